What follows belongs to an exercise in optimizing a design on an open flow for small area and a short achievable clock period; a production flow would make more cautious choices.
At most, simulation tests tie the RTL to the original design; equivalence was not proved.
Runs are listed by start time; runs that overlapped did not see each other's results, and the first one shown may already differ from the original design.
Some runs may be left out. An edit can pass the tests and still lose a function that they never use.
Function not checked in runs 1, 5 and 6: the RTL went through the layout flow alone.
No activity file was given, so power comes from the tool's default toggle rates.

### flow/config.mk
export PLATFORM = sky130hd
export DESIGN_NAME = virtual_fabric
export DESIGN_NICKNAME = virtual_fabric
export VERILOG_FILES = /design/flow/design.v
export SDC_FILE = /design/flow/constraint.sdc
export NUM_CORES = 4
export LEC_CHECK = 0
export CAP_MARGIN = 20
export CORE_MARGIN = 2
export CORE_UTILIZATION = 40
export SLEW_MARGIN = 20
### flow/constraint.sdc
create_clock -name core_clock -period 8.0 [get_ports {clk}]
set_input_delay 1.6000 -clock core_clock [delete_from_list [all_inputs] [get_ports {clk}]]
set_output_delay 1.6000 -clock core_clock [all_outputs]
set_load 0.01 [all_outputs]
### flow/design.v
`timescale 1ns/1ps
package fabric_pkg;
  localparam int WORD_W   = 16;
  localparam int PE_IDX_W = 4;   
  typedef struct packed {
    logic [WORD_W-1:0] d;
    logic [WORD_W-1:0] p;
    logic [WORD_W-1:0] b;
  } lane_bundle_t;
  typedef enum logic [2:0] {
    OP_PASS = 3'd0,   
    OP_MUL  = 3'd1,   
    OP_MAC  = 3'd2,   
    OP_MSUB = 3'd3,   
    OP_ADD  = 3'd4    
  } pe_op_e;
  typedef enum logic [1:0] {
    SRC_UP_D = 2'd0,
    SRC_UP_P = 2'd1,
    SRC_UP_B = 2'd2,
    SRC_IMM  = 2'd3
  } route_src_e;
  typedef struct packed {
    pe_op_e            op;
    route_src_e        src_d;
    route_src_e        src_p;
    route_src_e        src_b;
    logic [WORD_W-1:0] d_im;
    logic [WORD_W-1:0] p_im;
    logic [WORD_W-1:0] b_im;
  } pe_cfg_t;
  typedef enum logic [1:0] {
    FIELD_CTRL = 2'd0,   
    FIELD_D_IM = 2'd1,
    FIELD_P_IM = 2'd2,
    FIELD_B_IM = 2'd3
  } cfg_field_e;
  typedef struct packed {
    logic [PE_IDX_W-1:0] pe_idx;
    cfg_field_e          field;
    logic [WORD_W-1:0]   data;
  } cfg_write_t;
  localparam pe_cfg_t PE_CFG_DEFAULT = {
    OP_PASS, SRC_UP_D, SRC_UP_P, SRC_UP_B,
    {WORD_W{1'b0}}, {WORD_W{1'b0}}, {WORD_W{1'b0}}
  };
endpackage
`timescale 1ns/1ps
module config_port
#(
  parameter int NUM_PE = 3
) (
  input  logic                   clk,
  input  logic                   rst,
  input  logic                   cfg_req,
  input  fabric_pkg::cfg_write_t cfg_wr,
  output logic                   cfg_ack,
  output logic [NUM_PE*57-1:0]   cfg_array   
);
  typedef enum logic {
    CFG_IDLE,
    CFG_ACK
  } cfg_state_e;
  localparam int CFG_W = 9 + 3*fabric_pkg::WORD_W;
  cfg_state_e state;
  fabric_pkg::pe_cfg_t                 nxt_one;
  logic [NUM_PE*CFG_W-1:0] nxt_cfg;
  always_comb
  begin
    for (int i = 0; i < NUM_PE; i++)
    begin
      nxt_one = cfg_array[i*CFG_W +: CFG_W];
      case (cfg_wr.field)
        fabric_pkg::FIELD_CTRL:
        begin
          nxt_one.op    = fabric_pkg::pe_op_e'(cfg_wr.data[2:0]);
          nxt_one.src_d = fabric_pkg::route_src_e'(cfg_wr.data[4:3]);
          nxt_one.src_p = fabric_pkg::route_src_e'(cfg_wr.data[6:5]);
          nxt_one.src_b = fabric_pkg::route_src_e'(cfg_wr.data[8:7]);
        end
        fabric_pkg::FIELD_D_IM: nxt_one.d_im = cfg_wr.data;
        fabric_pkg::FIELD_P_IM: nxt_one.p_im = cfg_wr.data;
        fabric_pkg::FIELD_B_IM: nxt_one.b_im = cfg_wr.data;
        default:    ;
      endcase
      nxt_cfg[i*CFG_W +: CFG_W] = nxt_one;
    end
  end
  always_ff @(posedge clk)
  begin
    if (rst)
    begin
      state <= CFG_IDLE;
      for (int i = 0; i < NUM_PE; i++)
        cfg_array[i*CFG_W +: CFG_W] <= fabric_pkg::PE_CFG_DEFAULT;
    end
    else
    begin
      case (state)
        CFG_IDLE:
          if (cfg_req)
          begin
            state <= CFG_ACK;
            for (int i = 0; i < NUM_PE; i++)
              if (cfg_wr.pe_idx == i)
                cfg_array[i*CFG_W +: CFG_W] <= nxt_cfg[i*CFG_W +: CFG_W];
          end
        CFG_ACK:
          if (!cfg_req)
            state <= CFG_IDLE;
        default: state <= CFG_IDLE;
      endcase
    end
  end
  assign cfg_ack = (state == CFG_ACK);
endmodule
`timescale 1ns/1ps
module dsp_slice
(
  input  logic              clk,
  input  logic              rst,
  input  logic              en,
  input  fabric_pkg::pe_op_e op,
  input  logic [fabric_pkg::WORD_W-1:0] d,
  input  logic [fabric_pkg::WORD_W-1:0] p,
  input  logic [fabric_pkg::WORD_W-1:0] b,
  output logic [fabric_pkg::WORD_W-1:0] result
);
  fabric_pkg::pe_op_e            op_q;   
  logic [fabric_pkg::WORD_W-1:0] d_q;
  logic [fabric_pkg::WORD_W-1:0] p_q;
  logic [fabric_pkg::WORD_W-1:0] b_q;
  logic [fabric_pkg::WORD_W-1:0] res;
  always_ff @(posedge clk)
  begin
    if (rst)
    begin
      op_q <= fabric_pkg::OP_PASS;
      d_q  <= '0;
      p_q  <= '0;
      b_q  <= '0;
    end
    else if (en)
    begin
      op_q <= op;
      d_q  <= d;
      p_q  <= p;
      b_q  <= b;
    end
  end
  always_comb
  begin
    case (op_q)
      fabric_pkg::OP_PASS: res = p_q;
      fabric_pkg::OP_MUL:  res = d_q * b_q;
      fabric_pkg::OP_MAC:  res = d_q * b_q + p_q;
      fabric_pkg::OP_MSUB: res = p_q - d_q * b_q;
      fabric_pkg::OP_ADD:  res = d_q + p_q;
      default: res = '0;
    endcase
  end
  always_ff @(posedge clk)
  begin
    if (rst)
      result <= '0;
    else if (en)
      result <= res;
  end
endmodule
`timescale 1ns/1ps
module pe
(
  input  logic         clk,
  input  logic         rst,
  input  logic         en,
  input  fabric_pkg::pe_cfg_t cfg,
  input  fabric_pkg::lane_bundle_t up,
  output fabric_pkg::lane_bundle_t out
);
  logic [fabric_pkg::WORD_W-1:0] d_sel;
  logic [fabric_pkg::WORD_W-1:0] p_sel;
  logic [fabric_pkg::WORD_W-1:0] b_sel;
  logic [fabric_pkg::WORD_W-1:0] d_q1;
  logic [fabric_pkg::WORD_W-1:0] d_q2;
  logic [fabric_pkg::WORD_W-1:0] b_q1;
  logic [fabric_pkg::WORD_W-1:0] b_q2;
  logic [fabric_pkg::WORD_W-1:0] slice_res;
  function automatic logic [fabric_pkg::WORD_W-1:0] pick(logic [1:0] src, logic [fabric_pkg::WORD_W-1:0] up_d,
                                             logic [fabric_pkg::WORD_W-1:0] up_p, logic [fabric_pkg::WORD_W-1:0] up_b,
                                             logic [fabric_pkg::WORD_W-1:0] imm);
    case (src)
      fabric_pkg::SRC_UP_D: pick = up_d;
      fabric_pkg::SRC_UP_P: pick = up_p;
      fabric_pkg::SRC_UP_B: pick = up_b;
      default:  pick = imm;
    endcase
  endfunction
  assign d_sel = pick(cfg.src_d, up.d, up.p, up.b, cfg.d_im);
  assign p_sel = pick(cfg.src_p, up.d, up.p, up.b, cfg.p_im);
  assign b_sel = pick(cfg.src_b, up.d, up.p, up.b, cfg.b_im);
  dsp_slice u_dsp (
    .clk    (clk),
    .rst    (rst),
    .en     (en),
    .op     (cfg.op),
    .d      (d_sel),
    .p      (p_sel),
    .b      (b_sel),
    .result (slice_res)
  );
  always_ff @(posedge clk)
  begin
    if (rst)
    begin
      d_q1 <= '0;
      d_q2 <= '0;
      b_q1 <= '0;
      b_q2 <= '0;
    end
    else if (en)
    begin
      d_q1 <= d_sel;
      d_q2 <= d_q1;
      b_q1 <= b_sel;
      b_q2 <= b_q1;
    end
  end
  assign out = {d_q2, slice_res, b_q2};   
endmodule
`timescale 1ns/1ps
module virtual_fabric
#(
  parameter int NUM_PE = 8
) (
  input  logic                  clk,
  input  logic                  rst,
  input  logic                  en,
  input  logic [31:0]                 data_in,    
  output logic [31:0]                 data_out,   
  input  logic                  cfg_req,
  input  logic [21:0]             cfg_wr,     
  output logic                  cfg_ack
);
  localparam int CFG_W  = 9 + 3*fabric_pkg::WORD_W;
  localparam int LANE_W = 3*fabric_pkg::WORD_W;
  logic [NUM_PE*CFG_W-1:0]      cfg_array;
  logic [(NUM_PE+1)*LANE_W-1:0] chain;   
  config_port #(
    .NUM_PE (NUM_PE)
  ) u_cfg (
    .clk       (clk),
    .rst       (rst),
    .cfg_req   (cfg_req),
    .cfg_wr    (fabric_pkg::cfg_write_t'(cfg_wr)),
    .cfg_ack   (cfg_ack),
    .cfg_array (cfg_array)
  );
  assign chain[0 +: LANE_W] = {{fabric_pkg::WORD_W{1'b0}}, data_in};   
  for (genvar i = 0; i < NUM_PE; i++)
  begin : g_pe
    pe u_pe (
      .clk (clk),
      .rst (rst),
      .en  (en),
      .cfg (cfg_array[i*CFG_W +: CFG_W]),
      .up  (chain[i*LANE_W +: LANE_W]),
      .out (chain[(i+1)*LANE_W +: LANE_W])
    );
  end
  assign data_out = chain[NUM_PE*LANE_W +: 2*fabric_pkg::WORD_W];   
endmodule
### flow/run.sh
#!/bin/bash
# synth_recipe.tcl (not shown) runs the flow's synth.tcl, then flattens the netlist and writes it again
# the make line also repeats each setting of config.mk as NAME=value (left out here)
make -C /OpenROAD-flow-scripts/flow DESIGN_CONFIG=/design/flow/config.mk WORK_HOME=/design/flow/orfs CLKGATE_MAP_FILE= SYNTH_SCRIPT=/design/flow/synth_recipe.tcl finish
==> results_tabular.tex, run 1 <==
\begin{tabular}{lr}
\hline
Metric & Value \\
\hline
\multicolumn{2}{l}{\textbf{Run status}} \\
\quad Result of the run & finished clean \\
\multicolumn{2}{l}{\textbf{Detailed routing}} \\
\quad Total DRC errors in the routed layout & 0 \\
\quad Routed wirelength normalized by instance count & 23.4 um \\
\quad Routed vias/inst & 5.64 \\
\quad Number of vias after detailed routing & 79.1k \\
\quad Starting DRC count in detailed routing & 7538 \\
\quad Drt total wl & 329 mm \\
\quad Number of nets with antenna violations after routing & 0 \\
\quad Detailed Routing Iterations Pass 1 & 6 \\
\multicolumn{2}{l}{\textbf{Layout}} \\
\quad Nets & 12.0k \\
\quad Fin util & 43.8\% \\
\quad Share of layout cells above drive strength 1 & 8.62\% \\
\quad Layout filler cell count & 23.3k \\
\quad Non-filler instance count after layout & 14.0k \\
\quad Finished layout cell area & 0.105 mm\^{}2 \\
\quad Synth-to-layout area growth & 9.24\% \\
\multicolumn{2}{l}{\textbf{Power}} \\
\quad Maximum resistive drop on vdd & 149 uV \\
\quad Pwr per Cell Area & 133 mW/mm\^{}2 \\
\quad Standby leakage power & 0.0441 uW \\
\multicolumn{2}{l}{\textbf{STA}} \\
\quad Max Transition Viols Final & 0 \\
\quad Worst clock skew & 0.0349 ns \\
\quad Final Hold Fails & 0 \\
\quad Fin Setup TNS & 0 ns \\
\quad Unrepaired setup endpoints after global routing & false \\
\quad Part of the cycle the worst path needs & 94.5\% \\
\quad Relative slew slack & 19.8\% \\
\quad Final setup viols & 0 \\
\quad Crit path time final & 7.56 ns \\
\quad Transition time at the pin with the least slew margin & 1.17 ns \\
\quad Max Clk Rate & 132 MHz \\
\multicolumn{2}{l}{\textbf{Placed design}} \\
\quad DP HPWL & 239 mm \\
\quad RePlAce Congestion & 0.930 \\
\quad Count of input and output buffers & 90 \\
\quad Post-Place Cells & 13.8k \\
\quad DP Area & 0.100 mm\^{}2 \\
\multicolumn{2}{l}{\textbf{Logic synthesis}} \\
\quad Fraction of synthesis flops using an asynchronous set or reset pin & 0\% \\
\quad Post-Syn Instances & 11.0k \\
\quad Synthesized area divided by synthesized cell count & 8.78 um\^{}2 \\
\quad Predominant post-synthesis flop cell & sky130\_fd\_sc\_hd\_\_dfxtp\_1 \\
\quad \#FFs+latches synth & 1233 \\
\quad Yosys synthesis warning count & 3 \\
\quad Top area cells in the synthesized netlist & sky130\_fd\_sc\_hd\_\_dfxtp\_1 (26\%), sky130\_fd\_sc\_hd\_\_fa\_1 (13\%), sky130\_fd\_sc\_hd\_\_mux4\_2 (7.9\%) \\
\quad Synth Cell Area & 0.0963 mm\^{}2 \\
\quad Number of enable-type register cells in the synthesized netlist & 0 \\
\quad Syn\_nets & 12.2k \\
\quad Register area share after synthesis & 25.6\% \\
\quad Area share of the largest cell type after synthesis & 25.6\% \\
\quad Number of distinct standard cells referenced by the synthesized netlist & 86 \\
\quad Largest area contributor in the netlist & sky130\_fd\_sc\_hd\_\_dfxtp\_1 \\
\multicolumn{2}{l}{\textbf{Setup path}} \\
\quad Register-to-Register Path Depth & 27 \\
\quad Critical Path Start Type & flop \\
\quad Flop2flop setup slack & 0.44 ns \\
\quad Data arrival at the endpoint of the critical path & 8.26 ns \\
\quad Kind of capture point of the worst setup path & flop \\
\quad CP Class & reg2reg \\
\quad Origin of the critical flop-to-flop path & g\_pe[7].u\_pe.b\_q1[2]\$\_SDFFE\_PP0P\_ \\
\quad Highest fanout seen on the critical path & 16 \\
\quad Worst Path Required & 8.70 ns \\
\quad Worst R2R End & g\_pe[7].u\_pe.u\_dsp.result[15]\$\_SDFFE\_PP0P\_ \\
\multicolumn{2}{l}{\textbf{Worst hold path}} \\
\quad Class of the worst hold path & reg2reg \\
\quad Worst Hold Path Cells & 2 \\
\quad Hold wc startpoint & u\_cfg.cfg\_array[248]\$\_SDFFE\_PP0P\_ \\
\quad Worst Hold Endpoint & u\_cfg.cfg\_array[248]\$\_SDFFE\_PP0P\_ \\
\multicolumn{2}{l}{\textbf{CTS}} \\
\quad TritonCTS sink count & 1233 \\
\quad Number of buffers added to fix hold violations after cts & 0 \\
\quad TritonCTS clock tree & done \\
\quad CTS H-tree depth & 4 \\
\quad TritonCTS Buffers & 142 \\
\quad Clk pin slew, worst setup/hold paths & 0.06 ns \\
\quad Bufs on Longest Clock Path & 3 \\
\quad Clock insertion delay at the later pin of the skew report & 0.82 ns \\
\quad Root buf cell & sky130\_fd\_sc\_hd\_\_clkbuf\_16 \\
\multicolumn{2}{l}{\textbf{Floorplan}} \\
\quad Number of top-level pins & 91 \\
\quad Total number of placement rows & 180 \\
\quad DIE AREA & 0.245 mm\^{}2 \\
\quad Die extent in x & 495 um \\
\quad Die H & 495 um \\
\quad Placeable core region & 0.240 mm\^{}2 \\
\quad Initial standard-cell utilization of the core & 40.1\% \\
\multicolumn{2}{l}{\textbf{Global route}} \\
\quad Maximum number of pins on one net before global-route repair & 197 \\
\quad Global routing usage summed across all routing layers & 26.7\% \\
\quad Global-route wire length before repair & 501 mm \\
\quad Number of antenna violations at the first check in global routing & 8 \\
\quad Number of global-route vias before repair & 79.2k \\
\quad GRT overflow & 0 \\
\multicolumn{2}{l}{\textbf{Job}} \\
\quad Count of max-cap constraint violations & 0 \\
\hline
\end{tabular}
-- per-stage QoR --
step | hold slack (ns) | total power, uW | setup WS (ns)
detailed placement | 0.443 | 7480 | 0.361
global placement | 0.438 | 7470 | 0.445
CTS | 0.451 | 14100 | 0.311
global route | 0.464 | 14400 | 0.00664
floorplan | 0.433 | 7070 | 0.982
finish | 0.452 | 14000 | 0.438
-- cell families after synthesis --
group           count (synthesis)  synth area share (%)
simple gates                 3758                  17.3
buf+inv                      1720                  6.71
compound gates               1483                  9.54
flops                        1233                  25.6
fa+ha+maj                    1168                  20.2
mux                          1129                  16.2
xor+xnor                      476                  4.36
-- layer usage --
metal | GRT usage [%] | wire length (um) | vias up
met3 | 4.39 | 24100 | 553
met4 | 9.24 | 12100 | 4
li1 | - | - | 35997
met1 | 36.2 | 141000 | 39583
met5 | 0 | 31 | -
met2 | 42.9 | 151000 | 2944
-- cell usage in the layout (no fill, tap or decap), types with 123 or more instances in the layout --
master and count:
sky130_fd_sc_hd__dfxtp_1 1230, sky130_fd_sc_hd__nand2_1 1583, sky130_fd_sc_hd__xor2_1 148, sky130_fd_sc_hd__nor2_1 1080
sky130_fd_sc_hd__mux2i_1 741, sky130_fd_sc_hd__mux4_2 336, sky130_fd_sc_hd__xnor2_1 325, sky130_fd_sc_hd__inv_1 994
sky130_fd_sc_hd__nor3_1 142, sky130_fd_sc_hd__buf_4 250, sky130_fd_sc_hd__a22oi_1 123, sky130_fd_sc_hd__ha_1 520
sky130_fd_sc_hd__a21oi_1 655, sky130_fd_sc_hd__and2_1 652, sky130_fd_sc_hd__o21ai_0 231, sky130_fd_sc_hd__clkbuf_16 146
sky130_fd_sc_hd__fa_1 648
-- synthesized netlist by cell type (all sizes together) (34+ instances only) --
| cell | number |
|---|---|
| a21o | 47 |
| o21a | 37 |
| nand3 | 63 |
| nor3 | 147 |
| buf | 108 |
| a211oi | 38 |
| o22ai | 47 |
| nor2 | 1083 |
| nor2b | 53 |
| o21ai | 232 |
| dfxtp | 1233 |
| ha | 520 |
| a21oi | 656 |
| fa | 648 |
| inv | 996 |
| a22oi | 123 |
| a221oi | 58 |
| and2 | 652 |
| nand2b | 34 |
| nand2 | 1583 |
| xor2 | 148 |
| mux2 | 52 |
| xnor2 | 326 |
| mux2i | 741 |
| clkbuf | 614 |
| mux4 | 336 |
-- how the worst max path moves through the flow --
stage	startpoint	endpoint	slack, ns
3_3_place_gp	g_pe[1].u_pe.b_q1[1]$_SDFFE_PP0P_	g_pe[1].u_pe.u_dsp.result[15]$_SDFFE_PP0P_	0.44
2_1_floorplan	g_pe[1].u_pe.b_q1[1]$_SDFFE_PP0P_	g_pe[1].u_pe.u_dsp.result[15]$_SDFFE_PP0P_	0.98
3_5_place_dp	g_pe[7].u_pe.u_dsp.d_q[5]$_SDFFE_PP0P_	g_pe[7].u_pe.u_dsp.result[15]$_SDFFE_PP0P_	0.36
6_report	g_pe[7].u_pe.b_q1[2]$_SDFFE_PP0P_	g_pe[7].u_pe.u_dsp.result[15]$_SDFFE_PP0P_	0.44
5_1_grt	g_pe[7].u_pe.b_q1[2]$_SDFFE_PP0P_	g_pe[7].u_pe.u_dsp.result[15]$_SDFFE_PP0P_	0.007
4_1_cts	g_pe[7].u_pe.u_dsp.d_q[5]$_SDFFE_PP0P_	g_pe[7].u_pe.u_dsp.result[15]$_SDFFE_PP0P_	0.31
-- power by group --
group          leakage (uW)  total (uW)  internal (uW)  switching [uW]
Clock               0.00234        6680           3840            2840
Combinational        0.0318        1090            371             721
Sequential          0.00995        6270           6180            84.6
-- what timing repair did --
| item | CTS | global route |
|---|---|---|
| setup endpoints to repair | 0 | 4 |
| setup buffers | 0 | 0 |
| resized for setup | 0 | 5 |
-- critical path, cell delays in order, from the launching register on --
cell and delay (ns):
sky130_fd_sc_hd__dfxtp_1 0.74, sky130_fd_sc_hd__and2_1 0.25, sky130_fd_sc_hd__fa_1 0.44, sky130_fd_sc_hd__fa_1 0.49
sky130_fd_sc_hd__ha_1 0.22, sky130_fd_sc_hd__fa_1 0.48, sky130_fd_sc_hd__inv_1 0.05, sky130_fd_sc_hd__fa_1 0.48
sky130_fd_sc_hd__fa_1 0.50, sky130_fd_sc_hd__inv_1 0.04, sky130_fd_sc_hd__ha_1 0.29, sky130_fd_sc_hd__o21ai_0 0.14
sky130_fd_sc_hd__o21ai_0 0.25, sky130_fd_sc_hd__a21oi_1 0.12, sky130_fd_sc_hd__xnor2_1 0.47, sky130_fd_sc_hd__nand3b_1 0.24
sky130_fd_sc_hd__nor3_1 0.08, sky130_fd_sc_hd__xnor2_1 0.16, sky130_fd_sc_hd__nor2_1 0.05, sky130_fd_sc_hd__a31oi_1 0.16
sky130_fd_sc_hd__ha_1 0.31, sky130_fd_sc_hd__and3_1 0.18, sky130_fd_sc_hd__a211oi_1 0.44, sky130_fd_sc_hd__o21bai_1 0.16
sky130_fd_sc_hd__a21oi_1 0.20, sky130_fd_sc_hd__xnor2_1 0.15, sky130_fd_sc_hd__xnor2_1 0.08, sky130_fd_sc_hd__a311o_1 0.26
-- area by class of cell --
type	count	area [um^2]	area share, %
flip-flops and latches	1233	24700	23.5
clock buffers	202	4190	3.99
diodes	4	10.0	0.00952
repair buffers	344	2830	2.69
well taps	3185	3990	3.79
multi-input cells	8014	65200	62.0
inverters	998	3750	3.57
clock inverters	52	538	0.512
-- sequential cells by signal, indices dropped and copies added (netlist names) --
register,cells
u_cfg.cfg_array,456
g_pe.u_pe.d_q2,112
g_pe.u_pe.u_dsp.b_q,16
g_pe.u_pe.u_dsp.p_q,128
u_cfg.state,1
g_pe.u_pe.b_q1,112
g_pe.u_pe.b_q2,128
g_pe.u_pe.u_dsp.result,128
g_pe.u_pe.u_dsp.op_q,24
g_pe.u_pe.d_q1,96
g_pe.u_pe.u_dsp.d_q,32
==> inputs of run 2 (changes only) <==
--- a/flow/design.v
+++ b/flow/design.v
@@ -115,64 +115,1311 @@
   assign cfg_ack = (state == CFG_ACK);
 endmodule
 `timescale 1ns/1ps
-module dsp_slice
+module dsp_slice_l0d0b
 (
-  input  logic              clk,
-  input  logic              rst,
-  input  logic              en,
-  input  fabric_pkg::pe_op_e op,
-  input  logic [fabric_pkg::WORD_W-1:0] d,
-  input  logic [fabric_pkg::WORD_W-1:0] p,
-  input  logic [fabric_pkg::WORD_W-1:0] b,
-  output logic [fabric_pkg::WORD_W-1:0] result
-);
-  fabric_pkg::pe_op_e            op_q;   
-  logic [fabric_pkg::WORD_W-1:0] d_q;
-  logic [fabric_pkg::WORD_W-1:0] p_q;
-  logic [fabric_pkg::WORD_W-1:0] b_q;
-  logic [fabric_pkg::WORD_W-1:0] res;
+  input  logic        clk,
+  input  logic        rst,
+  input  logic        en,
+  input  logic        s1_valid,   
+  input  logic [2:0]  op,
+  input  logic [15:0] d,
+  input  logic [15:0] p,
+  input  logic [15:0] b,
+  input  logic [15:0] dq,   
+  input  logic [15:0] bq,
+  output logic [15:0] result
+);
+  wire mul  = (op == 3'd1) | (op == 3'd2) | (op == 3'd3);
+  wire neg  = (op == 3'd3);
+  wire usep = (op == 3'd0) | (op == 3'd2) | (op == 3'd3) | (op == 3'd4);
+  wire addd = (op == 3'd4);
+  wire [15:0] beff = (b & {16{mul}}) | {15'd0, addd};
+  wire [15:0] peff = (p ^ {16{neg}}) & {16{usep}};
+  wire a_one1 = beff[0] ^ 1'b0;
+  wire a_two2 = (beff[1] & ~beff[0] & ~1'b0) | (~beff[1] & beff[0] & 1'b0);
+  wire a_sel3 = a_one1 & d[0];
+  wire a_sel4 = (a_one1 & d[1]) | (a_two2 & d[0]);
+  wire a_sel5 = (a_one1 & d[2]) | (a_two2 & d[1]);
+  wire a_sel6 = (a_one1 & d[3]) | (a_two2 & d[2]);
+  wire a_sel7 = (a_one1 & d[4]) | (a_two2 & d[3]);
+  wire a_sel8 = (a_one1 & d[5]) | (a_two2 & d[4]);
+  wire a_sel9 = (a_one1 & d[6]) | (a_two2 & d[5]);
+  wire a_sel10 = (a_one1 & d[7]) | (a_two2 & d[6]);
+  wire a_sel11 = (a_one1 & d[8]) | (a_two2 & d[7]);
+  wire a_sel12 = (a_one1 & d[9]) | (a_two2 & d[8]);
+  wire a_sel13 = (a_one1 & d[10]) | (a_two2 & d[9]);
+  wire a_sel14 = (a_one1 & d[11]) | (a_two2 & d[10]);
+  wire a_sel15 = (a_one1 & d[12]) | (a_two2 & d[11]);
+  wire a_sel16 = (a_one1 & d[13]) | (a_two2 & d[12]);
+  wire a_sel17 = (a_one1 & d[14]) | (a_two2 & d[13]);
+  wire a_sel18 = (a_one1 & d[15]) | (a_two2 & d[14]);
+  wire a_bp19 = a_sel3 ^ beff[1];
+  wire a_bp20 = a_sel4 ^ beff[1];
+  wire a_bp21 = a_sel5 ^ beff[1];
+  wire a_bp22 = a_sel6 ^ beff[1];
+  wire a_bp23 = a_sel7 ^ beff[1];
+  wire a_bp24 = a_sel8 ^ beff[1];
+  wire a_bp25 = a_sel9 ^ beff[1];
+  wire a_bp26 = a_sel10 ^ beff[1];
+  wire a_bp27 = a_sel11 ^ beff[1];
+  wire a_bp28 = a_sel12 ^ beff[1];
+  wire a_bp29 = a_sel13 ^ beff[1];
+  wire a_bp30 = a_sel14 ^ beff[1];
+  wire a_bp31 = a_sel15 ^ beff[1];
+  wire a_bp32 = a_sel16 ^ beff[1];
+  wire a_bp33 = a_sel17 ^ beff[1];
+  wire a_bp34 = a_sel18 ^ beff[1];
+  wire a_one35 = beff[2] ^ beff[1];
+  wire a_two36 = (beff[3] & ~beff[2] & ~beff[1]) | (~beff[3] & beff[2] & beff[1]);
+  wire a_sel37 = a_one35 & d[0];
+  wire a_sel38 = (a_one35 & d[1]) | (a_two36 & d[0]);
+  wire a_sel39 = (a_one35 & d[2]) | (a_two36 & d[1]);
+  wire a_sel40 = (a_one35 & d[3]) | (a_two36 & d[2]);
+  wire a_sel41 = (a_one35 & d[4]) | (a_two36 & d[3]);
+  wire a_sel42 = (a_one35 & d[5]) | (a_two36 & d[4]);
+  wire a_sel43 = (a_one35 & d[6]) | (a_two36 & d[5]);
+  wire a_sel44 = (a_one35 & d[7]) | (a_two36 & d[6]);
+  wire a_sel45 = (a_one35 & d[8]) | (a_two36 & d[7]);
+  wire a_sel46 = (a_one35 & d[9]) | (a_two36 & d[8]);
+  wire a_sel47 = (a_one35 & d[10]) | (a_two36 & d[9]);
+  wire a_sel48 = (a_one35 & d[11]) | (a_two36 & d[10]);
+  wire a_sel49 = (a_one35 & d[12]) | (a_two36 & d[11]);
+  wire a_sel50 = (a_one35 & d[13]) | (a_two36 & d[12]);
+  wire a_bp51 = a_sel37 ^ beff[3];
+  wire a_bp52 = a_sel38 ^ beff[3];
+  wire a_bp53 = a_sel39 ^ beff[3];
+  wire a_bp54 = a_sel40 ^ beff[3];
+  wire a_bp55 = a_sel41 ^ beff[3];
+  wire a_bp56 = a_sel42 ^ beff[3];
+  wire a_bp57 = a_sel43 ^ beff[3];
+  wire a_bp58 = a_sel44 ^ beff[3];
+  wire a_bp59 = a_sel45 ^ beff[3];
+  wire a_bp60 = a_sel46 ^ beff[3];
+  wire a_bp61 = a_sel47 ^ beff[3];
+  wire a_bp62 = a_sel48 ^ beff[3];
+  wire a_bp63 = a_sel49 ^ beff[3];
+  wire a_bp64 = a_sel50 ^ beff[3];
+  wire a_one65 = beff[4] ^ beff[3];
+  wire a_two66 = (beff[5] & ~beff[4] & ~beff[3]) | (~beff[5] & beff[4] & beff[3]);
+  wire a_sel67 = a_one65 & d[0];
+  wire a_sel68 = (a_one65 & d[1]) | (a_two66 & d[0]);
+  wire a_sel69 = (a_one65 & d[2]) | (a_two66 & d[1]);
+  wire a_sel70 = (a_one65 & d[3]) | (a_two66 & d[2]);
+  wire a_sel71 = (a_one65 & d[4]) | (a_two66 & d[3]);
+  wire a_sel72 = (a_one65 & d[5]) | (a_two66 & d[4]);
+  wire a_sel73 = (a_one65 & d[6]) | (a_two66 & d[5]);
+  wire a_sel74 = (a_one65 & d[7]) | (a_two66 & d[6]);
+  wire a_sel75 = (a_one65 & d[8]) | (a_two66 & d[7]);
+  wire a_sel76 = (a_one65 & d[9]) | (a_two66 & d[8]);
+  wire a_sel77 = (a_one65 & d[10]) | (a_two66 & d[9]);
+  wire a_sel78 = (a_one65 & d[11]) | (a_two66 & d[10]);
+  wire a_bp79 = a_sel67 ^ beff[5];
+  wire a_bp80 = a_sel68 ^ beff[5];
+  wire a_bp81 = a_sel69 ^ beff[5];
+  wire a_bp82 = a_sel70 ^ beff[5];
+  wire a_bp83 = a_sel71 ^ beff[5];
+  wire a_bp84 = a_sel72 ^ beff[5];
+  wire a_bp85 = a_sel73 ^ beff[5];
+  wire a_bp86 = a_sel74 ^ beff[5];
+  wire a_bp87 = a_sel75 ^ beff[5];
+  wire a_bp88 = a_sel76 ^ beff[5];
+  wire a_bp89 = a_sel77 ^ beff[5];
+  wire a_bp90 = a_sel78 ^ beff[5];
+  wire a_one91 = beff[6] ^ beff[5];
+  wire a_two92 = (beff[7] & ~beff[6] & ~beff[5]) | (~beff[7] & beff[6] & beff[5]);
+  wire a_sel93 = a_one91 & d[0];
+  wire a_sel94 = (a_one91 & d[1]) | (a_two92 & d[0]);
+  wire a_sel95 = (a_one91 & d[2]) | (a_two92 & d[1]);
+  wire a_sel96 = (a_one91 & d[3]) | (a_two92 & d[2]);
+  wire a_sel97 = (a_one91 & d[4]) | (a_two92 & d[3]);
+  wire a_sel98 = (a_one91 & d[5]) | (a_two92 & d[4]);
+  wire a_sel99 = (a_one91 & d[6]) | (a_two92 & d[5]);
+  wire a_sel100 = (a_one91 & d[7]) | (a_two92 & d[6]);
+  wire a_sel101 = (a_one91 & d[8]) | (a_two92 & d[7]);
+  wire a_sel102 = (a_one91 & d[9]) | (a_two92 & d[8]);
+  wire a_bp103 = a_sel93 ^ beff[7];
+  wire a_bp104 = a_sel94 ^ beff[7];
+  wire a_bp105 = a_sel95 ^ beff[7];
+  wire a_bp106 = a_sel96 ^ beff[7];
+  wire a_bp107 = a_sel97 ^ beff[7];
+  wire a_bp108 = a_sel98 ^ beff[7];
+  wire a_bp109 = a_sel99 ^ beff[7];
+  wire a_bp110 = a_sel100 ^ beff[7];
+  wire a_bp111 = a_sel101 ^ beff[7];
+  wire a_bp112 = a_sel102 ^ beff[7];
+  wire a_one113 = beff[8] ^ beff[7];
+  wire a_two114 = (beff[9] & ~beff[8] & ~beff[7]) | (~beff[9] & beff[8] & beff[7]);
+  wire a_sel115 = a_one113 & d[0];
+  wire a_sel116 = (a_one113 & d[1]) | (a_two114 & d[0]);
+  wire a_sel117 = (a_one113 & d[2]) | (a_two114 & d[1]);
+  wire a_sel118 = (a_one113 & d[3]) | (a_two114 & d[2]);
+  wire a_sel119 = (a_one113 & d[4]) | (a_two114 & d[3]);
+  wire a_sel120 = (a_one113 & d[5]) | (a_two114 & d[4]);
+  wire a_sel121 = (a_one113 & d[6]) | (a_two114 & d[5]);
+  wire a_sel122 = (a_one113 & d[7]) | (a_two114 & d[6]);
+  wire a_bp123 = a_sel115 ^ beff[9];
+  wire a_bp124 = a_sel116 ^ beff[9];
+  wire a_bp125 = a_sel117 ^ beff[9];
+  wire a_bp126 = a_sel118 ^ beff[9];
+  wire a_bp127 = a_sel119 ^ beff[9];
+  wire a_bp128 = a_sel120 ^ beff[9];
+  wire a_bp129 = a_sel121 ^ beff[9];
+  wire a_bp130 = a_sel122 ^ beff[9];
+  wire a_one131 = beff[10] ^ beff[9];
+  wire a_two132 = (beff[11] & ~beff[10] & ~beff[9]) | (~beff[11] & beff[10] & beff[9]);
+  wire a_sel133 = a_one131 & d[0];
+  wire a_sel134 = (a_one131 & d[1]) | (a_two132 & d[0]);
+  wire a_sel135 = (a_one131 & d[2]) | (a_two132 & d[1]);
+  wire a_sel136 = (a_one131 & d[3]) | (a_two132 & d[2]);
+  wire a_sel137 = (a_one131 & d[4]) | (a_two132 & d[3]);
+  wire a_sel138 = (a_one131 & d[5]) | (a_two132 & d[4]);
+  wire a_bp139 = a_sel133 ^ beff[11];
+  wire a_bp140 = a_sel134 ^ beff[11];
+  wire a_bp141 = a_sel135 ^ beff[11];
+  wire a_bp142 = a_sel136 ^ beff[11];
+  wire a_bp143 = a_sel137 ^ beff[11];
+  wire a_bp144 = a_sel138 ^ beff[11];
+  wire a_one145 = beff[12] ^ beff[11];
+  wire a_two146 = (beff[13] & ~beff[12] & ~beff[11]) | (~beff[13] & beff[12] & beff[11]);
+  wire a_sel147 = a_one145 & d[0];
+  wire a_sel148 = (a_one145 & d[1]) | (a_two146 & d[0]);
+  wire a_sel149 = (a_one145 & d[2]) | (a_two146 & d[1]);
+  wire a_sel150 = (a_one145 & d[3]) | (a_two146 & d[2]);
+  wire a_bp151 = a_sel147 ^ beff[13];
+  wire a_bp152 = a_sel148 ^ beff[13];
+  wire a_bp153 = a_sel149 ^ beff[13];
+  wire a_bp154 = a_sel150 ^ beff[13];
+  wire a_one155 = beff[14] ^ beff[13];
+  wire a_two156 = (beff[15] & ~beff[14] & ~beff[13]) | (~beff[15] & beff[14] & beff[13]);
+  wire a_sel157 = a_one155 & d[0];
+  wire a_sel158 = (a_one155 & d[1]) | (a_two156 & d[0]);
+  wire a_bp159 = a_sel158 ^ (beff[15] & a_sel157);
+  logic [94:0] s1_q;
+  always_ff @(posedge clk)
+  begin
+    if (en)
+      s1_q <= {a_bp159, a_bp154, a_bp144, a_bp130, a_bp112, a_bp90, a_bp64, a_bp34, peff[15], a_sel157, a_bp153, a_bp143, a_bp129, a_bp111, a_bp89, a_bp63, a_bp33, peff[14], a_bp152, a_bp142, a_bp128, a_bp110, a_bp88, a_bp62, a_bp32, peff[13], beff[13], a_bp151, a_bp141, a_bp127, a_bp109, a_bp87, a_bp61, a_bp31, peff[12], a_bp140, a_bp126, a_bp108, a_bp86, a_bp60, a_bp30, peff[11], beff[11], a_bp139, a_bp125, a_bp107, a_bp85, a_bp59, a_bp29, peff[10], a_bp124, a_bp106, a_bp84, a_bp58, a_bp28, peff[9], beff[9], a_bp123, a_bp105, a_bp83, a_bp57, a_bp27, peff[8], a_bp104, a_bp82, a_bp56, a_bp26, peff[7], beff[7], a_bp103, a_bp81, a_bp55, a_bp25, peff[6], a_bp80, a_bp54, a_bp24, peff[5], beff[5], a_bp79, a_bp53, a_bp23, peff[4], a_bp52, a_bp22, peff[3], beff[3], a_bp51, a_bp21, peff[2], a_bp20, peff[1], beff[1], a_bp19, peff[0]};
+  end
+  logic neg_q;
+  always_ff @(posedge clk)
+  begin
+    if (en)
+      neg_q <= neg;
+  end
+  wire b_s1 = s1_q[32] ^ s1_q[33];
+  wire b_c2 = s1_q[32] & s1_q[33];
+  wire b_s3 = s1_q[39] ^ s1_q[40];
+  wire b_c4 = s1_q[39] & s1_q[40];
+  wire b_s5 = s1_q[45] ^ s1_q[46] ^ s1_q[47];
+  wire b_c6 = (s1_q[45] & s1_q[46]) | (s1_q[45] & s1_q[47]) | (s1_q[46] & s1_q[47]);
+  wire b_s7 = s1_q[48] ^ s1_q[49];
+  wire b_c8 = s1_q[48] & s1_q[49];
+  wire b_s9 = s1_q[53] ^ s1_q[54] ^ s1_q[55];
+  wire b_c10 = (s1_q[53] & s1_q[54]) | (s1_q[53] & s1_q[55]) | (s1_q[54] & s1_q[55]);
+  wire b_s11 = s1_q[56] ^ s1_q[57];
+  wire b_c12 = s1_q[56] & s1_q[57];
+  wire b_s13 = s1_q[60] ^ s1_q[61] ^ s1_q[62];
+  wire b_c14 = (s1_q[60] & s1_q[61]) | (s1_q[60] & s1_q[62]) | (s1_q[61] & s1_q[62]);
+  wire b_s15 = s1_q[63] ^ s1_q[64] ^ s1_q[65];
+  wire b_c16 = (s1_q[63] & s1_q[64]) | (s1_q[63] & s1_q[65]) | (s1_q[64] & s1_q[65]);
+  wire b_s17 = s1_q[66] ^ s1_q[67];
+  wire b_c18 = s1_q[66] & s1_q[67];
+  wire b_s19 = s1_q[69] ^ s1_q[70] ^ s1_q[71];
+  wire b_c20 = (s1_q[69] & s1_q[70]) | (s1_q[69] & s1_q[71]) | (s1_q[70] & s1_q[71]);
+  wire b_s21 = s1_q[72] ^ s1_q[73] ^ s1_q[74];
+  wire b_c22 = (s1_q[72] & s1_q[73]) | (s1_q[72] & s1_q[74]) | (s1_q[73] & s1_q[74]);
+  wire b_s23 = s1_q[75] ^ s1_q[76];
+  wire b_c24 = s1_q[75] & s1_q[76];
+  wire b_s25 = s1_q[77] ^ s1_q[78] ^ s1_q[79];
+  wire b_c26 = (s1_q[77] & s1_q[78]) | (s1_q[77] & s1_q[79]) | (s1_q[78] & s1_q[79]);
+  wire b_s27 = s1_q[80] ^ s1_q[81] ^ s1_q[82];
+  wire b_c28 = (s1_q[80] & s1_q[81]) | (s1_q[80] & s1_q[82]) | (s1_q[81] & s1_q[82]);
+  wire b_s29 = s1_q[83] ^ s1_q[84] ^ s1_q[85];
+  wire b_c30 = (s1_q[83] & s1_q[84]) | (s1_q[83] & s1_q[85]) | (s1_q[84] & s1_q[85]);
+  wire b_x31 = s1_q[86] ^ s1_q[87] ^ s1_q[88];
+  wire b_x32 = s1_q[89] ^ s1_q[90] ^ s1_q[91];
+  wire b_x33 = s1_q[92] ^ s1_q[93] ^ s1_q[94];
+  wire b_x34 = b_x31 ^ b_x32 ^ b_x33;
+  wire b_s35 = s1_q[12] ^ s1_q[13];
+  wire b_c36 = s1_q[12] & s1_q[13];
+  wire b_s37 = s1_q[17] ^ s1_q[18];
+  wire b_c38 = s1_q[17] & s1_q[18];
+  wire b_s39 = s1_q[21] ^ s1_q[22] ^ s1_q[23];
+  wire b_c40 = (s1_q[21] & s1_q[22]) | (s1_q[21] & s1_q[23]) | (s1_q[22] & s1_q[23]);
+  wire b_s41 = s1_q[24] ^ s1_q[25];
+  wire b_c42 = s1_q[24] & s1_q[25];
+  wire b_s43 = s1_q[27] ^ s1_q[28] ^ s1_q[29];
+  wire b_c44 = (s1_q[27] & s1_q[28]) | (s1_q[27] & s1_q[29]) | (s1_q[28] & s1_q[29]);
+  wire b_s45 = s1_q[30] ^ s1_q[31];
+  wire b_c46 = s1_q[30] & s1_q[31];
+  wire b_s47 = b_s1 ^ s1_q[34] ^ s1_q[35];
+  wire b_c48 = (b_s1 & s1_q[34]) | (b_s1 & s1_q[35]) | (s1_q[34] & s1_q[35]);
+  wire b_s49 = s1_q[36] ^ s1_q[37] ^ s1_q[38];
+  wire b_c50 = (s1_q[36] & s1_q[37]) | (s1_q[36] & s1_q[38]) | (s1_q[37] & s1_q[38]);
+  wire b_s51 = b_c2 ^ b_s3 ^ s1_q[41];
+  wire b_c52 = (b_c2 & b_s3) | (b_c2 & s1_q[41]) | (b_s3 & s1_q[41]);
+  wire b_s53 = s1_q[42] ^ s1_q[43] ^ s1_q[44];
+  wire b_c54 = (s1_q[42] & s1_q[43]) | (s1_q[42] & s1_q[44]) | (s1_q[43] & s1_q[44]);
+  wire b_s55 = b_c4 ^ b_s5 ^ b_s7;
+  wire b_c56 = (b_c4 & b_s5) | (b_c4 & b_s7) | (b_s5 & b_s7);
+  wire b_s57 = s1_q[50] ^ s1_q[51] ^ s1_q[52];
+  wire b_c58 = (s1_q[50] & s1_q[51]) | (s1_q[50] & s1_q[52]) | (s1_q[51] & s1_q[52]);
+  wire b_s59 = b_c6 ^ b_c8 ^ b_s9;
+  wire b_c60 = (b_c6 & b_c8) | (b_c6 & b_s9) | (b_c8 & b_s9);
+  wire b_s61 = b_s11 ^ s1_q[58] ^ s1_q[59];
+  wire b_c62 = (b_s11 & s1_q[58]) | (b_s11 & s1_q[59]) | (s1_q[58] & s1_q[59]);
+  wire b_s63 = b_c10 ^ b_c12 ^ b_s13;
+  wire b_c64 = (b_c10 & b_c12) | (b_c10 & b_s13) | (b_c12 & b_s13);
+  wire b_s65 = b_s15 ^ b_s17 ^ s1_q[68];
+  wire b_c66 = (b_s15 & b_s17) | (b_s15 & s1_q[68]) | (b_s17 & s1_q[68]);
+  wire b_s67 = b_c14 ^ b_c16 ^ b_c18;
+  wire b_c68 = (b_c14 & b_c16) | (b_c14 & b_c18) | (b_c16 & b_c18);
+  wire b_s69 = b_s19 ^ b_s21 ^ b_s23;
+  wire b_c70 = (b_s19 & b_s21) | (b_s19 & b_s23) | (b_s21 & b_s23);
+  wire b_s71 = b_c20 ^ b_c22 ^ b_c24;
+  wire b_c72 = (b_c20 & b_c22) | (b_c20 & b_c24) | (b_c22 & b_c24);
+  wire b_s73 = b_s25 ^ b_s27 ^ b_s29;
+  wire b_c74 = (b_s25 & b_s27) | (b_s25 & b_s29) | (b_s27 & b_s29);
+  wire b_s75 = s1_q[5] ^ s1_q[6];
+  wire b_c76 = s1_q[5] & s1_q[6];
+  wire b_s77 = s1_q[9] ^ s1_q[10];
+  wire b_c78 = s1_q[9] & s1_q[10];
+  wire b_s79 = b_s35 ^ s1_q[14] ^ s1_q[15];
+  wire b_c80 = (b_s35 & s1_q[14]) | (b_s35 & s1_q[15]) | (s1_q[14] & s1_q[15]);
+  wire b_s81 = b_c36 ^ b_s37 ^ s1_q[19];
+  wire b_c82 = (b_c36 & b_s37) | (b_c36 & s1_q[19]) | (b_s37 & s1_q[19]);
+  wire b_s83 = b_c38 ^ b_s39 ^ b_s41;
+  wire b_c84 = (b_c38 & b_s39) | (b_c38 & b_s41) | (b_s39 & b_s41);
+  wire b_s85 = b_c40 ^ b_c42 ^ b_s43;
+  wire b_c86 = (b_c40 & b_c42) | (b_c40 & b_s43) | (b_c42 & b_s43);
+  wire b_s87 = b_c44 ^ b_c46 ^ b_s47;
+  wire b_c88 = (b_c44 & b_c46) | (b_c44 & b_s47) | (b_c46 & b_s47);
+  wire b_s89 = b_c48 ^ b_c50 ^ b_s51;
+  wire b_c90 = (b_c48 & b_c50) | (b_c48 & b_s51) | (b_c50 & b_s51);
+  wire b_s91 = b_c52 ^ b_c54 ^ b_s55;
+  wire b_c92 = (b_c52 & b_c54) | (b_c52 & b_s55) | (b_c54 & b_s55);
+  wire b_s93 = b_c56 ^ b_c58 ^ b_s59;
+  wire b_c94 = (b_c56 & b_c58) | (b_c56 & b_s59) | (b_c58 & b_s59);
+  wire b_s95 = b_c60 ^ b_c62 ^ b_s63;
+  wire b_c96 = (b_c60 & b_c62) | (b_c60 & b_s63) | (b_c62 & b_s63);
+  wire b_s97 = b_c64 ^ b_c66 ^ b_s67;
+  wire b_c98 = (b_c64 & b_c66) | (b_c64 & b_s67) | (b_c66 & b_s67);
+  wire b_s99 = b_c68 ^ b_c70 ^ b_s71;
+  wire b_c100 = (b_c68 & b_c70) | (b_c68 & b_s71) | (b_c70 & b_s71);
+  wire b_s101 = s1_q[0] ^ s1_q[1];
+  wire b_c102 = s1_q[0] & s1_q[1];
+  wire b_s103 = s1_q[3] ^ s1_q[4];
+  wire b_c104 = s1_q[3] & s1_q[4];
+  wire b_s105 = b_s75 ^ s1_q[7] ^ s1_q[8];
+  wire b_c106 = (b_s75 & s1_q[7]) | (b_s75 & s1_q[8]) | (s1_q[7] & s1_q[8]);
+  wire b_s107 = b_c76 ^ b_s77 ^ s1_q[11];
+  wire b_c108 = (b_c76 & b_s77) | (b_c76 & s1_q[11]) | (b_s77 & s1_q[11]);
+  wire b_s109 = b_c78 ^ b_s79 ^ s1_q[16];
+  wire b_c110 = (b_c78 & b_s79) | (b_c78 & s1_q[16]) | (b_s79 & s1_q[16]);
+  wire b_s111 = b_c80 ^ b_s81 ^ s1_q[20];
+  wire b_c112 = (b_c80 & b_s81) | (b_c80 & s1_q[20]) | (b_s81 & s1_q[20]);
+  wire b_s113 = b_c82 ^ b_s83 ^ s1_q[26];
+  wire b_c114 = (b_c82 & b_s83) | (b_c82 & s1_q[26]) | (b_s83 & s1_q[26]);
+  wire b_s115 = b_c84 ^ b_s85 ^ b_s45;
+  wire b_c116 = (b_c84 & b_s85) | (b_c84 & b_s45) | (b_s85 & b_s45);
+  wire b_s117 = b_c86 ^ b_s87 ^ b_s49;
+  wire b_c118 = (b_c86 & b_s87) | (b_c86 & b_s49) | (b_s87 & b_s49);
+  wire b_s119 = b_c88 ^ b_s89 ^ b_s53;
+  wire b_c120 = (b_c88 & b_s89) | (b_c88 & b_s53) | (b_s89 & b_s53);
+  wire b_s121 = b_c90 ^ b_s91 ^ b_s57;
+  wire b_c122 = (b_c90 & b_s91) | (b_c90 & b_s57) | (b_s91 & b_s57);
+  wire b_s123 = b_c92 ^ b_s93 ^ b_s61;
+  wire b_c124 = (b_c92 & b_s93) | (b_c92 & b_s61) | (b_s93 & b_s61);
+  wire b_s125 = b_c94 ^ b_s95 ^ b_s65;
+  wire b_c126 = (b_c94 & b_s95) | (b_c94 & b_s65) | (b_s95 & b_s65);
+  wire b_s127 = b_c96 ^ b_s97 ^ b_s69;
+  wire b_c128 = (b_c96 & b_s97) | (b_c96 & b_s69) | (b_s97 & b_s69);
+  wire b_s129 = b_c98 ^ b_s99 ^ b_s73;
+  wire b_c130 = (b_c98 & b_s99) | (b_c98 & b_s73) | (b_s99 & b_s73);
+  wire b_x131 = b_c130 ^ b_x34 ^ b_c100;
+  wire b_x132 = b_c72 ^ b_c74 ^ b_c26;
+  wire b_x133 = b_c28 ^ b_c30;
+  wire b_x134 = b_x131 ^ b_x132 ^ b_x133;
+  wire [15:0] row0 = {b_x134, b_c128, b_c126, b_c124, b_c122, b_c120, b_c118, b_c116, b_c114, b_c112, b_c110, b_c108, b_c106, b_c104, b_c102, b_s101};
+  wire [15:0] row1 = {1'b0, b_s129, b_s127, b_s125, b_s123, b_s121, b_s119, b_s117, b_s115, b_s113, b_s111, b_s109, b_s107, b_s105, b_s103, s1_q[2]};
+  wire [15:0] g0 = row0 & row1;
+  wire [15:0] p0 = row0 ^ row1;
+  wire g1_1 = g0[1] | (p0[1] & g0[0]);
+  wire g1_2 = g0[2] | (p0[2] & g0[1]);
+  wire p1_2 = p0[2] & p0[1];
+  wire g1_3 = g0[3] | (p0[3] & g0[2]);
+  wire p1_3 = p0[3] & p0[2];
+  wire g1_4 = g0[4] | (p0[4] & g0[3]);
+  wire p1_4 = p0[4] & p0[3];
+  wire g1_5 = g0[5] | (p0[5] & g0[4]);
+  wire p1_5 = p0[5] & p0[4];
+  wire g1_6 = g0[6] | (p0[6] & g0[5]);
+  wire p1_6 = p0[6] & p0[5];
+  wire g1_7 = g0[7] | (p0[7] & g0[6]);
+  wire p1_7 = p0[7] & p0[6];
+  wire g1_8 = g0[8] | (p0[8] & g0[7]);
+  wire p1_8 = p0[8] & p0[7];
+  wire g1_9 = g0[9] | (p0[9] & g0[8]);
+  wire p1_9 = p0[9] & p0[8];
+  wire g1_10 = g0[10] | (p0[10] & g0[9]);
+  wire p1_10 = p0[10] & p0[9];
+  wire g1_11 = g0[11] | (p0[11] & g0[10]);
+  wire p1_11 = p0[11] & p0[10];
+  wire g1_12 = g0[12] | (p0[12] & g0[11]);
+  wire p1_12 = p0[12] & p0[11];
+  wire g1_13 = g0[13] | (p0[13] & g0[12]);
+  wire p1_13 = p0[13] & p0[12];
+  wire g1_14 = g0[14] | (p0[14] & g0[13]);
+  wire p1_14 = p0[14] & p0[13];
+  wire g1_15 = g0[15] | (p0[15] & g0[14]);
+  wire p1_15 = p0[15] & p0[14];
+  wire g2_2 = g1_2 | (p1_2 & g0[0]);
+  wire g2_3 = g1_3 | (p1_3 & g1_1);
+  wire g2_4 = g1_4 | (p1_4 & g1_2);
+  wire p2_4 = p1_4 & p1_2;
+  wire g2_5 = g1_5 | (p1_5 & g1_3);
+  wire p2_5 = p1_5 & p1_3;
+  wire g2_6 = g1_6 | (p1_6 & g1_4);
+  wire p2_6 = p1_6 & p1_4;
+  wire g2_7 = g1_7 | (p1_7 & g1_5);
+  wire p2_7 = p1_7 & p1_5;
+  wire g2_8 = g1_8 | (p1_8 & g1_6);
+  wire p2_8 = p1_8 & p1_6;
+  wire g2_9 = g1_9 | (p1_9 & g1_7);
+  wire p2_9 = p1_9 & p1_7;
+  wire g2_10 = g1_10 | (p1_10 & g1_8);
+  wire p2_10 = p1_10 & p1_8;
+  wire g2_11 = g1_11 | (p1_11 & g1_9);
+  wire p2_11 = p1_11 & p1_9;
+  wire g2_12 = g1_12 | (p1_12 & g1_10);
+  wire p2_12 = p1_12 & p1_10;
+  wire g2_13 = g1_13 | (p1_13 & g1_11);
+  wire p2_13 = p1_13 & p1_11;
+  wire g2_14 = g1_14 | (p1_14 & g1_12);
+  wire p2_14 = p1_14 & p1_12;
+  wire g2_15 = g1_15 | (p1_15 & g1_13);
+  wire p2_15 = p1_15 & p1_13;
+  wire g3_4 = g2_4 | (p2_4 & g0[0]);
+  wire g3_5 = g2_5 | (p2_5 & g1_1);
+  wire g3_6 = g2_6 | (p2_6 & g2_2);
+  wire g3_7 = g2_7 | (p2_7 & g2_3);
+  wire g3_8 = g2_8 | (p2_8 & g2_4);
+  wire p3_8 = p2_8 & p2_4;
+  wire g3_9 = g2_9 | (p2_9 & g2_5);
+  wire p3_9 = p2_9 & p2_5;
+  wire g3_10 = g2_10 | (p2_10 & g2_6);
+  wire p3_10 = p2_10 & p2_6;
+  wire g3_11 = g2_11 | (p2_11 & g2_7);
+  wire p3_11 = p2_11 & p2_7;
+  wire g3_12 = g2_12 | (p2_12 & g2_8);
+  wire p3_12 = p2_12 & p2_8;
+  wire g3_13 = g2_13 | (p2_13 & g2_9);
+  wire p3_13 = p2_13 & p2_9;
+  wire g3_14 = g2_14 | (p2_14 & g2_10);
+  wire p3_14 = p2_14 & p2_10;
+  wire g3_15 = g2_15 | (p2_15 & g2_11);
+  wire p3_15 = p2_15 & p2_11;
+  wire g4_8 = g3_8 | (p3_8 & g0[0]);
+  wire g4_9 = g3_9 | (p3_9 & g1_1);
+  wire g4_10 = g3_10 | (p3_10 & g2_2);
+  wire g4_11 = g3_11 | (p3_11 & g2_3);
+  wire g4_12 = g3_12 | (p3_12 & g3_4);
+  wire g4_13 = g3_13 | (p3_13 & g3_5);
+  wire g4_14 = g3_14 | (p3_14 & g3_6);
+  wire g4_15 = g3_15 | (p3_15 & g3_7);
+  wire [15:0] cy = {g4_14, g4_13, g4_12, g4_11, g4_10, g4_9, g4_8, g3_7, g3_6, g3_5, g3_4, g2_3, g2_2, g1_1, g0[0], 1'b0};
+  wire [15:0] sum = p0 ^ cy;
   always_ff @(posedge clk)
   begin
     if (rst)
-    begin
-      op_q <= fabric_pkg::OP_PASS;
-      d_q  <= '0;
-      p_q  <= '0;
-      b_q  <= '0;
-    end
+      result <= '0;
     else if (en)
-    begin
-      op_q <= op;
-      d_q  <= d;
-      p_q  <= p;
-      b_q  <= b;
-    end
+      result <= s1_valid ? (sum ^ {16{neg_q}}) : '0;
   end
-  always_comb
+endmodule
+module dsp_slice_l1d0b
+(
+  input  logic        clk,
+  input  logic        rst,
+  input  logic        en,
+  input  logic        s1_valid,   
+  input  logic [2:0]  op,
+  input  logic [15:0] d,
+  input  logic [15:0] p,
+  input  logic [15:0] b,
+  input  logic [15:0] dq,   
+  input  logic [15:0] bq,
+  output logic [15:0] result
+);
+  wire mul  = (op == 3'd1) | (op == 3'd2) | (op == 3'd3);
+  wire neg  = (op == 3'd3);
+  wire usep = (op == 3'd0) | (op == 3'd2) | (op == 3'd3) | (op == 3'd4);
+  wire addd = (op == 3'd4);
+  wire [15:0] beff = (b & {16{mul}}) | {15'd0, addd};
+  wire [15:0] peff = (p ^ {16{neg}}) & {16{usep}};
+  wire a_one1 = beff[0] ^ 1'b0;
+  wire a_two2 = (beff[1] & ~beff[0] & ~1'b0) | (~beff[1] & beff[0] & 1'b0);
+  wire a_sel3 = a_one1 & d[0];
+  wire a_sel4 = (a_one1 & d[1]) | (a_two2 & d[0]);
+  wire a_sel5 = (a_one1 & d[2]) | (a_two2 & d[1]);
+  wire a_sel6 = (a_one1 & d[3]) | (a_two2 & d[2]);
+  wire a_sel7 = (a_one1 & d[4]) | (a_two2 & d[3]);
+  wire a_sel8 = (a_one1 & d[5]) | (a_two2 & d[4]);
+  wire a_sel9 = (a_one1 & d[6]) | (a_two2 & d[5]);
+  wire a_sel10 = (a_one1 & d[7]) | (a_two2 & d[6]);
+  wire a_sel11 = (a_one1 & d[8]) | (a_two2 & d[7]);
+  wire a_sel12 = (a_one1 & d[9]) | (a_two2 & d[8]);
+  wire a_sel13 = (a_one1 & d[10]) | (a_two2 & d[9]);
+  wire a_sel14 = (a_one1 & d[11]) | (a_two2 & d[10]);
+  wire a_sel15 = (a_one1 & d[12]) | (a_two2 & d[11]);
+  wire a_sel16 = (a_one1 & d[13]) | (a_two2 & d[12]);
+  wire a_sel17 = (a_one1 & d[14]) | (a_two2 & d[13]);
+  wire a_sel18 = (a_one1 & d[15]) | (a_two2 & d[14]);
+  wire a_bp19 = a_sel3 ^ beff[1];
+  wire a_bp20 = a_sel4 ^ beff[1];
+  wire a_bp21 = a_sel5 ^ beff[1];
+  wire a_bp22 = a_sel6 ^ beff[1];
+  wire a_bp23 = a_sel7 ^ beff[1];
+  wire a_bp24 = a_sel8 ^ beff[1];
+  wire a_bp25 = a_sel9 ^ beff[1];
+  wire a_bp26 = a_sel10 ^ beff[1];
+  wire a_bp27 = a_sel11 ^ beff[1];
+  wire a_bp28 = a_sel12 ^ beff[1];
+  wire a_bp29 = a_sel13 ^ beff[1];
+  wire a_bp30 = a_sel14 ^ beff[1];
+  wire a_bp31 = a_sel15 ^ beff[1];
+  wire a_bp32 = a_sel16 ^ beff[1];
+  wire a_bp33 = a_sel17 ^ beff[1];
+  wire a_bp34 = a_sel18 ^ beff[1];
+  wire a_one35 = beff[2] ^ beff[1];
+  wire a_two36 = (beff[3] & ~beff[2] & ~beff[1]) | (~beff[3] & beff[2] & beff[1]);
+  wire a_sel37 = a_one35 & d[0];
+  wire a_sel38 = (a_one35 & d[1]) | (a_two36 & d[0]);
+  wire a_sel39 = (a_one35 & d[2]) | (a_two36 & d[1]);
+  wire a_sel40 = (a_one35 & d[3]) | (a_two36 & d[2]);
+  wire a_sel41 = (a_one35 & d[4]) | (a_two36 & d[3]);
+  wire a_sel42 = (a_one35 & d[5]) | (a_two36 & d[4]);
+  wire a_sel43 = (a_one35 & d[6]) | (a_two36 & d[5]);
+  wire a_sel44 = (a_one35 & d[7]) | (a_two36 & d[6]);
+  wire a_sel45 = (a_one35 & d[8]) | (a_two36 & d[7]);
+  wire a_sel46 = (a_one35 & d[9]) | (a_two36 & d[8]);
+  wire a_sel47 = (a_one35 & d[10]) | (a_two36 & d[9]);
+  wire a_sel48 = (a_one35 & d[11]) | (a_two36 & d[10]);
+  wire a_sel49 = (a_one35 & d[12]) | (a_two36 & d[11]);
+  wire a_sel50 = (a_one35 & d[13]) | (a_two36 & d[12]);
+  wire a_bp51 = a_sel37 ^ beff[3];
+  wire a_bp52 = a_sel38 ^ beff[3];
+  wire a_bp53 = a_sel39 ^ beff[3];
+  wire a_bp54 = a_sel40 ^ beff[3];
+  wire a_bp55 = a_sel41 ^ beff[3];
+  wire a_bp56 = a_sel42 ^ beff[3];
+  wire a_bp57 = a_sel43 ^ beff[3];
+  wire a_bp58 = a_sel44 ^ beff[3];
+  wire a_bp59 = a_sel45 ^ beff[3];
+  wire a_bp60 = a_sel46 ^ beff[3];
+  wire a_bp61 = a_sel47 ^ beff[3];
+  wire a_bp62 = a_sel48 ^ beff[3];
+  wire a_bp63 = a_sel49 ^ beff[3];
+  wire a_bp64 = a_sel50 ^ beff[3];
+  wire a_one65 = beff[4] ^ beff[3];
+  wire a_two66 = (beff[5] & ~beff[4] & ~beff[3]) | (~beff[5] & beff[4] & beff[3]);
+  wire a_sel67 = a_one65 & d[0];
+  wire a_sel68 = (a_one65 & d[1]) | (a_two66 & d[0]);
+  wire a_sel69 = (a_one65 & d[2]) | (a_two66 & d[1]);
+  wire a_sel70 = (a_one65 & d[3]) | (a_two66 & d[2]);
+  wire a_sel71 = (a_one65 & d[4]) | (a_two66 & d[3]);
+  wire a_sel72 = (a_one65 & d[5]) | (a_two66 & d[4]);
+  wire a_sel73 = (a_one65 & d[6]) | (a_two66 & d[5]);
+  wire a_sel74 = (a_one65 & d[7]) | (a_two66 & d[6]);
+  wire a_sel75 = (a_one65 & d[8]) | (a_two66 & d[7]);
+  wire a_sel76 = (a_one65 & d[9]) | (a_two66 & d[8]);
+  wire a_sel77 = (a_one65 & d[10]) | (a_two66 & d[9]);
+  wire a_sel78 = (a_one65 & d[11]) | (a_two66 & d[10]);
+  wire a_bp79 = a_sel67 ^ beff[5];
+  wire a_bp80 = a_sel68 ^ beff[5];
+  wire a_bp81 = a_sel69 ^ beff[5];
+  wire a_bp82 = a_sel70 ^ beff[5];
+  wire a_bp83 = a_sel71 ^ beff[5];
+  wire a_bp84 = a_sel72 ^ beff[5];
+  wire a_bp85 = a_sel73 ^ beff[5];
+  wire a_bp86 = a_sel74 ^ beff[5];
+  wire a_bp87 = a_sel75 ^ beff[5];
+  wire a_bp88 = a_sel76 ^ beff[5];
+  wire a_bp89 = a_sel77 ^ beff[5];
+  wire a_bp90 = a_sel78 ^ beff[5];
+  wire a_one91 = beff[6] ^ beff[5];
+  wire a_two92 = (beff[7] & ~beff[6] & ~beff[5]) | (~beff[7] & beff[6] & beff[5]);
+  wire a_sel93 = a_one91 & d[0];
+  wire a_sel94 = (a_one91 & d[1]) | (a_two92 & d[0]);
+  wire a_sel95 = (a_one91 & d[2]) | (a_two92 & d[1]);
+  wire a_sel96 = (a_one91 & d[3]) | (a_two92 & d[2]);
+  wire a_sel97 = (a_one91 & d[4]) | (a_two92 & d[3]);
+  wire a_sel98 = (a_one91 & d[5]) | (a_two92 & d[4]);
+  wire a_sel99 = (a_one91 & d[6]) | (a_two92 & d[5]);
+  wire a_sel100 = (a_one91 & d[7]) | (a_two92 & d[6]);
+  wire a_sel101 = (a_one91 & d[8]) | (a_two92 & d[7]);
+  wire a_sel102 = (a_one91 & d[9]) | (a_two92 & d[8]);
+  wire a_bp103 = a_sel93 ^ beff[7];
+  wire a_bp104 = a_sel94 ^ beff[7];
+  wire a_bp105 = a_sel95 ^ beff[7];
+  wire a_bp106 = a_sel96 ^ beff[7];
+  wire a_bp107 = a_sel97 ^ beff[7];
+  wire a_bp108 = a_sel98 ^ beff[7];
+  wire a_bp109 = a_sel99 ^ beff[7];
+  wire a_bp110 = a_sel100 ^ beff[7];
+  wire a_bp111 = a_sel101 ^ beff[7];
+  wire a_bp112 = a_sel102 ^ beff[7];
+  wire a_one113 = beff[8] ^ beff[7];
+  wire a_two114 = (beff[9] & ~beff[8] & ~beff[7]) | (~beff[9] & beff[8] & beff[7]);
+  wire a_sel115 = a_one113 & d[0];
+  wire a_sel116 = (a_one113 & d[1]) | (a_two114 & d[0]);
+  wire a_sel117 = (a_one113 & d[2]) | (a_two114 & d[1]);
+  wire a_sel118 = (a_one113 & d[3]) | (a_two114 & d[2]);
+  wire a_sel119 = (a_one113 & d[4]) | (a_two114 & d[3]);
+  wire a_sel120 = (a_one113 & d[5]) | (a_two114 & d[4]);
+  wire a_sel121 = (a_one113 & d[6]) | (a_two114 & d[5]);
+  wire a_sel122 = (a_one113 & d[7]) | (a_two114 & d[6]);
+  wire a_bp123 = a_sel115 ^ beff[9];
+  wire a_bp124 = a_sel116 ^ beff[9];
+  wire a_bp125 = a_sel117 ^ beff[9];
+  wire a_bp126 = a_sel118 ^ beff[9];
+  wire a_bp127 = a_sel119 ^ beff[9];
+  wire a_bp128 = a_sel120 ^ beff[9];
+  wire a_bp129 = a_sel121 ^ beff[9];
+  wire a_bp130 = a_sel122 ^ beff[9];
+  wire a_one131 = beff[10] ^ beff[9];
+  wire a_two132 = (beff[11] & ~beff[10] & ~beff[9]) | (~beff[11] & beff[10] & beff[9]);
+  wire a_sel133 = a_one131 & d[0];
+  wire a_sel134 = (a_one131 & d[1]) | (a_two132 & d[0]);
+  wire a_sel135 = (a_one131 & d[2]) | (a_two132 & d[1]);
+  wire a_sel136 = (a_one131 & d[3]) | (a_two132 & d[2]);
+  wire a_sel137 = (a_one131 & d[4]) | (a_two132 & d[3]);
+  wire a_sel138 = (a_one131 & d[5]) | (a_two132 & d[4]);
+  wire a_bp139 = a_sel133 ^ beff[11];
+  wire a_bp140 = a_sel134 ^ beff[11];
+  wire a_bp141 = a_sel135 ^ beff[11];
+  wire a_bp142 = a_sel136 ^ beff[11];
+  wire a_bp143 = a_sel137 ^ beff[11];
+  wire a_bp144 = a_sel138 ^ beff[11];
+  wire a_one145 = beff[12] ^ beff[11];
+  wire a_two146 = (beff[13] & ~beff[12] & ~beff[11]) | (~beff[13] & beff[12] & beff[11]);
+  wire a_sel147 = a_one145 & d[0];
+  wire a_sel148 = (a_one145 & d[1]) | (a_two146 & d[0]);
+  wire a_sel149 = (a_one145 & d[2]) | (a_two146 & d[1]);
+  wire a_sel150 = (a_one145 & d[3]) | (a_two146 & d[2]);
+  wire a_bp151 = a_sel147 ^ beff[13];
+  wire a_bp152 = a_sel148 ^ beff[13];
+  wire a_bp153 = a_sel149 ^ beff[13];
+  wire a_bp154 = a_sel150 ^ beff[13];
+  wire a_one155 = beff[14] ^ beff[13];
+  wire a_two156 = (beff[15] & ~beff[14] & ~beff[13]) | (~beff[15] & beff[14] & beff[13]);
+  wire a_sel157 = a_one155 & d[0];
+  wire a_sel158 = (a_one155 & d[1]) | (a_two156 & d[0]);
+  wire a_bp159 = a_sel158 ^ (beff[15] & a_sel157);
+  wire a_s160 = peff[8] ^ a_bp27;
+  wire a_c161 = peff[8] & a_bp27;
+  wire a_s162 = peff[9] ^ a_bp28;
+  wire a_c163 = peff[9] & a_bp28;
+  wire a_s164 = peff[10] ^ a_bp29 ^ a_bp59;
+  wire a_c165 = (peff[10] & a_bp29) | (peff[10] & a_bp59) | (a_bp29 & a_bp59);
+  wire a_s166 = a_bp85 ^ a_bp107;
+  wire a_c167 = a_bp85 & a_bp107;
+  wire a_s168 = peff[11] ^ a_bp30 ^ a_bp60;
+  wire a_c169 = (peff[11] & a_bp30) | (peff[11] & a_bp60) | (a_bp30 & a_bp60);
+  wire a_s170 = a_bp86 ^ a_bp108;
+  wire a_c171 = a_bp86 & a_bp108;
+  wire a_s172 = peff[12] ^ a_bp31 ^ a_bp61;
+  wire a_c173 = (peff[12] & a_bp31) | (peff[12] & a_bp61) | (a_bp31 & a_bp61);
+  wire a_s174 = a_bp87 ^ a_bp109 ^ a_bp127;
+  wire a_c175 = (a_bp87 & a_bp109) | (a_bp87 & a_bp127) | (a_bp109 & a_bp127);
+  wire a_s176 = a_bp141 ^ a_bp151;
+  wire a_c177 = a_bp141 & a_bp151;
+  wire a_s178 = peff[13] ^ a_bp32 ^ a_bp62;
+  wire a_c179 = (peff[13] & a_bp32) | (peff[13] & a_bp62) | (a_bp32 & a_bp62);
+  wire a_s180 = a_bp88 ^ a_bp110 ^ a_bp128;
+  wire a_c181 = (a_bp88 & a_bp110) | (a_bp88 & a_bp128) | (a_bp110 & a_bp128);
+  wire a_s182 = a_bp142 ^ a_bp152;
+  wire a_c183 = a_bp142 & a_bp152;
+  wire a_s184 = peff[14] ^ a_bp33 ^ a_bp63;
+  wire a_c185 = (peff[14] & a_bp33) | (peff[14] & a_bp63) | (a_bp33 & a_bp63);
+  wire a_s186 = a_bp89 ^ a_bp111 ^ a_bp129;
+  wire a_c187 = (a_bp89 & a_bp111) | (a_bp89 & a_bp129) | (a_bp111 & a_bp129);
+  wire a_s188 = a_bp143 ^ a_bp153 ^ a_sel157;
+  wire a_c189 = (a_bp143 & a_bp153) | (a_bp143 & a_sel157) | (a_bp153 & a_sel157);
+  wire a_x190 = peff[15] ^ a_bp34 ^ a_bp64;
+  wire a_x191 = a_bp90 ^ a_bp112 ^ a_bp130;
+  wire a_x192 = a_bp144 ^ a_bp154 ^ a_bp159;
+  wire a_x193 = a_x190 ^ a_x191 ^ a_x192;
+  logic [77:0] s1_q;
+  always_ff @(posedge clk)
   begin
-    case (op_q)
-      fabric_pkg::OP_PASS: res = p_q;
-      fabric_pkg::OP_MUL:  res = d_q * b_q;
-      fabric_pkg::OP_MAC:  res = d_q * b_q + p_q;
-      fabric_pkg::OP_MSUB: res = p_q - d_q * b_q;
-      fabric_pkg::OP_ADD:  res = d_q + p_q;
-      default: res = '0;
-    endcase
+    if (en)
+      s1_q <= {a_x193, a_c189, a_c187, a_c185, a_s188, a_s186, a_s184, a_c183, a_c181, a_c179, a_s182, a_s180, a_s178, a_c177, a_c175, a_c173, beff[13], a_s176, a_s174, a_s172, a_c171, a_c169, a_bp140, a_bp126, a_s170, a_s168, a_c167, a_c165, beff[11], a_bp139, a_bp125, a_s166, a_s164, a_c163, a_bp124, a_bp106, a_bp84, a_bp58, a_s162, a_c161, beff[9], a_bp123, a_bp105, a_bp83, a_bp57, a_s160, a_bp104, a_bp82, a_bp56, a_bp26, peff[7], beff[7], a_bp103, a_bp81, a_bp55, a_bp25, peff[6], a_bp80, a_bp54, a_bp24, peff[5], beff[5], a_bp79, a_bp53, a_bp23, peff[4], a_bp52, a_bp22, peff[3], beff[3], a_bp51, a_bp21, peff[2], a_bp20, peff[1], beff[1], a_bp19, peff[0]};
+  end
+  logic neg_q;
+  always_ff @(posedge clk)
+  begin
+    if (en)
+      neg_q <= neg;
+  end
+  wire b_s1 = s1_q[12] ^ s1_q[13];
+  wire b_c2 = s1_q[12] & s1_q[13];
+  wire b_s3 = s1_q[17] ^ s1_q[18];
+  wire b_c4 = s1_q[17] & s1_q[18];
+  wire b_s5 = s1_q[21] ^ s1_q[22] ^ s1_q[23];
+  wire b_c6 = (s1_q[21] & s1_q[22]) | (s1_q[21] & s1_q[23]) | (s1_q[22] & s1_q[23]);
+  wire b_s7 = s1_q[24] ^ s1_q[25];
+  wire b_c8 = s1_q[24] & s1_q[25];
+  wire b_s9 = s1_q[27] ^ s1_q[28] ^ s1_q[29];
+  wire b_c10 = (s1_q[27] & s1_q[28]) | (s1_q[27] & s1_q[29]) | (s1_q[28] & s1_q[29]);
+  wire b_s11 = s1_q[30] ^ s1_q[31];
+  wire b_c12 = s1_q[30] & s1_q[31];
+  wire b_s13 = s1_q[32] ^ s1_q[33] ^ s1_q[34];
+  wire b_c14 = (s1_q[32] & s1_q[33]) | (s1_q[32] & s1_q[34]) | (s1_q[33] & s1_q[34]);
+  wire b_s15 = s1_q[35] ^ s1_q[36] ^ s1_q[37];
+  wire b_c16 = (s1_q[35] & s1_q[36]) | (s1_q[35] & s1_q[37]) | (s1_q[36] & s1_q[37]);
+  wire b_s17 = s1_q[38] ^ s1_q[39] ^ s1_q[40];
+  wire b_c18 = (s1_q[38] & s1_q[39]) | (s1_q[38] & s1_q[40]) | (s1_q[39] & s1_q[40]);
+  wire b_s19 = s1_q[41] ^ s1_q[42] ^ s1_q[43];
+  wire b_c20 = (s1_q[41] & s1_q[42]) | (s1_q[41] & s1_q[43]) | (s1_q[42] & s1_q[43]);
+  wire b_s21 = s1_q[44] ^ s1_q[45] ^ s1_q[46];
+  wire b_c22 = (s1_q[44] & s1_q[45]) | (s1_q[44] & s1_q[46]) | (s1_q[45] & s1_q[46]);
+  wire b_s23 = s1_q[47] ^ s1_q[48] ^ s1_q[49];
+  wire b_c24 = (s1_q[47] & s1_q[48]) | (s1_q[47] & s1_q[49]) | (s1_q[48] & s1_q[49]);
+  wire b_s25 = s1_q[50] ^ s1_q[51] ^ s1_q[52];
+  wire b_c26 = (s1_q[50] & s1_q[51]) | (s1_q[50] & s1_q[52]) | (s1_q[51] & s1_q[52]);
+  wire b_s27 = s1_q[53] ^ s1_q[54] ^ s1_q[55];
+  wire b_c28 = (s1_q[53] & s1_q[54]) | (s1_q[53] & s1_q[55]) | (s1_q[54] & s1_q[55]);
+  wire b_s29 = s1_q[56] ^ s1_q[57] ^ s1_q[58];
+  wire b_c30 = (s1_q[56] & s1_q[57]) | (s1_q[56] & s1_q[58]) | (s1_q[57] & s1_q[58]);
+  wire b_s31 = s1_q[59] ^ s1_q[60] ^ s1_q[61];
+  wire b_c32 = (s1_q[59] & s1_q[60]) | (s1_q[59] & s1_q[61]) | (s1_q[60] & s1_q[61]);
+  wire b_s33 = s1_q[62] ^ s1_q[63] ^ s1_q[64];
+  wire b_c34 = (s1_q[62] & s1_q[63]) | (s1_q[62] & s1_q[64]) | (s1_q[63] & s1_q[64]);
+  wire b_s35 = s1_q[65] ^ s1_q[66] ^ s1_q[67];
+  wire b_c36 = (s1_q[65] & s1_q[66]) | (s1_q[65] & s1_q[67]) | (s1_q[66] & s1_q[67]);
+  wire b_s37 = s1_q[68] ^ s1_q[69] ^ s1_q[70];
+  wire b_c38 = (s1_q[68] & s1_q[69]) | (s1_q[68] & s1_q[70]) | (s1_q[69] & s1_q[70]);
+  wire b_s39 = s1_q[71] ^ s1_q[72] ^ s1_q[73];
+  wire b_c40 = (s1_q[71] & s1_q[72]) | (s1_q[71] & s1_q[73]) | (s1_q[72] & s1_q[73]);
+  wire b_x41 = s1_q[74] ^ s1_q[75] ^ s1_q[76];
+  wire b_x42 = b_x41 ^ s1_q[77];
+  wire b_s43 = s1_q[5] ^ s1_q[6];
+  wire b_c44 = s1_q[5] & s1_q[6];
+  wire b_s45 = s1_q[9] ^ s1_q[10];
+  wire b_c46 = s1_q[9] & s1_q[10];
+  wire b_s47 = b_s1 ^ s1_q[14] ^ s1_q[15];
+  wire b_c48 = (b_s1 & s1_q[14]) | (b_s1 & s1_q[15]) | (s1_q[14] & s1_q[15]);
+  wire b_s49 = b_c2 ^ b_s3 ^ s1_q[19];
+  wire b_c50 = (b_c2 & b_s3) | (b_c2 & s1_q[19]) | (b_s3 & s1_q[19]);
+  wire b_s51 = b_c4 ^ b_s5 ^ b_s7;
+  wire b_c52 = (b_c4 & b_s5) | (b_c4 & b_s7) | (b_s5 & b_s7);
+  wire b_s53 = b_c6 ^ b_c8 ^ b_s9;
+  wire b_c54 = (b_c6 & b_c8) | (b_c6 & b_s9) | (b_c8 & b_s9);
+  wire b_s55 = b_c10 ^ b_c12 ^ b_s13;
+  wire b_c56 = (b_c10 & b_c12) | (b_c10 & b_s13) | (b_c12 & b_s13);
+  wire b_s57 = b_c14 ^ b_c16 ^ b_s17;
+  wire b_c58 = (b_c14 & b_c16) | (b_c14 & b_s17) | (b_c16 & b_s17);
+  wire b_s59 = b_c18 ^ b_c20 ^ b_s21;
+  wire b_c60 = (b_c18 & b_c20) | (b_c18 & b_s21) | (b_c20 & b_s21);
+  wire b_s61 = b_c22 ^ b_c24 ^ b_s25;
+  wire b_c62 = (b_c22 & b_c24) | (b_c22 & b_s25) | (b_c24 & b_s25);
+  wire b_s63 = b_c26 ^ b_c28 ^ b_s29;
+  wire b_c64 = (b_c26 & b_c28) | (b_c26 & b_s29) | (b_c28 & b_s29);
+  wire b_s65 = b_c30 ^ b_c32 ^ b_s33;
+  wire b_c66 = (b_c30 & b_c32) | (b_c30 & b_s33) | (b_c32 & b_s33);
+  wire b_s67 = b_c34 ^ b_c36 ^ b_s37;
+  wire b_c68 = (b_c34 & b_c36) | (b_c34 & b_s37) | (b_c36 & b_s37);
+  wire b_s69 = s1_q[0] ^ s1_q[1];
+  wire b_c70 = s1_q[0] & s1_q[1];
+  wire b_s71 = s1_q[3] ^ s1_q[4];
+  wire b_c72 = s1_q[3] & s1_q[4];
+  wire b_s73 = b_s43 ^ s1_q[7] ^ s1_q[8];
+  wire b_c74 = (b_s43 & s1_q[7]) | (b_s43 & s1_q[8]) | (s1_q[7] & s1_q[8]);
+  wire b_s75 = b_c44 ^ b_s45 ^ s1_q[11];
+  wire b_c76 = (b_c44 & b_s45) | (b_c44 & s1_q[11]) | (b_s45 & s1_q[11]);
+  wire b_s77 = b_c46 ^ b_s47 ^ s1_q[16];
+  wire b_c78 = (b_c46 & b_s47) | (b_c46 & s1_q[16]) | (b_s47 & s1_q[16]);
+  wire b_s79 = b_c48 ^ b_s49 ^ s1_q[20];
+  wire b_c80 = (b_c48 & b_s49) | (b_c48 & s1_q[20]) | (b_s49 & s1_q[20]);
+  wire b_s81 = b_c50 ^ b_s51 ^ s1_q[26];
+  wire b_c82 = (b_c50 & b_s51) | (b_c50 & s1_q[26]) | (b_s51 & s1_q[26]);
+  wire b_s83 = b_c52 ^ b_s53 ^ b_s11;
+  wire b_c84 = (b_c52 & b_s53) | (b_c52 & b_s11) | (b_s53 & b_s11);
+  wire b_s85 = b_c54 ^ b_s55 ^ b_s15;
+  wire b_c86 = (b_c54 & b_s55) | (b_c54 & b_s15) | (b_s55 & b_s15);
+  wire b_s87 = b_c56 ^ b_s57 ^ b_s19;
+  wire b_c88 = (b_c56 & b_s57) | (b_c56 & b_s19) | (b_s57 & b_s19);
+  wire b_s89 = b_c58 ^ b_s59 ^ b_s23;
+  wire b_c90 = (b_c58 & b_s59) | (b_c58 & b_s23) | (b_s59 & b_s23);
+  wire b_s91 = b_c60 ^ b_s61 ^ b_s27;
+  wire b_c92 = (b_c60 & b_s61) | (b_c60 & b_s27) | (b_s61 & b_s27);
+  wire b_s93 = b_c62 ^ b_s63 ^ b_s31;
+  wire b_c94 = (b_c62 & b_s63) | (b_c62 & b_s31) | (b_s63 & b_s31);
+  wire b_s95 = b_c64 ^ b_s65 ^ b_s35;
+  wire b_c96 = (b_c64 & b_s65) | (b_c64 & b_s35) | (b_s65 & b_s35);
+  wire b_s97 = b_c66 ^ b_s67 ^ b_s39;
+  wire b_c98 = (b_c66 & b_s67) | (b_c66 & b_s39) | (b_s67 & b_s39);
+  wire b_x99 = b_c98 ^ b_x42 ^ b_c68;
+  wire b_x100 = b_c38 ^ b_c40;
+  wire b_x101 = b_x99 ^ b_x100;
+  wire [15:0] row0 = {b_x101, b_c96, b_c94, b_c92, b_c90, b_c88, b_c86, b_c84, b_c82, b_c80, b_c78, b_c76, b_c74, b_c72, b_c70, b_s69};
+  wire [15:0] row1 = {1'b0, b_s97, b_s95, b_s93, b_s91, b_s89, b_s87, b_s85, b_s83, b_s81, b_s79, b_s77, b_s75, b_s73, b_s71, s1_q[2]};
+  wire [15:0] g0 = row0 & row1;
+  wire [15:0] p0 = row0 ^ row1;
+  wire g1_1 = g0[1] | (p0[1] & g0[0]);
+  wire g1_2 = g0[2] | (p0[2] & g0[1]);
+  wire p1_2 = p0[2] & p0[1];
+  wire g1_3 = g0[3] | (p0[3] & g0[2]);
+  wire p1_3 = p0[3] & p0[2];
+  wire g1_4 = g0[4] | (p0[4] & g0[3]);
+  wire p1_4 = p0[4] & p0[3];
+  wire g1_5 = g0[5] | (p0[5] & g0[4]);
+  wire p1_5 = p0[5] & p0[4];
+  wire g1_6 = g0[6] | (p0[6] & g0[5]);
+  wire p1_6 = p0[6] & p0[5];
+  wire g1_7 = g0[7] | (p0[7] & g0[6]);
+  wire p1_7 = p0[7] & p0[6];
+  wire g1_8 = g0[8] | (p0[8] & g0[7]);
+  wire p1_8 = p0[8] & p0[7];
+  wire g1_9 = g0[9] | (p0[9] & g0[8]);
+  wire p1_9 = p0[9] & p0[8];
+  wire g1_10 = g0[10] | (p0[10] & g0[9]);
+  wire p1_10 = p0[10] & p0[9];
+  wire g1_11 = g0[11] | (p0[11] & g0[10]);
+  wire p1_11 = p0[11] & p0[10];
+  wire g1_12 = g0[12] | (p0[12] & g0[11]);
+  wire p1_12 = p0[12] & p0[11];
+  wire g1_13 = g0[13] | (p0[13] & g0[12]);
+  wire p1_13 = p0[13] & p0[12];
+  wire g1_14 = g0[14] | (p0[14] & g0[13]);
+  wire p1_14 = p0[14] & p0[13];
+  wire g1_15 = g0[15] | (p0[15] & g0[14]);
+  wire p1_15 = p0[15] & p0[14];
+  wire g2_2 = g1_2 | (p1_2 & g0[0]);
+  wire g2_3 = g1_3 | (p1_3 & g1_1);
+  wire g2_4 = g1_4 | (p1_4 & g1_2);
+  wire p2_4 = p1_4 & p1_2;
+  wire g2_5 = g1_5 | (p1_5 & g1_3);
+  wire p2_5 = p1_5 & p1_3;
+  wire g2_6 = g1_6 | (p1_6 & g1_4);
+  wire p2_6 = p1_6 & p1_4;
+  wire g2_7 = g1_7 | (p1_7 & g1_5);
+  wire p2_7 = p1_7 & p1_5;
+  wire g2_8 = g1_8 | (p1_8 & g1_6);
+  wire p2_8 = p1_8 & p1_6;
+  wire g2_9 = g1_9 | (p1_9 & g1_7);
+  wire p2_9 = p1_9 & p1_7;
+  wire g2_10 = g1_10 | (p1_10 & g1_8);
+  wire p2_10 = p1_10 & p1_8;
+  wire g2_11 = g1_11 | (p1_11 & g1_9);
+  wire p2_11 = p1_11 & p1_9;
+  wire g2_12 = g1_12 | (p1_12 & g1_10);
+  wire p2_12 = p1_12 & p1_10;
+  wire g2_13 = g1_13 | (p1_13 & g1_11);
+  wire p2_13 = p1_13 & p1_11;
+  wire g2_14 = g1_14 | (p1_14 & g1_12);
+  wire p2_14 = p1_14 & p1_12;
+  wire g2_15 = g1_15 | (p1_15 & g1_13);
+  wire p2_15 = p1_15 & p1_13;
+  wire g3_4 = g2_4 | (p2_4 & g0[0]);
+  wire g3_5 = g2_5 | (p2_5 & g1_1);
+  wire g3_6 = g2_6 | (p2_6 & g2_2);
+  wire g3_7 = g2_7 | (p2_7 & g2_3);
+  wire g3_8 = g2_8 | (p2_8 & g2_4);
+  wire p3_8 = p2_8 & p2_4;
+  wire g3_9 = g2_9 | (p2_9 & g2_5);
+  wire p3_9 = p2_9 & p2_5;
+  wire g3_10 = g2_10 | (p2_10 & g2_6);
+  wire p3_10 = p2_10 & p2_6;
+  wire g3_11 = g2_11 | (p2_11 & g2_7);
+  wire p3_11 = p2_11 & p2_7;
+  wire g3_12 = g2_12 | (p2_12 & g2_8);
+  wire p3_12 = p2_12 & p2_8;
+  wire g3_13 = g2_13 | (p2_13 & g2_9);
+  wire p3_13 = p2_13 & p2_9;
+  wire g3_14 = g2_14 | (p2_14 & g2_10);
+  wire p3_14 = p2_14 & p2_10;
+  wire g3_15 = g2_15 | (p2_15 & g2_11);
+  wire p3_15 = p2_15 & p2_11;
+  wire g4_8 = g3_8 | (p3_8 & g0[0]);
+  wire g4_9 = g3_9 | (p3_9 & g1_1);
+  wire g4_10 = g3_10 | (p3_10 & g2_2);
+  wire g4_11 = g3_11 | (p3_11 & g2_3);
+  wire g4_12 = g3_12 | (p3_12 & g3_4);
+  wire g4_13 = g3_13 | (p3_13 & g3_5);
+  wire g4_14 = g3_14 | (p3_14 & g3_6);
+  wire g4_15 = g3_15 | (p3_15 & g3_7);
+  wire [15:0] cy = {g4_14, g4_13, g4_12, g4_11, g4_10, g4_9, g4_8, g3_7, g3_6, g3_5, g3_4, g2_3, g2_2, g1_1, g0[0], 1'b0};
+  wire [15:0] sum = p0 ^ cy;
+  always_ff @(posedge clk)
+  begin
+    if (rst)
+      result <= '0;
+    else if (en)
+      result <= s1_valid ? (sum ^ {16{neg_q}}) : '0;
+  end
+endmodule
+module dsp_slice_l2d0b
+(
+  input  logic        clk,
+  input  logic        rst,
+  input  logic        en,
+  input  logic        s1_valid,   
+  input  logic [2:0]  op,
+  input  logic [15:0] d,
+  input  logic [15:0] p,
+  input  logic [15:0] b,
+  input  logic [15:0] dq,   
+  input  logic [15:0] bq,
+  output logic [15:0] result
+);
+  wire mul  = (op == 3'd1) | (op == 3'd2) | (op == 3'd3);
+  wire neg  = (op == 3'd3);
+  wire usep = (op == 3'd0) | (op == 3'd2) | (op == 3'd3) | (op == 3'd4);
+  wire addd = (op == 3'd4);
+  wire [15:0] beff = (b & {16{mul}}) | {15'd0, addd};
+  wire [15:0] peff = (p ^ {16{neg}}) & {16{usep}};
+  wire a_one1 = beff[0] ^ 1'b0;
+  wire a_two2 = (beff[1] & ~beff[0] & ~1'b0) | (~beff[1] & beff[0] & 1'b0);
+  wire a_sel3 = a_one1 & d[0];
+  wire a_sel4 = (a_one1 & d[1]) | (a_two2 & d[0]);
+  wire a_sel5 = (a_one1 & d[2]) | (a_two2 & d[1]);
+  wire a_sel6 = (a_one1 & d[3]) | (a_two2 & d[2]);
+  wire a_sel7 = (a_one1 & d[4]) | (a_two2 & d[3]);
+  wire a_sel8 = (a_one1 & d[5]) | (a_two2 & d[4]);
+  wire a_sel9 = (a_one1 & d[6]) | (a_two2 & d[5]);
+  wire a_sel10 = (a_one1 & d[7]) | (a_two2 & d[6]);
+  wire a_sel11 = (a_one1 & d[8]) | (a_two2 & d[7]);
+  wire a_sel12 = (a_one1 & d[9]) | (a_two2 & d[8]);
+  wire a_sel13 = (a_one1 & d[10]) | (a_two2 & d[9]);
+  wire a_sel14 = (a_one1 & d[11]) | (a_two2 & d[10]);
+  wire a_sel15 = (a_one1 & d[12]) | (a_two2 & d[11]);
+  wire a_sel16 = (a_one1 & d[13]) | (a_two2 & d[12]);
+  wire a_sel17 = (a_one1 & d[14]) | (a_two2 & d[13]);
+  wire a_sel18 = (a_one1 & d[15]) | (a_two2 & d[14]);
+  wire a_bp19 = a_sel3 ^ beff[1];
+  wire a_bp20 = a_sel4 ^ beff[1];
+  wire a_bp21 = a_sel5 ^ beff[1];
+  wire a_bp22 = a_sel6 ^ beff[1];
+  wire a_bp23 = a_sel7 ^ beff[1];
+  wire a_bp24 = a_sel8 ^ beff[1];
+  wire a_bp25 = a_sel9 ^ beff[1];
+  wire a_bp26 = a_sel10 ^ beff[1];
+  wire a_bp27 = a_sel11 ^ beff[1];
+  wire a_bp28 = a_sel12 ^ beff[1];
+  wire a_bp29 = a_sel13 ^ beff[1];
+  wire a_bp30 = a_sel14 ^ beff[1];
+  wire a_bp31 = a_sel15 ^ beff[1];
+  wire a_bp32 = a_sel16 ^ beff[1];
+  wire a_bp33 = a_sel17 ^ beff[1];
+  wire a_bp34 = a_sel18 ^ beff[1];
+  wire a_one35 = beff[2] ^ beff[1];
+  wire a_two36 = (beff[3] & ~beff[2] & ~beff[1]) | (~beff[3] & beff[2] & beff[1]);
+  wire a_sel37 = a_one35 & d[0];
+  wire a_sel38 = (a_one35 & d[1]) | (a_two36 & d[0]);
+  wire a_sel39 = (a_one35 & d[2]) | (a_two36 & d[1]);
+  wire a_sel40 = (a_one35 & d[3]) | (a_two36 & d[2]);
+  wire a_sel41 = (a_one35 & d[4]) | (a_two36 & d[3]);
+  wire a_sel42 = (a_one35 & d[5]) | (a_two36 & d[4]);
+  wire a_sel43 = (a_one35 & d[6]) | (a_two36 & d[5]);
+  wire a_sel44 = (a_one35 & d[7]) | (a_two36 & d[6]);
+  wire a_sel45 = (a_one35 & d[8]) | (a_two36 & d[7]);
+  wire a_sel46 = (a_one35 & d[9]) | (a_two36 & d[8]);
+  wire a_sel47 = (a_one35 & d[10]) | (a_two36 & d[9]);
+  wire a_sel48 = (a_one35 & d[11]) | (a_two36 & d[10]);
+  wire a_sel49 = (a_one35 & d[12]) | (a_two36 & d[11]);
+  wire a_sel50 = (a_one35 & d[13]) | (a_two36 & d[12]);
+  wire a_bp51 = a_sel37 ^ beff[3];
+  wire a_bp52 = a_sel38 ^ beff[3];
+  wire a_bp53 = a_sel39 ^ beff[3];
+  wire a_bp54 = a_sel40 ^ beff[3];
+  wire a_bp55 = a_sel41 ^ beff[3];
+  wire a_bp56 = a_sel42 ^ beff[3];
+  wire a_bp57 = a_sel43 ^ beff[3];
+  wire a_bp58 = a_sel44 ^ beff[3];
+  wire a_bp59 = a_sel45 ^ beff[3];
+  wire a_bp60 = a_sel46 ^ beff[3];
+  wire a_bp61 = a_sel47 ^ beff[3];
+  wire a_bp62 = a_sel48 ^ beff[3];
+  wire a_bp63 = a_sel49 ^ beff[3];
+  wire a_bp64 = a_sel50 ^ beff[3];
+  wire a_one65 = beff[4] ^ beff[3];
+  wire a_two66 = (beff[5] & ~beff[4] & ~beff[3]) | (~beff[5] & beff[4] & beff[3]);
+  wire a_sel67 = a_one65 & d[0];
+  wire a_sel68 = (a_one65 & d[1]) | (a_two66 & d[0]);
+  wire a_sel69 = (a_one65 & d[2]) | (a_two66 & d[1]);
+  wire a_sel70 = (a_one65 & d[3]) | (a_two66 & d[2]);
+  wire a_sel71 = (a_one65 & d[4]) | (a_two66 & d[3]);
+  wire a_sel72 = (a_one65 & d[5]) | (a_two66 & d[4]);
+  wire a_sel73 = (a_one65 & d[6]) | (a_two66 & d[5]);
+  wire a_sel74 = (a_one65 & d[7]) | (a_two66 & d[6]);
+  wire a_sel75 = (a_one65 & d[8]) | (a_two66 & d[7]);
+  wire a_sel76 = (a_one65 & d[9]) | (a_two66 & d[8]);
+  wire a_sel77 = (a_one65 & d[10]) | (a_two66 & d[9]);
+  wire a_sel78 = (a_one65 & d[11]) | (a_two66 & d[10]);
+  wire a_bp79 = a_sel67 ^ beff[5];
+  wire a_bp80 = a_sel68 ^ beff[5];
+  wire a_bp81 = a_sel69 ^ beff[5];
+  wire a_bp82 = a_sel70 ^ beff[5];
+  wire a_bp83 = a_sel71 ^ beff[5];
+  wire a_bp84 = a_sel72 ^ beff[5];
+  wire a_bp85 = a_sel73 ^ beff[5];
+  wire a_bp86 = a_sel74 ^ beff[5];
+  wire a_bp87 = a_sel75 ^ beff[5];
+  wire a_bp88 = a_sel76 ^ beff[5];
+  wire a_bp89 = a_sel77 ^ beff[5];
+  wire a_bp90 = a_sel78 ^ beff[5];
+  wire a_one91 = beff[6] ^ beff[5];
+  wire a_two92 = (beff[7] & ~beff[6] & ~beff[5]) | (~beff[7] & beff[6] & beff[5]);
+  wire a_sel93 = a_one91 & d[0];
+  wire a_sel94 = (a_one91 & d[1]) | (a_two92 & d[0]);
+  wire a_sel95 = (a_one91 & d[2]) | (a_two92 & d[1]);
+  wire a_sel96 = (a_one91 & d[3]) | (a_two92 & d[2]);
+  wire a_sel97 = (a_one91 & d[4]) | (a_two92 & d[3]);
+  wire a_sel98 = (a_one91 & d[5]) | (a_two92 & d[4]);
+  wire a_sel99 = (a_one91 & d[6]) | (a_two92 & d[5]);
+  wire a_sel100 = (a_one91 & d[7]) | (a_two92 & d[6]);
+  wire a_sel101 = (a_one91 & d[8]) | (a_two92 & d[7]);
+  wire a_sel102 = (a_one91 & d[9]) | (a_two92 & d[8]);
+  wire a_bp103 = a_sel93 ^ beff[7];
+  wire a_bp104 = a_sel94 ^ beff[7];
+  wire a_bp105 = a_sel95 ^ beff[7];
+  wire a_bp106 = a_sel96 ^ beff[7];
+  wire a_bp107 = a_sel97 ^ beff[7];
+  wire a_bp108 = a_sel98 ^ beff[7];
+  wire a_bp109 = a_sel99 ^ beff[7];
+  wire a_bp110 = a_sel100 ^ beff[7];
+  wire a_bp111 = a_sel101 ^ beff[7];
+  wire a_bp112 = a_sel102 ^ beff[7];
+  wire a_one113 = beff[8] ^ beff[7];
+  wire a_two114 = (beff[9] & ~beff[8] & ~beff[7]) | (~beff[9] & beff[8] & beff[7]);
+  wire a_sel115 = a_one113 & d[0];
+  wire a_sel116 = (a_one113 & d[1]) | (a_two114 & d[0]);
+  wire a_sel117 = (a_one113 & d[2]) | (a_two114 & d[1]);
+  wire a_sel118 = (a_one113 & d[3]) | (a_two114 & d[2]);
+  wire a_sel119 = (a_one113 & d[4]) | (a_two114 & d[3]);
+  wire a_sel120 = (a_one113 & d[5]) | (a_two114 & d[4]);
+  wire a_sel121 = (a_one113 & d[6]) | (a_two114 & d[5]);
+  wire a_sel122 = (a_one113 & d[7]) | (a_two114 & d[6]);
+  wire a_bp123 = a_sel115 ^ beff[9];
+  wire a_bp124 = a_sel116 ^ beff[9];
+  wire a_bp125 = a_sel117 ^ beff[9];
+  wire a_bp126 = a_sel118 ^ beff[9];
+  wire a_bp127 = a_sel119 ^ beff[9];
+  wire a_bp128 = a_sel120 ^ beff[9];
+  wire a_bp129 = a_sel121 ^ beff[9];
+  wire a_bp130 = a_sel122 ^ beff[9];
+  wire a_one131 = beff[10] ^ beff[9];
+  wire a_two132 = (beff[11] & ~beff[10] & ~beff[9]) | (~beff[11] & beff[10] & beff[9]);
+  wire a_sel133 = a_one131 & d[0];
+  wire a_sel134 = (a_one131 & d[1]) | (a_two132 & d[0]);
+  wire a_sel135 = (a_one131 & d[2]) | (a_two132 & d[1]);
+  wire a_sel136 = (a_one131 & d[3]) | (a_two132 & d[2]);
+  wire a_sel137 = (a_one131 & d[4]) | (a_two132 & d[3]);
+  wire a_sel138 = (a_one131 & d[5]) | (a_two132 & d[4]);
+  wire a_bp139 = a_sel133 ^ beff[11];
+  wire a_bp140 = a_sel134 ^ beff[11];
+  wire a_bp141 = a_sel135 ^ beff[11];
+  wire a_bp142 = a_sel136 ^ beff[11];
+  wire a_bp143 = a_sel137 ^ beff[11];
+  wire a_bp144 = a_sel138 ^ beff[11];
+  wire a_one145 = beff[12] ^ beff[11];
+  wire a_two146 = (beff[13] & ~beff[12] & ~beff[11]) | (~beff[13] & beff[12] & beff[11]);
+  wire a_sel147 = a_one145 & d[0];
+  wire a_sel148 = (a_one145 & d[1]) | (a_two146 & d[0]);
+  wire a_sel149 = (a_one145 & d[2]) | (a_two146 & d[1]);
+  wire a_sel150 = (a_one145 & d[3]) | (a_two146 & d[2]);
+  wire a_bp151 = a_sel147 ^ beff[13];
+  wire a_bp152 = a_sel148 ^ beff[13];
+  wire a_bp153 = a_sel149 ^ beff[13];
+  wire a_bp154 = a_sel150 ^ beff[13];
+  wire a_one155 = beff[14] ^ beff[13];
+  wire a_two156 = (beff[15] & ~beff[14] & ~beff[13]) | (~beff[15] & beff[14] & beff[13]);
+  wire a_sel157 = a_one155 & d[0];
+  wire a_sel158 = (a_one155 & d[1]) | (a_two156 & d[0]);
+  wire a_bp159 = a_sel158 ^ (beff[15] & a_sel157);
+  wire a_s160 = peff[8] ^ a_bp27;
+  wire a_c161 = peff[8] & a_bp27;
+  wire a_s162 = peff[9] ^ a_bp28;
+  wire a_c163 = peff[9] & a_bp28;
+  wire a_s164 = peff[10] ^ a_bp29 ^ a_bp59;
+  wire a_c165 = (peff[10] & a_bp29) | (peff[10] & a_bp59) | (a_bp29 & a_bp59);
+  wire a_s166 = a_bp85 ^ a_bp107;
+  wire a_c167 = a_bp85 & a_bp107;
+  wire a_s168 = peff[11] ^ a_bp30 ^ a_bp60;
+  wire a_c169 = (peff[11] & a_bp30) | (peff[11] & a_bp60) | (a_bp30 & a_bp60);
+  wire a_s170 = a_bp86 ^ a_bp108;
+  wire a_c171 = a_bp86 & a_bp108;
+  wire a_s172 = peff[12] ^ a_bp31 ^ a_bp61;
+  wire a_c173 = (peff[12] & a_bp31) | (peff[12] & a_bp61) | (a_bp31 & a_bp61);
+  wire a_s174 = a_bp87 ^ a_bp109 ^ a_bp127;
+  wire a_c175 = (a_bp87 & a_bp109) | (a_bp87 & a_bp127) | (a_bp109 & a_bp127);
+  wire a_s176 = a_bp141 ^ a_bp151;
+  wire a_c177 = a_bp141 & a_bp151;
+  wire a_s178 = peff[13] ^ a_bp32 ^ a_bp62;
+  wire a_c179 = (peff[13] & a_bp32) | (peff[13] & a_bp62) | (a_bp32 & a_bp62);
+  wire a_s180 = a_bp88 ^ a_bp110 ^ a_bp128;
+  wire a_c181 = (a_bp88 & a_bp110) | (a_bp88 & a_bp128) | (a_bp110 & a_bp128);
+  wire a_s182 = a_bp142 ^ a_bp152;
+  wire a_c183 = a_bp142 & a_bp152;
+  wire a_s184 = peff[14] ^ a_bp33 ^ a_bp63;
+  wire a_c185 = (peff[14] & a_bp33) | (peff[14] & a_bp63) | (a_bp33 & a_bp63);
+  wire a_s186 = a_bp89 ^ a_bp111 ^ a_bp129;
+  wire a_c187 = (a_bp89 & a_bp111) | (a_bp89 & a_bp129) | (a_bp111 & a_bp129);
+  wire a_s188 = a_bp143 ^ a_bp153 ^ a_sel157;
+  wire a_c189 = (a_bp143 & a_bp153) | (a_bp143 & a_sel157) | (a_bp153 & a_sel157);
+  wire a_x190 = peff[15] ^ a_bp34 ^ a_bp64;
+  wire a_x191 = a_bp90 ^ a_bp112 ^ a_bp130;
+  wire a_x192 = a_bp144 ^ a_bp154 ^ a_bp159;
+  wire a_x193 = a_x190 ^ a_x191 ^ a_x192;
+  wire a_s194 = peff[4] ^ a_bp23;
+  wire a_c195 = peff[4] & a_bp23;
+  wire a_s196 = peff[5] ^ a_bp24;
+  wire a_c197 = peff[5] & a_bp24;
+  wire a_s198 = peff[6] ^ a_bp25 ^ a_bp55;
+  wire a_c199 = (peff[6] & a_bp25) | (peff[6] & a_bp55) | (a_bp25 & a_bp55);
+  wire a_s200 = a_bp81 ^ a_bp103;
+  wire a_c201 = a_bp81 & a_bp103;
+  wire a_s202 = peff[7] ^ a_bp26 ^ a_bp56;
+  wire a_c203 = (peff[7] & a_bp26) | (peff[7] & a_bp56) | (a_bp26 & a_bp56);
+  wire a_s204 = a_bp82 ^ a_bp104;
+  wire a_c205 = a_bp82 & a_bp104;
+  wire a_s206 = a_s160 ^ a_bp57 ^ a_bp83;
+  wire a_c207 = (a_s160 & a_bp57) | (a_s160 & a_bp83) | (a_bp57 & a_bp83);
+  wire a_s208 = a_bp105 ^ a_bp123 ^ beff[9];
+  wire a_c209 = (a_bp105 & a_bp123) | (a_bp105 & beff[9]) | (a_bp123 & beff[9]);
+  wire a_s210 = a_c161 ^ a_s162 ^ a_bp58;
+  wire a_c211 = (a_c161 & a_s162) | (a_c161 & a_bp58) | (a_s162 & a_bp58);
+  wire a_s212 = a_bp84 ^ a_bp106 ^ a_bp124;
+  wire a_c213 = (a_bp84 & a_bp106) | (a_bp84 & a_bp124) | (a_bp106 & a_bp124);
+  wire a_s214 = a_c163 ^ a_s164 ^ a_s166;
+  wire a_c215 = (a_c163 & a_s164) | (a_c163 & a_s166) | (a_s164 & a_s166);
+  wire a_s216 = a_bp125 ^ a_bp139 ^ beff[11];
+  wire a_c217 = (a_bp125 & a_bp139) | (a_bp125 & beff[11]) | (a_bp139 & beff[11]);
+  wire a_s218 = a_c165 ^ a_c167 ^ a_s168;
+  wire a_c219 = (a_c165 & a_c167) | (a_c165 & a_s168) | (a_c167 & a_s168);
+  wire a_s220 = a_s170 ^ a_bp126 ^ a_bp140;
+  wire a_c221 = (a_s170 & a_bp126) | (a_s170 & a_bp140) | (a_bp126 & a_bp140);
+  wire a_s222 = a_c169 ^ a_c171 ^ a_s172;
+  wire a_c223 = (a_c169 & a_c171) | (a_c169 & a_s172) | (a_c171 & a_s172);
+  wire a_s224 = a_s174 ^ a_s176 ^ beff[13];
+  wire a_c225 = (a_s174 & a_s176) | (a_s174 & beff[13]) | (a_s176 & beff[13]);
+  wire a_s226 = a_c173 ^ a_c175 ^ a_c177;
+  wire a_c227 = (a_c173 & a_c175) | (a_c173 & a_c177) | (a_c175 & a_c177);
+  wire a_s228 = a_s178 ^ a_s180 ^ a_s182;
+  wire a_c229 = (a_s178 & a_s180) | (a_s178 & a_s182) | (a_s180 & a_s182);
+  wire a_s230 = a_c179 ^ a_c181 ^ a_c183;
+  wire a_c231 = (a_c179 & a_c181) | (a_c179 & a_c183) | (a_c181 & a_c183);
+  wire a_s232 = a_s184 ^ a_s186 ^ a_s188;
+  wire a_c233 = (a_s184 & a_s186) | (a_s184 & a_s188) | (a_s186 & a_s188);
+  logic [61:0] s1_q;
+  always_ff @(posedge clk)
+  begin
+    if (en)
+      s1_q <= {a_c189, a_c187, a_c185, a_x193, a_c233, a_c231, a_s232, a_s230, a_c229, a_c227, a_s228, a_s226, a_c225, a_c223, a_s224, a_s222, a_c221, a_c219, a_s220, a_s218, a_c217, a_c215, a_s216, a_s214, a_c213, a_c211, a_s212, a_s210, a_c209, a_c207, a_s208, a_s206, a_c205, a_c203, a_s204, a_s202, a_c201, a_c199, beff[7], a_s200, a_s198, a_c197, a_bp80, a_bp54, a_s196, a_c195, beff[5], a_bp79, a_bp53, a_s194, a_bp52, a_bp22, peff[3], beff[3], a_bp51, a_bp21, peff[2], a_bp20, peff[1], beff[1], a_bp19, peff[0]};
   end
+  logic neg_q;
+  always_ff @(posedge clk)
+  begin
+    if (en)
+      neg_q <= neg;
+  end
+  wire b_s1 = s1_q[5] ^ s1_q[6];
+  wire b_c2 = s1_q[5] & s1_q[6];
+  wire b_s3 = s1_q[9] ^ s1_q[10];
+  wire b_c4 = s1_q[9] & s1_q[10];
+  wire b_s5 = s1_q[12] ^ s1_q[13] ^ s1_q[14];
+  wire b_c6 = (s1_q[12] & s1_q[13]) | (s1_q[12] & s1_q[14]) | (s1_q[13] & s1_q[14]);
+  wire b_s7 = s1_q[16] ^ s1_q[17] ^ s1_q[18];
+  wire b_c8 = (s1_q[16] & s1_q[17]) | (s1_q[16] & s1_q[18]) | (s1_q[17] & s1_q[18]);
+  wire b_s9 = s1_q[20] ^ s1_q[21] ^ s1_q[22];
+  wire b_c10 = (s1_q[20] & s1_q[21]) | (s1_q[20] & s1_q[22]) | (s1_q[21] & s1_q[22]);
+  wire b_s11 = s1_q[24] ^ s1_q[25] ^ s1_q[26];
+  wire b_c12 = (s1_q[24] & s1_q[25]) | (s1_q[24] & s1_q[26]) | (s1_q[25] & s1_q[26]);
+  wire b_s13 = s1_q[28] ^ s1_q[29] ^ s1_q[30];
+  wire b_c14 = (s1_q[28] & s1_q[29]) | (s1_q[28] & s1_q[30]) | (s1_q[29] & s1_q[30]);
+  wire b_s15 = s1_q[32] ^ s1_q[33] ^ s1_q[34];
+  wire b_c16 = (s1_q[32] & s1_q[33]) | (s1_q[32] & s1_q[34]) | (s1_q[33] & s1_q[34]);
+  wire b_s17 = s1_q[36] ^ s1_q[37] ^ s1_q[38];
+  wire b_c18 = (s1_q[36] & s1_q[37]) | (s1_q[36] & s1_q[38]) | (s1_q[37] & s1_q[38]);
+  wire b_s19 = s1_q[40] ^ s1_q[41] ^ s1_q[42];
+  wire b_c20 = (s1_q[40] & s1_q[41]) | (s1_q[40] & s1_q[42]) | (s1_q[41] & s1_q[42]);
+  wire b_s21 = s1_q[44] ^ s1_q[45] ^ s1_q[46];
+  wire b_c22 = (s1_q[44] & s1_q[45]) | (s1_q[44] & s1_q[46]) | (s1_q[45] & s1_q[46]);
+  wire b_s23 = s1_q[48] ^ s1_q[49] ^ s1_q[50];
+  wire b_c24 = (s1_q[48] & s1_q[49]) | (s1_q[48] & s1_q[50]) | (s1_q[49] & s1_q[50]);
+  wire b_s25 = s1_q[52] ^ s1_q[53] ^ s1_q[54];
+  wire b_c26 = (s1_q[52] & s1_q[53]) | (s1_q[52] & s1_q[54]) | (s1_q[53] & s1_q[54]);
+  wire b_x27 = s1_q[56] ^ s1_q[57] ^ s1_q[58];
+  wire b_x28 = s1_q[59] ^ s1_q[60] ^ s1_q[61];
+  wire b_x29 = b_x27 ^ b_x28;
+  wire b_s30 = s1_q[0] ^ s1_q[1];
+  wire b_c31 = s1_q[0] & s1_q[1];
+  wire b_s32 = s1_q[3] ^ s1_q[4];
+  wire b_c33 = s1_q[3] & s1_q[4];
+  wire b_s34 = b_s1 ^ s1_q[7] ^ s1_q[8];
+  wire b_c35 = (b_s1 & s1_q[7]) | (b_s1 & s1_q[8]) | (s1_q[7] & s1_q[8]);
+  wire b_s36 = b_c2 ^ b_s3 ^ s1_q[11];
+  wire b_c37 = (b_c2 & b_s3) | (b_c2 & s1_q[11]) | (b_s3 & s1_q[11]);
+  wire b_s38 = b_c4 ^ b_s5 ^ s1_q[15];
+  wire b_c39 = (b_c4 & b_s5) | (b_c4 & s1_q[15]) | (b_s5 & s1_q[15]);
+  wire b_s40 = b_c6 ^ b_s7 ^ s1_q[19];
+  wire b_c41 = (b_c6 & b_s7) | (b_c6 & s1_q[19]) | (b_s7 & s1_q[19]);
+  wire b_s42 = b_c8 ^ b_s9 ^ s1_q[23];
+  wire b_c43 = (b_c8 & b_s9) | (b_c8 & s1_q[23]) | (b_s9 & s1_q[23]);
+  wire b_s44 = b_c10 ^ b_s11 ^ s1_q[27];
+  wire b_c45 = (b_c10 & b_s11) | (b_c10 & s1_q[27]) | (b_s11 & s1_q[27]);
+  wire b_s46 = b_c12 ^ b_s13 ^ s1_q[31];
+  wire b_c47 = (b_c12 & b_s13) | (b_c12 & s1_q[31]) | (b_s13 & s1_q[31]);
+  wire b_s48 = b_c14 ^ b_s15 ^ s1_q[35];
+  wire b_c49 = (b_c14 & b_s15) | (b_c14 & s1_q[35]) | (b_s15 & s1_q[35]);
+  wire b_s50 = b_c16 ^ b_s17 ^ s1_q[39];
+  wire b_c51 = (b_c16 & b_s17) | (b_c16 & s1_q[39]) | (b_s17 & s1_q[39]);
+  wire b_s52 = b_c18 ^ b_s19 ^ s1_q[43];
+  wire b_c53 = (b_c18 & b_s19) | (b_c18 & s1_q[43]) | (b_s19 & s1_q[43]);
+  wire b_s54 = b_c20 ^ b_s21 ^ s1_q[47];
+  wire b_c55 = (b_c20 & b_s21) | (b_c20 & s1_q[47]) | (b_s21 & s1_q[47]);
+  wire b_s56 = b_c22 ^ b_s23 ^ s1_q[51];
+  wire b_c57 = (b_c22 & b_s23) | (b_c22 & s1_q[51]) | (b_s23 & s1_q[51]);
+  wire b_s58 = b_c24 ^ b_s25 ^ s1_q[55];
+  wire b_c59 = (b_c24 & b_s25) | (b_c24 & s1_q[55]) | (b_s25 & s1_q[55]);
+  wire b_x60 = b_c59 ^ b_x29 ^ b_c26;
+  wire [15:0] row0 = {b_x60, b_c57, b_c55, b_c53, b_c51, b_c49, b_c47, b_c45, b_c43, b_c41, b_c39, b_c37, b_c35, b_c33, b_c31, b_s30};
+  wire [15:0] row1 = {1'b0, b_s58, b_s56, b_s54, b_s52, b_s50, b_s48, b_s46, b_s44, b_s42, b_s40, b_s38, b_s36, b_s34, b_s32, s1_q[2]};
+  wire [15:0] g0 = row0 & row1;
+  wire [15:0] p0 = row0 ^ row1;
+  wire g1_1 = g0[1] | (p0[1] & g0[0]);
+  wire g1_2 = g0[2] | (p0[2] & g0[1]);
+  wire p1_2 = p0[2] & p0[1];
+  wire g1_3 = g0[3] | (p0[3] & g0[2]);
+  wire p1_3 = p0[3] & p0[2];
+  wire g1_4 = g0[4] | (p0[4] & g0[3]);
+  wire p1_4 = p0[4] & p0[3];
+  wire g1_5 = g0[5] | (p0[5] & g0[4]);
+  wire p1_5 = p0[5] & p0[4];
+  wire g1_6 = g0[6] | (p0[6] & g0[5]);
+  wire p1_6 = p0[6] & p0[5];
+  wire g1_7 = g0[7] | (p0[7] & g0[6]);
+  wire p1_7 = p0[7] & p0[6];
+  wire g1_8 = g0[8] | (p0[8] & g0[7]);
+  wire p1_8 = p0[8] & p0[7];
+  wire g1_9 = g0[9] | (p0[9] & g0[8]);
+  wire p1_9 = p0[9] & p0[8];
+  wire g1_10 = g0[10] | (p0[10] & g0[9]);
+  wire p1_10 = p0[10] & p0[9];
+  wire g1_11 = g0[11] | (p0[11] & g0[10]);
+  wire p1_11 = p0[11] & p0[10];
+  wire g1_12 = g0[12] | (p0[12] & g0[11]);
+  wire p1_12 = p0[12] & p0[11];
+  wire g1_13 = g0[13] | (p0[13] & g0[12]);
+  wire p1_13 = p0[13] & p0[12];
+  wire g1_14 = g0[14] | (p0[14] & g0[13]);
+  wire p1_14 = p0[14] & p0[13];
+  wire g1_15 = g0[15] | (p0[15] & g0[14]);
+  wire p1_15 = p0[15] & p0[14];
+  wire g2_2 = g1_2 | (p1_2 & g0[0]);
+  wire g2_3 = g1_3 | (p1_3 & g1_1);
+  wire g2_4 = g1_4 | (p1_4 & g1_2);
+  wire p2_4 = p1_4 & p1_2;
+  wire g2_5 = g1_5 | (p1_5 & g1_3);
+  wire p2_5 = p1_5 & p1_3;
+  wire g2_6 = g1_6 | (p1_6 & g1_4);
+  wire p2_6 = p1_6 & p1_4;
+  wire g2_7 = g1_7 | (p1_7 & g1_5);
+  wire p2_7 = p1_7 & p1_5;
+  wire g2_8 = g1_8 | (p1_8 & g1_6);
+  wire p2_8 = p1_8 & p1_6;
+  wire g2_9 = g1_9 | (p1_9 & g1_7);
+  wire p2_9 = p1_9 & p1_7;
+  wire g2_10 = g1_10 | (p1_10 & g1_8);
+  wire p2_10 = p1_10 & p1_8;
+  wire g2_11 = g1_11 | (p1_11 & g1_9);
+  wire p2_11 = p1_11 & p1_9;
+  wire g2_12 = g1_12 | (p1_12 & g1_10);
+  wire p2_12 = p1_12 & p1_10;
+  wire g2_13 = g1_13 | (p1_13 & g1_11);
+  wire p2_13 = p1_13 & p1_11;
+  wire g2_14 = g1_14 | (p1_14 & g1_12);
+  wire p2_14 = p1_14 & p1_12;
+  wire g2_15 = g1_15 | (p1_15 & g1_13);
+  wire p2_15 = p1_15 & p1_13;
+  wire g3_4 = g2_4 | (p2_4 & g0[0]);
+  wire g3_5 = g2_5 | (p2_5 & g1_1);
+  wire g3_6 = g2_6 | (p2_6 & g2_2);
+  wire g3_7 = g2_7 | (p2_7 & g2_3);
+  wire g3_8 = g2_8 | (p2_8 & g2_4);
+  wire p3_8 = p2_8 & p2_4;
+  wire g3_9 = g2_9 | (p2_9 & g2_5);
+  wire p3_9 = p2_9 & p2_5;
+  wire g3_10 = g2_10 | (p2_10 & g2_6);
+  wire p3_10 = p2_10 & p2_6;
+  wire g3_11 = g2_11 | (p2_11 & g2_7);
+  wire p3_11 = p2_11 & p2_7;
+  wire g3_12 = g2_12 | (p2_12 & g2_8);
+  wire p3_12 = p2_12 & p2_8;
+  wire g3_13 = g2_13 | (p2_13 & g2_9);
+  wire p3_13 = p2_13 & p2_9;
+  wire g3_14 = g2_14 | (p2_14 & g2_10);
+  wire p3_14 = p2_14 & p2_10;
+  wire g3_15 = g2_15 | (p2_15 & g2_11);
+  wire p3_15 = p2_15 & p2_11;
+  wire g4_8 = g3_8 | (p3_8 & g0[0]);
+  wire g4_9 = g3_9 | (p3_9 & g1_1);
+  wire g4_10 = g3_10 | (p3_10 & g2_2);
+  wire g4_11 = g3_11 | (p3_11 & g2_3);
+  wire g4_12 = g3_12 | (p3_12 & g3_4);
+  wire g4_13 = g3_13 | (p3_13 & g3_5);
+  wire g4_14 = g3_14 | (p3_14 & g3_6);
+  wire g4_15 = g3_15 | (p3_15 & g3_7);
+  wire [15:0] cy = {g4_14, g4_13, g4_12, g4_11, g4_10, g4_9, g4_8, g3_7, g3_6, g3_5, g3_4, g2_3, g2_2, g1_1, g0[0], 1'b0};
+  wire [15:0] sum = p0 ^ cy;
   always_ff @(posedge clk)
   begin
     if (rst)
       result <= '0;
     else if (en)
-      result <= res;
+      result <= s1_valid ? (sum ^ {16{neg_q}}) : '0;
   end
 endmodule
+module dsp_slice
+#(
+  parameter int L1  = 4,   
+  parameter int DFR = 0,   
+  parameter int BOOTH = 0  
+) (
+  input  logic        clk,
+  input  logic        rst,
+  input  logic        en,
+  input  logic        s1_valid,
+  input  logic [2:0]  op,
+  input  logic [15:0] d,
+  input  logic [15:0] p,
+  input  logic [15:0] b,
+  input  logic [15:0] dq,
+  input  logic [15:0] bq,
+  output logic [15:0] result
+);
+  generate
+    if (L1 == 0 && DFR == 0 && BOOTH == 1)
+      dsp_slice_l0d0b u_s (.clk(clk), .rst(rst), .en(en), .s1_valid(s1_valid), .op(op), .d(d), .p(p), .b(b), .dq(dq), .bq(bq), .result(result));
+    else if (L1 == 1 && DFR == 0 && BOOTH == 1)
+      dsp_slice_l1d0b u_s (.clk(clk), .rst(rst), .en(en), .s1_valid(s1_valid), .op(op), .d(d), .p(p), .b(b), .dq(dq), .bq(bq), .result(result));
+    else if (L1 == 2 && DFR == 0 && BOOTH == 1)
+      dsp_slice_l2d0b u_s (.clk(clk), .rst(rst), .en(en), .s1_valid(s1_valid), .op(op), .d(d), .p(p), .b(b), .dq(dq), .bq(bq), .result(result));
+  endgenerate
+endmodule
 `timescale 1ns/1ps
 module pe
-(
+#(
+  parameter int L1  = 4,   
+  parameter int DFR = 0,   
+  parameter int BOOTH = 0  
+) (
   input  logic         clk,
   input  logic         rst,
   input  logic         en,
+  input  logic         s1_valid,   
   input  fabric_pkg::pe_cfg_t cfg,
   input  fabric_pkg::lane_bundle_t up,
   output fabric_pkg::lane_bundle_t out
@@ -198,31 +1445,42 @@
   assign d_sel = pick(cfg.src_d, up.d, up.p, up.b, cfg.d_im);
   assign p_sel = pick(cfg.src_p, up.d, up.p, up.b, cfg.p_im);
   assign b_sel = pick(cfg.src_b, up.d, up.p, up.b, cfg.b_im);
-  dsp_slice u_dsp (
-    .clk    (clk),
-    .rst    (rst),
-    .en     (en),
-    .op     (cfg.op),
-    .d      (d_sel),
-    .p      (p_sel),
-    .b      (b_sel),
-    .result (slice_res)
+  dsp_slice #(
+    .L1  (L1),
+    .DFR   (DFR),
+    .BOOTH (BOOTH)
+  ) u_dsp (
+    .clk      (clk),
+    .rst      (rst),
+    .en       (en),
+    .s1_valid (s1_valid),
+    .op       (cfg.op),
+    .d        (d_sel),
+    .p        (p_sel),
+    .b        (b_sel),
+    .dq       (d_q1),
+    .bq       (b_q1),
+    .result   (slice_res)
   );
   always_ff @(posedge clk)
   begin
+    if (en)
+    begin
+      d_q1 <= d_sel;
+      b_q1 <= b_sel;
+    end
+  end
+  always_ff @(posedge clk)
+  begin
     if (rst)
     begin
-      d_q1 <= '0;
       d_q2 <= '0;
-      b_q1 <= '0;
       b_q2 <= '0;
     end
     else if (en)
     begin
-      d_q1 <= d_sel;
-      d_q2 <= d_q1;
-      b_q1 <= b_sel;
-      b_q2 <= b_q1;
+      d_q2 <= s1_valid ? d_q1 : '0;
+      b_q2 <= s1_valid ? b_q1 : '0;
     end
   end
   assign out = {d_q2, slice_res, b_q2};   
@@ -230,7 +1488,10 @@
 `timescale 1ns/1ps
 module virtual_fabric
 #(
-  parameter int NUM_PE = 8
+  parameter int NUM_PE = 8,
+  parameter logic [31:0] L1_MAP  = 32'h2222_2221,
+  parameter logic [31:0] DFR_MAP = 32'h0000_0000,
+  parameter logic [7:0]  BOOTH_MAP = 8'hff   
 ) (
   input  logic                  clk,
   input  logic                  rst,
@@ -255,13 +1516,26 @@
     .cfg_ack   (cfg_ack),
     .cfg_array (cfg_array)
   );
+  logic s1_valid;
+  always_ff @(posedge clk)
+  begin
+    if (rst)
+      s1_valid <= 1'b0;
+    else if (en)
+      s1_valid <= 1'b1;
+  end
   assign chain[0 +: LANE_W] = {{fabric_pkg::WORD_W{1'b0}}, data_in};   
   for (genvar i = 0; i < NUM_PE; i++)
   begin : g_pe
-    pe u_pe (
-      .clk (clk),
-      .rst (rst),
-      .en  (en),
+    pe #(
+      .L1  (int'(L1_MAP[i*4 +: 4])),
+      .DFR   (int'(DFR_MAP[i*4 +: 4])),
+      .BOOTH (int'(BOOTH_MAP[i]))
+    ) u_pe (
+      .clk      (clk),
+      .rst      (rst),
+      .en       (en),
+      .s1_valid (s1_valid),
       .cfg (cfg_array[i*CFG_W +: CFG_W]),
       .up  (chain[i*LANE_W +: LANE_W]),
       .out (chain[(i+1)*LANE_W +: LANE_W])
--- a/flow/config.mk
+++ b/flow/config.mk
@@ -5,7 +5,9 @@
 export SDC_FILE = /design/flow/constraint.sdc
 export NUM_CORES = 4
 export LEC_CHECK = 0
+export ABC_AREA = 1
 export CAP_MARGIN = 20
 export CORE_MARGIN = 2
 export CORE_UTILIZATION = 40
+export SETUP_SLACK_MARGIN = 4.3
 export SLEW_MARGIN = 20
==> run 2 against run 1 <==
  * Wire length is 5.2% higher
  * Core utilization rose by 1.4 points
  * Design area is 2.1% higher
  * Hold slack improved by 0.0070 ns
  * Power is 47% higher
  * Combinational power grew to 2.8 times the previous value
  * Clock power rose by 28%
  * Fmax grew 100%
  * Count of clock-buffer cells in the layout is 48 higher
  * Non-clock buffer count grew 38
  * First-iteration DRC count increased by 25%
  * Setup slack gained 3.8 ns
  * Critical endpoint is now u_cfg.cfg_array[238]$_SDFFE_PP0P_
  * Highest routed layer unchanged
==> results_tabular.tex, run 2 <==
\begin{tabular}{lr}
\hline
Metric & Value \\
\hline
\multicolumn{2}{l}{\textbf{Run status}} \\
\quad Result of the run & finished clean (unchanged) \\
\multicolumn{2}{l}{\textbf{Detailed routing}} \\
\quad Number of vias after detailed routing & 81.7k (was 79.1k) \\
\quad Routed wirelength normalized by instance count & 23.3 um (was 23.4 um) \\
\quad Routed vias/inst & 5.49 (was 5.64) \\
\quad Routed wl met2 & 153 mm (was 151 mm) \\
\quad Starting DRC count in detailed routing & 9387 (was 7538) \\
\quad Detailed Routing Iterations Pass 1 & 7 (was 6) \\
\quad Number of nets with antenna violations after routing & 0 (unchanged) \\
\quad Met3 WL & 26.0 mm (was 24.1 mm) \\
\quad Uppermost metal layer occupied by signal nets & met5 (unchanged) \\
\quad Total DRC errors in the routed layout & 0 (unchanged) \\
\quad Drt total wl & 346 mm (was 329 mm) \\
\quad Wire length on met1 & 153 mm (was 141 mm) \\
\multicolumn{2}{l}{\textbf{CTS}} \\
\quad TritonCTS sink count & 1586 (was 1233) \\
\quad TritonCTS Buffers & 183 (was 142) \\
\quad TritonCTS clock tree & done (unchanged) \\
\quad Bufs on Longest Clock Path & 3 (unchanged) \\
\quad Clk pin slew, worst setup/hold paths & 0.06 ns (about the same) \\
\quad Clock insertion delay at the later pin of the skew report & 0.85 ns (was 0.82 ns) \\
\quad Root buf cell & sky130\_fd\_sc\_hd\_\_clkbuf\_16 (unchanged) \\
\quad CTS H-tree depth & 4 (unchanged) \\
\multicolumn{2}{l}{\textbf{STA}} \\
\quad Transition time at the pin with the least slew margin & 1.30 ns (was 1.17 ns) \\
\quad Final Hold Fails & 0 (unchanged) \\
\quad Unrepaired setup endpoints after global routing & true (was false) \\
\quad Fin Setup TNS & 0 ns (unchanged) \\
\quad Crit path time final & 3.73 ns (was 7.56 ns) \\
\quad Worst clock skew & 0.0255 ns (was 0.0349 ns) \\
\quad Final worst slack & 4.27 ns (was 0.438 ns) \\
\quad Part of the cycle the worst path needs & 46.7\% (was 94.5\%) \\
\quad Relative slew slack & 13.4\% (was 19.8\%) \\
\quad Max Clk Rate & 268 MHz (was 132 MHz) \\
\quad Final setup viols & 0 (unchanged) \\
\quad Max Transition Viols Final & 0 (unchanged) \\
\quad Hold slack & 0.458 ns (was 0.452 ns) \\
\multicolumn{2}{l}{\textbf{Setup path}} \\
\quad Cell-by-cell listing of the critical path & clkdlybuf4s50\_1 > inv\_1 > nor3\_1 > inv\_1 > nor2\_2 > clkinv\_1 > o21ai\_0 > a21oi\_1 \\
\quad Register-to-Register Path Depth & 16 (was 27) \\
\quad CP Class & in2reg (was reg2reg) \\
\quad Critical Path Start Type & input pin (was flop) \\
\quad CP max stage delay & 0.67 ns (was 0.74 ns) \\
\quad Flop2flop setup slack & 4.39 ns (was 0.44 ns) \\
\quad Worst Path Required & 8.72 ns (was 8.70 ns) \\
\quad Kind of capture point of the worst setup path & flop (unchanged) \\
\quad Worst Setup SP & cfg\_wr[16] (was g\_pe[7].u\_pe.b\_q1[2]\$\_SDFFE\_PP0P\_) \\
\quad Most frequent cell on the critical path & sky130\_fd\_sc\_hd\_\_inv\_1 (was sky130\_fd\_sc\_hd\_\_fa\_1) \\
\quad Data arrival at the endpoint of the critical path & 4.45 ns (was 8.26 ns) \\
\quad Slowest-stage cell, CP & sky130\_fd\_sc\_hd\_\_nor2\_2 (was sky130\_fd\_sc\_hd\_\_dfxtp\_1) \\
\quad Critical Path Sink & u\_cfg.cfg\_array[238]\$\_SDFFE\_PP0P\_ (was g\_pe[7].u\_pe.u\_dsp.result[15]\$\_SDFFE\_PP0P\_) \\
\quad Origin of the critical flop-to-flop path & u\_cfg.cfg\_array[277]\$\_SDFFE\_PP1P\_ (was g\_pe[7].u\_pe.b\_q1[2]\$\_SDFFE\_PP0P\_) \\
\quad Highest fanout seen on the critical path & 17 (was 16) \\
\multicolumn{2}{l}{\textbf{Placed design}} \\
\quad DP HPWL & 251 mm (was 239 mm) \\
\quad RePlAce Congestion & 0.953 (was 0.930) \\
\quad Count of input and output buffers & 90 (unchanged) \\
\quad Setup WS pre-CTS & 2.70 ns (was 0.361 ns) \\
\multicolumn{2}{l}{\textbf{Layout}} \\
\quad Flip-flop count of the largest register after layout & 456 (unchanged) \\
\quad Commonest cells after routing, fill and taps aside & sky130\_fd\_sc\_hd\_\_nand2\_1 (2478), sky130\_fd\_sc\_hd\_\_nor2\_1 (1116), sky130\_fd\_sc\_hd\_\_inv\_1 (1056) (was sky130\_fd\_sc\_hd\_\_nand2\_1 (1583), sky130\_fd\_sc\_hd\_\_dfxtp\_1 (1230), sky130\_fd\_sc\_hd\_\_nor2\_1 (1080)) \\
\quad Share of layout cells above drive strength 1 & 9.39\% (was 8.62\%) \\
\quad Synth-to-layout area growth & 12.6\% (was 9.24\%) \\
\quad Top reg by flops & u\_cfg.cfg\_array (unchanged) \\
\quad Most common cell after layout, fill and taps aside & sky130\_fd\_sc\_hd\_\_nand2\_1 (unchanged) \\
\quad Nets & 12.2k (was 12.0k) \\
\quad Leading registers by flop count & u\_cfg.cfg\_array (456), g\_pe.u\_pe.u\_dsp.genblk1.genblk1.genblk1.u\_s.s1\_q (434) \\
\quad Fin util & 45.2\% (was 43.8\%) \\
\multicolumn{2}{l}{\textbf{Logic synthesis}} \\
\quad Number of distinct standard cells referenced by the synthesized netlist & 64 (was 86) \\
\quad Syn\_nets & 12.2k (about the same) \\
\quad Number of enable-type register cells in the synthesized netlist & 760 (was 0) \\
\quad Post-Syn Instances & 11.5k (was 11.0k) \\
\quad Fraction of synthesis flops using an asynchronous set or reset pin & 0\% (unchanged) \\
\quad Synth Cell Area & 0.0953 mm\^{}2 (was 0.0963 mm\^{}2) \\
\quad \#FFs+latches synth & 1586 (was 1233) \\
\quad Leading cell type by number of instances after synthesis & sky130\_fd\_sc\_hd\_\_nand2\_1 (unchanged) \\
\quad Largest area contributor in the netlist & sky130\_fd\_sc\_hd\_\_edfxtp\_1 (was sky130\_fd\_sc\_hd\_\_dfxtp\_1) \\
\quad Yosys synthesis warning count & 6 (was 3) \\
\quad Area share of the largest cell type after synthesis & 23.9\% (was 25.6\%) \\
\quad Most instantiated cells after synthesis & sky130\_fd\_sc\_hd\_\_nand2\_1 (2527), sky130\_fd\_sc\_hd\_\_nor2\_1 (1145), sky130\_fd\_sc\_hd\_\_inv\_1 (1080), sky130\_fd\_sc\_hd\_\_o21ai\_0 (837), sky130\_fd\_sc\_hd\_\_dfxtp\_1 (826) (was sky130\_fd\_sc\_hd\_\_nand2\_1 (1583), sky130\_fd\_sc\_hd\_\_dfxtp\_1 (1233), sky130\_fd\_sc\_hd\_\_nor2\_1 (1083), sky130\_fd\_sc\_hd\_\_inv\_1 (996), sky130\_fd\_sc\_hd\_\_mux2i\_1 (741)) \\
\quad Top area cells in the synthesized netlist & sky130\_fd\_sc\_hd\_\_edfxtp\_1 (24\%), sky130\_fd\_sc\_hd\_\_dfxtp\_1 (17\%), sky130\_fd\_sc\_hd\_\_nand2\_1 (10\%) (was sky130\_fd\_sc\_hd\_\_dfxtp\_1 (26\%), sky130\_fd\_sc\_hd\_\_fa\_1 (13\%), sky130\_fd\_sc\_hd\_\_mux4\_2 (7.9\%)) \\
\quad Register area share after synthesis & 41.3\% (was 25.6\%) \\
\quad Predominant post-synthesis flop cell & sky130\_fd\_sc\_hd\_\_dfxtp\_1 (unchanged) \\
\quad Synthesized area divided by synthesized cell count & 8.28 um\^{}2 (was 8.78 um\^{}2) \\
\multicolumn{2}{l}{\textbf{Worst hold path}} \\
\quad Class of the worst hold path & reg2reg (unchanged) \\
\quad Worst Hold Path Cells & 2 (unchanged) \\
\multicolumn{2}{l}{\textbf{Power}} \\
\quad Standby leakage power & 0.0468 uW (was 0.0441 uW) \\
\quad Part of the total power dissipated in sequential elements & 43.7\% (was 44.7\%) \\
\quad Power spent charging and discharging nets & 5890 uW (was 3640 uW) \\
\quad Internal power of the cells & 14800 uW (was 10400 uW) \\
\quad Fraction of power spent switching nets & 28.5\% (was 26.0\%) \\
\quad Maximum resistive drop on vdd & 147 uV (was 149 uV) \\
\quad Share of power burned in combinational logic & 14.9\% (was 7.8\%) \\
\quad Clk pwr share & 41.4\% (was 47.6\%) \\
\quad Pwr per Cell Area & 192 mW/mm\^{}2 (was 133 mW/mm\^{}2) \\
\multicolumn{2}{l}{\textbf{Global route}} \\
\quad Number of global-route vias before repair & 77.1k (was 79.2k) \\
\quad GRT overflow & 0 (unchanged) \\
\quad Number of antenna violations at the first check in global routing & 10 (was 8) \\
\quad Maximum number of pins on one net before global-route repair & 186 (was 197) \\
\quad Global-route wire length before repair & 510 mm (was 501 mm) \\
\quad Global routing usage summed across all routing layers & 27.8\% (was 26.7\%) \\
\multicolumn{2}{l}{\textbf{Floorplan}} \\
\quad DIE AREA & 0.242 mm\^{}2 (was 0.245 mm\^{}2) \\
\quad Initial standard-cell utilization of the core & 40.2\% (was 40.1\%) \\
\quad Total number of placement rows & 179 (was 180) \\
\quad Number of top-level pins & 91 (unchanged) \\
\quad Die H & 492 um (was 495 um) \\
\quad Die extent in x & 492 um (was 495 um) \\
\quad Placeable core region & 0.237 mm\^{}2 (was 0.240 mm\^{}2) \\
\multicolumn{2}{l}{\textbf{Job}} \\
\quad Count of max-cap constraint violations & 0 (unchanged) \\
\hline
\end{tabular}
-- run 2: changes by cell type in the layout (fill, tap and decap cells not counted), moves of 429 or more --
cell,delta
sky130_fd_sc_hd__dfxtp_1,-429
sky130_fd_sc_hd__and2_1,-642
sky130_fd_sc_hd__mux2i_1,-733
sky130_fd_sc_hd__nand2_1,+895
sky130_fd_sc_hd__edfxtp_1,+760
sky130_fd_sc_hd__xor2_1,+499
sky130_fd_sc_hd__o21ai_0,+591
-- run 2: worst min path at each step --
| stage | startpoint | end | slack [ns] |
|---|---|---|---|
| global placement | u_cfg.cfg_array[295]$_SDFFE_PP0P_ | u_cfg.cfg_array[295]$_SDFFE_PP0P_ | 0.44 |
| global route | u_cfg.cfg_array[238]$_SDFFE_PP0P_ | u_cfg.cfg_array[238]$_SDFFE_PP0P_ | 0.48 |
| finish | u_cfg.cfg_array[287]$_SDFFE_PP0P_ | u_cfg.cfg_array[287]$_SDFFE_PP0P_ | 0.46 |
| CTS | u_cfg.cfg_array[287]$_SDFFE_PP0P_ | u_cfg.cfg_array[287]$_SDFFE_PP0P_ | 0.46 |
| floorplan | u_cfg.cfg_array[430]$_SDFFE_PP0P_ | u_cfg.cfg_array[430]$_SDFFE_PP0P_ | 0.43 |
| detailed placement | u_cfg.cfg_array[260]$_SDFFE_PP0P_ | u_cfg.cfg_array[260]$_SDFFE_PP0P_ | 0.45 |
-- run 2: stage by stage --
step	area, um^2	total power [uW]	std cells
after detailed placement	98900	12100	14348
after global routing	107000	21500	14870
after floorplan	95300	11000	11510
final	107000	20700	14872
after CTS	106000	20700	14772
after global placement	98900	12100	14348
-- run 2: metal layers --
metal | up-vias | track usage, %
met5 | - | 0
met4 | 6 | 10.4
met3 | 591 | 4.05
met2 | 3400 | 42.7
met1 | 39414 | 39.6
li1 | 38253 | -
-- run 2: cell type report --
| cell class | count | area [um^2] |
|---|---|---|
| Multi-Input combinational cell | 8196 | 49800 |
| Timing Repair inverter | 1 | 6.26 |
| Clock inverter | 97 | 943 |
| Tap cell | 3167 | 3960 |
| Antenna cell | 4 | 10.0 |
| Inverter | 1189 | 4740 |
| Fill cell | 23316 | 130000 |
| Clock buffer | 250 | 5170 |
| Sequential cell | 1586 | 39400 |
| Timing Repair Buffer | 382 | 3230 |
-- run 2: logic make-up after synthesis --
group / after synthesis / share of synthesized area, %
xor gates and xnor gates: 733 / 6.74
DFF: 1586 / 41.3
AOI/OAI and AO/OA: 2334 / 14.0
adders and majority gates: 618 / 11.2
muxes: 8 / 0.0840
and+or+nand+nor: 4501 / 19.6
buffers and inverters: 1730 / 7.16
-- run 2: timing repair --
action | CTS | global route
gates cloned | 2 | 1
gates resized for setup | 148 | 164
pin swaps | 30 | 53
setup buffers | 75 | 95
setup endpoints to repair | 441 | 317
hold buffers | 0 | 0
-- run 2: power by group through the flow --
stage	Clock [uW]	Sequential, uW	Combinational (uW)
floorplan	0	9070	1920
detailed placement	0	9200	2940
global placement	0	9190	2910
finish	8560	9030	3070
global route	9010	9050	3400
CTS	8700	9020	2990
-- run 2: critical path, delay by kind of cell --
family | cells | cell delay, ns
and+or+nand+nor | 2 | 0.84
AOI/OAI and AO/OA | 2 | 0.35
buffers and inverters | 4 | 1.59
==> inputs of run 3 (changes only) <==
--- a/flow/config.mk
+++ b/flow/config.mk
@@ -8,6 +8,6 @@
 export ABC_AREA = 1
 export CAP_MARGIN = 20
 export CORE_MARGIN = 2
-export CORE_UTILIZATION = 40
-export SETUP_SLACK_MARGIN = 4.3
+export CORE_UTILIZATION = 55
+export SETUP_SLACK_MARGIN = 4.8
 export SLEW_MARGIN = 20
==> run 3 against run 2 <==
  * Non-clock buffer count up 584
  * Setup slack better by 0.30 ns
  * Power up 2.5%
  * Final cell count down 2.0%
  * Combinational power up about 20%
  * Fmax up 8.6%
  * Die area down 27%
  * Critical path type is now reg2reg
==> results_tabular.tex, run 3 <==
\begin{tabular}{lr}
\hline
Metric & Value \\
\hline
\multicolumn{2}{l}{\textbf{Placed design}} \\
\quad RePlAce Congestion & 0.969 (was 0.953) \\
\quad DP HPWL & 223 mm (was 251 mm) \\
\quad Count of input and output buffers & 90 (unchanged) \\
\quad Post-Place Cells & 13.5k (was 14.3k) \\
\quad Setup WS pre-CTS & 2.68 ns (was 2.70 ns) \\
\multicolumn{2}{l}{\textbf{STA}} \\
\quad Max Clk Rate & 291 MHz (was 268 MHz) \\
\quad Final worst slack & 4.56 ns (was 4.27 ns) \\
\quad Final setup viols & 0 (unchanged) \\
\quad Max Transition Viols Final & 0 (unchanged) \\
\quad Final Hold Fails & 0 (unchanged) \\
\quad Worst clock skew & 0.0303 ns (was 0.0255 ns) \\
\quad Relative slew slack & 24.7\% (was 13.4\%) \\
\quad Part of the cycle the worst path needs & 43.0\% (was 46.7\%) \\
\quad Fin Setup TNS & 0 ns (unchanged) \\
\quad Crit path time final & 3.44 ns (was 3.73 ns) \\
\quad Hold slack & 0.459 ns (was 0.458 ns) \\
\quad Unrepaired setup endpoints after global routing & true (unchanged) \\
\quad Transition time at the pin with the least slew margin & 1.13 ns (was 1.30 ns) \\
\multicolumn{2}{l}{\textbf{Floorplan}} \\
\quad Number of top-level pins & 91 (unchanged) \\
\quad Total number of placement rows & 152 (was 179) \\
\quad Die H & 420 um (was 492 um) \\
\quad Initial standard-cell utilization of the core & 55.4\% (was 40.2\%) \\
\quad Placeable core region & 0.172 mm\^{}2 (was 0.237 mm\^{}2) \\
\quad Die extent in x & 420 um (was 492 um) \\
\quad DIE AREA & 0.177 mm\^{}2 (was 0.242 mm\^{}2) \\
\multicolumn{2}{l}{\textbf{CTS}} \\
\quad TritonCTS Buffers & 171 (was 183) \\
\quad CTS H-tree depth & 4 (unchanged) \\
\quad Root buf cell & sky130\_fd\_sc\_hd\_\_clkbuf\_16 (unchanged) \\
\quad Clk pin slew, worst setup/hold paths & 0.06 ns (about the same) \\
\quad Bufs on Longest Clock Path & 3 (unchanged) \\
\quad TritonCTS clock tree & done (unchanged) \\
\quad TritonCTS sink count & 1586 (unchanged) \\
\quad Clock insertion delay at the later pin of the skew report & 0.85 ns (about the same) \\
\multicolumn{2}{l}{\textbf{Detailed routing}} \\
\quad Detailed Routing Iterations Pass 1 & 9 (was 7) \\
\quad Routed wirelength normalized by instance count & 22.9 um (was 23.3 um) \\
\quad Starting DRC count in detailed routing & 10.7k (was 9387) \\
\quad Total DRC errors in the routed layout & 0 (unchanged) \\
\quad Number of vias after detailed routing & 86.5k (was 81.7k) \\
\quad Routed vias/inst & 5.93 (was 5.49) \\
\quad Drt total wl & 334 mm (was 346 mm) \\
\quad Number of nets with antenna violations after routing & 0 (unchanged) \\
\multicolumn{2}{l}{\textbf{Setup path}} \\
\quad Data arrival at the endpoint of the critical path & 4.20 ns (was 4.45 ns) \\
\quad CP max stage delay & 0.63 ns (was 0.67 ns) \\
\quad Cell-by-cell listing of the critical path & inv\_1 > fa\_2 > inv\_2 > fa\_1 > fa\_1 > ha\_4 > a21oi\_4 > o21ai\_2 > inv\_1 > nand2\_2 > a21boi\_2 > nand2b\_1 > nand2\_1 > nand2\_1 > nand3\_1 > a21oi\_1 (was clkdlybuf4s50\_1 > inv\_1 > nor3\_1 > inv\_1 > nor2\_2 > clkinv\_1 > o21ai\_0 > a21oi\_1) \\
\quad CP Class & reg2reg (was in2reg) \\
\quad Slowest-stage cell, CP & sky130\_fd\_sc\_hd\_\_fa\_2 (was sky130\_fd\_sc\_hd\_\_nor2\_2) \\
\quad Critical Path Start Type & flop (was input pin) \\
\quad Worst Path Required & 8.76 ns (was 8.72 ns) \\
\quad Kind of capture point of the worst setup path & flop (unchanged) \\
\quad Highest fanout seen on the critical path & 4 (was 17) \\
\multicolumn{2}{l}{\textbf{Logic synthesis}} \\
\quad Post-Syn Instances & 11.5k (unchanged) \\
\quad Fraction of synthesis flops using an asynchronous set or reset pin & 0\% (unchanged) \\
\quad Area share of the largest cell type after synthesis & 23.9\% (unchanged) \\
\quad Predominant post-synthesis flop cell & sky130\_fd\_sc\_hd\_\_dfxtp\_1 (unchanged) \\
\quad Largest area contributor in the netlist & sky130\_fd\_sc\_hd\_\_edfxtp\_1 (unchanged) \\
\quad Number of enable-type register cells in the synthesized netlist & 760 (unchanged) \\
\quad Yosys synthesis warning count & 6 (unchanged) \\
\quad Syn\_nets & 12.2k (unchanged) \\
\quad Top area cells in the synthesized netlist & sky130\_fd\_sc\_hd\_\_edfxtp\_1 (24\%), sky130\_fd\_sc\_hd\_\_dfxtp\_1 (17\%), sky130\_fd\_sc\_hd\_\_nand2\_1 (10\%) (unchanged) \\
\quad \#FFs+latches synth & 1586 (unchanged) \\
\quad Most instantiated cells after synthesis & sky130\_fd\_sc\_hd\_\_nand2\_1 (2527), sky130\_fd\_sc\_hd\_\_nor2\_1 (1145), sky130\_fd\_sc\_hd\_\_inv\_1 (1080), sky130\_fd\_sc\_hd\_\_o21ai\_0 (837), sky130\_fd\_sc\_hd\_\_dfxtp\_1 (826) (unchanged) \\
\quad Leading cell type by number of instances after synthesis & sky130\_fd\_sc\_hd\_\_nand2\_1 (unchanged) \\
\quad Number of distinct standard cells referenced by the synthesized netlist & 64 (unchanged) \\
\quad Synth Cell Area & 0.0953 mm\^{}2 (unchanged) \\
\quad Synthesized area divided by synthesized cell count & 8.28 um\^{}2 (unchanged) \\
\quad Register area share after synthesis & 41.3\% (unchanged) \\
\multicolumn{2}{l}{\textbf{Layout}} \\
\quad Leading registers by flop count & u\_cfg.cfg\_array (456), g\_pe.u\_pe.u\_dsp.genblk1.genblk1.genblk1.u\_s.s1\_q (434) (unchanged) \\
\quad Non-filler instance count after layout & 14.6k (was 14.9k) \\
\quad Top reg by flops & u\_cfg.cfg\_array (unchanged) \\
\quad Synth-to-layout area growth & 22.6\% (was 12.6\%) \\
\quad Flip-flop count of the largest register after layout & 456 (unchanged) \\
\quad Commonest cells after routing, fill and taps aside & sky130\_fd\_sc\_hd\_\_nand2\_1 (2286), sky130\_fd\_sc\_hd\_\_nor2\_1 (1061), sky130\_fd\_sc\_hd\_\_inv\_1 (976) (was sky130\_fd\_sc\_hd\_\_nand2\_1 (2478), sky130\_fd\_sc\_hd\_\_nor2\_1 (1116), sky130\_fd\_sc\_hd\_\_inv\_1 (1056)) \\
\quad Layout filler cell count & 13.9k (was 23.3k) \\
\quad Nets & 12.8k (was 12.2k) \\
\quad Most common cell after layout, fill and taps aside & sky130\_fd\_sc\_hd\_\_nand2\_1 (unchanged) \\
\quad Share of layout cells above drive strength 1 & 20.1\% (was 9.39\%) \\
\multicolumn{2}{l}{\textbf{Job}} \\
\quad Count of max-cap constraint violations & 0 (unchanged) \\
\multicolumn{2}{l}{\textbf{Power}} \\
\quad Internal power of the cells & 15200 uW (was 14800 uW) \\
\quad Maximum resistive drop on vdd & 263 uV (was 147 uV) \\
\quad Part of the total power dissipated in sequential elements & 42.6\% (was 43.7\%) \\
\quad Pwr per Cell Area & 181 mW/mm\^{}2 (was 192 mW/mm\^{}2) \\
\quad Fraction of power spent switching nets & 28.4\% (was 28.5\%) \\
\quad Share of power burned in combinational logic & 17.4\% (was 14.9\%) \\
\quad Clk pwr share & 40.0\% (was 41.4\%) \\
\quad Power spent charging and discharging nets & 6010 uW (was 5890 uW) \\
\quad Standby leakage power & 0.0510 uW (was 0.0468 uW) \\
\multicolumn{2}{l}{\textbf{Run status}} \\
\quad Result of the run & finished clean (unchanged) \\
\multicolumn{2}{l}{\textbf{Global route}} \\
\quad Global-route wire length before repair & 487 mm (was 510 mm) \\
\quad Number of antenna violations at the first check in global routing & 2 (was 10) \\
\quad Number of global-route vias before repair & 79.4k (was 77.1k) \\
\quad Maximum number of pins on one net before global-route repair & 264 (was 186) \\
\quad GRT overflow & 0 (unchanged) \\
\quad Global routing usage summed across all routing layers & 36.1\% (was 27.8\%) \\
\multicolumn{2}{l}{\textbf{Worst hold path}} \\
\quad Class of the worst hold path & reg2reg (unchanged) \\
\hline
\end{tabular}
-- run 3: metrics by stage --
step	total power (uW)	util, %	cell area, um^2
floorplan	11000	-	95500
global placement	12000	57.0	98000
detailed placement	12000	57.0	98000
CTS	20800	64.0	110000
global route	21900	67.9	117000
finish	21200	67.9	117000
-- run 3: repair_timing --
item	CTS	global route
setup buffers	392	351
hold buffers	0	0
endpoints found under the setup margin	1005	555
pin swaps	236	455
gates cloned	10	6
resized for setup	771	909
-- run 3: path summary, 6_finish.rpt --
path | cells past startpoint | slack, ns | to | from
min | 2 | 0.46 | g_pe[7].u_pe.b_q2[2]$_SDFFE_PP0P_ | g_pe[7].u_pe.b_q2[2]$_SDFFE_PP0P_
min reg2reg | 2 | 0.46 | g_pe[7].u_pe.b_q2[2]$_SDFFE_PP0P_ | g_pe[7].u_pe.b_q2[2]$_SDFFE_PP0P_
max reg2reg | 16 | 4.56 | flop | g_pe[0].u_pe.u_dsp.genblk1.genblk1.u_s.s1_q[29]$_DFFE_PP_
max | 16 | 4.56 | flop | g_pe[0].u_pe.u_dsp.genblk1.genblk1.u_s.s1_q[29]$_DFFE_PP_
-- run 3: critical path: cells and delay by family (launching register included) --
family	cells	cell delay (ns)
DFF	1	0.32
AOI/OAI and AO/OA	4	0.57
buffers and inverters	3	0.20
and+or+nand+nor	5	0.39
adders and majority gates	4	1.89
-- run 3: power groups by stage --
stage | clock network [uW] | logic [uW] | registers (uW)
6_report | 8480 | 3680 | 9010
5_1_grt | 8880 | 4010 | 9030
4_1_cts | 8570 | 3220 | 9000
3_5_place_dp | 0 | 2860 | 9190
3_3_place_gp | 0 | 2820 | 9180
2_1_floorplan | 0 | 1920 | 9070
-- run 3: kinds of logic (layout without fill, tap and decap cells) --
logic type,count (synthesis),in the layout,share of synthesized area [%]
buffers and inverters,1730,2485,7.16
multiplexers,8,8,0.0840
XOR/XNOR,733,733,6.74
flip-flops,1586,1586,41.3
other,0,3,0
AND/OR/NAND/NOR,4501,4504,19.6
adder cells (fa/ha/maj),618,618,11.2
AO/OA/AOI/OAI,2334,2334,14.0
-- run 3: area by class of cell --
cell class	count	area [um^2]	area share [%]
Multi-Input combinational cell	8197	55000	47.0
Sequential cell	1586	39500	33.8
Timing Repair Buffer	966	8400	7.19
Inverter	1189	5050	4.33
Clock buffer	235	4910	4.21
Tap cell	2310	2890	2.47
Clock inverter	89	1080	0.928
Timing Repair inverter	6	41.3	0.0353
Antenna cell	3	7.51	0.00643
-- run 3: metal layers --
layer	vias up	global-route usage [%]	routed length [um]
li1	39380	-	-
met1	41464	51.1	137000
met2	4704	55.4	149000
met3	937	5.27	31600
met4	0	15.4	16500
met5	-	0	0
==> inputs of run 4 (changes only) <==
--- a/flow/config.mk
+++ b/flow/config.mk
@@ -8,6 +8,6 @@
 export ABC_AREA = 1
 export CAP_MARGIN = 20
 export CORE_MARGIN = 2
-export CORE_UTILIZATION = 55
-export SETUP_SLACK_MARGIN = 4.8
+export CORE_UTILIZATION = 40
+export SETUP_SLACK_MARGIN = 5.0
 export SLEW_MARGIN = 20
==> run 4 against run 3 <==
  * Still clean on timing, DRC and antenna
  * Sequential power hardly changed
  * Register-to-register slack improved by 0.03 ns
  * Clock skew up 0.015 ns
  * Setup slack improved by 0.031 ns
  * Hold slack about the same
  * Via count grew 1.7%
  * Count of clock-buffer cells in the layout up 8
  * First-iteration DRC count decreased by 5.7%
  * Highest routed layer is now met5
==> results_tabular.tex, run 4 <==
\begin{tabular}{lr}
\hline
Metric & Value \\
\hline
\multicolumn{2}{l}{\textbf{Power}} \\
\quad Part of the total power dissipated in sequential elements & 40.8\% (was 42.6\%) \\
\quad Internal power of the cells & 15600 uW (was 15200 uW) \\
\quad Power spent charging and discharging nets & 6450 uW (was 6010 uW) \\
\quad Standby leakage power & 0.0536 uW (was 0.0510 uW) \\
\quad Maximum resistive drop on vdd & 163 uV (was 263 uV) \\
\quad Share of power burned in combinational logic & 18.8\% (was 17.4\%) \\
\quad Clk pwr share & 40.4\% (was 40.0\%) \\
\quad Fraction of power spent switching nets & 29.2\% (was 28.4\%) \\
\quad Pwr per Cell Area & 177 mW/mm\^{}2 (was 181 mW/mm\^{}2) \\
\multicolumn{2}{l}{\textbf{Logic synthesis}} \\
\quad Synthesized area divided by synthesized cell count & 8.28 um\^{}2 (unchanged) \\
\quad \#FFs+latches synth & 1586 (unchanged) \\
\quad Largest area contributor in the netlist & sky130\_fd\_sc\_hd\_\_edfxtp\_1 (unchanged) \\
\quad Leading cell type by number of instances after synthesis & sky130\_fd\_sc\_hd\_\_nand2\_1 (unchanged) \\
\quad Most instantiated cells after synthesis & sky130\_fd\_sc\_hd\_\_nand2\_1 (2527), sky130\_fd\_sc\_hd\_\_nor2\_1 (1145), sky130\_fd\_sc\_hd\_\_inv\_1 (1080), sky130\_fd\_sc\_hd\_\_o21ai\_0 (837), sky130\_fd\_sc\_hd\_\_dfxtp\_1 (826) (unchanged) \\
\quad Syn\_nets & 12.2k (unchanged) \\
\quad Yosys synthesis warning count & 6 (unchanged) \\
\quad Post-Syn Instances & 11.5k (unchanged) \\
\quad Area share of the largest cell type after synthesis & 23.9\% (unchanged) \\
\quad Predominant post-synthesis flop cell & sky130\_fd\_sc\_hd\_\_dfxtp\_1 (unchanged) \\
\quad Top area cells in the synthesized netlist & sky130\_fd\_sc\_hd\_\_edfxtp\_1 (24\%), sky130\_fd\_sc\_hd\_\_dfxtp\_1 (17\%), sky130\_fd\_sc\_hd\_\_nand2\_1 (10\%) (unchanged) \\
\quad Register area share after synthesis & 41.3\% (unchanged) \\
\quad Number of enable-type register cells in the synthesized netlist & 760 (unchanged) \\
\quad Number of distinct standard cells referenced by the synthesized netlist & 64 (unchanged) \\
\quad Synth Cell Area & 0.0953 mm\^{}2 (unchanged) \\
\quad Fraction of synthesis flops using an asynchronous set or reset pin & 0\% (unchanged) \\
\multicolumn{2}{l}{\textbf{Floorplan}} \\
\quad Placeable core region & 0.237 mm\^{}2 (was 0.172 mm\^{}2) \\
\quad Number of top-level pins & 91 (unchanged) \\
\quad Total number of placement rows & 179 (was 152) \\
\quad Initial standard-cell utilization of the core & 40.2\% (was 55.4\%) \\
\quad Die H & 492 um (was 420 um) \\
\quad DIE AREA & 0.242 mm\^{}2 (was 0.177 mm\^{}2) \\
\quad Die extent in x & 492 um (was 420 um) \\
\multicolumn{2}{l}{\textbf{Detailed routing}} \\
\quad Detailed Routing Iterations Pass 1 & 9 (unchanged) \\
\quad Total DRC errors in the routed layout & 0 (unchanged) \\
\quad Routed vias/inst & 5.58 (was 5.93) \\
\quad Drt total wl & 375 mm (was 334 mm) \\
\quad Number of vias after detailed routing & 88.0k (was 86.5k) \\
\quad Routed wirelength normalized by instance count & 23.8 um (was 22.9 um) \\
\quad Number of nets with antenna violations after routing & 0 (unchanged) \\
\quad Starting DRC count in detailed routing & 10.1k (was 10.7k) \\
\multicolumn{2}{l}{\textbf{Setup path}} \\
\quad Kind of capture point of the worst setup path & flop (unchanged) \\
\quad Data arrival at the endpoint of the critical path & 4.02 ns (was 4.20 ns) \\
\quad Cell family with most CP delay & adder cells (unchanged) \\
\quad Slowest-stage cell, CP & sky130\_fd\_sc\_hd\_\_fa\_2 (unchanged) \\
\quad Worst Setup SP & u\_cfg.cfg\_array[219]\$\_SDFFE\_PP0P\_ (was g\_pe[0].u\_pe.u\_dsp.genblk1.genblk1.u\_s.s1\_q[29]\$\_DFFE\_PP\_) \\
\quad Critical Path Start Type & flop (unchanged) \\
\quad Highest fanout seen on the critical path & 7 (was 4) \\
\quad Bufs and invs on worst path & 5 (was 3) \\
\quad CP Class & reg2reg (unchanged) \\
\quad Cell-by-cell listing of the critical path & nor2\_4 > buf\_12 > buf\_16 > nand2\_2 > o211ai\_1 > nand2\_2 > nor2\_4 > nand3\_2 > o21ai\_4 > clkinv\_4 > o22ai\_4 > xor2\_2 > fa\_2 > inv\_2 > fa\_2 > inv\_1 (was inv\_1 > fa\_2 > inv\_2 > fa\_1 > fa\_1 > ha\_4 > a21oi\_4 > o21ai\_2 > inv\_1 > nand2\_2 > a21boi\_2 > nand2b\_1 > nand2\_1 > nand2\_1 > nand3\_1 > a21oi\_1) \\
\quad Origin of the critical flop-to-flop path & u\_cfg.cfg\_array[219]\$\_SDFFE\_PP0P\_ (was g\_pe[0].u\_pe.u\_dsp.genblk1.genblk1.u\_s.s1\_q[29]\$\_DFFE\_PP\_) \\
\quad Worst Path Required & 8.61 ns (was 8.76 ns) \\
\quad CP max stage delay & 0.55 ns (was 0.63 ns) \\
\multicolumn{2}{l}{\textbf{Layout}} \\
\quad Flip-flop count of the largest register after layout & 456 (unchanged) \\
\quad Leading registers by flop count & u\_cfg.cfg\_array (456), g\_pe.u\_pe.u\_dsp.genblk1.genblk1.genblk1.u\_s.s1\_q (434) (unchanged) \\
\quad Top reg by flops & u\_cfg.cfg\_array (unchanged) \\
\quad Nets & 13.1k (was 12.8k) \\
\quad Commonest cells after routing, fill and taps aside & sky130\_fd\_sc\_hd\_\_nand2\_1 (2168), sky130\_fd\_sc\_hd\_\_nor2\_1 (1044), sky130\_fd\_sc\_hd\_\_inv\_1 (902) (was sky130\_fd\_sc\_hd\_\_nand2\_1 (2286), sky130\_fd\_sc\_hd\_\_nor2\_1 (1061), sky130\_fd\_sc\_hd\_\_inv\_1 (976)) \\
\quad Most common cell after layout, fill and taps aside & sky130\_fd\_sc\_hd\_\_nand2\_1 (unchanged) \\
\quad Layout filler cell count & 21.5k (was 13.9k) \\
\quad Synth-to-layout area growth & 31.2\% (was 22.6\%) \\
\quad Share of layout cells above drive strength 1 & 26.9\% (was 20.1\%) \\
\quad Fin util & 52.7\% (was 67.9\%) \\
\multicolumn{2}{l}{\textbf{STA}} \\
\quad Part of the cycle the worst path needs & 42.6\% (was 43.0\%) \\
\quad Fin Setup TNS & 0 ns (unchanged) \\
\quad Transition time at the pin with the least slew margin & 1.09 ns (was 1.13 ns) \\
\quad Unrepaired setup endpoints after global routing & true (unchanged) \\
\quad Final Hold Fails & 0 (unchanged) \\
\quad Crit path time final & 3.41 ns (was 3.44 ns) \\
\quad Max Transition Viols Final & 0 (unchanged) \\
\quad Worst clock skew & 0.0454 ns (was 0.0303 ns) \\
\quad Final setup viols & 0 (unchanged) \\
\quad Relative slew slack & 27.1\% (was 24.7\%) \\
\quad Max Clk Rate & 293 MHz (was 291 MHz) \\
\multicolumn{2}{l}{\textbf{CTS}} \\
\quad Number of buffers added to fix hold violations after cts & 0 (unchanged) \\
\quad Bufs on Longest Clock Path & 3 (unchanged) \\
\quad Clk pin slew, worst setup/hold paths & 0.06 ns (about the same) \\
\quad Clock insertion delay at the later pin of the skew report & 0.87 ns (was 0.85 ns) \\
\quad TritonCTS sink count & 1586 (unchanged) \\
\quad TritonCTS Buffers & 183 (was 171) \\
\quad TritonCTS clock tree & done (unchanged) \\
\quad Root buf cell & sky130\_fd\_sc\_hd\_\_clkbuf\_16 (unchanged) \\
\quad CTS H-tree depth & 4 (unchanged) \\
\multicolumn{2}{l}{\textbf{Placed design}} \\
\quad RePlAce Congestion & 0.952 (was 0.969) \\
\quad DP HPWL & 249 mm (was 223 mm) \\
\quad Count of input and output buffers & 90 (unchanged) \\
\multicolumn{2}{l}{\textbf{Global route}} \\
\quad Number of antenna violations at the first check in global routing & 18 (was 2) \\
\quad Number of global-route vias before repair & 82.7k (was 79.4k) \\
\quad Global-route wire length before repair & 537 mm (was 487 mm) \\
\quad Global routing usage summed across all routing layers & 29.2\% (was 36.1\%) \\
\quad GRT overflow & 0 (unchanged) \\
\quad Maximum number of pins on one net before global-route repair & 163 (was 264) \\
\multicolumn{2}{l}{\textbf{Run status}} \\
\quad Result of the run & finished clean (unchanged) \\
\multicolumn{2}{l}{\textbf{Worst hold path}} \\
\quad Class of the worst hold path & reg2reg (unchanged) \\
\quad Hold wc startpoint & u\_cfg.cfg\_array[287]\$\_SDFFE\_PP0P\_ (was g\_pe[7].u\_pe.b\_q2[2]\$\_SDFFE\_PP0P\_) \\
\multicolumn{2}{l}{\textbf{Job}} \\
\quad Count of max-cap constraint violations & 0 (unchanged) \\
\hline
\end{tabular}
## run 4: cell count changes in the layout (fill, tap and decap cells not counted), sizes merged, moves of 2 or more
cell and change:
clkinvlp +11, clkinv +20, nor2 +2, dlygate4sd2 -24
dlymetal6s2s +15, inv -15, buf +312, clkbuf +19
clkdlybuf4s50 -28, diode +6
## run 4: logic make-up after synthesis
kind of cell               share of synthesized area (%)
AOI/OAI and AO/OA                                   14.0
xor gates and xnor gates                            6.74
adders and majority gates                           11.2
buffers and inverters                               7.16
DFF                                                 41.3
muxes                                             0.0840
and+or+nand+nor                                     19.6
## run 4: cell type report
type | count | area [um^2] | area share (%)
timing repair buffer | 1254 | 11300 | 9.08
timing repair inverter | 7 | 48.8 | 0.0390
clock inverter | 105 | 1250 | 1.00
sequential | 1586 | 39500 | 31.6
antenna | 9 | 22.5 | 0.0180
clock buffer | 243 | 5130 | 4.10
inverter | 1189 | 5230 | 4.18
multi-input combinational | 8199 | 58500 | 46.8
tap | 3167 | 3960 | 3.17
## run 4: path summary, 6_finish.rpt
check                                            to  cells past startpoint  slack, ns
hold reg to reg   u_cfg.cfg_array[287]$_SDFFE_PP0P_                      2       0.46
setup / recovery                               flop                     16       4.59
hold / removal    u_cfg.cfg_array[287]$_SDFFE_PP0P_                      2       0.46
setup reg to reg                               flop                     16       4.59
## run 4: layer usage
metal | GRT usage (%) | share of wire, % | up-vias
li1 | - | - | 39983
met1 | 40.5 | 42 | 42990
met2 | 45.2 | 45 | 4098
met3 | 4.23 | 7.7 | 916
met4 | 13.2 | 5.2 | 8
met5 | 0 | 0.013 | -
## run 4: worst register-to-register path, stage by stage, from the launching register on
cell                       delay [ns]
sky130_fd_sc_hd__dfxtp_4         0.39
sky130_fd_sc_hd__nor2_4          0.16
sky130_fd_sc_hd__buf_12          0.13
sky130_fd_sc_hd__buf_16          0.11
sky130_fd_sc_hd__nand2_2         0.04
sky130_fd_sc_hd__o211ai_1        0.16
sky130_fd_sc_hd__nand2_2         0.19
sky130_fd_sc_hd__nor2_4          0.19
sky130_fd_sc_hd__nand3_2         0.12
sky130_fd_sc_hd__o21ai_4         0.10
sky130_fd_sc_hd__clkinv_4        0.18
sky130_fd_sc_hd__o22ai_4         0.17
sky130_fd_sc_hd__xor2_2          0.10
sky130_fd_sc_hd__fa_2            0.55
sky130_fd_sc_hd__inv_2           0.04
sky130_fd_sc_hd__fa_2            0.51
sky130_fd_sc_hd__inv_1           0.03
## run 4: metrics by stage
stage                     hold WS [ns]  power (uW)  instances  instance area (um^2)  worst slack (ns)
after floorplan                  0.430       11000      11510                 95800              4.64
after global placement           0.441       12100      14350                 99200              2.90
after detailed placement         0.448       12100      14350                 99200              2.80
after CTS                        0.458       21500      15410                117000              4.57
after global routing             0.477       22900      15753                125000              4.49
final                            0.459       22100      15759                125000              4.59
## run 4: timing repair
action                     4_1_cts  5_1_grt
cloned                          10       14
pin swaps                      557      731
setup endpoints to repair     1141      927
gates resized for setup       1626     1162
setup buffers                  702      325
## run 4: power groups by stage
stage	clock, uW	combinational, uW	sequential, uW
6_report	8930	4140	9020
5_1_grt	9350	4480	9040
4_1_cts	9050	3410	9010
3_5_place_dp	0	2920	9190
3_3_place_gp	0	2890	9190
2_1_floorplan	0	1950	9070
==> inputs of run 5 (changes only) <==
--- a/flow/design.v
+++ b/flow/design.v
@@ -445,88 +445,69 @@
   wire [15:0] g0 = row0 & row1;
   wire [15:0] p0 = row0 ^ row1;
   wire g1_1 = g0[1] | (p0[1] & g0[0]);
-  wire g1_2 = g0[2] | (p0[2] & g0[1]);
-  wire p1_2 = p0[2] & p0[1];
+  wire p1_1 = p0[1] & p0[0];
   wire g1_3 = g0[3] | (p0[3] & g0[2]);
   wire p1_3 = p0[3] & p0[2];
-  wire g1_4 = g0[4] | (p0[4] & g0[3]);
-  wire p1_4 = p0[4] & p0[3];
   wire g1_5 = g0[5] | (p0[5] & g0[4]);
   wire p1_5 = p0[5] & p0[4];
-  wire g1_6 = g0[6] | (p0[6] & g0[5]);
-  wire p1_6 = p0[6] & p0[5];
   wire g1_7 = g0[7] | (p0[7] & g0[6]);
   wire p1_7 = p0[7] & p0[6];
-  wire g1_8 = g0[8] | (p0[8] & g0[7]);
-  wire p1_8 = p0[8] & p0[7];
   wire g1_9 = g0[9] | (p0[9] & g0[8]);
   wire p1_9 = p0[9] & p0[8];
-  wire g1_10 = g0[10] | (p0[10] & g0[9]);
-  wire p1_10 = p0[10] & p0[9];
   wire g1_11 = g0[11] | (p0[11] & g0[10]);
   wire p1_11 = p0[11] & p0[10];
-  wire g1_12 = g0[12] | (p0[12] & g0[11]);
-  wire p1_12 = p0[12] & p0[11];
   wire g1_13 = g0[13] | (p0[13] & g0[12]);
   wire p1_13 = p0[13] & p0[12];
-  wire g1_14 = g0[14] | (p0[14] & g0[13]);
-  wire p1_14 = p0[14] & p0[13];
   wire g1_15 = g0[15] | (p0[15] & g0[14]);
   wire p1_15 = p0[15] & p0[14];
-  wire g2_2 = g1_2 | (p1_2 & g0[0]);
+  wire g2_2 = g0[2] | (p0[2] & g1_1);
+  wire p2_2 = p0[2] & p1_1;
   wire g2_3 = g1_3 | (p1_3 & g1_1);
-  wire g2_4 = g1_4 | (p1_4 & g1_2);
-  wire p2_4 = p1_4 & p1_2;
-  wire g2_5 = g1_5 | (p1_5 & g1_3);
-  wire p2_5 = p1_5 & p1_3;
-  wire g2_6 = g1_6 | (p1_6 & g1_4);
-  wire p2_6 = p1_6 & p1_4;
+  wire p2_3 = p1_3 & p1_1;
+  wire g2_6 = g0[6] | (p0[6] & g1_5);
+  wire p2_6 = p0[6] & p1_5;
   wire g2_7 = g1_7 | (p1_7 & g1_5);
   wire p2_7 = p1_7 & p1_5;
-  wire g2_8 = g1_8 | (p1_8 & g1_6);
-  wire p2_8 = p1_8 & p1_6;
-  wire g2_9 = g1_9 | (p1_9 & g1_7);
-  wire p2_9 = p1_9 & p1_7;
-  wire g2_10 = g1_10 | (p1_10 & g1_8);
-  wire p2_10 = p1_10 & p1_8;
+  wire g2_10 = g0[10] | (p0[10] & g1_9);
+  wire p2_10 = p0[10] & p1_9;
   wire g2_11 = g1_11 | (p1_11 & g1_9);
   wire p2_11 = p1_11 & p1_9;
-  wire g2_12 = g1_12 | (p1_12 & g1_10);
-  wire p2_12 = p1_12 & p1_10;
-  wire g2_13 = g1_13 | (p1_13 & g1_11);
-  wire p2_13 = p1_13 & p1_11;
-  wire g2_14 = g1_14 | (p1_14 & g1_12);
-  wire p2_14 = p1_14 & p1_12;
+  wire g2_14 = g0[14] | (p0[14] & g1_13);
+  wire p2_14 = p0[14] & p1_13;
   wire g2_15 = g1_15 | (p1_15 & g1_13);
   wire p2_15 = p1_15 & p1_13;
-  wire g3_4 = g2_4 | (p2_4 & g0[0]);
-  wire g3_5 = g2_5 | (p2_5 & g1_1);
-  wire g3_6 = g2_6 | (p2_6 & g2_2);
+  wire g3_4 = g0[4] | (p0[4] & g2_3);
+  wire p3_4 = p0[4] & p2_3;
+  wire g3_5 = g1_5 | (p1_5 & g2_3);
+  wire p3_5 = p1_5 & p2_3;
+  wire g3_6 = g2_6 | (p2_6 & g2_3);
+  wire p3_6 = p2_6 & p2_3;
   wire g3_7 = g2_7 | (p2_7 & g2_3);
-  wire g3_8 = g2_8 | (p2_8 & g2_4);
-  wire p3_8 = p2_8 & p2_4;
-  wire g3_9 = g2_9 | (p2_9 & g2_5);
-  wire p3_9 = p2_9 & p2_5;
-  wire g3_10 = g2_10 | (p2_10 & g2_6);
-  wire p3_10 = p2_10 & p2_6;
-  wire g3_11 = g2_11 | (p2_11 & g2_7);
-  wire p3_11 = p2_11 & p2_7;
-  wire g3_12 = g2_12 | (p2_12 & g2_8);
-  wire p3_12 = p2_12 & p2_8;
-  wire g3_13 = g2_13 | (p2_13 & g2_9);
-  wire p3_13 = p2_13 & p2_9;
-  wire g3_14 = g2_14 | (p2_14 & g2_10);
-  wire p3_14 = p2_14 & p2_10;
+  wire p3_7 = p2_7 & p2_3;
+  wire g3_12 = g0[12] | (p0[12] & g2_11);
+  wire p3_12 = p0[12] & p2_11;
+  wire g3_13 = g1_13 | (p1_13 & g2_11);
+  wire p3_13 = p1_13 & p2_11;
+  wire g3_14 = g2_14 | (p2_14 & g2_11);
+  wire p3_14 = p2_14 & p2_11;
   wire g3_15 = g2_15 | (p2_15 & g2_11);
   wire p3_15 = p2_15 & p2_11;
-  wire g4_8 = g3_8 | (p3_8 & g0[0]);
-  wire g4_9 = g3_9 | (p3_9 & g1_1);
-  wire g4_10 = g3_10 | (p3_10 & g2_2);
-  wire g4_11 = g3_11 | (p3_11 & g2_3);
-  wire g4_12 = g3_12 | (p3_12 & g3_4);
-  wire g4_13 = g3_13 | (p3_13 & g3_5);
-  wire g4_14 = g3_14 | (p3_14 & g3_6);
+  wire g4_8 = g0[8] | (p0[8] & g3_7);
+  wire p4_8 = p0[8] & p3_7;
+  wire g4_9 = g1_9 | (p1_9 & g3_7);
+  wire p4_9 = p1_9 & p3_7;
+  wire g4_10 = g2_10 | (p2_10 & g3_7);
+  wire p4_10 = p2_10 & p3_7;
+  wire g4_11 = g2_11 | (p2_11 & g3_7);
+  wire p4_11 = p2_11 & p3_7;
+  wire g4_12 = g3_12 | (p3_12 & g3_7);
+  wire p4_12 = p3_12 & p3_7;
+  wire g4_13 = g3_13 | (p3_13 & g3_7);
+  wire p4_13 = p3_13 & p3_7;
+  wire g4_14 = g3_14 | (p3_14 & g3_7);
+  wire p4_14 = p3_14 & p3_7;
   wire g4_15 = g3_15 | (p3_15 & g3_7);
+  wire p4_15 = p3_15 & p3_7;
   wire [15:0] cy = {g4_14, g4_13, g4_12, g4_11, g4_10, g4_9, g4_8, g3_7, g3_6, g3_5, g3_4, g2_3, g2_2, g1_1, g0[0], 1'b0};
   wire [15:0] sum = p0 ^ cy;
   always_ff @(posedge clk)
@@ -868,88 +849,69 @@
   wire [15:0] g0 = row0 & row1;
   wire [15:0] p0 = row0 ^ row1;
   wire g1_1 = g0[1] | (p0[1] & g0[0]);
-  wire g1_2 = g0[2] | (p0[2] & g0[1]);
-  wire p1_2 = p0[2] & p0[1];
+  wire p1_1 = p0[1] & p0[0];
   wire g1_3 = g0[3] | (p0[3] & g0[2]);
   wire p1_3 = p0[3] & p0[2];
-  wire g1_4 = g0[4] | (p0[4] & g0[3]);
-  wire p1_4 = p0[4] & p0[3];
   wire g1_5 = g0[5] | (p0[5] & g0[4]);
   wire p1_5 = p0[5] & p0[4];
-  wire g1_6 = g0[6] | (p0[6] & g0[5]);
-  wire p1_6 = p0[6] & p0[5];
   wire g1_7 = g0[7] | (p0[7] & g0[6]);
   wire p1_7 = p0[7] & p0[6];
-  wire g1_8 = g0[8] | (p0[8] & g0[7]);
-  wire p1_8 = p0[8] & p0[7];
   wire g1_9 = g0[9] | (p0[9] & g0[8]);
   wire p1_9 = p0[9] & p0[8];
-  wire g1_10 = g0[10] | (p0[10] & g0[9]);
-  wire p1_10 = p0[10] & p0[9];
   wire g1_11 = g0[11] | (p0[11] & g0[10]);
   wire p1_11 = p0[11] & p0[10];
-  wire g1_12 = g0[12] | (p0[12] & g0[11]);
-  wire p1_12 = p0[12] & p0[11];
   wire g1_13 = g0[13] | (p0[13] & g0[12]);
   wire p1_13 = p0[13] & p0[12];
-  wire g1_14 = g0[14] | (p0[14] & g0[13]);
-  wire p1_14 = p0[14] & p0[13];
   wire g1_15 = g0[15] | (p0[15] & g0[14]);
   wire p1_15 = p0[15] & p0[14];
-  wire g2_2 = g1_2 | (p1_2 & g0[0]);
+  wire g2_2 = g0[2] | (p0[2] & g1_1);
+  wire p2_2 = p0[2] & p1_1;
   wire g2_3 = g1_3 | (p1_3 & g1_1);
-  wire g2_4 = g1_4 | (p1_4 & g1_2);
-  wire p2_4 = p1_4 & p1_2;
-  wire g2_5 = g1_5 | (p1_5 & g1_3);
-  wire p2_5 = p1_5 & p1_3;
-  wire g2_6 = g1_6 | (p1_6 & g1_4);
-  wire p2_6 = p1_6 & p1_4;
+  wire p2_3 = p1_3 & p1_1;
+  wire g2_6 = g0[6] | (p0[6] & g1_5);
+  wire p2_6 = p0[6] & p1_5;
   wire g2_7 = g1_7 | (p1_7 & g1_5);
   wire p2_7 = p1_7 & p1_5;
-  wire g2_8 = g1_8 | (p1_8 & g1_6);
-  wire p2_8 = p1_8 & p1_6;
-  wire g2_9 = g1_9 | (p1_9 & g1_7);
-  wire p2_9 = p1_9 & p1_7;
-  wire g2_10 = g1_10 | (p1_10 & g1_8);
-  wire p2_10 = p1_10 & p1_8;
+  wire g2_10 = g0[10] | (p0[10] & g1_9);
+  wire p2_10 = p0[10] & p1_9;
   wire g2_11 = g1_11 | (p1_11 & g1_9);
   wire p2_11 = p1_11 & p1_9;
-  wire g2_12 = g1_12 | (p1_12 & g1_10);
-  wire p2_12 = p1_12 & p1_10;
-  wire g2_13 = g1_13 | (p1_13 & g1_11);
-  wire p2_13 = p1_13 & p1_11;
-  wire g2_14 = g1_14 | (p1_14 & g1_12);
-  wire p2_14 = p1_14 & p1_12;
+  wire g2_14 = g0[14] | (p0[14] & g1_13);
+  wire p2_14 = p0[14] & p1_13;
   wire g2_15 = g1_15 | (p1_15 & g1_13);
   wire p2_15 = p1_15 & p1_13;
-  wire g3_4 = g2_4 | (p2_4 & g0[0]);
-  wire g3_5 = g2_5 | (p2_5 & g1_1);
-  wire g3_6 = g2_6 | (p2_6 & g2_2);
+  wire g3_4 = g0[4] | (p0[4] & g2_3);
+  wire p3_4 = p0[4] & p2_3;
+  wire g3_5 = g1_5 | (p1_5 & g2_3);
+  wire p3_5 = p1_5 & p2_3;
+  wire g3_6 = g2_6 | (p2_6 & g2_3);
+  wire p3_6 = p2_6 & p2_3;
   wire g3_7 = g2_7 | (p2_7 & g2_3);
-  wire g3_8 = g2_8 | (p2_8 & g2_4);
-  wire p3_8 = p2_8 & p2_4;
-  wire g3_9 = g2_9 | (p2_9 & g2_5);
-  wire p3_9 = p2_9 & p2_5;
-  wire g3_10 = g2_10 | (p2_10 & g2_6);
-  wire p3_10 = p2_10 & p2_6;
-  wire g3_11 = g2_11 | (p2_11 & g2_7);
-  wire p3_11 = p2_11 & p2_7;
-  wire g3_12 = g2_12 | (p2_12 & g2_8);
-  wire p3_12 = p2_12 & p2_8;
-  wire g3_13 = g2_13 | (p2_13 & g2_9);
-  wire p3_13 = p2_13 & p2_9;
-  wire g3_14 = g2_14 | (p2_14 & g2_10);
-  wire p3_14 = p2_14 & p2_10;
+  wire p3_7 = p2_7 & p2_3;
+  wire g3_12 = g0[12] | (p0[12] & g2_11);
+  wire p3_12 = p0[12] & p2_11;
+  wire g3_13 = g1_13 | (p1_13 & g2_11);
+  wire p3_13 = p1_13 & p2_11;
+  wire g3_14 = g2_14 | (p2_14 & g2_11);
+  wire p3_14 = p2_14 & p2_11;
   wire g3_15 = g2_15 | (p2_15 & g2_11);
   wire p3_15 = p2_15 & p2_11;
-  wire g4_8 = g3_8 | (p3_8 & g0[0]);
-  wire g4_9 = g3_9 | (p3_9 & g1_1);
-  wire g4_10 = g3_10 | (p3_10 & g2_2);
-  wire g4_11 = g3_11 | (p3_11 & g2_3);
-  wire g4_12 = g3_12 | (p3_12 & g3_4);
-  wire g4_13 = g3_13 | (p3_13 & g3_5);
-  wire g4_14 = g3_14 | (p3_14 & g3_6);
+  wire g4_8 = g0[8] | (p0[8] & g3_7);
+  wire p4_8 = p0[8] & p3_7;
+  wire g4_9 = g1_9 | (p1_9 & g3_7);
+  wire p4_9 = p1_9 & p3_7;
+  wire g4_10 = g2_10 | (p2_10 & g3_7);
+  wire p4_10 = p2_10 & p3_7;
+  wire g4_11 = g2_11 | (p2_11 & g3_7);
+  wire p4_11 = p2_11 & p3_7;
+  wire g4_12 = g3_12 | (p3_12 & g3_7);
+  wire p4_12 = p3_12 & p3_7;
+  wire g4_13 = g3_13 | (p3_13 & g3_7);
+  wire p4_13 = p3_13 & p3_7;
+  wire g4_14 = g3_14 | (p3_14 & g3_7);
+  wire p4_14 = p3_14 & p3_7;
   wire g4_15 = g3_15 | (p3_15 & g3_7);
+  wire p4_15 = p3_15 & p3_7;
   wire [15:0] cy = {g4_14, g4_13, g4_12, g4_11, g4_10, g4_9, g4_8, g3_7, g3_6, g3_5, g3_4, g2_3, g2_2, g1_1, g0[0], 1'b0};
   wire [15:0] sum = p0 ^ cy;
   always_ff @(posedge clk)
@@ -1290,88 +1252,69 @@
   wire [15:0] g0 = row0 & row1;
   wire [15:0] p0 = row0 ^ row1;
   wire g1_1 = g0[1] | (p0[1] & g0[0]);
-  wire g1_2 = g0[2] | (p0[2] & g0[1]);
-  wire p1_2 = p0[2] & p0[1];
+  wire p1_1 = p0[1] & p0[0];
   wire g1_3 = g0[3] | (p0[3] & g0[2]);
   wire p1_3 = p0[3] & p0[2];
-  wire g1_4 = g0[4] | (p0[4] & g0[3]);
-  wire p1_4 = p0[4] & p0[3];
   wire g1_5 = g0[5] | (p0[5] & g0[4]);
   wire p1_5 = p0[5] & p0[4];
-  wire g1_6 = g0[6] | (p0[6] & g0[5]);
-  wire p1_6 = p0[6] & p0[5];
   wire g1_7 = g0[7] | (p0[7] & g0[6]);
   wire p1_7 = p0[7] & p0[6];
-  wire g1_8 = g0[8] | (p0[8] & g0[7]);
-  wire p1_8 = p0[8] & p0[7];
   wire g1_9 = g0[9] | (p0[9] & g0[8]);
   wire p1_9 = p0[9] & p0[8];
-  wire g1_10 = g0[10] | (p0[10] & g0[9]);
-  wire p1_10 = p0[10] & p0[9];
   wire g1_11 = g0[11] | (p0[11] & g0[10]);
   wire p1_11 = p0[11] & p0[10];
-  wire g1_12 = g0[12] | (p0[12] & g0[11]);
-  wire p1_12 = p0[12] & p0[11];
   wire g1_13 = g0[13] | (p0[13] & g0[12]);
   wire p1_13 = p0[13] & p0[12];
-  wire g1_14 = g0[14] | (p0[14] & g0[13]);
-  wire p1_14 = p0[14] & p0[13];
   wire g1_15 = g0[15] | (p0[15] & g0[14]);
   wire p1_15 = p0[15] & p0[14];
-  wire g2_2 = g1_2 | (p1_2 & g0[0]);
+  wire g2_2 = g0[2] | (p0[2] & g1_1);
+  wire p2_2 = p0[2] & p1_1;
   wire g2_3 = g1_3 | (p1_3 & g1_1);
-  wire g2_4 = g1_4 | (p1_4 & g1_2);
-  wire p2_4 = p1_4 & p1_2;
-  wire g2_5 = g1_5 | (p1_5 & g1_3);
-  wire p2_5 = p1_5 & p1_3;
-  wire g2_6 = g1_6 | (p1_6 & g1_4);
-  wire p2_6 = p1_6 & p1_4;
+  wire p2_3 = p1_3 & p1_1;
+  wire g2_6 = g0[6] | (p0[6] & g1_5);
+  wire p2_6 = p0[6] & p1_5;
   wire g2_7 = g1_7 | (p1_7 & g1_5);
   wire p2_7 = p1_7 & p1_5;
-  wire g2_8 = g1_8 | (p1_8 & g1_6);
-  wire p2_8 = p1_8 & p1_6;
-  wire g2_9 = g1_9 | (p1_9 & g1_7);
-  wire p2_9 = p1_9 & p1_7;
-  wire g2_10 = g1_10 | (p1_10 & g1_8);
-  wire p2_10 = p1_10 & p1_8;
+  wire g2_10 = g0[10] | (p0[10] & g1_9);
+  wire p2_10 = p0[10] & p1_9;
   wire g2_11 = g1_11 | (p1_11 & g1_9);
   wire p2_11 = p1_11 & p1_9;
-  wire g2_12 = g1_12 | (p1_12 & g1_10);
-  wire p2_12 = p1_12 & p1_10;
-  wire g2_13 = g1_13 | (p1_13 & g1_11);
-  wire p2_13 = p1_13 & p1_11;
-  wire g2_14 = g1_14 | (p1_14 & g1_12);
-  wire p2_14 = p1_14 & p1_12;
+  wire g2_14 = g0[14] | (p0[14] & g1_13);
+  wire p2_14 = p0[14] & p1_13;
   wire g2_15 = g1_15 | (p1_15 & g1_13);
   wire p2_15 = p1_15 & p1_13;
-  wire g3_4 = g2_4 | (p2_4 & g0[0]);
-  wire g3_5 = g2_5 | (p2_5 & g1_1);
-  wire g3_6 = g2_6 | (p2_6 & g2_2);
+  wire g3_4 = g0[4] | (p0[4] & g2_3);
+  wire p3_4 = p0[4] & p2_3;
+  wire g3_5 = g1_5 | (p1_5 & g2_3);
+  wire p3_5 = p1_5 & p2_3;
+  wire g3_6 = g2_6 | (p2_6 & g2_3);
+  wire p3_6 = p2_6 & p2_3;
   wire g3_7 = g2_7 | (p2_7 & g2_3);
-  wire g3_8 = g2_8 | (p2_8 & g2_4);
-  wire p3_8 = p2_8 & p2_4;
-  wire g3_9 = g2_9 | (p2_9 & g2_5);
-  wire p3_9 = p2_9 & p2_5;
-  wire g3_10 = g2_10 | (p2_10 & g2_6);
-  wire p3_10 = p2_10 & p2_6;
-  wire g3_11 = g2_11 | (p2_11 & g2_7);
-  wire p3_11 = p2_11 & p2_7;
-  wire g3_12 = g2_12 | (p2_12 & g2_8);
-  wire p3_12 = p2_12 & p2_8;
-  wire g3_13 = g2_13 | (p2_13 & g2_9);
-  wire p3_13 = p2_13 & p2_9;
-  wire g3_14 = g2_14 | (p2_14 & g2_10);
-  wire p3_14 = p2_14 & p2_10;
+  wire p3_7 = p2_7 & p2_3;
+  wire g3_12 = g0[12] | (p0[12] & g2_11);
+  wire p3_12 = p0[12] & p2_11;
+  wire g3_13 = g1_13 | (p1_13 & g2_11);
+  wire p3_13 = p1_13 & p2_11;
+  wire g3_14 = g2_14 | (p2_14 & g2_11);
+  wire p3_14 = p2_14 & p2_11;
   wire g3_15 = g2_15 | (p2_15 & g2_11);
   wire p3_15 = p2_15 & p2_11;
-  wire g4_8 = g3_8 | (p3_8 & g0[0]);
-  wire g4_9 = g3_9 | (p3_9 & g1_1);
-  wire g4_10 = g3_10 | (p3_10 & g2_2);
-  wire g4_11 = g3_11 | (p3_11 & g2_3);
-  wire g4_12 = g3_12 | (p3_12 & g3_4);
-  wire g4_13 = g3_13 | (p3_13 & g3_5);
-  wire g4_14 = g3_14 | (p3_14 & g3_6);
+  wire g4_8 = g0[8] | (p0[8] & g3_7);
+  wire p4_8 = p0[8] & p3_7;
+  wire g4_9 = g1_9 | (p1_9 & g3_7);
+  wire p4_9 = p1_9 & p3_7;
+  wire g4_10 = g2_10 | (p2_10 & g3_7);
+  wire p4_10 = p2_10 & p3_7;
+  wire g4_11 = g2_11 | (p2_11 & g3_7);
+  wire p4_11 = p2_11 & p3_7;
+  wire g4_12 = g3_12 | (p3_12 & g3_7);
+  wire p4_12 = p3_12 & p3_7;
+  wire g4_13 = g3_13 | (p3_13 & g3_7);
+  wire p4_13 = p3_13 & p3_7;
+  wire g4_14 = g3_14 | (p3_14 & g3_7);
+  wire p4_14 = p3_14 & p3_7;
   wire g4_15 = g3_15 | (p3_15 & g3_7);
+  wire p4_15 = p3_15 & p3_7;
   wire [15:0] cy = {g4_14, g4_13, g4_12, g4_11, g4_10, g4_9, g4_8, g3_7, g3_6, g3_5, g3_4, g2_3, g2_2, g1_1, g0[0], 1'b0};
   wire [15:0] sum = p0 ^ cy;
   always_ff @(posedge clk)
--- a/flow/config.mk
+++ b/flow/config.mk
@@ -9,5 +9,5 @@
 export CAP_MARGIN = 20
 export CORE_MARGIN = 2
 export CORE_UTILIZATION = 40
-export SETUP_SLACK_MARGIN = 5.0
+export SETUP_SLACK_MARGIN = 4.8
 export SLEW_MARGIN = 20
==> run 5 against run 4 <==
  * Still clean on timing, DRC and antenna
  * Hold slack improved by 0.0011 ns
  * Clock skew fell by 0.011 ns
  * Sequential power barely moved
  * Power fell by 5.0%
  * Core utilization fell by 2.0 points
  * Critical path depth did not move
  * Via count fell by 4.2%
  * Critical path type unchanged
  * Highest routed layer unchanged
==> results_tabular.tex, run 5 <==
\begin{tabular}{lr}
\hline
Metric & Value \\
\hline
\multicolumn{2}{l}{\textbf{Logic synthesis}} \\
\quad Yosys synthesis warning count & 6 (unchanged) \\
\quad Simple-gate area share of the yosys netlist & 20.2\% (was 19.6\%) \\
\quad Leading cell type by number of instances after synthesis & sky130\_fd\_sc\_hd\_\_nand2\_1 (unchanged) \\
\quad Dominant combinational cell family by area after synthesis & simple AND/OR/NAND/NOR gates (unchanged) \\
\quad Fraction of synthesis flops using an asynchronous set or reset pin & 0\% (unchanged) \\
\quad Adder and majority cell fraction of the synthesized area & 11.7\% (was 11.2\%) \\
\quad Synthesized area divided by synthesized cell count & 8.29 um\^{}2 (was 8.28 um\^{}2) \\
\quad Synth Cell Area & 0.0938 mm\^{}2 (was 0.0953 mm\^{}2) \\
\quad Area share of the largest cell type after synthesis & 24.3\% (was 23.9\%) \\
\quad Post-synthesis mux area share & 0.0961\% (was 0.0840\%) \\
\quad Largest area contributor in the netlist & sky130\_fd\_sc\_hd\_\_edfxtp\_1 (unchanged) \\
\quad Post-Syn Instances & 11.3k (was 11.5k) \\
\quad Number of distinct standard cells referenced by the synthesized netlist & 59 (was 64) \\
\quad Xor/xnor share of the synthesized area & 6.36\% (was 6.74\%) \\
\quad Number of enable-type register cells in the synthesized netlist & 760 (unchanged) \\
\quad Most instantiated cells after synthesis & sky130\_fd\_sc\_hd\_\_nand2\_1 (2592), sky130\_fd\_sc\_hd\_\_nor2\_1 (1163), sky130\_fd\_sc\_hd\_\_inv\_1 (1006), sky130\_fd\_sc\_hd\_\_dfxtp\_1 (826), sky130\_fd\_sc\_hd\_\_o21ai\_0 (800) (was sky130\_fd\_sc\_hd\_\_nand2\_1 (2527), sky130\_fd\_sc\_hd\_\_nor2\_1 (1145), sky130\_fd\_sc\_hd\_\_inv\_1 (1080), sky130\_fd\_sc\_hd\_\_o21ai\_0 (837), sky130\_fd\_sc\_hd\_\_dfxtp\_1 (826)) \\
\quad Predominant post-synthesis flop cell & sky130\_fd\_sc\_hd\_\_dfxtp\_1 (unchanged) \\
\quad Compound-cell area share of the yosys netlist & 12.8\% (was 14.0\%) \\
\quad Register area share after synthesis & 42.0\% (was 41.3\%) \\
\quad \#FFs+latches synth & 1586 (unchanged) \\
\quad Syn\_nets & 12.0k (was 12.2k) \\
\quad Top area cells in the synthesized netlist & sky130\_fd\_sc\_hd\_\_edfxtp\_1 (24\%), sky130\_fd\_sc\_hd\_\_dfxtp\_1 (18\%), sky130\_fd\_sc\_hd\_\_nand2\_1 (10\%) (was sky130\_fd\_sc\_hd\_\_edfxtp\_1 (24\%), sky130\_fd\_sc\_hd\_\_dfxtp\_1 (17\%), sky130\_fd\_sc\_hd\_\_nand2\_1 (10\%)) \\
\multicolumn{2}{l}{\textbf{Detailed routing}} \\
\quad Number of vias after detailed routing & 84.3k (was 88.0k) \\
\quad Number of nets with antenna violations after routing & 0 (unchanged) \\
\quad Starting DRC count in detailed routing & 9092 (was 10.1k) \\
\quad Routed vias/inst & 5.52 (was 5.58) \\
\quad Uppermost metal layer occupied by signal nets & met5 (unchanged) \\
\quad Wire length on met1 & 154 mm (was 158 mm) \\
\quad Total DRC errors in the routed layout & 0 (unchanged) \\
\quad Detailed Routing Iterations Pass 1 & 7 (was 9) \\
\quad Routed wirelength normalized by instance count & 22.8 um (was 23.8 um) \\
\quad Met3 WL & 27.5 mm (was 29.0 mm) \\
\quad Routed wl met2 & 154 mm (was 168 mm) \\
\quad Drt total wl & 348 mm (was 375 mm) \\
\multicolumn{2}{l}{\textbf{Layout}} \\
\quad Finished layout cell area & 0.118 mm\^{}2 (was 0.125 mm\^{}2) \\
\quad Most common cell after layout, fill and taps aside & sky130\_fd\_sc\_hd\_\_nand2\_1 (unchanged) \\
\quad Nets & 12.7k (was 13.1k) \\
\quad Commonest cells after routing, fill and taps aside & sky130\_fd\_sc\_hd\_\_nand2\_1 (2264), sky130\_fd\_sc\_hd\_\_nor2\_1 (1076), sky130\_fd\_sc\_hd\_\_inv\_1 (878) (was sky130\_fd\_sc\_hd\_\_nand2\_1 (2168), sky130\_fd\_sc\_hd\_\_nor2\_1 (1044), sky130\_fd\_sc\_hd\_\_inv\_1 (902)) \\
\quad Share of layout cells above drive strength 1 & 21.7\% (was 26.9\%) \\
\quad Flip-flop count of the largest register after layout & 456 (unchanged) \\
\quad Synth-to-layout area growth & 25.6\% (was 31.2\%) \\
\quad Top reg by flops & u\_cfg.cfg\_array (unchanged) \\
\quad Leading registers by flop count & u\_cfg.cfg\_array (456), g\_pe.u\_pe.u\_dsp.genblk1.genblk1.genblk1.u\_s.s1\_q (434) (unchanged) \\
\quad Non-filler instance count after layout & 15.3k (was 15.8k) \\
\multicolumn{2}{l}{\textbf{STA}} \\
\quad Transition time at the pin with the least slew margin & 1.07 ns (was 1.09 ns) \\
\quad Max Transition Viols Final & 0 (unchanged) \\
\quad Max Clk Rate & 283 MHz (was 293 MHz) \\
\quad Relative slew slack & 28.5\% (was 27.1\%) \\
\quad Worst clock skew & 0.0345 ns (was 0.0454 ns) \\
\quad Final setup viols & 0 (unchanged) \\
\quad Final Hold Fails & 0 (unchanged) \\
\quad Unrepaired setup endpoints after global routing & true (unchanged) \\
\quad Fin Setup TNS & 0 ns (unchanged) \\
\quad Hold slack & 0.460 ns (was 0.459 ns) \\
\quad Part of the cycle the worst path needs & 44.2\% (was 42.6\%) \\
\quad Crit path time final & 3.54 ns (was 3.41 ns) \\
\multicolumn{2}{l}{\textbf{Worst hold path}} \\
\quad Class of the worst hold path & reg2reg (unchanged) \\
\quad Hold wc startpoint & u\_cfg.cfg\_array[32]\$\_SDFFE\_PP0P\_ (was u\_cfg.cfg\_array[287]\$\_SDFFE\_PP0P\_) \\
\quad Worst Hold Path Cells & 2 (unchanged) \\
\quad Worst Hold Endpoint & u\_cfg.cfg\_array[32]\$\_SDFFE\_PP0P\_ (was u\_cfg.cfg\_array[287]\$\_SDFFE\_PP0P\_) \\
\multicolumn{2}{l}{\textbf{Global route}} \\
\quad Number of global-route vias before repair & 78.1k (was 82.7k) \\
\quad Maximum number of pins on one net before global-route repair & 195 (was 163) \\
\quad Global-route wire length before repair & 504 mm (was 537 mm) \\
\quad GRT overflow & 0 (unchanged) \\
\quad Global routing usage summed across all routing layers & 28.0\% (was 29.2\%) \\
\quad Number of antenna violations at the first check in global routing & 9 (was 18) \\
\multicolumn{2}{l}{\textbf{Power}} \\
\quad Pwr per Cell Area & 178 mW/mm\^{}2 (was 177 mW/mm\^{}2) \\
\quad Clk pwr share & 41.2\% (was 40.4\%) \\
\quad Fraction of power spent switching nets & 28.2\% (was 29.2\%) \\
\quad Part of the total power dissipated in sequential elements & 42.9\% (was 40.8\%) \\
\quad Maximum resistive drop on vdd & 228 uV (was 163 uV) \\
\quad Standby leakage power & 0.0508 uW (was 0.0536 uW) \\
\quad Power spent charging and discharging nets & 5920 uW (was 6450 uW) \\
\quad Share of power burned in combinational logic & 15.9\% (was 18.8\%) \\
\quad Internal power of the cells & 15100 uW (was 15600 uW) \\
\multicolumn{2}{l}{\textbf{CTS}} \\
\quad Bufs on Longest Clock Path & 3 (unchanged) \\
\quad TritonCTS clock tree & done (unchanged) \\
\quad CTS H-tree depth & 4 (unchanged) \\
\quad Number of buffers added to fix hold violations after cts & 0 (unchanged) \\
\quad Root buf cell & sky130\_fd\_sc\_hd\_\_clkbuf\_16 (unchanged) \\
\quad Clock insertion delay at the later pin of the skew report & 0.87 ns (about the same) \\
\quad Clk pin slew, worst setup/hold paths & 0.07 ns (was 0.06 ns) \\
\quad TritonCTS Buffers & 180 (was 183) \\
\quad TritonCTS sink count & 1586 (unchanged) \\
\multicolumn{2}{l}{\textbf{Setup path}} \\
\quad Worst Setup SP & g\_pe[0].u\_pe.u\_dsp.genblk1.genblk1.u\_s.s1\_q[17]\$\_DFFE\_PP\_ (was u\_cfg.cfg\_array[219]\$\_SDFFE\_PP0P\_) \\
\quad Highest fanout seen on the critical path & 3 (was 7) \\
\quad CP max stage delay & 0.52 ns (was 0.55 ns) \\
\quad Origin of the critical flop-to-flop path & g\_pe[0].u\_pe.u\_dsp.genblk1.genblk1.u\_s.s1\_q[17]\$\_DFFE\_PP\_ (was u\_cfg.cfg\_array[219]\$\_SDFFE\_PP0P\_) \\
\quad CP Class & reg2reg (unchanged) \\
\quad Cell-by-cell listing of the critical path & ha\_1 > inv\_1 > fa\_1 > fa\_1 > inv\_2 > ha\_4 > nand3\_2 > nand2\_2 > nand2\_2 > nand3b\_1 > o21ai\_2 > fa\_2 > xor2\_2 > or2\_4 > nand3\_2 > a21oi\_1 (was nor2\_4 > buf\_12 > buf\_16 > nand2\_2 > o211ai\_1 > nand2\_2 > nor2\_4 > nand3\_2 > o21ai\_4 > clkinv\_4 > o22ai\_4 > xor2\_2 > fa\_2 > inv\_2 > fa\_2 > inv\_1) \\
\quad Cell family with most CP delay & adder cells (unchanged) \\
\quad Critical Path Start Type & flop (unchanged) \\
\quad Data arrival at the endpoint of the critical path & 4.22 ns (was 4.02 ns) \\
\quad Worst Path Required & 8.68 ns (was 8.61 ns) \\
\quad Bufs and invs on worst path & 2 (was 5) \\
\quad Register-to-Register Path Depth & 16 (unchanged) \\
\quad Kind of capture point of the worst setup path & flop (unchanged) \\
\quad Slowest-stage cell, CP & sky130\_fd\_sc\_hd\_\_fa\_1 (was sky130\_fd\_sc\_hd\_\_fa\_2) \\
\quad Flop2flop setup slack & 4.46 ns (was 4.59 ns) \\
\multicolumn{2}{l}{\textbf{Floorplan}} \\
\quad Total number of placement rows & 177 (was 179) \\
\quad DIE AREA & 0.238 mm\^{}2 (was 0.242 mm\^{}2) \\
\quad Die H & 488 um (was 492 um) \\
\quad Placeable core region & 0.233 mm\^{}2 (was 0.237 mm\^{}2) \\
\quad Number of top-level pins & 91 (unchanged) \\
\quad Initial standard-cell utilization of the core & 40.3\% (was 40.2\%) \\
\quad Die extent in x & 488 um (was 492 um) \\
\multicolumn{2}{l}{\textbf{Placed design}} \\
\quad RePlAce Congestion & 0.954 (was 0.952) \\
\quad DP HPWL & 235 mm (was 249 mm) \\
\quad Count of input and output buffers & 90 (unchanged) \\
\quad DP Area & 0.0976 mm\^{}2 (was 0.0992 mm\^{}2) \\
\quad Post-Place Cells & 14.1k (was 14.4k) \\
\multicolumn{2}{l}{\textbf{Run status}} \\
\quad Result of the run & finished clean (unchanged) \\
\multicolumn{2}{l}{\textbf{Job}} \\
\quad Count of max-cap constraint violations & 0 (unchanged) \\
\hline
\end{tabular}
run 5: cell types whose count changed after synthesis, moves of 25 or more:
| cell | delta |
|---|---|
| sky130_fd_sc_hd__xor2_1 | -49 |
| sky130_fd_sc_hd__a21oi_1 | -66 |
| sky130_fd_sc_hd__nand2_1 | +65 |
| sky130_fd_sc_hd__a21o_1 | -30 |
| sky130_fd_sc_hd__nand3_1 | +62 |
| sky130_fd_sc_hd__inv_1 | -74 |
| sky130_fd_sc_hd__o21ai_0 | -37 |
| sky130_fd_sc_hd__or2_2 | +25 |
run 5: how the worst max path moves through the flow:
stage	end	slack (ns)	depth (start not counted)
after floorplan	flop	4.59	14
after global placement	u_cfg.cfg_array[125]$_SDFFE_PP0P_	2.74	10
after detailed placement	u_cfg.cfg_array[125]$_SDFFE_PP0P_	2.71	10
after CTS	flop	4.42	16
after global routing	flop	4.31	16
final	flop	4.46	16
run 5: layout make-up:
class,instances,area (um^2)
Antenna cell,3,7.51
Clock buffer,256,5130
Clock inverter,83,1010
Fill cell,21513,115000
Inverter,1101,4710
Multi-Input combinational cell,8092,54500
Sequential cell,1586,39500
Tap cell,3132,3920
Timing Repair Buffer,1027,9000
Timing Repair inverter,5,36.3
run 5: worst reg2reg max path, cell delays in order (launching register included):
cell and delay [ns]:
sky130_fd_sc_hd__edfxtp_1 0.44, sky130_fd_sc_hd__ha_1 0.30, sky130_fd_sc_hd__inv_1 0.05, sky130_fd_sc_hd__fa_1 0.47, sky130_fd_sc_hd__fa_1 0.53, sky130_fd_sc_hd__inv_2 0.05
sky130_fd_sc_hd__ha_4 0.28, sky130_fd_sc_hd__nand3_2 0.07, sky130_fd_sc_hd__nand2_2 0.08, sky130_fd_sc_hd__nand2_2 0.05, sky130_fd_sc_hd__nand3b_1 0.09, sky130_fd_sc_hd__o21ai_2 0.07
sky130_fd_sc_hd__fa_2 0.35, sky130_fd_sc_hd__xor2_2 0.17, sky130_fd_sc_hd__or2_4 0.23, sky130_fd_sc_hd__nand3_2 0.07, sky130_fd_sc_hd__a21oi_1 0.07
run 5: cell families after synthesis:
| family | count (synthesis) |
|---|---|
| simple gates | 4617 |
| compound gates | 2148 |
| buf+inv | 1641 |
| flops | 1586 |
| xor+xnor | 681 |
| fa+ha+maj | 634 |
| mux | 9 |
run 5: layer usage:
| layer | vias to the layer above | track usage, % |
|---|---|---|
| met4 | 2 | 9.38 |
| met1 | 41252 | 40.5 |
| li1 | 38817 | - |
| met5 | - | 0 |
| met3 | 671 | 4.15 |
| met2 | 3558 | 42.6 |
run 5: what timing repair did:
action / CTS / global route
pin swaps: 316 / 517
setup endpoints to repair: 959 / 760
setup buffers: 473 / 332
gates cloned: 8 / 10
endpoints found under the hold margin: 0 / 0
gates resized for setup: 964 / 985
run 5: power by group through the flow:
| stage | combinational (uW) | sequential, uW | clock (uW) |
|---|---|---|---|
| 2_1_floorplan | 1770 | 9060 | 0 |
| 3_3_place_gp | 2580 | 9170 | 0 |
| 3_5_place_dp | 2630 | 9170 | 0 |
| 4_1_cts | 2990 | 8990 | 8790 |
| 5_1_grt | 3680 | 9020 | 9090 |
| 6_report | 3340 | 9000 | 8640 |
run 5: through the flow:
stage / util [%] / total power [uW] / setup slack [ns]
floorplan: - / 10800 / 4.59
global placement: 41.9 / 11700 / 2.74
detailed placement: 41.9 / 11800 / 2.71
CTS: 47.6 / 20800 / 4.42
global route: 50.6 / 21800 / 4.31
finish: 50.6 / 21000 / 4.46
==> inputs of run 6 (changes only) <==
--- a/flow/config.mk
+++ b/flow/config.mk
@@ -5,7 +5,6 @@
 export SDC_FILE = /design/flow/constraint.sdc
 export NUM_CORES = 4
 export LEC_CHECK = 0
-export ABC_AREA = 1
 export CAP_MARGIN = 20
 export CORE_MARGIN = 2
 export CORE_UTILIZATION = 40
==> run 6 against run 5 <==
  * Wire length down 12%
  * Sequential share of layout area grew 1.7 points
  * Register-to-register slack lost 0.22 ns
  * Setup slack worse by 0.22 ns
  * Count of clock-buffer cells in the layout rose by 10
  * Largest cell class unchanged
  * Largest power group unchanged
==> results_tabular.tex, run 6 <==
\begin{tabular}{lr}
\hline
Metric & Value \\
\hline
\multicolumn{2}{l}{\textbf{Global route}} \\
\quad Number of antenna violations at the first check in global routing & 18 (was 9) \\
\quad Global routing usage summed across all routing layers & 25.0\% (was 28.0\%) \\
\quad Maximum number of pins on one net before global-route repair & 199 (was 195) \\
\quad GRT overflow & 0 (unchanged) \\
\quad Number of global-route vias before repair & 69.5k (was 78.1k) \\
\quad Global-route wire length before repair & 450 mm (was 504 mm) \\
\multicolumn{2}{l}{\textbf{Layout}} \\
\quad Most common cell after layout, fill and taps aside & sky130\_fd\_sc\_hd\_\_nand2\_1 (unchanged) \\
\quad Top reg by flops & u\_cfg.cfg\_array (unchanged) \\
\quad Commonest cells after routing, fill and taps aside & sky130\_fd\_sc\_hd\_\_nand2\_1 (1127), sky130\_fd\_sc\_hd\_\_dfxtp\_1 (807), sky130\_fd\_sc\_hd\_\_edfxtp\_1 (760) (was sky130\_fd\_sc\_hd\_\_nand2\_1 (2264), sky130\_fd\_sc\_hd\_\_nor2\_1 (1076), sky130\_fd\_sc\_hd\_\_inv\_1 (878)) \\
\quad Flip-flop count of the largest register after layout & 456 (unchanged) \\
\quad Share of layout cells above drive strength 1 & 23.7\% (was 21.7\%) \\
\quad Nets & 9753 (was 12.7k) \\
\quad Synth-to-layout area growth & 19.8\% (was 25.6\%) \\
\quad Leading registers by flop count & u\_cfg.cfg\_array (456), g\_pe.u\_pe.u\_dsp.genblk1.genblk1.genblk1.u\_s.s1\_q (434) (unchanged) \\
\multicolumn{2}{l}{\textbf{STA}} \\
\quad Transition time at the pin with the least slew margin & 1.29 ns (was 1.07 ns) \\
\quad Fin Setup TNS & 0 ns (unchanged) \\
\quad Part of the cycle the worst path needs & 47.0\% (was 44.2\%) \\
\quad Worst clock skew & 0.0398 ns (was 0.0345 ns) \\
\quad Crit path time final & 3.76 ns (was 3.54 ns) \\
\quad Final Hold Fails & 0 (unchanged) \\
\quad Max Transition Viols Final & 0 (unchanged) \\
\quad Relative slew slack & 13.8\% (was 28.5\%) \\
\quad Final worst slack & 4.24 ns (was 4.46 ns) \\
\quad Unrepaired setup endpoints after global routing & true (unchanged) \\
\quad Final setup viols & 0 (unchanged) \\
\quad Max Clk Rate & 266 MHz (was 283 MHz) \\
\multicolumn{2}{l}{\textbf{Power}} \\
\quad Internal power of the cells & 15500 uW (was 15100 uW) \\
\quad Fraction of power spent switching nets & 28.1\% (was 28.2\%) \\
\quad Standby leakage power & 0.0413 uW (was 0.0508 uW) \\
\quad Maximum resistive drop on vdd & 200 uV (was 228 uV) \\
\quad Part of the total power dissipated in sequential elements & 42.0\% (was 42.9\%) \\
\quad Clk pwr share & 39.4\% (was 41.2\%) \\
\quad Pwr per Cell Area & 192 mW/mm\^{}2 (was 178 mW/mm\^{}2) \\
\quad Post-layout power & 21500 uW (was 21000 uW) \\
\quad Power spent charging and discharging nets & 6030 uW (was 5920 uW) \\
\quad Share of power burned in combinational logic & 18.6\% (was 15.9\%) \\
\multicolumn{2}{l}{\textbf{Detailed routing}} \\
\quad Starting DRC count in detailed routing & 8586 (was 9092) \\
\quad Drt total wl & 307 mm (was 348 mm) \\
\quad Number of nets with antenna violations after routing & 0 (unchanged) \\
\quad Routed wirelength normalized by instance count & 25.0 um (was 22.8 um) \\
\quad Number of vias after detailed routing & 71.6k (was 84.3k) \\
\quad Routed vias/inst & 5.83 (was 5.52) \\
\quad Total DRC errors in the routed layout & 0 (unchanged) \\
\quad Detailed Routing Iterations Pass 1 & 6 (was 7) \\
\multicolumn{2}{l}{\textbf{Setup path}} \\
\quad Worst Setup SP & g\_pe[0].u\_pe.u\_dsp.genblk1.genblk1.u\_s.s1\_q[12]\$\_DFFE\_PP\_ (was g\_pe[0].u\_pe.u\_dsp.genblk1.genblk1.u\_s.s1\_q[17]\$\_DFFE\_PP\_) \\
\quad Highest fanout seen on the critical path & 3 (unchanged) \\
\quad Data arrival at the endpoint of the critical path & 4.46 ns (was 4.22 ns) \\
\quad CP Class & reg2reg (unchanged) \\
\quad Origin of the critical flop-to-flop path & g\_pe[0].u\_pe.u\_dsp.genblk1.genblk1.u\_s.s1\_q[12]\$\_DFFE\_PP\_ (was g\_pe[0].u\_pe.u\_dsp.genblk1.genblk1.u\_s.s1\_q[17]\$\_DFFE\_PP\_) \\
\quad Worst Path Required & 8.70 ns (was 8.68 ns) \\
\quad Kind of capture point of the worst setup path & flop (unchanged) \\
\quad Critical Path Start Type & flop (unchanged) \\
\multicolumn{2}{l}{\textbf{Job}} \\
\quad Count of max-cap constraint violations & 0 (unchanged) \\
\multicolumn{2}{l}{\textbf{Floorplan}} \\
\quad Placeable core region & 0.232 mm\^{}2 (was 0.233 mm\^{}2) \\
\quad Die extent in x & 487 um (was 488 um) \\
\quad DIE AREA & 0.237 mm\^{}2 (was 0.238 mm\^{}2) \\
\quad Die H & 487 um (was 488 um) \\
\quad Initial standard-cell utilization of the core & 40.2\% (was 40.3\%) \\
\quad Number of top-level pins & 91 (unchanged) \\
\quad Total number of placement rows & 177 (unchanged) \\
\multicolumn{2}{l}{\textbf{CTS}} \\
\quad TritonCTS clock tree & done (unchanged) \\
\quad Bufs on Longest Clock Path & 3 (unchanged) \\
\quad Clk pin slew, worst setup/hold paths & 0.06 ns (was 0.07 ns) \\
\quad TritonCTS sink count & 1586 (unchanged) \\
\quad Root buf cell & sky130\_fd\_sc\_hd\_\_clkbuf\_16 (unchanged) \\
\quad CTS H-tree depth & 4 (unchanged) \\
\quad Number of buffers added to fix hold violations after cts & 0 (unchanged) \\
\quad Clock insertion delay at the later pin of the skew report & 0.85 ns (was 0.87 ns) \\
\quad TritonCTS Buffers & 180 (unchanged) \\
\multicolumn{2}{l}{\textbf{Logic synthesis}} \\
\quad Predominant post-synthesis flop cell & sky130\_fd\_sc\_hd\_\_dfxtp\_1 (unchanged) \\
\quad Top area cells in the synthesized netlist & sky130\_fd\_sc\_hd\_\_edfxtp\_1 (24\%), sky130\_fd\_sc\_hd\_\_dfxtp\_1 (18\%), sky130\_fd\_sc\_hd\_\_fa\_1 (8.8\%) (was sky130\_fd\_sc\_hd\_\_edfxtp\_1 (24\%), sky130\_fd\_sc\_hd\_\_dfxtp\_1 (18\%), sky130\_fd\_sc\_hd\_\_nand2\_1 (10\%)) \\
\quad Number of distinct standard cells referenced by the synthesized netlist & 79 (was 59) \\
\quad Most instantiated cells after synthesis & sky130\_fd\_sc\_hd\_\_nand2\_1 (1174), sky130\_fd\_sc\_hd\_\_dfxtp\_1 (826), sky130\_fd\_sc\_hd\_\_edfxtp\_1 (760), sky130\_fd\_sc\_hd\_\_xnor2\_1 (666), sky130\_fd\_sc\_hd\_\_a22oi\_1 (644) (was sky130\_fd\_sc\_hd\_\_nand2\_1 (2592), sky130\_fd\_sc\_hd\_\_nor2\_1 (1163), sky130\_fd\_sc\_hd\_\_inv\_1 (1006), sky130\_fd\_sc\_hd\_\_dfxtp\_1 (826), sky130\_fd\_sc\_hd\_\_o21ai\_0 (800)) \\
\quad Synthesized area divided by synthesized cell count & 10.6 um\^{}2 (was 8.29 um\^{}2) \\
\quad Post-Syn Instances & 8808 (was 11.3k) \\
\quad Number of enable-type register cells in the synthesized netlist & 760 (unchanged) \\
\quad Synth Cell Area & 0.0934 mm\^{}2 (was 0.0938 mm\^{}2) \\
\quad Register area share after synthesis & 42.1\% (was 42.0\%) \\
\quad Fraction of synthesis flops using an asynchronous set or reset pin & 0\% (unchanged) \\
\quad Largest area contributor in the netlist & sky130\_fd\_sc\_hd\_\_edfxtp\_1 (unchanged) \\
\quad Area share of the largest cell type after synthesis & 24.4\% (was 24.3\%) \\
\quad Yosys synthesis warning count & 6 (unchanged) \\
\quad Leading cell type by number of instances after synthesis & sky130\_fd\_sc\_hd\_\_nand2\_1 (unchanged) \\
\quad \#FFs+latches synth & 1586 (unchanged) \\
\quad Syn\_nets & 9500 (was 12.0k) \\
\multicolumn{2}{l}{\textbf{Run status}} \\
\quad Result of the run & finished clean (unchanged) \\
\multicolumn{2}{l}{\textbf{Placed design}} \\
\quad RePlAce Congestion & 0.894 (was 0.954) \\
\quad Count of input and output buffers & 90 (unchanged) \\
\quad Setup WS pre-CTS & 3.03 ns (was 2.71 ns) \\
\quad DP HPWL & 198 mm (was 235 mm) \\
\multicolumn{2}{l}{\textbf{Worst hold path}} \\
\quad Class of the worst hold path & reg2reg (unchanged) \\
\hline
\end{tabular}
-- run 6: changes by cell type after synthesis, moves of 325 or more --
| cell | previous run | this run |
|---|---|---|
| sky130_fd_sc_hd__nand2_1 | 2592 | 1174 |
| sky130_fd_sc_hd__a22oi_1 | 4 | 644 |
| sky130_fd_sc_hd__o22ai_1 | 424 | 99 |
| sky130_fd_sc_hd__inv_1 | 1006 | 476 |
| sky130_fd_sc_hd__nand3_1 | 536 | 89 |
| sky130_fd_sc_hd__o21ai_0 | 800 | 244 |
| sky130_fd_sc_hd__xnor2_1 | 82 | 666 |
| sky130_fd_sc_hd__nor2_1 | 1163 | 602 |
| sky130_fd_sc_hd__mux4_2 | 0 | 326 |
| sky130_fd_sc_hd__xor2_1 | 599 | 129 |
-- run 6: worst max-delay path, stage by stage (launching register included) --
cell and delay, ns:
sky130_fd_sc_hd__edfxtp_1 0.37, sky130_fd_sc_hd__ha_1 0.32, sky130_fd_sc_hd__fa_1 0.51, sky130_fd_sc_hd__inv_2 0.05
sky130_fd_sc_hd__fa_1 0.51, sky130_fd_sc_hd__inv_1 0.05, sky130_fd_sc_hd__ha_1 0.26, sky130_fd_sc_hd__o21a_1 0.11
sky130_fd_sc_hd__o21ai_1 0.13, sky130_fd_sc_hd__nand2b_1 0.14, sky130_fd_sc_hd__a21o_1 0.21, sky130_fd_sc_hd__a21oi_2 0.15
sky130_fd_sc_hd__fa_2 0.46, sky130_fd_sc_hd__xnor2_1 0.14, sky130_fd_sc_hd__a22oi_1 0.15, sky130_fd_sc_hd__nor2_1 0.06
-- run 6: cell type report --
type                    count  area [um^2]
fillers                 20586       120000
multi-input cells        6051        53800
flip-flops and latches   1586        39400
repair buffers            736         6670
clock buffers             266         5430
well taps                3043         3810
inverters                 506         1970
clock inverters            75          718
diodes                     10         25.0
-- run 6: timing repair --
item	CTS	global route
pin swaps	323	361
cloned	10	3
setup buffers	374	145
endpoints found under the setup margin	990	937
resized for setup	672	442
-- run 6: per-stage QoR --
| step | utilization (%) | hold slack, ns | std cells | area (um^2) |
|---|---|---|---|---|
| after floorplan | - | 0.433 | 8808 | 94300 |
| after global placement | 41.7 | 0.438 | 11389 | 96900 |
| after detailed placement | 41.7 | 0.444 | 11389 | 96900 |
| after CTS | 46.8 | 0.452 | 12114 | 109000 |
| after global routing | 48.2 | 0.463 | 12270 | 112000 |
| final | 48.2 | 0.444 | 12273 | 112000 |
-- run 6: kinds of logic after synthesis --
group                      Yosys count  synth area share [%]
and+or+nand+nor                   2139                  9.54
AOI/OAI and AO/OA                 1816                  12.5
buffers and inverters             1183                  5.04
muxes                              639                  11.3
DFF                               1586                  42.1
xor gates and xnor gates           799                  7.53
adders and majority gates          646                  11.9
-- run 6: final timing paths --
check	slack [ns]	endpoint	cells past startpoint
setup / recovery	4.24	flop	15
hold / removal	0.44	flop	2
setup reg to reg	4.24	flop	15
hold reg to reg	0.44	flop	2
-- run 6: routing by layer --
metal	vias up	wire (um)	global-route usage, %
li1	31504	-	-
met1	35651	120000	33.3
met2	3635	143000	40.3
met3	778	27100	3.85
met4	8	15800	11.3
met5	-	52	0
-- run 6: power groups by stage --
stage / clock network [uW] / logic (uW) / registers, uW
3_3_place_gp: 0 / 3140 / 9180
6_report: 8480 / 3990 / 9020
2_1_floorplan: 0 / 2200 / 9080
3_5_place_dp: 0 / 3190 / 9190
4_1_cts: 8600 / 3700 / 9020
5_1_grt: 8930 / 4310 / 9050
==> inputs of run 7 (changes only) <==
==> flow/design.v: back to that of run 2 <==
--- a/flow/config.mk
+++ b/flow/config.mk
@@ -5,6 +5,7 @@
 export SDC_FILE = /design/flow/constraint.sdc
 export NUM_CORES = 4
 export LEC_CHECK = 0
+export ABC_AREA = 1
 export CAP_MARGIN = 20
 export CORE_MARGIN = 2
 export CORE_UTILIZATION = 40
==> run 7 against run 6 <==
  * Die area increased by 2.1%
  * Design area rose by 5.9%
  * Still clean
  * Critical path type unchanged
  * Synthesized cell count is 31% higher
  * Synthesized area grew 2.1%
  * Final cell count is 26% higher
  * Hold slack better by 0.011 ns
  * Sequential power about the same
  * Fmax increased by 11%
==> results_tabular.tex, run 7 <==
\begin{tabular}{lr}
\hline
Metric & Value \\
\hline
\multicolumn{2}{l}{\textbf{Detailed routing}} \\
\quad Number of vias after detailed routing & 86.1k (was 71.6k) \\
\quad Routed wirelength normalized by instance count & 23.0 um (was 25.0 um) \\
\quad Starting DRC count in detailed routing & 9464 (was 8586) \\
\quad Number of nets with antenna violations after routing & 0 (unchanged) \\
\quad Total DRC errors in the routed layout & 0 (unchanged) \\
\quad Routed vias/inst & 5.57 (was 5.83) \\
\quad Detailed Routing Iterations Pass 1 & 7 (was 6) \\
\quad Drt total wl & 356 mm (was 307 mm) \\
\multicolumn{2}{l}{\textbf{STA}} \\
\quad Part of the cycle the worst path needs & 42.2\% (was 47.0\%) \\
\quad Worst clock skew & 0.0442 ns (was 0.0398 ns) \\
\quad Transition time at the pin with the least slew margin & 1.13 ns (was 1.29 ns) \\
\quad Max Transition Viols Final & 0 (unchanged) \\
\quad Final Hold Fails & 0 (unchanged) \\
\quad Unrepaired setup endpoints after global routing & true (unchanged) \\
\quad Relative slew slack & 24.8\% (was 13.8\%) \\
\quad Final setup viols & 0 (unchanged) \\
\quad Fin Setup TNS & 0 ns (unchanged) \\
\quad Crit path time final & 3.37 ns (was 3.76 ns) \\
\quad Max Clk Rate & 296 MHz (was 266 MHz) \\
\multicolumn{2}{l}{\textbf{Logic synthesis}} \\
\quad Area share of the largest cell type after synthesis & 23.9\% (was 24.4\%) \\
\quad Leading cell type by number of instances after synthesis & sky130\_fd\_sc\_hd\_\_nand2\_1 (unchanged) \\
\quad Register area share after synthesis & 41.3\% (was 42.1\%) \\
\quad Top area cells in the synthesized netlist & sky130\_fd\_sc\_hd\_\_edfxtp\_1 (24\%), sky130\_fd\_sc\_hd\_\_dfxtp\_1 (17\%), sky130\_fd\_sc\_hd\_\_nand2\_1 (10\%) (was sky130\_fd\_sc\_hd\_\_edfxtp\_1 (24\%), sky130\_fd\_sc\_hd\_\_dfxtp\_1 (18\%), sky130\_fd\_sc\_hd\_\_fa\_1 (8.8\%)) \\
\quad Predominant post-synthesis flop cell & sky130\_fd\_sc\_hd\_\_dfxtp\_1 (unchanged) \\
\quad Fraction of synthesis flops using an asynchronous set or reset pin & 0\% (unchanged) \\
\quad Synth Cell Area & 0.0953 mm\^{}2 (was 0.0934 mm\^{}2) \\
\quad Synthesized area divided by synthesized cell count & 8.28 um\^{}2 (was 10.6 um\^{}2) \\
\quad Syn\_nets & 12.2k (was 9500) \\
\quad Most instantiated cells after synthesis & sky130\_fd\_sc\_hd\_\_nand2\_1 (2527), sky130\_fd\_sc\_hd\_\_nor2\_1 (1145), sky130\_fd\_sc\_hd\_\_inv\_1 (1080), sky130\_fd\_sc\_hd\_\_o21ai\_0 (837), sky130\_fd\_sc\_hd\_\_dfxtp\_1 (826) (was sky130\_fd\_sc\_hd\_\_nand2\_1 (1174), sky130\_fd\_sc\_hd\_\_dfxtp\_1 (826), sky130\_fd\_sc\_hd\_\_edfxtp\_1 (760), sky130\_fd\_sc\_hd\_\_xnor2\_1 (666), sky130\_fd\_sc\_hd\_\_a22oi\_1 (644)) \\
\quad Largest area contributor in the netlist & sky130\_fd\_sc\_hd\_\_edfxtp\_1 (unchanged) \\
\quad Number of enable-type register cells in the synthesized netlist & 760 (unchanged) \\
\quad Yosys synthesis warning count & 6 (unchanged) \\
\quad \#FFs+latches synth & 1586 (unchanged) \\
\quad Number of distinct standard cells referenced by the synthesized netlist & 64 (was 79) \\
\quad Post-Syn Instances & 11.5k (was 8808) \\
\multicolumn{2}{l}{\textbf{Layout}} \\
\quad Layout filler cell count & 22.0k (was 20.6k) \\
\quad Fin util & 49.9\% (was 48.2\%) \\
\quad Synth-to-layout area growth & 24.3\% (was 19.8\%) \\
\quad Non-filler instance count after layout & 15.5k (was 12.3k) \\
\quad Flip-flop count of the largest register after layout & 456 (unchanged) \\
\quad Leading registers by flop count & u\_cfg.cfg\_array (456), g\_pe.u\_pe.u\_dsp.genblk1.genblk1.genblk1.u\_s.s1\_q (434) (unchanged) \\
\quad Nets & 12.8k (was 9753) \\
\quad Top reg by flops & u\_cfg.cfg\_array (unchanged) \\
\quad Share of layout cells above drive strength 1 & 20.2\% (was 23.7\%) \\
\quad Most common cell after layout, fill and taps aside & sky130\_fd\_sc\_hd\_\_nand2\_1 (unchanged) \\
\quad Commonest cells after routing, fill and taps aside & sky130\_fd\_sc\_hd\_\_nand2\_1 (2290), sky130\_fd\_sc\_hd\_\_nor2\_1 (1070), sky130\_fd\_sc\_hd\_\_inv\_1 (975) (was sky130\_fd\_sc\_hd\_\_nand2\_1 (1127), sky130\_fd\_sc\_hd\_\_dfxtp\_1 (807), sky130\_fd\_sc\_hd\_\_edfxtp\_1 (760)) \\
\quad Finished layout cell area & 0.118 mm\^{}2 (was 0.112 mm\^{}2) \\
\multicolumn{2}{l}{\textbf{Power}} \\
\quad Clk pwr share & 40.6\% (was 39.4\%) \\
\quad Share of power burned in combinational logic & 16.9\% (was 18.6\%) \\
\quad Part of the total power dissipated in sequential elements & 42.5\% (was 42.0\%) \\
\quad Internal power of the cells & 15100 uW (was 15500 uW) \\
\quad Power spent charging and discharging nets & 6140 uW (was 6030 uW) \\
\quad Post-layout power & 21200 uW (was 21500 uW) \\
\quad Maximum resistive drop on vdd & 176 uV (was 200 uV) \\
\quad Fraction of power spent switching nets & 28.9\% (was 28.1\%) \\
\quad Standby leakage power & 0.0512 uW (was 0.0413 uW) \\
\quad Pwr per Cell Area & 179 mW/mm\^{}2 (was 192 mW/mm\^{}2) \\
\multicolumn{2}{l}{\textbf{CTS}} \\
\quad Bufs on Longest Clock Path & 3 (unchanged) \\
\quad Clock insertion delay at the later pin of the skew report & 0.86 ns (was 0.85 ns) \\
\quad Clk pin slew, worst setup/hold paths & 0.06 ns (about the same) \\
\quad TritonCTS Buffers & 180 (unchanged) \\
\quad CTS H-tree depth & 4 (unchanged) \\
\quad TritonCTS clock tree & done (unchanged) \\
\quad Root buf cell & sky130\_fd\_sc\_hd\_\_clkbuf\_16 (unchanged) \\
\quad TritonCTS sink count & 1586 (unchanged) \\
\multicolumn{2}{l}{\textbf{Placed design}} \\
\quad Post-Place Cells & 14.3k (was 11.4k) \\
\quad RePlAce Congestion & 0.965 (was 0.894) \\
\quad DP HPWL & 240 mm (was 198 mm) \\
\quad Count of input and output buffers & 90 (unchanged) \\
\quad DP Area & 0.0991 mm\^{}2 (was 0.0969 mm\^{}2) \\
\multicolumn{2}{l}{\textbf{Global route}} \\
\quad Global-route wire length before repair & 514 mm (was 450 mm) \\
\quad Maximum number of pins on one net before global-route repair & 232 (was 199) \\
\quad Number of global-route vias before repair & 80.3k (was 69.5k) \\
\quad Global routing usage summed across all routing layers & 27.8\% (was 25.0\%) \\
\quad GRT overflow & 0 (unchanged) \\
\quad Number of antenna violations at the first check in global routing & 15 (was 18) \\
\multicolumn{2}{l}{\textbf{Setup path}} \\
\quad CP Class & reg2reg (unchanged) \\
\quad Data arrival at the endpoint of the critical path & 3.97 ns (was 4.46 ns) \\
\quad Critical Path Start Type & flop (unchanged) \\
\quad Worst Path Required & 8.60 ns (was 8.70 ns) \\
\quad Kind of capture point of the worst setup path & flop (unchanged) \\
\quad Highest fanout seen on the critical path & 6 (was 3) \\
\quad Flop2flop setup slack & 4.63 ns (was 4.24 ns) \\
\quad Register-to-Register Path Depth & 13 (was 15) \\
\multicolumn{2}{l}{\textbf{Worst hold path}} \\
\quad Worst Hold Path Cells & 2 (unchanged) \\
\quad Class of the worst hold path & reg2reg (unchanged) \\
\multicolumn{2}{l}{\textbf{Run status}} \\
\quad Result of the run & finished clean (unchanged) \\
\multicolumn{2}{l}{\textbf{Floorplan}} \\
\quad Number of top-level pins & 91 (unchanged) \\
\quad Initial standard-cell utilization of the core & 40.2\% (about the same) \\
\quad Total number of placement rows & 179 (was 177) \\
\quad DIE AREA & 0.242 mm\^{}2 (was 0.237 mm\^{}2) \\
\quad Die extent in x & 492 um (was 487 um) \\
\quad Die H & 492 um (was 487 um) \\
\quad Placeable core region & 0.237 mm\^{}2 (was 0.232 mm\^{}2) \\
\multicolumn{2}{l}{\textbf{Job}} \\
\quad Count of max-cap constraint violations & 0 (unchanged) \\
\hline
\end{tabular}
-- run 7: cell types whose count changed after synthesis, sizes merged, moves of 236 or more --
cell / change
inv: +660
o21ai: +669
xor2: +518
mux2i: -236
mux4: -326
nand2: +1412
o22ai: +316
nand3: +392
xnor2: -583
nor2: +578
a22oi: -642
-- run 7: area by class of cell --
| cell class | instances | area (um^2) | area share (%) |
|---|---|---|---|
| sequential | 1586 | 39500 | 33.3 |
| timing repair buffer | 986 | 8710 | 7.36 |
| clock buffer | 248 | 5150 | 4.35 |
| inverter | 1189 | 5070 | 4.28 |
| clock inverter | 91 | 997 | 0.842 |
| timing repair inverter | 2 | 13.8 | 0.0116 |
| antenna | 5 | 12.5 | 0.0106 |
| multi-input combinational | 8196 | 55100 | 46.5 |
| tap | 3167 | 3960 | 3.35 |
-- run 7: critical path, stage by stage, from the launching register on --
cell and delay [ns]:
sky130_fd_sc_hd__dfxtp_4 0.43, sky130_fd_sc_hd__clkinvlp_4 0.21, sky130_fd_sc_hd__nor2_4 0.19, sky130_fd_sc_hd__nand2_1 0.06
sky130_fd_sc_hd__nand4_1 0.22, sky130_fd_sc_hd__buf_4 0.19, sky130_fd_sc_hd__nand3_2 0.06, sky130_fd_sc_hd__nand2_2 0.10
sky130_fd_sc_hd__clkinvlp_4 0.18, sky130_fd_sc_hd__buf_6 0.17, sky130_fd_sc_hd__o22ai_4 0.13, sky130_fd_sc_hd__xor2_2 0.11
sky130_fd_sc_hd__fa_2 0.63, sky130_fd_sc_hd__fa_2 0.44
-- run 7: cell families (layout without fill, tap and decap cells) --
logic type	after synthesis	count (layout)	synth area share [%]
xor+xnor	733	733	6.74
other cells	0	5	0
simple gates	4501	4503	19.6
flops	1586	1586	41.3
compound gates	2334	2334	14.0
fa+ha+maj	618	618	11.2
buf+inv	1730	2516	7.16
mux	8	8	0.0840
-- run 7: metrics by stage --
| stage | hold slack [ns] | worst slack, ns |
|---|---|---|
| finish | 0.454 | 4.63 |
| global route | 0.469 | 4.51 |
| global placement | 0.440 | 2.91 |
| floorplan | 0.430 | 4.63 |
| detailed placement | 0.448 | 2.83 |
| CTS | 0.458 | 4.59 |
-- run 7: what timing repair did --
item	CTS	global route
cloned	8	7
gates resized for setup	808	913
pin swaps	276	518
hold buffers	0	0
setup buffers	442	321
endpoints found under the setup margin	764	503
-- run 7: power by group through the flow --
stage	combinational, uW	sequential (uW)	clock [uW]
finish	3590	9020	8600
global route	3930	9040	9050
CTS	3140	9010	8750
detailed placement	2880	9190	0
global placement	2850	9180	0
floorplan	1920	9070	0
-- run 7: path summary, 6_finish.rpt --
kind	start	to
max reg2reg	u_cfg.cfg_array[448]$_SDFFE_PP1P_	flop
max	u_cfg.cfg_array[448]$_SDFFE_PP1P_	flop
min	u_cfg.cfg_array[238]$_SDFFE_PP0P_	u_cfg.cfg_array[238]$_SDFFE_PP0P_
min reg2reg	u_cfg.cfg_array[238]$_SDFFE_PP0P_	u_cfg.cfg_array[238]$_SDFFE_PP0P_
-- run 7: metal layers --
layer  share of wire (%)  GRT usage [%]  up-vias
met1                  43           38.8    41747
met5               0.013              0        -
met4                 5.1           12.2        8
li1                    -              -    39457
met2                  45           43.0     4008
met3                 7.9           4.12      897
==> inputs of run 8 (changes only) <==
--- a/flow/config.mk
+++ b/flow/config.mk
@@ -11,3 +11,4 @@
 export CORE_UTILIZATION = 40
 export SETUP_SLACK_MARGIN = 4.8
 export SLEW_MARGIN = 20
+export TNS_END_PERCENT = 10
==> run 8 against run 7 <==
  * Design area down 4.4%
  * Die area unchanged
  * Highest routed layer unchanged
  * Synthesized area unchanged
  * Synthesized cell count unchanged
==> results_tabular.tex, run 8 <==
\begin{tabular}{lr}
\hline
Metric & Value \\
\hline
\multicolumn{2}{l}{\textbf{CTS}} \\
\quad TritonCTS Buffers & 181 (was 180) \\
\quad Clk pin slew, worst setup/hold paths & 0.06 ns (about the same) \\
\quad CTS H-tree depth & 4 (unchanged) \\
\quad Bufs on Longest Clock Path & 3 (unchanged) \\
\quad Clock insertion delay at the later pin of the skew report & 0.87 ns (was 0.86 ns) \\
\quad Root buf cell & sky130\_fd\_sc\_hd\_\_clkbuf\_16 (unchanged) \\
\quad TritonCTS clock tree & done (unchanged) \\
\quad Number of buffers added to fix hold violations after cts & 0 (unchanged) \\
\quad TritonCTS sink count & 1586 (unchanged) \\
\multicolumn{2}{l}{\textbf{Setup path}} \\
\quad Origin of the critical flop-to-flop path & g\_pe[0].u\_pe.u\_dsp.genblk1.genblk1.u\_s.s1\_q[38]\$\_DFFE\_PP\_ (was u\_cfg.cfg\_array[448]\$\_SDFFE\_PP1P\_) \\
\quad Cell family with most CP delay & buffers and inverters (was adder cells) \\
\quad Highest fanout seen on the critical path & 2 (was 6) \\
\quad CP max stage delay & 0.67 ns (was 0.63 ns) \\
\quad Register-to-Register Path Depth & 15 (was 13) \\
\quad Kind of capture point of the worst setup path & primary output (was flop) \\
\quad Slowest-stage cell, CP & sky130\_fd\_sc\_hd\_\_clkdlybuf4s50\_1 (was sky130\_fd\_sc\_hd\_\_fa\_2) \\
\quad Critical Path Start Type & flop (unchanged) \\
\quad Bufs and invs on worst path & 1 (was 4) \\
\quad Worst Path Required & 6.40 ns (was 8.60 ns) \\
\quad Data arrival at the endpoint of the critical path & 1.88 ns (was 3.97 ns) \\
\quad CP Class & reg2out (was reg2reg) \\
\quad Cell-by-cell listing of the critical path & clkdlybuf4s50\_1 (was clkinvlp\_4 > nor2\_4 > nand2\_1 > nand4\_1 > buf\_4 > nand3\_2 > nand2\_2 > clkinvlp\_4 > buf\_6 > o22ai\_4 > xor2\_2 > fa\_2 > fa\_2) \\
\quad Flop2flop setup slack & 4.55 ns (was 4.63 ns) \\
\multicolumn{2}{l}{\textbf{Layout}} \\
\quad Fin util & 47.7\% (was 49.9\%) \\
\quad Share of layout cells above drive strength 1 & 15.3\% (was 20.2\%) \\
\quad Nets & 12.5k (was 12.8k) \\
\quad Layout filler cell count & 22.8k (was 22.0k) \\
\quad Most common cell after layout, fill and taps aside & sky130\_fd\_sc\_hd\_\_nand2\_1 (unchanged) \\
\quad Area taken by multi-input logic gates & 0.0525 mm\^{}2 (was 0.0551 mm\^{}2) \\
\quad Leading registers by flop count & u\_cfg.cfg\_array (456), g\_pe.u\_pe.u\_dsp.genblk1.genblk1.genblk1.u\_s.s1\_q (434) (unchanged) \\
\quad Commonest cells after routing, fill and taps aside & sky130\_fd\_sc\_hd\_\_nand2\_1 (2378), sky130\_fd\_sc\_hd\_\_nor2\_1 (1091), sky130\_fd\_sc\_hd\_\_inv\_1 (1018) (was sky130\_fd\_sc\_hd\_\_nand2\_1 (2290), sky130\_fd\_sc\_hd\_\_nor2\_1 (1070), sky130\_fd\_sc\_hd\_\_inv\_1 (975)) \\
\quad Finished layout cell area & 0.113 mm\^{}2 (was 0.118 mm\^{}2) \\
\quad Total area of sequential cells & 0.0395 mm\^{}2 (about the same) \\
\quad Top reg by flops & u\_cfg.cfg\_array (unchanged) \\
\quad Synth-to-layout area growth & 18.8\% (was 24.3\%) \\
\quad Flip-flop count of the largest register after layout & 456 (unchanged) \\
\multicolumn{2}{l}{\textbf{Power}} \\
\quad Post-layout power & 21100 uW (was 21200 uW) \\
\quad Standby leakage power & 0.0493 uW (was 0.0512 uW) \\
\quad Maximum resistive drop on vdd & 169 uV (was 176 uV) \\
\quad Pwr per Cell Area & 186 mW/mm\^{}2 (was 179 mW/mm\^{}2) \\
\multicolumn{2}{l}{\textbf{STA}} \\
\quad Transition time at the pin with the least slew margin & 1.20 ns (was 1.13 ns) \\
\quad Max Clk Rate & 288 MHz (was 296 MHz) \\
\quad Unrepaired setup endpoints after global routing & true (unchanged) \\
\quad Max Transition Viols Final & 0 (unchanged) \\
\quad Worst clock skew & 0.0476 ns (was 0.0442 ns) \\
\quad Final Hold Fails & 0 (unchanged) \\
\quad Final setup viols & 0 (unchanged) \\
\quad Fin Setup TNS & 0 ns (unchanged) \\
\quad Part of the cycle the worst path needs & 43.4\% (was 42.2\%) \\
\quad Crit path time final & 3.48 ns (was 3.37 ns) \\
\quad Relative slew slack & 20.2\% (was 24.8\%) \\
\multicolumn{2}{l}{\textbf{Run status}} \\
\quad Result of the run & finished clean (unchanged) \\
\multicolumn{2}{l}{\textbf{Logic synthesis}} \\
\quad Number of distinct standard cells referenced by the synthesized netlist & 64 (unchanged) \\
\quad Number of enable-type register cells in the synthesized netlist & 760 (unchanged) \\
\quad Top area cells in the synthesized netlist & sky130\_fd\_sc\_hd\_\_edfxtp\_1 (24\%), sky130\_fd\_sc\_hd\_\_dfxtp\_1 (17\%), sky130\_fd\_sc\_hd\_\_nand2\_1 (10\%) (unchanged) \\
\quad Leading cell type by number of instances after synthesis & sky130\_fd\_sc\_hd\_\_nand2\_1 (unchanged) \\
\quad Post-Syn Instances & 11.5k (unchanged) \\
\quad Synth Cell Area & 0.0953 mm\^{}2 (unchanged) \\
\quad Predominant post-synthesis flop cell & sky130\_fd\_sc\_hd\_\_dfxtp\_1 (unchanged) \\
\quad Synthesized area divided by synthesized cell count & 8.28 um\^{}2 (unchanged) \\
\quad Area share of the largest cell type after synthesis & 23.9\% (unchanged) \\
\quad Most instantiated cells after synthesis & sky130\_fd\_sc\_hd\_\_nand2\_1 (2527), sky130\_fd\_sc\_hd\_\_nor2\_1 (1145), sky130\_fd\_sc\_hd\_\_inv\_1 (1080), sky130\_fd\_sc\_hd\_\_o21ai\_0 (837), sky130\_fd\_sc\_hd\_\_dfxtp\_1 (826) (unchanged) \\
\quad Largest area contributor in the netlist & sky130\_fd\_sc\_hd\_\_edfxtp\_1 (unchanged) \\
\quad Fraction of synthesis flops using an asynchronous set or reset pin & 0\% (unchanged) \\
\quad Yosys synthesis warning count & 6 (unchanged) \\
\quad Register area share after synthesis & 41.3\% (unchanged) \\
\quad Syn\_nets & 12.2k (unchanged) \\
\quad \#FFs+latches synth & 1586 (unchanged) \\
\multicolumn{2}{l}{\textbf{Floorplan}} \\
\quad Number of top-level pins & 91 (unchanged) \\
\quad DIE AREA & 0.242 mm\^{}2 (unchanged) \\
\quad Total number of placement rows & 179 (unchanged) \\
\quad Die extent in x & 492 um (unchanged) \\
\quad Die H & 492 um (unchanged) \\
\quad Placeable core region & 0.237 mm\^{}2 (unchanged) \\
\quad Initial standard-cell utilization of the core & 40.2\% (unchanged) \\
\multicolumn{2}{l}{\textbf{Detailed routing}} \\
\quad Routed vias/inst & 5.56 (was 5.57) \\
\quad Routed wirelength normalized by instance count & 23.2 um (was 23.0 um) \\
\quad Total DRC errors in the routed layout & 0 (unchanged) \\
\quad Detailed Routing Iterations Pass 1 & 8 (was 7) \\
\quad Drt total wl & 352 mm (was 356 mm) \\
\quad Number of nets with antenna violations after routing & 0 (unchanged) \\
\quad Starting DRC count in detailed routing & 9178 (was 9464) \\
\quad Number of vias after detailed routing & 84.5k (was 86.1k) \\
\multicolumn{2}{l}{\textbf{Worst hold path}} \\
\quad Class of the worst hold path & reg2reg (unchanged) \\
\quad Worst Hold Path Cells & 2 (unchanged) \\
\quad Worst Hold Endpoint & u\_cfg.cfg\_array[89]\$\_SDFFE\_PP0P\_ (was u\_cfg.cfg\_array[238]\$\_SDFFE\_PP0P\_) \\
\quad Hold wc startpoint & u\_cfg.cfg\_array[89]\$\_SDFFE\_PP0P\_ (was u\_cfg.cfg\_array[238]\$\_SDFFE\_PP0P\_) \\
\multicolumn{2}{l}{\textbf{Global route}} \\
\quad Number of global-route vias before repair & 80.3k (about the same) \\
\quad GRT overflow & 0 (unchanged) \\
\quad Number of antenna violations at the first check in global routing & 12 (was 15) \\
\quad Global-route wire length before repair & 519 mm (was 514 mm) \\
\quad Maximum number of pins on one net before global-route repair & 174 (was 232) \\
\quad Global routing usage summed across all routing layers & 28.1\% (was 27.8\%) \\
\multicolumn{2}{l}{\textbf{Placed design}} \\
\quad DP Area & 0.0990 mm\^{}2 (was 0.0991 mm\^{}2) \\
\quad DP HPWL & 244 mm (was 240 mm) \\
\quad RePlAce Congestion & 0.942 (was 0.965) \\
\quad Count of input and output buffers & 90 (unchanged) \\
\multicolumn{2}{l}{\textbf{Job}} \\
\quad Count of max-cap constraint violations & 0 (unchanged) \\
\hline
\end{tabular}
## run 8: logic make-up (layout without fill, tap and decap cells)
logic type,count (synthesis),in the layout,synth area share [%]
flip-flops,1586,1586,41.3
XOR/XNOR,733,733,6.74
adder cells (fa/ha/maj),618,618,11.2
multiplexers,8,8,0.0840
buffers and inverters,1730,2241,7.16
AO/OA/AOI/OAI,2334,2334,14.0
AND/OR/NAND/NOR,4501,4505,19.6
other,0,6,0
## run 8: repair_timing
item	4_1_cts	5_1_grt
setup buffers	400	86
setup endpoints to repair	1135	1045
gates resized for setup	723	293
hold endpoints to repair	0	0
cloned	6	6
pin swaps	284	108
## run 8: worst max path at each step
stage                                                              start                                                        end  slack [ns]  depth (start not counted)
6_report                                                            flop                                               data_out[21]        4.52                          1
3_5_place_dp                                                  cfg_wr[21]                           u_cfg.cfg_array[59]$_SDFFE_PP0P_        2.82                          9
5_1_grt        g_pe[0].u_pe.u_dsp.genblk1.genblk1.u_s.s1_q[27]$_DFFE_PP_                                                       flop        4.45                         15
3_3_place_gp                                                  cfg_wr[21]                           u_cfg.cfg_array[59]$_SDFFE_PP0P_        2.86                          9
2_1_floorplan                                                data_in[21]  g_pe[0].u_pe.u_dsp.genblk1.genblk1.u_s.s1_q[72]$_DFFE_PP_        4.63                         10
4_1_cts        g_pe[0].u_pe.u_dsp.genblk1.genblk1.u_s.s1_q[12]$_DFFE_PP_                                                       flop        4.46                         18
## run 8: worst min-delay path: stages (launching register included)
cell and delay [ns]:
sky130_fd_sc_hd__dfxtp_1 0.29, sky130_fd_sc_hd__inv_1 0.06, sky130_fd_sc_hd__a21oi_1 0.06
## run 8: area by class of cell
type	instances	area share [%]
antenna	6	0.0133
clock buffer	240	4.46
clock inverter	99	0.954
inverter	1189	4.36
multi-input combinational	8198	46.4
sequential	1586	34.8
tap	3167	3.50
timing repair buffer	711	5.48
timing repair inverter	2	0.0133
## run 8: through the flow
step	instances	worst slack, ns	hold slack (ns)
2_1_floorplan	11510	4.63	0.430
3_3_place_gp	14355	2.86	0.442
3_5_place_dp	14355	2.82	0.447
4_1_cts	15100	4.46	0.456
5_1_grt	15194	4.45	0.471
6_report	15198	4.52	0.455
## run 8: routing by layer
layer  vias up  wire length, um  part of all wire, %  GRT usage (%)
li1      38912                -                    -              -
met1     40926           152000                   43           39.4
met2      3820           155000                   44           43.0
met3       808            27600                  7.8           4.13
met4         6            17200                  4.9           12.5
met5         -              274                0.078              0
## run 8: power by group
group	internal [uW]	switching [uW]	total (uW)
clock	5020	3640	8660
sequential	8780	239	9020
combinational	1220	2180	3400
==> inputs of run 9 (changes only) <==
--- a/flow/config.mk
+++ b/flow/config.mk
@@ -9,6 +9,6 @@
 export CAP_MARGIN = 20
 export CORE_MARGIN = 2
 export CORE_UTILIZATION = 40
+export CTS_BUF_LIST = sky130_fd_sc_hd__clkbuf_4 sky130_fd_sc_hd__clkbuf_8
 export SETUP_SLACK_MARGIN = 4.8
 export SLEW_MARGIN = 20
-export TNS_END_PERCENT = 10
==> run 9 against run 8 <==
  * Fmax is 3.4% higher
  * First-iteration DRC count increased by 1.4%
  * Die area unchanged
  * Still clean
==> results_tabular.tex, run 9 <==
\begin{tabular}{lr}
\hline
Metric & Value \\
\hline
\multicolumn{2}{l}{\textbf{Floorplan}} \\
\quad Placeable core region & 0.237 mm\^{}2 (unchanged) \\
\quad Total number of placement rows & 179 (unchanged) \\
\quad Die H & 492 um (unchanged) \\
\quad DIE AREA & 0.242 mm\^{}2 (unchanged) \\
\quad Initial standard-cell utilization of the core & 40.2\% (unchanged) \\
\quad Die extent in x & 492 um (unchanged) \\
\quad Number of top-level pins & 91 (unchanged) \\
\multicolumn{2}{l}{\textbf{Worst hold path}} \\
\quad Class of the worst hold path & reg2reg (unchanged) \\
\multicolumn{2}{l}{\textbf{CTS}} \\
\quad Bufs on Longest Clock Path & 4 (was 3) \\
\quad Number of buffers added to fix hold violations after cts & 0 (unchanged) \\
\quad Root buf cell & sky130\_fd\_sc\_hd\_\_clkbuf\_8 (was sky130\_fd\_sc\_hd\_\_clkbuf\_16) \\
\quad TritonCTS Buffers & 308 (was 181) \\
\quad Clock insertion delay at the later pin of the skew report & 1.09 ns (was 0.87 ns) \\
\quad Clk pin slew, worst setup/hold paths & 0.06 ns (about the same) \\
\quad TritonCTS clock tree & done (unchanged) \\
\quad TritonCTS sink count & 1586 (unchanged) \\
\quad CTS H-tree depth & 5 (was 4) \\
\multicolumn{2}{l}{\textbf{STA}} \\
\quad Final setup viols & 0 (unchanged) \\
\quad Final Hold Fails & 0 (unchanged) \\
\quad Transition time at the pin with the least slew margin & 1.16 ns (was 1.20 ns) \\
\quad Max Transition Viols Final & 0 (unchanged) \\
\quad Max Clk Rate & 298 MHz (was 288 MHz) \\
\quad Crit path time final & 3.36 ns (was 3.48 ns) \\
\quad Part of the cycle the worst path needs & 42.0\% (was 43.4\%) \\
\quad Unrepaired setup endpoints after global routing & true (unchanged) \\
\quad Worst clock skew & 0.0792 ns (was 0.0476 ns) \\
\quad Fin Setup TNS & 0 ns (unchanged) \\
\quad Relative slew slack & 22.8\% (was 20.2\%) \\
\multicolumn{2}{l}{\textbf{Logic synthesis}} \\
\quad Most instantiated cells after synthesis & sky130\_fd\_sc\_hd\_\_nand2\_1 (2527), sky130\_fd\_sc\_hd\_\_nor2\_1 (1145), sky130\_fd\_sc\_hd\_\_inv\_1 (1080), sky130\_fd\_sc\_hd\_\_o21ai\_0 (837), sky130\_fd\_sc\_hd\_\_dfxtp\_1 (826) (unchanged) \\
\quad Post-Syn Instances & 11.5k (unchanged) \\
\quad Largest area contributor in the netlist & sky130\_fd\_sc\_hd\_\_edfxtp\_1 (unchanged) \\
\quad Top area cells in the synthesized netlist & sky130\_fd\_sc\_hd\_\_edfxtp\_1 (24\%), sky130\_fd\_sc\_hd\_\_dfxtp\_1 (17\%), sky130\_fd\_sc\_hd\_\_nand2\_1 (10\%) (unchanged) \\
\quad Number of enable-type register cells in the synthesized netlist & 760 (unchanged) \\
\quad Syn\_nets & 12.2k (unchanged) \\
\quad Predominant post-synthesis flop cell & sky130\_fd\_sc\_hd\_\_dfxtp\_1 (unchanged) \\
\quad Synth Cell Area & 0.0953 mm\^{}2 (unchanged) \\
\quad Yosys synthesis warning count & 6 (unchanged) \\
\quad Synthesized area divided by synthesized cell count & 8.28 um\^{}2 (unchanged) \\
\quad \#FFs+latches synth & 1586 (unchanged) \\
\quad Number of distinct standard cells referenced by the synthesized netlist & 64 (unchanged) \\
\quad Leading cell type by number of instances after synthesis & sky130\_fd\_sc\_hd\_\_nand2\_1 (unchanged) \\
\quad Area share of the largest cell type after synthesis & 23.9\% (unchanged) \\
\quad Fraction of synthesis flops using an asynchronous set or reset pin & 0\% (unchanged) \\
\quad Register area share after synthesis & 41.3\% (unchanged) \\
\multicolumn{2}{l}{\textbf{Setup path}} \\
\quad Kind of capture point of the worst setup path & flop (was primary output) \\
\quad Critical Path Start Type & flop (unchanged) \\
\quad Data arrival at the endpoint of the critical path & 4.30 ns (was 1.88 ns) \\
\quad Highest fanout seen on the critical path & 4 (was 2) \\
\quad CP Class & reg2reg (was reg2out) \\
\quad Worst Path Required & 8.94 ns (was 6.40 ns) \\
\multicolumn{2}{l}{\textbf{Power}} \\
\quad Standby leakage power & 0.0512 uW (was 0.0493 uW) \\
\quad Pwr per Cell Area & 181 mW/mm\^{}2 (was 186 mW/mm\^{}2) \\
\quad Maximum resistive drop on vdd & 166 uV (was 169 uV) \\
\multicolumn{2}{l}{\textbf{Layout}} \\
\quad Top reg by flops & u\_cfg.cfg\_array (unchanged) \\
\quad Layout filler cell count & 22.3k (was 22.8k) \\
\quad Fin util & 49.6\% (was 47.7\%) \\
\quad Area taken by multi-input logic gates & 0.0545 mm\^{}2 (was 0.0525 mm\^{}2) \\
\quad Total area of sequential cells & 0.0395 mm\^{}2 (about the same) \\
\quad Commonest cells after routing, fill and taps aside & sky130\_fd\_sc\_hd\_\_nand2\_1 (2309), sky130\_fd\_sc\_hd\_\_nor2\_1 (1078), sky130\_fd\_sc\_hd\_\_inv\_1 (991) (was sky130\_fd\_sc\_hd\_\_nand2\_1 (2378), sky130\_fd\_sc\_hd\_\_nor2\_1 (1091), sky130\_fd\_sc\_hd\_\_inv\_1 (1018)) \\
\quad Flip-flop count of the largest register after layout & 456 (unchanged) \\
\quad Nets & 12.9k (was 12.5k) \\
\quad Share of layout cells above drive strength 1 & 21.2\% (was 15.3\%) \\
\quad Synth-to-layout area growth & 23.5\% (was 18.8\%) \\
\quad Leading registers by flop count & u\_cfg.cfg\_array (456), g\_pe.u\_pe.u\_dsp.genblk1.genblk1.genblk1.u\_s.s1\_q (434) (unchanged) \\
\quad Most common cell after layout, fill and taps aside & sky130\_fd\_sc\_hd\_\_nand2\_1 (unchanged) \\
\multicolumn{2}{l}{\textbf{Global route}} \\
\quad Number of antenna violations at the first check in global routing & 13 (was 12) \\
\quad GRT overflow & 0 (unchanged) \\
\quad Global-route wire length before repair & 519 mm (about the same) \\
\quad Number of global-route vias before repair & 81.7k (was 80.3k) \\
\quad Maximum number of pins on one net before global-route repair & 232 (was 174) \\
\quad Global routing usage summed across all routing layers & 28.1\% (about the same) \\
\multicolumn{2}{l}{\textbf{Run status}} \\
\quad Result of the run & finished clean (unchanged) \\
\multicolumn{2}{l}{\textbf{Detailed routing}} \\
\quad Total DRC errors in the routed layout & 0 (unchanged) \\
\quad Routed vias/inst & 5.51 (was 5.56) \\
\quad Drt total wl & 356 mm (was 352 mm) \\
\quad Routed wirelength normalized by instance count & 22.8 um (was 23.2 um) \\
\quad Number of vias after detailed routing & 86.1k (was 84.5k) \\
\quad Starting DRC count in detailed routing & 9302 (was 9178) \\
\quad Detailed Routing Iterations Pass 1 & 8 (unchanged) \\
\quad Number of nets with antenna violations after routing & 0 (unchanged) \\
\multicolumn{2}{l}{\textbf{Placed design}} \\
\quad RePlAce Congestion & 0.965 (was 0.942) \\
\quad Count of input and output buffers & 90 (unchanged) \\
\quad DP HPWL & 240 mm (was 244 mm) \\
\multicolumn{2}{l}{\textbf{Job}} \\
\quad Count of max-cap constraint violations & 0 (unchanged) \\
\hline
\end{tabular}
-- run 9: cell counts after synthesis --
Identical to the previous run, type by type.
-- run 9: final timing paths --
kind	start	endpoint	slack, ns	depth (start not counted)
min reg2reg	u_cfg.cfg_array[89]$_SDFFE_PP0P_	u_cfg.cfg_array[89]$_SDFFE_PP0P_	0.46	2
max	g_pe[0].u_pe.u_dsp.genblk1.genblk1.u_s.s1_q[52]$_DFFE_PP_	flop	4.64	14
max reg2reg	g_pe[0].u_pe.u_dsp.genblk1.genblk1.u_s.s1_q[52]$_DFFE_PP_	flop	4.64	14
min	u_cfg.cfg_array[89]$_SDFFE_PP0P_	u_cfg.cfg_array[89]$_SDFFE_PP0P_	0.46	2
-- run 9: power breakdown --
group          total [uW]  internal, uW  switching (uW)
Clock                8720          5040            3680
Sequential           9020          8790             237
Combinational        3550          1310            2240
-- run 9: critical path, stage by stage (launching register included) --
cell and delay (ns):
sky130_fd_sc_hd__edfxtp_1 0.38, sky130_fd_sc_hd__inv_1 0.08, sky130_fd_sc_hd__fa_1 0.43, sky130_fd_sc_hd__fa_1 0.50
sky130_fd_sc_hd__inv_1 0.06, sky130_fd_sc_hd__fa_1 0.52, sky130_fd_sc_hd__ha_4 0.32, sky130_fd_sc_hd__nand2_2 0.09
sky130_fd_sc_hd__nor2_2 0.16, sky130_fd_sc_hd__nand2_1 0.09, sky130_fd_sc_hd__o211ai_1 0.11, sky130_fd_sc_hd__a21oi_2 0.06
sky130_fd_sc_hd__or2_4 0.25, sky130_fd_sc_hd__nand3_2 0.08, sky130_fd_sc_hd__a21oi_1 0.08
-- run 9: cell type report --
class	instances	share of cell area [%]
multi-input combinational	8198	46.3
clock buffer	447	4.71
inverter	1189	4.26
sequential	1586	33.5
timing repair buffer	926	7.00
tap	3167	3.36
timing repair inverter	1	0.00531
clock inverter	101	0.812
antenna	4	0.00850
-- run 9: cell families after synthesis --
group	synth area share (%)
buffers and inverters	7.16
xor gates and xnor gates	6.74
DFF	41.3
AOI/OAI and AO/OA	14.0
adders and majority gates	11.2
and+or+nand+nor	19.6
muxes	0.0840
-- run 9: routing by layer --
metal | track usage (%) | wire (um)
met1 | 38.8 | 151000
met2 | 42.9 | 158000
met3 | 4.72 | 28300
met4 | 13.0 | 18600
met5 | 0 | 21
-- run 9: timing repair --
item | in CTS | in global routing
cloned | 9 | 4
setup endpoints to repair | 701 | 524
pin swaps | 252 | 417
resized for setup | 939 | 796
setup buffers | 428 | 278
-- run 9: metrics by stage --
step / worst slack (ns) / instance area, um^2 / cells / power [uW] / hold WS, ns
after floorplan: 4.63 / 95500 / 11510 / 11000 / 0.430
after global placement: 2.91 / 99100 / 14348 / 12000 / 0.440
after detailed placement: 2.83 / 99100 / 14348 / 12100 / 0.448
after CTS: 4.49 / 112000 / 15333 / 21100 / 0.458
after global routing: 4.49 / 118000 / 15616 / 22200 / 0.472
final: 4.64 / 118000 / 15619 / 21300 / 0.457
==> inputs of run 10 (changes only) <==
--- a/flow/config.mk
+++ b/flow/config.mk
@@ -9,6 +9,6 @@
 export CAP_MARGIN = 20
 export CORE_MARGIN = 2
 export CORE_UTILIZATION = 40
-export CTS_BUF_LIST = sky130_fd_sc_hd__clkbuf_4 sky130_fd_sc_hd__clkbuf_8
 export SETUP_SLACK_MARGIN = 4.8
 export SLEW_MARGIN = 20
+export TNS_END_PERCENT = 0
==> run 10 against run 9 <==
  * First-iteration DRC count decreased by 1.8%
  * Global-route usage is 0.51 points lower
  * Combinational power is 9.9% lower
  * Sequential share of layout area rose by 2.4 points
  * Register-to-register slack worse by 0.14 ns
  * Critical path type is now in2reg
  * Hold slack got worse by 0.0014 ns
  * Via count shrank 3.6%
  * Wire length shrank 2.8%
  * Fmax decreased by 4.2%
  * Highest routed layer unchanged
  * Count of clock-buffer cells in the layout decreased by 207
  * Clock power is 0.7% lower
  * Sequential power hardly changed
==> results_tabular.tex, run 10 <==
\begin{tabular}{lr}
\hline
Metric & Value \\
\hline
\multicolumn{2}{l}{\textbf{Power}} \\
\quad Standby leakage power & 0.0478 uW (was 0.0512 uW) \\
\quad Pwr per Cell Area & 190 mW/mm\^{}2 (was 181 mW/mm\^{}2) \\
\quad Maximum resistive drop on vdd & 167 uV (was 166 uV) \\
\multicolumn{2}{l}{\textbf{Logic synthesis}} \\
\quad Fraction of synthesis flops using an asynchronous set or reset pin & 0\% (unchanged) \\
\quad Synth Cell Area & 0.0953 mm\^{}2 (unchanged) \\
\quad Number of enable-type register cells in the synthesized netlist & 760 (unchanged) \\
\quad Syn\_nets & 12.2k (unchanged) \\
\quad Leading cell type by number of instances after synthesis & sky130\_fd\_sc\_hd\_\_nand2\_1 (unchanged) \\
\quad Number of distinct standard cells referenced by the synthesized netlist & 64 (unchanged) \\
\quad Yosys synthesis warning count & 6 (unchanged) \\
\quad Predominant post-synthesis flop cell & sky130\_fd\_sc\_hd\_\_dfxtp\_1 (unchanged) \\
\quad Most instantiated cells after synthesis & sky130\_fd\_sc\_hd\_\_nand2\_1 (2527), sky130\_fd\_sc\_hd\_\_nor2\_1 (1145), sky130\_fd\_sc\_hd\_\_inv\_1 (1080), sky130\_fd\_sc\_hd\_\_o21ai\_0 (837), sky130\_fd\_sc\_hd\_\_dfxtp\_1 (826) (unchanged) \\
\quad Top area cells in the synthesized netlist & sky130\_fd\_sc\_hd\_\_edfxtp\_1 (24\%), sky130\_fd\_sc\_hd\_\_dfxtp\_1 (17\%), sky130\_fd\_sc\_hd\_\_nand2\_1 (10\%) (unchanged) \\
\quad Area share of the largest cell type after synthesis & 23.9\% (unchanged) \\
\quad Largest area contributor in the netlist & sky130\_fd\_sc\_hd\_\_edfxtp\_1 (unchanged) \\
\quad \#FFs+latches synth & 1586 (unchanged) \\
\quad Synthesized area divided by synthesized cell count & 8.28 um\^{}2 (unchanged) \\
\quad Post-Syn Instances & 11.5k (unchanged) \\
\quad Register area share after synthesis & 41.3\% (unchanged) \\
\multicolumn{2}{l}{\textbf{Floorplan}} \\
\quad Number of top-level pins & 91 (unchanged) \\
\quad DIE AREA & 0.242 mm\^{}2 (unchanged) \\
\quad Placeable core region & 0.237 mm\^{}2 (unchanged) \\
\quad Die H & 492 um (unchanged) \\
\quad Total number of placement rows & 179 (unchanged) \\
\quad Die extent in x & 492 um (unchanged) \\
\quad Initial standard-cell utilization of the core & 40.2\% (unchanged) \\
\multicolumn{2}{l}{\textbf{Placed design}} \\
\quad Count of input and output buffers & 90 (unchanged) \\
\quad DP HPWL & 244 mm (was 240 mm) \\
\quad DP Area & 0.0990 mm\^{}2 (was 0.0991 mm\^{}2) \\
\quad Post-Place Cells & 14.4k (was 14.3k) \\
\quad RePlAce Congestion & 0.942 (was 0.965) \\
\multicolumn{2}{l}{\textbf{Worst hold path}} \\
\quad Class of the worst hold path & reg2reg (unchanged) \\
\quad Worst Hold Path Cells & 2 (unchanged) \\
\quad Worst Hold Endpoint & u\_cfg.cfg\_array[287]\$\_SDFFE\_PP0P\_ (was u\_cfg.cfg\_array[89]\$\_SDFFE\_PP0P\_) \\
\quad Hold wc startpoint & u\_cfg.cfg\_array[287]\$\_SDFFE\_PP0P\_ (was u\_cfg.cfg\_array[89]\$\_SDFFE\_PP0P\_) \\
\multicolumn{2}{l}{\textbf{STA}} \\
\quad Final Hold Fails & 0 (unchanged) \\
\quad Transition time at the pin with the least slew margin & 1.19 ns (was 1.16 ns) \\
\quad Crit path time final & 3.51 ns (was 3.36 ns) \\
\quad Final setup viols & 0 (unchanged) \\
\quad Relative slew slack & 20.4\% (was 22.8\%) \\
\quad Worst clock skew & 0.0487 ns (was 0.0792 ns) \\
\quad Part of the cycle the worst path needs & 43.9\% (was 42.0\%) \\
\quad Unrepaired setup endpoints after global routing & true (unchanged) \\
\quad Max Transition Viols Final & 0 (unchanged) \\
\quad Max Clk Rate & 285 MHz (was 298 MHz) \\
\quad Fin Setup TNS & 0 ns (unchanged) \\
\multicolumn{2}{l}{\textbf{Layout}} \\
\quad Share of layout cells above drive strength 1 & 11.6\% (was 21.2\%) \\
\quad Non-filler instance count after layout & 15.0k (was 15.6k) \\
\quad Most common cell after layout, fill and taps aside & sky130\_fd\_sc\_hd\_\_nand2\_1 (unchanged) \\
\quad Commonest cells after routing, fill and taps aside & sky130\_fd\_sc\_hd\_\_nand2\_1 (2437), sky130\_fd\_sc\_hd\_\_nor2\_1 (1105), sky130\_fd\_sc\_hd\_\_inv\_1 (1039) (was sky130\_fd\_sc\_hd\_\_nand2\_1 (2309), sky130\_fd\_sc\_hd\_\_nor2\_1 (1078), sky130\_fd\_sc\_hd\_\_inv\_1 (991)) \\
\quad Top reg by flops & u\_cfg.cfg\_array (unchanged) \\
\quad Finished layout cell area & 0.110 mm\^{}2 (was 0.118 mm\^{}2) \\
\quad Leading registers by flop count & u\_cfg.cfg\_array (456), g\_pe.u\_pe.u\_dsp.genblk1.genblk1.genblk1.u\_s.s1\_q (434) (unchanged) \\
\quad Synth-to-layout area growth & 15.0\% (was 23.5\%) \\
\quad Nets & 12.3k (was 12.9k) \\
\quad Fin util & 46.2\% (was 49.6\%) \\
\quad Flip-flop count of the largest register after layout & 456 (unchanged) \\
\multicolumn{2}{l}{\textbf{Detailed routing}} \\
\quad Drt total wl & 346 mm (was 356 mm) \\
\quad Number of vias after detailed routing & 83.0k (was 86.1k) \\
\quad Starting DRC count in detailed routing & 9130 (was 9302) \\
\quad Number of nets with antenna violations after routing & 0 (unchanged) \\
\quad Detailed Routing Iterations Pass 1 & 8 (unchanged) \\
\quad Total DRC errors in the routed layout & 0 (unchanged) \\
\quad Routed wirelength normalized by instance count & 23.1 um (was 22.8 um) \\
\quad Routed vias/inst & 5.54 (was 5.51) \\
\multicolumn{2}{l}{\textbf{Setup path}} \\
\quad Register-to-Register Path Depth & 12 (was 14) \\
\quad Critical Path Start Type & input pin (was flop) \\
\quad Highest fanout seen on the critical path & 7 (was 4) \\
\quad Kind of capture point of the worst setup path & flop (unchanged) \\
\quad Data arrival at the endpoint of the critical path & 4.11 ns (was 4.30 ns) \\
\quad Worst Path Required & 8.60 ns (was 8.94 ns) \\
\quad CP Class & in2reg (was reg2reg) \\
\quad Origin of the critical flop-to-flop path & u\_cfg.cfg\_array[276]\$\_SDFFE\_PP0P\_ (was g\_pe[0].u\_pe.u\_dsp.genblk1.genblk1.u\_s.s1\_q[52]\$\_DFFE\_PP\_) \\
\quad Flop2flop setup slack & 4.50 ns (was 4.64 ns) \\
\multicolumn{2}{l}{\textbf{CTS}} \\
\quad Bufs on Longest Clock Path & 3 (was 4) \\
\quad Number of buffers added to fix hold violations after cts & 0 (unchanged) \\
\quad Root buf cell & sky130\_fd\_sc\_hd\_\_clkbuf\_16 (was sky130\_fd\_sc\_hd\_\_clkbuf\_8) \\
\quad Clock insertion delay at the later pin of the skew report & 0.87 ns (was 1.09 ns) \\
\quad Clk pin slew, worst setup/hold paths & 0.06 ns (about the same) \\
\quad TritonCTS sink count & 1586 (unchanged) \\
\quad TritonCTS Buffers & 181 (was 308) \\
\quad TritonCTS clock tree & done (unchanged) \\
\quad CTS H-tree depth & 4 (was 5) \\
\multicolumn{2}{l}{\textbf{Global route}} \\
\quad Global-route wire length before repair & 508 mm (was 519 mm) \\
\quad Number of antenna violations at the first check in global routing & 10 (was 13) \\
\quad GRT overflow & 0 (unchanged) \\
\quad Maximum number of pins on one net before global-route repair & 174 (was 232) \\
\quad Number of global-route vias before repair & 78.1k (was 81.7k) \\
\quad Global routing usage summed across all routing layers & 27.6\% (was 28.1\%) \\
\multicolumn{2}{l}{\textbf{Job}} \\
\quad Count of max-cap constraint violations & 0 (unchanged) \\
\multicolumn{2}{l}{\textbf{Run status}} \\
\quad Result of the run & finished clean (unchanged) \\
\hline
\end{tabular}
-- run 10: cell types whose count changed in the layout (fill, tap and decap cells not counted), sizes merged, moves of 10 or more --
cell           previous run  this run
clkinv                   95        80
clkbuf                  450       245
inv                    1129      1153
clkdlybuf4s50            39        71
clkinvlp                 48        38
buf                     882       413
-- run 10: layout make-up --
class / count / area (um^2)
tap: 3167 / 3960
timing repair inverter: 1 / 8.76
timing repair buffer: 490 / 4290
clock buffer: 240 / 5050
antenna: 6 / 15.0
fill: 23063 / 128000
clock inverter: 99 / 1080
inverter: 1189 / 4860
multi-input combinational: 8195 / 50900
sequential: 1586 / 39400
-- run 10: how the worst max path moves through the flow --
stage,startpoint,end,slack (ns)
2_1_floorplan,data_in[21],g_pe[0].u_pe.u_dsp.genblk1.genblk1.u_s.s1_q[72]$_DFFE_PP_,4.63
3_3_place_gp,cfg_wr[21],u_cfg.cfg_array[59]$_SDFFE_PP0P_,2.86
3_5_place_dp,cfg_wr[21],u_cfg.cfg_array[59]$_SDFFE_PP0P_,2.82
4_1_cts,g_pe[0].u_pe.u_dsp.genblk1.genblk1.u_s.s1_q[12]$_DFFE_PP_,flop,4.46
5_1_grt,g_pe[0].u_pe.u_dsp.genblk1.genblk1.u_s.s1_q[27]$_DFFE_PP_,flop,4.44
6_report,data_in[27],g_pe[0].u_pe.u_dsp.genblk1.genblk1.u_s.s1_q[52]$_DFFE_PP_,4.49
-- run 10: report_power, final --
| part | switching, uW | total (uW) | internal, uW |
|---|---|---|---|
| logic | 2090 | 3200 | 1110 |
| registers | 236 | 9020 | 8780 |
| clock network | 3640 | 8660 | 5020 |
| total | 5960 | 20900 | 14900 |
-- run 10: repair_timing --
item	in CTS	in global routing
resized for setup	249	363
endpoints found under the setup margin	1135	1105
cloned	2	4
setup buffers	135	131
hold endpoints to repair	0	0
pin swaps	69	138
-- run 10: cells by family after synthesis --
group                    count (synthesis)  share of synthesized area (%)
AND/OR/NAND/NOR                       4501                           19.6
flip-flops                            1586                           41.3
buffers and inverters                 1730                           7.16
XOR/XNOR                               733                           6.74
adder cells (fa/ha/maj)                618                           11.2
AO/OA/AOI/OAI                         2334                           14.0
multiplexers                             8                         0.0840
-- run 10: critical path, cell delays in order --
cell and delay (ns):
sky130_fd_sc_hd__clkdlybuf4s50_1 0.44, sky130_fd_sc_hd__inv_1 0.17, sky130_fd_sc_hd__o22ai_1 0.11, sky130_fd_sc_hd__a21oi_1 0.84, sky130_fd_sc_hd__o22ai_1 0.23, sky130_fd_sc_hd__xor2_1 0.24, sky130_fd_sc_hd__fa_1 0.46
-- run 10: through the flow --
| step | total power [uW] | hold slack [ns] | worst slack (ns) |
|---|---|---|---|
| 6_report | 20900 | 0.455 | 4.49 |
| 5_1_grt | 21700 | 0.471 | 4.44 |
| 4_1_cts | 20800 | 0.456 | 4.46 |
| 3_5_place_dp | 12100 | 0.447 | 2.82 |
| 3_3_place_gp | 12000 | 0.442 | 2.86 |
| 2_1_floorplan | 11000 | 0.430 | 4.63 |
-- run 10: metal layers --
| layer | GRT usage (%) | up-vias | part of all wire, % |
|---|---|---|---|
| met3 | 3.93 | 713 | 7.7 |
| met1 | 39.1 | 40184 | 44 |
| met5 | 0 | - | 0.0038 |
| met2 | 42.1 | 3621 | 44 |
| li1 | - | 38459 | - |
| met4 | 11.4 | 2 | 4.6 |
==> inputs of run 11 (changes only) <==
--- a/flow/config.mk
+++ b/flow/config.mk
@@ -9,6 +9,7 @@
 export CAP_MARGIN = 20
 export CORE_MARGIN = 2
 export CORE_UTILIZATION = 40
+export CTS_BUF_LIST = sky130_fd_sc_hd__clkbuf_4 sky130_fd_sc_hd__clkbuf_8
 export SETUP_SLACK_MARGIN = 4.8
 export SLEW_MARGIN = 20
-export TNS_END_PERCENT = 0
+export TNS_END_PERCENT = 10
==> run 11 against run 10 <==
  * Wire length is 1.7% higher
  * First-iteration DRC count is 1.8% higher
  * Critical endpoint is now data_out[21]
  * Highest routed layer unchanged
  * Critical path type is now reg2out
  * Largest cell class unchanged
  * Combinational power is 5% higher
==> results_tabular.tex, run 11 <==
\begin{tabular}{lr}
\hline
Metric & Value \\
\hline
\multicolumn{2}{l}{\textbf{Logic synthesis}} \\
\quad Yosys synthesis warning count & 6 (unchanged) \\
\quad Most instantiated cells after synthesis & sky130\_fd\_sc\_hd\_\_nand2\_1 (2527), sky130\_fd\_sc\_hd\_\_nor2\_1 (1145), sky130\_fd\_sc\_hd\_\_inv\_1 (1080), sky130\_fd\_sc\_hd\_\_o21ai\_0 (837), sky130\_fd\_sc\_hd\_\_dfxtp\_1 (826) (unchanged) \\
\quad Synthesized area divided by synthesized cell count & 8.28 um\^{}2 (unchanged) \\
\quad \#FFs+latches synth & 1586 (unchanged) \\
\quad Leading cell type by number of instances after synthesis & sky130\_fd\_sc\_hd\_\_nand2\_1 (unchanged) \\
\quad Register area share after synthesis & 41.3\% (unchanged) \\
\quad Largest area contributor in the netlist & sky130\_fd\_sc\_hd\_\_edfxtp\_1 (unchanged) \\
\quad Fraction of synthesis flops using an asynchronous set or reset pin & 0\% (unchanged) \\
\quad Top area cells in the synthesized netlist & sky130\_fd\_sc\_hd\_\_edfxtp\_1 (24\%), sky130\_fd\_sc\_hd\_\_dfxtp\_1 (17\%), sky130\_fd\_sc\_hd\_\_nand2\_1 (10\%) (unchanged) \\
\quad Synth Cell Area & 0.0953 mm\^{}2 (unchanged) \\
\quad Post-Syn Instances & 11.5k (unchanged) \\
\quad Predominant post-synthesis flop cell & sky130\_fd\_sc\_hd\_\_dfxtp\_1 (unchanged) \\
\quad Number of enable-type register cells in the synthesized netlist & 760 (unchanged) \\
\quad Number of distinct standard cells referenced by the synthesized netlist & 64 (unchanged) \\
\quad Area share of the largest cell type after synthesis & 23.9\% (unchanged) \\
\quad Syn\_nets & 12.2k (unchanged) \\
\multicolumn{2}{l}{\textbf{Setup path}} \\
\quad Cell-by-cell listing of the critical path & dlygate4sd2\_1 (was clkdlybuf4s50\_1 > inv\_1 > o22ai\_1 > a21oi\_1 > o22ai\_1 > xor2\_1 > fa\_1) \\
\quad CP Class & reg2out (was in2reg) \\
\quad Data arrival at the endpoint of the critical path & 1.87 ns (was 4.11 ns) \\
\quad CP max stage delay & 0.46 ns (was 0.84 ns) \\
\quad Cell family with most CP delay & buffers and inverters (was compound AO/OA/AOI/OAI gates) \\
\quad Slowest-stage cell, CP & sky130\_fd\_sc\_hd\_\_dlygate4sd2\_1 (was sky130\_fd\_sc\_hd\_\_a21oi\_1) \\
\quad Kind of capture point of the worst setup path & primary output (was flop) \\
\quad Critical Path Start Type & flop (was input pin) \\
\quad Flop2flop setup slack & 4.57 ns (was 4.50 ns) \\
\quad Worst Path Required & 6.40 ns (was 8.60 ns) \\
\quad Bufs and invs on worst path & 1 (was 2) \\
\quad Origin of the critical flop-to-flop path & g\_pe[0].u\_pe.u\_dsp.genblk1.genblk1.u\_s.s1\_q[38]\$\_DFFE\_PP\_ (was u\_cfg.cfg\_array[276]\$\_SDFFE\_PP0P\_) \\
\quad Highest fanout seen on the critical path & 2 (was 7) \\
\multicolumn{2}{l}{\textbf{STA}} \\
\quad Hold slack & 0.456 ns (was 0.455 ns) \\
\quad Transition time at the pin with the least slew margin & 1.24 ns (was 1.19 ns) \\
\quad Final setup viols & 0 (unchanged) \\
\quad Worst clock skew & 0.0806 ns (was 0.0487 ns) \\
\quad Max Clk Rate & 288 MHz (was 285 MHz) \\
\quad Part of the cycle the worst path needs & 43.4\% (was 43.9\%) \\
\quad Fin Setup TNS & 0 ns (unchanged) \\
\quad Crit path time final & 3.47 ns (was 3.51 ns) \\
\quad Relative slew slack & 17.6\% (was 20.4\%) \\
\quad Final Hold Fails & 0 (unchanged) \\
\quad Max Transition Viols Final & 0 (unchanged) \\
\quad Unrepaired setup endpoints after global routing & true (unchanged) \\
\multicolumn{2}{l}{\textbf{Global route}} \\
\quad Maximum number of pins on one net before global-route repair & 174 (unchanged) \\
\quad Number of global-route vias before repair & 81.4k (was 78.1k) \\
\quad GRT overflow & 0 (unchanged) \\
\quad Global routing usage summed across all routing layers & 28.2\% (was 27.6\%) \\
\quad Number of antenna violations at the first check in global routing & 15 (was 10) \\
\quad Global-route wire length before repair & 520 mm (was 508 mm) \\
\multicolumn{2}{l}{\textbf{CTS}} \\
\quad Clk pin slew, worst setup/hold paths & 0.06 ns (about the same) \\
\quad TritonCTS sink count & 1586 (unchanged) \\
\quad Root buf cell & sky130\_fd\_sc\_hd\_\_clkbuf\_8 (was sky130\_fd\_sc\_hd\_\_clkbuf\_16) \\
\quad Clock insertion delay at the later pin of the skew report & 1.07 ns (was 0.87 ns) \\
\quad CTS H-tree depth & 5 (was 4) \\
\quad TritonCTS Buffers & 302 (was 181) \\
\quad TritonCTS clock tree & done (unchanged) \\
\quad Bufs on Longest Clock Path & 4 (was 3) \\
\quad Number of buffers added to fix hold violations after cts & 0 (unchanged) \\
\multicolumn{2}{l}{\textbf{Floorplan}} \\
\quad Placeable core region & 0.237 mm\^{}2 (unchanged) \\
\quad DIE AREA & 0.242 mm\^{}2 (unchanged) \\
\quad Number of top-level pins & 91 (unchanged) \\
\quad Initial standard-cell utilization of the core & 40.2\% (unchanged) \\
\quad Die extent in x & 492 um (unchanged) \\
\quad Total number of placement rows & 179 (unchanged) \\
\quad Die H & 492 um (unchanged) \\
\multicolumn{2}{l}{\textbf{Power}} \\
\quad Part of the total power dissipated in sequential elements & 43.0\% (was 43.2\%) \\
\quad Post-layout power & 21000 uW (was 20900 uW) \\
\quad Standby leakage power & 0.0497 uW (was 0.0478 uW) \\
\quad Clk pwr share & 40.9\% (was 41.5\%) \\
\quad Power spent charging and discharging nets & 6020 uW (was 5960 uW) \\
\quad Internal power of the cells & 15000 uW (was 14900 uW) \\
\quad Fraction of power spent switching nets & 28.7\% (was 28.6\%) \\
\quad Pwr per Cell Area & 185 mW/mm\^{}2 (was 190 mW/mm\^{}2) \\
\quad Share of power burned in combinational logic & 16.0\% (was 15.3\%) \\
\quad Maximum resistive drop on vdd & 173 uV (was 167 uV) \\
\multicolumn{2}{l}{\textbf{Layout}} \\
\quad Nets & 12.6k (was 12.3k) \\
\quad Non-filler instance count after layout & 15.4k (was 15.0k) \\
\quad Layout filler cell count & 22.9k (was 23.1k) \\
\quad Flip-flop count of the largest register after layout & 456 (unchanged) \\
\quad Area taken by multi-input logic gates & 0.0524 mm\^{}2 (was 0.0509 mm\^{}2) \\
\quad Leading registers by flop count & u\_cfg.cfg\_array (456), g\_pe.u\_pe.u\_dsp.genblk1.genblk1.genblk1.u\_s.s1\_q (434) (unchanged) \\
\quad Finished layout cell area & 0.113 mm\^{}2 (was 0.110 mm\^{}2) \\
\quad Commonest cells after routing, fill and taps aside & sky130\_fd\_sc\_hd\_\_nand2\_1 (2375), sky130\_fd\_sc\_hd\_\_nor2\_1 (1098), sky130\_fd\_sc\_hd\_\_inv\_1 (1021) (was sky130\_fd\_sc\_hd\_\_nand2\_1 (2437), sky130\_fd\_sc\_hd\_\_nor2\_1 (1105), sky130\_fd\_sc\_hd\_\_inv\_1 (1039)) \\
\quad Share of layout cells above drive strength 1 & 16.5\% (was 11.6\%) \\
\quad Total area of sequential cells & 0.0395 mm\^{}2 (was 0.0394 mm\^{}2) \\
\quad Top reg by flops & u\_cfg.cfg\_array (unchanged) \\
\quad Synth-to-layout area growth & 18.6\% (was 15.0\%) \\
\quad Most common cell after layout, fill and taps aside & sky130\_fd\_sc\_hd\_\_nand2\_1 (unchanged) \\
\multicolumn{2}{l}{\textbf{Detailed routing}} \\
\quad Number of vias after detailed routing & 84.8k (was 83.0k) \\
\quad Detailed Routing Iterations Pass 1 & 8 (unchanged) \\
\quad Routed wirelength normalized by instance count & 22.9 um (was 23.1 um) \\
\quad Total DRC errors in the routed layout & 0 (unchanged) \\
\quad Routed vias/inst & 5.52 (was 5.54) \\
\quad Drt total wl & 352 mm (was 346 mm) \\
\quad Number of nets with antenna violations after routing & 0 (unchanged) \\
\quad Starting DRC count in detailed routing & 9296 (was 9130) \\
\multicolumn{2}{l}{\textbf{Worst hold path}} \\
\quad Hold wc startpoint & u\_cfg.cfg\_array[89]\$\_SDFFE\_PP0P\_ (was u\_cfg.cfg\_array[287]\$\_SDFFE\_PP0P\_) \\
\quad Class of the worst hold path & reg2reg (unchanged) \\
\multicolumn{2}{l}{\textbf{Placed design}} \\
\quad RePlAce Congestion & 0.942 (unchanged) \\
\quad Post-Place Cells & 14.4k (unchanged) \\
\quad Count of input and output buffers & 90 (unchanged) \\
\quad DP HPWL & 244 mm (unchanged) \\
\quad DP Area & 0.0990 mm\^{}2 (unchanged) \\
\multicolumn{2}{l}{\textbf{Job}} \\
\quad Count of max-cap constraint violations & 0 (unchanged) \\
\multicolumn{2}{l}{\textbf{Run status}} \\
\quad Result of the run & finished clean (unchanged) \\
\hline
\end{tabular}
[run 11: cell counts after synthesis]
No cell type changed its count.
[run 11: path summary, 6_finish.rpt]
check,end,cells after the start
setup / recovery,data_out[21],1
hold / removal,u_cfg.cfg_array[89]$_SDFFE_PP0P_,2
setup reg to reg,flop,16
hold reg to reg,u_cfg.cfg_array[89]$_SDFFE_PP0P_,2
[run 11: kinds of logic (layout without fill, tap and decap cells)]
logic type / count (synthesis) / after routing / share of synthesized area [%]
AND/OR/NAND/NOR: 4501 / 4503 / 19.6
AO/OA/AOI/OAI: 2334 / 2334 / 14.0
buffers and inverters: 1730 / 2405 / 7.16
flip-flops: 1586 / 1586 / 41.3
XOR/XNOR: 733 / 733 / 6.74
adder cells (fa/ha/maj): 618 / 618 / 11.2
multiplexers: 8 / 8 / 0.0840
other: 0 / 8 / 0
[run 11: per-layer routing]
layer | GRT usage [%] | wire [um] | vias to the layer above
met2 | 42.9 | 154000 | 3908
met4 | 12.9 | 17800 | 6
met1 | 39.1 | 151000 | 40958
met5 | 0 | 35 | -
li1 | - | - | 39103
met3 | 4.82 | 28900 | 840
[run 11: timing repair]
action	4_1_cts	5_1_grt
endpoints found under the setup margin	846	781
gates cloned	5	0
pin swaps	291	104
resized for setup	751	264
setup buffers	419	44
[run 11: stage by stage]
stage	worst slack, ns	utilization (%)
after CTS	4.44	47.0
after detailed placement	2.82	41.7
final	4.53	47.6
after global placement	2.86	41.7
after global routing	4.46	47.6
after floorplan	4.63	-
[run 11: area by class of cell]
cell class	count	area share, %
antenna	8	0.0177
inverter	1189	4.35
timing repair inverter	1	0.00553
tap	3167	3.50
clock inverter	68	0.623
clock buffer	462	5.02
timing repair buffer	685	5.22
multi-input combinational	8196	46.4
sequential	1586	34.9
[run 11: power groups by stage]
stage	clock network, uW	registers, uW	logic, uW
final	8590	9020	3360
after floorplan	0	9070	1920
after global placement	0	9190	2850
after CTS	8760	9020	3000
after global routing	9100	9040	3700
after detailed placement	0	9190	2880
==> inputs of run 12 (changes only) <==
--- a/flow/config.mk
+++ b/flow/config.mk
@@ -10,6 +10,6 @@
 export CORE_MARGIN = 2
 export CORE_UTILIZATION = 40
 export CTS_BUF_LIST = sky130_fd_sc_hd__clkbuf_4 sky130_fd_sc_hd__clkbuf_8
-export SETUP_SLACK_MARGIN = 4.8
+export SETUP_SLACK_MARGIN = 5.0
 export SLEW_MARGIN = 20
-export TNS_END_PERCENT = 10
+export TNS_END_PERCENT = 5
==> run 12 against run 11 <==
  * Still clean
  * Setup slack gained 0.12 ns
  * Sequential power is essentially flat
  * Core utilization grew 1.8 points
  * Global-route usage shrank 0.16 points
  * Largest cell class unchanged
  * Highest routed layer unchanged
==> results_tabular.tex, run 12 <==
\begin{tabular}{lr}
\hline
Metric & Value \\
\hline
\multicolumn{2}{l}{\textbf{Placed design}} \\
\quad RePlAce Congestion & 0.959 (was 0.942) \\
\quad Post-Place Cells & 14.4k (about the same) \\
\quad Count of input and output buffers & 90 (unchanged) \\
\quad DP Area & 0.0990 mm\^{}2 (about the same) \\
\quad DP HPWL & 240 mm (was 244 mm) \\
\multicolumn{2}{l}{\textbf{Floorplan}} \\
\quad Die H & 492 um (unchanged) \\
\quad DIE AREA & 0.242 mm\^{}2 (unchanged) \\
\quad Die extent in x & 492 um (unchanged) \\
\quad Placeable core region & 0.237 mm\^{}2 (unchanged) \\
\quad Initial standard-cell utilization of the core & 40.2\% (unchanged) \\
\quad Number of top-level pins & 91 (unchanged) \\
\quad Total number of placement rows & 179 (unchanged) \\
\multicolumn{2}{l}{\textbf{Detailed routing}} \\
\quad Starting DRC count in detailed routing & 9162 (was 9296) \\
\quad Drt total wl & 352 mm (about the same) \\
\quad Routed vias/inst & 5.54 (was 5.52) \\
\quad Number of nets with antenna violations after routing & 0 (unchanged) \\
\quad Number of vias after detailed routing & 86.6k (was 84.8k) \\
\quad Routed wirelength normalized by instance count & 22.5 um (was 22.9 um) \\
\quad Total DRC errors in the routed layout & 0 (unchanged) \\
\quad Detailed Routing Iterations Pass 1 & 8 (unchanged) \\
\multicolumn{2}{l}{\textbf{Logic synthesis}} \\
\quad Register area share after synthesis & 41.3\% (unchanged) \\
\quad Most instantiated cells after synthesis & sky130\_fd\_sc\_hd\_\_nand2\_1 (2527), sky130\_fd\_sc\_hd\_\_nor2\_1 (1145), sky130\_fd\_sc\_hd\_\_inv\_1 (1080), sky130\_fd\_sc\_hd\_\_o21ai\_0 (837), sky130\_fd\_sc\_hd\_\_dfxtp\_1 (826) (unchanged) \\
\quad Synth Cell Area & 0.0953 mm\^{}2 (unchanged) \\
\quad Predominant post-synthesis flop cell & sky130\_fd\_sc\_hd\_\_dfxtp\_1 (unchanged) \\
\quad Largest area contributor in the netlist & sky130\_fd\_sc\_hd\_\_edfxtp\_1 (unchanged) \\
\quad Syn\_nets & 12.2k (unchanged) \\
\quad \#FFs+latches synth & 1586 (unchanged) \\
\quad Number of distinct standard cells referenced by the synthesized netlist & 64 (unchanged) \\
\quad Leading cell type by number of instances after synthesis & sky130\_fd\_sc\_hd\_\_nand2\_1 (unchanged) \\
\quad Fraction of synthesis flops using an asynchronous set or reset pin & 0\% (unchanged) \\
\quad Top area cells in the synthesized netlist & sky130\_fd\_sc\_hd\_\_edfxtp\_1 (24\%), sky130\_fd\_sc\_hd\_\_dfxtp\_1 (17\%), sky130\_fd\_sc\_hd\_\_nand2\_1 (10\%) (unchanged) \\
\quad Post-Syn Instances & 11.5k (unchanged) \\
\quad Area share of the largest cell type after synthesis & 23.9\% (unchanged) \\
\quad Number of enable-type register cells in the synthesized netlist & 760 (unchanged) \\
\quad Synthesized area divided by synthesized cell count & 8.28 um\^{}2 (unchanged) \\
\quad Yosys synthesis warning count & 6 (unchanged) \\
\multicolumn{2}{l}{\textbf{Power}} \\
\quad Post-layout power & 21300 uW (was 21000 uW) \\
\quad Pwr per Cell Area & 181 mW/mm\^{}2 (was 185 mW/mm\^{}2) \\
\quad Maximum resistive drop on vdd & 183 uV (was 173 uV) \\
\quad Standby leakage power & 0.0514 uW (was 0.0497 uW) \\
\multicolumn{2}{l}{\textbf{Global route}} \\
\quad Global routing usage summed across all routing layers & 28.0\% (was 28.2\%) \\
\quad Number of antenna violations at the first check in global routing & 15 (unchanged) \\
\quad GRT overflow & 0 (unchanged) \\
\quad Maximum number of pins on one net before global-route repair & 204 (was 174) \\
\quad Number of global-route vias before repair & 82.8k (was 81.4k) \\
\quad Global-route wire length before repair & 520 mm (about the same) \\
\multicolumn{2}{l}{\textbf{STA}} \\
\quad Final Hold Fails & 0 (unchanged) \\
\quad Worst clock skew & 0.0798 ns (was 0.0806 ns) \\
\quad Transition time at the pin with the least slew margin & 1.31 ns (was 1.24 ns) \\
\quad Unrepaired setup endpoints after global routing & true (unchanged) \\
\quad Max Clk Rate & 298 MHz (was 288 MHz) \\
\quad Crit path time final & 3.35 ns (was 3.47 ns) \\
\quad Relative slew slack & 12.7\% (was 17.6\%) \\
\quad Fin Setup TNS & 0 ns (unchanged) \\
\quad Final setup viols & 0 (unchanged) \\
\quad Max Transition Viols Final & 0 (unchanged) \\
\quad Part of the cycle the worst path needs & 41.9\% (was 43.4\%) \\
\multicolumn{2}{l}{\textbf{Setup path}} \\
\quad Kind of capture point of the worst setup path & flop (was primary output) \\
\quad Critical Path Start Type & flop (unchanged) \\
\quad Data arrival at the endpoint of the critical path & 4.13 ns (was 1.87 ns) \\
\quad CP Class & reg2reg (was reg2out) \\
\quad Worst Path Required & 8.78 ns (was 6.40 ns) \\
\quad CP max stage delay & 0.59 ns (was 0.46 ns) \\
\quad Slowest-stage cell, CP & sky130\_fd\_sc\_hd\_\_fa\_2 (was sky130\_fd\_sc\_hd\_\_dlygate4sd2\_1) \\
\quad Cell-by-cell listing of the critical path & buf\_12 > nand2\_8 > inv\_2 > nand2\_1 > nand4\_1 > nand2\_2 > buf\_4 > buf\_6 > nand2\_1 > nand2\_4 > o22ai\_2 > xor2\_1 > fa\_2 > inv\_1 > fa\_2 (was dlygate4sd2\_1) \\
\quad Flop2flop setup slack & 4.65 ns (was 4.57 ns) \\
\quad Highest fanout seen on the critical path & 12 (was 2) \\
\multicolumn{2}{l}{\textbf{Job}} \\
\quad Count of max-cap constraint violations & 0 (unchanged) \\
\multicolumn{2}{l}{\textbf{CTS}} \\
\quad TritonCTS sink count & 1586 (unchanged) \\
\quad Number of buffers added to fix hold violations after cts & 0 (unchanged) \\
\quad TritonCTS clock tree & done (unchanged) \\
\quad Bufs on Longest Clock Path & 4 (unchanged) \\
\quad Clk pin slew, worst setup/hold paths & 0.06 ns (about the same) \\
\quad Root buf cell & sky130\_fd\_sc\_hd\_\_clkbuf\_8 (unchanged) \\
\quad Clock insertion delay at the later pin of the skew report & 1.09 ns (was 1.07 ns) \\
\quad CTS H-tree depth & 5 (unchanged) \\
\quad TritonCTS Buffers & 301 (was 302) \\
\multicolumn{2}{l}{\textbf{Layout}} \\
\quad Top reg by flops & u\_cfg.cfg\_array (unchanged) \\
\quad Layout filler cell count & 22.4k (was 22.9k) \\
\quad Most common cell after layout, fill and taps aside & sky130\_fd\_sc\_hd\_\_nand2\_1 (unchanged) \\
\quad Non-filler instance count after layout & 15.6k (was 15.4k) \\
\quad Share of layout cells above drive strength 1 & 21.0\% (was 16.5\%) \\
\quad Commonest cells after routing, fill and taps aside & sky130\_fd\_sc\_hd\_\_nand2\_1 (2287), sky130\_fd\_sc\_hd\_\_nor2\_1 (1076), sky130\_fd\_sc\_hd\_\_inv\_1 (986) (was sky130\_fd\_sc\_hd\_\_nand2\_1 (2375), sky130\_fd\_sc\_hd\_\_nor2\_1 (1098), sky130\_fd\_sc\_hd\_\_inv\_1 (1021)) \\
\quad Synth-to-layout area growth & 23.1\% (was 18.6\%) \\
\quad Leading registers by flop count & u\_cfg.cfg\_array (456), g\_pe.u\_pe.u\_dsp.genblk1.genblk1.genblk1.u\_s.s1\_q (434) (unchanged) \\
\quad Finished layout cell area & 0.117 mm\^{}2 (was 0.113 mm\^{}2) \\
\quad Flip-flop count of the largest register after layout & 456 (unchanged) \\
\quad Nets & 12.9k (was 12.6k) \\
\quad Area taken by multi-input logic gates & 0.0542 mm\^{}2 (was 0.0524 mm\^{}2) \\
\quad Total area of sequential cells & 0.0395 mm\^{}2 (about the same) \\
\multicolumn{2}{l}{\textbf{Worst hold path}} \\
\quad Class of the worst hold path & reg2reg (unchanged) \\
\multicolumn{2}{l}{\textbf{Run status}} \\
\quad Result of the run & finished clean (unchanged) \\
\hline
\end{tabular}
==> run 12: worst max-delay path, delay by kind of cell, from the launching register on <==
| kind | cells | cell delay, ns |
|---|---|---|
| fa+ha+maj | 2 | 1.02 |
| simple gates | 6 | 0.86 |
| buf+inv | 5 | 0.51 |
| flops | 1 | 0.38 |
| xor+xnor | 1 | 0.21 |
| compound gates | 1 | 0.08 |
==> run 12: layer usage <==
layer  up-vias  track usage [%]  share of wire, %
met5         -                0             0.018
met4        12             14.1               5.6
met3       992             5.12               8.4
met2      4267             42.2                43
met1     41660             38.5                42
li1      39669                -                 -
==> run 12: repair_timing <==
item,CTS,global route
setup buffers,556,183
gates cloned,11,3
setup endpoints to repair,1143,1224
pin swaps,336,260
gates resized for setup,999,580
==> run 12: worst paths after layout <==
path / startpoint / cells after the start / endpoint
max: u_cfg.cfg_array[333]$_SDFFE_PP0P_ / 15 / flop
min reg2reg: u_cfg.cfg_array[295]$_SDFFE_PP0P_ / 2 / u_cfg.cfg_array[295]$_SDFFE_PP0P_
max reg2reg: u_cfg.cfg_array[333]$_SDFFE_PP0P_ / 15 / flop
min: u_cfg.cfg_array[295]$_SDFFE_PP0P_ / 2 / u_cfg.cfg_array[295]$_SDFFE_PP0P_
==> run 12: kinds of logic (layout without fill, tap and decap cells) <==
kind of cell	Yosys count	after routing	synth area share, %
simple gates	4501	4505	19.6
compound gates	2334	2334	14.0
buf+inv	1730	2679	7.16
flops	1586	1586	41.3
xor+xnor	733	733	6.74
fa+ha+maj	618	618	11.2
mux	8	8	0.0840
other cells	0	5	0
==> run 12: where the power goes <==
group	total (uW)	leakage, uW	switching [uW]	internal [uW]
clock network	8610	0.00339	3640	4970
logic	3630	0.0334	2270	1350
registers	9010	0.0145	231	8780
total	21300	0.0514	6150	15100
==> run 12: cell type report <==
type | instances | share of cell area [%]
clock buffer | 453 | 4.79
sequential | 1586 | 33.7
timing repair inverter | 3 | 0.0139
antenna | 5 | 0.0107
inverter | 1189 | 4.28
clock inverter | 74 | 0.664
multi-input combinational | 8198 | 46.2
timing repair buffer | 960 | 7.04
tap | 3167 | 3.38
==> run 12: metrics by stage <==
step | setup WS (ns) | hold slack [ns] | utilization, %
floorplan | 4.63 | 0.430 | -
global placement | 2.89 | 0.442 | 41.7
detailed placement | 2.85 | 0.446 | 41.7
CTS | 4.63 | 0.455 | 47.7
global route | 4.51 | 0.471 | 49.4
finish | 4.65 | 0.457 | 49.4
==> inputs of run 13 (changes only) <==
--- a/flow/config.mk
+++ b/flow/config.mk
@@ -10,6 +10,6 @@
 export CORE_MARGIN = 2
 export CORE_UTILIZATION = 40
 export CTS_BUF_LIST = sky130_fd_sc_hd__clkbuf_4 sky130_fd_sc_hd__clkbuf_8
-export SETUP_SLACK_MARGIN = 5.0
+export SETUP_SLACK_MARGIN = 4.8
 export SLEW_MARGIN = 20
-export TNS_END_PERCENT = 5
+export TNS_END_PERCENT = 0
==> run 13 against run 12 <==
  * Die area unchanged
  * Combinational power down 13%
  * Sequential cell count unchanged
  * Fmax down 3.2%
  * Design area down 6.7%
  * Global-route usage down 0.41 points
  * Register-to-register slack worse by 0.11 ns
  * Clock power about the same
  * Hold slack better by 0.00099 ns
  * Synthesized area unchanged
  * Highest routed layer unchanged
==> results_tabular.tex, run 13 <==
\begin{tabular}{lr}
\hline
Metric & Value \\
\hline
\multicolumn{2}{l}{\textbf{Setup path}} \\
\quad Origin of the critical flop-to-flop path & u\_cfg.cfg\_array[163]\$\_SDFFE\_PP1P\_ (was u\_cfg.cfg\_array[333]\$\_SDFFE\_PP0P\_) \\
\quad CP Class & reg2reg (unchanged) \\
\quad Flop2flop setup slack & 4.54 ns (was 4.65 ns) \\
\quad Data arrival at the endpoint of the critical path & 4.23 ns (was 4.13 ns) \\
\quad Kind of capture point of the worst setup path & flop (unchanged) \\
\quad Critical Path Start Type & flop (unchanged) \\
\quad Worst Path Required & 8.77 ns (was 8.78 ns) \\
\quad Register-to-Register Path Depth & 15 (unchanged) \\
\quad Worst Setup SP & u\_cfg.cfg\_array[163]\$\_SDFFE\_PP1P\_ (was u\_cfg.cfg\_array[333]\$\_SDFFE\_PP0P\_) \\
\quad Highest fanout seen on the critical path & 9 (was 12) \\
\multicolumn{2}{l}{\textbf{Logic synthesis}} \\
\quad Xor/xnor share of the synthesized area & 6.74\% (unchanged) \\
\quad Post-synthesis mux area share & 0.0840\% (unchanged) \\
\quad Synth Cell Area & 0.0953 mm\^{}2 (unchanged) \\
\quad Leading cell type by number of instances after synthesis & sky130\_fd\_sc\_hd\_\_nand2\_1 (unchanged) \\
\quad Yosys synthesis warning count & 6 (unchanged) \\
\quad Predominant post-synthesis flop cell & sky130\_fd\_sc\_hd\_\_dfxtp\_1 (unchanged) \\
\quad Simple-gate area share of the yosys netlist & 19.6\% (unchanged) \\
\quad Number of enable-type register cells in the synthesized netlist & 760 (unchanged) \\
\quad Area share of the largest cell type after synthesis & 23.9\% (unchanged) \\
\quad Dominant combinational cell family by area after synthesis & simple AND/OR/NAND/NOR gates (unchanged) \\
\quad Syn\_nets & 12.2k (unchanged) \\
\quad Top area cells in the synthesized netlist & sky130\_fd\_sc\_hd\_\_edfxtp\_1 (24\%), sky130\_fd\_sc\_hd\_\_dfxtp\_1 (17\%), sky130\_fd\_sc\_hd\_\_nand2\_1 (10\%) (unchanged) \\
\quad Most instantiated cells after synthesis & sky130\_fd\_sc\_hd\_\_nand2\_1 (2527), sky130\_fd\_sc\_hd\_\_nor2\_1 (1145), sky130\_fd\_sc\_hd\_\_inv\_1 (1080), sky130\_fd\_sc\_hd\_\_o21ai\_0 (837), sky130\_fd\_sc\_hd\_\_dfxtp\_1 (826) (unchanged) \\
\quad Post-Syn Instances & 11.5k (unchanged) \\
\quad Adder and majority cell fraction of the synthesized area & 11.2\% (unchanged) \\
\quad Register area share after synthesis & 41.3\% (unchanged) \\
\quad \#FFs+latches synth & 1586 (unchanged) \\
\quad Compound-cell area share of the yosys netlist & 14.0\% (unchanged) \\
\quad Synthesized area divided by synthesized cell count & 8.28 um\^{}2 (unchanged) \\
\quad Largest area contributor in the netlist & sky130\_fd\_sc\_hd\_\_edfxtp\_1 (unchanged) \\
\quad Fraction of synthesis flops using an asynchronous set or reset pin & 0\% (unchanged) \\
\quad Number of distinct standard cells referenced by the synthesized netlist & 64 (unchanged) \\
\multicolumn{2}{l}{\textbf{Floorplan}} \\
\quad Placeable core region & 0.237 mm\^{}2 (unchanged) \\
\quad Total number of placement rows & 179 (unchanged) \\
\quad Number of top-level pins & 91 (unchanged) \\
\quad Die extent in x & 492 um (unchanged) \\
\quad Initial standard-cell utilization of the core & 40.2\% (unchanged) \\
\quad DIE AREA & 0.242 mm\^{}2 (unchanged) \\
\quad Die H & 492 um (unchanged) \\
\multicolumn{2}{l}{\textbf{STA}} \\
\quad Fin Setup TNS & 0 ns (unchanged) \\
\quad Part of the cycle the worst path needs & 43.3\% (was 41.9\%) \\
\quad Unrepaired setup endpoints after global routing & true (unchanged) \\
\quad Transition time at the pin with the least slew margin & 1.22 ns (was 1.31 ns) \\
\quad Max Clk Rate & 289 MHz (was 298 MHz) \\
\quad Hold slack & 0.458 ns (was 0.457 ns) \\
\quad Max Transition Viols Final & 0 (unchanged) \\
\quad Crit path time final & 3.46 ns (was 3.35 ns) \\
\quad Worst clock skew & 0.0783 ns (was 0.0798 ns) \\
\quad Final Hold Fails & 0 (unchanged) \\
\quad Relative slew slack & 19.0\% (was 12.7\%) \\
\quad Final setup viols & 0 (unchanged) \\
\multicolumn{2}{l}{\textbf{Detailed routing}} \\
\quad Number of nets with antenna violations after routing & 0 (unchanged) \\
\quad Routed vias/inst & 5.50 (was 5.54) \\
\quad Drt total wl & 345 mm (was 352 mm) \\
\quad Detailed Routing Iterations Pass 1 & 8 (unchanged) \\
\quad Starting DRC count in detailed routing & 9068 (was 9162) \\
\quad Routed wirelength normalized by instance count & 22.8 um (was 22.5 um) \\
\quad Total DRC errors in the routed layout & 0 (unchanged) \\
\quad Number of vias after detailed routing & 83.3k (was 86.6k) \\
\multicolumn{2}{l}{\textbf{CTS}} \\
\quad CTS H-tree depth & 5 (unchanged) \\
\quad Clock insertion delay at the later pin of the skew report & 1.07 ns (was 1.09 ns) \\
\quad TritonCTS clock tree & done (unchanged) \\
\quad TritonCTS Buffers & 302 (was 301) \\
\quad Clk pin slew, worst setup/hold paths & 0.06 ns (about the same) \\
\quad Bufs on Longest Clock Path & 4 (unchanged) \\
\quad Number of buffers added to fix hold violations after cts & 0 (unchanged) \\
\quad Root buf cell & sky130\_fd\_sc\_hd\_\_clkbuf\_8 (unchanged) \\
\quad TritonCTS sink count & 1586 (unchanged) \\
\multicolumn{2}{l}{\textbf{Global route}} \\
\quad Global-route wire length before repair & 509 mm (was 520 mm) \\
\quad Number of global-route vias before repair & 78.9k (was 82.8k) \\
\quad Maximum number of pins on one net before global-route repair & 174 (was 204) \\
\quad Number of antenna violations at the first check in global routing & 12 (was 15) \\
\quad Global routing usage summed across all routing layers & 27.6\% (was 28.0\%) \\
\quad GRT overflow & 0 (unchanged) \\
\multicolumn{2}{l}{\textbf{Placed design}} \\
\quad DP HPWL & 244 mm (was 240 mm) \\
\quad Count of input and output buffers & 90 (unchanged) \\
\quad RePlAce Congestion & 0.942 (was 0.959) \\
\multicolumn{2}{l}{\textbf{Worst hold path}} \\
\quad Class of the worst hold path & reg2reg (unchanged) \\
\quad Hold wc startpoint & u\_cfg.cfg\_array[287]\$\_SDFFE\_PP0P\_ (was u\_cfg.cfg\_array[295]\$\_SDFFE\_PP0P\_) \\
\quad Worst Hold Path Cells & 2 (unchanged) \\
\quad Worst Hold Endpoint & u\_cfg.cfg\_array[287]\$\_SDFFE\_PP0P\_ (was u\_cfg.cfg\_array[295]\$\_SDFFE\_PP0P\_) \\
\multicolumn{2}{l}{\textbf{Power}} \\
\quad Part of the total power dissipated in sequential elements & 43.5\% (was 42.4\%) \\
\quad Standby leakage power & 0.0482 uW (was 0.0514 uW) \\
\quad Share of power burned in combinational logic & 15.1\% (was 17.1\%) \\
\quad Maximum resistive drop on vdd & 167 uV (was 183 uV) \\
\quad Internal power of the cells & 14800 uW (was 15100 uW) \\
\quad Fraction of power spent switching nets & 28.5\% (was 28.9\%) \\
\quad Power spent charging and discharging nets & 5910 uW (was 6150 uW) \\
\quad Pwr per Cell Area & 189 mW/mm\^{}2 (was 181 mW/mm\^{}2) \\
\quad Clk pwr share & 41.4\% (was 40.5\%) \\
\multicolumn{2}{l}{\textbf{Layout}} \\
\quad Synth-to-layout area growth & 14.9\% (was 23.1\%) \\
\quad Most common cell after layout, fill and taps aside & sky130\_fd\_sc\_hd\_\_nand2\_1 (unchanged) \\
\quad Commonest cells after routing, fill and taps aside & sky130\_fd\_sc\_hd\_\_nand2\_1 (2447), sky130\_fd\_sc\_hd\_\_nor2\_1 (1109), sky130\_fd\_sc\_hd\_\_inv\_1 (1044) (was sky130\_fd\_sc\_hd\_\_nand2\_1 (2287), sky130\_fd\_sc\_hd\_\_nor2\_1 (1076), sky130\_fd\_sc\_hd\_\_inv\_1 (986)) \\
\quad Nets & 12.4k (was 12.9k) \\
\quad Flip-flop count of the largest register after layout & 456 (unchanged) \\
\quad Top reg by flops & u\_cfg.cfg\_array (unchanged) \\
\quad Share of layout cells above drive strength 1 & 12.9\% (was 21.0\%) \\
\quad Leading registers by flop count & u\_cfg.cfg\_array (456), g\_pe.u\_pe.u\_dsp.genblk1.genblk1.genblk1.u\_s.s1\_q (434) (unchanged) \\
\multicolumn{2}{l}{\textbf{Job}} \\
\quad Count of max-cap constraint violations & 0 (unchanged) \\
\multicolumn{2}{l}{\textbf{Run status}} \\
\quad Result of the run & finished clean (unchanged) \\
\hline
\end{tabular}
==> run 13: how the worst max path moves through the flow <==
stage | endpoint | slack (ns) | cells after the start
finish | flop | 4.54 | 15
detailed placement | u_cfg.cfg_array[59]$_SDFFE_PP0P_ | 2.82 | 9
global placement | u_cfg.cfg_array[59]$_SDFFE_PP0P_ | 2.86 | 9
floorplan | g_pe[0].u_pe.u_dsp.genblk1.genblk1.u_s.s1_q[72]$_DFFE_PP_ | 4.63 | 10
global route | flop | 4.45 | 15
CTS | u_cfg.cfg_array[441]$_SDFFE_PP0P_ | 4.44 | 8
==> run 13: worst max-delay path: stages (launching register included) <==
cell,delay (ns)
sky130_fd_sc_hd__dfxtp_4,0.40
sky130_fd_sc_hd__inv_2,0.10
sky130_fd_sc_hd__nor2_4,0.06
sky130_fd_sc_hd__buf_4,0.15
sky130_fd_sc_hd__buf_4,0.15
sky130_fd_sc_hd__buf_4,0.12
sky130_fd_sc_hd__nand2_1,0.05
sky130_fd_sc_hd__nand3_1,0.14
sky130_fd_sc_hd__a21oi_4,0.23
sky130_fd_sc_hd__inv_2,0.11
sky130_fd_sc_hd__nand2_1,0.13
sky130_fd_sc_hd__nand2_4,0.12
sky130_fd_sc_hd__o22ai_2,0.17
sky130_fd_sc_hd__xor2_1,0.24
sky130_fd_sc_hd__fa_1,0.49
sky130_fd_sc_hd__fa_1,0.50
==> run 13: power by group through the flow <==
stage               clock, uW  combinational (uW)  sequential [uW]
finish                   8580                3140             9020
global route             9100                3470             9040
CTS                      8760                2960             9020
detailed placement          0                2880             9190
global placement            0                2850             9190
floorplan                   0                1920             9070
==> run 13: through the flow <==
stage | util [%] | setup slack (ns) | total power (uW) | area (um^2) | cells
after CTS | 45.1 | 4.44 | 20700 | 107000 | 15005
final | 46.1 | 4.54 | 20700 | 109000 | 15159
after global routing | 46.1 | 4.45 | 21600 | 109000 | 15147
after floorplan | - | 4.63 | 11000 | 95400 | 11510
after global placement | 41.7 | 2.86 | 12000 | 99000 | 14355
after detailed placement | 41.7 | 2.82 | 12100 | 99000 | 14355
==> run 13: layer usage <==
layer / GRT usage, % / wire [um] / vias to the layer above
met5: 0 / 116 / -
met2: 41.7 / 151000 / 3757
met4: 12.0 / 16000 / 6
met1: 38.9 / 151000 / 40127
li1: - / - / 38697
met3: 4.48 / 27100 / 756
==> run 13: what timing repair did <==
item / CTS / global route
gates cloned: 1 / 2
setup buffers: 119 / 138
gates resized for setup: 253 / 327
pin swaps: 61 / 131
setup endpoints to repair: 846 / 831
==> run 13: cells by family (layout without fill, tap and decap cells) <==
| family | after synthesis | in the layout |
|---|---|---|
| buf+inv | 1730 | 2197 |
| flops | 1586 | 1586 |
| mux | 8 | 8 |
| other cells | 0 | 14 |
| simple gates | 4501 | 4502 |
| xor+xnor | 733 | 733 |
| compound gates | 2334 | 2334 |
| fa+ha+maj | 618 | 618 |
==> run 13: layout make-up <==
type                       instances  area, um^2
fill                           23210      128000
sequential                      1586       39400
clock inverter                    68         704
clock buffer                     462        5680
multi-input combinational       8195       50800
tap                             3167        3960
inverter                        1189        4810
antenna                           14        35.0
timing repair buffer             478        4100

[static timing again, ports no longer ideal]
The results above use ideal ports. As a check the final layouts listed here were re-extracted and re-timed, cells and wires unchanged.
Step 1, drivers: a clkbuf_16 drives clk and a buf_2 each remaining input, both assumed.
Step 2 times the ports against the registers' clock, not the clock port: input delays grow and output delays shrink by t, the midpoint of the rising clock arrivals with the driver on.
Slacks: ideal / step 1 / step 2; pairs: ideal / step 1.
| run | t (ns) | slack for setup (ns) | latest minus earliest clock arrival (ns) | worst register clock-pin slew, ns | worst slew at a driven data input, ns |
|---|---|---|---|---|---|
| run 1 | 0.885 | 0.438 / 0.438 / 0.438 | 0.043 / 0.043 | 0.07 / 0.07 | 0.21 |
| run 2 | 0.932 | 4.265 / 4.330 / 3.398 | 0.029 / 0.029 | 0.07 / 0.07 | 0.07 |
| run 3 | 0.929 | 4.560 / 4.560 / 3.872 | 0.037 / 0.037 | 0.07 / 0.07 | 0.06 |
| run 4 | 0.945 | 4.592 / 4.592 / 4.118 | 0.047 / 0.047 | 0.07 / 0.07 | 0.09 |
| run 5 | 0.940 | 4.462 / 4.462 / 3.935 | 0.043 / 0.042 | 0.07 / 0.07 | 0.05 |
| run 6 | 0.930 | 4.243 / 4.243 / 3.885 | 0.048 / 0.048 | 0.07 / 0.07 | 0.13 |
| run 7 | 0.932 | 4.626 / 4.626 / 3.819 | 0.049 / 0.049 | 0.07 / 0.07 | 0.06 |
| run 8 | 0.942 | 4.525 / 4.434 / 3.685 | 0.049 / 0.049 | 0.07 / 0.07 | 0.08 |
| run 9 | 1.145 | 4.639 / 4.639 / 3.620 | 0.088 / 0.088 | 0.08 / 0.08 | 0.07 |
| run 10 | 0.944 | 4.490 / 4.424 / 3.619 | 0.049 / 0.050 | 0.07 / 0.07 | 0.08 |
| run 11 | 1.129 | 4.529 / 4.435 / 3.478 | 0.093 / 0.094 | 0.08 / 0.08 | 0.08 |
| run 12 | 1.150 | 4.649 / 4.625 / 3.578 | 0.080 / 0.079 | 0.07 / 0.07 | 0.06 |
| run 13 | 1.125 | 4.538 / 4.516 / 3.476 | 0.092 / 0.093 | 0.08 / 0.08 | 0.08 |
After both steps every run listed still meets setup and hold. The setup slack of run 12, which loses most, moves by -0.024 ns with the drivers and by -1.071 ns with both steps.
